This is an optimization exercise on Yosys and OpenROAD, whose aim is small area, a short achievable clock period and few clock cycles per item, not a production implementation. At most, simulation tests tie the RTL to the original design; equivalence was not proved. Runs are listed by start time; runs that overlapped did not see each other's results, and the first one shown may already differ from the original design. Not every run is shown, and edits may drop behaviour that the tests do not exercise. Function not checked in runs 1 to 12, 17, 18, 20, 21, 25 to 35, 37, 38, 45, 46, 49, 50, 52, 53, 58 and 59: the RTL went through the layout flow alone. Power and IR drop assume default switching activity.

<file path="constraint.sdc">
create_clock -name core_clock -period 4.5 [get_ports {clk}]
set_input_delay 0.9000 -clock core_clock [delete_from_list [all_inputs] [get_ports {clk}]]
set_output_delay 0.9000 -clock core_clock [all_outputs]
set_load 0.01 [all_outputs]
</file>
<file path="design.v">
`timescale 1ns/10ps
`default_nettype none
module xbus_filter (
    input  logic        clk,
    input  logic        arst_n,
    input  logic [65:0] in_pkt,
    input  logic [7:0]  pad_value,
    output logic        vec_wr_en,
    output logic [15:0] vec_din,
    input  logic        vec_full,
    output logic        cache_full
);
    logic [1:0]  tag;
    logic        is_head;
    logic        is_body;
    logic [15:0] hx;
    logic [15:0] hy;
    assign tag = in_pkt[65:64];
    assign is_head = tag == 2'd1;
    assign is_body = tag == 2'd2;
    assign hx = in_pkt[15:0];
    assign hy = in_pkt[31:16];
    logic       x_lo;
    logic       x_hi;
    logic       y_lo;
    logic       y_hi;
    logic [7:0] ex;
    logic [7:0] ey;
    assign x_lo = hx[15:3] == '0;
    assign x_hi = hx == 16'hffff;
    assign y_lo = hy[15:3] == '0;
    assign y_hi = hy == 16'hffff;
    always_comb begin
        ex[0] = x_hi;
        ey[0] = y_hi;
        for (int i = 1; i < 8; i++) begin
            ex[i] = x_lo && hx[2:0] == 3'(i - 1);
            ey[i] = y_lo && hy[2:0] == 3'(i - 1);
        end
    end
    logic [5:0] h_colmask;
    logic [5:0] h_rowmask;
    always_comb begin
        for (int c = 0; c < 6; c++) begin
            h_colmask[c] = ex[c] | ex[c + 1] | ex[c + 2];
            h_rowmask[c] = ey[c] | ey[c + 1] | ey[c + 2];
        end
    end
    logic [2:0] h_cv;
    logic [2:0] h_rv;
    always_comb begin
        for (int k = 0; k < 3; k++) begin
            h_cv[k] = 1'b0;
            h_rv[k] = 1'b0;
            for (int i = 0; i < 8; i++) begin
                if (i - 1 + k >= 1 && i - 1 + k <= 6) begin
                    h_cv[k] = h_cv[k] | ex[i];
                    h_rv[k] = h_rv[k] | ey[i];
                end
            end
        end
    end
    logic [1:0] h_base;
    assign h_base = {hy[0], 1'b0} + hx[1:0] + 2'd1;
    function automatic logic [3:0] need_of(input int b, input logic [5:0] rm,
                                           input logic [5:0] cm);
        logic [3:0] n;
        n = '0;
        if (b < 9) begin
            for (int l = 0; l < 4; l++) begin
                n[l] = rm[(4 * b + l) / 6] & cm[(4 * b + l) % 6];
            end
        end
        need_of = n;
    endfunction
    logic [3:0]      ib;            
    logic [5:0]      colmask;
    logic [5:0]      rowmask;
    logic [2:0][3:0] nd;
    logic [3:0]      nd_next;       
    logic [2:0][3:0] nd_head;
    always_comb begin
        nd_next = 4'b1111;
        for (int b = 0; b < 9; b++) begin
            if (ib == 4'(b)) begin
                nd_next = (b + 3 < 9) ? need_of(b + 3, rowmask, colmask)
                        : ((b + 3 == 9) ? 4'b0000 : 4'b1111);
            end
        end
        for (int j = 0; j < 3; j++) begin
            nd_head[j] = need_of(j, h_rowmask, h_colmask);
        end
    end
    always_ff @(posedge clk or negedge arst_n) begin
        if (!arst_n) begin
            ib <= 4'd9;
            nd <= {4'b1111, 4'b1111, 4'b0000};
        end else if (is_head) begin
            ib <= 4'd0;
            nd <= nd_head;
        end else if (is_body) begin
            ib <= ib + 4'd1;
            nd <= {nd_next, nd[2:1]};
        end
    end
    always_ff @(posedge clk) begin
        if (is_head) begin
            colmask <= h_colmask;
            rowmask <= h_rowmask;
        end
    end
    logic [3:0] wr;
    assign wr = is_body ? nd[0] : 4'd0;
    logic [3:0]       wp;
    logic [3:0]       rp;
    logic [3:0][1:0]  cnt;
    logic [3:0]       pop;
    logic [3:0][15:0] head;
    for (genvar l = 0; l < 4; l++) begin : g_lane
        logic [15:0] m0;
        logic [15:0] m1;
        always_ff @(posedge clk or negedge arst_n) begin
            if (!arst_n) begin
                wp[l] <= 1'b0;
                rp[l] <= 1'b0;
                cnt[l] <= '0;
            end else begin
                if (wr[l]) wp[l] <= !wp[l];
                if (pop[l]) rp[l] <= !rp[l];
                cnt[l] <= cnt[l] + 2'(wr[l]) - 2'(pop[l]);
            end
        end
        always_ff @(posedge clk) begin
            if (wr[l] && !wp[l]) m0 <= {in_pkt[8 * (4 + l) +: 8], in_pkt[8 * l +: 8]};
            if (wr[l] && wp[l]) m1 <= {in_pkt[8 * (4 + l) +: 8], in_pkt[8 * l +: 8]};
        end
        assign head[l] = rp[l] ? m1 : m0;
    end
    logic [8:0] pos;
    logic [8:0] opad;           
    logic [1:0] obase;
    logic       pend;
    logic [2:0] prv;
    logic [2:0] pcv;
    logic [1:0] pbase;
    logic [2:0] vfh;
    localparam logic [17:0] LPAT = {2'd2, 2'd1, 2'd0, 2'd0, 2'd3, 2'd2, 2'd2, 2'd1, 2'd0};
    logic [2:0]      lv;
    logic [2:0]      lpad;
    logic [2:0][1:0] lrel;
    logic [2:0][1:0] llane;
    always_comb begin
        for (int j = 0; j < 3; j++) begin
            lv[j] = 1'b0;
            lpad[j] = 1'b0;
            lrel[j] = 2'd0;
            for (int i = 0; i + j < 9; i++) begin
                lv[j] = lv[j] | pos[i];
                lpad[j] = lpad[j] | (pos[i] & opad[i + j]);
                lrel[j] = lrel[j] | ({2{pos[i]}} & LPAT[2 * (i + j) +: 2]);
            end
            llane[j] = obase + lrel[j];
        end
    end
    logic       can_emit;
    logic       emit;
    logic       take;
    logic [8:0] new_pad;
    logic [1:0] new_base;
    assign can_emit = !(vec_full && vfh == 3'b111);
    assign emit = lv[0] && (lpad[0] || cnt[llane[0]] != 2'd0) && can_emit;
    assign take = pos == 9'd0 || (emit && pos[8]);
    always_comb begin
        pop = '0;
        if (emit && !lpad[0]) pop[llane[0]] = 1'b1;
        for (int kh = 0; kh < 3; kh++) begin
            for (int kw = 0; kw < 3; kw++) begin
                new_pad[kh * 3 + kw] = pend ? !(prv[kh] && pcv[kw]) : !(h_rv[kh] && h_cv[kw]);
            end
        end
        new_base = pend ? pbase : h_base;
    end
    always_ff @(posedge clk or negedge arst_n) begin
        if (!arst_n) begin
            pos <= '0;
            pend <= 1'b0;
            vfh <= '0;
            vec_wr_en <= 1'b0;
        end else begin
            vfh <= {vfh[1:0], vec_full};
            vec_wr_en <= emit;
            if (take) begin
                pos <= {8'd0, pend || is_head};
            end else if (emit) begin
                pos <= {pos[7:0], 1'b0};
            end
            if (is_head && !(take && !pend)) begin
                pend <= 1'b1;
            end else if (take) begin
                pend <= 1'b0;
            end
        end
    end
    always_ff @(posedge clk) begin
        if (take) begin
            opad <= new_pad;
            obase <= new_base;
        end
        if (is_head) begin
            prv <= h_rv;
            pcv <= h_cv;
            pbase <= h_base;
        end
        vec_din <= lpad[0] ? {pad_value, pad_value} : head[llane[0]];
    end
    logic            cf_prev;       
    logic [3:0][1:0] used;
    logic [3:0][1:0] wcnt;
    logic            cf_n;
    logic [2:0]      ce;
    logic [2:0]      av;
    always_comb begin
        ce[0] = !(vec_full && vfh == 3'b111);
        ce[1] = !(vec_full && vfh[1:0] == 2'b11);
        ce[2] = !(vec_full && vfh[0]);
        av[0] = lv[0] && ce[0] && (lpad[0] || cnt[llane[0]] != 2'd0);
        av[1] = av[0] && lv[1] && ce[1]
            && (lpad[1] || cnt[llane[1]] > 2'({1'b0, !lpad[0] && llane[0] == llane[1]}));
        av[2] = av[1] && lv[2] && ce[2]
            && (lpad[2] || {1'b0, cnt[llane[2]]}
                > 3'(!lpad[0] && llane[0] == llane[2]) + 3'(!lpad[1] && llane[1] == llane[2]));
        for (int l = 0; l < 4; l++) begin
            used[l] = 2'(av[0] && !lpad[0] && llane[0] == 2'(l))
                    + 2'(av[1] && !lpad[1] && llane[1] == 2'(l))
                    + 2'(av[2] && !lpad[2] && llane[2] == 2'(l));
        end
        cf_n = 1'b0;
        for (int l = 0; l < 4; l++) begin
            if (is_head) begin
                wcnt[l] = 2'(nd_head[0][l] && !cache_full)
                        + 2'(nd_head[cache_full ? 0 : 1][l]);
            end else begin
                wcnt[l] = 2'(nd[0][l] && !cf_prev)
                        + 2'(nd[cf_prev ? 0 : 1][l] && !cache_full)
                        + 2'(nd[2 - 32'(cf_prev) - 32'(cache_full)][l]);
            end
            if ({1'b0, cnt[l]} + {1'b0, wcnt[l]} > 3'd2 + {1'b0, used[l]}) cf_n = 1'b1;
        end
        if (pend && (ib == 4'd9 || 32'(ib) + 32'(!cf_prev) + 32'(!cache_full) >= 9)) begin
            cf_n = 1'b1;
        end
    end
    always_ff @(posedge clk or negedge arst_n) begin
        if (!arst_n) begin
            cache_full <= 1'b0;
            cf_prev <= 1'b0;
        end else begin
            cache_full <= cf_n;
            cf_prev <= cache_full;
        end
    end
endmodule
`default_nettype wire
</file>
<file path="run.sh">
#!/bin/bash
# synth_recipe.tcl (not shown) runs the flow's synth.tcl, then flattens the netlist and writes it again
# the make line also repeats each setting of config.mk as NAME=value (left out here)
make -C /OpenROAD-flow-scripts/flow DESIGN_CONFIG=/design/flow/config.mk WORK_HOME=/design/flow/orfs CLKGATE_MAP_FILE= SYNTH_SCRIPT=/design/flow/synth_recipe.tcl finish
</file>
<file path="config.mk">
export PLATFORM = sky130hd
export DESIGN_NAME = xbus_filter
export DESIGN_NICKNAME = xbus_filter
export VERILOG_FILES = /design/flow/design.v
export SDC_FILE = /design/flow/constraint.sdc
export NUM_CORES = 4
export LEC_CHECK = 0
export CAP_MARGIN = 20
export CORE_MARGIN = 2
export CORE_UTILIZATION = 40
export SETUP_SLACK_MARGIN = 2.2
export SLEW_MARGIN = 20
</file>
==> reports/results.ini, run 1 <==
[synth]
yosysWarnings=1
synth_edf_count=157
ys_seq_elements=221
synth_cell_types=71
yosysSeqAreaShare=0.5572
syn-num-nets=1018
netlist_area_um2=11210
ys.flop_type=edfxtp_1
synthArstFlopShare=0.2172
syn_area_per_cell_um2=12.60
syn_inst=890

[detailed_routing]
drt_iter0_markers=562
vias=7800
drc=0
wl_um=29220
drtPass1Iterations=8
postRouteAntennaNets=0
routed_via_density=5.342
wl_per_cell_um=20.02

[power_and_ir_drop]
p_per_area_nw_per_um2=724.5
internal-power_mw=6.657
seq_power_share=0.294
peakVddDrop_v=0.0004651
p_leak_nw=5.771
p_comb_frac=0.513
switchingPower_mw=3.960
switching_share=0.3730
clockPowerShare=0.193

[floorplanning]
fp-row-count=61
num_io_pins=95
die_y_um=171.4
dieArea_um2=29390
die_width_um=171.4
design.core.area_um2=27710
start_util=0.4048

[setup_path]
worst_setup_path_end_kind=register
setup.worst_path.start=pos[2]
crit_path_max_incr_delay_ps=470
worstPathMaxFanout=6
cp.arrival_ps=4910
rr_worst_depth=17
ff2ff_setup_slack_ps=-0.08
cp-start-kind=register
path_class=register to register
cp_cell_sequence=or2_2 -> ha_1 -> xor2_1 -> xnor2_2 -> buf_4 -> mux4_2 -> ha_1 -> a22oi_1 -> nand4_1 -> a2111oi_4 -> nand3b_1 -> nor3_2 -> fa_1 -> ha_1 -> nor3_1 -> nor4_1 -> nand3_1
r2r-start=pos[2]
crit-reg2reg-capture=cache_full
worstPathRequired_ps=4910
cpMostUsedCell=ha_1
cp_slowest_cell=fa_1

[clocking]
htree_levels=1
root_buffer=clkbuf_16
ctsHoldBuffers=0
clock_latency_ps=540
numCtsBuffers=24
clk_pin_slew_ps=60
clk_path_buf_depth=3
cts_tree=built
cts.sinks=221

[sta]
maxSlewHeadroom=0.3085
tightest_slew_ps=1037
max_freq_mhz=222.2
final.min_clock_period_ps=4500
fin_skew_ps=14.82
fin_ws_ps=-0.08171
finalHoldViolCount=0
drv_slew=0
min_period_over_period=1.000
rsz0062_at_grt=true
setup_viol_count_final=1

[worst_hold_path]
hold_class=input pin to asynchronous set/reset pin

[placement]
gp_congestion=0.8541
place_hpwl_um=20910
dp.cells=1383
io_buffers=94

[global_routing]
grt_pass1_vias=7651
antenna_found_initial=1
grt_max_degree=31
grt_pass1_wl_um=44710
grt_use_total=0.2018
overflow=0

[cells_and_area]
drive_gt1_frac=0.2597
area_growth_pct=30.68
final_common_cell=edfxtp_1
diodes=0
final_util=0.5290
fin_nets=1192
final_cell_mix=157 x edfxtp_1, 85 x buf_4, 70 x mux2i_1
fin_cells=1460

[run_status]
status=complete, but fails checks
so_faults=negative setup slack

[flow_run]
maxCapViolCount=0

registers in the layout, summed over array words and instances (netlist names), 4 cells and up:
register   count
cnt            8
colmask        6
g_lane.m0     64
g_lane.m1     64
ib             4
nd            12
opad           9
pos            9
rowmask        4
rp             4
vec_din       16
wp             4
per-stage QoR:
step                power [mW]  setup slack [ps]  cell area, µm²  setup TNS (ps)  hold slack [ps]
floorplan                6.519             142.9           11440               0            373.2
global placement         7.751            -264.9           13120          -264.9            383.7
detailed placement       7.834            -341.8           13120          -341.8            407.8
CTS                      10.27             7.701           14340               0            371.5
global route             11.29            -230.4           14660          -230.4            409.4
finish                   10.62          -0.08171           14660        -0.08171            376.7
timing repair:
action,CTS,global route
pin swaps,18,20
gates resized for setup,81,69
endpoints found under the hold margin,0,0
cloned,2,2
setup buffers,22,7
endpoints found under the setup margin,206,97
how the worst max path moves through the flow:
stage / end / slack [ps] / cells past startpoint
global placement: cache_full / -260 / 16
CTS: cache_full / 8 / 17
global route: cache_full / -230 / 17
finish: cache_full / -0.08 / 17
floorplan: cache_full / 140 / 19
detailed placement: cache_full / -340 / 15
power by group through the flow:
stage	clock network, mW	registers (mW)	logic (mW)
final	2.05	3.12	5.45
after CTS	2.09	3.13	5.05
after global placement	0	3.16	4.60
after floorplan	0	2.93	3.59
after detailed placement	0	3.16	4.67
after global routing	2.17	3.19	5.93
cells by family (layout without fill, tap and decap cells):
group           count (synthesis)  after routing  share of synthesized area
simple gates                  250            251                     0.1180
flops                         221            221                     0.5572
compound gates                144            145                    0.08089
mux                           105            105                     0.1207
buf+inv                        89            279                    0.03414
fa+ha+maj                      51             51                    0.06560
xor+xnor                       30             30                    0.02343
synth_stat cells (5+ instances only):
| cell type | count | area [µm²] |
|---|---|---|
| a31oi_1 | 12 | 75.07 |
| nand4_1 | 14 | 87.58 |
| dfxtp_1 | 16 | 320.3 |
| dfstp_2 | 10 | 262.8 |
| nand3_1 | 19 | 95.09 |
| xor2_1 | 10 | 87.58 |
| nor2_1 | 38 | 142.6 |
| mux2_2 | 7 | 78.83 |
| buf_1 | 9 | 33.78 |
| dfrtp_1 | 38 | 950.9 |
| mux2_4 | 8 | 120.1 |
| a22oi_1 | 10 | 75.07 |
| buf_2 | 5 | 25.02 |
| mux4_2 | 19 | 427.9 |
| nor4b_1 | 6 | 52.55 |
| clkbuf_1 | 30 | 112.6 |
| nor3_1 | 25 | 125.1 |
| xnor2_1 | 20 | 175.2 |
| inv_1 | 38 | 142.6 |
| nor2b_1 | 17 | 106.4 |
| fa_1 | 13 | 260.3 |
| and3_1 | 13 | 81.33 |
| nand2_1 | 65 | 244.0 |
| mux2i_1 | 70 | 700.7 |
| nand3b_1 | 6 | 45.04 |
| o21ai_0 | 29 | 145.1 |
| a32oi_1 | 5 | 43.79 |
| edfxtp_1 | 157 | 4715 |
| or2_2 | 7 | 43.79 |
| nor4_1 | 12 | 75.07 |
| a21oi_1 | 51 | 255.2 |
| ha_1 | 38 | 475.5 |
worst max-delay path: cells and delay by family (launching register included):
| kind | cells | cell delay, ps |
|---|---|---|
| AOI/OAI and AO/OA | 2 | 510 |
| xor gates and xnor gates | 2 | 430 |
| adders and majority gates | 4 | 1280 |
| buffers and inverters | 1 | 190 |
| DFF | 1 | 370 |
| muxes | 1 | 300 |
| and+or+nand+nor | 7 | 1300 |
final cells by class:
cell class	instances	area (µm²)
clock buffer	29	619.3
multi-input combinational	582	5105
timing repair buffer	196	1848
tap	378	473.0
clock inverter	15	207.7
inverter	39	153.9
sequential	221	6248
fill	2352	13050
per-layer routing:
| metal | track usage | wire length, µm | vias to the layer above |
|---|---|---|---|
| met5 | 0 | 0 | - |
| met2 | 0.3101 | 13250 | 213 |
| met4 | 0.04237 | 482 | 0 |
| li1 | - | - | 3699 |
| met1 | 0.3035 | 13880 | 3848 |
| met3 | 0.03014 | 1613 | 40 |
==> run 2, diff against run 1 <==
--- a/design.v
+++ b/design.v
@@ -61,7 +61,9 @@
         end
     end
     logic [1:0] h_base;
+    logic [3:0] h_base_oh;
     assign h_base = {hy[0], 1'b0} + hx[1:0] + 2'd1;
+    assign h_base_oh = 4'b0001 << h_base;
     function automatic logic [3:0] need_of(input int b, input logic [5:0] rm,
                                            input logic [5:0] cm);
         logic [3:0] n;
@@ -78,7 +80,7 @@
     logic [5:0]      rowmask;
     logic [2:0][3:0] nd;
     logic [3:0]      nd_next;       
-    logic [2:0][3:0] nd_head;
+    logic [1:0][3:0] nd_head;
     always_comb begin
         nd_next = 4'b1111;
         for (int b = 0; b < 9; b++) begin
@@ -87,7 +89,7 @@
                         : ((b + 3 == 9) ? 4'b0000 : 4'b1111);
             end
         end
-        for (int j = 0; j < 3; j++) begin
+        for (int j = 0; j < 2; j++) begin
             nd_head[j] = need_of(j, h_rowmask, h_colmask);
         end
     end
@@ -97,7 +99,7 @@
             nd <= {4'b1111, 4'b1111, 4'b0000};
         end else if (is_head) begin
             ib <= 4'd0;
-            nd <= nd_head;
+            nd <= {need_of(2, h_rowmask, h_colmask), nd_head};
         end else if (is_body) begin
             ib <= ib + 4'd1;
             nd <= {nd_next, nd[2:1]};
@@ -113,7 +115,8 @@
     assign wr = is_body ? nd[0] : 4'd0;
     logic [3:0]       wp;
     logic [3:0]       rp;
-    logic [3:0][1:0]  cnt;
+    logic [3:0]       t1;
+    logic [3:0]       t2;
     logic [3:0]       pop;
     logic [3:0][15:0] head;
     for (genvar l = 0; l < 4; l++) begin : g_lane
@@ -123,11 +126,18 @@
             if (!arst_n) begin
                 wp[l] <= 1'b0;
                 rp[l] <= 1'b0;
-                cnt[l] <= '0;
+                t1[l] <= 1'b0;
+                t2[l] <= 1'b0;
             end else begin
                 if (wr[l]) wp[l] <= !wp[l];
                 if (pop[l]) rp[l] <= !rp[l];
-                cnt[l] <= cnt[l] + 2'(wr[l]) - 2'(pop[l]);
+                if (wr[l] && !pop[l]) begin
+                    t1[l] <= 1'b1;
+                    t2[l] <= t1[l];
+                end else if (!wr[l] && pop[l]) begin
+                    t1[l] <= t2[l];
+                    t2[l] <= 1'b0;
+                end
             end
         end
         always_ff @(posedge clk) begin
@@ -138,47 +148,51 @@
     end
     logic [8:0] pos;
     logic [8:0] opad;           
-    logic [1:0] obase;
+    logic [3:0] obase;          
     logic       pend;
     logic [2:0] prv;
     logic [2:0] pcv;
-    logic [1:0] pbase;
+    logic [3:0] pbase;
     logic [2:0] vfh;
     localparam logic [17:0] LPAT = {2'd2, 2'd1, 2'd0, 2'd0, 2'd3, 2'd2, 2'd2, 2'd1, 2'd0};
+    function automatic logic [3:0] rotl(input logic [3:0] v, input logic [1:0] n);
+        logic [7:0] d;
+        d = {v, v} << n;
+        rotl = d[7:4];
+    endfunction
     logic [2:0]      lv;
     logic [2:0]      lpad;
-    logic [2:0][1:0] lrel;
-    logic [2:0][1:0] llane;
+    logic [2:0][3:0] lane;
     always_comb begin
         for (int j = 0; j < 3; j++) begin
             lv[j] = 1'b0;
             lpad[j] = 1'b0;
-            lrel[j] = 2'd0;
+            lane[j] = 4'd0;
             for (int i = 0; i + j < 9; i++) begin
                 lv[j] = lv[j] | pos[i];
                 lpad[j] = lpad[j] | (pos[i] & opad[i + j]);
-                lrel[j] = lrel[j] | ({2{pos[i]}} & LPAT[2 * (i + j) +: 2]);
-            end
-            llane[j] = obase + lrel[j];
+                lane[j] = lane[j] | ({4{pos[i]}} & rotl(obase, LPAT[2 * (i + j) +: 2]));
+            end
         end
     end
     logic       can_emit;
+    logic       have0;
     logic       emit;
     logic       take;
     logic [8:0] new_pad;
-    logic [1:0] new_base;
+    logic [3:0] new_base;
     assign can_emit = !(vec_full && vfh == 3'b111);
-    assign emit = lv[0] && (lpad[0] || cnt[llane[0]] != 2'd0) && can_emit;
+    assign have0 = lpad[0] || (lane[0] & t1) != 4'd0;
+    assign emit = lv[0] && have0 && can_emit;
     assign take = pos == 9'd0 || (emit && pos[8]);
-    always_comb begin
-        pop = '0;
-        if (emit && !lpad[0]) pop[llane[0]] = 1'b1;
+    assign pop = (emit && !lpad[0]) ? lane[0] : 4'd0;
+    always_comb begin
         for (int kh = 0; kh < 3; kh++) begin
             for (int kw = 0; kw < 3; kw++) begin
                 new_pad[kh * 3 + kw] = pend ? !(prv[kh] && pcv[kw]) : !(h_rv[kh] && h_cv[kw]);
             end
         end
-        new_base = pend ? pbase : h_base;
+        new_base = pend ? pbase : h_base_oh;
     end
     always_ff @(posedge clk or negedge arst_n) begin
         if (!arst_n) begin
@@ -201,6 +215,13 @@
             end
         end
     end
+    logic [15:0] sel_pix;
+    always_comb begin
+        sel_pix = '0;
+        for (int l = 0; l < 4; l++) begin
+            sel_pix = sel_pix | ({16{lane[0][l]}} & head[l]);
+        end
+    end
     always_ff @(posedge clk) begin
         if (take) begin
             opad <= new_pad;
@@ -209,46 +230,65 @@
         if (is_head) begin
             prv <= h_rv;
             pcv <= h_cv;
-            pbase <= h_base;
-        end
-        vec_din <= lpad[0] ? {pad_value, pad_value} : head[llane[0]];
-    end
-    logic            cf_prev;       
-    logic [3:0][1:0] used;
-    logic [3:0][1:0] wcnt;
-    logic            cf_n;
-    logic [2:0]      ce;
-    logic [2:0]      av;
+            pbase <= h_base_oh;
+        end
+        vec_din <= lpad[0] ? {pad_value, pad_value} : sel_pix;
+    end
+    logic       cf_prev;        
+    logic [2:0] ce;
+    logic [2:0] av;
+    logic       same01;
+    logic       same12;
+    logic [3:0] a0;
+    logic [3:0] a1;
+    logic [3:0] a2;
+    logic [3:0] u1;             
+    logic [3:0] u2;             
+    logic [3:0] f1;             
+    logic [3:0] f2;             
+    logic [3:0] na;
+    logic [3:0] nb;
+    logic [3:0] nc;
+    logic [3:0] w1;             
+    logic [3:0] w2;
+    logic [3:0] w3;
+    logic [3:0] hw1;
+    logic [3:0] hw2;
+    logic [3:0] ov;
+    logic [3:0] hov;
+    logic       cf_n;
+    logic       pend_hit;
     always_comb begin
         ce[0] = !(vec_full && vfh == 3'b111);
         ce[1] = !(vec_full && vfh[1:0] == 2'b11);
         ce[2] = !(vec_full && vfh[0]);
-        av[0] = lv[0] && ce[0] && (lpad[0] || cnt[llane[0]] != 2'd0);
+        same01 = !lpad[0] && (pos[2] || pos[5]);
+        same12 = !lpad[1] && (pos[1] || pos[4]);
+        av[0] = lv[0] && ce[0] && have0;
         av[1] = av[0] && lv[1] && ce[1]
-            && (lpad[1] || cnt[llane[1]] > 2'({1'b0, !lpad[0] && llane[0] == llane[1]}));
+            && (lpad[1] || (lane[1] & (same01 ? t2 : t1)) != 4'd0);
         av[2] = av[1] && lv[2] && ce[2]
-            && (lpad[2] || {1'b0, cnt[llane[2]]}
-                > 3'(!lpad[0] && llane[0] == llane[2]) + 3'(!lpad[1] && llane[1] == llane[2]));
-        for (int l = 0; l < 4; l++) begin
-            used[l] = 2'(av[0] && !lpad[0] && llane[0] == 2'(l))
-                    + 2'(av[1] && !lpad[1] && llane[1] == 2'(l))
-                    + 2'(av[2] && !lpad[2] && llane[2] == 2'(l));
-        end
-        cf_n = 1'b0;
-        for (int l = 0; l < 4; l++) begin
-            if (is_head) begin
-                wcnt[l] = 2'(nd_head[0][l] && !cache_full)
-                        + 2'(nd_head[cache_full ? 0 : 1][l]);
-            end else begin
-                wcnt[l] = 2'(nd[0][l] && !cf_prev)
-                        + 2'(nd[cf_prev ? 0 : 1][l] && !cache_full)
-                        + 2'(nd[2 - 32'(cf_prev) - 32'(cache_full)][l]);
-            end
-            if ({1'b0, cnt[l]} + {1'b0, wcnt[l]} > 3'd2 + {1'b0, used[l]}) cf_n = 1'b1;
-        end
-        if (pend && (ib == 4'd9 || 32'(ib) + 32'(!cf_prev) + 32'(!cache_full) >= 9)) begin
-            cf_n = 1'b1;
-        end
+            && (lpad[2] || (lane[2] & (same12 ? t2 : t1)) != 4'd0);
+        a0 = (av[0] && !lpad[0]) ? lane[0] : 4'd0;
+        a1 = (av[1] && !lpad[1]) ? lane[1] : 4'd0;
+        a2 = (av[2] && !lpad[2]) ? lane[2] : 4'd0;
+        u1 = a0 | a1 | a2;
+        u2 = (a0 & a1) | (a1 & a2);
+        f1 = ~t2 | u1;
+        f2 = ~t1 | (~t2 & u1) | u2;
+        na = nd[0];
+        nb = (cf_prev && cache_full) ? 4'd0 : nd[1];
+        nc = (cf_prev || cache_full) ? 4'd0 : nd[2];
+        w1 = na | nb | nc;
+        w2 = (na & nb) | (na & nc) | (nb & nc);
+        w3 = na & nb & nc;
+        ov = (w1 & ~f1) | (w2 & ~f2) | w3;
+        hw1 = nd_head[0] | (cache_full ? 4'd0 : nd_head[1]);
+        hw2 = cache_full ? 4'd0 : (nd_head[0] & nd_head[1]);
+        hov = (hw1 & ~f1) | (hw2 & ~f2);
+        pend_hit = pend && (ib == 4'd9 || (ib == 4'd8 && !(cf_prev && cache_full))
+                            || (ib == 4'd7 && !cf_prev && !cache_full));
+        cf_n = (is_head ? hov != 4'd0 : ov != 4'd0) || pend_hit;
     end
     always_ff @(posedge clk or negedge arst_n) begin
         if (!arst_n) begin
--- a/config.mk
+++ b/config.mk
@@ -8,5 +8,4 @@
 export CAP_MARGIN = 20
 export CORE_MARGIN = 2
 export CORE_UTILIZATION = 40
-export SETUP_SLACK_MARGIN = 2.2
 export SLEW_MARGIN = 20
==> run 2 against run 1 <==
Against the previous run: the run now finishes clean; worst setup slack better by 1100 ps; fmax is 34% higher; wire length is 3.2% lower; clock power is 3% lower; first-iteration DRC count is 17% higher; sequential power is 6.7% higher; clock-buffer cell count is 7 higher; non-clock buffer count is 86 lower; core utilization is 4.4 points lower; total power is 14% lower; sequential share of layout area is 7.9 points higher; synthesized cell count is 0.67% higher; largest cell class unchanged.
==> reports/results.ini, run 2 <==
[run_status]
status=finished clean

[synth]
synth_common_cells=161 x edfxtp_1, 77 x nor2_1, 69 x mux2i_1, 69 x nand2_1, 45 x nor3_1
yosysSeqAreaShare=0.6032
synth_top_area_frac=0.4579
syn_inst=896
synthArstFlopShare=0.2133
yosysWarnings=1
synth_area_leaders=edfxtp_1 46%, dfrtp_1 9.0%, mux2i_1 6.5%
ys_seq_elements=225
synth_cell_types=74
syn_area_per_cell_um2=11.78
syn-num-nets=983
synth_edf_count=161
yosysMostFrequentCell=edfxtp_1
ys.flop_type=edfxtp_1
synth_area_leader_cell=edfxtp_1
netlist_area_um2=10560

[floorplanning]
die_width_um=166.5
fp-row-count=59
start_util=0.4063
num_io_pins=95
design.core.area_um2=25980
dieArea_um2=27710
die_y_um=166.5

[sta]
rsz0062_at_grt=false
fin_ws_ps=1131
max_freq_mhz=296.8
finalHoldViolCount=0
tns_ps=0
fin_skew_ps=13.55
min_period_over_period=0.7487
maxSlewHeadroom=0.3040
final.min_clock_period_ps=3369
timing.hold.ws_ps=278.1
drv_slew=0
setup_viol_count_final=0
tightest_slew_ps=1044

[cells_and_area]
fin_nets=1069
largestRegisters=g_lane.m0 x64, g_lane.m1 x64, vec_din x16
diodes=0
final_common_cell=edfxtp_1
area_growth_pct=19.29
final_cell_mix=161 x edfxtp_1, 93 x clkdlybuf4s50_1, 77 x nor2_1
drive_gt1_frac=0.07992
fill_cells=2338
final_util=0.4847

[detailed_routing]
drc=0
vias=7680
wl_um=28280
postRouteAntennaNets=0
drtPass1Iterations=6
m1WireLength_um=12340
routed_via_density=5.749
dr_wl_met3_um=1719
maxUsedRoutingLayer=met4
wl_per_cell_um=21.16
drt_iter0_markers=659
dr_wl_met2_um=13270

[power_and_ir_drop]
p_leak_nw=4.570
p_per_area_nw_per_um2=725.7
peakVddDrop_v=0.0004080
total_power_mw=9.141

[setup_path]
worstPathRequired_ps=4700
cp.buffers_inverters=4
cp_cell_sequence=a222oi_1 -> and4_1 -> buf_4 -> nand2b_1 -> o2111ai_2 -> o21ai_1 -> buf_4 -> inv_1 -> a21oi_1 -> inv_1
cp-start-kind=register
worstPathMaxFanout=18
path_delay_family=compound AO/OA/AOI/OAI gates
path_class=register to register
worst_setup_path_end_kind=register
cp.depth=10
crit_path_max_incr_delay_ps=560
rr_worst_depth=10
cp_slowest_cell=dfrtp_1
cp.arrival_ps=3570

[placement]
gp_congestion=0.9122
dp_worst_setup_slack_ps=896.4
place_hpwl_um=20150
io_buffers=94

[clocking]
htree_levels=1
cts.sinks=225
clock_latency_ps=530
ctsHoldBuffers=0
cts.repair.resized=0
cts_setup_buffers=0
cts_tree=built
numCtsBuffers=25
root_buffer=clkbuf_16
clk_pin_slew_ps=60
clk_path_buf_depth=3

[global_routing]
grt_use_total=0.2016
grt_pass1_wl_um=43810
antenna_found_initial=0
overflow=0
grt_max_degree=35
grt_pass1_vias=7478

[flow_run]
maxCapViolCount=0

[worst_hold_path]
hold_class=input pin to asynchronous set/reset pin

-- run 2: final cells by class --
type | instances | area [µm²] | share of cell area
Inverter | 27 | 101.3 | 0.008046
Multi-Input combinational cell | 593 | 3842 | 0.3051
Clock inverter | 10 | 90.09 | 0.007152
Tap cell | 335 | 419.2 | 0.03328
Timing Repair Buffer | 110 | 1056 | 0.08384
Sequential cell | 225 | 6369 | 0.5056
Clock buffer | 36 | 718.2 | 0.05702
-- run 2: through the flow --
stage               instances  instance area [µm²]
floorplan                 896                10560
global placement         1290                11790
detailed placement       1290                11790
CTS                      1336                12600
global route             1336                12600
finish                   1336                12600
-- run 2: path summary, 6_finish.rpt --
path / start / endpoint / slack (ps)
min reg2reg: vfh[1] / vfh[2] / 370
min in group core_clock: vfh[1] / vfh[2] / 370
max: pos[2] / opad[1] / 1130
min: arst_n / pos[7] / 280
max in group asynchronous: arst_n / ib[0] / 3380
max reg2reg: pos[2] / opad[1] / 1130
-- run 2: logic make-up after synthesis --
group,after synthesis,share of synthesized area
AND/OR/NAND/NOR,285,0.1308
flip-flops,225,0.6032
AO/OA/AOI/OAI,214,0.1421
buffers and inverters,78,0.03318
multiplexers,73,0.06968
adder cells (fa/ha/maj),11,0.01280
XOR/XNOR,10,0.008295
-- run 2: routing by layer --
metal / track usage / vias up
li1: - / 3617
met1: 0.2797 / 3737
met2: 0.3250 / 275
met3: 0.03208 / 51
met4: 0.06709 / 0
met5: 0 / -
-- run 2: where the power goes --
| part | internal (mW) | leakage (nW) | switching, mW |
|---|---|---|---|
| logic | 1.52 | 2.01 | 2.31 |
| registers | 2.71 | 2.16 | 0.619 |
| clock network | 1.17 | 0.399 | 0.814 |
| total | 5.40 | 4.57 | 3.74 |
==> run 3, diff against run 2 <==
--- a/config.mk
+++ b/config.mk
@@ -8,4 +8,5 @@
 export CAP_MARGIN = 20
 export CORE_MARGIN = 2
 export CORE_UTILIZATION = 40
+export SETUP_SLACK_MARGIN = 1.5
 export SLEW_MARGIN = 20
==> run 3 against run 2 <==
Against the previous run: still clean on timing, DRC and antenna; clock power about the same; via count increased by 3.0%; critical path depth unchanged; die area stayed put; synthesized cell count is the same; worst setup slack better by 400 ps; wire length increased by 4.0%; critical path type unchanged; critical endpoint is now obase[3]; largest cell class unchanged.
==> reports/results.ini, run 3 <==
[clocking]
cts.sinks=225
numCtsBuffers=25
htree_levels=1
cts_tree=built
root_buffer=clkbuf_16
ctsHoldBuffers=0
clk_pin_slew_ps=60
clk_path_buf_depth=3
clock_latency_ps=530

[detailed_routing]
drt_iter0_markers=688
dr_wl_met2_um=13920
vias=7911
drc=0
drtPass1Iterations=5
wl_um=29410
dr_wl_met3_um=1889
routed_via_density=5.737
m1WireLength_um=12720
wl_per_cell_um=21.32

[placement]
dp_worst_setup_slack_ps=896.4
io_buffers=94
gp_congestion=0.9122
dp.cells=1290
place_hpwl_um=20150

[setup_path]
cp-start-kind=register
cp.buffers_inverters=4
r2r-start=pos[5]
worstPathRequired_ps=4740
path_delay_family=compound AO/OA/AOI/OAI gates
crit-reg2reg-capture=obase[3]
rr_worst_depth=10
cp_cell_sequence=a222oi_1 -> and4_1 -> buf_8 -> nand2b_1 -> o2111ai_4 -> o21ai_2 -> buf_6 -> inv_1 -> a21oi_4 -> clkinvlp_4
worst_setup_path_end_kind=register
path_class=register to register
worstPathMaxFanout=18
crit_path_max_incr_delay_ps=460
cp_slowest_cell=dfrtp_2
cp-endpoint=obase[3]
cp.arrival_ps=3220

[synth]
yosysMostFrequentCell=edfxtp_1
synth_common_cells=161 x edfxtp_1, 77 x nor2_1, 69 x mux2i_1, 69 x nand2_1, 45 x nor3_1
synth-xor-area-share=0.008295
syn_area_per_cell_um2=11.78
synth-compound-area-share=0.1421
syn_inst=896
synth_cell_types=74
ys_seq_elements=225
synthMuxAreaShare=0.06968
synth_comb_area_leader=compound AO/OA/AOI/OAI gates
synth_simple_gate_area_frac=0.1308
yosysWarnings=1
synth_edf_count=161
synth_area_leader_cell=edfxtp_1
synthAdderAreaFrac=0.01280
synthArstFlopShare=0.2133
syn-num-nets=983
yosysSeqAreaShare=0.6032

[global_routing]
grt-busiest-layer=met2
grt_pass1_wl_um=44410
met3_usage=0.03327
grt_pass1_vias=7558
grt_max_degree=35
grt_use_total=0.2041
use_met1=0.2827
antenna_found_initial=0

[sta]
maxSlewHeadroom=0.2991
tns_ps=0
fin_skew_ps=12.21
rsz0062_at_grt=true
setup_viol_count_final=0
timing.hold.ws_ps=278.2
fin_ws_ps=1526
max_freq_mhz=336.3
tightest_slew_ps=1051
min_period_over_period=0.6609
finalHoldViolCount=0
final.min_clock_period_ps=2974
drv_slew=0

[worst_hold_path]
hold_class=input pin to asynchronous set/reset pin

[cells_and_area]
fin_nets=1112
multi_input_area_um2=3984
area_growth_pct=24.20
fill_cells=2292
seq_area_um2=6380
final_util=0.5047
largestRegisters=g_lane.m0 x64, g_lane.m1 x64, vec_din x16
finalInstanceArea_um2=13110
drive_gt1_frac=0.1466
fin_cells=1379
final_cell_mix=161 x edfxtp_1, 92 x clkdlybuf4s50_1, 76 x nor2_1
diodes=0

[floorplanning]
num_io_pins=95
start_util=0.4063
die_width_um=166.5
dieArea_um2=27710
fp-row-count=59
design.core.area_um2=25980
die_y_um=166.5

[run_status]
status=finished clean

[power_and_ir_drop]
total_power_mw=10.02
p_leak_nw=4.821

[flow_run]
maxCapViolCount=0

==> run 3: changes by cell type in the layout (fill, tap and decap cells not counted), moves of 2 or more <==
cell,before,now
dfrtp_2,0,9
buf_2,1,3
a22oi_1,19,15
nor4b_4,0,2
buf_6,0,2
o21ai_0,39,37
nor4_1,7,3
nor3_1,45,43
buf_4,16,51
dfrtp_1,38,29
nor3_2,0,2
nor4_2,0,4
a22oi_2,2,6
==> run 3: layout make-up <==
type,count,area share
repair inverters,1,0.0005725
flip-flops and latches,225,0.4865
multi-input cells,593,0.3038
clock buffers,36,0.05477
repair buffers,152,0.1078
well taps,335,0.03196
inverters,27,0.007728
clock inverters,10,0.006870
==> run 3: worst register-to-register path, stage by stage (launching register included) <==
cell,delay [ps]
dfrtp_2,460
a222oi_1,420
and4_1,290
buf_8,180
nand2b_1,190
o2111ai_4,190
o21ai_2,270
buf_6,170
inv_1,100
a21oi_4,190
clkinvlp_4,230
==> run 3: where the power goes <==
part	switching [mW]	leakage [nW]	internal, mW	total [mW]
clock	0.815	0.399	1.17	1.99
sequential	0.571	2.15	2.72	3.29
combinational	2.71	2.28	2.04	4.74
==> run 3: worst min-delay path by stage <==
stage / from / end / slack (ps)
after global routing: arst_n / pos[7] / 300
after CTS: arst_n / pos[7] / 280
final: arst_n / pos[7] / 280
after floorplan: vfh[1] / vfh[2] / 350
after detailed placement: vfh[1] / vfh[2] / 360
after global placement: vfh[1] / vfh[2] / 350
==> run 3: what timing repair did <==
| action | CTS | global route |
|---|---|---|
| gates resized for setup | 11 | 37 |
| cloned | 1 | 1 |
| pin swaps | 3 | 15 |
| setup buffers | 12 | 29 |
| setup endpoints to repair | 15 | 20 |
==> run 4, diff against run 3 <==
--- a/config.mk
+++ b/config.mk
@@ -8,5 +8,5 @@
 export CAP_MARGIN = 20
 export CORE_MARGIN = 2
 export CORE_UTILIZATION = 40
-export SETUP_SLACK_MARGIN = 1.5
+export SETUP_SLACK_MARGIN = 2.3
 export SLEW_MARGIN = 20
==> run 4 against run 3 <==
Against the previous run: clock-buffer cell count rose by 4; wire length increased by 4.1%; cell count up 3.1%; critical path type unchanged; critical endpoint is now cache_full; largest power group unchanged.
==> reports/results.ini, run 4 <==
[run_status]
status=finished clean

[setup_path]
cp-start-kind=register
worstPathRequired_ps=4900
cp.arrival_ps=3390
r2r-start=pos[6]
setup.worst_path.start=pos[6]
cp.buffers_inverters=1
cp_cell_sequence=a222oi_1 -> nand4_1 -> buf_12 -> nor2_4 -> a211oi_2 -> a211oi_4 -> nand2_2 -> or3_1 -> a32oi_1 -> nor4b_4 -> a22oi_2
ff2ff_setup_slack_ps=1500
path_delay_family=compound AO/OA/AOI/OAI gates
cp_slowest_cell=dfrtp_2
crit_path_max_incr_delay_ps=490
worstPathMaxFanout=9
worst_setup_path_end_kind=register

[synth]
ys_seq_elements=225
synth_cell_types=74
synth_top_area_frac=0.4579
yosysSeqAreaShare=0.6032
synth-xor-area-share=0.008295
synthAdderAreaFrac=0.01280
synthArstFlopShare=0.2133
synth_area_leader_cell=edfxtp_1
yosysWarnings=1
syn_area_per_cell_um2=11.78
netlist_area_um2=10560
synth_comb_area_leader=compound AO/OA/AOI/OAI gates
synth_edf_count=161
synth_common_cells=161 x edfxtp_1, 77 x nor2_1, 69 x mux2i_1, 69 x nand2_1, 45 x nor3_1
yosysMostFrequentCell=edfxtp_1
syn_inst=896
synthMuxAreaShare=0.06968
synth_simple_gate_area_frac=0.1308
syn-num-nets=983

[detailed_routing]
dr_wl_met3_um=1929
wl_um=30610
routed_via_density=5.793
wl_per_cell_um=21.52
dr_wl_met2_um=14000
vias=8238
m1WireLength_um=13770
drtPass1Iterations=7
drc=0
postRouteAntennaNets=0

[global_routing]
met3_usage=0.02923
antenna_found_initial=1
grt-busiest-layer=met2
overflow=0
use_met1=0.3054
grt_pass1_vias=7712
grt_use_total=0.2097
grt_pass1_wl_um=45500
grt_max_degree=49
use_met2=0.3234

[clocking]
cts_tree=built
numCtsBuffers=25
clk_pin_slew_ps=60
htree_levels=1
clock_latency_ps=530
clk_path_buf_depth=3
root_buffer=clkbuf_16
cts.sinks=225

[power_and_ir_drop]
peakVddDrop_v=0.0004562
p_per_area_nw_per_um2=792.7
switching_share=0.4068
internal-power_mw=6.642
seq_power_share=0.300
clockPowerShare=0.171
p_comb_frac=0.529
p_leak_nw=5.229

[floorplanning]
design.core.area_um2=25980
dieArea_um2=27710
num_io_pins=95
start_util=0.4063
die_width_um=166.5
fp-row-count=59

[sta]
final.min_clock_period_ps=2997
setup_viol_count_final=0
fin_skew_ps=7.245
rsz0062_at_grt=true
tightest_slew_ps=1133
min_period_over_period=0.6660
max_freq_mhz=333.7
maxSlewHeadroom=0.2449
tns_ps=0
drv_slew=0

[cells_and_area]
fin_cells=1422
largestRegisters=g_lane.m0 x64, g_lane.m1 x64, vec_din x16
fill_cells=2209
final_common_cell=edfxtp_1
multi_input_area_um2=4593
seq_area_um2=6380
final_cell_mix=161 x edfxtp_1, 68 x mux2i_1, 64 x nand2_1, 64 x buf_4, 61 x nor2_1
drive_gt1_frac=0.2855
final_util=0.5435
area_growth_pct=33.76
fin_nets=1154

[placement]
io_buffers=94
dp.cells=1285
gp_congestion=0.8817
place_hpwl_um=20070

[worst_hold_path]
hold_class=register to register

[flow_run]
maxCapViolCount=0

==> run 4: area by class of cell <==
cell class / count / area share
Sequential cell: 225 / 0.4517
Timing Repair Buffer: 194 / 0.1296
Clock buffer: 40 / 0.05112
Multi-Input combinational cell: 593 / 0.3252
Antenna cell: 1 / 0.0001772
Tap cell: 335 / 0.02968
Inverter: 27 / 0.008416
Clock inverter: 6 / 0.003278
Timing Repair inverter: 1 / 0.0007973
==> run 4: worst paths after layout <==
check	endpoint	depth (start not counted)
hold reg to reg	vfh[2]	0
setup reg to reg	cache_full	11
setup / recovery	cache_full	11
hold / removal	vfh[2]	0
max in group asynchronous	ib[2]	2
min in group asynchronous	pend	2
==> run 4: power groups by stage <==
| stage | clock network (mW) | registers (mW) | logic, mW |
|---|---|---|---|
| detailed placement | 0 | 3.40 | 4.01 |
| global route | 2.03 | 3.41 | 6.33 |
| global placement | 0 | 3.40 | 3.98 |
| finish | 1.91 | 3.36 | 5.92 |
| CTS | 1.96 | 3.33 | 4.91 |
| floorplan | 0 | 2.96 | 2.96 |
==> run 4: what timing repair did <==
action	4_1_cts	5_1_grt
gates resized for setup	184	119
cloned	2	0
endpoints found under the setup margin	228	105
hold endpoints to repair	0	0
setup buffers	43	45
pin swaps	31	57
==> run 4: through the flow <==
| stage | hold slack [ps] | instance area [µm²] | worst slack [ps] | total power [mW] |
|---|---|---|---|---|
| 3_5_place_dp | 356.4 | 11960 | 976.1 | 7.412 |
| 2_1_floorplan | 346.1 | 10800 | 1838 | 5.925 |
| 5_1_grt | 379.7 | 14120 | 1366 | 11.77 |
| 3_3_place_gp | 351.7 | 11960 | 1068 | 7.377 |
| 4_1_cts | 368.9 | 13400 | 1627 | 10.19 |
| 6_report | 370.3 | 14120 | 1503 | 11.20 |
==> run 5, diff against run 4 <==
--- a/design.v
+++ b/design.v
@@ -146,35 +146,35 @@
         end
         assign head[l] = rp[l] ? m1 : m0;
     end
+    logic       act;
     logic [8:0] pos;
-    logic [8:0] opad;           
-    logic [3:0] obase;          
+    logic [8:0] opad;
+    logic [3:0] lane0;
     logic       pend;
     logic [2:0] prv;
     logic [2:0] pcv;
     logic [3:0] pbase;
     logic [2:0] vfh;
-    localparam logic [17:0] LPAT = {2'd2, 2'd1, 2'd0, 2'd0, 2'd3, 2'd2, 2'd2, 2'd1, 2'd0};
-    function automatic logic [3:0] rotl(input logic [3:0] v, input logic [1:0] n);
-        logic [7:0] d;
-        d = {v, v} << n;
-        rotl = d[7:4];
+    function automatic logic [3:0] rotl1(input logic [3:0] v);
+        rotl1 = {v[2:0], v[3]};
+    endfunction
+    function automatic logic [3:0] rotl2(input logic [3:0] v);
+        rotl2 = {v[1:0], v[3:2]};
     endfunction
     logic [2:0]      lv;
     logic [2:0]      lpad;
     logic [2:0][3:0] lane;
-    always_comb begin
-        for (int j = 0; j < 3; j++) begin
-            lv[j] = 1'b0;
-            lpad[j] = 1'b0;
-            lane[j] = 4'd0;
-            for (int i = 0; i + j < 9; i++) begin
-                lv[j] = lv[j] | pos[i];
-                lpad[j] = lpad[j] | (pos[i] & opad[i + j]);
-                lane[j] = lane[j] | ({4{pos[i]}} & rotl(obase, LPAT[2 * (i + j) +: 2]));
-            end
-        end
-    end
+    logic            row_end0;      
+    logic            row_end1;      
+    assign row_end0 = pos[2] | pos[5];
+    assign row_end1 = pos[1] | pos[4];
+    assign lv[0] = act;
+    assign lv[1] = act & !pos[8];
+    assign lv[2] = act & !pos[8] & !pos[7];
+    assign lpad = opad[2:0];
+    assign lane[0] = lane0;
+    assign lane[1] = row_end0 ? lane0 : rotl1(lane0);
+    assign lane[2] = (row_end0 | row_end1) ? rotl1(lane0) : rotl2(lane0);
     logic       can_emit;
     logic       have0;
     logic       emit;
@@ -182,10 +182,10 @@
     logic [8:0] new_pad;
     logic [3:0] new_base;
     assign can_emit = !(vec_full && vfh == 3'b111);
-    assign have0 = lpad[0] || (lane[0] & t1) != 4'd0;
-    assign emit = lv[0] && have0 && can_emit;
-    assign take = pos == 9'd0 || (emit && pos[8]);
-    assign pop = (emit && !lpad[0]) ? lane[0] : 4'd0;
+    assign have0 = lpad[0] || (lane0 & t1) != 4'd0;
+    assign emit = act && have0 && can_emit;
+    assign take = !act || (emit && pos[8]);
+    assign pop = (emit && !lpad[0]) ? lane0 : 4'd0;
     always_comb begin
         for (int kh = 0; kh < 3; kh++) begin
             for (int kw = 0; kw < 3; kw++) begin
@@ -196,7 +196,7 @@
     end
     always_ff @(posedge clk or negedge arst_n) begin
         if (!arst_n) begin
-            pos <= '0;
+            act <= 1'b0;
             pend <= 1'b0;
             vfh <= '0;
             vec_wr_en <= 1'b0;
@@ -204,9 +204,7 @@
             vfh <= {vfh[1:0], vec_full};
             vec_wr_en <= emit;
             if (take) begin
-                pos <= {8'd0, pend || is_head};
-            end else if (emit) begin
-                pos <= {pos[7:0], 1'b0};
+                act <= pend || is_head;
             end
             if (is_head && !(take && !pend)) begin
                 pend <= 1'b1;
@@ -219,13 +217,18 @@
     always_comb begin
         sel_pix = '0;
         for (int l = 0; l < 4; l++) begin
-            sel_pix = sel_pix | ({16{lane[0][l]}} & head[l]);
+            sel_pix = sel_pix | ({16{lane0[l]}} & head[l]);
         end
     end
     always_ff @(posedge clk) begin
         if (take) begin
+            pos <= 9'd1;
             opad <= new_pad;
-            obase <= new_base;
+            lane0 <= new_base;
+        end else if (emit) begin
+            pos <= {pos[7:0], 1'b0};
+            opad <= {1'b1, opad[8:1]};
+            lane0 <= lane[1];
         end
         if (is_head) begin
             prv <= h_rv;
@@ -252,6 +255,8 @@
     logic [3:0] w1;             
     logic [3:0] w2;
     logic [3:0] w3;
+    logic       h01;
+    logic       h0and1;
     logic [3:0] hw1;
     logic [3:0] hw2;
     logic [3:0] ov;
@@ -262,8 +267,8 @@
         ce[0] = !(vec_full && vfh == 3'b111);
         ce[1] = !(vec_full && vfh[1:0] == 2'b11);
         ce[2] = !(vec_full && vfh[0]);
-        same01 = !lpad[0] && (pos[2] || pos[5]);
-        same12 = !lpad[1] && (pos[1] || pos[4]);
+        same01 = !lpad[0] && row_end0;
+        same12 = !lpad[1] && row_end1;
         av[0] = lv[0] && ce[0] && have0;
         av[1] = av[0] && lv[1] && ce[1]
             && (lpad[1] || (lane[1] & (same01 ? t2 : t1)) != 4'd0);
@@ -283,8 +288,10 @@
         w2 = (na & nb) | (na & nc) | (nb & nc);
         w3 = na & nb & nc;
         ov = (w1 & ~f1) | (w2 & ~f2) | w3;
-        hw1 = nd_head[0] | (cache_full ? 4'd0 : nd_head[1]);
-        hw2 = cache_full ? 4'd0 : (nd_head[0] & nd_head[1]);
+        h01 = h_rowmask[0] | h_rowmask[1];
+        h0and1 = h_rowmask[0] & h_rowmask[1] & !cache_full;
+        hw1 = {4{h01}};
+        hw2 = {h0and1, h0and1, 2'b00};
         hov = (hw1 & ~f1) | (hw2 & ~f2);
         pend_hit = pend && (ib == 4'd9 || (ib == 4'd8 && !(cf_prev && cache_full))
                             || (ib == 4'd7 && !cf_prev && !cache_full));
--- a/config.mk
+++ b/config.mk
@@ -8,5 +8,4 @@
 export CAP_MARGIN = 20
 export CORE_MARGIN = 2
 export CORE_UTILIZATION = 40
-export SETUP_SLACK_MARGIN = 2.3
 export SLEW_MARGIN = 20
==> run 5 against run 4 <==
Against the previous run: die area fell by 2.5%; critical path type unchanged; still clean on timing, DRC and antenna; core utilization fell by 5.0 points; clock power rose by 8%; register-to-register slack got worse by 410 ps.
==> reports/results.ini, run 5 <==
[setup_path]
worstPathRequired_ps=4900
cp.arrival_ps=3800
worstPathMaxFanout=22
cp-start-kind=register
path_class=register to register
worst_setup_path_end_kind=register
setup.worst_path.start=lane0[0]

[clocking]
root_buffer=clkbuf_16
cts_setup_buffers=0
clock_latency_ps=540
cts.sinks=226
cts_tree=built

[placement]
dp_worst_setup_slack_ps=579.2
io_buffers=94
gp_congestion=0.8733
place_hpwl_um=18160
dp.cells=1214

[cells_and_area]
fin_nets=998
drive_gt1_frac=0.1667
sh_seq_area=0.5113
clk_share=0.06782
final_cell_mix=161 x edfxtp_1, 93 x clkdlybuf4s50_1, 72 x a21oi_1
multi_input_area_um2=3685
multi_input_area_share=0.2968
largestRegisters=g_lane.m0 x64, g_lane.m1 x64, vec_din x16
fill_cells=2221
multi_input_cells=530
seq_area_um2=6349
bufAreaShareNonClock=0.08566
fin_cells=1260
final_common_cell=edfxtp_1
num-clock-buffers=34
largest_cell_class=flip-flops and latches
inverters_excl_clock=17
area_growth_pct=20.73

[synth]
ys.flop_type=edfxtp_1
yosysSeqAreaShare=0.6174
synth-xor-area-share=0.008517
synthMuxAreaShare=0.09892
synthArstFlopShare=0.1770
synth_simple_gate_area_frac=0.1004
synth_area_leader_cell=edfxtp_1
netlist_area_um2=10280
synth_cell_types=61
syn_area_per_cell_um2=12.63
synth_edf_count=161
syn_inst=814
yosysMostFrequentCell=edfxtp_1
synth_top_area_frac=0.4701
synth_area_leaders=edfxtp_1 47%, mux2_2 7.6%, dfrtp_1 7.3%
synth-compound-area-share=0.1346
ys_seq_elements=226
synth_common_cells=161 x edfxtp_1, 72 x a21oi_1, 69 x mux2_2
yosysWarnings=1

[floorplanning]
tap_cells=330
die_width_um=164.3
die_y_um=164.3
dieArea_um2=27010
start_util=0.4084
design.core.area_um2=25180
num_io_pins=95
fp-row-count=58

[power_and_ir_drop]
peakVddDrop_v=0.0002671
internal-power_mw=4.991
clockPowerShare=0.273
p_seq_mw=3.19
p_clk_mw=2.06
power_leader=sequential cells
seq_power_share=0.423
p_leak_nw=4.411
p_per_area_nw_per_um2=607.2
p_comb_frac=0.304
switching_share=0.3380
switchingPower_mw=2.548

[detailed_routing]
dr_wl_met3_um=1057
dr_wl_met2_um=13140
postRouteAntennaNets=0
drtPass1Iterations=7
drc=0
wl_per_cell_um=20.62
drt_iter0_markers=594
routed_via_density=5.534
m1WireLength_um=11390

[global_routing]
overflow=0
use_met2=0.3421
grt_pass1_vias=6877
grt_use_total=0.1909
grt-busiest-layer=met2
use_met1=0.2449

[run_status]
status=finished clean

[sta]
maxSlewHeadroom=0.3110
max_freq_mhz=293.7
fin_ws_ps=1095
setup_viol_count_final=0
fin_skew_ps=10.79
tightest_slew_ps=1034
drv_slew=0
tns_ps=0
finalHoldViolCount=0
min_period_over_period=0.7566

[flow_run]
maxCapViolCount=0

[worst_hold_path]
hold_class=register to register

[run 5: cell types whose count changed after synthesis, sizes merged, moves of 11 or more]
cell / before / now
mux2i: 69 / 24
nor2: 77 / 53
nand2: 70 / 59
o22ai: 38 / 6
nor3: 45 / 15
a222oi: 4 / 17
a21oi: 26 / 72
mux2: 4 / 69
nor2b: 8 / 26
a22oi: 21 / 3
buf: 20 / 3
[run 5: critical path: stages (launching register included)]
cell and delay (ps):
edfxtp_1 930, mux2i_1 320, o22ai_2 300, o2111ai_4 240, o41ai_1 600, nor3b_1 100, a211o_1 300, a2111oi_2 370
a22oi_1 110
[run 5: final timing paths]
check / slack [ps] / end / depth (start not counted)
setup / recovery: 1100 / cache_full / 8
hold / removal: 400 / vfh[2] / 0
setup reg to reg: 1100 / cache_full / 8
hold reg to reg: 400 / vfh[2] / 0
max in group asynchronous: 3620 / nd[0] / 2
min in group asynchronous: 470 / t2[2] / 2
[run 5: metrics by stage]
step / cell area, µm² / hold WS [ps] / util / total power, mW
2_1_floorplan: 10280 / 366.0 / - / 4.693
3_3_place_gp: 11570 / 378.4 / 0.4596 / 5.508
3_5_place_dp: 11570 / 390.3 / 0.4596 / 5.524
4_1_cts: 12420 / 406.2 / 0.4930 / 7.580
5_1_grt: 12420 / 428.6 / 0.4930 / 7.927
6_report: 12420 / 398.7 / 0.4930 / 7.539
[run 5: cell families after synthesis]
| family | count (synthesis) |
|---|---|
| multiplexers | 93 |
| adder cells (fa/ha/maj) | 13 |
| flip-flops | 226 |
| AND/OR/NAND/NOR | 211 |
| XOR/XNOR | 10 |
| buffers and inverters | 58 |
| AO/OA/AOI/OAI | 203 |
==> run 6, diff against run 5 <==
--- a/config.mk
+++ b/config.mk
@@ -8,4 +8,5 @@
 export CAP_MARGIN = 20
 export CORE_MARGIN = 2
 export CORE_UTILIZATION = 40
+export SETUP_SLACK_MARGIN = 2.0
 export SLEW_MARGIN = 20
==> run 6 against run 5 <==
Against the previous run: still clean; clock power down 2%; sequential power down 3%; worst hold slack worse by 7.0 ps; core utilization up 2.7 points; worst setup slack gained 660 ps; synthesized area is the same; first-iteration DRC count is 12% lower.
==> reports/results.ini, run 6 <==
[sta]
max_freq_mhz=364.1
final.min_clock_period_ps=2746
tightest_slew_ps=862.4
rsz0062_at_grt=true
tns_ps=0
finalHoldViolCount=0
fin_ws_ps=1754
drv_slew=0
fin_skew_ps=16.30
maxSlewHeadroom=0.4250
min_period_over_period=0.6103

[power_and_ir_drop]
seq_power_share=0.378
switchingPower_mw=2.795
p_leak_nw=4.756
switching_share=0.3395
peakVddDrop_v=0.0003440
p_comb_frac=0.376
p_per_area_nw_per_um2=628.1
total_power_mw=8.231
internal-power_mw=5.436
clockPowerShare=0.245

[setup_path]
cp_slowest_cell=edfxtp_1
path_delay_family=compound AO/OA/AOI/OAI gates
cp.buffers_inverters=2
worst_setup_path_end_kind=register
worstPathRequired_ps=4870
cp.arrival_ps=3120
cp-start-kind=register
cp_cell_sequence=buf_12 -> o21bai_4 -> mux2i_1 -> o22ai_2 -> o2111ai_4 -> buf_6 -> o41ai_4 -> nor3_1 -> a211o_1 -> a2111oi_4 -> a22oi_1
worstPathMaxFanout=6
path_class=register to register

[synth]
synth_area_leaders=edfxtp_1 47%, mux2_2 7.6%, dfrtp_1 7.3%
synth_edf_count=161
synthMuxAreaShare=0.09892
syn_area_per_cell_um2=12.63
synth_area_leader_cell=edfxtp_1
synthAdderAreaFrac=0.01509
ys.flop_type=edfxtp_1
netlist_area_um2=10280
synth_cell_types=61
synth_simple_gate_area_frac=0.1004
yosysSeqAreaShare=0.6174
yosysWarnings=1
ys_seq_elements=226
synth_top_area_frac=0.4701
yosysMostFrequentCell=edfxtp_1
syn_inst=814
synth_comb_area_leader=compound AO/OA/AOI/OAI gates
synth-xor-area-share=0.008517
synthArstFlopShare=0.1770
synth_common_cells=161 x edfxtp_1, 72 x a21oi_1, 69 x mux2_2

[detailed_routing]
drt_iter0_markers=523
routed_via_density=5.640
vias=7304
wl_um=27400
postRouteAntennaNets=0
drc=0
drtPass1Iterations=5
wl_per_cell_um=21.16

[placement]
gp_congestion=0.8551
io_buffers=94
dpl_cell_area_um2=11630
dp_worst_setup_slack_ps=1015
place_hpwl_um=18340

[cells_and_area]
fin_nets=1031
finalInstanceArea_um2=13110
drive_gt1_frac=0.2536
final_util=0.5204
final_cell_mix=161 x edfxtp_1, 70 x a21oi_1, 69 x mux2_2, 69 x clkdlybuf4s50_1, 54 x nand2_1
largestRegisters=g_lane.m0 x64, g_lane.m1 x64, vec_din x16
final_common_cell=edfxtp_1
area_growth_pct=27.44
fill_cells=2148

[clocking]
numCtsBuffers=24
clk_path_buf_depth=3
root_buffer=clkbuf_16
clock_latency_ps=510
htree_levels=1
clk_pin_slew_ps=60
cts.sinks=226
ctsHoldBuffers=0
cts_tree=built

[global_routing]
use_met2=0.3370
met3_usage=0.03333
use_met1=0.2521
overflow=0
grt_pass1_vias=6929
grt_max_degree=53
grt_use_total=0.1964
antenna_found_initial=3
grt_pass1_wl_um=39850
grt-busiest-layer=met2

[floorplanning]
fp-row-count=58
num_io_pins=95
dieArea_um2=27010
die_width_um=164.3
die_y_um=164.3
design.core.area_um2=25180
start_util=0.4084

[run_status]
status=finished clean

[worst_hold_path]
hold_class=input pin to asynchronous set/reset pin

[flow_run]
maxCapViolCount=0

run 6: power groups by stage:
stage                     clock network, mW  logic (mW)  registers [mW]
final                                  2.02        3.10            3.11
after detailed placement                  0        2.37            3.23
after CTS                              2.05        2.77            3.11
after floorplan                           0        1.83            2.93
after global placement                    0        2.35            3.22
after global routing                   2.14        3.33            3.17
run 6: cell families after synthesis:
logic type,after synthesis
compound gates,203
xor+xnor,10
fa+ha+maj,13
buf+inv,58
flops,226
mux,93
simple gates,211
run 6: path summary, 6_finish.rpt:
check                        start  slack [ps]         end  depth (start not counted)
min in group core_clock     vfh[1]         410      vfh[2]                          0
max                        opad[0]        1750  cache_full                         11
min                         arst_n         390       rp[2]                          1
max reg2reg                opad[0]        1750  cache_full                         11
min reg2reg                 vfh[1]         410      vfh[2]                          0
max in group asynchronous   arst_n        3700       rp[0]                          1
run 6: layout make-up:
cell class	count	area [µm²]	share of cell area
clock inverter	5	80.08	0.006110
clock buffer	39	738.2	0.05633
inverter	17	63.81	0.004869
sequential	226	6351	0.4846
tap	330	412.9	0.03151
timing repair buffer	145	1356	0.1035
multi-input combinational	530	4095	0.3125
antenna	3	7.507	0.0005728
run 6: repair_timing:
action,in CTS,in global routing
pin swaps,13,19
cloned,1,0
setup buffers,21,21
setup endpoints to repair,49,96
resized for setup,49,61
run 6: metal layers:
| layer | wire [µm] | vias up |
|---|---|---|
| met4 | 807 | 0 |
| li1 | - | 3385 |
| met3 | 1692 | 49 |
| met5 | 0 | - |
| met2 | 13670 | 249 |
| met1 | 11230 | 3621 |
run 6: metrics by stage:
stage | hold WS [ps] | std cells
floorplan | 374.7 | 814
global placement | 383.1 | 1205
detailed placement | 404.4 | 1205
CTS | 416.9 | 1271
global route | 419.5 | 1292
finish | 391.7 | 1295
==> run 7, diff against run 6 <==
--- a/design.v
+++ b/design.v
@@ -272,7 +272,7 @@
         av[0] = lv[0] && ce[0] && have0;
         av[1] = av[0] && lv[1] && ce[1]
             && (lpad[1] || (lane[1] & (same01 ? t2 : t1)) != 4'd0);
-        av[2] = av[1] && lv[2] && ce[2]
+        av[2] = 1'b0 && lv[2] && ce[2]
             && (lpad[2] || (lane[2] & (same12 ? t2 : t1)) != 4'd0);
         a0 = (av[0] && !lpad[0]) ? lane[0] : 4'd0;
         a1 = (av[1] && !lpad[1]) ? lane[1] : 4'd0;
==> run 7 against run 6 <==
Against the previous run: non-clock buffer count down 18; final area shrank 3.8%; cell count shrank 2.5%; global-route usage up 0.053 points; via count fell by 2.5%; synthesized cell count fell by 1.1%; clock skew is 3.5 ps lower; synthesized area rose by 0.15%; wire length fell by 2.3%; first-iteration DRC count increased by 40%; combinational power down 23%; largest power group unchanged; highest routed layer unchanged.
==> reports/results.ini, run 7 <==
[synth]
yosysWarnings=1
yosysSeqAreaShare=0.6165
synth_cell_types=75
synth-xor-area-share=0.008504
synth_comb_area_leader=compound AO/OA/AOI/OAI gates
ys_seq_elements=226
synth_area_leader_cell=edfxtp_1
syn-num-nets=892
synthMuxAreaShare=0.09173
synth_common_cells=161 x edfxtp_1, 67 x mux2_2, 53 x nand2_1
yosysMostFrequentCell=edfxtp_1
syn_inst=805
syn_area_per_cell_um2=12.79
synth-compound-area-share=0.1293
synthArstFlopShare=0.1770
synth_top_area_frac=0.4694
netlist_area_um2=10300
ys.flop_type=edfxtp_1
synthAdderAreaFrac=0.01640
synth_simple_gate_area_frac=0.1093
synth_edf_count=161
synth_area_leaders=edfxtp_1 47%, mux2_2 7.3%, dfrtp_1 7.3%

[sta]
fin_skew_ps=12.80
setup_viol_count_final=0
rsz0062_at_grt=false
drv_slew=0
final.min_clock_period_ps=2464
tightest_slew_ps=795.4
max_freq_mhz=405.8
finalHoldViolCount=0
tns_ps=0
min_period_over_period=0.5476
maxSlewHeadroom=0.4697

[cells_and_area]
final_cell_mix=161 x edfxtp_1, 68 x clkdlybuf4s50_1, 67 x mux2_2
fin_nets=1002
final_common_cell=edfxtp_1
largestRegisters=g_lane.m0 x64, g_lane.m1 x64, vec_din x16
drive_gt1_frac=0.2069
fin_cells=1263
area_growth_pct=22.37
diodes=0
fill_cells=2228

[floorplanning]
dieArea_um2=27050
num_io_pins=95
start_util=0.4078
die_y_um=164.5
design.core.area_um2=25250
fp-row-count=58
die_width_um=164.5

[clocking]
clk_pin_slew_ps=60
cts_tree=built
numCtsBuffers=25
htree_levels=1
clock_latency_ps=520
cts.sinks=226
clk_path_buf_depth=3
root_buffer=clkbuf_16
ctsHoldBuffers=0

[global_routing]
grt_use_total=0.1969
grt_pass1_wl_um=40340
antenna_found_initial=0
grt_max_degree=41
grt_pass1_vias=6910
overflow=0

[detailed_routing]
postRouteAntennaNets=0
drtPass1Iterations=8
drc=0
wl_per_cell_um=21.20
routed_via_density=5.640
vias=7123
wl_um=26780
drt_iter0_markers=731

[setup_path]
cp_slowest_cell=clkdlybuf4s50_1
cp.arrival_ps=2720
crit_path_max_incr_delay_ps=550
worst_setup_path_end_kind=register
ff2ff_setup_slack_ps=2140
worstPathMaxFanout=4
path_class=input pin to register
worstPathRequired_ps=4750
cp_cell_sequence=clkdlybuf4s50_1 -> nand4_1 -> or4_4 -> o31ai_4 -> or2_1 -> and2b_2 -> a32o_1 -> o21ai_1
cp-start-kind=input pin

[placement]
dp.cells=1194
io_buffers=94
gp_congestion=0.8181
place_hpwl_um=17860

[power_and_ir_drop]
peakVddDrop_v=0.0002809
p_per_area_nw_per_um2=591.0
p_leak_nw=4.569
total_power_mw=7.448

[flow_run]
maxCapViolCount=0

[worst_hold_path]
hold_class=input pin to asynchronous set/reset pin

[run_status]
status=finished clean

run 7: worst paths after layout:
check	cells past startpoint	to	from
max	8	opad[2]	in_pkt[8]
max reg2reg	9	cache_full	ib[0]
max in group asynchronous	1	cache_full	arst_n
min reg2reg	0	vfh[1]	vfh[0]
min in group core_clock	0	vfh[1]	vfh[0]
min	1	nd[3]	arst_n
run 7: final cells by class:
| type | instances | area [µm²] | share of cell area |
|---|---|---|---|
| clock buffer | 31 | 648.1 | 0.05143 |
| clock inverter | 14 | 121.4 | 0.009631 |
| inverter | 15 | 56.30 | 0.004468 |
| multi-input combinational | 520 | 3806 | 0.3020 |
| sequential | 226 | 6350 | 0.5039 |
| tap | 330 | 412.9 | 0.03276 |
| timing repair buffer | 127 | 1207 | 0.09581 |
run 7: power by group:
group	internal [mW]	switching (mW)	total, mW
sequential	2.67	0.443	3.12
combinational	1.12	1.27	2.39
clock	1.13	0.808	1.94
total	4.93	2.52	7.45
run 7: worst max-delay path, delay by kind of cell:
kind            cells  cell delay [ps]
simple gates        4              990
buf+inv             1              550
compound gates      3              280
run 7: stage by stage:
step	cell area (µm²)	hold slack [ps]	setup slack, ps	util
final	12600	397.1	2036	0.4990
after global routing	12600	415.4	2015	0.4990
after detailed placement	11480	393.1	1043	0.4547
after floorplan	10300	373.5	2014	-
after CTS	12400	399.3	1965	0.4910
after global placement	11480	394.5	1148	0.4547
run 7: what timing repair did:
item	CTS	global route
pin swaps	13	13
resized for setup	27	37
setup buffers	13	11
setup endpoints to repair	36	88
run 7: routing by layer:
metal / track usage / up-vias / routed length [µm]
li1: - / 3305 / -
met1: 0.2574 / 3507 / 11210
met2: 0.3479 / 271 / 13300
met3: 0.02963 / 40 / 1791
met4: 0.04229 / 0 / 479
met5: 0 / - / 0
==> run 8, diff against run 7 <==
--- a/config.mk
+++ b/config.mk
@@ -8,5 +8,5 @@
 export CAP_MARGIN = 20
 export CORE_MARGIN = 2
 export CORE_UTILIZATION = 40
-export SETUP_SLACK_MARGIN = 2.0
+export SETUP_SLACK_MARGIN = 2.5
 export SLEW_MARGIN = 20
==> run 8 against run 7 <==
Against the previous run: register-to-register slack gained 140 ps; clock power up 4%; fmax rose by 11%; sequential power barely moved; sequential cell count stayed put; synthesized area unchanged; still clean; non-clock buffer count is 34 higher; first-iteration DRC count is 5.7% lower; highest routed layer is now met5; critical path type is now register to register; largest power group unchanged.
==> reports/results.ini, run 8 <==
[cells_and_area]
multi_input_area_um2=4279
area_growth_pct=30.66
buffers=161
multi_input_cells=523
num-clock-buffers=29
final_cell_mix=161 x edfxtp_1, 66 x mux2_2, 46 x nand2_1, 46 x a21oi_1, 45 x buf_4
seq_area_um2=6360
seq_cells=226
clk_share=0.06006
final_util=0.5328
multi_input_area_share=0.3180
final_common_cell=edfxtp_1
fill_cells=2131
largestRegisters=g_lane.m0 x64, g_lane.m1 x64, vec_din x16
largest_cell_class=flip-flops and latches
bufAreaShareNonClock=0.1145
drive_gt1_frac=0.3615
inverters_excl_clock=15
diodes=0

[synth]
synth_comb_area_leader=compound AO/OA/AOI/OAI gates
synth_common_cells=161 x edfxtp_1, 67 x mux2_2, 53 x nand2_1
synth_simple_gate_area_frac=0.1093
ys.flop_type=edfxtp_1
synth_top_area_frac=0.4694
netlist_area_um2=10300
synth-xor-area-share=0.008504
synth_edf_count=161
synth_cell_types=75
syn-num-nets=892
synth-compound-area-share=0.1293
yosysSeqAreaShare=0.6165
synth_area_leader_cell=edfxtp_1
ys_seq_elements=226
synthArstFlopShare=0.1770
synthMuxAreaShare=0.09173
syn_inst=805
yosysWarnings=1
syn_area_per_cell_um2=12.79
synth_area_leaders=edfxtp_1 47%, mux2_2 7.3%, dfrtp_1 7.3%

[sta]
min_period_over_period=0.4942
setup_viol_count_final=0
maxSlewHeadroom=0.5011
tightest_slew_ps=748.4
finalHoldViolCount=0
rsz0062_at_grt=true
max_freq_mhz=449.6
drv_slew=0
tns_ps=0
fin_skew_ps=15.79

[floorplanning]
tap_cells=330
design.core.area_um2=25250
fp-row-count=58
die_width_um=164.5
num_io_pins=95
start_util=0.4078
dieArea_um2=27050
die_y_um=164.5

[setup_path]
cp_slowest_cell=edfxtp_1
cp_cell_sequence=buf_6 -> o21bai_4 -> mux2i_2 -> o22ai_2 -> buf_4 -> o21ai_4 -> maj3_2 -> a32oi_2 -> a2bb2oi_2
crit_path_max_incr_delay_ps=410
worstPathRequired_ps=4910
cp.arrival_ps=2640
cp-start-kind=register
path_class=register to register
worst_setup_path_end_kind=register

[global_routing]
grt_use_total=0.2036
grt-busiest-layer=met2
grt_pass1_vias=7147
met3_usage=0.03064
use_met2=0.3528
use_met1=0.2655
grt_pass1_wl_um=41870
grt_max_degree=41
overflow=0
antenna_found_initial=1

[clocking]
root_buffer=clkbuf_16
numCtsBuffers=25
clk_path_buf_depth=3
clock_latency_ps=530
htree_levels=1
clk_pin_slew_ps=60
cts_tree=built
cts.sinks=226

[worst_hold_path]
hold_class=register to register

[detailed_routing]
postRouteAntennaNets=0
routed_via_density=5.630
wl_per_cell_um=21.57
vias=7324
drc=0
dr_wl_met3_um=1570
dr_wl_met2_um=13860
drtPass1Iterations=6
m1WireLength_um=11890
maxUsedRoutingLayer=met5
wl_um=28060

[power_and_ir_drop]
p_per_area_nw_per_um2=595.6
peakVddDrop_v=0.0003011
p_leak_nw=4.815

[run_status]
status=finished clean

[flow_run]
maxCapViolCount=0

[placement]
gp_congestion=0.8816
place_hpwl_um=17880

run 8: changes by cell type in the layout (fill, tap and decap cells not counted), sizes merged:
cell           previous run  this run
dlygate4sd2              11         0
buf                      34       102
clkinv                   10        12
bufbuf                    0         1
clkdlybuf4s50            68        41
clkdlybuf4s15             0         9
clkbuf                   32        36
and2                      5         8
inv                      16        17
dlymetal6s2s             13         1
run 8: metrics by stage:
step	std cells	hold slack [ps]	power [mW]	instance area (µm²)	setup slack, ps
after floorplan	805	373.5	4.635	10420	2063
after global placement	1192	387.6	5.385	11570	1052
after detailed placement	1192	394.8	5.393	11570	956.3
after CTS	1279	389.1	7.683	12990	2282
after global routing	1301	413.5	8.420	13460	2194
final	1301	391.7	8.015	13460	2276
run 8: critical path: cells and delay by family (launching register included):
kind	cells	cell delay [ps]
adders and majority gates	1	310
muxes	1	180
buffers and inverters	2	340
AOI/OAI and AO/OA	5	870
DFF	1	410
run 8: path summary, 6_finish.rpt:
kind	start	endpoint	slack [ps]	cells past startpoint
worst max register to register	opad[0]	cache_full	2280	9
worst max-delay path	opad[0]	cache_full	2280	9
worst min-delay path	vfh[0]	vfh[1]	390	0
worst min register to register	vfh[0]	vfh[1]	390	0
min in group asynchronous	arst_n	pend	460	2
max in group asynchronous	arst_n	rp[1]	3590	2
run 8: power by group:
group	switching, mW	internal (mW)
combinational	1.51	1.40
sequential	0.415	2.68
clock	0.836	1.17
total	2.76	5.25
run 8: timing repair:
action | CTS | global route
gates cloned | 4 | 1
endpoints found under the hold margin | 0 | 0
setup endpoints to repair | 236 | 190
pin swaps | 38 | 51
gates resized for setup | 265 | 103
setup buffers | 37 | 21
==> run 9, diff against run 8 <==
--- a/config.mk
+++ b/config.mk
@@ -8,5 +8,5 @@
 export CAP_MARGIN = 20
 export CORE_MARGIN = 2
 export CORE_UTILIZATION = 40
-export SETUP_SLACK_MARGIN = 2.5
+export SETUP_SLACK_MARGIN = 3.0
 export SLEW_MARGIN = 20
==> run 9 against run 8 <==
Against the previous run: still clean on timing, DRC and antenna; worst setup slack better by 5.0 ps; clock skew down 8.3 ps; clock-buffer cell count up 7; combinational power up 9.6%; fmax up 0.23%; worst hold slack better by 24 ps; cell count up 3.2%; wire length up 4.9%; first-iteration DRC count down 2.8%; largest power group is now combinational logic; highest routed layer unchanged.
==> reports/results.ini, run 9 <==
[power_and_ir_drop]
p_comb_frac=0.388
peakVddDrop_v=0.0002674
seq_power_share=0.377
p_per_area_nw_per_um2=585.1
switchingPower_mw=2.806
total_power_mw=8.230
clockPowerShare=0.235
p_leak_nw=5.116
internal-power_mw=5.424
switching_share=0.3410

[cells_and_area]
fin_cells=1342
area_growth_pct=36.59
finalInstanceArea_um2=14070
largestRegisters=g_lane.m0 x64, g_lane.m1 x64, vec_din x16
final_cell_mix=161 x edfxtp_1, 65 x mux2_2, 52 x buf_4
final_util=0.5570
drive_gt1_frac=0.3887
fin_nets=1081
final_common_cell=edfxtp_1

[flow_run]
maxCapViolCount=0

[synth]
ys.flop_type=edfxtp_1
syn_inst=805
yosysSeqAreaShare=0.6165
syn-num-nets=892
synth_cell_types=75
synth_common_cells=161 x edfxtp_1, 67 x mux2_2, 53 x nand2_1
yosysMostFrequentCell=edfxtp_1
netlist_area_um2=10300
ys_seq_elements=226
synth_edf_count=161
yosysWarnings=1
syn_area_per_cell_um2=12.79
synth_area_leader_cell=edfxtp_1
synth_area_leaders=edfxtp_1 47%, mux2_2 7.3%, dfrtp_1 7.3%
synthArstFlopShare=0.1770
synth_top_area_frac=0.4694

[global_routing]
overflow=0
antenna_found_initial=2
grt_pass1_vias=7345
grt_use_total=0.2114
grt_max_degree=41
grt_pass1_wl_um=43080

[setup_path]
worstPathMaxFanout=3
rr_worst_depth=9
setup.worst_path.start=vec_full
worstPathRequired_ps=4890
worst_setup_path_end_kind=register
cp.arrival_ps=2610
cp-start-kind=input pin
crit-reg2reg-capture=cache_full
cp-endpoint=cache_full
r2r-start=vfh[1]
path_class=input pin to register
ff2ff_setup_slack_ps=2310

[sta]
tns_ps=0
final.min_clock_period_ps=2219
fin_skew_ps=7.526
tightest_slew_ps=807.5
rsz0062_at_grt=true
min_period_over_period=0.4931
maxSlewHeadroom=0.4617
finalHoldViolCount=0
fin_ws_ps=2281
drv_slew=0
timing.hold.ws_ps=415.2
max_freq_mhz=450.6
setup_viol_count_final=0

[floorplanning]
num_io_pins=95
dieArea_um2=27050
start_util=0.4078
die_y_um=164.5
design.core.area_um2=25250
die_width_um=164.5
fp-row-count=58

[worst_hold_path]
hold_start=vfh[1]
min_delay_path_depth=0
hold_class=register to register
hold_path_end=vfh[2]

[run_status]
status=finished clean

[clocking]
clock_latency_ps=510
cts.repair.resized=355
numCtsBuffers=25
htree_levels=1
ctsHoldBuffers=0
cts_setup_buffers=83
clk_pin_slew_ps=60
clk_path_buf_depth=3
cts.sinks=226
cts_tree=built
root_buffer=clkbuf_16

[placement]
dp_worst_setup_slack_ps=1000
dpl_cell_area_um2=11640
gp_congestion=0.8153
io_buffers=94
dp.cells=1187
place_hpwl_um=17730

[detailed_routing]
postRouteAntennaNets=0
drc=0
drtPass1Iterations=5
drt_iter0_markers=670
routed_via_density=5.707
wl_per_cell_um=21.94
vias=7659
wl_um=29450

## run 9: cell types whose count changed in the layout (fill, tap and decap cells not counted), moves of 6 or more
cell and change:
o21ai_1 +12, buf_8 +6, dfxtp_2 +8, buf_4 +7, clkbuf_1 +9, o21ai_0 -6, buf_6 +30, clkinv_2 -6
dfxtp_1 -8
## run 9: power groups by stage
stage / combinational [mW] / clock (mW) / sequential [mW]
2_1_floorplan: 1.74 / 0 / 2.95
3_3_place_gp: 2.07 / 0 / 3.30
3_5_place_dp: 2.09 / 0 / 3.30
4_1_cts: 2.94 / 1.97 / 3.07
5_1_grt: 3.40 / 2.05 / 3.14
6_report: 3.19 / 1.94 / 3.10
## run 9: cells by family (layout without fill, tap and decap cells)
family	count (synthesis)	count (layout)	share of synthesized area
compound gates	191	191	0.1293
xor+xnor	10	10	0.008505
fa+ha+maj	14	14	0.01640
buf+inv	59	258	0.02831
flops	226	226	0.6165
mux	86	86	0.09173
other cells	0	1	0
simple gates	219	226	0.1093
## run 9: area by class of cell
cell class | instances | area, µm²
fillers | 2050 | 11190
flip-flops and latches | 226 | 6377
multi-input cells | 527 | 4410
repair buffers | 199 | 2019
clock buffers | 36 | 666.9
well taps | 330 | 412.9
clock inverters | 8 | 96.34
inverters | 15 | 81.33
diodes | 1 | 2.502
## run 9: critical path, cell delays in order
cell       delay [ps]
buf_6             100
and4_4            150
nor3b_4           330
buf_6             160
buf_6             100
a32oi_1           100
o21a_1            210
maj3_2            310
nor3_2            170
a2bb2oi_1          80
## run 9: layer usage
metal	wire, µm	GRT usage	vias to the layer above
li1	-	-	3485
met2	14840	0.3813	279
met3	1717	0.03014	58
met4	799	0.05534	2
met1	12080	0.2665	3835
met5	13	0	-
==> run 10, diff against run 9 <==
--- a/config.mk
+++ b/config.mk
@@ -8,5 +8,6 @@
 export CAP_MARGIN = 20
 export CORE_MARGIN = 2
 export CORE_UTILIZATION = 40
-export SETUP_SLACK_MARGIN = 3.0
+export CTS_BUF_LIST = sky130_fd_sc_hd__clkbuf_8
+export SETUP_SLACK_MARGIN = 2.5
 export SLEW_MARGIN = 20
==> run 10 against run 9 <==
Against the previous run: first-iteration DRC count shrank 11%; fmax increased by 0.55%; sequential share of layout area is 2.0 points higher; highest routed layer unchanged; total power fell by 3.5%; synthesized area stayed put; global-route usage decreased by 0.56 points; critical path type is now register to register; still clean.
==> reports/results.ini, run 10 <==
[synth]
synth_comb_area_leader=compound AO/OA/AOI/OAI gates
synth_cell_types=75
syn-num-nets=892
ys.flop_type=edfxtp_1
synth_common_cells=161 x edfxtp_1, 67 x mux2_2, 53 x nand2_1
synth_area_leaders=edfxtp_1 47%, mux2_2 7.3%, dfrtp_1 7.3%
synth_simple_gate_area_frac=0.1093
synthMuxAreaShare=0.09173
yosysSeqAreaShare=0.6165
synth-compound-area-share=0.1293
synthAdderAreaFrac=0.01640
synth_top_area_frac=0.4694
yosysMostFrequentCell=edfxtp_1
synth-xor-area-share=0.008504
netlist_area_um2=10300
syn_area_per_cell_um2=12.79
synthArstFlopShare=0.1770
syn_inst=805
synth_area_leader_cell=edfxtp_1
yosysWarnings=1
ys_seq_elements=226
synth_edf_count=161

[flow_run]
maxCapViolCount=0

[sta]
maxSlewHeadroom=0.5012
fin_skew_ps=19.05
rsz0062_at_grt=true
max_freq_mhz=453.1
tns_ps=0
finalHoldViolCount=0
tightest_slew_ps=748.2
fin_ws_ps=2293
setup_viol_count_final=0
final.min_clock_period_ps=2207
min_period_over_period=0.4904
drv_slew=0

[power_and_ir_drop]
p_comb_frac=0.371
p_per_area_nw_per_um2=591.3
comb_power_mw=2.95
power_leader=sequential cells
peakVddDrop_v=0.0003583
clockPowerShare=0.238
internal-power_mw=5.182
seq_power_share=0.391
p_clk_mw=1.89
total_power_mw=7.940
switchingPower_mw=2.758
p_seq_mw=3.10
switching_share=0.3473
p_leak_nw=4.884

[floorplanning]
fp-row-count=58
start_util=0.4078
num_io_pins=95
dieArea_um2=27050
design.core.area_um2=25250
die_y_um=164.5
die_width_um=164.5

[placement]
dp_worst_setup_slack_ps=956.3
io_buffers=94
dpl_cell_area_um2=11570
place_hpwl_um=17880
gp_congestion=0.8816

[clocking]
numCtsBuffers=40
clock_latency_ps=540
htree_levels=2
cts_setup_buffers=36
ctsHoldBuffers=0
clk_pin_slew_ps=60
cts_tree=built
cts.repair.resized=263
cts.sinks=226
clk_path_buf_depth=3
root_buffer=clkbuf_8

[worst_hold_path]
hold_start=vfh[0]
hold_class=register to register
hold_path_end=vfh[1]
min_delay_path_depth=0

[setup_path]
worstPathMaxFanout=21
rr_worst_depth=9
ff2ff_setup_slack_ps=2290
worst_setup_path_end_kind=register
r2r-start=lane0[3]
worstPathRequired_ps=4910
crit-reg2reg-capture=cache_full
setup.worst_path.start=lane0[3]
cp-start-kind=register
path_class=register to register
cp-endpoint=cache_full
cp.arrival_ps=2620

[global_routing]
grt_use_total=0.2058
antenna_found_initial=1
grt_pass1_wl_um=42120
overflow=0
grt_max_degree=41
grt_pass1_vias=7285

[cells_and_area]
final_cell_mix=161 x edfxtp_1, 66 x mux2_2, 48 x a21oi_1
finalInstanceArea_um2=13430
fin_nets=1058
largestRegisters=g_lane.m0 x64, g_lane.m1 x64, vec_din x16
fill_cells=2142
final_util=0.5317
area_growth_pct=30.37
final_common_cell=edfxtp_1
diodes=0
drive_gt1_frac=0.3600

[detailed_routing]
drt_iter0_markers=595
vias=7389
drc=0
drtPass1Iterations=5
wl_um=28290
routed_via_density=5.556
postRouteAntennaNets=0
wl_per_cell_um=21.27

[run_status]
status=finished clean

-- run 10: changes by cell type in the layout (fill, tap and decap cells not counted), sizes merged --
| cell | change |
|---|---|
| buf | -43 |
| inv | +18 |
| clkbuf | +16 |
| and3 | -4 |
| clkdlybuf4s15 | +3 |
| dlygate4sd2 | -3 |
| bufbuf | +1 |
| clkdlybuf4s50 | +1 |
| clkinvlp | -1 |
| diode | -1 |
| dlymetal6s2s | +1 |
-- run 10: metrics by stage --
stage	hold WS [ps]	std cells
6_report	400.5	1330
5_1_grt	419.3	1330
4_1_cts	395.0	1303
3_5_place_dp	394.8	1192
3_3_place_gp	387.6	1192
2_1_floorplan	373.5	805
-- run 10: worst max-delay path, stage by stage, from the launching register on --
cell       delay [ps]
edfxtp_1          350
buf_8             200
a222oi_1          100
buf_4             180
and3_4            210
nor3_1            320
o21ai_4           120
maj3_2            320
a32oi_2           180
a2bb2oi_2          80
-- run 10: layer usage --
metal / GRT usage / wire (µm) / vias up / part of all wire
li1: - / - / 3428 / -
met1: 0.2625 / 11890 / 3651 / 0.42
met3: 0.04119 / 1671 / 49 / 0.059
met5: 0 / 13 / - / 0.00046
met4: 0.06917 / 774 / 2 / 0.027
met2: 0.3513 / 13940 / 259 / 0.49
-- run 10: area by class of cell --
| type | instances | area [µm²] | share of cell area |
|---|---|---|---|
| Clock inverter | 25 | 165.2 | 0.01230 |
| Sequential cell | 226 | 6361 | 0.4738 |
| Multi-Input combinational cell | 523 | 4230 | 0.3151 |
| Inverter | 15 | 56.30 | 0.004193 |
| Timing Repair Buffer | 165 | 1568 | 0.1168 |
| Tap cell | 330 | 412.9 | 0.03075 |
| Clock buffer | 46 | 633.1 | 0.04715 |
==> run 11, diff against run 10 <==
--- a/config.mk
+++ b/config.mk
@@ -8,6 +8,6 @@
 export CAP_MARGIN = 20
 export CORE_MARGIN = 2
 export CORE_UTILIZATION = 40
-export CTS_BUF_LIST = sky130_fd_sc_hd__clkbuf_8
+export CTS_BUF_LIST = sky130_fd_sc_hd__clkbuf_4
 export SETUP_SLACK_MARGIN = 2.5
 export SLEW_MARGIN = 20
==> run 11 against run 10 <==
Against the previous run: total power decreased by 0.81%; worst setup slack better by 37 ps; clock power fell by 5%; synthesized area stayed put; via count increased by 1.2%; sequential cell count stayed put; die area did not move; sequential share of layout area is 0.33 points higher; fmax is 1.7% higher; global-route usage barely moved; highest routed layer unchanged.
==> reports/results.ini, run 11 <==
[clocking]
clock_latency_ps=690
numCtsBuffers=59
clk_pin_slew_ps=70
cts.sinks=226
clk_path_buf_depth=3
root_buffer=clkbuf_4
cts_tree=built
htree_levels=2

[floorplanning]
fp-row-count=58
die_y_um=164.5
start_util=0.4078
num_io_pins=95
dieArea_um2=27050
die_width_um=164.5
design.core.area_um2=25250

[run_status]
status=finished clean

[global_routing]
overflow=0
grt_pass1_wl_um=42350
grt_pass1_vias=7477
grt_max_degree=41
use_met2=0.3518
met3_usage=0.04596
grt-busiest-layer=met2
antenna_found_initial=3
use_met1=0.2609
grt_use_total=0.2063

[setup_path]
cp-start-kind=register
worst_setup_path_end_kind=register
cp-endpoint=lane0[0]
worstPathMaxFanout=6
cp_cell_sequence=buf_12 -> a222oi_1 -> buf_4 -> and3_4 -> nor2b_4 -> nand2_4 -> and2_4 -> a211oi_2 -> a21oi_2
cp.buffers_inverters=2
setup.worst_path.start=lane0[1]
path_class=register to register
cp.arrival_ps=2660
ff2ff_setup_slack_ps=2330
worstPathRequired_ps=4990
rr_worst_depth=9
crit_path_max_incr_delay_ps=430
cp.depth=9
path_delay_family=simple AND/OR/NAND/NOR gates
r2r-start=lane0[1]
cp_slowest_cell=edfxtp_1
crit-reg2reg-capture=lane0[0]

[synth]
syn-num-nets=892
yosysMostFrequentCell=edfxtp_1
synth_area_leader_cell=edfxtp_1
synth_common_cells=161 x edfxtp_1, 67 x mux2_2, 53 x nand2_1
syn_area_per_cell_um2=12.79
yosysSeqAreaShare=0.6165
netlist_area_um2=10300
ys.flop_type=edfxtp_1
synth_top_area_frac=0.4694
synth_edf_count=161
synth_area_leaders=edfxtp_1 47%, mux2_2 7.3%, dfrtp_1 7.3%
syn_inst=805
ys_seq_elements=226
synth_cell_types=75
yosysWarnings=1
synthArstFlopShare=0.1770

[placement]
gp_congestion=0.8816
place_hpwl_um=17880
io_buffers=94

[cells_and_area]
drive_gt1_frac=0.3895
area_growth_pct=29.72
fin_nets=1068
final_cell_mix=161 x edfxtp_1, 93 x clkbuf_4, 66 x mux2_2
largestRegisters=g_lane.m0 x64, g_lane.m1 x64, vec_din x16
final_common_cell=edfxtp_1

[detailed_routing]
drt_iter0_markers=649
drtPass1Iterations=5
postRouteAntennaNets=0
vias=7479
drc=0
wl_um=28060
wl_per_cell_um=20.58
routed_via_density=5.487

[sta]
tns_ps=0
min_period_over_period=0.4823
tightest_slew_ps=740.8
drv_slew=0
rsz0062_at_grt=true
finalHoldViolCount=0
fin_skew_ps=56.58
final.min_clock_period_ps=2170
setup_viol_count_final=0
maxSlewHeadroom=0.5061
max_freq_mhz=460.8

[worst_hold_path]
hold_class=input pin to asynchronous set/reset pin

[power_and_ir_drop]
peakVddDrop_v=0.0002994
total_power_mw=7.875
p_leak_nw=4.820
p_per_area_nw_per_um2=589.5

[flow_run]
maxCapViolCount=0

==> run 11: timing repair <==
item                       4_1_cts  5_1_grt
resized for setup              265       60
setup buffers                   38       15
pin swaps                       45       39
setup endpoints to repair      227       65
hold buffers                     0        0
cloned                           4        1
==> run 11: final cells by class <==
| type | count | area [µm²] |
|---|---|---|
| diodes | 1 | 2.502 |
| clock buffers | 93 | 698.2 |
| clock inverters | 19 | 86.33 |
| fillers | 2177 | 11900 |
| inverters | 15 | 56.30 |
| multi-input cells | 523 | 4189 |
| flip-flops and latches | 226 | 6374 |
| well taps | 330 | 412.9 |
| repair buffers | 156 | 1540 |
==> run 11: cells by family (layout without fill, tap and decap cells) <==
kind of cell,count (synthesis),count (layout),synth area share
buf+inv,59,283,0.02831
xor+xnor,10,10,0.008505
fa+ha+maj,14,14,0.01640
compound gates,191,191,0.1293
flops,226,226,0.6165
other cells,0,1,0
simple gates,219,222,0.1093
mux,86,86,0.09173
==> run 11: metrics by stage <==
step           std cells    util  hold WS [ps]  cell area, µm²  setup WS, ps
6_report            1363  0.5290         310.5           13360          2330
5_1_grt             1363  0.5290         290.9           13360          2257
4_1_cts             1346  0.5131         267.6           12960          2335
3_5_place_dp        1192  0.4581         394.8           11570         956.3
3_3_place_gp        1192  0.4581         387.6           11570          1052
2_1_floorplan        805       -         373.5           10420          2063
==> run 11: metal layers <==
layer,up-vias,wire (µm)
met4,4,665
met5,-,25
met3,55,1742
met1,3678,11740
met2,244,13880
li1,3498,-
==> run 11: power by group <==
group | switching [mW] | internal (mW) | total, mW | leakage (nW)
Combinational | 1.52 | 1.46 | 2.97 | 2.23
Clock | 0.845 | 0.945 | 1.79 | 0.475
Sequential | 0.419 | 2.69 | 3.11 | 2.11
==> run 12, diff against run 11 <==
--- a/design.v
+++ b/design.v
@@ -158,23 +158,16 @@
     function automatic logic [3:0] rotl1(input logic [3:0] v);
         rotl1 = {v[2:0], v[3]};
     endfunction
-    function automatic logic [3:0] rotl2(input logic [3:0] v);
-        rotl2 = {v[1:0], v[3:2]};
-    endfunction
-    logic [2:0]      lv;
-    logic [2:0]      lpad;
-    logic [2:0][3:0] lane;
-    logic            row_end0;      
-    logic            row_end1;      
+    logic       row_end0;
+    logic       lv1;
+    logic       lpad0;
+    logic       lpad1;
+    logic [3:0] lane1;
     assign row_end0 = pos[2] | pos[5];
-    assign row_end1 = pos[1] | pos[4];
-    assign lv[0] = act;
-    assign lv[1] = act & !pos[8];
-    assign lv[2] = act & !pos[8] & !pos[7];
-    assign lpad = opad[2:0];
-    assign lane[0] = lane0;
-    assign lane[1] = row_end0 ? lane0 : rotl1(lane0);
-    assign lane[2] = (row_end0 | row_end1) ? rotl1(lane0) : rotl2(lane0);
+    assign lv1 = !pos[8];
+    assign lpad0 = opad[0];
+    assign lpad1 = opad[1];
+    assign lane1 = row_end0 ? lane0 : rotl1(lane0);
     logic       can_emit;
     logic       have0;
     logic       emit;
@@ -182,17 +175,17 @@
     logic [8:0] new_pad;
     logic [3:0] new_base;
     assign can_emit = !(vec_full && vfh == 3'b111);
-    assign have0 = lpad[0] || (lane0 & t1) != 4'd0;
+    assign have0 = lpad0 || (lane0 & t1) != 4'd0;
     assign emit = act && have0 && can_emit;
     assign take = !act || (emit && pos[8]);
-    assign pop = (emit && !lpad[0]) ? lane0 : 4'd0;
+    assign pop = (emit && !lpad0) ? lane0 : 4'd0;
     always_comb begin
         for (int kh = 0; kh < 3; kh++) begin
             for (int kw = 0; kw < 3; kw++) begin
-                new_pad[kh * 3 + kw] = pend ? !(prv[kh] && pcv[kw]) : !(h_rv[kh] && h_cv[kw]);
+                new_pad[kh * 3 + kw] = !(prv[kh] && pcv[kw]);
             end
         end
-        new_base = pend ? pbase : h_base_oh;
+        new_base = pbase;
     end
     always_ff @(posedge clk or negedge arst_n) begin
         if (!arst_n) begin
@@ -204,9 +197,9 @@
             vfh <= {vfh[1:0], vec_full};
             vec_wr_en <= emit;
             if (take) begin
-                act <= pend || is_head;
+                act <= pend;
             end
-            if (is_head && !(take && !pend)) begin
+            if (is_head) begin
                 pend <= 1'b1;
             end else if (take) begin
                 pend <= 1'b0;
@@ -228,23 +221,20 @@
         end else if (emit) begin
             pos <= {pos[7:0], 1'b0};
             opad <= {1'b1, opad[8:1]};
-            lane0 <= lane[1];
+            lane0 <= lane1;
         end
         if (is_head) begin
             prv <= h_rv;
             pcv <= h_cv;
             pbase <= h_base_oh;
         end
-        vec_din <= lpad[0] ? {pad_value, pad_value} : sel_pix;
+        vec_din <= lpad0 ? {pad_value, pad_value} : sel_pix;
     end
     logic       cf_prev;        
-    logic [2:0] ce;
-    logic [2:0] av;
-    logic       same01;
-    logic       same12;
-    logic [3:0] a0;
-    logic [3:0] a1;
-    logic [3:0] a2;
+    logic       ce1;
+    logic       c1;
+    logic       p0;
+    logic       p1;
     logic [3:0] u1;             
     logic [3:0] u2;             
     logic [3:0] f1;             
@@ -264,21 +254,13 @@
     logic       cf_n;
     logic       pend_hit;
     always_comb begin
-        ce[0] = !(vec_full && vfh == 3'b111);
-        ce[1] = !(vec_full && vfh[1:0] == 2'b11);
-        ce[2] = !(vec_full && vfh[0]);
-        same01 = !lpad[0] && row_end0;
-        same12 = !lpad[1] && row_end1;
-        av[0] = lv[0] && ce[0] && have0;
-        av[1] = av[0] && lv[1] && ce[1]
-            && (lpad[1] || (lane[1] & (same01 ? t2 : t1)) != 4'd0);
-        av[2] = 1'b0 && lv[2] && ce[2]
-            && (lpad[2] || (lane[2] & (same12 ? t2 : t1)) != 4'd0);
-        a0 = (av[0] && !lpad[0]) ? lane[0] : 4'd0;
-        a1 = (av[1] && !lpad[1]) ? lane[1] : 4'd0;
-        a2 = (av[2] && !lpad[2]) ? lane[2] : 4'd0;
-        u1 = a0 | a1 | a2;
-        u2 = (a0 & a1) | (a1 & a2);
+        ce1 = !(vec_full && vfh[1:0] == 2'b11);
+        c1 = lpad1 || (row_end0 ? ((lane0 & (lpad0 ? t1 : t2)) != 4'd0)
+                                : ((rotl1(lane0) & t1) != 4'd0));
+        p0 = emit && !lpad0;
+        p1 = emit && lv1 && ce1 && c1 && !lpad1;
+        u1 = (p0 ? lane0 : 4'd0) | (p1 ? lane1 : 4'd0);
+        u2 = (p0 && p1 && row_end0) ? lane0 : 4'd0;
         f1 = ~t2 | u1;
         f2 = ~t1 | (~t2 & u1) | u2;
         na = nd[0];
--- a/config.mk
+++ b/config.mk
@@ -8,6 +8,5 @@
 export CAP_MARGIN = 20
 export CORE_MARGIN = 2
 export CORE_UTILIZATION = 40
-export CTS_BUF_LIST = sky130_fd_sc_hd__clkbuf_4
 export SETUP_SLACK_MARGIN = 2.5
 export SLEW_MARGIN = 20
==> run 12 against run 11 <==
Against the previous run: critical path type is now input pin to register; clock-buffer cell count is 64 lower; final area is 0.30% higher; worst setup slack worse by 85 ps; synthesized area is 3.0% lower; first-iteration DRC count is 3.9% lower; non-clock buffer count is 12 higher; largest cell class unchanged; global-route usage is 0.20 points lower; critical path depth is 1 lower; core utilization is 2.0 points higher.
==> reports/results.ini, run 12 <==
[detailed_routing]
drc=0
dr_wl_met2_um=12420
postRouteAntennaNets=0
dr_wl_met3_um=2051
vias=7210
wl_um=27070
maxUsedRoutingLayer=met4
wl_per_cell_um=20.98
drtPass1Iterations=7
routed_via_density=5.589
drt_iter0_markers=624
m1WireLength_um=12220

[synth]
ys_seq_elements=226
ys.flop_type=edfxtp_1
yosysMostFrequentCell=edfxtp_1
netlist_area_um2=9987
synth_area_leaders=edfxtp_1 48%, mux2_2 7.6%, dfrtp_1 7.5%
synth_common_cells=161 x edfxtp_1, 77 x nand2_1, 67 x mux2_2
synthArstFlopShare=0.1770
yosysWarnings=1
synth_cell_types=65
synth_edf_count=161
synth_area_leader_cell=edfxtp_1
synth_top_area_frac=0.4841
yosysSeqAreaShare=0.6357
syn-num-nets=879
syn_inst=792
syn_area_per_cell_um2=12.61

[placement]
gp_congestion=0.8384
place_hpwl_um=16730
dpl_cell_area_um2=11420
io_buffers=94

[global_routing]
grt_use_total=0.2043
grt_pass1_wl_um=41210
overflow=0
grt_max_degree=41
antenna_found_initial=1
grt_pass1_vias=7042

[setup_path]
worst_setup_path_end_kind=register
cp.arrival_ps=2680
cp-start-kind=input pin
path_class=input pin to register
worstPathMaxFanout=4
worstPathRequired_ps=4920

[power_and_ir_drop]
internal-power_mw=5.256
clockPowerShare=0.260
p_comb_frac=0.352
power_leader=sequential cells
p_clk_mw=2.06
comb_power_mw=2.80
switching_share=0.3379
peakVddDrop_v=0.0002456
seq_power_share=0.388
p_leak_nw=4.796
p_per_area_nw_per_um2=592.4
p_seq_mw=3.08
switchingPower_mw=2.682

[floorplanning]
num_io_pins=95
dieArea_um2=26250
tap_cells=324
die_width_um=162.0
start_util=0.4095
design.core.area_um2=24390
fp-row-count=57
die_y_um=162.0

[cells_and_area]
fin_nets=1034
inverters_excl_clock=18
sh_seq_area=0.4746
clk_share=0.06172
buffers=168
diodes=1
final_cell_mix=161 x edfxtp_1, 67 x mux2_2, 55 x nand2_1
seq_cells=226
area_growth_pct=34.16
seq_area_um2=6360
num-clock-buffers=29
final_util=0.5493
multi_input_area_um2=4163
largestRegisters=g_lane.m0 x64, g_lane.m1 x64, vec_din x16
multi_input_cells=508
final_common_cell=edfxtp_1
bufAreaShareNonClock=0.1168
largest_cell_class=flip-flops and latches
finalInstanceArea_um2=13400
multi_input_area_share=0.3107
drive_gt1_frac=0.3751
fill_cells=2018

[clocking]
ctsHoldBuffers=0
cts.sinks=226
root_buffer=clkbuf_16
cts_tree=built
numCtsBuffers=25
clk_pin_slew_ps=70
htree_levels=1
clock_latency_ps=540
clk_path_buf_depth=3

[run_status]
status=finished clean

[sta]
setup_viol_count_final=0
rsz0062_at_grt=true
tightest_slew_ps=984.9
drv_slew=0
final.min_clock_period_ps=2256
max_freq_mhz=443.3
min_period_over_period=0.5013
tns_ps=0
maxSlewHeadroom=0.3434
finalHoldViolCount=0
fin_skew_ps=10.94
timing.hold.ws_ps=407.3

[flow_run]
maxCapViolCount=0

[worst_hold_path]
hold_class=register to register

[run 12: worst paths after layout]
check	from	endpoint	slack, ps	depth (start not counted)
worst max-delay path	vec_full	cache_full	2240	8
worst min-delay path	vfh[0]	vfh[1]	410	0
worst max register to register	opad[1]	cache_full	2260	7
worst min register to register	vfh[0]	vfh[1]	410	0
max in group asynchronous	arst_n	act	3280	1
min in group asynchronous	arst_n	vec_wr_en	520	1
[run 12: timing repair]
item / 4_1_cts / 5_1_grt
pin swaps: 43 / 50
setup endpoints to repair: 235 / 163
cloned: 6 / 1
setup buffers: 46 / 20
gates resized for setup: 194 / 120
[run 12: critical path, cell delays in order]
cell	delay, ps
buf_6	100
a311o_2	440
a31oi_4	210
and3_4	250
a32oi_4	120
a32oi_1	230
nand4_1	100
o32a_1	340
[run 12: kinds of logic (layout without fill, tap and decap cells)]
group / count (synthesis) / count (layout) / share of synthesized area
adder cells (fa/ha/maj): 10 / 10 / 0.01253
AND/OR/NAND/NOR: 216 / 220 / 0.1059
flip-flops: 226 / 226 / 0.6357
buffers and inverters: 62 / 231 / 0.02493
multiplexers: 75 / 75 / 0.08356
XOR/XNOR: 10 / 10 / 0.008770
other: 0 / 1 / 0
AO/OA/AOI/OAI: 193 / 193 / 0.1287
[run 12: through the flow]
stage               power [mW]  setup slack [ps]  std cells
finish                   7.938              2244       1290
global route             8.313              2170       1290
CTS                      7.741              2267       1268
detailed placement       5.166              1112       1171
global placement         5.162              1160       1171
floorplan                4.469              2087        792
[run 12: routing by layer]
metal / track usage / vias up
met5: 0 / -
met4: 0.04224 / 0
met3: 0.03166 / 28
met2: 0.3180 / 265
met1: 0.3047 / 3569
li1: - / 3348
==> run 13, diff against run 12 <==
--- a/design.v
+++ b/design.v
@@ -174,7 +174,7 @@
     logic       take;
     logic [8:0] new_pad;
     logic [3:0] new_base;
-    assign can_emit = !(vec_full && vfh == 3'b111);
+    assign can_emit = vfh != 3'b111;
     assign have0 = lpad0 || (lane0 & t1) != 4'd0;
     assign emit = act && have0 && can_emit;
     assign take = !act || (emit && pos[8]);
@@ -254,7 +254,7 @@
     logic       cf_n;
     logic       pend_hit;
     always_comb begin
-        ce1 = !(vec_full && vfh[1:0] == 2'b11);
+        ce1 = vfh[1:0] != 2'b11;
         c1 = lpad1 || (row_end0 ? ((lane0 & (lpad0 ? t1 : t2)) != 4'd0)
                                 : ((rotl1(lane0) & t1) != 4'd0));
         p0 = emit && !lpad0;
--- a/config.mk
+++ b/config.mk
@@ -8,5 +8,6 @@
 export CAP_MARGIN = 20
 export CORE_MARGIN = 2
 export CORE_UTILIZATION = 40
-export SETUP_SLACK_MARGIN = 2.5
+export CTS_BUF_LIST = sky130_fd_sc_hd__clkbuf_4
+export SETUP_SLACK_MARGIN = 2.8
 export SLEW_MARGIN = 20
==> run 13 against run 12 <==
Against the previous run: combinational power up 11%; worst setup slack lost 17 ps; sequential power barely moved; fmax is 0.74% lower; critical endpoint unchanged; clock-buffer cell count increased by 68; die area decreased by 0.36%; still clean on timing, DRC and antenna; synthesized area fell by 0.38%; non-clock buffer count fell by 3.
==> reports/results.ini, run 13 <==
[clocking]
clk_path_buf_depth=3
clock_latency_ps=700
htree_levels=2
root_buffer=clkbuf_4
numCtsBuffers=59
cts.repair.resized=259
ctsHoldBuffers=0

[setup_path]
cp_slowest_cell=edfxtp_1
r2r-start=lane0[1]
setup.worst_path.start=lane0[1]
cp-endpoint=cache_full
ff2ff_setup_slack_ps=2230
worst_setup_path_end_kind=register
worstPathMaxFanout=5
cp.depth=9
path_class=register to register
cp.arrival_ps=2880
cp.buffers_inverters=2
worstPathRequired_ps=5110
rr_worst_depth=9
cp_cell_sequence=buf_12 -> a22oi_4 -> a311o_2 -> inv_6 -> and4_4 -> a211o_1 -> a41oi_2 -> a311oi_1 -> a41oi_1
cp-start-kind=register
crit_path_max_incr_delay_ps=460

[power_and_ir_drop]
power_leader=combinational logic
p_clk_mw=1.81
clockPowerShare=0.226
switchingPower_mw=2.832
comb_power_mw=3.11
p_per_area_nw_per_um2=593.5
seq_power_share=0.385
switching_share=0.3544
peakVddDrop_v=0.0002245
internal-power_mw=5.160
p_seq_mw=3.08
p_comb_frac=0.389
p_leak_nw=4.909

[sta]
max_freq_mhz=440.1
drv_slew=0
final.min_clock_period_ps=2272
rsz0062_at_grt=true
maxSlewHeadroom=0.5927
finalHoldViolCount=0
tns_ps=0
min_period_over_period=0.5050
fin_skew_ps=42.53
tightest_slew_ps=607.2
setup_viol_count_final=0

[detailed_routing]
wl_um=27760
drtPass1Iterations=5
vias=7490
routed_via_density=5.528
drt_iter0_markers=734
wl_per_cell_um=20.49
postRouteAntennaNets=0
drc=0

[synth]
synth_area_leader_cell=edfxtp_1
synth_area_leaders=edfxtp_1 49%, mux2_2 7.6%, dfrtp_1 7.5%
synth_common_cells=161 x edfxtp_1, 84 x nand2_1, 67 x a21oi_1, 67 x mux2_2, 51 x nor2_1
ys_seq_elements=226
yosysSeqAreaShare=0.6381
ys.flop_type=edfxtp_1
synthAdderAreaFrac=0.01258
yosysMostFrequentCell=edfxtp_1
syn_inst=790
yosysWarnings=1
syn_area_per_cell_um2=12.59
synth_comb_area_leader=compound AO/OA/AOI/OAI gates
synth_edf_count=161
synth-compound-area-share=0.1329
synth_simple_gate_area_frac=0.1024
netlist_area_um2=9950
synth_cell_types=65
synth-xor-area-share=0.008803
synth_top_area_frac=0.4859
synthMuxAreaShare=0.08187

[flow_run]
maxCapViolCount=0

[worst_hold_path]
hold_class=input pin to asynchronous set/reset pin

[cells_and_area]
multi_input_area_um2=4168
seq_area_um2=6377
fin_nets=1068
final_cell_mix=161 x edfxtp_1, 97 x clkbuf_4, 67 x nand2_1
final_common_cell=edfxtp_1
fill_cells=2074
largestRegisters=g_lane.m0 x64, g_lane.m1 x64, vec_din x16
area_growth_pct=35.35

[placement]
gp_congestion=0.8630
io_buffers=94
place_hpwl_um=17410

[global_routing]
grt_max_degree=41
antenna_found_initial=1
grt_pass1_wl_um=41510
grt_pass1_vias=7089
overflow=0
grt_use_total=0.2076

[floorplanning]
design.core.area_um2=24390
start_util=0.4079
die_y_um=161.7
fp-row-count=57
dieArea_um2=26150
die_width_um=161.7
num_io_pins=95

[run_status]
status=finished clean

-- run 13: cell types whose count changed in the layout (fill, tap and decap cells not counted), sizes merged, moves of 4 or more --
cell           previous run  this run
clkbuf                   52       104
buf                      90       100
clkdlybuf4s15             5         9
nor2                     44        51
nor2b                    26        15
a221oi                    6         2
nand2                    81        90
nor3                      7        11
-- run 13: per-stage QoR --
| stage | setup slack [ps] | total power [mW] | area (µm²) | hold slack (ps) | instances |
|---|---|---|---|---|---|
| floorplan | 2236 | 4.574 | 10340 | 388.4 | 790 |
| global placement | 1340 | 5.295 | 11460 | 409.3 | 1171 |
| detailed placement | 1236 | 5.301 | 11460 | 415.8 | 1171 |
| CTS | 2286 | 7.619 | 13020 | 361.2 | 1332 |
| global route | 2152 | 8.406 | 13470 | 118.8 | 1355 |
| finish | 2228 | 7.992 | 13470 | 138.4 | 1355 |
-- run 13: cells by family (layout without fill, tap and decap cells) --
logic type	Yosys count	after routing
other	0	1
DFF	226	226
muxes	73	73
AOI/OAI and AO/OA	195	195
and+or+nand+nor	218	223
buffers and inverters	58	293
adders and majority gates	10	10
xor gates and xnor gates	10	10
-- run 13: final cells by class --
class,count,share of cell area
well taps,324,0.03010
repair buffers,165,0.1205
diodes,1,0.0001858
clock inverters,13,0.004367
flip-flops and latches,226,0.4736
inverters,18,0.007712
multi-input cells,511,0.3095
clock buffers,97,0.05407
-- run 13: per-layer routing --
layer | vias up | part of all wire | global-route usage
met3 | 55 | 0.075 | 0.04545
met4 | 0 | 0.021 | 0.05994
met1 | 3662 | 0.46 | 0.3069
met2 | 316 | 0.45 | 0.3091
met5 | - | 0 | 0
li1 | 3457 | - | -
Testbench counts for the RTL of run 13, summed over its fixed seeds: cycles 4,179, windows 384.
==> run 14, diff against run 13 <==
--- a/config.mk
+++ b/config.mk
@@ -9,5 +9,5 @@
 export CORE_MARGIN = 2
 export CORE_UTILIZATION = 40
 export CTS_BUF_LIST = sky130_fd_sc_hd__clkbuf_4
-export SETUP_SLACK_MARGIN = 2.8
+export SETUP_SLACK_MARGIN = 2.5
 export SLEW_MARGIN = 20
==> run 14 against run 13 <==
Against the previous run: synthesized area is the same; register-to-register slack gained 130 ps; fmax grew 5.9%; non-clock buffer count shrank 8; clock-buffer cell count shrank 4; first-iteration DRC count grew 2.2%; sequential share of layout area grew 1.0 points; final area shrank 2.3%; clock skew grew 31 ps.
==> reports/results.ini, run 14 <==
[run_status]
status=finished clean

[global_routing]
grt_max_degree=49
use_met2=0.3100
overflow=0
antenna_found_initial=1
met3_usage=0.04341
grt_pass1_vias=7228
grt_use_total=0.2032
grt-busiest-layer=met2
grt_pass1_wl_um=40890
use_met1=0.2908

[power_and_ir_drop]
p_leak_nw=4.788
switchingPower_mw=2.704
internal-power_mw=5.012
p_comb_frac=0.368
switching_share=0.3504
p_per_area_nw_per_um2=586.4
peakVddDrop_v=0.0002498
total_power_mw=7.716
clockPowerShare=0.229
seq_power_share=0.403

[sta]
tightest_slew_ps=777.8
maxSlewHeadroom=0.4815
min_period_over_period=0.4767
tns_ps=0
fin_skew_ps=73.13
timing.hold.ws_ps=176.7
rsz0062_at_grt=true
fin_ws_ps=2355
final.min_clock_period_ps=2145
max_freq_mhz=466.2
drv_slew=0
finalHoldViolCount=0
setup_viol_count_final=0

[worst_hold_path]
hold_class=input pin to asynchronous set/reset pin

[clocking]
cts.repair.resized=176
clk_pin_slew_ps=80
clk_path_buf_depth=3
cts_tree=built
clock_latency_ps=730
htree_levels=2
cts_setup_buffers=32
root_buffer=clkbuf_4
cts.sinks=226
numCtsBuffers=57
ctsHoldBuffers=0

[floorplanning]
fp-row-count=57
design.core.area_um2=24390
num_io_pins=95
dieArea_um2=26150
start_util=0.4079
die_width_um=161.7
die_y_um=161.7

[synth]
synth_common_cells=161 x edfxtp_1, 84 x nand2_1, 67 x a21oi_1, 67 x mux2_2, 51 x nor2_1
synth_area_leader_cell=edfxtp_1
synth_area_leaders=edfxtp_1 49%, mux2_2 7.6%, dfrtp_1 7.5%
netlist_area_um2=9950
syn_inst=790
synth_top_area_frac=0.4859
yosysMostFrequentCell=edfxtp_1
yosysSeqAreaShare=0.6381
ys_seq_elements=226
synthArstFlopShare=0.1770
synth_cell_types=65
yosysWarnings=1
syn-num-nets=877
syn_area_per_cell_um2=12.59
synth_edf_count=161
ys.flop_type=edfxtp_1

[cells_and_area]
fin_cells=1343
largestRegisters=g_lane.m0 x64, g_lane.m1 x64, vec_din x16
final_common_cell=edfxtp_1
final_cell_mix=161 x edfxtp_1, 93 x clkbuf_4, 76 x nand2_1
drive_gt1_frac=0.3595
fill_cells=2121
area_growth_pct=32.24
fin_nets=1056
final_util=0.5394
finalInstanceArea_um2=13160

[detailed_routing]
routed_via_density=5.476
drc=0
dr_wl_met3_um=2074
wl_per_cell_um=20.16
m1WireLength_um=12180
postRouteAntennaNets=0
maxUsedRoutingLayer=met4
wl_um=27070
drtPass1Iterations=6
vias=7354
dr_wl_met2_um=12170
drt_iter0_markers=750

[setup_path]
cp.arrival_ps=1250
worst_setup_path_end_kind=output port
worstPathRequired_ps=3600
cp-start-kind=register
cp.buffers_inverters=1
path_delay_family=flip-flops
worstPathMaxFanout=2
cp_cell_sequence=buf_6
crit_path_max_incr_delay_ps=430
path_class=register to output port
cp_slowest_cell=dfrtp_2

[placement]
dp.cells=1173
io_buffers=94
gp_congestion=0.8483
dp_worst_setup_slack_ps=1109
dpl_cell_area_um2=11280
place_hpwl_um=17340

[flow_run]
maxCapViolCount=0

-- run 14: cell count changes in the layout (fill, tap and decap cells not counted), moves of 9 or more --
cell           delta
buf_6            -12
o21ai_1          -16
dlygate4sd2_1    +14
buf_2            -11
nand2_1           +9
o21ai_0          +13
-- run 14: power groups by stage --
| stage | Combinational [mW] | Clock [mW] | Sequential (mW) |
|---|---|---|---|
| 2_1_floorplan | 1.55 | 0 | 2.92 |
| 3_3_place_gp | 2.09 | 0 | 3.12 |
| 3_5_place_dp | 2.10 | 0 | 3.13 |
| 4_1_cts | 2.55 | 1.82 | 3.09 |
| 5_1_grt | 3.05 | 1.92 | 3.17 |
| 6_report | 2.84 | 1.77 | 3.11 |
-- run 14: layout make-up --
cell class | instances | area (µm²) | area share
multi-input combinational | 509 | 3973 | 0.3019
clock inverter | 15 | 66.31 | 0.005040
inverter | 18 | 75.07 | 0.005706
tap | 324 | 405.4 | 0.03081
sequential | 226 | 6367 | 0.4839
clock buffer | 93 | 698.2 | 0.05306
timing repair buffer | 157 | 1570 | 0.1193
antenna | 1 | 2.502 | 0.0001902
-- run 14: path summary, 6_finish.rpt --
path | startpoint | end | slack (ps) | depth (start not counted)
setup / recovery | cache_full | cache_full | 2350 | 1
hold / removal | arst_n | t2[1] | 180 | 1
setup reg to reg | lane0[3] | opad[0] | 2350 | 11
hold reg to reg | pos[1] | pos[2] | 450 | 2
max in group asynchronous | arst_n | ib[1] | 3820 | 1
min in group core_clock | pos[1] | pos[2] | 450 | 2
-- run 14: logic make-up after synthesis --
kind of cell / synth area share
adders and majority gates: 0.01258
muxes: 0.08187
xor gates and xnor gates: 0.008803
buffers and inverters: 0.02339
and+or+nand+nor: 0.1024
DFF: 0.6381
AOI/OAI and AO/OA: 0.1329
==> run 15, diff against run 14 <==
==> flow/run.sh (new file) <==
#!/bin/bash
# Standard ORFS layout with two changes: the port buffers start as buf_1
# (the resizer still upsizes the ones on critical paths) and CTS inserts no
# dummy loads. Each tool's output goes to its own log in the work folder.
set -euo pipefail
bash standard.sh \
  'BUFFER_PORTS_ARGS=-buffer_cell sky130_fd_sc_hd__buf_1' \
  'CTS_ARGS=-sink_clustering_enable -repair_clock_nets -dont_use_dummy_load -buf_list sky130_fd_sc_hd__clkbuf_4' \
  finish > make_finish.log 2>&1
==> standard.sh (new file) <==
#!/bin/bash
# synth_recipe.tcl (not shown) runs the flow's synth.tcl, then flattens the netlist and writes it again
# the make line also repeats each setting of config.mk as NAME=value (left out here)
make -C /OpenROAD-flow-scripts/flow DESIGN_CONFIG=/design/flow/config.mk WORK_HOME=/design/flow/orfs CLKGATE_MAP_FILE= SYNTH_SCRIPT=/design/flow/synth_recipe.tcl "${@:-finish}"
removed: run.sh
==> run 15 against run 14 <==
Against the previous run: still clean on timing, DRC and antenna; sequential power barely moved; synthesized area did not move; total power fell by 8.5%; final area fell by 8.7%; combinational power fell by 4%; worst setup slack got worse by 47 ps; largest power group unchanged; highest routed layer unchanged.
==> reports/results.ini, run 15 <==
[clocking]
htree_levels=2
clk_path_buf_depth=3
numCtsBuffers=56
cts.sinks=226
clk_pin_slew_ps=70
cts_tree=built
root_buffer=clkbuf_4
ctsHoldBuffers=0
clock_latency_ps=700

[setup_path]
crit-reg2reg-capture=cache_full
worstPathRequired_ps=5030
worstPathMaxFanout=5
path_delay_family=compound AO/OA/AOI/OAI gates
rr_worst_depth=9
path_class=register to register
cp.arrival_ps=2720
cp_slowest_cell=edfxtp_1
cp_cell_sequence=buf_6 -> a22oi_4 -> a311o_2 -> inv_6 -> and4_4 -> a211o_1 -> a41oi_2 -> a311oi_1 -> a41oi_1
ff2ff_setup_slack_ps=2310
r2r-start=lane0[1]
worst_setup_path_end_kind=register
cp.buffers_inverters=2
cp-start-kind=register
cp.depth=9
crit_path_max_incr_delay_ps=400

[synth]
synth_area_leader_cell=edfxtp_1
synthAdderAreaFrac=0.01258
synth_top_area_frac=0.4859
synth-xor-area-share=0.008803
syn-num-nets=877
syn_area_per_cell_um2=12.59
synth_common_cells=161 x edfxtp_1, 84 x nand2_1, 67 x a21oi_1, 67 x mux2_2, 51 x nor2_1
synth_edf_count=161
synth_area_leaders=edfxtp_1 49%, mux2_2 7.6%, dfrtp_1 7.5%
syn_inst=790
ys_seq_elements=226
yosysWarnings=1
yosysSeqAreaShare=0.6381
netlist_area_um2=9950
synth_simple_gate_area_frac=0.1024
ys.flop_type=edfxtp_1
synthArstFlopShare=0.1770
yosysMostFrequentCell=edfxtp_1
synth_comb_area_leader=compound AO/OA/AOI/OAI gates
synth-compound-area-share=0.1329
synthMuxAreaShare=0.08187
synth_cell_types=65

[sta]
tightest_slew_ps=727.4
final.min_clock_period_ps=2192
setup_viol_count_final=0
finalHoldViolCount=0
maxSlewHeadroom=0.5151
fin_skew_ps=87.82
fin_ws_ps=2308
timing.hold.ws_ps=273.6
max_freq_mhz=456.3
tns_ps=0
rsz0062_at_grt=true
min_period_over_period=0.4870
drv_slew=0

[power_and_ir_drop]
p_per_area_nw_per_um2=587.9
peakVddDrop_v=0.0002353
p_leak_nw=4.198
total_power_mw=7.060

[flow_run]
maxCapViolCount=0

[placement]
dp.cells=1171
dp_worst_setup_slack_ps=1340
io_buffers=94
gp_congestion=0.8759
place_hpwl_um=16890
dpl_cell_area_um2=10680

[cells_and_area]
final_util=0.4924
seq_area_um2=6375
multi_input_area_um2=3787
area_growth_pct=20.70
final_cell_mix=161 x edfxtp_1, 76 x nand2_1, 71 x buf_1
fin_cells=1280
final_common_cell=edfxtp_1
fin_nets=1043
fill_cells=2187
largestRegisters=g_lane.m0 x64, g_lane.m1 x64, vec_din x16
drive_gt1_frac=0.3134
finalInstanceArea_um2=12010

[floorplanning]
die_width_um=161.7
design.core.area_um2=24390
dieArea_um2=26150
num_io_pins=95
fp-row-count=57
start_util=0.4079
die_y_um=161.7

[worst_hold_path]
hold_class=input pin to asynchronous set/reset pin

[detailed_routing]
routed_via_density=5.624
wl_um=25850
drc=0
drtPass1Iterations=6
drt_iter0_markers=933
wl_per_cell_um=20.20
vias=7199
postRouteAntennaNets=0

[global_routing]
overflow=0
grt_use_total=0.1931
grt_pass1_vias=6814
grt_max_degree=49
antenna_found_initial=1
grt_pass1_wl_um=38750

[run_status]
status=finished clean

==> run 15: kinds of logic (layout without fill, tap and decap cells) <==
logic type,count (synthesis),after routing
AOI/OAI and AO/OA,195,195
and+or+nand+nor,218,219
muxes,73,73
DFF,226,226
xor gates and xnor gates,10,10
adders and majority gates,10,10
buffers and inverters,58,221
other,0,2
==> run 15: cell type report <==
type,count,area share
antenna,2,0.0004168
clock buffer,56,0.03501
inverter,18,0.006251
multi-input combinational,507,0.3154
sequential,226,0.5308
tap,324,0.03376
timing repair buffer,147,0.07835
==> run 15: worst max-delay path by stage <==
stage / from / to / slack (ps)
floorplan: in_pkt[25] / cache_full / 2230
finish: lane0[1] / cache_full / 2310
CTS: cache_full / cache_full / 2380
global placement: opad[0] / cache_full / 1440
global route: lane0[1] / cache_full / 2210
detailed placement: opad[0] / lane0[1] / 1340
==> run 15: routing by layer <==
layer  routed length, µm  GRT usage  vias up
li1                    -          -     3348
met1               11540     0.2837     3472
met2               11520     0.2797      328
met3                2188    0.05031       51
met4                 600    0.06315        0
met5                   0          0        -
==> run 15: power breakdown <==
group          leakage, nW  switching [mW]  internal, mW
Clock                0.258           0.701         0.560
Sequential            2.10           0.412          2.67
Combinational         1.84            1.42          1.30
==> run 15: timing repair <==
item | in CTS | in global routing
gates cloned | 2 | 1
gates resized for setup | 71 | 52
pin swaps | 9 | 24
endpoints found under the setup margin | 86 | 54
setup buffers | 26 | 22
==> run 16, diff against run 15 <==
--- a/flow/run.sh
+++ b/flow/run.sh
@@ -6,4 +6,5 @@
 bash standard.sh \
   'BUFFER_PORTS_ARGS=-buffer_cell sky130_fd_sc_hd__buf_1' \
   'CTS_ARGS=-sink_clustering_enable -repair_clock_nets -dont_use_dummy_load -buf_list sky130_fd_sc_hd__clkbuf_4' \
+  MATCH_CELL_FOOTPRINT=0 \
   finish > make_finish.log 2>&1
==> run 16 against run 15 <==
Against the previous run: fmax up 1.9%; synthesized cell count stayed put; critical path type unchanged; via count increased by 0.46%; final area decreased by 0.59%; clock skew fell by 3.6 ps; combinational power down 5%; highest routed layer unchanged; worst setup slack gained 42 ps; non-clock buffer count is 5 lower; sequential cell count did not move.
==> reports/results.ini, run 16 <==
[floorplanning]
die_y_um=161.7
die_width_um=161.7
fp-row-count=57
dieArea_um2=26150
start_util=0.4079
num_io_pins=95

[run_status]
status=finished clean

[global_routing]
grt_pass1_wl_um=38460
met3_usage=0.04648
use_met2=0.2848
grt_pass1_vias=6802
grt_max_degree=49
use_met1=0.2823
grt_use_total=0.1923
overflow=0
grt-busiest-layer=met2

[power_and_ir_drop]
p_clk_mw=1.27
clockPowerShare=0.182
p_leak_nw=4.155
power_leader=sequential cells
switching_share=0.3616
internal-power_mw=4.442
seq_power_share=0.445
comb_power_mw=2.59
p_seq_mw=3.10
p_comb_frac=0.373
p_per_area_nw_per_um2=582.8

[cells_and_area]
fill_cells=2232
largestRegisters=g_lane.m0 x64, g_lane.m1 x64, vec_din x16
final_cell_mix=161 x edfxtp_1, 78 x nand2_1, 70 x buf_1
final_common_cell=edfxtp_1
area_growth_pct=19.98
drive_gt1_frac=0.3105

[clocking]
clk_pin_slew_ps=60
cts.repair.resized=86
cts_tree=built
cts.sinks=226
clock_latency_ps=680
root_buffer=clkbuf_4
numCtsBuffers=56
htree_levels=2
clk_path_buf_depth=3
cts_setup_buffers=29
ctsHoldBuffers=0

[setup_path]
rr_worst_depth=8
cp_cell_sequence=a22oi_4 -> buf_6 -> a2111oi_4 -> nand2_2 -> o311ai_4 -> a41oi_2 -> a311oi_2 -> a41oi_1
cp-start-kind=register
ff2ff_setup_slack_ps=2350
cp.arrival_ps=2650
cp_slowest_cell=dfrtp_2
r2r-start=t1[0]
cp.depth=8
worst_setup_path_end_kind=register
crit-reg2reg-capture=cache_full
setup.worst_path.start=t1[0]
path_delay_family=compound AO/OA/AOI/OAI gates
cp.buffers_inverters=1
worstPathRequired_ps=5000
path_class=register to register

[placement]
io_buffers=94
dp_worst_setup_slack_ps=1342
place_hpwl_um=16710

[worst_hold_path]
hold_class=input pin to asynchronous set/reset pin

[detailed_routing]
dr_wl_met3_um=2245
dr_wl_met2_um=11380
m1WireLength_um=11680
drtPass1Iterations=6
drt_iter0_markers=688
postRouteAntennaNets=0
drc=0
vias=7232
wl_per_cell_um=20.31
wl_um=25890
maxUsedRoutingLayer=met4

[sta]
max_freq_mhz=465.1
rsz0062_at_grt=true
final.min_clock_period_ps=2150
fin_skew_ps=84.25
fin_ws_ps=2350
drv_slew=0
setup_viol_count_final=0
tns_ps=0
tightest_slew_ps=785.9
min_period_over_period=0.4778
finalHoldViolCount=0
maxSlewHeadroom=0.4761

[synth]
syn_inst=790
yosysWarnings=1
synth_common_cells=161 x edfxtp_1, 84 x nand2_1, 67 x a21oi_1, 67 x mux2_2, 51 x nor2_1
synth_edf_count=161
synth_area_leader_cell=edfxtp_1
syn_area_per_cell_um2=12.59
syn-num-nets=877
synthArstFlopShare=0.1770
synth_area_leaders=edfxtp_1 49%, mux2_2 7.6%, dfrtp_1 7.5%
synth_top_area_frac=0.4859
synth_cell_types=65
ys.flop_type=edfxtp_1
netlist_area_um2=9950
ys_seq_elements=226
yosysSeqAreaShare=0.6381

[flow_run]
maxCapViolCount=0

-- run 16: cell count changes in the layout (fill, tap and decap cells not counted), moves of 3 or more --
cell / delta
o21ai_0: -4
buf_4: -5
clkbuf_2: +4
o21ai_1: +3
-- run 16: through the flow --
stage               hold WS [ps]  utilization  cells  area (µm²)  power (mW)
finish                     303.0       0.4894   1275       11940       6.957
global route               315.5       0.4894   1275       11940       7.336
CTS                        285.4       0.4751   1256       11590       6.767
detailed placement         412.4       0.4376   1170       10670       5.034
global placement           410.3       0.4376   1170       10670       5.031
floorplan                  388.4            -    790       10080       4.470
-- run 16: logic make-up (layout without fill, tap and decap cells) --
| family | count (synthesis) | count (layout) | synth area share |
|---|---|---|---|
| buf+inv | 58 | 216 | 0.02339 |
| flops | 226 | 226 | 0.6381 |
| simple gates | 218 | 220 | 0.1024 |
| xor+xnor | 10 | 10 | 0.008803 |
| fa+ha+maj | 10 | 10 | 0.01258 |
| mux | 73 | 73 | 0.08187 |
| compound gates | 195 | 195 | 0.1329 |
| other cells | 0 | 1 | 0 |
-- run 16: worst reg2reg max path, cell delays in order (launching register included) --
cell       delay (ps)
dfrtp_2           490
a22oi_4            90
buf_6             150
a2111oi_4         440
nand2_2           210
o311ai_4          140
a41oi_2           150
a311oi_2          270
a41oi_1            60
-- run 16: final cells by class --
cell class / count / area [µm²] / area share
inverters: 18 / 82.58 / 0.006918
clock buffers: 56 / 420.4 / 0.03522
multi-input cells: 508 / 3794 / 0.3178
repair buffers: 142 / 863.3 / 0.07232
flip-flops and latches: 226 / 6370 / 0.5336
diodes: 1 / 2.502 / 0.0002096
well taps: 324 / 405.4 / 0.03396
==> run 17, diff against run 16 <==
--- a/design.v
+++ b/design.v
@@ -118,7 +118,8 @@
     logic [3:0]       t1;
     logic [3:0]       t2;
     logic [3:0]       pop;
-    logic [3:0][15:0] head;
+    logic [3:0][15:0] ent0;
+    logic [3:0][15:0] ent1;
     for (genvar l = 0; l < 4; l++) begin : g_lane
         logic [15:0] m0;
         logic [15:0] m1;
@@ -144,7 +145,8 @@
             if (wr[l] && !wp[l]) m0 <= {in_pkt[8 * (4 + l) +: 8], in_pkt[8 * l +: 8]};
             if (wr[l] && wp[l]) m1 <= {in_pkt[8 * (4 + l) +: 8], in_pkt[8 * l +: 8]};
         end
-        assign head[l] = rp[l] ? m1 : m0;
+        assign ent0[l] = m0;
+        assign ent1[l] = m1;
     end
     logic       act;
     logic [8:0] pos;
@@ -206,11 +208,15 @@
             end
         end
     end
-    logic [15:0] sel_pix;
-    always_comb begin
-        sel_pix = '0;
+    logic [3:0]  sel0;
+    logic [3:0]  sel1;
+    logic [15:0] vec_next;
+    assign sel0 = lpad0 ? 4'd0 : (lane0 & ~rp);
+    assign sel1 = lpad0 ? 4'd0 : (lane0 & rp);
+    always_comb begin
+        vec_next = {16{lpad0}} & {pad_value, pad_value};
         for (int l = 0; l < 4; l++) begin
-            sel_pix = sel_pix | ({16{lane0[l]}} & head[l]);
+            vec_next = vec_next | ({16{sel0[l]}} & ent0[l]) | ({16{sel1[l]}} & ent1[l]);
         end
     end
     always_ff @(posedge clk) begin
@@ -228,7 +234,7 @@
             pcv <= h_cv;
             pbase <= h_base_oh;
         end
-        vec_din <= lpad0 ? {pad_value, pad_value} : sel_pix;
+        vec_din <= vec_next;
     end
     logic       cf_prev;        
     logic       ce1;
==> run 17 against run 16 <==
Against the previous run: sequential share of layout area is 1.5 points higher; clock-buffer cell count is 3 higher; synthesized cell count is 1.6% lower; die area is 2.0% lower; critical path depth is 1 higher; sequential power is 2% higher; worst hold slack worse by 210 ps; core utilization is 0.71 points lower; via count is 3.2% lower; final area is 2.6% lower; fmax is 11% lower; critical path type unchanged; largest power group unchanged.
==> reports/results.ini, run 17 <==
[sta]
final.min_clock_period_ps=2411
maxSlewHeadroom=0.5211
drv_slew=0
fin_ws_ps=2089
max_freq_mhz=414.7
finalHoldViolCount=0
tightest_slew_ps=718.3
tns_ps=0
fin_skew_ps=117.5
setup_viol_count_final=0
min_period_over_period=0.5359
rsz0062_at_grt=true
timing.hold.ws_ps=95.32

[setup_path]
cp-start-kind=register
worstPathMaxFanout=8
worst_setup_path_end_kind=register
cp_cell_sequence=mux2_4 -> a222oi_1 -> a2111oi_4 -> buf_6 -> a21boi_4 -> o311ai_0 -> o211ai_1 -> nor3_1 -> a31oi_1
cp_slowest_cell=edfxtp_1
path_class=register to register
r2r-start=opad[0]
path_delay_family=compound AO/OA/AOI/OAI gates
crit_path_max_incr_delay_ps=530
cp.buffers_inverters=1
worstPathRequired_ps=5040
cp.arrival_ps=2950
setup.worst_path.start=opad[0]

[cells_and_area]
area_growth_pct=19.24
largestRegisters=g_lane.m0 x64, g_lane.m1 x64, vec_din x16
final_cell_mix=161 x edfxtp_1, 90 x nand2_1, 70 x buf_1
fin_nets=1017
final_util=0.4823
drive_gt1_frac=0.2511
final_common_cell=edfxtp_1

[placement]
io_buffers=94
gp_congestion=0.8697
place_hpwl_um=17260
dp_worst_setup_slack_ps=1477

[power_and_ir_drop]
switching_share=0.3592
p_leak_nw=4.122
clockPowerShare=0.188
total_power_mw=6.914
p_per_area_nw_per_um2=594.7
seq_power_share=0.457
p_clk_mw=1.30
p_seq_mw=3.16
power_leader=sequential cells
peakVddDrop_v=0.0002324
comb_power_mw=2.45
internal-power_mw=4.431
p_comb_frac=0.354
switchingPower_mw=2.483

[floorplanning]
design.core.area_um2=24110
num_io_pins=95
fp-row-count=57
start_util=0.4045
dieArea_um2=25640
die_y_um=160.1
die_width_um=160.1

[detailed_routing]
routed_via_density=5.587
drtPass1Iterations=5
vias=7001
drc=0
wl_per_cell_um=20.54
drt_iter0_markers=665
postRouteAntennaNets=0
wl_um=25730

[clocking]
clk_path_buf_depth=3
cts.sinks=226
cts_tree=built
ctsHoldBuffers=0
root_buffer=clkbuf_4
htree_levels=2
clk_pin_slew_ps=60
clock_latency_ps=730
numCtsBuffers=59

[synth]
syn-num-nets=864
ys.flop_type=edfxtp_1
yosysMostFrequentCell=edfxtp_1
synthArstFlopShare=0.1770
syn_inst=777
yosysSeqAreaShare=0.6511
synth_cell_types=59
yosysWarnings=1
syn_area_per_cell_um2=12.55
synth_common_cells=161 x edfxtp_1, 94 x nand2_1, 44 x nor2_1
synth_edf_count=161
netlist_area_um2=9751
synth_top_area_frac=0.4958
synth_area_leaders=edfxtp_1 50%, dfrtp_1 7.7%, dfxtp_1 5.1%
ys_seq_elements=226
synth_area_leader_cell=edfxtp_1

[global_routing]
antenna_found_initial=1
grt_use_total=0.1995
grt_pass1_vias=6754
grt_pass1_wl_um=39030
overflow=0
grt_max_degree=52

[worst_hold_path]
hold_class=input pin to asynchronous set/reset pin

[run_status]
status=finished clean

[flow_run]
maxCapViolCount=0

[run 17: cell type report]
class / count / area [µm²]
Clock buffer: 59 / 442.9
Inverter: 15 / 61.31
Multi-Input combinational cell: 499 / 3573
Antenna cell: 1 / 2.502
Tap cell: 324 / 405.4
Sequential cell: 226 / 6376
Timing Repair Buffer: 129 / 764.5
Fill cell: 2229 / 12480
[run 17: layer usage]
layer	global-route usage	vias up	wire [µm]
li1	-	3257	-
met1	0.2899	3416	11920
met2	0.2906	280	11170
met3	0.04961	48	1991
met4	0.07166	0	651
met5	0	-	0
[run 17: worst paths after layout]
path / end / slack [ps] / depth (start not counted)
max: cache_full / 2090 / 9
min in group core_clock: g_lane[3].m1[12] / 370 / 1
max reg2reg: cache_full / 2090 / 9
max in group asynchronous: rp[3] / 3640 / 2
min reg2reg: vfh[1] / 400 / 0
min: ib[2] / 100 / 1
[run 17: cells by family (layout without fill, tap and decap cells)]
group / after synthesis / in the layout / synth area share
xor+xnor: 10 / 10 / 0.008983
buf+inv: 52 / 203 / 0.02027
fa+ha+maj: 11 / 11 / 0.01386
other cells: 0 / 1 / 0
simple gates: 231 / 231 / 0.1101
mux: 59 / 59 / 0.06339
compound gates: 188 / 188 / 0.1323
flops: 226 / 226 / 0.6511
[run 17: repair_timing]
item / in CTS / in global routing
setup buffers: 22 / 9
endpoints found under the setup margin: 98 / 62
gates resized for setup: 104 / 51
pin swaps: 10 / 19
[run 17: stage by stage]
step / cells / cell area (µm²)
4_1_cts: 1243 / 11390
3_3_place_gp: 1162 / 10500
2_1_floorplan: 777 / 9847
6_report: 1253 / 11630
3_5_place_dp: 1162 / 10500
5_1_grt: 1253 / 11630
==> run 18, diff against run 17 <==
--- a/design.v
+++ b/design.v
@@ -161,15 +161,23 @@
         rotl1 = {v[2:0], v[3]};
     endfunction
     logic       row_end0;
+    logic       row_end1;
     logic       lv1;
+    logic       lv2;
     logic       lpad0;
     logic       lpad1;
+    logic       lpad2;
     logic [3:0] lane1;
+    logic [3:0] lane2;
     assign row_end0 = pos[2] | pos[5];
+    assign row_end1 = pos[1] | pos[4];
     assign lv1 = !pos[8];
+    assign lv2 = !pos[8] && !pos[7];
     assign lpad0 = opad[0];
     assign lpad1 = opad[1];
+    assign lpad2 = opad[2];
     assign lane1 = row_end0 ? lane0 : rotl1(lane0);
+    assign lane2 = (row_end0 || row_end1) ? rotl1(lane0) : {lane0[1:0], lane0[3:2]};
     logic       can_emit;
     logic       have0;
     logic       emit;
@@ -238,9 +246,12 @@
     end
     logic       cf_prev;        
     logic       ce1;
+    logic       ce2;
     logic       c1;
+    logic       c2;
     logic       p0;
     logic       p1;
+    logic       p2;
     logic [3:0] u1;             
     logic [3:0] u2;             
     logic [3:0] f1;             
@@ -261,12 +272,16 @@
     logic       pend_hit;
     always_comb begin
         ce1 = vfh[1:0] != 2'b11;
+        ce2 = !vfh[0];
         c1 = lpad1 || (row_end0 ? ((lane0 & (lpad0 ? t1 : t2)) != 4'd0)
                                 : ((rotl1(lane0) & t1) != 4'd0));
+        c2 = lpad2 || (row_end1 ? ((lane1 & (lpad1 ? t1 : t2)) != 4'd0)
+                                : ((lane2 & t1) != 4'd0));
         p0 = emit && !lpad0;
         p1 = emit && lv1 && ce1 && c1 && !lpad1;
-        u1 = (p0 ? lane0 : 4'd0) | (p1 ? lane1 : 4'd0);
-        u2 = (p0 && p1 && row_end0) ? lane0 : 4'd0;
+        p2 = emit && lv1 && ce1 && c1 && lv2 && ce2 && c2 && !lpad2;
+        u1 = (p0 ? lane0 : 4'd0) | (p1 ? lane1 : 4'd0) | (p2 ? lane2 : 4'd0);
+        u2 = ((p0 && p1 && row_end0) ? lane0 : 4'd0) | ((p1 && p2 && row_end1) ? lane1 : 4'd0);
         f1 = ~t2 | u1;
         f2 = ~t1 | (~t2 & u1) | u2;
         na = nd[0];
==> run 18 against run 17 <==
Against the previous run: sequential cell count unchanged; synthesized cell count up 9.8%; register-to-register slack worse by 300 ps; sequential power about the same; global-route usage up 0.92 points; worst setup slack worse by 300 ps; total power up 10%; non-clock buffer count up 24; fmax down 11%; critical endpoint unchanged.
==> reports/results.ini, run 18 <==
[run_status]
status=finished clean

[global_routing]
grt_pass1_vias=7385
antenna_found_initial=1
grt_max_degree=53
grt_pass1_wl_um=42420
grt_use_total=0.2087
overflow=0

[detailed_routing]
drt_iter0_markers=629
postRouteAntennaNets=0
routed_via_density=5.636
wl_per_cell_um=20.66
drc=0
drtPass1Iterations=5
vias=7620
wl_um=27930

[sta]
max_freq_mhz=368.2
tightest_slew_ps=570.4
tns_ps=0
final.min_clock_period_ps=2716
drv_slew=0
fin_ws_ps=1784
setup_viol_count_final=0
min_period_over_period=0.6035
rsz0062_at_grt=true
finalHoldViolCount=0
fin_skew_ps=84.15

[synth]
yosysSeqAreaShare=0.6277
ys_seq_elements=226
synth_top_area_frac=0.4780
syn_area_per_cell_um2=11.86
synth_comb_area_leader=compound AO/OA/AOI/OAI gates
ys.flop_type=edfxtp_1
synth_area_leader_cell=edfxtp_1
yosysWarnings=1
synth-xor-area-share=0.008660
netlist_area_um2=10110
synth_common_cells=161 x edfxtp_1, 87 x nand2_1, 71 x nor2_1
synth_cell_types=65
synthAdderAreaFrac=0.01435
synthMuxAreaShare=0.06124
synth-compound-area-share=0.1320
syn-num-nets=940
syn_inst=853
synth_area_leaders=edfxtp_1 48%, dfrtp_1 7.4%, dfxtp_1 4.9%
synth_edf_count=161
yosysMostFrequentCell=edfxtp_1
synth_simple_gate_area_frac=0.1319
synthArstFlopShare=0.1770

[clocking]
clock_latency_ps=700
htree_levels=2
root_buffer=clkbuf_4
cts_tree=built
clk_path_buf_depth=3
clk_pin_slew_ps=60
cts.sinks=226
numCtsBuffers=58

[floorplanning]
fp-row-count=58
num_io_pins=95
die_width_um=163.0
design.core.area_um2=25040
dieArea_um2=26570
start_util=0.4039
die_y_um=163.0

[setup_path]
path_class=register to register
worstPathMaxFanout=8
cp_cell_sequence=a21oi_1 -> a211o_1 -> nor4_1 -> nand4_1 -> o221a_2 -> a221oi_2 -> and4bb_1 -> o2111ai_1
worstPathRequired_ps=4960
cp.arrival_ps=3180
path_delay_family=compound AO/OA/AOI/OAI gates
ff2ff_setup_slack_ps=1780
worst_setup_path_end_kind=register
cp.buffers_inverters=0
cp_slowest_cell=dfrtp_1

[power_and_ir_drop]
p_clk_mw=1.29
clockPowerShare=0.170
power_leader=sequential cells
p_comb_frac=0.413
peakVddDrop_v=0.0002914
total_power_mw=7.620
switchingPower_mw=2.905
p_per_area_nw_per_um2=621.3
p_leak_nw=4.412
p_seq_mw=3.18
seq_power_share=0.417
internal-power_mw=4.715
switching_share=0.3812

[cells_and_area]
fin_nets=1110
finalInstanceArea_um2=12260
largestRegisters=g_lane.m0 x64, g_lane.m1 x64, vec_din x16
multi_input_area_um2=4009
final_cell_mix=161 x edfxtp_1, 82 x nand2_1, 69 x buf_1
fin_cells=1352
area_growth_pct=21.25
fill_cells=2261
seq_area_um2=6377
final_common_cell=edfxtp_1

[worst_hold_path]
hold_class=input pin to asynchronous set/reset pin

[flow_run]
maxCapViolCount=0

[placement]
gp_congestion=0.8423
place_hpwl_um=18470
dp.cells=1236
dp_worst_setup_slack_ps=1203

[run 18: final timing paths]
kind                                 start          to  depth (start not counted)
setup / recovery                     t1[2]  cache_full                          8
hold / removal                      arst_n       rp[2]                          2
setup reg to reg                     t1[2]  cache_full                          8
hold reg to reg            g_lane[0].m1[0]  vec_din[0]                          2
max in group asynchronous           arst_n       t1[0]                          2
min in group core_clock           vec_full      vfh[0]                          1
[run 18: cell families after synthesis]
group / after synthesis
AOI/OAI and AO/OA: 205
and+or+nand+nor: 277
adders and majority gates: 12
xor gates and xnor gates: 10
buffers and inverters: 63
DFF: 226
muxes: 60
[run 18: repair_timing]
action | CTS | global route
hold buffers | 0 | 0
gates cloned | 2 | 0
gates resized for setup | 120 | 64
hold endpoints to repair | 0 | 0
pin swaps | 25 | 10
endpoints found under the setup margin | 100 | 79
setup buffers | 34 | 21
[run 18: per-layer routing]
layer	vias up	GRT usage	routed length, µm	share of wire
li1	3560	-	-	-
met5	-	0	0	0
met3	50	0.04393	1996	0.071
met4	0	0.06436	602	0.022
met2	308	0.3107	12570	0.45
met1	3702	0.3068	12760	0.46
[run 18: per-stage QoR]
stage                     hold slack [ps]    util
after floorplan                     384.1       -
final                               298.9  0.4898
after global placement              430.6  0.4331
after detailed placement            418.3  0.4331
after CTS                           262.5  0.4747
after global routing                309.1  0.4898
[run 18: worst reg2reg max path: cells and delay by family (launching register included)]
kind,cells,cell delay [ps]
DFF,1,540
AOI/OAI and AO/OA,5,1270
and+or+nand+nor,3,750
[run 18: final cells by class]
cell class | instances | area share
clock buffer | 58 | 0.03551
antenna | 1 | 0.0002041
sequential | 226 | 0.5200
tap | 330 | 0.03367
multi-input combinational | 566 | 0.3269
inverter | 18 | 0.006224
timing repair buffer | 153 | 0.07744
==> run 19, diff against run 18 <==
--- a/design.v
+++ b/design.v
@@ -161,23 +161,15 @@
         rotl1 = {v[2:0], v[3]};
     endfunction
     logic       row_end0;
-    logic       row_end1;
     logic       lv1;
-    logic       lv2;
     logic       lpad0;
     logic       lpad1;
-    logic       lpad2;
     logic [3:0] lane1;
-    logic [3:0] lane2;
     assign row_end0 = pos[2] | pos[5];
-    assign row_end1 = pos[1] | pos[4];
     assign lv1 = !pos[8];
-    assign lv2 = !pos[8] && !pos[7];
     assign lpad0 = opad[0];
     assign lpad1 = opad[1];
-    assign lpad2 = opad[2];
     assign lane1 = row_end0 ? lane0 : rotl1(lane0);
-    assign lane2 = (row_end0 || row_end1) ? rotl1(lane0) : {lane0[1:0], lane0[3:2]};
     logic       can_emit;
     logic       have0;
     logic       emit;
@@ -246,16 +238,13 @@
     end
     logic       cf_prev;        
     logic       ce1;
-    logic       ce2;
-    logic       c1;
-    logic       c2;
-    logic       p0;
-    logic       p1;
-    logic       p2;
-    logic [3:0] u1;             
-    logic [3:0] u2;             
-    logic [3:0] f1;             
-    logic [3:0] f2;             
+    logic       go1;            
+    logic [3:0] q0;             
+    logic [3:0] q1;             
+    logic [3:0] nu1;            
+    logic [3:0] nu2;            
+    logic [3:0] nf1;            
+    logic [3:0] nf2;            
     logic [3:0] na;
     logic [3:0] nb;
     logic [3:0] nc;
@@ -272,30 +261,27 @@
     logic       pend_hit;
     always_comb begin
         ce1 = vfh[1:0] != 2'b11;
-        ce2 = !vfh[0];
-        c1 = lpad1 || (row_end0 ? ((lane0 & (lpad0 ? t1 : t2)) != 4'd0)
-                                : ((rotl1(lane0) & t1) != 4'd0));
-        c2 = lpad2 || (row_end1 ? ((lane1 & (lpad1 ? t1 : t2)) != 4'd0)
-                                : ((lane2 & t1) != 4'd0));
-        p0 = emit && !lpad0;
-        p1 = emit && lv1 && ce1 && c1 && !lpad1;
-        p2 = emit && lv1 && ce1 && c1 && lv2 && ce2 && c2 && !lpad2;
-        u1 = (p0 ? lane0 : 4'd0) | (p1 ? lane1 : 4'd0) | (p2 ? lane2 : 4'd0);
-        u2 = ((p0 && p1 && row_end0) ? lane0 : 4'd0) | ((p1 && p2 && row_end1) ? lane1 : 4'd0);
-        f1 = ~t2 | u1;
-        f2 = ~t1 | (~t2 & u1) | u2;
+        go1 = emit && lv1 && ce1 && !lpad1;
+        for (int l = 0; l < 4; l++) begin
+            q0[l] = act && can_emit && !lpad0 && lane0[l] && t1[l];
+            q1[l] = go1 && lane1[l] && (row_end0 ? (lpad0 ? t1[l] : t2[l]) : t1[l]);
+        end
+        nu1 = ~(q0 | q1);
+        nu2 = ~(q0 & q1);
+        nf1 = t2 & nu1;
+        nf2 = t1 & (t2 | nu1) & nu2;
         na = nd[0];
         nb = (cf_prev && cache_full) ? 4'd0 : nd[1];
         nc = (cf_prev || cache_full) ? 4'd0 : nd[2];
         w1 = na | nb | nc;
         w2 = (na & nb) | (na & nc) | (nb & nc);
         w3 = na & nb & nc;
-        ov = (w1 & ~f1) | (w2 & ~f2) | w3;
+        ov = (w1 & nf1) | (w2 & nf2) | w3;
         h01 = h_rowmask[0] | h_rowmask[1];
         h0and1 = h_rowmask[0] & h_rowmask[1] & !cache_full;
         hw1 = {4{h01}};
         hw2 = {h0and1, h0and1, 2'b00};
-        hov = (hw1 & ~f1) | (hw2 & ~f2);
+        hov = (hw1 & nf1) | (hw2 & nf2);
         pend_hit = pend && (ib == 4'd9 || (ib == 4'd8 && !(cf_prev && cache_full))
                             || (ib == 4'd7 && !cf_prev && !cache_full));
         cf_n = (is_head ? hov != 4'd0 : ov != 4'd0) || pend_hit;
--- a/config.mk
+++ b/config.mk
@@ -9,5 +9,5 @@
 export CORE_MARGIN = 2
 export CORE_UTILIZATION = 40
 export CTS_BUF_LIST = sky130_fd_sc_hd__clkbuf_4
-export SETUP_SLACK_MARGIN = 2.5
+export SETUP_SLACK_MARGIN = 3.0
 export SLEW_MARGIN = 20
==> run 19 against run 18 <==
Against the previous run: still clean on timing, DRC and antenna; core utilization up 7.8 points; sequential share of layout area down 4.4 points; wire length up 4.6%; clock power about the same; non-clock buffer count up 53; clock-buffer cell count unchanged; sequential cell count unchanged; worst hold slack worse by 120 ps; sequential power down 2%; register-to-register slack better by 680 ps; die area down 4.3%.
==> reports/results.ini, run 19 <==
[setup_path]
cp-endpoint=cache_full
setup.worst_path.start=cache_full
cp_cell_sequence=buf_6
path_delay_family=flip-flops
worst_setup_path_end_kind=output port
rr_worst_depth=10
cp-start-kind=register
crit_path_max_incr_delay_ps=440
path_class=register to output port
worstPathRequired_ps=3600
ff2ff_setup_slack_ps=2460
r2r-start=lane0[0]
crit-reg2reg-capture=t2[2]
cp_slowest_cell=dfrtp_2
cp.buffers_inverters=1
cp.arrival_ps=1200
worstPathMaxFanout=2
cp.depth=1

[global_routing]
antenna_found_initial=1
grt_max_degree=30
grt_pass1_vias=7441
overflow=0
use_met1=0.3237
grt_use_total=0.2225
grt_pass1_wl_um=43490
met3_usage=0.05105
use_met2=0.3339
grt-busiest-layer=met2

[detailed_routing]
wl_um=29200
routed_via_density=5.713
postRouteAntennaNets=0
wl_per_cell_um=21.79
drt_iter0_markers=683
vias=7656
drc=0
drtPass1Iterations=5

[cells_and_area]
finalInstanceArea_um2=13400
fin_cells=1340
fin_nets=1108
final_cell_mix=161 x edfxtp_1, 64 x nand2_1, 60 x buf_4
drive_gt1_frac=0.4298
final_util=0.5675
final_common_cell=edfxtp_1
fill_cells=1969
largestRegisters=g_lane.m0 x64, g_lane.m1 x64, vec_din x16
area_growth_pct=38.59

[power_and_ir_drop]
clockPowerShare=0.162
total_power_mw=7.967
p_leak_nw=4.802
p_comb_frac=0.447
switchingPower_mw=2.917
p_per_area_nw_per_um2=594.5
seq_power_share=0.391
switching_share=0.3662
peakVddDrop_v=0.0002214
internal-power_mw=5.049

[clocking]
htree_levels=2
cts.sinks=226
clk_path_buf_depth=3
ctsHoldBuffers=0
root_buffer=clkbuf_4
clk_pin_slew_ps=70
numCtsBuffers=58
cts_tree=built
clock_latency_ps=690

[synth]
synth_area_leaders=edfxtp_1 50%, dfrtp_1 7.8%, dfxtp_1 5.2%
synth_edf_count=161
synthArstFlopShare=0.1770
yosysWarnings=1
synth_cell_types=65
synth_top_area_frac=0.5000
synth_common_cells=161 x edfxtp_1, 96 x nand2_1, 53 x nor2_1
netlist_area_um2=9669
synth_area_leader_cell=edfxtp_1
ys.flop_type=edfxtp_1
ys_seq_elements=226
syn-num-nets=871
yosysMostFrequentCell=edfxtp_1
syn_area_per_cell_um2=12.33
yosysSeqAreaShare=0.6566
syn_inst=784

[placement]
place_hpwl_um=18030
dp_worst_setup_slack_ps=1660
dpl_cell_area_um2=10670
gp_congestion=0.8205
dp.cells=1167
io_buffers=94

[floorplanning]
design.core.area_um2=23610
num_io_pins=95
fp-row-count=56
start_util=0.4095
dieArea_um2=25430
die_y_um=159.5
die_width_um=159.5

[run_status]
status=finished clean

[sta]
timing.hold.ws_ps=177.6
finalHoldViolCount=0
tns_ps=0
setup_viol_count_final=0
drv_slew=0
fin_ws_ps=2396
min_period_over_period=0.4675
rsz0062_at_grt=true
tightest_slew_ps=436.5
max_freq_mhz=475.4
fin_skew_ps=106.1
final.min_clock_period_ps=2104
maxSlewHeadroom=0.7007

[flow_run]
maxCapViolCount=0

[worst_hold_path]
hold_class=input pin to asynchronous set/reset pin

## run 19: cell count changes in the layout (fill, tap and decap cells not counted), moves of 13 or more
cell | before | now
nor2_1 | 56 | 27
mux2i_1 | 47 | 20
buf_6 | 23 | 49
a21oi_1 | 40 | 22
nand2_1 | 82 | 64
buf_1 | 69 | 52
nand2_2 | 3 | 19
buf_4 | 47 | 60
## run 19: power groups by stage
stage | combinational, mW | clock [mW] | sequential, mW
5_1_grt | 3.80 | 1.42 | 3.16
4_1_cts | 2.97 | 1.32 | 3.08
2_1_floorplan | 1.60 | 0 | 2.98
3_3_place_gp | 2.03 | 0 | 3.12
6_report | 3.56 | 1.29 | 3.12
3_5_place_dp | 2.05 | 0 | 3.12
## run 19: timing repair
item,CTS,global route
resized for setup,238,130
pin swaps,53,56
setup buffers,73,33
endpoints found under the hold margin,0,0
endpoints found under the setup margin,241,140
cloned,6,1
## run 19: logic make-up (layout without fill, tap and decap cells)
kind of cell    Yosys count  in the layout  share of synthesized area
buf+inv                  50            280                    0.02135
simple gates            257            262                     0.1264
flops                   226            226                     0.6566
xor+xnor                 10             10                   0.009059
compound gates          197            197                     0.1370
mux                      33             33                    0.03545
other cells               0              2                          0
fa+ha+maj                11             11                    0.01410
## run 19: area by class of cell
type / count / area, µm² / area share
diodes: 2 / 5.005 / 0.0003735
repair buffers: 206 / 1725 / 0.1288
well taps: 319 / 399.1 / 0.02979
clock buffers: 58 / 435.4 / 0.03249
multi-input cells: 513 / 4355 / 0.3250
inverters: 16 / 102.6 / 0.007656
flip-flops and latches: 226 / 6377 / 0.4759
## run 19: routing by layer
layer | wire length, µm | up-vias
li1 | - | 3477
met1 | 13120 | 3813
met4 | 353 | 0
met3 | 2329 | 34
met5 | 0 | -
met2 | 13400 | 332
Testbench counts for the RTL of run 19, summed over its fixed seeds: cycles 4,179, windows 384.
==> run 20, diff against run 19 <==
--- a/design.v
+++ b/design.v
@@ -161,15 +161,23 @@
         rotl1 = {v[2:0], v[3]};
     endfunction
     logic       row_end0;
+    logic       row_end1;
     logic       lv1;
+    logic       lv2;
     logic       lpad0;
     logic       lpad1;
+    logic       lpad2;
     logic [3:0] lane1;
+    logic [3:0] lane2;
     assign row_end0 = pos[2] | pos[5];
+    assign row_end1 = pos[1] | pos[4];
     assign lv1 = !pos[8];
+    assign lv2 = !pos[8] && !pos[7];
     assign lpad0 = opad[0];
     assign lpad1 = opad[1];
+    assign lpad2 = opad[2];
     assign lane1 = row_end0 ? lane0 : rotl1(lane0);
+    assign lane2 = (row_end0 || row_end1) ? rotl1(lane0) : {lane0[1:0], lane0[3:2]};
     logic       can_emit;
     logic       have0;
     logic       emit;
@@ -238,9 +246,13 @@
     end
     logic       cf_prev;        
     logic       ce1;
+    logic       ce2;
     logic       go1;            
+    logic [3:0] s1;             
+    logic       go2;            
     logic [3:0] q0;             
     logic [3:0] q1;             
+    logic [3:0] q2;             
     logic [3:0] nu1;            
     logic [3:0] nu2;            
     logic [3:0] nf1;            
@@ -261,13 +273,19 @@
     logic       pend_hit;
     always_comb begin
         ce1 = vfh[1:0] != 2'b11;
+        ce2 = !vfh[0];
+        for (int l = 0; l < 4; l++) begin
+            s1[l] = lane1[l] && (row_end0 ? (lpad0 ? t1[l] : t2[l]) : t1[l]);
+        end
         go1 = emit && lv1 && ce1 && !lpad1;
+        go2 = emit && lv1 && ce1 && (lpad1 || s1 != 4'd0) && lv2 && ce2 && !lpad2;
         for (int l = 0; l < 4; l++) begin
             q0[l] = act && can_emit && !lpad0 && lane0[l] && t1[l];
-            q1[l] = go1 && lane1[l] && (row_end0 ? (lpad0 ? t1[l] : t2[l]) : t1[l]);
+            q1[l] = go1 && s1[l];
+            q2[l] = go2 && lane2[l] && (row_end1 ? (lpad1 ? t1[l] : t2[l]) : t1[l]);
         end
-        nu1 = ~(q0 | q1);
-        nu2 = ~(q0 & q1);
+        nu1 = ~(q0 | q1 | q2);
+        nu2 = ~((q0 & q1) | (q1 & q2));
         nf1 = t2 & nu1;
         nf2 = t1 & (t2 | nu1) & nu2;
         na = nd[0];
--- a/config.mk
+++ b/config.mk
@@ -9,5 +9,5 @@
 export CORE_MARGIN = 2
 export CORE_UTILIZATION = 40
 export CTS_BUF_LIST = sky130_fd_sc_hd__clkbuf_4
-export SETUP_SLACK_MARGIN = 3.0
+export SETUP_SLACK_MARGIN = 2.3
 export SLEW_MARGIN = 20
==> run 20 against run 19 <==
Against the previous run: still clean on timing, DRC and antenna; final area shrank 14%; wire length shrank 7.3%; sequential share of layout area grew 7.8 points; register-to-register slack lost 210 ps; clock-buffer cell count grew 1; critical endpoint is now cache_full; largest power group is now sequential cells.
==> reports/results.ini, run 20 <==
[run_status]
status=finished clean

[detailed_routing]
drt_iter0_markers=729
maxUsedRoutingLayer=met4
wl_per_cell_um=21.16
dr_wl_met3_um=1791
drtPass1Iterations=5
dr_wl_met2_um=12840
wl_um=27070
drc=0
vias=7405
routed_via_density=5.790
postRouteAntennaNets=0
m1WireLength_um=12110

[setup_path]
cp-start-kind=register
worst_setup_path_end_kind=register
worstPathRequired_ps=5090
cp.buffers_inverters=1
cp.arrival_ps=2830
cp_slowest_cell=edfxtp_1
cp_cell_sequence=buf_12 -> mux2_4 -> a221oi_2 -> nand4_1 -> nand3_2 -> o211ai_2 -> a21boi_2 -> o211a_1 -> o32a_1
path_class=register to register
crit_path_max_incr_delay_ps=450
path_delay_family=compound AO/OA/AOI/OAI gates
worstPathMaxFanout=7

[sta]
min_period_over_period=0.4996
max_freq_mhz=444.8
fin_skew_ps=119.8
tns_ps=0
timing.hold.ws_ps=312.8
maxSlewHeadroom=0.2617
finalHoldViolCount=0
rsz0062_at_grt=true
setup_viol_count_final=0
fin_ws_ps=2252
drv_slew=0
final.min_clock_period_ps=2248
tightest_slew_ps=1107

[worst_hold_path]
hold_class=input pin to asynchronous set/reset pin

[synth]
syn-num-nets=883
netlist_area_um2=9797
yosysMostFrequentCell=edfxtp_1
synth_edf_count=161
synth_area_leaders=edfxtp_1 49%, dfrtp_1 7.7%, dfxtp_1 5.1%
synth_top_area_frac=0.4935
yosysWarnings=1
yosysSeqAreaShare=0.6480
synth_common_cells=161 x edfxtp_1, 94 x nand2_1, 53 x nor2_1
ys_seq_elements=226
synth_cell_types=67
ys.flop_type=edfxtp_1
syn_inst=796
synth_area_leader_cell=edfxtp_1
syn_area_per_cell_um2=12.31
synthArstFlopShare=0.1770

[placement]
io_buffers=94
gp_congestion=0.8599
dpl_cell_area_um2=10550
dp.cells=1179
place_hpwl_um=17460
dp_worst_setup_slack_ps=1207

[global_routing]
grt_max_degree=47
overflow=0
use_met2=0.3341
antenna_found_initial=1
use_met1=0.2937
met3_usage=0.04442
grt_pass1_vias=7163
grt_pass1_wl_um=41820
grt-busiest-layer=met2
grt_use_total=0.2097

[clocking]
cts.sinks=226
clk_pin_slew_ps=70
cts_tree=built
htree_levels=2
ctsHoldBuffers=0
clk_path_buf_depth=3
clock_latency_ps=690
root_buffer=clkbuf_4
numCtsBuffers=59

[floorplanning]
dieArea_um2=25760
fp-row-count=57
die_y_um=160.5
num_io_pins=95
design.core.area_um2=24180
die_width_um=160.5
start_util=0.4052

[cells_and_area]
final_common_cell=edfxtp_1
fin_cells=1279
fill_cells=2225
finalInstanceArea_um2=11480
fin_nets=1042
multi_input_area_um2=3435
drive_gt1_frac=0.1994
seq_area_um2=6356
largestRegisters=g_lane.m0 x64, g_lane.m1 x64, vec_din x16
final_cell_mix=161 x edfxtp_1, 92 x nand2_1, 92 x buf_1
area_growth_pct=17.15
final_util=0.4747

[power_and_ir_drop]
p_leak_nw=4.051
total_power_mw=6.961
peakVddDrop_v=0.0003734
p_per_area_nw_per_um2=606.5

[flow_run]
maxCapViolCount=0

-- run 20: changes by cell type after synthesis, sizes merged, moves of 8 or more --
cell,previous run,this run
a21oi,35,46
a222oi,2,17
a22o,0,12
mux2i,26,9
nor2b,19,11
-- run 20: final timing paths --
| kind | start | slack [ps] | to | depth (start not counted) |
|---|---|---|---|---|
| setup reg to reg | opad[0] | 2250 | cache_full | 9 |
| hold reg to reg | g_lane[1].m0[6] | 420 | vec_din[6] | 2 |
| setup / recovery | opad[0] | 2250 | cache_full | 9 |
| min in group core_clock | in_pkt[39] | 410 | g_lane[0].m0[15] | 1 |
| max in group asynchronous | arst_n | 3690 | t1[2] | 2 |
| hold / removal | arst_n | 310 | wp[1] | 2 |
-- run 20: kinds of logic (layout without fill, tap and decap cells) --
group	count (synthesis)	after routing	synth area share
buf+inv	64	221	0.02912
simple gates	246	246	0.1226
other cells	0	2	0
compound gates	224	224	0.1608
flops	226	226	0.6480
mux	18	18	0.01954
fa+ha+maj	10	10	0.01277
xor+xnor	8	8	0.007152
-- run 20: cell type report --
type / count / share of cell area
clock buffer: 59 / 0.03859
tap: 324 / 0.03532
antenna: 2 / 0.0004361
timing repair buffer: 141 / 0.06541
inverter: 21 / 0.007195
sequential: 226 / 0.5538
multi-input combinational: 506 / 0.2992
-- run 20: what timing repair did --
| action | CTS | global route |
|---|---|---|
| setup buffers | 23 | 15 |
| pin swaps | 8 | 19 |
| cloned | 1 | 0 |
| hold endpoints to repair | 0 | 0 |
| setup endpoints to repair | 57 | 44 |
| resized for setup | 26 | 17 |
-- run 20: where the power goes --
group	internal, mW	switching, mW
clock network	0.589	0.703
logic	1.12	1.48
registers	2.72	0.357
total	4.43	2.54
==> run 21, diff against run 20 <==
--- a/config.mk
+++ b/config.mk
@@ -9,5 +9,5 @@
 export CORE_MARGIN = 2
 export CORE_UTILIZATION = 40
 export CTS_BUF_LIST = sky130_fd_sc_hd__clkbuf_4
-export SETUP_SLACK_MARGIN = 2.3
+export SETUP_SLACK_MARGIN = 2.5
 export SLEW_MARGIN = 20
==> run 21 against run 20 <==
Against the previous run: sequential cell count is the same; register-to-register slack lost 30 ps; non-clock buffer count grew 53; core utilization grew 4.0 points; clock power is essentially flat; sequential share of layout area shrank 4.2 points; combinational power grew 29%; clock-buffer cell count shrank 2; via count grew 4.2%; clock skew shrank 13 ps; critical endpoint unchanged; highest routed layer unchanged.
==> reports/results.ini, run 21 <==
[setup_path]
cp_slowest_cell=dfrtp_2
cp.buffers_inverters=1
worstPathMaxFanout=6
cp-start-kind=register
cp.depth=8
crit-reg2reg-capture=cache_full
cp_cell_sequence=inv_1 -> a211oi_4 -> nor4b_4 -> nand3_2 -> o211ai_2 -> a21boi_2 -> o211a_1 -> o32a_1
cp-endpoint=cache_full
rr_worst_depth=8
crit_path_max_incr_delay_ps=560
path_class=register to register
ff2ff_setup_slack_ps=2220
path_delay_family=compound AO/OA/AOI/OAI gates
r2r-start=act
cp.arrival_ps=2790
setup.worst_path.start=act
worst_setup_path_end_kind=register
worstPathRequired_ps=5010

[power_and_ir_drop]
total_power_mw=7.752
p_per_area_nw_per_um2=622.7
peakVddDrop_v=0.0002878
p_leak_nw=4.520

[sta]
tightest_slew_ps=664.5
tns_ps=0
max_freq_mhz=439.5
rsz0062_at_grt=true
drv_slew=0
min_period_over_period=0.5056
setup_viol_count_final=0
maxSlewHeadroom=0.5560
fin_skew_ps=106.4
finalHoldViolCount=0
final.min_clock_period_ps=2275
timing.hold.ws_ps=304.1

[clocking]
clk_path_buf_depth=3
root_buffer=clkbuf_4
cts.sinks=226
clk_pin_slew_ps=70
numCtsBuffers=57
htree_levels=2
cts_tree=built
ctsHoldBuffers=0
clock_latency_ps=710

[synth]
syn_area_per_cell_um2=12.31
synth_area_leader_cell=edfxtp_1
synth_area_leaders=edfxtp_1 49%, dfrtp_1 7.7%, dfxtp_1 5.1%
ys_seq_elements=226
synth_common_cells=161 x edfxtp_1, 94 x nand2_1, 53 x nor2_1
yosysMostFrequentCell=edfxtp_1
netlist_area_um2=9797
synth_top_area_frac=0.4935
ys.flop_type=edfxtp_1
synth_cell_types=67
yosysWarnings=1
yosysSeqAreaShare=0.6480
synthArstFlopShare=0.1770
syn_inst=796
syn-num-nets=883
synth_edf_count=161

[detailed_routing]
wl_um=29090
drtPass1Iterations=7
postRouteAntennaNets=0
vias=7718
drc=0
routed_via_density=5.794
drt_iter0_markers=876
wl_per_cell_um=21.84

[floorplanning]
die_y_um=160.5
die_width_um=160.5
num_io_pins=95
dieArea_um2=25760
design.core.area_um2=24180
fp-row-count=57
start_util=0.4052

[flow_run]
maxCapViolCount=0

[global_routing]
overflow=0
grt_pass1_wl_um=41710
grt_max_degree=47
antenna_found_initial=1
grt_use_total=0.2108
grt_pass1_vias=7247

[cells_and_area]
fin_nets=1096
final_util=0.5149
largestRegisters=g_lane.m0 x64, g_lane.m1 x64, vec_din x16
fin_cells=1332
final_cell_mix=161 x edfxtp_1, 89 x nand2_1, 76 x buf_4
area_growth_pct=27.06
drive_gt1_frac=0.3237
final_common_cell=edfxtp_1

[placement]
place_hpwl_um=17220
gp_congestion=0.8788
io_buffers=94
dp.cells=1178

[run_status]
status=finished clean

[worst_hold_path]
hold_class=input pin to asynchronous set/reset pin

-- run 21: stage by stage --
step                cell area (µm²)  setup WS [ps]
finish                        12450           2225
global route                  12450           2170
CTS                           11590           2285
detailed placement            10540           1249
global placement              10540           1306
floorplan                      9912           2249
-- run 21: repair_timing --
item                       4_1_cts  5_1_grt
hold endpoints to repair         0        0
resized for setup              100       92
setup buffers                   40       51
pin swaps                       30       39
setup endpoints to repair       97      113
cloned                           2        3
-- run 21: where the power goes --
group / switching, mW / leakage [nW] / internal (mW)
clock network: 0.721 / 0.262 / 0.570
logic: 1.72 / 2.14 / 1.62
registers: 0.390 / 2.11 / 2.73
total: 2.83 / 4.52 / 4.92
-- run 21: area by class of cell --
| cell class | instances | area (µm²) |
|---|---|---|
| Sequential cell | 226 | 6369 |
| Inverter | 21 | 85.08 |
| Timing Repair Buffer | 194 | 1388 |
| Antenna cell | 1 | 2.502 |
| Clock buffer | 57 | 427.9 |
| Fill cell | 2123 | 11730 |
| Tap cell | 324 | 405.4 |
| Multi-Input combinational cell | 509 | 3771 |
-- run 21: kinds of logic (layout without fill, tap and decap cells) --
logic type | count (synthesis) | after routing | synth area share
AO/OA/AOI/OAI | 224 | 224 | 0.1608
XOR/XNOR | 8 | 8 | 0.007152
adder cells (fa/ha/maj) | 10 | 10 | 0.01277
buffers and inverters | 64 | 272 | 0.02912
flip-flops | 226 | 226 | 0.6480
multiplexers | 18 | 18 | 0.01954
other | 0 | 1 | 0
AND/OR/NAND/NOR | 246 | 249 | 0.1226
-- run 21: per-layer routing --
layer  GRT usage  vias up  part of all wire
li1            -     3500                 -
met1      0.2984     3781              0.43
met2      0.3286      364              0.46
met3     0.04339       73             0.082
met4     0.06470        0             0.027
met5           0        -                 0
==> run 22, diff against run 21 <==
--- a/design.v
+++ b/design.v
@@ -161,23 +161,15 @@
         rotl1 = {v[2:0], v[3]};
     endfunction
     logic       row_end0;
-    logic       row_end1;
     logic       lv1;
-    logic       lv2;
     logic       lpad0;
     logic       lpad1;
-    logic       lpad2;
     logic [3:0] lane1;
-    logic [3:0] lane2;
     assign row_end0 = pos[2] | pos[5];
-    assign row_end1 = pos[1] | pos[4];
     assign lv1 = !pos[8];
-    assign lv2 = !pos[8] && !pos[7];
     assign lpad0 = opad[0];
     assign lpad1 = opad[1];
-    assign lpad2 = opad[2];
     assign lane1 = row_end0 ? lane0 : rotl1(lane0);
-    assign lane2 = (row_end0 || row_end1) ? rotl1(lane0) : {lane0[1:0], lane0[3:2]};
     logic       can_emit;
     logic       have0;
     logic       emit;
@@ -246,13 +238,9 @@
     end
     logic       cf_prev;        
     logic       ce1;
-    logic       ce2;
     logic       go1;            
-    logic [3:0] s1;             
-    logic       go2;            
     logic [3:0] q0;             
     logic [3:0] q1;             
-    logic [3:0] q2;             
     logic [3:0] nu1;            
     logic [3:0] nu2;            
     logic [3:0] nf1;            
@@ -273,19 +261,13 @@
     logic       pend_hit;
     always_comb begin
         ce1 = vfh[1:0] != 2'b11;
-        ce2 = !vfh[0];
-        for (int l = 0; l < 4; l++) begin
-            s1[l] = lane1[l] && (row_end0 ? (lpad0 ? t1[l] : t2[l]) : t1[l]);
-        end
         go1 = emit && lv1 && ce1 && !lpad1;
-        go2 = emit && lv1 && ce1 && (lpad1 || s1 != 4'd0) && lv2 && ce2 && !lpad2;
         for (int l = 0; l < 4; l++) begin
             q0[l] = act && can_emit && !lpad0 && lane0[l] && t1[l];
-            q1[l] = go1 && s1[l];
-            q2[l] = go2 && lane2[l] && (row_end1 ? (lpad1 ? t1[l] : t2[l]) : t1[l]);
+            q1[l] = go1 && lane1[l] && (row_end0 ? (lpad0 ? t1[l] : t2[l]) : t1[l]);
         end
-        nu1 = ~(q0 | q1 | q2);
-        nu2 = ~((q0 & q1) | (q1 & q2));
+        nu1 = ~(q0 | q1);
+        nu2 = ~(q0 & q1);
         nf1 = t2 & nu1;
         nf2 = t1 & (t2 | nu1) & nu2;
         na = nd[0];
==> run 22 against run 21 <==
Against the previous run: still clean; wire length shrank 9.7%; final area is 7.2% lower; worst hold slack gained 100 ps; sequential share of layout area up 4.0 points; global-route usage is 0.87 points lower; register-to-register slack better by 220 ps; fmax rose by 8.8%; sequential power fell by 1%; synthesized area decreased by 1.3%; synthesized cell count fell by 1.5%; clock power hardly changed; critical endpoint is now cache_full.
==> reports/results.ini, run 22 <==
[worst_hold_path]
hold_path_end=g_lane[1].m0[10]
hold_class=input pin to register
min_delay_path_depth=1
hold_start=in_pkt[42]

[setup_path]
cp_cell_sequence=buf_6
rr_worst_depth=7
cp.arrival_ps=1190
cp_slowest_cell=dfrtp_2
worstPathRequired_ps=3600
setup.worst_path.start=cache_full
path_class=register to output port
cp.depth=1
cp.buffers_inverters=1
crit-reg2reg-capture=cache_full
path_delay_family=flip-flops
ff2ff_setup_slack_ps=2440
worst_setup_path_end_kind=output port
crit_path_max_incr_delay_ps=410
cp-start-kind=register
worstPathMaxFanout=2
cp-endpoint=cache_full
r2r-start=vfh[0]

[clocking]
clock_latency_ps=690
cts_tree=built
clk_path_buf_depth=3
clk_pin_slew_ps=60
htree_levels=2
root_buffer=clkbuf_4
cts.sinks=226
numCtsBuffers=58

[placement]
io_buffers=94
gp_congestion=0.8892
dp_worst_setup_slack_ps=1420
dp.cells=1169
place_hpwl_um=17680
dpl_cell_area_um2=10420

[cells_and_area]
final_util=0.4892
final_cell_mix=161 x edfxtp_1, 89 x nand2_1, 74 x buf_1
final_common_cell=edfxtp_1
largestRegisters=g_lane.m0 x64, g_lane.m1 x64, vec_din x16
finalInstanceArea_um2=11550
drive_gt1_frac=0.2412
fin_nets=1026
fill_cells=2140
fin_cells=1258
area_growth_pct=19.47

[detailed_routing]
vias=7233
m1WireLength_um=11940
wl_per_cell_um=20.87
drt_iter0_markers=654
wl_um=26260
drtPass1Iterations=5
maxUsedRoutingLayer=met4
dr_wl_met3_um=2176
dr_wl_met2_um=11630
drc=0
routed_via_density=5.750
postRouteAntennaNets=0

[sta]
drv_slew=0
setup_viol_count_final=0
min_period_over_period=0.4648
rsz0062_at_grt=true
finalHoldViolCount=0
fin_skew_ps=97.07
tightest_slew_ps=773.0
final.min_clock_period_ps=2091
maxSlewHeadroom=0.4847
tns_ps=0
fin_ws_ps=2409
timing.hold.ws_ps=409.1
max_freq_mhz=478.1

[synth]
synth_common_cells=161 x edfxtp_1, 96 x nand2_1, 53 x nor2_1
netlist_area_um2=9669
synth_area_leader_cell=edfxtp_1
synth_area_leaders=edfxtp_1 50%, dfrtp_1 7.8%, dfxtp_1 5.2%
syn-num-nets=871
synthArstFlopShare=0.1770
synth_top_area_frac=0.5000
synth_cell_types=65
syn_area_per_cell_um2=12.33
yosysWarnings=1
ys_seq_elements=226
ys.flop_type=edfxtp_1
yosysMostFrequentCell=edfxtp_1
yosysSeqAreaShare=0.6566
syn_inst=784
synth_edf_count=161

[floorplanning]
num_io_pins=95
dieArea_um2=25430
start_util=0.4095
die_width_um=159.5
fp-row-count=56
design.core.area_um2=23610
die_y_um=159.5

[global_routing]
antenna_found_initial=1
grt_max_degree=46
grt_use_total=0.2021
overflow=0
grt_pass1_wl_um=39560
grt_pass1_vias=6811

[power_and_ir_drop]
peakVddDrop_v=0.0002181
p_leak_nw=3.997
p_per_area_nw_per_um2=591.9
total_power_mw=6.838

[flow_run]
maxCapViolCount=0

[run_status]
status=finished clean

run 22: kinds of logic (layout without fill, tap and decap cells):
group                    after synthesis  after routing  share of synthesized area
AO/OA/AOI/OAI                        197            197                     0.1370
adder cells (fa/ha/maj)               11             11                    0.01410
AND/OR/NAND/NOR                      257            257                     0.1264
multiplexers                          33             33                    0.03545
other                                  0              2                          0
buffers and inverters                 50            203                    0.02135
flip-flops                           226            226                     0.6566
XOR/XNOR                              10             10                   0.009059
run 22: report_power, final:
group / leakage (nW) / internal (mW) / switching [mW] / total (mW)
combinational: 1.62 / 1.08 / 1.38 / 2.46
sequential: 2.11 / 2.71 / 0.373 / 3.08
clock: 0.267 / 0.579 / 0.718 / 1.30
total: 4.00 / 4.37 / 2.47 / 6.84
run 22: area by class of cell:
| type | count | area (µm²) | share of cell area |
|---|---|---|---|
| Sequential cell | 226 | 6371 | 0.5515 |
| Antenna cell | 2 | 5.005 | 0.0004332 |
| Multi-Input combinational cell | 508 | 3488 | 0.3020 |
| Clock buffer | 58 | 435.4 | 0.03769 |
| Timing Repair Buffer | 129 | 790.8 | 0.06845 |
| Tap cell | 319 | 399.1 | 0.03455 |
| Inverter | 16 | 62.56 | 0.005415 |
run 22: what timing repair did:
item | CTS | global route
cloned | 1 | 0
hold buffers | 1 | 0
pin swaps | 12 | 11
endpoints found under the setup margin | 85 | 69
endpoints found under the hold margin | 1 | 0
setup buffers | 18 | 9
resized for setup | 89 | 52
run 22: metal layers:
layer	GRT usage	vias to the layer above
met1	0.3054	3542
met3	0.03751	47
met2	0.2967	347
li1	-	3297
met4	0.05826	0
met5	0	-
Testbench counts for the RTL of run 22, summed over its fixed seeds: cycles 4,179, windows 384.
==> run 23, diff against run 22 <==
--- a/config.mk
+++ b/config.mk
@@ -7,7 +7,7 @@
 export LEC_CHECK = 0
 export CAP_MARGIN = 20
 export CORE_MARGIN = 2
-export CORE_UTILIZATION = 40
+export CORE_UTILIZATION = 60
 export CTS_BUF_LIST = sky130_fd_sc_hd__clkbuf_4
 export SETUP_SLACK_MARGIN = 2.5
 export SLEW_MARGIN = 20
==> run 23 against run 22 <==
Against the previous run: fmax down 5.0%; via count increased by 1.4%; clock skew is 22 ps lower; combinational power about the same; global-route usage rose by 9.5 points; core utilization up 23 points; synthesized area unchanged; wire length shrank 2.3%; synthesized cell count did not move; non-clock buffer count shrank 3; highest routed layer unchanged; worst hold slack got worse by 37 ps.
==> reports/results.ini, run 23 <==
[cells_and_area]
final_common_cell=edfxtp_1
fin_nets=1023
drive_gt1_frac=0.2430
final_util=0.7194
area_growth_pct=17.75
largestRegisters=g_lane.m0 x64, g_lane.m1 x64, vec_din x16
seq_area_um2=6367
final_cell_mix=161 x edfxtp_1, 90 x nand2_1, 73 x buf_1
fill_cells=1106
multi_input_area_um2=3556

[clocking]
htree_levels=2
clock_latency_ps=680
clk_path_buf_depth=3
numCtsBuffers=57
clk_pin_slew_ps=70
root_buffer=clkbuf_4
cts_tree=built
cts.sinks=226

[power_and_ir_drop]
peakVddDrop_v=0.0003529
total_power_mw=6.848
p_per_area_nw_per_um2=601.4
p_leak_nw=3.966

[floorplanning]
num_io_pins=95
dieArea_um2=17150
fp-row-count=46
die_y_um=130.9
design.core.area_um2=15830
die_width_um=130.9
start_util=0.6109

[setup_path]
ff2ff_setup_slack_ps=2300
crit_path_max_incr_delay_ps=490
cp_cell_sequence=a222oi_1 -> nand2_2 -> buf_6 -> buf_6 -> a41oi_2 -> a31oi_4 -> a41oi_2 -> a211oi_2 -> a31oi_1
worstPathMaxFanout=5
worstPathRequired_ps=5040
path_class=register to register
worst_setup_path_end_kind=register
cp_slowest_cell=a222oi_1
cp.arrival_ps=2750
cp-start-kind=register

[synth]
synth_top_area_frac=0.5000
synth-compound-area-share=0.1370
syn_inst=784
synthMuxAreaShare=0.03546
ys_seq_elements=226
synth_area_leaders=edfxtp_1 50%, dfrtp_1 7.8%, dfxtp_1 5.2%
synth_simple_gate_area_frac=0.1264
netlist_area_um2=9669
synth_cell_types=65
yosysWarnings=1
ys.flop_type=edfxtp_1
synth_comb_area_leader=compound AO/OA/AOI/OAI gates
synth_common_cells=161 x edfxtp_1, 96 x nand2_1, 53 x nor2_1
syn-num-nets=871
synth-xor-area-share=0.009058
yosysMostFrequentCell=edfxtp_1
synth_area_leader_cell=edfxtp_1
yosysSeqAreaShare=0.6566
syn_area_per_cell_um2=12.33
synthArstFlopShare=0.1770
synth_edf_count=161
synthAdderAreaFrac=0.01410

[sta]
rsz0062_at_grt=true
drv_slew=0
tns_ps=0
finalHoldViolCount=0
min_period_over_period=0.4891
tightest_slew_ps=954.2
maxSlewHeadroom=0.3639
fin_skew_ps=74.67
final.min_clock_period_ps=2201
setup_viol_count_final=0
max_freq_mhz=454.4

[detailed_routing]
dr_wl_met2_um=12080
vias=7331
dr_wl_met3_um=2412
drc=0
m1WireLength_um=10390
drtPass1Iterations=5
postRouteAntennaNets=0
wl_um=25660
maxUsedRoutingLayer=met4
routed_via_density=6.369
drt_iter0_markers=768
wl_per_cell_um=22.30

[run_status]
status=finished clean

[global_routing]
use_met2=0.4654
grt_pass1_wl_um=37870
met3_usage=0.07207
overflow=0
grt_pass1_vias=7024
grt-busiest-layer=met2
antenna_found_initial=1
use_met1=0.4075
grt_use_total=0.2976
grt_max_degree=46

[placement]
io_buffers=94
place_hpwl_um=16510
gp_congestion=0.9586

[flow_run]
maxCapViolCount=0

[worst_hold_path]
hold_class=input pin to asynchronous set/reset pin

==> run 23: stage by stage <==
| stage | setup WS [ps] | area [µm²] | instances | hold WS (ps) |
|---|---|---|---|---|
| 5_1_grt | 2172 | 11390 | 1151 | 346.1 |
| 2_1_floorplan | 2221 | 9763 | 784 | 391.3 |
| 3_5_place_dp | 1174 | 10260 | 1062 | 410.1 |
| 3_3_place_gp | 1320 | 10260 | 1062 | 402.3 |
| 6_report | 2299 | 11390 | 1151 | 372.3 |
| 4_1_cts | 2394 | 11010 | 1138 | 336.1 |
==> run 23: cell type report <==
| cell class | count | area share |
|---|---|---|
| flip-flops and latches | 226 | 0.5592 |
| multi-input cells | 509 | 0.3123 |
| repair buffers | 126 | 0.06143 |
| clock buffers | 57 | 0.03758 |
| well taps | 216 | 0.02374 |
| inverters | 16 | 0.005495 |
| diodes | 1 | 0.0002198 |
==> run 23: critical path: cells and delay by family, from the launching register on <==
family                 cells  cell delay, ps
AND/OR/NAND/NOR            1             210
AO/OA/AOI/OAI              6            1190
flip-flops                 1             430
buffers and inverters      2             280
==> run 23: power breakdown <==
group | switching (mW) | total, mW | internal, mW
clock | 0.699 | 1.27 | 0.570
sequential | 0.387 | 3.09 | 2.70
combinational | 1.42 | 2.49 | 1.07
total | 2.50 | 6.85 | 4.35
==> run 23: final timing paths <==
path,to,cells after the start,start
max,cache_full,9,lane0[0]
min reg2reg,pos[5],2,pos[4]
min in group core_clock,vfh[0],1,vec_full
max reg2reg,cache_full,9,lane0[0]
max in group asynchronous,ib[1],1,arst_n
min,t1[2],1,arst_n
==> run 23: timing repair <==
item                                    CTS  global route
endpoints found under the setup margin   92            73
gates cloned                              1             0
hold buffers                              0             0
setup buffers                            18            12
pin swaps                                12            15
gates resized for setup                  74            66
==> run 24, diff against run 23 <==
--- a/config.mk
+++ b/config.mk
@@ -7,7 +7,9 @@
 export LEC_CHECK = 0
 export CAP_MARGIN = 20
 export CORE_MARGIN = 2
-export CORE_UTILIZATION = 60
+export CORE_UTILIZATION = 40
 export CTS_BUF_LIST = sky130_fd_sc_hd__clkbuf_4
+export CTS_CLUSTER_DIAMETER = 60
+export CTS_CLUSTER_SIZE = 30
 export SETUP_SLACK_MARGIN = 2.5
 export SLEW_MARGIN = 20
==> run 24 against run 23 <==
Against the previous run: clock power about the same; sequential share of layout area decreased by 0.77 points; first-iteration DRC count down 15%; sequential power about the same.
==> reports/results.ini, run 24 <==
[worst_hold_path]
hold_path_end=g_lane[1].m0[10]
hold_start=in_pkt[42]
hold_class=input pin to register
min_delay_path_depth=1

[setup_path]
worst_setup_path_end_kind=output port
ff2ff_setup_slack_ps=2440
cp.depth=1
cp_slowest_cell=dfrtp_2
cp.arrival_ps=1190
crit_path_max_incr_delay_ps=410
crit-reg2reg-capture=cache_full
worstPathMaxFanout=2
setup.worst_path.start=cache_full
cp.buffers_inverters=1
cp_cell_sequence=buf_6
r2r-start=vfh[0]
worstPathRequired_ps=3600
path_class=register to output port
rr_worst_depth=7
cp-endpoint=cache_full
path_delay_family=flip-flops
cp-start-kind=register

[placement]
dp_worst_setup_slack_ps=1420
place_hpwl_um=17680
io_buffers=94
gp_congestion=0.8892
dpl_cell_area_um2=10420

[flow_run]
maxCapViolCount=0

[global_routing]
grt-busiest-layer=met1
met3_usage=0.03751
overflow=0
grt_pass1_wl_um=39560
grt_use_total=0.2021
use_met2=0.2967
use_met1=0.3054
grt_pass1_vias=6811
antenna_found_initial=1
grt_max_degree=46

[power_and_ir_drop]
switchingPower_mw=2.471
p_comb_frac=0.360
peakVddDrop_v=0.0002181
seq_power_share=0.450
switching_share=0.3615
internal-power_mw=4.366
p_leak_nw=3.997
clockPowerShare=0.190
total_power_mw=6.838
p_per_area_nw_per_um2=591.9

[synth]
ys.flop_type=edfxtp_1
synth_cell_types=65
syn_inst=784
yosysSeqAreaShare=0.6566
synth_top_area_frac=0.5000
synth_area_leader_cell=edfxtp_1
synth_area_leaders=edfxtp_1 50%, dfrtp_1 7.8%, dfxtp_1 5.2%
syn-num-nets=871
synth_edf_count=161
ys_seq_elements=226
yosysWarnings=1
yosysMostFrequentCell=edfxtp_1
synthArstFlopShare=0.1770
synth_common_cells=161 x edfxtp_1, 96 x nand2_1, 53 x nor2_1
netlist_area_um2=9669
syn_area_per_cell_um2=12.33

[sta]
min_period_over_period=0.4648
tns_ps=0
fin_skew_ps=97.07
tightest_slew_ps=773.0
timing.hold.ws_ps=409.1
maxSlewHeadroom=0.4847
drv_slew=0
max_freq_mhz=478.1
finalHoldViolCount=0
final.min_clock_period_ps=2091
setup_viol_count_final=0
rsz0062_at_grt=true
fin_ws_ps=2409

[floorplanning]
die_y_um=159.5
num_io_pins=95
fp-row-count=56
start_util=0.4095
dieArea_um2=25430
design.core.area_um2=23610
die_width_um=159.5

[clocking]
clk_pin_slew_ps=60
cts.sinks=226
numCtsBuffers=58
htree_levels=2
clk_path_buf_depth=3
root_buffer=clkbuf_4
clock_latency_ps=690
cts_tree=built

[cells_and_area]
area_growth_pct=19.47
finalInstanceArea_um2=11550
final_common_cell=edfxtp_1
drive_gt1_frac=0.2412
final_cell_mix=161 x edfxtp_1, 89 x nand2_1, 74 x buf_1
fin_nets=1026
largestRegisters=g_lane.m0 x64, g_lane.m1 x64, vec_din x16

[detailed_routing]
drtPass1Iterations=5
drt_iter0_markers=654
dr_wl_met3_um=2176
wl_per_cell_um=20.87
dr_wl_met2_um=11630
postRouteAntennaNets=0
wl_um=26260
vias=7233
maxUsedRoutingLayer=met4
drc=0
m1WireLength_um=11940
routed_via_density=5.750

[run_status]
status=finished clean

[run 24: cell count changes in the layout (fill, tap and decap cells not counted), moves of 2 or more]
cell / delta
buf_12: +3
buf_2: -3
buf_4: -2
buf_6: +2
dfxtp_1: -2
dfxtp_2: +2
ha_1: +2
ha_4: -2
nor3b_2: +2
o21ai_0: +2
o21ai_1: -2
[run 24: kinds of logic (layout without fill, tap and decap cells)]
group,Yosys count,in the layout,share of synthesized area
simple gates,257,257,0.1264
flops,226,226,0.6566
compound gates,197,197,0.1370
buf+inv,50,203,0.02135
mux,33,33,0.03545
fa+ha+maj,11,11,0.01410
xor+xnor,10,10,0.009059
other cells,0,2,0
[run 24: area by class of cell]
class	instances	area, µm²
fill	2140	12060
sequential	226	6371
multi-input combinational	508	3488
timing repair buffer	129	790.8
clock buffer	58	435.4
tap	319	399.1
inverter	16	62.56
antenna	2	5.005
[run 24: repair_timing]
item,in CTS,in global routing
cloned,1,0
resized for setup,89,52
endpoints found under the hold margin,1,0
setup endpoints to repair,85,69
setup buffers,18,9
pin swaps,12,11
hold buffers,1,0
[run 24: power by group through the flow]
stage          combinational (mW)  sequential, mW  clock, mW
2_1_floorplan                1.42            2.97          0
3_3_place_gp                 1.91            3.10          0
3_5_place_dp                 1.93            3.10          0
4_1_cts                      2.29            3.05       1.34
5_1_grt                      2.67            3.13       1.43
6_report                     2.46            3.08       1.30
[run 24: through the flow]
step / util / cells
2_1_floorplan: - / 784
3_3_place_gp: 0.4412 / 1169
6_report: 0.4892 / 1258
5_1_grt: 0.4892 / 1258
3_5_place_dp: 0.4412 / 1169
4_1_cts: 0.4770 / 1247
==> run 25, diff against run 24 <==
--- a/design.v
+++ b/design.v
@@ -61,9 +61,7 @@
         end
     end
     logic [1:0] h_base;
-    logic [3:0] h_base_oh;
     assign h_base = {hy[0], 1'b0} + hx[1:0] + 2'd1;
-    assign h_base_oh = 4'b0001 << h_base;
     function automatic logic [3:0] need_of(input int b, input logic [5:0] rm,
                                            input logic [5:0] cm);
         logic [3:0] n;
@@ -149,13 +147,14 @@
         assign ent1[l] = m1;
     end
     logic       act;
-    logic [8:0] pos;
+    logic [2:0] okh;
+    logic [2:0] okw;
     logic [8:0] opad;
     logic [3:0] lane0;
     logic       pend;
     logic [2:0] prv;
     logic [2:0] pcv;
-    logic [3:0] pbase;
+    logic [1:0] pbase;
     logic [2:0] vfh;
     function automatic logic [3:0] rotl1(input logic [3:0] v);
         rotl1 = {v[2:0], v[3]};
@@ -165,8 +164,8 @@
     logic       lpad0;
     logic       lpad1;
     logic [3:0] lane1;
-    assign row_end0 = pos[2] | pos[5];
-    assign lv1 = !pos[8];
+    assign row_end0 = okw[2];
+    assign lv1 = !(okh[2] && okw[2]);
     assign lpad0 = opad[0];
     assign lpad1 = opad[1];
     assign lane1 = row_end0 ? lane0 : rotl1(lane0);
@@ -179,7 +178,7 @@
     assign can_emit = vfh != 3'b111;
     assign have0 = lpad0 || (lane0 & t1) != 4'd0;
     assign emit = act && have0 && can_emit;
-    assign take = !act || (emit && pos[8]);
+    assign take = !act || (emit && okh[2] && okw[2]);
     assign pop = (emit && !lpad0) ? lane0 : 4'd0;
     always_comb begin
         for (int kh = 0; kh < 3; kh++) begin
@@ -187,7 +186,7 @@
                 new_pad[kh * 3 + kw] = !(prv[kh] && pcv[kw]);
             end
         end
-        new_base = pbase;
+        new_base = 4'b0001 << pbase;
     end
     always_ff @(posedge clk or negedge arst_n) begin
         if (!arst_n) begin
@@ -221,18 +220,20 @@
     end
     always_ff @(posedge clk) begin
         if (take) begin
-            pos <= 9'd1;
+            okh <= 3'b001;
+            okw <= 3'b001;
             opad <= new_pad;
             lane0 <= new_base;
         end else if (emit) begin
-            pos <= {pos[7:0], 1'b0};
+            okw <= {okw[1:0], okw[2]};
+            if (okw[2]) okh <= {okh[1:0], okh[2]};
             opad <= {1'b1, opad[8:1]};
             lane0 <= lane1;
         end
         if (is_head) begin
             prv <= h_rv;
             pcv <= h_cv;
-            pbase <= h_base_oh;
+            pbase <= h_base;
         end
         vec_din <= vec_next;
     end
--- a/config.mk
+++ b/config.mk
@@ -9,7 +9,5 @@
 export CORE_MARGIN = 2
 export CORE_UTILIZATION = 40
 export CTS_BUF_LIST = sky130_fd_sc_hd__clkbuf_4
-export CTS_CLUSTER_DIAMETER = 60
-export CTS_CLUSTER_SIZE = 30
 export SETUP_SLACK_MARGIN = 2.5
 export SLEW_MARGIN = 20
==> run 25 against run 24 <==
Against the previous run: critical path depth rose by 8; cell count fell by 1.8%; combinational power fell by 22%; still clean on timing, DRC and antenna; first-iteration DRC count rose by 4.4%; global-route usage rose by 1.3 points.
==> reports/results.ini, run 25 <==
[synth]
syn_inst=760
synth_area_leaders=edfxtp_1 50%, dfrtp_1 7.9%, dfxtp_1 4.7%
synth_comb_area_leader=compound AO/OA/AOI/OAI gates
syn_area_per_cell_um2=12.46
synth_cell_types=68
synthAdderAreaFrac=0.01533
synth-xor-area-share=0.008323
synth_top_area_frac=0.5042
synth_edf_count=159
synth_area_leader_cell=edfxtp_1
synthMuxAreaShare=0.01731
synth_simple_gate_area_frac=0.1243
synth-compound-area-share=0.1539
yosysMostFrequentCell=edfxtp_1
yosysSeqAreaShare=0.6577
netlist_area_um2=9470
yosysWarnings=1
synth_common_cells=159 x edfxtp_1, 88 x nand2_1, 42 x o21ai_0
syn-num-nets=847
synthArstFlopShare=0.1810
ys_seq_elements=221
ys.flop_type=edfxtp_1

[global_routing]
use_met1=0.2880
met3_usage=0.04517
grt-busiest-layer=met2
grt_use_total=0.2151
grt_pass1_vias=6876
grt_max_degree=48
grt_pass1_wl_um=40050
antenna_found_initial=1
use_met2=0.3505
overflow=0

[detailed_routing]
wl_um=27020
routed_via_density=5.768
drt_iter0_markers=683
dr_wl_met2_um=13170
postRouteAntennaNets=0
drc=0
drtPass1Iterations=5
maxUsedRoutingLayer=met4
dr_wl_met3_um=1884
vias=7123
wl_per_cell_um=21.88
m1WireLength_um=11400

[placement]
dp.cells=1140
place_hpwl_um=16920
dp_worst_setup_slack_ps=1567
io_buffers=94
gp_congestion=0.8648

[cells_and_area]
final_cell_mix=159 x edfxtp_1, 81 x nand2_1, 69 x buf_1
final_util=0.4909
final_common_cell=edfxtp_1
seq_area_um2=6251
fill_cells=2110
fin_nets=1004
drive_gt1_frac=0.2579
fin_cells=1235
largestRegisters=g_lane.m0 x64, g_lane.m1 x64, vec_din x16
multi_input_area_um2=3522
area_growth_pct=20.95

[setup_path]
cp-start-kind=register
path_class=register to register
worstPathMaxFanout=4
crit-reg2reg-capture=t1[3]
ff2ff_setup_slack_ps=2370
cp.buffers_inverters=3
cp_slowest_cell=edfxtp_1
worstPathRequired_ps=5010
crit_path_max_incr_delay_ps=440
worst_setup_path_end_kind=register
cp_cell_sequence=a222oi_1 -> buf_4 -> buf_4 -> nand2_1 -> buf_4 -> nand2b_1 -> ha_1 -> nor3_1 -> a21oi_1
r2r-start=lane0[1]
cpMostUsedCell=buf_4
path_delay_family=buffers and inverters
cp.arrival_ps=2640
rr_worst_depth=9

[sta]
maxSlewHeadroom=0.4821
fin_skew_ps=94.46
max_freq_mhz=468.7
drv_slew=0
fin_ws_ps=2366
rsz0062_at_grt=true
final.min_clock_period_ps=2134
setup_viol_count_final=0
tightest_slew_ps=775.0
tns_ps=0
min_period_over_period=0.4742
finalHoldViolCount=0

[clocking]
numCtsBuffers=57
clock_latency_ps=710
htree_levels=2
clk_pin_slew_ps=70
ctsHoldBuffers=0
clk_path_buf_depth=3
root_buffer=clkbuf_4
cts.sinks=221
cts_tree=built

[power_and_ir_drop]
p_leak_nw=3.953
peakVddDrop_v=0.0002648
p_per_area_nw_per_um2=531.7

[worst_hold_path]
hold_class=input pin to asynchronous set/reset pin

[floorplanning]
num_io_pins=95
design.core.area_um2=23330
die_y_um=157.9
fp-row-count=56
die_width_um=157.9
dieArea_um2=24920
start_util=0.4059

[flow_run]
maxCapViolCount=0

[run_status]
status=finished clean

-- run 25: worst max path at each step --
stage               startpoint    endpoint  slack [ps]  cells after the start
finish                lane0[1]       t1[3]        2370                      9
global route          lane0[1]    lane0[2]        2290                     10
CTS                 cache_full  cache_full        2360                      1
detailed placement  in_pkt[17]  cache_full        1570                      7
global placement    in_pkt[17]  cache_full        1530                      7
floorplan           in_pkt[25]      nd[10]        2210                      7
-- run 25: repair_timing --
item / CTS / global route
pin swaps: 12 / 17
setup endpoints to repair: 83 / 80
resized for setup: 92 / 71
setup buffers: 24 / 11
gates cloned: 1 / 1
-- run 25: cells by family after synthesis --
family / Yosys count
compound gates: 207
xor+xnor: 9
fa+ha+maj: 12
buf+inv: 55
flops: 221
mux: 16
simple gates: 240
-- run 25: stage by stage --
stage                     area, µm²  power [mW]  hold slack (ps)
after floorplan                9563       3.822            365.9
after global placement        10210       4.328            376.9
after detailed placement      10210       4.353            387.0
after CTS                     11110       5.928            303.0
after global routing          11450       6.416            326.4
final                         11450       6.091            321.0
-- run 25: cell type report --
| class | instances | area share |
|---|---|---|
| Sequential cell | 221 | 0.5457 |
| Multi-Input combinational cell | 486 | 0.3075 |
| Timing Repair Buffer | 132 | 0.06750 |
| Clock buffer | 57 | 0.03736 |
| Tap cell | 319 | 0.03484 |
| Inverter | 19 | 0.006882 |
| Antenna cell | 1 | 0.0002185 |
-- run 25: power by group --
part,switching (mW),internal (mW),leakage [nW]
Sequential,0.324,2.56,2.07
Combinational,1.05,0.864,1.62
Clock,0.720,0.570,0.262
Total,2.10,3.99,3.95
==> run 26, diff against run 25 <==
==> flow/run.sh (replaced) <==
#!/bin/bash
# Standard ORFS layout with two changes: the port buffers start as buf_1
# (the resizer still upsizes the ones on critical paths) and CTS uses its own
# clustering and inserts no dummy loads. Each tool's output goes to its own
# log in the work folder.
set -euo pipefail
bash standard.sh \
  'BUFFER_PORTS_ARGS=-buffer_cell sky130_fd_sc_hd__buf_1' \
  'CTS_ARGS=-sink_clustering_enable -repair_clock_nets -dont_use_dummy_load -buf_list {sky130_fd_sc_hd__clkbuf_4 sky130_fd_sc_hd__clkbuf_8} -sink_clustering_size 12 -sink_clustering_max_diameter 50' \
  MATCH_CELL_FOOTPRINT=0 \
  finish > make_finish.log 2>&1
--- a/config.mk
+++ b/config.mk
@@ -8,6 +8,5 @@
 export CAP_MARGIN = 20
 export CORE_MARGIN = 2
 export CORE_UTILIZATION = 40
-export CTS_BUF_LIST = sky130_fd_sc_hd__clkbuf_4
 export SETUP_SLACK_MARGIN = 2.5
 export SLEW_MARGIN = 20
==> run 26 against run 25 <==
Against the previous run: still clean on timing, DRC and antenna; clock power down 6%; wire length down 2.1%; core utilization down 0.32 points; critical path depth down 2.
==> reports/results.ini, run 26 <==
[worst_hold_path]
hold_class=register to register
hold_start=vfh[1]
min_delay_path_depth=0
hold_path_end=vfh[2]

[setup_path]
path_delay_family=compound AO/OA/AOI/OAI gates
worstPathMaxFanout=5
cp_cell_sequence=a222oi_1 -> a211o_1 -> and3b_2 -> o32ai_4 -> o32a_1 -> a211oi_2 -> a21oi_1
worstPathRequired_ps=5010
worst_setup_path_end_kind=register
cp_slowest_cell=a222oi_1
cp.buffers_inverters=0
r2r-start=lane0[0]
path_class=register to register
cp-start-kind=register
cp.arrival_ps=2610
ff2ff_setup_slack_ps=2400
crit-reg2reg-capture=cache_full
rr_worst_depth=7

[sta]
finalHoldViolCount=0
max_freq_mhz=476.4
min_period_over_period=0.4665
drv_slew=0
fin_ws_ps=2401
tightest_slew_ps=643.8
maxSlewHeadroom=0.5708
rsz0062_at_grt=true
setup_viol_count_final=0
timing.hold.ws_ps=342.5
fin_skew_ps=102.5
tns_ps=0

[detailed_routing]
drt_iter0_markers=635
wl_per_cell_um=21.85
wl_um=26460
routed_via_density=5.686
drc=0
drtPass1Iterations=5
postRouteAntennaNets=0

[cells_and_area]
area_growth_pct=20.17
drive_gt1_frac=0.2108
seq_area_um2=6242
buffers=139
multi_input_area_share=0.2995
fill_cells=2084
num-clock-buffers=28
largest_cell_class=flip-flops and latches
finalInstanceArea_um2=11380
final_util=0.4878
clk_share=0.03386
final_cell_mix=159 x edfxtp_1, 85 x nand2_1, 65 x buf_1
multi_input_cells=485
seq_cells=221
fin_nets=981

[power_and_ir_drop]
switchingPower_mw=1.986
p_leak_nw=3.928
seq_power_share=0.489
switching_share=0.3391
peakVddDrop_v=0.0002502
p_comb_frac=0.304
internal-power_mw=3.870
p_per_area_nw_per_um2=514.5
clockPowerShare=0.207

[placement]
dp_worst_setup_slack_ps=1567
gp_congestion=0.8648
place_hpwl_um=16920
dpl_cell_area_um2=10210

[synth]
synth_area_leaders=edfxtp_1 50%, dfrtp_1 7.9%, dfxtp_1 4.7%
synthArstFlopShare=0.1810
synth-xor-area-share=0.008323
yosysMostFrequentCell=edfxtp_1
yosysSeqAreaShare=0.6577
synthAdderAreaFrac=0.01533
syn_area_per_cell_um2=12.46
netlist_area_um2=9470
synth_simple_gate_area_frac=0.1243
synth_common_cells=159 x edfxtp_1, 88 x nand2_1, 42 x o21ai_0
synth_area_leader_cell=edfxtp_1
synth-compound-area-share=0.1539
synth_comb_area_leader=compound AO/OA/AOI/OAI gates
synth_cell_types=68
synthMuxAreaShare=0.01731
yosysWarnings=1

[flow_run]
maxCapViolCount=0

[run_status]
status=finished clean

[floorplanning]
start_util=0.4059
num_io_pins=95
dieArea_um2=24920
die_y_um=157.9
die_width_um=157.9
tap_cells=319
fp-row-count=56

[clocking]
numCtsBuffers=28
ctsHoldBuffers=0
clk_path_buf_depth=3
cts_tree=built
clock_latency_ps=590
root_buffer=clkbuf_8
htree_levels=1
clk_pin_slew_ps=80

[global_routing]
overflow=0
grt_pass1_vias=6734
grt_max_degree=48
grt_use_total=0.2133

-- run 26: cell counts after synthesis --
No cell type changed its count.
-- run 26: cells by family (layout without fill, tap and decap cells) --
kind of cell,Yosys count,in the layout
AOI/OAI and AO/OA,207,207
adders and majority gates,12,12
xor gates and xnor gates,9,9
DFF,221,221
muxes,16,16
and+or+nand+nor,240,241
buffers and inverters,55,186
-- run 26: power groups by stage --
stage | clock [mW] | sequential, mW | combinational (mW)
6_report | 1.21 | 2.86 | 1.78
5_1_grt | 1.32 | 2.91 | 1.94
4_1_cts | 1.24 | 2.86 | 1.67
3_5_place_dp | 0 | 2.92 | 1.44
3_3_place_gp | 0 | 2.91 | 1.42
2_1_floorplan | 0 | 2.79 | 1.03
-- run 26: timing repair --
action | 4_1_cts | 5_1_grt
gates cloned | 1 | 0
pin swaps | 22 | 16
setup endpoints to repair | 92 | 59
setup buffers | 31 | 11
resized for setup | 64 | 65
-- run 26: worst max path at each step --
stage                     slack, ps  startpoint  cells after the start         end
after CTS                      2420  cache_full                      1  cache_full
after global placement         1530  in_pkt[17]                      7  cache_full
after floorplan                2210  in_pkt[25]                      7      nd[10]
after global routing           2330    lane0[0]                      7  cache_full
after detailed placement       1570  in_pkt[17]                      7  cache_full
final                          2400    lane0[0]                      7  cache_full
-- run 26: layer usage --
| layer | track usage | vias up | wire (µm) |
|---|---|---|---|
| met1 | 0.2914 | 3406 | 11380 |
| li1 | - | 3182 | - |
| met5 | 0 | - | 0 |
| met3 | 0.03394 | 47 | 1655 |
| met2 | 0.3516 | 251 | 12780 |
| met4 | 0.06407 | 0 | 641 |
==> run 27, diff against run 26 <==
--- a/flow/run.sh
+++ b/flow/run.sh
@@ -6,6 +6,6 @@
 set -euo pipefail
 bash standard.sh \
   'BUFFER_PORTS_ARGS=-buffer_cell sky130_fd_sc_hd__buf_1' \
-  'CTS_ARGS=-sink_clustering_enable -repair_clock_nets -dont_use_dummy_load -buf_list {sky130_fd_sc_hd__clkbuf_4 sky130_fd_sc_hd__clkbuf_8} -sink_clustering_size 12 -sink_clustering_max_diameter 50' \
+  'CTS_ARGS=-sink_clustering_enable -repair_clock_nets -dont_use_dummy_load -buf_list sky130_fd_sc_hd__clkbuf_8 -sink_clustering_size 16 -sink_clustering_max_diameter 60' \
   MATCH_CELL_FOOTPRINT=0 \
   finish > make_finish.log 2>&1
==> run 27 against run 26 <==
Against the previous run: still clean on timing, DRC and antenna; combinational power is 2% higher; final area about the same; wire length up 0.34%; die area unchanged; worst setup slack improved by 14 ps; worst hold slack better by 33 ps; clock power is 12% lower; clock skew down 14 ps; sequential power about the same; total power is 1.8% lower; core utilization hardly changed; critical endpoint unchanged; largest power group unchanged; highest routed layer unchanged.
==> reports/results.ini, run 27 <==
[synth]
synth_comb_area_leader=compound AO/OA/AOI/OAI gates
ys.flop_type=edfxtp_1
synth_area_leaders=edfxtp_1 50%, dfrtp_1 7.9%, dfxtp_1 4.7%
syn_area_per_cell_um2=12.46
synth_top_area_frac=0.5042
synth_simple_gate_area_frac=0.1243
synthArstFlopShare=0.1810
synth_common_cells=159 x edfxtp_1, 88 x nand2_1, 42 x o21ai_0
synth_area_leader_cell=edfxtp_1
syn-num-nets=847
yosysSeqAreaShare=0.6577
synthMuxAreaShare=0.01731
yosysMostFrequentCell=edfxtp_1
synthAdderAreaFrac=0.01533
synth_cell_types=68
yosysWarnings=1
ys_seq_elements=221
netlist_area_um2=9470
syn_inst=760
synth-xor-area-share=0.008323
synth_edf_count=159

[setup_path]
worst_setup_path_end_kind=register
path_delay_family=simple AND/OR/NAND/NOR gates
worstPathMaxFanout=7
cp.arrival_ps=2580
cp_cell_sequence=buf_4 -> nor4_2 -> nand4_1 -> or2_4 -> a21oi_4 -> buf_4 -> and3_1 -> a211oi_2 -> a21oi_1
cp-start-kind=input pin
cp.buffers_inverters=2
cp_slowest_cell=or2_4
path_class=input pin to register
cpMostUsedCell=buf_4
worstPathRequired_ps=4990

[clocking]
cts_setup_buffers=28
numCtsBuffers=21
cts.sinks=221
cts.repair.resized=67
clk_path_buf_depth=3
ctsHoldBuffers=0
cts_tree=built
root_buffer=clkbuf_8
clock_latency_ps=560
htree_levels=1
clk_pin_slew_ps=100

[detailed_routing]
drtPass1Iterations=6
drc=0
routed_via_density=5.752
wl_per_cell_um=21.94
vias=6960
drt_iter0_markers=596
wl_um=26550

[cells_and_area]
multi_input_area_share=0.3053
sh_seq_area=0.5487
fin_nets=980
final_cell_mix=159 x edfxtp_1, 83 x nand2_1, 74 x buf_1
buffers=144
multi_input_cells=486
drive_gt1_frac=0.2054
largest_cell_class=flip-flops and latches
num-clock-buffers=21
final_common_cell=edfxtp_1
seq_cells=221
area_growth_pct=20.07
multi_input_area_um2=3472
bufAreaShareNonClock=0.07846
diodes=0
final_util=0.4873
fill_cells=2083
clk_share=0.02542
largestRegisters=g_lane.m0 x64, g_lane.m1 x64, vec_din x16

[placement]
gp_congestion=0.8648
place_hpwl_um=16920
io_buffers=94
dpl_cell_area_um2=10210

[floorplanning]
die_y_um=157.9
dieArea_um2=24920
num_io_pins=95
start_util=0.4059
design.core.area_um2=23330
die_width_um=157.9
tap_cells=319
fp-row-count=56

[sta]
final.min_clock_period_ps=2085
max_freq_mhz=479.6
timing.hold.ws_ps=376.0
finalHoldViolCount=0
tightest_slew_ps=677.9
setup_viol_count_final=0
min_period_over_period=0.4634
maxSlewHeadroom=0.5470
drv_slew=0

[global_routing]
grt_pass1_wl_um=39560
grt_use_total=0.2114
antenna_found_initial=0
grt_max_degree=48
grt_pass1_vias=6606
overflow=0

[power_and_ir_drop]
total_power_mw=5.747
peakVddDrop_v=0.0002851
p_leak_nw=3.894

[flow_run]
maxCapViolCount=0

[run_status]
status=finished clean

[worst_hold_path]
hold_class=register to register

[run 27: changes by cell type in the layout (fill, tap and decap cells not counted), sizes merged]
cell / before / now
clkbuf: 48 / 32
buf: 119 / 133
nand2: 89 / 90
[run 27: worst register-to-register path, cell delays in order, from the launching register on]
cell and delay (ps):
edfxtp_1 440, a222oi_1 390, nand2_1 190, buf_4 190, nand2_1 100, nor3_1 80
o31ai_1 400, a211oi_2 130, a21oi_1 120
[run 27: logic make-up after synthesis]
logic type / after synthesis
mux: 16
xor+xnor: 9
flops: 221
simple gates: 240
compound gates: 207
fa+ha+maj: 12
buf+inv: 55
[run 27: where the power goes]
group / internal (mW) / total [mW] / switching, mW
Clock: 0.417 / 1.07 / 0.651
Sequential: 2.54 / 2.86 / 0.316
Combinational: 0.801 / 1.82 / 1.02
[run 27: final timing paths]
check,from,to,slack [ps],cells after the start
worst min-delay path,vfh[1],vfh[2],380,0
worst min register to register,vfh[1],vfh[2],380,0
worst max register to register,lane0[1],cache_full,2440,8
worst max-delay path,in_pkt[23],cache_full,2410,9
min in group asynchronous,arst_n,nd[1],420,2
max in group asynchronous,arst_n,t1[1],3600,2
[run 27: per-layer routing]
layer,routed length [µm],vias to the layer above,part of all wire,GRT usage
li1,-,3182,-,-
met1,11230,3426,0.42,0.2916
met2,12830,310,0.48,0.3482
met3,1891,42,0.071,0.03285
met4,598,0,0.023,0.05801
met5,0,-,0,0
[run 27: through the flow]
step           setup slack, ps  cells
6_report                  2415   1210
3_3_place_gp              1532   1140
5_1_grt                   2351   1210
3_5_place_dp              1567   1140
2_1_floorplan             2206    760
4_1_cts                   2435   1190
==> run 28, diff against run 27 <==
--- a/design.v
+++ b/design.v
@@ -76,9 +76,10 @@
     logic [3:0]      ib;            
     logic [5:0]      colmask;
     logic [5:0]      rowmask;
+    logic            fresh;
     logic [2:0][3:0] nd;
+    logic [2:0][3:0] nde;           
     logic [3:0]      nd_next;       
-    logic [1:0][3:0] nd_head;
     always_comb begin
         nd_next = 4'b1111;
         for (int b = 0; b < 9; b++) begin
@@ -87,20 +88,25 @@
                         : ((b + 3 == 9) ? 4'b0000 : 4'b1111);
             end
         end
-        for (int j = 0; j < 2; j++) begin
-            nd_head[j] = need_of(j, h_rowmask, h_colmask);
+        for (int j = 0; j < 3; j++) begin
+            nde[j] = fresh ? need_of(j, rowmask, colmask) : nd[j];
         end
     end
     always_ff @(posedge clk or negedge arst_n) begin
         if (!arst_n) begin
             ib <= 4'd9;
+            fresh <= 1'b0;
             nd <= {4'b1111, 4'b1111, 4'b0000};
-        end else if (is_head) begin
-            ib <= 4'd0;
-            nd <= {need_of(2, h_rowmask, h_colmask), nd_head};
-        end else if (is_body) begin
-            ib <= ib + 4'd1;
-            nd <= {nd_next, nd[2:1]};
+        end else begin
+            fresh <= is_head;
+            if (is_head) begin
+                ib <= 4'd0;
+            end else if (is_body) begin
+                ib <= ib + 4'd1;
+                nd <= {nd_next, nde[2:1]};
+            end else begin
+                nd <= nde;
+            end
         end
     end
     always_ff @(posedge clk) begin
@@ -110,7 +116,7 @@
         end
     end
     logic [3:0] wr;
-    assign wr = is_body ? nd[0] : 4'd0;
+    assign wr = is_body ? nde[0] : 4'd0;
     logic [3:0]       wp;
     logic [3:0]       rp;
     logic [3:0]       t1;
@@ -271,15 +277,15 @@
         nu2 = ~(q0 & q1);
         nf1 = t2 & nu1;
         nf2 = t1 & (t2 | nu1) & nu2;
-        na = nd[0];
-        nb = (cf_prev && cache_full) ? 4'd0 : nd[1];
-        nc = (cf_prev || cache_full) ? 4'd0 : nd[2];
+        na = nde[0];
+        nb = (cf_prev && cache_full) ? 4'd0 : nde[1];
+        nc = (cf_prev || cache_full) ? 4'd0 : nde[2];
         w1 = na | nb | nc;
         w2 = (na & nb) | (na & nc) | (nb & nc);
         w3 = na & nb & nc;
         ov = (w1 & nf1) | (w2 & nf2) | w3;
-        h01 = h_rowmask[0] | h_rowmask[1];
-        h0and1 = h_rowmask[0] & h_rowmask[1] & !cache_full;
+        h01 = hy[15] || hy[2:0] <= 3'd2;
+        h0and1 = hy[2:1] == 2'd0 && !cache_full;
         hw1 = {4{h01}};
         hw2 = {h0and1, h0and1, 2'b00};
         hov = (hw1 & nf1) | (hw2 & nf2);
==> run 28 against run 27 <==
Against the previous run: still clean; critical path depth unchanged; wire length is 0.24% lower; first-iteration DRC count up 5.0%; fmax down 1.2%; total power is 9.2% higher; clock power about the same; global-route usage fell by 1.6 points; core utilization down 0.77 points; final area rose by 2.0%; clock skew down 24 ps; cell count is 4.0% higher; critical endpoint unchanged; largest cell class unchanged; highest routed layer unchanged.
==> reports/results.ini, run 28 <==
[synth]
syn_area_per_cell_um2=12.03
synth-compound-area-share=0.1368
synth_cell_types=67
synthAdderAreaFrac=0.01585
syn_inst=814
yosysMostFrequentCell=edfxtp_1
synth_edf_count=161
ys_seq_elements=224
synth_common_cells=161 x edfxtp_1, 94 x nand2_1, 59 x o21ai_0
synthArstFlopShare=0.1830
synth_simple_gate_area_frac=0.1365
synth_comb_area_leader=compound AO/OA/AOI/OAI gates
synth-xor-area-share=0.007157
synth_area_leaders=edfxtp_1 49%, dfrtp_1 7.9%, dfxtp_1 4.5%
synthMuxAreaShare=0.02876
synth_top_area_frac=0.4939
yosysSeqAreaShare=0.6449
yosysWarnings=1
netlist_area_um2=9789
syn-num-nets=901
synth_area_leader_cell=edfxtp_1
ys.flop_type=edfxtp_1

[sta]
setup_viol_count_final=0
tns_ps=0
max_freq_mhz=473.8
rsz0062_at_grt=true
min_period_over_period=0.4690
fin_skew_ps=65.21
finalHoldViolCount=0
final.min_clock_period_ps=2111
maxSlewHeadroom=0.4973
tightest_slew_ps=754.0
drv_slew=0

[global_routing]
antenna_found_initial=1
overflow=0
grt_max_degree=53
grt_pass1_wl_um=39050
grt_pass1_vias=6743
grt_use_total=0.1957

[setup_path]
cp-start-kind=register
setup.worst_path.start=lane0[2]
cp.arrival_ps=2490
worst_setup_path_end_kind=register
path_class=register to register
worstPathRequired_ps=4880
r2r-start=lane0[2]
worstPathMaxFanout=3

[cells_and_area]
fin_cells=1258
largestRegisters=g_lane.m0 x64, g_lane.m1 x64, vec_din x16
diodes=0
final_common_cell=edfxtp_1
fin_nets=1023
drive_gt1_frac=0.1842
final_cell_mix=161 x edfxtp_1, 91 x buf_1, 87 x nand2_1
area_growth_pct=18.47

[clocking]
cts.repair.resized=25
cts.sinks=224
cts_setup_buffers=10
ctsHoldBuffers=0
clk_path_buf_depth=3
clock_latency_ps=560
numCtsBuffers=23
root_buffer=clkbuf_8
cts_tree=built
htree_levels=1
clk_pin_slew_ps=100

[detailed_routing]
postRouteAntennaNets=0
drc=0
drt_iter0_markers=626
wl_per_cell_um=21.05
routed_via_density=5.691
drtPass1Iterations=5
wl_um=26480
vias=7159

[floorplanning]
die_y_um=160.4
fp-row-count=57
design.core.area_um2=24180
die_width_um=160.4
dieArea_um2=25740
start_util=0.4049
num_io_pins=95

[placement]
io_buffers=94
place_hpwl_um=17350
gp_congestion=0.8440
dp.cells=1194

[power_and_ir_drop]
total_power_mw=6.277
peakVddDrop_v=0.0002884
p_leak_nw=3.940
p_per_area_nw_per_um2=541.3

[run_status]
status=finished clean

[worst_hold_path]
hold_class=input pin to asynchronous set/reset pin

[flow_run]
maxCapViolCount=0

## run 28: changes by cell type after synthesis, moves of 7 or more
cell	previous run	this run
nor2b_1	19	12
mux2i_1	13	27
nand4_1	13	26
a31oi_1	23	14
a222oi_1	12	2
o21ai_0	42	59
nor2_1	40	49
nand3_1	28	36
## run 28: routing by layer
layer | vias up | wire length, µm | track usage
met4 | 0 | 635 | 0.05364
met3 | 48 | 1742 | 0.03254
met5 | - | 0 | 0
met2 | 261 | 12700 | 0.3141
met1 | 3530 | 11410 | 0.2771
li1 | 3320 | - | -
## run 28: through the flow
step                setup WS [ps]    util  hold WS, ps  cell area, µm²
floorplan                    2485       -        378.4            9921
global placement             1880  0.4336        391.3           10480
detailed placement           1793  0.4336        409.2           10480
CTS                          2266  0.4560        408.5           11030
global route                 2316  0.4797        444.2           11600
finish                       2389  0.4797        418.2           11600
## run 28: cell type report
cell class	instances	area, µm²
sequential	224	6326
inverter	21	93.84
multi-input combinational	529	3685
timing repair buffer	137	770.7
clock buffer	23	316.6
fill	2167	12580
tap	324	405.4
## run 28: report_power, final
group	leakage, nW	internal (mW)	switching, mW
sequential	2.10	2.61	0.348
combinational	1.67	0.934	1.28
clock	0.165	0.455	0.646
total	3.94	4.00	2.27
## run 28: path summary, 6_finish.rpt
kind	endpoint	slack, ps	depth (start not counted)
worst min-delay path	wp[2]	420	2
min in group core_clock	vfh[2]	430	0
max in group asynchronous	fresh	3610	2
worst max-delay path	cache_full	2390	9
worst min register to register	vfh[2]	430	0
worst max register to register	cache_full	2390	9
## run 28: critical path: stages, from the launching register on
cell and delay [ps]:
edfxtp_1 460, buf_6 170, mux2i_4 80, nor4_4 370
buf_4 190, a31oi_4 70, a21oi_2 130, nand3b_1 130
o221ai_1 110, o31a_1 290
==> run 29, diff against run 28 <==
--- a/flow/run.sh
+++ b/flow/run.sh
@@ -6,6 +6,6 @@
 set -euo pipefail
 bash standard.sh \
   'BUFFER_PORTS_ARGS=-buffer_cell sky130_fd_sc_hd__buf_1' \
-  'CTS_ARGS=-sink_clustering_enable -repair_clock_nets -dont_use_dummy_load -buf_list sky130_fd_sc_hd__clkbuf_8 -sink_clustering_size 16 -sink_clustering_max_diameter 60' \
+  'CTS_ARGS=-sink_clustering_enable -repair_clock_nets -dont_use_dummy_load -buf_list {sky130_fd_sc_hd__clkbuf_4 sky130_fd_sc_hd__clkbuf_8} -sink_clustering_size 12 -sink_clustering_max_diameter 50' \
   MATCH_CELL_FOOTPRINT=0 \
   finish > make_finish.log 2>&1
==> run 29 against run 28 <==
Against the previous run: global-route usage rose by 0.17 points; total power is 1.5% higher; worst hold slack worse by 34 ps; wire length shrank 1.3%; final area is 0.13% higher; still clean on timing, DRC and antenna; clock power up 12%; highest routed layer unchanged; fmax increased by 0.69%; cell count rose by 0.40%.
==> reports/results.ini, run 29 <==
[setup_path]
cp.buffers_inverters=1
crit_path_max_incr_delay_ps=490
cp.depth=8
cp_cell_sequence=a222oi_1 -> buf_4 -> nand2_8 -> a31oi_4 -> a21oi_2 -> o2111a_1 -> o221ai_2 -> o31a_1
rr_worst_depth=8
worst_setup_path_end_kind=register
cp_slowest_cell=a222oi_1
worstPathMaxFanout=6
cp-start-kind=register
path_delay_family=compound AO/OA/AOI/OAI gates
path_class=register to register
worstPathRequired_ps=5030
cp.arrival_ps=2630

[floorplanning]
num_io_pins=95
dieArea_um2=25740
start_util=0.4049
design.core.area_um2=24180
die_y_um=160.4
die_width_um=160.4
fp-row-count=57

[cells_and_area]
largestRegisters=g_lane.m0 x64, g_lane.m1 x64, vec_din x16
area_growth_pct=18.62
fin_nets=1028
final_util=0.4803
fin_cells=1263
final_common_cell=edfxtp_1
diodes=0
finalInstanceArea_um2=11610
drive_gt1_frac=0.1874
final_cell_mix=161 x edfxtp_1, 87 x nand2_1, 86 x buf_1

[power_and_ir_drop]
p_per_area_nw_per_um2=548.9
p_leak_nw=3.978
total_power_mw=6.374
peakVddDrop_v=0.0002597

[clocking]
clock_latency_ps=590
htree_levels=1
ctsHoldBuffers=0
cts.sinks=224
cts_tree=built
root_buffer=clkbuf_8
numCtsBuffers=29
clk_pin_slew_ps=80
clk_path_buf_depth=3

[global_routing]
grt_pass1_wl_um=39400
grt-busiest-layer=met2
met3_usage=0.03693
use_met2=0.3145
grt_use_total=0.1974
grt_pass1_vias=6823
antenna_found_initial=1
overflow=0
use_met1=0.2796
grt_max_degree=53

[detailed_routing]
postRouteAntennaNets=0
routed_via_density=5.632
drt_iter0_markers=623
drtPass1Iterations=5
wl_um=26130
wl_per_cell_um=20.69
vias=7113
drc=0

[sta]
final.min_clock_period_ps=2096
maxSlewHeadroom=0.4716
rsz0062_at_grt=true
finalHoldViolCount=0
drv_slew=0
fin_skew_ps=101.7
max_freq_mhz=477.1
tns_ps=0
tightest_slew_ps=792.6
setup_viol_count_final=0
min_period_over_period=0.4658
timing.hold.ws_ps=384.6
fin_ws_ps=2404

[synth]
synthAdderAreaFrac=0.01585
ys.flop_type=edfxtp_1
synth_common_cells=161 x edfxtp_1, 94 x nand2_1, 59 x o21ai_0
synth_cell_types=67
syn-num-nets=901
syn_inst=814
synth_comb_area_leader=compound AO/OA/AOI/OAI gates
synthMuxAreaShare=0.02876
synth-xor-area-share=0.007157
ys_seq_elements=224
yosysSeqAreaShare=0.6449
yosysWarnings=1
yosysMostFrequentCell=edfxtp_1
synthArstFlopShare=0.1830
synth_top_area_frac=0.4939
synth_area_leaders=edfxtp_1 49%, dfrtp_1 7.9%, dfxtp_1 4.5%
synth_edf_count=161
syn_area_per_cell_um2=12.03
netlist_area_um2=9789
synth-compound-area-share=0.1368
synth_simple_gate_area_frac=0.1365
synth_area_leader_cell=edfxtp_1

[placement]
gp_congestion=0.8440
place_hpwl_um=17350
dpl_cell_area_um2=10480
io_buffers=94
dp.cells=1194
dp_worst_setup_slack_ps=1793

[worst_hold_path]
hold_class=input pin to asynchronous set/reset pin

[flow_run]
maxCapViolCount=0

[run_status]
status=finished clean

## run 29: cell count changes in the layout (fill, tap and decap cells not counted), moves of 3 or more
cell / before / now
buf_1: 91 / 86
buf_6: 6 / 3
buf_4: 31 / 34
clkbuf_8: 24 / 29
nor2_1: 37 / 40
clkbuf_2: 2 / 7
## run 29: layout make-up
type	count	area [µm²]
multi-input cells	529	3620
inverters	21	93.84
repair buffers	136	767.0
flip-flops and latches	224	6327
clock buffers	29	399.1
fillers	2163	12560
well taps	324	405.4
## run 29: timing repair
| item | in CTS | in global routing |
|---|---|---|
| gates resized for setup | 39 | 61 |
| gates cloned | 2 | 1 |
| endpoints found under the setup margin | 190 | 55 |
| setup buffers | 20 | 17 |
| pin swaps | 9 | 21 |
## run 29: worst paths after layout
check / from / to / slack [ps]
min reg2reg: vfh[1] / vfh[2] / 440
max reg2reg: lane0[0] / cache_full / 2400
min in group core_clock: vfh[1] / vfh[2] / 440
max in group asynchronous: arst_n / fresh / 3600
min: arst_n / nd[2] / 380
max: lane0[0] / cache_full / 2400
## run 29: logic make-up after synthesis
kind of cell	after synthesis
AND/OR/NAND/NOR	273
flip-flops	224
AO/OA/AOI/OAI	204
buffers and inverters	64
multiplexers	28
adder cells (fa/ha/maj)	13
XOR/XNOR	8
## run 29: power breakdown
group	internal, mW	switching (mW)	leakage (nW)
registers	2.62	0.334	2.10
logic	0.917	1.28	1.67
clock network	0.565	0.662	0.209
## run 29: layer usage
layer	vias up	routed length [µm]	part of all wire
met4	0	604	0.023
met1	3451	11330	0.43
li1	3322	-	-
met5	-	0	0
met3	44	1933	0.074
met2	296	12260	0.47
==> run 30, diff against run 29 <==
--- a/design.v
+++ b/design.v
@@ -76,10 +76,9 @@
     logic [3:0]      ib;            
     logic [5:0]      colmask;
     logic [5:0]      rowmask;
-    logic            fresh;
     logic [2:0][3:0] nd;
-    logic [2:0][3:0] nde;           
     logic [3:0]      nd_next;       
+    logic [1:0][3:0] nd_head;
     always_comb begin
         nd_next = 4'b1111;
         for (int b = 0; b < 9; b++) begin
@@ -88,25 +87,20 @@
                         : ((b + 3 == 9) ? 4'b0000 : 4'b1111);
             end
         end
-        for (int j = 0; j < 3; j++) begin
-            nde[j] = fresh ? need_of(j, rowmask, colmask) : nd[j];
+        for (int j = 0; j < 2; j++) begin
+            nd_head[j] = need_of(j, h_rowmask, h_colmask);
         end
     end
     always_ff @(posedge clk or negedge arst_n) begin
         if (!arst_n) begin
             ib <= 4'd9;
-            fresh <= 1'b0;
             nd <= {4'b1111, 4'b1111, 4'b0000};
-        end else begin
-            fresh <= is_head;
-            if (is_head) begin
-                ib <= 4'd0;
-            end else if (is_body) begin
-                ib <= ib + 4'd1;
-                nd <= {nd_next, nde[2:1]};
-            end else begin
-                nd <= nde;
-            end
+        end else if (is_head) begin
+            ib <= 4'd0;
+            nd <= {need_of(2, h_rowmask, h_colmask), nd_head};
+        end else if (is_body) begin
+            ib <= ib + 4'd1;
+            nd <= {nd_next, nd[2:1]};
         end
     end
     always_ff @(posedge clk) begin
@@ -116,7 +110,7 @@
         end
     end
     logic [3:0] wr;
-    assign wr = is_body ? nde[0] : 4'd0;
+    assign wr = is_body ? nd[0] : 4'd0;
     logic [3:0]       wp;
     logic [3:0]       rp;
     logic [3:0]       t1;
@@ -166,15 +160,23 @@
         rotl1 = {v[2:0], v[3]};
     endfunction
     logic       row_end0;
+    logic       row_end1;
     logic       lv1;
+    logic       lv2;
     logic       lpad0;
     logic       lpad1;
+    logic       lpad2;
     logic [3:0] lane1;
+    logic [3:0] lane2;
     assign row_end0 = okw[2];
+    assign row_end1 = okw[1];
     assign lv1 = !(okh[2] && okw[2]);
+    assign lv2 = !(okh[2] && (okw[1] || okw[2]));
     assign lpad0 = opad[0];
     assign lpad1 = opad[1];
+    assign lpad2 = opad[2];
     assign lane1 = row_end0 ? lane0 : rotl1(lane0);
+    assign lane2 = (row_end0 || row_end1) ? rotl1(lane0) : {lane0[1:0], lane0[3:2]};
     logic       can_emit;
     logic       have0;
     logic       emit;
@@ -245,9 +247,13 @@
     end
     logic       cf_prev;        
     logic       ce1;
+    logic       ce2;
     logic       go1;            
+    logic [3:0] s1;             
+    logic       go2;            
     logic [3:0] q0;             
     logic [3:0] q1;             
+    logic [3:0] q2;             
     logic [3:0] nu1;            
     logic [3:0] nu2;            
     logic [3:0] nf1;            
@@ -268,24 +274,30 @@
     logic       pend_hit;
     always_comb begin
         ce1 = vfh[1:0] != 2'b11;
+        ce2 = !vfh[0];
+        for (int l = 0; l < 4; l++) begin
+            s1[l] = lane1[l] && (row_end0 ? (lpad0 ? t1[l] : t2[l]) : t1[l]);
+        end
         go1 = emit && lv1 && ce1 && !lpad1;
+        go2 = emit && lv1 && ce1 && (lpad1 || s1 != 4'd0) && lv2 && ce2 && !lpad2;
         for (int l = 0; l < 4; l++) begin
             q0[l] = act && can_emit && !lpad0 && lane0[l] && t1[l];
-            q1[l] = go1 && lane1[l] && (row_end0 ? (lpad0 ? t1[l] : t2[l]) : t1[l]);
+            q1[l] = go1 && s1[l];
+            q2[l] = go2 && lane2[l] && (row_end1 ? (lpad1 ? t1[l] : t2[l]) : t1[l]);
         end
-        nu1 = ~(q0 | q1);
-        nu2 = ~(q0 & q1);
+        nu1 = ~(q0 | q1 | q2);
+        nu2 = ~((q0 & q1) | (q1 & q2));
         nf1 = t2 & nu1;
         nf2 = t1 & (t2 | nu1) & nu2;
-        na = nde[0];
-        nb = (cf_prev && cache_full) ? 4'd0 : nde[1];
-        nc = (cf_prev || cache_full) ? 4'd0 : nde[2];
+        na = nd[0];
+        nb = (cf_prev && cache_full) ? 4'd0 : nd[1];
+        nc = (cf_prev || cache_full) ? 4'd0 : nd[2];
         w1 = na | nb | nc;
         w2 = (na & nb) | (na & nc) | (nb & nc);
         w3 = na & nb & nc;
         ov = (w1 & nf1) | (w2 & nf2) | w3;
-        h01 = hy[15] || hy[2:0] <= 3'd2;
-        h0and1 = hy[2:1] == 2'd0 && !cache_full;
+        h01 = h_rowmask[0] | h_rowmask[1];
+        h0and1 = h_rowmask[0] & h_rowmask[1] & !cache_full;
         hw1 = {4{h01}};
         hw2 = {h0and1, h0and1, 2'b00};
         hov = (hw1 & nf1) | (hw2 & nf2);
==> run 30 against run 29 <==
Against the previous run: still clean on timing, DRC and antenna; register-to-register slack lost 200 ps; worst setup slack lost 200 ps; wire length grew 6.0%; critical endpoint unchanged; largest power group unchanged.
==> reports/results.ini, run 30 <==
[global_routing]
use_met2=0.3444
overflow=0
grt_max_degree=48
antenna_found_initial=0
use_met1=0.2904
met3_usage=0.03922
grt_pass1_vias=7134
grt-busiest-layer=met2
grt_pass1_wl_um=41620
grt_use_total=0.2111

[cells_and_area]
diodes=0
final_cell_mix=159 x edfxtp_1, 90 x nand2_1, 77 x buf_1
largestRegisters=g_lane.m0 x64, g_lane.m1 x64, vec_din x16
drive_gt1_frac=0.2412
area_growth_pct=22.75
fill_cells=2114
fin_nets=1022
final_common_cell=edfxtp_1

[synth]
synth_common_cells=159 x edfxtp_1, 93 x nand2_1, 52 x nor2_1
synth_area_leader_cell=edfxtp_1
synth-compound-area-share=0.1622
ys_seq_elements=221
syn_inst=785
synth_edf_count=159
yosysMostFrequentCell=edfxtp_1
synth_comb_area_leader=compound AO/OA/AOI/OAI gates
synthArstFlopShare=0.1810
syn-num-nets=872
synth_area_leaders=edfxtp_1 49%, dfrtp_1 7.7%, dfxtp_1 4.5%
synth_top_area_frac=0.4929
netlist_area_um2=9687
ys.flop_type=edfxtp_1
yosysWarnings=1
synthAdderAreaFrac=0.01511
synth_cell_types=71
synth_simple_gate_area_frac=0.1297
synthMuxAreaShare=0.01524
yosysSeqAreaShare=0.6430
synth-xor-area-share=0.007233
syn_area_per_cell_um2=12.34

[clocking]
clk_pin_slew_ps=60
cts_setup_buffers=42
cts.sinks=221
cts_tree=built
cts.repair.resized=74
clk_path_buf_depth=3
numCtsBuffers=25
root_buffer=clkbuf_8
htree_levels=1
clock_latency_ps=560
ctsHoldBuffers=0

[setup_path]
r2r-start=opad[0]
cp_slowest_cell=edfxtp_1
worstPathMaxFanout=6
cp.arrival_ps=2730
cp.buffers_inverters=1
crit_path_max_incr_delay_ps=440
crit-reg2reg-capture=cache_full
setup.worst_path.start=opad[0]
ff2ff_setup_slack_ps=2210
cp-start-kind=register
worst_setup_path_end_kind=register
worstPathRequired_ps=4930
rr_worst_depth=9
path_delay_family=compound AO/OA/AOI/OAI gates
path_class=register to register
cp-endpoint=cache_full
cp.depth=9
cp_cell_sequence=buf_12 -> mux2_4 -> a221oi_4 -> nand4_4 -> nand3_2 -> nand4_1 -> o211a_1 -> o2111a_1 -> a21oi_2

[sta]
fin_ws_ps=2209
fin_skew_ps=56.36
min_period_over_period=0.5092
rsz0062_at_grt=true
drv_slew=0
tns_ps=0
max_freq_mhz=436.4
setup_viol_count_final=0
final.min_clock_period_ps=2291
tightest_slew_ps=611.7
maxSlewHeadroom=0.5922
finalHoldViolCount=0
timing.hold.ws_ps=427.1

[detailed_routing]
routed_via_density=5.784
drtPass1Iterations=5
dr_wl_met2_um=13330
postRouteAntennaNets=0
m1WireLength_um=11950
wl_per_cell_um=22.12
wl_um=27700
drc=0
vias=7241
dr_wl_met3_um=1901
drt_iter0_markers=739
maxUsedRoutingLayer=met4

[floorplanning]
die_width_um=159.6
die_y_um=159.6
num_io_pins=95
start_util=0.4102
fp-row-count=56
dieArea_um2=25480
design.core.area_um2=23610

[placement]
dp_worst_setup_slack_ps=1646
place_hpwl_um=17440
io_buffers=94
gp_congestion=0.8457

[run_status]
status=finished clean

[worst_hold_path]
hold_class=register to register

[power_and_ir_drop]
p_leak_nw=4.074
peakVddDrop_v=0.0002953
p_per_area_nw_per_um2=552.7

[flow_run]
maxCapViolCount=0

run 30: cell types whose count changed after synthesis, moves of 9 or more:
cell	delta
mux2i_1	-19
nor2b_1	+9
buf_2	+9
nand3_1	-12
a31oi_1	+12
a221o_1	+11
a22o_1	+12
a222oi_1	+14
nand4_1	-12
o21ai_0	-29
run 30: per-stage QoR:
| stage | instances | area, µm² | total power [mW] | utilization |
|---|---|---|---|---|
| 2_1_floorplan | 785 | 9786 | 4.227 | - |
| 6_report | 1252 | 11890 | 6.572 | 0.5036 |
| 5_1_grt | 1252 | 11890 | 6.919 | 0.5036 |
| 3_5_place_dp | 1164 | 10450 | 4.849 | 0.4425 |
| 3_3_place_gp | 1164 | 10450 | 4.828 | 0.4425 |
| 4_1_cts | 1233 | 11470 | 6.415 | 0.4860 |
run 30: area by class of cell:
type / instances / area [µm²] / area share
multi-input combinational: 500 / 3727 / 0.3135
timing repair buffer: 166 / 1100 / 0.09250
inverter: 21 / 81.33 / 0.006840
clock buffer: 25 / 344.1 / 0.02894
sequential: 221 / 6238 / 0.5247
tap: 319 / 399.1 / 0.03357
run 30: where the power goes:
group | switching [mW] | leakage (nW) | internal [mW]
registers | 0.360 | 2.07 | 2.60
clock network | 0.647 | 0.180 | 0.493
logic | 1.38 | 1.83 | 1.10
run 30: worst min path at each step:
stage | startpoint | end | slack [ps] | depth (start not counted)
after floorplan | vfh[1] | vfh[2] | 370 | 0
after global placement | vfh[1] | vfh[2] | 420 | 0
after detailed placement | vfh[1] | vfh[2] | 420 | 0
after CTS | vfh[1] | vfh[2] | 430 | 0
after global routing | vfh[1] | vfh[2] | 440 | 0
final | vfh[1] | vfh[2] | 430 | 0
==> run 31, diff against run 30 <==
--- a/flow/run.sh
+++ b/flow/run.sh
@@ -6,6 +6,6 @@
 set -euo pipefail
 bash standard.sh \
   'BUFFER_PORTS_ARGS=-buffer_cell sky130_fd_sc_hd__buf_1' \
-  'CTS_ARGS=-sink_clustering_enable -repair_clock_nets -dont_use_dummy_load -buf_list {sky130_fd_sc_hd__clkbuf_4 sky130_fd_sc_hd__clkbuf_8} -sink_clustering_size 12 -sink_clustering_max_diameter 50' \
+  'CTS_ARGS=-sink_clustering_enable -repair_clock_nets -dont_use_dummy_load -buf_list sky130_fd_sc_hd__clkbuf_8 -sink_clustering_size 16 -sink_clustering_max_diameter 60' \
   MATCH_CELL_FOOTPRINT=0 \
   finish > make_finish.log 2>&1
==> run 31 against run 30 <==
Against the previous run: still clean on timing, DRC and antenna; register-to-register slack hardly changed; clock-buffer cell count down 5; synthesized area stayed put; first-iteration DRC count is 8.4% higher; die area unchanged; total power down 1.8%; sequential power is essentially flat; global-route usage about the same; largest power group unchanged.
==> reports/results.ini, run 31 <==
[run_status]
status=finished clean

[floorplanning]
die_y_um=159.6
fp-row-count=56
dieArea_um2=25480
num_io_pins=95
start_util=0.4102
die_width_um=159.6
design.core.area_um2=23610

[clocking]
numCtsBuffers=20
clock_latency_ps=530
ctsHoldBuffers=0
clk_path_buf_depth=3
clk_pin_slew_ps=80
htree_levels=1
cts_tree=built
cts.sinks=221
root_buffer=clkbuf_8

[setup_path]
worst_setup_path_end_kind=register
cp-start-kind=register
cp.arrival_ps=2720
worstPathRequired_ps=4940
path_class=register to register
worstPathMaxFanout=6

[sta]
finalHoldViolCount=0
fin_skew_ps=38.71
timing.hold.ws_ps=421.1
min_period_over_period=0.5064
tns_ps=0
drv_slew=0
tightest_slew_ps=587.9
final.min_clock_period_ps=2279
maxSlewHeadroom=0.6071
fin_ws_ps=2221
setup_viol_count_final=0
max_freq_mhz=438.8
rsz0062_at_grt=true

[placement]
dpl_cell_area_um2=10450
io_buffers=94
gp_congestion=0.8457
place_hpwl_um=17440
dp_worst_setup_slack_ps=1646
dp.cells=1164

[global_routing]
antenna_found_initial=0
overflow=0
grt_max_degree=48
grt_pass1_vias=7026
grt_pass1_wl_um=41680
grt_use_total=0.2113

[cells_and_area]
largestRegisters=g_lane.m0 x64, g_lane.m1 x64, vec_din x16
fin_cells=1244
fill_cells=2106
finalInstanceArea_um2=11850
final_common_cell=edfxtp_1
final_util=0.5019
seq_area_um2=6240
final_cell_mix=159 x edfxtp_1, 88 x nand2_1, 77 x buf_1
multi_input_area_um2=3736
area_growth_pct=22.35
drive_gt1_frac=0.2368
diodes=0
fin_nets=1014

[synth]
syn-num-nets=872
synth_area_leader_cell=edfxtp_1
synth_area_leaders=edfxtp_1 49%, dfrtp_1 7.7%, dfxtp_1 4.5%
yosysWarnings=1
ys.flop_type=edfxtp_1
netlist_area_um2=9687
synth_edf_count=159
ys_seq_elements=221
syn_area_per_cell_um2=12.34
synth_common_cells=159 x edfxtp_1, 93 x nand2_1, 52 x nor2_1
syn_inst=785
yosysSeqAreaShare=0.6430
yosysMostFrequentCell=edfxtp_1
synthArstFlopShare=0.1810
synth_cell_types=71
synth_top_area_frac=0.4929

[power_and_ir_drop]
switching_share=0.3645
comb_power_mw=2.48
p_clk_mw=1.03
p_comb_frac=0.384
internal-power_mw=4.103
p_leak_nw=4.046
power_leader=sequential cells
total_power_mw=6.456
p_seq_mw=2.94
seq_power_share=0.455
p_per_area_nw_per_um2=544.8
clockPowerShare=0.160
switchingPower_mw=2.353
peakVddDrop_v=0.0002646

[detailed_routing]
postRouteAntennaNets=0
wl_per_cell_um=22.05
maxUsedRoutingLayer=met4
m1WireLength_um=11990
routed_via_density=5.806
dr_wl_met3_um=1821
vias=7223
drt_iter0_markers=801
dr_wl_met2_um=13060
wl_um=27430
drtPass1Iterations=5
drc=0

[worst_hold_path]
hold_class=register to register

[flow_run]
maxCapViolCount=0

## run 31: cell counts after synthesis
Identical to the previous run, type by type.
## run 31: layer usage
| layer | global-route usage | vias up |
|---|---|---|
| met3 | 0.03688 | 35 |
| met1 | 0.2950 | 3622 |
| met4 | 0.05289 | 0 |
| met2 | 0.3440 | 267 |
| met5 | 0 | - |
| li1 | - | 3299 |
## run 31: area by class of cell
type,count,area share
clock buffers,20,0.02323
flip-flops and latches,221,0.5265
repair buffers,163,0.09428
multi-input cells,500,0.3152
inverters,21,0.007073
well taps,319,0.03368
## run 31: what timing repair did
item,4_1_cts,5_1_grt
endpoints found under the setup margin,99,89
pin swaps,27,23
cloned,2,0
gates resized for setup,65,81
setup buffers,42,16
## run 31: worst paths after layout
check / startpoint / to / slack, ps / cells past startpoint
worst max register to register: opad[0] / cache_full / 2220 / 9
worst min-delay path: vfh[1] / vfh[2] / 420 / 0
max in group asynchronous: arst_n / act / 3610 / 2
worst max-delay path: opad[0] / cache_full / 2220 / 9
worst min register to register: vfh[1] / vfh[2] / 420 / 0
min in group asynchronous: arst_n / rp[2] / 440 / 2
## run 31: critical path, cell delays in order, from the launching register on
cell and delay (ps):
edfxtp_1 440, buf_12 170, mux2_4 320, a221oi_4 260
nand4_4 200, nand3_2 130, o2111a_1 240, a31oi_4 60
o2111a_1 270, a21oi_2 90
## run 31: cells by family (layout without fill, tap and decap cells)
logic type / Yosys count / count (layout) / synth area share
buffers and inverters: 65 / 204 / 0.02751
muxes: 13 / 13 / 0.01524
xor gates and xnor gates: 8 / 8 / 0.007234
AOI/OAI and AO/OA: 206 / 207 / 0.1622
adders and majority gates: 12 / 12 / 0.01511
and+or+nand+nor: 260 / 260 / 0.1297
DFF: 221 / 221 / 0.6430
==> run 32, diff against run 31 <==
--- a/design.v
+++ b/design.v
@@ -160,23 +160,15 @@
         rotl1 = {v[2:0], v[3]};
     endfunction
     logic       row_end0;
-    logic       row_end1;
     logic       lv1;
-    logic       lv2;
     logic       lpad0;
     logic       lpad1;
-    logic       lpad2;
     logic [3:0] lane1;
-    logic [3:0] lane2;
     assign row_end0 = okw[2];
-    assign row_end1 = okw[1];
     assign lv1 = !(okh[2] && okw[2]);
-    assign lv2 = !(okh[2] && (okw[1] || okw[2]));
     assign lpad0 = opad[0];
     assign lpad1 = opad[1];
-    assign lpad2 = opad[2];
     assign lane1 = row_end0 ? lane0 : rotl1(lane0);
-    assign lane2 = (row_end0 || row_end1) ? rotl1(lane0) : {lane0[1:0], lane0[3:2]};
     logic       can_emit;
     logic       have0;
     logic       emit;
@@ -247,13 +239,9 @@
     end
     logic       cf_prev;        
     logic       ce1;
-    logic       ce2;
     logic       go1;            
-    logic [3:0] s1;             
-    logic       go2;            
     logic [3:0] q0;             
     logic [3:0] q1;             
-    logic [3:0] q2;             
     logic [3:0] nu1;            
     logic [3:0] nu2;            
     logic [3:0] nf1;            
@@ -274,19 +262,13 @@
     logic       pend_hit;
     always_comb begin
         ce1 = vfh[1:0] != 2'b11;
-        ce2 = !vfh[0];
-        for (int l = 0; l < 4; l++) begin
-            s1[l] = lane1[l] && (row_end0 ? (lpad0 ? t1[l] : t2[l]) : t1[l]);
-        end
         go1 = emit && lv1 && ce1 && !lpad1;
-        go2 = emit && lv1 && ce1 && (lpad1 || s1 != 4'd0) && lv2 && ce2 && !lpad2;
         for (int l = 0; l < 4; l++) begin
             q0[l] = act && can_emit && !lpad0 && lane0[l] && t1[l];
-            q1[l] = go1 && s1[l];
-            q2[l] = go2 && lane2[l] && (row_end1 ? (lpad1 ? t1[l] : t2[l]) : t1[l]);
+            q1[l] = go1 && lane1[l] && (row_end0 ? (lpad0 ? t1[l] : t2[l]) : t1[l]);
         end
-        nu1 = ~(q0 | q1 | q2);
-        nu2 = ~((q0 & q1) | (q1 & q2));
+        nu1 = ~(q0 | q1);
+        nu2 = ~(q0 & q1);
         nf1 = t2 & nu1;
         nf2 = t1 & (t2 | nu1) & nu2;
         na = nd[0];
--- a/config.mk
+++ b/config.mk
@@ -8,5 +8,5 @@
 export CAP_MARGIN = 20
 export CORE_MARGIN = 2
 export CORE_UTILIZATION = 40
-export SETUP_SLACK_MARGIN = 2.5
+export SETUP_SLACK_MARGIN = 2.4
 export SLEW_MARGIN = 20
==> run 32 against run 31 <==
Against the previous run: core utilization is 2.0 points lower; combinational power down 29%; global-route usage down 0.22 points; still clean; total power decreased by 13%; highest routed layer unchanged.
==> reports/results.ini, run 32 <==
[run_status]
status=finished clean

[setup_path]
worstPathRequired_ps=4970
rr_worst_depth=7
cp-start-kind=register
worstPathMaxFanout=5
ff2ff_setup_slack_ps=2350
crit-reg2reg-capture=cache_full
r2r-start=lane0[0]
path_class=register to register
worst_setup_path_end_kind=register
cp.arrival_ps=2620

[cells_and_area]
largestRegisters=g_lane.m0 x64, g_lane.m1 x64, vec_din x16
fill_cells=2078
final_cell_mix=159 x edfxtp_1, 82 x nand2_1, 81 x buf_1
bufAreaShareNonClock=0.06237
multi_input_area_um2=3561
buffers=129
largest_cell_class=flip-flops and latches
fin_cells=1194
final_common_cell=edfxtp_1
final_util=0.4823
inverters_excl_clock=19
clk_share=0.02446
diodes=0
area_growth_pct=18.83
seq_area_um2=6237
seq_cells=221
multi_input_area_share=0.3164
num-clock-buffers=20
multi_input_cells=486
sh_seq_area=0.5543
finalInstanceArea_um2=11250
drive_gt1_frac=0.1977
fin_nets=964

[sta]
rsz0062_at_grt=true
tightest_slew_ps=946.9
setup_viol_count_final=0
fin_skew_ps=64.48
finalHoldViolCount=0
maxSlewHeadroom=0.3688
drv_slew=0
min_period_over_period=0.4779
tns_ps=0
final.min_clock_period_ps=2151
max_freq_mhz=465.0

[power_and_ir_drop]
internal-power_mw=3.690
p_per_area_nw_per_um2=501.6
seq_power_share=0.506
p_comb_frac=0.311
switchingPower_mw=1.955
clockPowerShare=0.183
total_power_mw=5.644
peakVddDrop_v=0.0003700
switching_share=0.3463
p_leak_nw=3.778

[placement]
dp.cells=1142
dpl_cell_area_um2=10210
io_buffers=94
place_hpwl_um=16930
gp_congestion=0.8287

[clocking]
ctsHoldBuffers=0
htree_levels=1
clk_pin_slew_ps=90
numCtsBuffers=20
cts.sinks=221
root_buffer=clkbuf_8
clock_latency_ps=550
clk_path_buf_depth=3
cts_tree=built

[global_routing]
grt_max_degree=48
grt_use_total=0.2092
overflow=0
antenna_found_initial=0
grt_pass1_vias=6461
grt_pass1_wl_um=38980

[synth]
synthAdderAreaFrac=0.01533
synth_top_area_frac=0.5042
yosysSeqAreaShare=0.6577
syn_area_per_cell_um2=12.46
netlist_area_um2=9470
yosysWarnings=1
synth_simple_gate_area_frac=0.1243
synth_area_leaders=edfxtp_1 50%, dfrtp_1 7.9%, dfxtp_1 4.7%
synth_edf_count=159
yosysMostFrequentCell=edfxtp_1
synth_cell_types=68
synth_comb_area_leader=compound AO/OA/AOI/OAI gates
ys_seq_elements=221
synth_area_leader_cell=edfxtp_1
synthArstFlopShare=0.1810
synth-xor-area-share=0.008323
synthMuxAreaShare=0.01731
ys.flop_type=edfxtp_1
syn_inst=760
synth-compound-area-share=0.1539
synth_common_cells=159 x edfxtp_1, 88 x nand2_1, 42 x o21ai_0
syn-num-nets=847

[detailed_routing]
wl_per_cell_um=21.96
wl_um=26220
drt_iter0_markers=597
drc=0
drtPass1Iterations=5
postRouteAntennaNets=0
routed_via_density=5.694
vias=6799

[floorplanning]
dieArea_um2=24920
start_util=0.4059
die_y_um=157.9
design.core.area_um2=23330
tap_cells=319
die_width_um=157.9
num_io_pins=95
fp-row-count=56

[worst_hold_path]
hold_class=register to register
hold_start=vfh[1]
hold_path_end=vfh[2]
min_delay_path_depth=0

[flow_run]
maxCapViolCount=0

-- run 32: worst max-delay path by stage --
stage          depth (start not counted)        from           to
6_report                               7    lane0[0]   cache_full
5_1_grt                                8    lane0[0]   cache_full
4_1_cts                                5     opad[0]  vec_din[13]
3_5_place_dp                           7  in_pkt[17]   cache_full
3_3_place_gp                           7  in_pkt[17]   cache_full
2_1_floorplan                          7  in_pkt[25]       nd[10]
-- run 32: routing by layer --
layer  up-vias  routed length (µm)  track usage
met4         0                 591      0.05498
li1       3151                   -            -
met5         -                   0            0
met2       240               13110       0.3536
met3        39                1601      0.02902
met1      3369               10920       0.2840
-- run 32: worst max-delay path, cell delays in order (launching register included) --
cell      delay (ps)
edfxtp_1         440
a222oi_1         450
a211o_2          300
and2b_2          260
o22a_1           250
o31ai_1          130
a211oi_2         120
a21oi_1          120
-- run 32: repair_timing --
action / in CTS / in global routing
cloned: 1 / 1
endpoints found under the setup margin: 93 / 74
pin swaps: 12 / 24
setup buffers: 20 / 10
resized for setup: 40 / 99
-- run 32: power groups by stage --
stage	combinational [mW]	clock (mW)	sequential [mW]
6_report	1.76	1.03	2.85
5_1_grt	1.93	1.12	2.90
4_1_cts	1.61	1.05	2.84
3_5_place_dp	1.43	0	2.91
3_3_place_gp	1.42	0	2.91
2_1_floorplan	1.03	0	2.79
-- run 32: stage by stage --
stage,worst slack [ps],hold WS (ps)
after CTS,2369,392.2
after global placement,1507,375.0
after floorplan,2206,365.9
final,2349,389.3
after global routing,2265,421.4
after detailed placement,1554,377.8
==> run 33, diff against run 32 <==
--- a/config.mk
+++ b/config.mk
@@ -8,5 +8,5 @@
 export CAP_MARGIN = 20
 export CORE_MARGIN = 2
 export CORE_UTILIZATION = 40
-export SETUP_SLACK_MARGIN = 2.4
+export SETUP_SLACK_MARGIN = 2.6
 export SLEW_MARGIN = 20
==> run 33 against run 32 <==
Against the previous run: global-route usage is essentially flat; worst setup slack lost 26 ps; critical path depth grew 2; worst hold slack gained 11 ps; die area is the same; fmax shrank 1.2%; sequential cell count is the same; clock power is essentially flat; final area grew 4.9%; via count grew 2.6%; cell count grew 2.2%.
==> reports/results.ini, run 33 <==
[run_status]
status=finished clean

[synth]
synthArstFlopShare=0.1810
synth_top_area_frac=0.5042
synth_area_leaders=edfxtp_1 50%, dfrtp_1 7.9%, dfxtp_1 4.7%
yosysSeqAreaShare=0.6577
syn_area_per_cell_um2=12.46
synthAdderAreaFrac=0.01533
synth_common_cells=159 x edfxtp_1, 88 x nand2_1, 42 x o21ai_0
syn-num-nets=847
synth_edf_count=159
ys_seq_elements=221
syn_inst=760
yosysMostFrequentCell=edfxtp_1
synth_area_leader_cell=edfxtp_1
yosysWarnings=1
synth-xor-area-share=0.008323
synth_simple_gate_area_frac=0.1243
synth_cell_types=68
synth_comb_area_leader=compound AO/OA/AOI/OAI gates
ys.flop_type=edfxtp_1
netlist_area_um2=9470
synthMuxAreaShare=0.01731
synth-compound-area-share=0.1539

[placement]
dp.cells=1143
io_buffers=94
place_hpwl_um=17270
gp_congestion=0.8626

[detailed_routing]
drc=0
dr_wl_met3_um=1991
maxUsedRoutingLayer=met4
wl_per_cell_um=21.89
m1WireLength_um=11760
dr_wl_met2_um=12500
wl_um=26710
drtPass1Iterations=5
drt_iter0_markers=667
vias=6978
postRouteAntennaNets=0
routed_via_density=5.720

[setup_path]
worstPathRequired_ps=4880
crit_path_max_incr_delay_ps=530
path_delay_family=flip-flops
path_class=register to register
worstPathMaxFanout=6
cp_slowest_cell=edfxtp_1
cp.buffers_inverters=2
worst_setup_path_end_kind=register
cp_cell_sequence=buf_6 -> buf_4 -> mux2i_1 -> o22a_1 -> nor3_4 -> maj3_2 -> nor3b_4 -> a221oi_2 -> a21oi_1
cp-start-kind=register
cp.arrival_ps=2560

[cells_and_area]
fin_cells=1220
drive_gt1_frac=0.2919
final_cell_mix=159 x edfxtp_1, 74 x nand2_1, 58 x buf_1
largestRegisters=g_lane.m0 x64, g_lane.m1 x64, vec_din x16
final_common_cell=edfxtp_1
area_growth_pct=24.65
fin_nets=990
diodes=0

[power_and_ir_drop]
p_seq_mw=2.90
comb_power_mw=2.09
p_clk_mw=1.02
p_per_area_nw_per_um2=509.5
p_leak_nw=4.108
internal-power_mw=3.941
switchingPower_mw=2.074
clockPowerShare=0.170
peakVddDrop_v=0.0003027
switching_share=0.3448
p_comb_frac=0.347
seq_power_share=0.483
power_leader=sequential cells

[clocking]
root_buffer=clkbuf_8
cts.sinks=221
clk_pin_slew_ps=90
cts_tree=built
clk_path_buf_depth=3
clock_latency_ps=540
numCtsBuffers=20
htree_levels=1

[sta]
max_freq_mhz=459.4
tns_ps=0
timing.hold.ws_ps=400.3
finalHoldViolCount=0
tightest_slew_ps=666.0
maxSlewHeadroom=0.5550
fin_skew_ps=49.91
setup_viol_count_final=0
drv_slew=0
min_period_over_period=0.4837
final.min_clock_period_ps=2177
rsz0062_at_grt=true

[global_routing]
antenna_found_initial=0
grt-busiest-layer=met2
grt_max_degree=48
use_met1=0.2996
overflow=0
use_met2=0.3360
met3_usage=0.03203
grt_use_total=0.2089
grt_pass1_vias=6661
grt_pass1_wl_um=39470

[floorplanning]
die_y_um=157.9
die_width_um=157.9
start_util=0.4059
dieArea_um2=24920
design.core.area_um2=23330
num_io_pins=95
fp-row-count=56

[worst_hold_path]
hold_class=register to register

[flow_run]
maxCapViolCount=0

## run 33: metrics by stage
step | power (mW) | util | area, µm² | setup WS, ps
final | 6.015 | 0.5060 | 11810 | 2323
after global routing | 6.313 | 0.5060 | 11810 | 2199
after CTS | 5.729 | 0.4820 | 11250 | 2321
after detailed placement | 4.365 | 0.4405 | 10280 | 1659
after global placement | 4.345 | 0.4405 | 10280 | 1731
after floorplan | 3.832 | - | 9637 | 2207
## run 33: repair_timing
action / in CTS / in global routing
resized for setup: 134 / 107
setup endpoints to repair: 90 / 114
hold buffers: 0 / 0
pin swaps: 24 / 36
setup buffers: 31 / 23
cloned: 2 / 1
## run 33: layout make-up
| type | instances | area (µm²) |
|---|---|---|
| Fill cell | 2038 | 11530 |
| Sequential cell | 221 | 6255 |
| Multi-Input combinational cell | 487 | 3766 |
| Timing Repair Buffer | 154 | 1031 |
| Tap cell | 319 | 399.1 |
| Clock buffer | 20 | 275.3 |
| Inverter | 19 | 78.83 |
## run 33: final timing paths
path	slack (ps)	to	depth (start not counted)	start
min	400	vfh[1]	0	vfh[0]
max reg2reg	2320	cache_full	9	opad[0]
min reg2reg	400	vfh[1]	0	vfh[0]
max	2320	cache_full	9	opad[0]
min in group asynchronous	440	t2[2]	2	arst_n
max in group asynchronous	3600	ib[1]	2	arst_n
## run 33: logic make-up (layout without fill, tap and decap cells)
| logic type | Yosys count | in the layout |
|---|---|---|
| xor+xnor | 9 | 9 |
| compound gates | 207 | 207 |
| simple gates | 240 | 243 |
| buf+inv | 55 | 193 |
| fa+ha+maj | 12 | 12 |
| mux | 16 | 16 |
| flops | 221 | 221 |
==> run 34, diff against run 33 <==
--- a/flow/run.sh
+++ b/flow/run.sh
@@ -6,6 +6,6 @@
 set -euo pipefail
 bash standard.sh \
   'BUFFER_PORTS_ARGS=-buffer_cell sky130_fd_sc_hd__buf_1' \
-  'CTS_ARGS=-sink_clustering_enable -repair_clock_nets -dont_use_dummy_load -buf_list sky130_fd_sc_hd__clkbuf_8 -sink_clustering_size 16 -sink_clustering_max_diameter 60' \
+  'CTS_ARGS=-sink_clustering_enable -repair_clock_nets -dont_use_dummy_load -buf_list sky130_fd_sc_hd__clkbuf_16 -sink_clustering_size 30 -sink_clustering_max_diameter 100' \
   MATCH_CELL_FOOTPRINT=0 \
   finish > make_finish.log 2>&1
--- a/config.mk
+++ b/config.mk
@@ -8,5 +8,5 @@
 export CAP_MARGIN = 20
 export CORE_MARGIN = 2
 export CORE_UTILIZATION = 40
-export SETUP_SLACK_MARGIN = 2.6
+export SETUP_SLACK_MARGIN = 2.5
 export SLEW_MARGIN = 20
==> run 34 against run 33 <==
Against the previous run: still clean on timing, DRC and antenna; global-route usage is 0.43 points higher; die area stayed put; clock power is 5% higher; sequential share of layout area is 0.73 points higher; synthesized cell count stayed put; via count is 0.56% higher; sequential power hardly changed; critical path depth is 1 lower.
==> reports/results.ini, run 34 <==
[run_status]
status=finished clean

[power_and_ir_drop]
p_comb_frac=0.327
internal-power_mw=3.851
p_leak_nw=3.961
p_per_area_nw_per_um2=503.9
seq_power_share=0.490
switchingPower_mw=1.999
clockPowerShare=0.183
switching_share=0.3417
peakVddDrop_v=0.0002887

[sta]
finalHoldViolCount=0
final.min_clock_period_ps=2201
min_period_over_period=0.4890
setup_viol_count_final=0
rsz0062_at_grt=true
timing.hold.ws_ps=406.7
tns_ps=0
max_freq_mhz=454.4
tightest_slew_ps=602.3

[clocking]
clk_path_buf_depth=3
cts_tree=built
root_buffer=clkbuf_16
htree_levels=1
clock_latency_ps=480
clk_pin_slew_ps=120
numCtsBuffers=11

[cells_and_area]
sh_seq_area=0.5372
area_growth_pct=22.60
clk_share=0.02371
final_util=0.4976
seq_cells=221
buffers=158
multi_input_area_share=0.3063
final_cell_mix=159 x edfxtp_1, 84 x nand2_1, 73 x buf_1
bufAreaShareNonClock=0.09170
multi_input_area_um2=3556
diodes=0
largest_cell_class=flip-flops and latches
multi_input_cells=486
largestRegisters=g_lane.m0 x64, g_lane.m1 x64, vec_din x16
seq_area_um2=6237
inverters_excl_clock=19
final_common_cell=edfxtp_1
num-clock-buffers=11
fin_nets=984

[synth]
yosysSeqAreaShare=0.6577
synth_simple_gate_area_frac=0.1243
yosysMostFrequentCell=edfxtp_1
ys_seq_elements=221
synth-xor-area-share=0.008323
synth_comb_area_leader=compound AO/OA/AOI/OAI gates
syn_inst=760
syn-num-nets=847
synth_edf_count=159
synthMuxAreaShare=0.01731
ys.flop_type=edfxtp_1
synthArstFlopShare=0.1810
synth_top_area_frac=0.5042
synth_area_leader_cell=edfxtp_1
yosysWarnings=1
synthAdderAreaFrac=0.01533
synth_cell_types=68
syn_area_per_cell_um2=12.46

[worst_hold_path]
hold_class=register to register
hold_start=vfh[1]

[setup_path]
cp_slowest_cell=edfxtp_1
worstPathRequired_ps=4890
path_delay_family=compound AO/OA/AOI/OAI gates
path_class=register to register
crit_path_max_incr_delay_ps=460
worstPathMaxFanout=5
cp-start-kind=register
cp.arrival_ps=2590
setup.worst_path.start=lane0[1]
r2r-start=lane0[1]
worst_setup_path_end_kind=register
cp.buffers_inverters=1
cp_cell_sequence=a222oi_1 -> buf_4 -> a211o_4 -> and2b_2 -> o22a_1 -> o31ai_1 -> a211oi_2 -> a21oi_1

[global_routing]
overflow=0
grt_max_degree=48
grt_use_total=0.2132
grt_pass1_wl_um=39910
grt_pass1_vias=6645
antenna_found_initial=0

[detailed_routing]
drtPass1Iterations=5
postRouteAntennaNets=0
wl_per_cell_um=22.32
wl_um=27090
drc=0
drt_iter0_markers=679
routed_via_density=5.780

[placement]
gp_congestion=0.8648
io_buffers=94
place_hpwl_um=16920

[floorplanning]
design.core.area_um2=23330
fp-row-count=56
num_io_pins=95
start_util=0.4059
tap_cells=319
dieArea_um2=24920
die_width_um=157.9
die_y_um=157.9

[run 34: cell counts after synthesis]
Identical to the previous run, type by type.
[run 34: timing repair]
| item | 4_1_cts | 5_1_grt |
|---|---|---|
| cloned | 1 | 1 |
| endpoints found under the setup margin | 135 | 98 |
| gates resized for setup | 89 | 68 |
| endpoints found under the hold margin | 0 | 0 |
| setup buffers | 37 | 24 |
| pin swaps | 24 | 23 |
[run 34: power groups by stage]
stage,clock network [mW],logic [mW],registers (mW)
final,1.07,1.91,2.87
after global routing,1.15,2.08,2.91
after CTS,1.08,1.75,2.86
after detailed placement,0,1.44,2.92
after global placement,0,1.42,2.91
after floorplan,0,1.03,2.79
[run 34: worst paths after layout]
path                               to  slack, ps  cells past startpoint
min reg2reg                    vfh[2]        410                      0
min in group asynchronous   vec_wr_en        470                      2
max in group asynchronous       t1[1]       3600                      2
min                            vfh[2]        410                      0
max reg2reg                cache_full       2300                      8
max                        cache_full       2300                      8
[run 34: stage by stage]
stage | cell area, µm² | total power, mW | cells | setup WS (ps)
3_5_place_dp | 10210 | 4.353 | 1140 | 1567
5_1_grt | 11610 | 6.134 | 1214 | 2249
2_1_floorplan | 9563 | 3.822 | 760 | 2206
6_report | 11610 | 5.850 | 1214 | 2299
3_3_place_gp | 10210 | 4.328 | 1140 | 1532
4_1_cts | 11160 | 5.682 | 1189 | 2343
[run 34: per-layer routing]
| metal | wire, µm | global-route usage |
|---|---|---|
| met5 | 0 | 0 |
| met2 | 13200 | 0.3522 |
| met1 | 11320 | 0.2936 |
| met3 | 1836 | 0.02956 |
| met4 | 731 | 0.06364 |
==> run 35, diff against run 34 <==
--- a/design.v
+++ b/design.v
@@ -278,8 +278,8 @@
         w2 = (na & nb) | (na & nc) | (nb & nc);
         w3 = na & nb & nc;
         ov = (w1 & nf1) | (w2 & nf2) | w3;
-        h01 = h_rowmask[0] | h_rowmask[1];
-        h0and1 = h_rowmask[0] & h_rowmask[1] & !cache_full;
+        h01 = hy[15] || hy[2:0] <= 3'd2;
+        h0and1 = hy[2:1] == 2'd0 && !cache_full;
         hw1 = {4{h01}};
         hw2 = {h0and1, h0and1, 2'b00};
         hov = (hw1 & nf1) | (hw2 & nf2);
--- a/flow/run.sh
+++ b/flow/run.sh
@@ -6,6 +6,6 @@
 set -euo pipefail
 bash standard.sh \
   'BUFFER_PORTS_ARGS=-buffer_cell sky130_fd_sc_hd__buf_1' \
-  'CTS_ARGS=-sink_clustering_enable -repair_clock_nets -dont_use_dummy_load -buf_list sky130_fd_sc_hd__clkbuf_16 -sink_clustering_size 30 -sink_clustering_max_diameter 100' \
+  'CTS_ARGS=-sink_clustering_enable -repair_clock_nets -dont_use_dummy_load -buf_list sky130_fd_sc_hd__clkbuf_8 -sink_clustering_size 16 -sink_clustering_max_diameter 60' \
   MATCH_CELL_FOOTPRINT=0 \
   finish > make_finish.log 2>&1
==> run 35 against run 34 <==
Against the previous run: highest routed layer unchanged; critical path depth increased by 1; via count fell by 3.9%; register-to-register slack improved by 50 ps; die area rose by 0.54%; largest power group unchanged; core utilization fell by 0.86 points; sequential power increased by 3%; sequential cell count stayed put; synthesized cell count grew 0.92%; still clean on timing, DRC and antenna; worst hold slack gained 27 ps; critical endpoint is now nd[11]; fmax up 2.3%; largest cell class unchanged; clock power about the same; clock-buffer cell count increased by 11.
==> reports/results.ini, run 35 <==
[detailed_routing]
wl_per_cell_um=20.44
vias=6743
drtPass1Iterations=5
wl_um=24940
drc=0
postRouteAntennaNets=0
drt_iter0_markers=494

[setup_path]
rr_worst_depth=9
crit_path_max_incr_delay_ps=550
worstPathMaxFanout=6
setup.worst_path.start=ib[0]
worst_setup_path_end_kind=register
cp_cell_sequence=inv_2 -> ha_4 -> nor3b_4 -> and3_1 -> o31ai_2 -> o21ai_1 -> a221oi_2 -> nor3_1 -> a221o_1
r2r-start=ib[0]
worstPathRequired_ps=4920
path_class=register to register
cp_slowest_cell=dfstp_2
cp.arrival_ps=2570
path_delay_family=compound AO/OA/AOI/OAI gates
ff2ff_setup_slack_ps=2350
crit-reg2reg-capture=nd[11]
cp-start-kind=register

[synth]
synth_area_leaders=edfxtp_1 50%, dfrtp_1 7.9%, dfxtp_1 4.6%
syn_area_per_cell_um2=12.42
synth_area_leader_cell=edfxtp_1
synth_common_cells=159 x edfxtp_1, 93 x nand2_1, 49 x nor2_1
synth_top_area_frac=0.5014
yosysWarnings=1
syn-num-nets=854
synth_cell_types=65
ys.flop_type=edfxtp_1
netlist_area_um2=9523
yosysMostFrequentCell=edfxtp_1
ys_seq_elements=221
synthArstFlopShare=0.1810
synth_edf_count=159
syn_inst=767
yosysSeqAreaShare=0.6541

[global_routing]
overflow=0
grt_pass1_wl_um=36820
grt_use_total=0.1961
grt_max_degree=43
grt_pass1_vias=6289

[clocking]
htree_levels=1
clk_path_buf_depth=3
ctsHoldBuffers=0
clk_pin_slew_ps=110
root_buffer=clkbuf_8
cts.sinks=221
numCtsBuffers=22
cts_tree=built
clock_latency_ps=550

[placement]
gp_congestion=0.7996
place_hpwl_um=16710
io_buffers=94
dpl_cell_area_um2=10350

[sta]
tns_ps=0
max_freq_mhz=465.0
tightest_slew_ps=609.8
maxSlewHeadroom=0.5925
rsz0062_at_grt=true
final.min_clock_period_ps=2151
fin_skew_ps=68.56
drv_slew=0
finalHoldViolCount=0

[run_status]
status=finished clean

[power_and_ir_drop]
internal-power_mw=4.032
p_comb_frac=0.358
p_seq_mw=2.96
p_leak_nw=3.943
p_per_area_nw_per_um2=548.7
clockPowerShare=0.170
comb_power_mw=2.25
seq_power_share=0.471
switchingPower_mw=2.248
switching_share=0.3579
power_leader=sequential cells
peakVddDrop_v=0.0002388
p_clk_mw=1.07

[floorplanning]
die_y_um=158.3
dieArea_um2=25060
start_util=0.4069
die_width_um=158.3
num_io_pins=95
fp-row-count=56
design.core.area_um2=23400

[cells_and_area]
final_common_cell=edfxtp_1
drive_gt1_frac=0.2198
finalInstanceArea_um2=11440
fin_nets=990
fill_cells=2108
diodes=0
final_cell_mix=159 x edfxtp_1, 86 x nand2_1, 84 x buf_1
area_growth_pct=20.18
largestRegisters=g_lane.m0 x64, g_lane.m1 x64, vec_din x16
multi_input_area_um2=3672
seq_area_um2=6236

[worst_hold_path]
hold_path_end=vec_din[1]
hold_start=g_lane[3].m0[1]
hold_class=register to register
min_delay_path_depth=2

[flow_run]
maxCapViolCount=0

-- run 35: through the flow --
step | std cells | hold WS [ps] | power, mW | setup WS [ps] | utilization
floorplan | 767 | 418.1 | 4.136 | 2402 | -
global placement | 1154 | 436.0 | 4.709 | 1668 | 0.4422
detailed placement | 1154 | 440.5 | 4.730 | 1644 | 0.4422
CTS | 1197 | 434.1 | 5.953 | 2296 | 0.4674
global route | 1220 | 454.3 | 6.618 | 2264 | 0.4890
finish | 1220 | 433.4 | 6.280 | 2349 | 0.4890
-- run 35: repair_timing --
action                     CTS  global route
setup endpoints to repair   84            60
gates cloned                 1             1
gates resized for setup     39            80
pin swaps                    9            27
setup buffers               20            22
-- run 35: layout make-up --
type                       instances  area share
timing repair buffer             143     0.06702
inverter                          16    0.005904
tap                              319     0.03487
multi-input combinational        499      0.3209
clock buffer                      22     0.02646
sequential                       221      0.5449
-- run 35: worst max path at each step --
stage	endpoint	slack [ps]	cells past startpoint
3_3_place_gp	nd[9]	1670	8
5_1_grt	nd[11]	2260	9
3_5_place_dp	nd[9]	1640	8
6_report	nd[11]	2350	9
4_1_cts	nd[11]	2300	9
2_1_floorplan	nd[4]	2400	5
-- run 35: routing by layer --
layer  wire, µm  vias to the layer above  part of all wire  GRT usage
li1           -                     3176                 -          -
met1      11760                     3319              0.47     0.2940
met2      11210                      223              0.45     0.3035
met3       1525                       25             0.061    0.02940
met4        439                        0             0.018    0.04290
met5          0                        -                 0          0
-- run 35: cell families after synthesis --
group           count (synthesis)  synth area share
compound gates                177            0.1261
mux                            36           0.03876
xor+xnor                        9          0.008278
buf+inv                        49           0.02168
simple gates                  263            0.1359
flops                         221            0.6541
fa+ha+maj                      12           0.01524
==> run 36, diff against run 35 <==
--- a/design.v
+++ b/design.v
@@ -73,19 +73,16 @@
         end
         need_of = n;
     endfunction
-    logic [3:0]      ib;            
+    logic [9:0]      ib;            
     logic [5:0]      colmask;
     logic [5:0]      rowmask;
     logic [2:0][3:0] nd;
     logic [3:0]      nd_next;       
     logic [1:0][3:0] nd_head;
     always_comb begin
-        nd_next = 4'b1111;
-        for (int b = 0; b < 9; b++) begin
-            if (ib == 4'(b)) begin
-                nd_next = (b + 3 < 9) ? need_of(b + 3, rowmask, colmask)
-                        : ((b + 3 == 9) ? 4'b0000 : 4'b1111);
-            end
+        nd_next = {4{ib[9] | ib[8] | ib[7]}};
+        for (int b = 0; b < 6; b++) begin
+            nd_next = nd_next | ({4{ib[b]}} & need_of(b + 3, rowmask, colmask));
         end
         for (int j = 0; j < 2; j++) begin
             nd_head[j] = need_of(j, h_rowmask, h_colmask);
@@ -93,13 +90,13 @@
     end
     always_ff @(posedge clk or negedge arst_n) begin
         if (!arst_n) begin
-            ib <= 4'd9;
+            ib <= 10'b10_0000_0000;
             nd <= {4'b1111, 4'b1111, 4'b0000};
         end else if (is_head) begin
-            ib <= 4'd0;
+            ib <= 10'b00_0000_0001;
             nd <= {need_of(2, h_rowmask, h_colmask), nd_head};
         end else if (is_body) begin
-            ib <= ib + 4'd1;
+            ib <= {ib[8:0], 1'b0};
             nd <= {nd_next, nd[2:1]};
         end
     end
@@ -283,8 +280,8 @@
         hw1 = {4{h01}};
         hw2 = {h0and1, h0and1, 2'b00};
         hov = (hw1 & nf1) | (hw2 & nf2);
-        pend_hit = pend && (ib == 4'd9 || (ib == 4'd8 && !(cf_prev && cache_full))
-                            || (ib == 4'd7 && !cf_prev && !cache_full));
+        pend_hit = pend && (ib[9] || (ib[8] && !(cf_prev && cache_full))
+                            || (ib[7] && !cf_prev && !cache_full));
         cf_n = (is_head ? hov != 4'd0 : ov != 4'd0) || pend_hit;
     end
     always_ff @(posedge clk or negedge arst_n) begin
--- a/flow/run.sh
+++ b/flow/run.sh
@@ -6,6 +6,6 @@
 set -euo pipefail
 bash standard.sh \
   'BUFFER_PORTS_ARGS=-buffer_cell sky130_fd_sc_hd__buf_1' \
-  'CTS_ARGS=-sink_clustering_enable -repair_clock_nets -dont_use_dummy_load -buf_list sky130_fd_sc_hd__clkbuf_8 -sink_clustering_size 16 -sink_clustering_max_diameter 60' \
+  'CTS_ARGS=-sink_clustering_enable -repair_clock_nets -dont_use_dummy_load -buf_list {sky130_fd_sc_hd__clkbuf_4 sky130_fd_sc_hd__clkbuf_8} -sink_clustering_size 12 -sink_clustering_max_diameter 50' \
   MATCH_CELL_FOOTPRINT=0 \
   finish > make_finish.log 2>&1
==> run 36 against run 35 <==
Against the previous run: critical path type unchanged; still clean on timing, DRC and antenna; via count shrank 3.3%; critical path depth shrank 1; cell count shrank 3.7%; core utilization shrank 1.9 points.
==> reports/results.ini, run 36 <==
[run_status]
status=finished clean

[clocking]
ctsHoldBuffers=0
cts_setup_buffers=11
cts.repair.resized=27
cts_tree=built
htree_levels=1
clk_pin_slew_ps=70
root_buffer=clkbuf_8
numCtsBuffers=29
clk_path_buf_depth=3
clock_latency_ps=560

[power_and_ir_drop]
clockPowerShare=0.212
switching_share=0.3353
total_power_mw=5.872
internal-power_mw=3.903
peakVddDrop_v=0.0002396
p_leak_nw=3.749
p_comb_frac=0.292

[floorplanning]
dieArea_um2=24750
die_width_um=157.3
fp-row-count=56
die_y_um=157.3
start_util=0.4043
tap_cells=319
num_io_pins=95

[setup_path]
cp-start-kind=register
cp_slowest_cell=edfxtp_1
worst_setup_path_end_kind=register
cp.buffers_inverters=1
cp.arrival_ps=2650
worstPathMaxFanout=6
cp_cell_sequence=buf_12 -> mux2i_1 -> o22ai_1 -> or3b_4 -> maj3_2 -> a21oi_2 -> o211ai_1 -> o22a_1
path_delay_family=compound AO/OA/AOI/OAI gates
worstPathRequired_ps=4900
crit_path_max_incr_delay_ps=450
path_class=register to register

[cells_and_area]
final_util=0.4704
area_growth_pct=16.37
drive_gt1_frac=0.1624
multi_input_cells=466
final_common_cell=edfxtp_1
final_cell_mix=159 x edfxtp_1, 92 x nand2_1, 83 x buf_1
bufAreaShareNonClock=0.05820
multi_input_area_share=0.2809
multi_input_area_um2=3074
num-clock-buffers=29
fill_cells=2123
fin_nets=941
seq_area_um2=6381
largestRegisters=g_lane.m0 x64, g_lane.m1 x64, vec_din x16
sh_seq_area=0.5831
clk_share=0.03647
diodes=0
largest_cell_class=flip-flops and latches

[global_routing]
use_met1=0.2910
met3_usage=0.03607
overflow=0
grt_pass1_vias=6307
grt_use_total=0.2037
grt-busiest-layer=met2
antenna_found_initial=0

[sta]
setup_viol_count_final=0
drv_slew=0
final.min_clock_period_ps=2249
maxSlewHeadroom=0.5217
fin_skew_ps=49.51
max_freq_mhz=444.5
finalHoldViolCount=0
rsz0062_at_grt=true
min_period_over_period=0.4999
tns_ps=0
timing.hold.ws_ps=414.6

[synth]
yosysMostFrequentCell=edfxtp_1
syn_area_per_cell_um2=12.66
synth_edf_count=159
netlist_area_um2=9404
syn-num-nets=826
synth_area_leader_cell=edfxtp_1
yosysSeqAreaShare=0.6782
ys.flop_type=edfxtp_1
synthArstFlopShare=0.2026
ys_seq_elements=227
synth_top_area_frac=0.5077
synth_area_leaders=edfxtp_1 51%, dfrtp_1 9.8%, dfxtp_1 4.7%
syn_inst=743
synth_cell_types=56
yosysWarnings=1
synth_common_cells=159 x edfxtp_1, 96 x nand2_1, 49 x o21ai_0

[detailed_routing]
maxUsedRoutingLayer=met4
dr_wl_met3_um=1970
routed_via_density=5.551
drtPass1Iterations=5
drt_iter0_markers=680
drc=0
vias=6522
m1WireLength_um=10920
postRouteAntennaNets=0
wl_um=25300
dr_wl_met2_um=11690

[placement]
place_hpwl_um=16310
io_buffers=94
gp_congestion=0.8484

run 36: cell types whose count changed after synthesis, moves of 6 or more:
cell | before | now
a222oi_1 | 3 | 9
a22oi_1 | 18 | 33
buf_2 | 12 | 1
clkbuf_1 | 18 | 31
dfrtp_1 | 30 | 37
mux2i_1 | 29 | 16
nand3_1 | 30 | 22
nor2_1 | 49 | 43
nor3_1 | 11 | 3
o21ai_0 | 40 | 49
o22ai_1 | 11 | 5
run 36: cells by family after synthesis:
| family | Yosys count | share of synthesized area |
|---|---|---|
| AO/OA/AOI/OAI | 186 | 0.1317 |
| XOR/XNOR | 9 | 0.008383 |
| adder cells (fa/ha/maj) | 9 | 0.01131 |
| buffers and inverters | 51 | 0.02408 |
| flip-flops | 227 | 0.6782 |
| multiplexers | 20 | 0.02182 |
| AND/OR/NAND/NOR | 241 | 0.1245 |
run 36: path summary, 6_finish.rpt:
check | startpoint | end | slack (ps) | depth (start not counted)
max | opad[0] | cache_full | 2250 | 8
min | vfh[1] | vfh[2] | 410 | 0
max reg2reg | opad[0] | cache_full | 2250 | 8
min reg2reg | vfh[1] | vfh[2] | 410 | 0
max in group asynchronous | arst_n | act | 3560 | 2
min in group asynchronous | arst_n | vec_wr_en | 450 | 2
run 36: power by group through the flow:
stage / clock network [mW] / logic (mW) / registers (mW)
final: 1.25 / 1.71 / 2.91
after floorplan: 0 / 1.08 / 2.84
after global placement: 0 / 1.43 / 2.97
after detailed placement: 0 / 1.45 / 2.97
after CTS: 1.28 / 1.62 / 2.91
after global routing: 1.36 / 1.87 / 2.95
run 36: stage by stage:
step                      std cells  area (µm²)
after floorplan                 743        9523
after global placement         1124       10140
after detailed placement       1124       10140
after CTS                      1166       10730
after global routing           1175       10940
final                          1175       10940
Testbench counts for the RTL of run 36, summed over its fixed seeds: cycles 4,179, windows 384.
==> run 37, diff against run 36 <==
--- a/design.v
+++ b/design.v
@@ -166,18 +166,29 @@
     assign lpad0 = opad[0];
     assign lpad1 = opad[1];
     assign lane1 = row_end0 ? lane0 : rotl1(lane0);
-    logic       can_emit;
-    logic       have0;
     logic       emit;
+    logic       emit_n;
     logic       take;
     logic [8:0] new_pad;
     logic [3:0] new_base;
-    assign can_emit = vfh != 3'b111;
-    assign have0 = lpad0 || (lane0 & t1) != 4'd0;
-    assign emit = act && have0 && can_emit;
+    logic       act_n;
+    logic       pad0_n;
+    logic [3:0] lane0_n;
+    logic [3:0] t1_n;
+    logic [2:0] vfh_n;
     assign take = !act || (emit && okh[2] && okw[2]);
     assign pop = (emit && !lpad0) ? lane0 : 4'd0;
     always_comb begin
+        act_n = take ? pend : act;
+        pad0_n = take ? new_pad[0] : (emit ? opad[1] : opad[0]);
+        lane0_n = take ? new_base : (emit ? lane1 : lane0);
+        for (int l = 0; l < 4; l++) begin
+            t1_n[l] = (wr[l] && !pop[l]) || (t1[l] && !(pop[l] && !wr[l])) || (t2[l] && pop[l]);
+        end
+        vfh_n = {vfh[1:0], vec_full};
+        emit_n = act_n && vfh_n != 3'b111 && (pad0_n || (lane0_n & t1_n) != 4'd0);
+    end
+    always_comb begin
         for (int kh = 0; kh < 3; kh++) begin
             for (int kw = 0; kw < 3; kw++) begin
                 new_pad[kh * 3 + kw] = !(prv[kh] && pcv[kw]);
@@ -188,11 +199,13 @@
     always_ff @(posedge clk or negedge arst_n) begin
         if (!arst_n) begin
             act <= 1'b0;
+            emit <= 1'b0;
             pend <= 1'b0;
             vfh <= '0;
             vec_wr_en <= 1'b0;
         end else begin
-            vfh <= {vfh[1:0], vec_full};
+            vfh <= vfh_n;
+            emit <= emit_n;
             vec_wr_en <= emit;
             if (take) begin
                 act <= pend;
@@ -261,7 +274,7 @@
         ce1 = vfh[1:0] != 2'b11;
         go1 = emit && lv1 && ce1 && !lpad1;
         for (int l = 0; l < 4; l++) begin
-            q0[l] = act && can_emit && !lpad0 && lane0[l] && t1[l];
+            q0[l] = pop[l];
             q1[l] = go1 && lane1[l] && (row_end0 ? (lpad0 ? t1[l] : t2[l]) : t1[l]);
         end
         nu1 = ~(q0 | q1);
--- a/flow/run.sh
+++ b/flow/run.sh
@@ -6,6 +6,6 @@
 set -euo pipefail
 bash standard.sh \
   'BUFFER_PORTS_ARGS=-buffer_cell sky130_fd_sc_hd__buf_1' \
-  'CTS_ARGS=-sink_clustering_enable -repair_clock_nets -dont_use_dummy_load -buf_list {sky130_fd_sc_hd__clkbuf_4 sky130_fd_sc_hd__clkbuf_8} -sink_clustering_size 12 -sink_clustering_max_diameter 50' \
+  'CTS_ARGS=-sink_clustering_enable -repair_clock_nets -dont_use_dummy_load -buf_list sky130_fd_sc_hd__clkbuf_8 -sink_clustering_size 16 -sink_clustering_max_diameter 60' \
   MATCH_CELL_FOOTPRINT=0 \
   finish > make_finish.log 2>&1
==> run 37 against run 36 <==
Against the previous run: combinational power decreased by 25%; synthesized cell count decreased by 2.8%; cell count decreased by 2.5%; still clean on timing, DRC and antenna; final area decreased by 1.2%; clock-buffer cell count decreased by 7; critical path type unchanged; clock skew increased by 16 ps; wire length decreased by 2.0%; largest power group unchanged; sequential share of layout area increased by 0.36 points; non-clock buffer count increased by 1; first-iteration DRC count decreased by 4.6%; largest cell class unchanged.
==> reports/results.ini, run 37 <==
[run_status]
status=finished clean

[clocking]
root_buffer=clkbuf_8
cts.sinks=227
clk_path_buf_depth=3
clk_pin_slew_ps=100
cts_tree=built
numCtsBuffers=22
clock_latency_ps=560
htree_levels=1

[synth]
synth_top_area_frac=0.4996
netlist_area_um2=9316
synth_common_cells=155 x edfxtp_1, 97 x nand2_1, 38 x o21ai_0
syn_inst=722
synth_edf_count=155
yosysMostFrequentCell=edfxtp_1
synth_cell_types=51
syn_area_per_cell_um2=12.90
synth_area_leaders=edfxtp_1 50%, dfrtp_1 9.9%, dfxtp_1 5.6%
synth_area_leader_cell=edfxtp_1
syn-num-nets=809
synthArstFlopShare=0.2026
ys.flop_type=edfxtp_1
yosysSeqAreaShare=0.6802
yosysWarnings=1
ys_seq_elements=227

[detailed_routing]
dr_wl_met2_um=11780
maxUsedRoutingLayer=met4
dr_wl_met3_um=1747
m1WireLength_um=10640
drt_iter0_markers=649
vias=6402
drc=0
wl_um=24780
routed_via_density=5.586
postRouteAntennaNets=0
wl_per_cell_um=21.63

[setup_path]
ff2ff_setup_slack_ps=2320
worst_setup_path_end_kind=register
rr_worst_depth=8
cp-start-kind=register
cp.depth=8
cp_slowest_cell=edfxtp_1
crit_path_max_incr_delay_ps=410
worstPathRequired_ps=4890
r2r-start=opad[1]
path_class=register to register
cp.arrival_ps=2570
worstPathMaxFanout=3
setup.worst_path.start=opad[1]
path_delay_family=compound AO/OA/AOI/OAI gates
cp-endpoint=cache_full
crit-reg2reg-capture=cache_full
cp.buffers_inverters=1
cp_cell_sequence=nand2b_4 -> a221oi_4 -> buf_4 -> nand2_4 -> maj3_2 -> a32oi_2 -> a41oi_2 -> a2111o_1

[sta]
tightest_slew_ps=735.8
final.min_clock_period_ps=2182
min_period_over_period=0.4850
setup_viol_count_final=0
drv_slew=0
rsz0062_at_grt=true
tns_ps=0
finalHoldViolCount=0
fin_skew_ps=65.74
maxSlewHeadroom=0.5083
max_freq_mhz=458.2

[power_and_ir_drop]
switching_share=0.3161
switchingPower_mw=1.636
internal-power_mw=3.539
seq_power_share=0.544
p_comb_frac=0.247
p_per_area_nw_per_um2=478.8
clockPowerShare=0.209
peakVddDrop_v=0.0002773

[placement]
io_buffers=94
place_hpwl_um=15950
gp_congestion=0.8077

[global_routing]
met3_usage=0.03019
overflow=0
grt_max_degree=47
grt_pass1_wl_um=37550
use_met1=0.2802
antenna_found_initial=0
use_met2=0.3352
grt_use_total=0.2033
grt_pass1_vias=6308
grt-busiest-layer=met2

[floorplanning]
start_util=0.4090
num_io_pins=95
design.core.area_um2=22780
dieArea_um2=24530
fp-row-count=55
die_width_um=156.6
die_y_um=156.6

[cells_and_area]
final_util=0.4745
area_growth_pct=16.01
final_cell_mix=155 x edfxtp_1, 89 x nand2_1, 86 x buf_1
drive_gt1_frac=0.1513
fin_nets=922
largestRegisters=g_lane.m0 x64, g_lane.m1 x64, vec_din x16
diodes=0

[worst_hold_path]
hold_class=input pin to asynchronous set/reset pin

[flow_run]
maxCapViolCount=0

## run 37: cell types whose count changed after synthesis, sizes merged, moves of 5 or more
cell / change
o21ai: -12
clkbuf: -11
nor2: -10
a222oi: +8
a31oi: -6
buf: +6
and2: -5
inv: +5
nand3: -5
nand4: -5
## run 37: what timing repair did
action	in CTS	in global routing
setup buffers	17	2
cloned	1	0
pin swaps	11	8
hold buffers	0	0
gates resized for setup	35	19
setup endpoints to repair	106	35
## run 37: logic make-up after synthesis
| group | synth area share |
|---|---|
| adder cells (fa/ha/maj) | 0.02001 |
| AND/OR/NAND/NOR | 0.1113 |
| flip-flops | 0.6802 |
| multiplexers | 0.01531 |
| XOR/XNOR | 0.009401 |
| AO/OA/AOI/OAI | 0.1416 |
| buffers and inverters | 0.02216 |
## run 37: layout make-up
cell class                      count  area, µm²
Clock buffer                       22      302.8
Tap cell                          313      391.6
Timing Repair Buffer              121      595.6
Sequential cell                   227       6341
Fill cell                        2038      11970
Multi-Input combinational cell    444       3098
Inverter                           19      78.83
## run 37: through the flow
stage | total power [mW] | setup slack, ps | area (µm²) | std cells | hold slack (ps)
floorplan | 3.539 | 2317 | 9489 | 722 | 405.8
finish | 5.175 | 2318 | 10810 | 1146 | 306.6
global placement | 3.952 | 1721 | 10170 | 1104 | 431.8
global route | 5.449 | 2260 | 10810 | 1146 | 289.1
detailed placement | 3.964 | 1728 | 10170 | 1104 | 437.8
CTS | 5.175 | 2334 | 10730 | 1144 | 279.0
## run 37: power by group through the flow
stage	logic [mW]	clock network (mW)	registers (mW)
6_report	1.28	1.08	2.81
5_1_grt	1.41	1.18	2.85
4_1_cts	1.26	1.11	2.80
3_5_place_dp	1.10	0	2.86
3_3_place_gp	1.09	0	2.86
2_1_floorplan	0.746	0	2.79
==> run 38, diff against run 37 <==
--- a/flow/run.sh
+++ b/flow/run.sh
@@ -6,6 +6,6 @@
 set -euo pipefail
 bash standard.sh \
   'BUFFER_PORTS_ARGS=-buffer_cell sky130_fd_sc_hd__buf_1' \
-  'CTS_ARGS=-sink_clustering_enable -repair_clock_nets -dont_use_dummy_load -buf_list sky130_fd_sc_hd__clkbuf_8 -sink_clustering_size 16 -sink_clustering_max_diameter 60' \
+  'CTS_ARGS=-sink_clustering_enable -repair_clock_nets -dont_use_dummy_load -buf_list {sky130_fd_sc_hd__clkbuf_4 sky130_fd_sc_hd__clkbuf_8} -sink_clustering_size 12 -sink_clustering_max_diameter 50' \
   MATCH_CELL_FOOTPRINT=0 \
   finish > make_finish.log 2>&1
==> run 38 against run 37 <==
Against the previous run: fmax down 0.28%; via count rose by 1.0%; still clean on timing, DRC and antenna; final area is 0.78% higher; sequential power barely moved; global-route usage is 0.072 points higher.
==> reports/results.ini, run 38 <==
[clocking]
cts_tree=built
root_buffer=clkbuf_8
numCtsBuffers=28
clock_latency_ps=590
clk_path_buf_depth=3
cts.sinks=227
cts.repair.resized=34
ctsHoldBuffers=0
cts_setup_buffers=19
clk_pin_slew_ps=80
htree_levels=1

[synth]
synth_cell_types=51
synth_common_cells=155 x edfxtp_1, 97 x nand2_1, 38 x o21ai_0
yosysMostFrequentCell=edfxtp_1
syn_inst=722
synthArstFlopShare=0.2026
synth_area_leader_cell=edfxtp_1
netlist_area_um2=9316
yosysWarnings=1
ys_seq_elements=227
yosysSeqAreaShare=0.6802
ys.flop_type=edfxtp_1
syn-num-nets=809
synth_top_area_frac=0.4996
synth_area_leaders=edfxtp_1 50%, dfrtp_1 9.9%, dfxtp_1 5.6%
syn_area_per_cell_um2=12.90
synth_edf_count=155

[power_and_ir_drop]
switching_share=0.3113
p_leak_nw=3.764
p_comb_frac=0.241
p_per_area_nw_per_um2=487.8
seq_power_share=0.530
peakVddDrop_v=0.0002147
p_clk_mw=1.22
total_power_mw=5.313
clockPowerShare=0.229
p_seq_mw=2.81
switchingPower_mw=1.654
power_leader=sequential cells
comb_power_mw=1.28
internal-power_mw=3.659

[global_routing]
grt_use_total=0.2040
grt_pass1_vias=6354
grt_pass1_wl_um=37700
use_met2=0.3359
use_met1=0.2811
overflow=0
met3_usage=0.03212
grt_max_degree=47
grt-busiest-layer=met2
antenna_found_initial=0

[detailed_routing]
wl_per_cell_um=21.70
postRouteAntennaNets=0
routed_via_density=5.611
drt_iter0_markers=656
dr_wl_met3_um=1959
m1WireLength_um=10630
maxUsedRoutingLayer=met4
drtPass1Iterations=5
dr_wl_met2_um=11790
drc=0
vias=6469
wl_um=25020

[floorplanning]
design.core.area_um2=22780
dieArea_um2=24530
die_y_um=156.6
start_util=0.4090
fp-row-count=55
die_width_um=156.6
num_io_pins=95

[run_status]
status=finished clean

[flow_run]
maxCapViolCount=0

[cells_and_area]
largestRegisters=g_lane.m0 x64, g_lane.m1 x64, vec_din x16
multi_input_area_um2=3083
diodes=0
drive_gt1_frac=0.1643
seq_area_um2=6341
finalInstanceArea_um2=10890
area_growth_pct=16.91
final_cell_mix=155 x edfxtp_1, 88 x nand2_1, 82 x buf_1
fin_nets=929
final_util=0.4782
final_common_cell=edfxtp_1
fill_cells=2029

[sta]
maxSlewHeadroom=0.5051
tightest_slew_ps=740.6
setup_viol_count_final=0
min_period_over_period=0.4863
rsz0062_at_grt=true
max_freq_mhz=457.0
drv_slew=0
finalHoldViolCount=0
tns_ps=0
fin_skew_ps=86.55
final.min_clock_period_ps=2188

[setup_path]
cp.arrival_ps=2580
worstPathRequired_ps=4890
worst_setup_path_end_kind=register
cp-start-kind=register
path_class=register to register
worstPathMaxFanout=8

[placement]
place_hpwl_um=15950
io_buffers=94
dpl_cell_area_um2=10170
gp_congestion=0.8077

[worst_hold_path]
hold_class=input pin to asynchronous set/reset pin

## run 38: cell types whose count changed in the layout (fill, tap and decap cells not counted), moves of 2 or more
cell | before | now
buf_1 | 86 | 82
clkbuf_2 | 8 | 11
clkbuf_8 | 22 | 28
nand2_2 | 2 | 5
nand2_4 | 5 | 3
## run 38: final timing paths
kind / start / to / slack, ps / cells past startpoint
setup / recovery: opad[0] / cache_full / 2310 / 8
hold / removal: arst_n / nd[2] / 240 / 1
setup reg to reg: opad[0] / cache_full / 2310 / 8
hold reg to reg: g_lane[2].m0[1] / vec_din[1] / 390 / 2
max in group asynchronous: arst_n / emit / 3360 / 2
min in group core_clock: g_lane[2].m0[1] / vec_din[1] / 390 / 2
## run 38: final cells by class
| type | count | area share |
|---|---|---|
| tap | 313 | 0.03596 |
| multi-input combinational | 444 | 0.2831 |
| sequential | 227 | 0.5822 |
| inverter | 19 | 0.007237 |
| timing repair buffer | 122 | 0.05617 |
| clock buffer | 28 | 0.03538 |
## run 38: stage by stage
step,hold slack (ps),setup slack [ps],cells
floorplan,405.8,2317,722
finish,243.9,2312,1153
detailed placement,437.8,1728,1104
global route,234.1,2254,1153
CTS,218.6,2347,1152
global placement,431.8,1721,1104
## run 38: kinds of logic (layout without fill, tap and decap cells)
family	after synthesis	in the layout	synth area share
AOI/OAI and AO/OA	185	185	0.1416
xor gates and xnor gates	10	10	0.009401
adders and majority gates	16	16	0.02001
buffers and inverters	51	169	0.02216
DFF	227	227	0.6802
muxes	14	14	0.01531
and+or+nand+nor	219	219	0.1113
## run 38: critical path: stages (launching register included)
cell      delay (ps)
edfxtp_1         430
buf_12           180
mux2i_1          140
o22ai_2          250
nand2_4           80
maj3_2           300
a32oi_2          200
a41oi_2          140
a2111o_1         360
==> run 39, diff against run 38 <==
--- a/design.v
+++ b/design.v
@@ -166,29 +166,18 @@
     assign lpad0 = opad[0];
     assign lpad1 = opad[1];
     assign lane1 = row_end0 ? lane0 : rotl1(lane0);
+    logic       can_emit;
+    logic       have0;
     logic       emit;
-    logic       emit_n;
     logic       take;
     logic [8:0] new_pad;
     logic [3:0] new_base;
-    logic       act_n;
-    logic       pad0_n;
-    logic [3:0] lane0_n;
-    logic [3:0] t1_n;
-    logic [2:0] vfh_n;
+    assign can_emit = vfh != 3'b111;
+    assign have0 = lpad0 || (lane0 & t1) != 4'd0;
+    assign emit = act && have0 && can_emit;
     assign take = !act || (emit && okh[2] && okw[2]);
     assign pop = (emit && !lpad0) ? lane0 : 4'd0;
     always_comb begin
-        act_n = take ? pend : act;
-        pad0_n = take ? new_pad[0] : (emit ? opad[1] : opad[0]);
-        lane0_n = take ? new_base : (emit ? lane1 : lane0);
-        for (int l = 0; l < 4; l++) begin
-            t1_n[l] = (wr[l] && !pop[l]) || (t1[l] && !(pop[l] && !wr[l])) || (t2[l] && pop[l]);
-        end
-        vfh_n = {vfh[1:0], vec_full};
-        emit_n = act_n && vfh_n != 3'b111 && (pad0_n || (lane0_n & t1_n) != 4'd0);
-    end
-    always_comb begin
         for (int kh = 0; kh < 3; kh++) begin
             for (int kw = 0; kw < 3; kw++) begin
                 new_pad[kh * 3 + kw] = !(prv[kh] && pcv[kw]);
@@ -199,13 +188,11 @@
     always_ff @(posedge clk or negedge arst_n) begin
         if (!arst_n) begin
             act <= 1'b0;
-            emit <= 1'b0;
             pend <= 1'b0;
             vfh <= '0;
             vec_wr_en <= 1'b0;
         end else begin
-            vfh <= vfh_n;
-            emit <= emit_n;
+            vfh <= {vfh[1:0], vec_full};
             vec_wr_en <= emit;
             if (take) begin
                 act <= pend;
@@ -274,7 +261,7 @@
         ce1 = vfh[1:0] != 2'b11;
         go1 = emit && lv1 && ce1 && !lpad1;
         for (int l = 0; l < 4; l++) begin
-            q0[l] = pop[l];
+            q0[l] = act && can_emit && !lpad0 && lane0[l] && t1[l];
             q1[l] = go1 && lane1[l] && (row_end0 ? (lpad0 ? t1[l] : t2[l]) : t1[l]);
         end
         nu1 = ~(q0 | q1);
--- a/flow/run.sh
+++ b/flow/run.sh
@@ -6,6 +6,6 @@
 set -euo pipefail
 bash standard.sh \
   'BUFFER_PORTS_ARGS=-buffer_cell sky130_fd_sc_hd__buf_1' \
-  'CTS_ARGS=-sink_clustering_enable -repair_clock_nets -dont_use_dummy_load -buf_list {sky130_fd_sc_hd__clkbuf_4 sky130_fd_sc_hd__clkbuf_8} -sink_clustering_size 12 -sink_clustering_max_diameter 50' \
+  'CTS_ARGS=-sink_clustering_enable -repair_clock_nets -dont_use_dummy_load -buf_list sky130_fd_sc_hd__clkbuf_8 -sink_clustering_size 16 -sink_clustering_max_diameter 60' \
   MATCH_CELL_FOOTPRINT=0 \
   finish > make_finish.log 2>&1
==> run 39 against run 38 <==
Against the previous run: still clean; non-clock buffer count is 2 lower; total power is 7.8% higher; sequential share of layout area is 0.70 points higher; combinational power is 32% higher; first-iteration DRC count is 2.6% lower; critical path depth stayed put; core utilization is 1.3 points lower; largest power group unchanged.
==> reports/results.ini, run 39 <==
[sta]
maxSlewHeadroom=0.5454
setup_viol_count_final=0
fin_ws_ps=2335
min_period_over_period=0.4811
tns_ps=0
tightest_slew_ps=680.3
finalHoldViolCount=0
timing.hold.ws_ps=418.3
final.min_clock_period_ps=2165

[power_and_ir_drop]
switchingPower_mw=1.929
seq_power_share=0.506
p_clk_mw=1.13
p_leak_nw=3.703
power_leader=sequential cells
clockPowerShare=0.198
p_comb_frac=0.296
p_seq_mw=2.90
switching_share=0.3367
p_per_area_nw_per_um2=528.9
internal-power_mw=3.799
total_power_mw=5.728
peakVddDrop_v=0.0002289
comb_power_mw=1.69

[placement]
dp_worst_setup_slack_ps=1515
place_hpwl_um=16310
gp_congestion=0.8484
io_buffers=94
dp.cells=1124

[cells_and_area]
drive_gt1_frac=0.1553
final_cell_mix=159 x edfxtp_1, 93 x nand2_1, 83 x buf_1
fin_cells=1169
final_common_cell=edfxtp_1
area_growth_pct=15.18
fin_nets=935
diodes=0
largestRegisters=g_lane.m0 x64, g_lane.m1 x64, vec_din x16

[floorplanning]
fp-row-count=56
num_io_pins=95
die_width_um=157.3
design.core.area_um2=23260
die_y_um=157.3

[global_routing]
grt_use_total=0.2027
grt_pass1_wl_um=37490
antenna_found_initial=0
grt_max_degree=51

[synth]
synth-compound-area-share=0.1317
yosysWarnings=1
ys.flop_type=edfxtp_1
synth_edf_count=159
synth_common_cells=159 x edfxtp_1, 96 x nand2_1, 49 x o21ai_0
synth_top_area_frac=0.5077
syn_inst=743
synthArstFlopShare=0.2026
yosysSeqAreaShare=0.6782
synthAdderAreaFrac=0.01131
synth_simple_gate_area_frac=0.1245
synth_comb_area_leader=compound AO/OA/AOI/OAI gates
syn-num-nets=826
synth_area_leaders=edfxtp_1 51%, dfrtp_1 9.8%, dfxtp_1 4.7%
synth_area_leader_cell=edfxtp_1
syn_area_per_cell_um2=12.66
yosysMostFrequentCell=edfxtp_1
synthMuxAreaShare=0.02182
ys_seq_elements=227

[detailed_routing]
drtPass1Iterations=8
drc=0
wl_um=24950
routed_via_density=5.542
vias=6479
wl_per_cell_um=21.35
postRouteAntennaNets=0

[setup_path]
cp-start-kind=register
crit-reg2reg-capture=cache_full
cp_slowest_cell=edfxtp_1
worstPathRequired_ps=4920
rr_worst_depth=8
cp.depth=8
cp-endpoint=cache_full
r2r-start=opad[0]
path_class=register to register
worstPathMaxFanout=5
setup.worst_path.start=opad[0]
crit_path_max_incr_delay_ps=450
cp_cell_sequence=buf_12 -> mux2i_1 -> o22ai_1 -> or3b_4 -> maj3_2 -> a21oi_2 -> o211ai_1 -> o22a_1
worst_setup_path_end_kind=register
cp.buffers_inverters=1
path_delay_family=compound AO/OA/AOI/OAI gates
cp.arrival_ps=2580
ff2ff_setup_slack_ps=2340

[clocking]
cts.sinks=227
root_buffer=clkbuf_8
clk_path_buf_depth=3
numCtsBuffers=24
htree_levels=1
cts_tree=built
clk_pin_slew_ps=80
ctsHoldBuffers=0

[run_status]
status=finished clean

[worst_hold_path]
min_delay_path_depth=0
hold_path_end=vfh[2]
hold_class=register to register

[flow_run]
maxCapViolCount=0

## run 39: cell types whose count changed after synthesis, sizes merged, moves of 5 or more
cell,previous run,this run
and2,0,5
buf,12,6
nand3,17,22
nand4,10,15
a222oi,17,9
a31oi,16,22
clkbuf,20,31
nor2,33,43
inv,19,14
o21ai,38,50
## run 39: what timing repair did
item | in CTS | in global routing
gates cloned | 2 | 0
setup buffers | 14 | 5
resized for setup | 31 | 33
endpoints found under the setup margin | 90 | 68
pin swaps | 9 | 10
## run 39: kinds of logic after synthesis
group / Yosys count
multiplexers: 20
flip-flops: 227
AO/OA/AOI/OAI: 186
XOR/XNOR: 9
AND/OR/NAND/NOR: 241
buffers and inverters: 51
adder cells (fa/ha/maj): 9
## run 39: metal layers
layer  part of all wire  global-route usage
met1               0.44              0.2862
met2               0.47              0.3267
met3              0.074             0.03579
met4              0.019             0.04892
met5                  0                   0
## run 39: through the flow
stage | utilization | instance area, µm²
after floorplan | - | 9523
after global placement | 0.4357 | 10140
after detailed placement | 0.4359 | 10140
after CTS | 0.4594 | 10690
after global routing | 0.4656 | 10830
final | 0.4656 | 10830
## run 39: worst register-to-register path, stage by stage (launching register included)
cell      delay, ps
edfxtp_1        450
buf_12          170
mux2i_1         110
o22ai_1         150
or3b_4          410
maj3_2          330
a21oi_2         120
o211ai_1         80
o22a_1          240
## run 39: final cells by class
type,count,area [µm²]
multi-input combinational,465,3028
inverter,14,52.55
timing repair buffer,120,639.4
fill,2125,12430
sequential,227,6382
tap,319,399.1
clock buffer,24,330.3
Testbench counts for the RTL of run 39, summed over its fixed seeds: cycles 4,179, windows 384.
==> run 40, diff against run 39 <==
--- a/design.v
+++ b/design.v
@@ -166,18 +166,40 @@
     assign lpad0 = opad[0];
     assign lpad1 = opad[1];
     assign lane1 = row_end0 ? lane0 : rotl1(lane0);
-    logic       can_emit;
-    logic       have0;
     logic       emit;
+    logic       emit_n;
     logic       take;
     logic [8:0] new_pad;
     logic [3:0] new_base;
-    assign can_emit = vfh != 3'b111;
-    assign have0 = lpad0 || (lane0 & t1) != 4'd0;
-    assign emit = act && have0 && can_emit;
+    logic       act_n;
+    logic       pad0_n;
+    logic [3:0] lane0_n;
+    logic [3:0] t1_n;
+    logic [3:0] t2_n;
+    logic [2:0] vfh_n;
+    logic       pad1_n;
+    logic       row_end0_n;
+    logic [3:0] lane1_n;
+    logic [3:0] s1_n;
+    logic [3:0] s1;             
     assign take = !act || (emit && okh[2] && okw[2]);
     assign pop = (emit && !lpad0) ? lane0 : 4'd0;
     always_comb begin
+        act_n = take ? pend : act;
+        pad0_n = take ? new_pad[0] : (emit ? opad[1] : opad[0]);
+        lane0_n = take ? new_base : (emit ? lane1 : lane0);
+        for (int l = 0; l < 4; l++) begin
+            t1_n[l] = (wr[l] && !pop[l]) || (t1[l] && !(pop[l] && !wr[l])) || (t2[l] && pop[l]);
+            t2_n[l] = (wr[l] && !pop[l]) ? t1[l] : (t2[l] && !pop[l]);
+        end
+        vfh_n = {vfh[1:0], vec_full};
+        emit_n = act_n && vfh_n != 3'b111 && (pad0_n || (lane0_n & t1_n) != 4'd0);
+        pad1_n = take ? new_pad[1] : (emit ? opad[2] : opad[1]);
+        row_end0_n = take ? 1'b0 : (emit ? okw[1] : okw[2]);
+        lane1_n = row_end0_n ? lane0_n : rotl1(lane0_n);
+        s1_n = lane1_n & (row_end0_n && !pad0_n ? t2_n : t1_n);
+    end
+    always_comb begin
         for (int kh = 0; kh < 3; kh++) begin
             for (int kw = 0; kw < 3; kw++) begin
                 new_pad[kh * 3 + kw] = !(prv[kh] && pcv[kw]);
@@ -188,11 +210,15 @@
     always_ff @(posedge clk or negedge arst_n) begin
         if (!arst_n) begin
             act <= 1'b0;
+            emit <= 1'b0;
+            s1 <= 4'd0;
             pend <= 1'b0;
             vfh <= '0;
             vec_wr_en <= 1'b0;
         end else begin
-            vfh <= {vfh[1:0], vec_full};
+            vfh <= vfh_n;
+            emit <= emit_n;
+            s1 <= s1_n;
             vec_wr_en <= emit;
             if (take) begin
                 act <= pend;
@@ -261,8 +287,8 @@
         ce1 = vfh[1:0] != 2'b11;
         go1 = emit && lv1 && ce1 && !lpad1;
         for (int l = 0; l < 4; l++) begin
-            q0[l] = act && can_emit && !lpad0 && lane0[l] && t1[l];
-            q1[l] = go1 && lane1[l] && (row_end0 ? (lpad0 ? t1[l] : t2[l]) : t1[l]);
+            q0[l] = pop[l];
+            q1[l] = go1 && s1[l];
         end
         nu1 = ~(q0 | q1);
         nu2 = ~(q0 & q1);
--- a/flow/run.sh
+++ b/flow/run.sh
@@ -6,6 +6,6 @@
 set -euo pipefail
 bash standard.sh \
   'BUFFER_PORTS_ARGS=-buffer_cell sky130_fd_sc_hd__buf_1' \
-  'CTS_ARGS=-sink_clustering_enable -repair_clock_nets -dont_use_dummy_load -buf_list sky130_fd_sc_hd__clkbuf_8 -sink_clustering_size 16 -sink_clustering_max_diameter 60' \
+  'CTS_ARGS=-sink_clustering_enable -repair_clock_nets -dont_use_dummy_load -buf_list {sky130_fd_sc_hd__clkbuf_4 sky130_fd_sc_hd__clkbuf_8} -sink_clustering_size 12 -sink_clustering_max_diameter 50' \
   MATCH_CELL_FOOTPRINT=0 \
   finish > make_finish.log 2>&1
==> run 40 against run 39 <==
Against the previous run: clock power rose by 4%; core utilization up 0.38 points; first-iteration DRC count shrank 26%; register-to-register slack improved by 98 ps; final area increased by 1.7%; clock-buffer cell count grew 2; wire length decreased by 1.9%; global-route usage fell by 0.53 points; cell count is 1.1% lower; total power down 4.4%; via count down 0.60%; synthesized cell count shrank 3.6%; critical endpoint is now emit; largest cell class unchanged; largest power group unchanged; highest routed layer unchanged.
==> reports/results.ini, run 40 <==
[detailed_routing]
drc=0
postRouteAntennaNets=0
vias=6440
drt_iter0_markers=475
drtPass1Iterations=7
routed_via_density=5.571
wl_per_cell_um=21.17
wl_um=24470

[sta]
setup_viol_count_final=0
finalHoldViolCount=0
final.min_clock_period_ps=2067
rsz0062_at_grt=true
timing.hold.ws_ps=371.0
max_freq_mhz=483.9
tns_ps=0
fin_ws_ps=2433
tightest_slew_ps=692.1
fin_skew_ps=56.42
drv_slew=0
min_period_over_period=0.4592
maxSlewHeadroom=0.5386

[floorplanning]
num_io_pins=95
die_y_um=158.7
dieArea_um2=25180
design.core.area_um2=23470
start_util=0.4078
tap_cells=319
fp-row-count=56
die_width_um=158.7

[synth]
synth_common_cells=155 x edfxtp_1, 86 x nand2_1, 41 x dfrtp_1
synth_simple_gate_area_frac=0.1116
syn_area_per_cell_um2=13.37
ys_seq_elements=231
syn_inst=716
synth_area_leaders=edfxtp_1 49%, dfrtp_1 11%, dfxtp_1 5.4%
yosysMostFrequentCell=edfxtp_1
yosysWarnings=1
synth_comb_area_leader=compound AO/OA/AOI/OAI gates
synthAdderAreaFrac=0.01529
synth_cell_types=69
synth-xor-area-share=0.009150
yosysSeqAreaShare=0.6725
synth_top_area_frac=0.4863
ys.flop_type=edfxtp_1
syn-num-nets=803
netlist_area_um2=9572
synthArstFlopShare=0.2165
synth_area_leader_cell=edfxtp_1
synthMuxAreaShare=0.01503
synth-compound-area-share=0.1515
synth_edf_count=155

[clocking]
numCtsBuffers=26
clk_path_buf_depth=3
root_buffer=clkbuf_8
cts.sinks=231
clock_latency_ps=540
cts_tree=built
clk_pin_slew_ps=60
htree_levels=1

[cells_and_area]
sh_seq_area=0.5846
fill_cells=2110
diodes=0
fin_nets=926
inverters_excl_clock=23
largestRegisters=g_lane.m0 x64, g_lane.m1 x64, vec_din x16
final_util=0.4695
clk_share=0.03247
area_growth_pct=15.12
seq_area_um2=6442
fin_cells=1156
largest_cell_class=flip-flops and latches
multi_input_area_um2=3082
multi_input_cells=432
drive_gt1_frac=0.1661
final_common_cell=edfxtp_1
finalInstanceArea_um2=11020
num-clock-buffers=26
bufAreaShareNonClock=0.05825
multi_input_area_share=0.2797
final_cell_mix=155 x edfxtp_1, 85 x buf_1, 83 x nand2_1
buffers=125
seq_cells=231

[global_routing]
grt_pass1_wl_um=37130
antenna_found_initial=0
overflow=0
grt_max_degree=51
grt_pass1_vias=6266
grt_use_total=0.1974

[setup_path]
worst_setup_path_end_kind=register
cp-start-kind=register
path_class=register to register
cp.arrival_ps=2430
worstPathRequired_ps=4870
worstPathMaxFanout=10

[power_and_ir_drop]
p_per_area_nw_per_um2=496.8
peakVddDrop_v=0.0002216
total_power_mw=5.474
p_leak_nw=3.827

[placement]
place_hpwl_um=16310
dpl_cell_area_um2=10370
dp.cells=1106
io_buffers=94
gp_congestion=0.8471
dp_worst_setup_slack_ps=1804

[flow_run]
maxCapViolCount=0

[run_status]
status=finished clean

[worst_hold_path]
hold_class=register to register

-- run 40: changes by cell type in the layout (fill, tap and decap cells not counted), sizes merged, moves of 8 or more --
cell	previous run	this run
inv	14	22
a31oi	22	13
nand2b	11	3
nor2	43	29
a22o	5	15
a222oi	9	17
nand2	96	87
nor2b	20	6
-- run 40: worst paths after layout --
path	startpoint	endpoint	slack [ps]	depth (start not counted)
max	opad[0]	emit	2430	8
min	vfh[0]	vfh[1]	370	0
max reg2reg	opad[0]	emit	2430	8
min reg2reg	vfh[0]	vfh[1]	370	0
max in group asynchronous	arst_n	emit	3460	2
min in group asynchronous	arst_n	rp[0]	460	2
-- run 40: layer usage --
| layer | global-route usage | share of wire | up-vias | wire length, µm |
|---|---|---|---|---|
| met5 | 0 | 0 | - | 0 |
| met4 | 0.05706 | 0.018 | 0 | 439 |
| met3 | 0.04164 | 0.079 | 38 | 1940 |
| met2 | 0.3218 | 0.47 | 259 | 11470 |
| met1 | 0.2672 | 0.43 | 3133 | 10620 |
| li1 | - | - | 3010 | - |
-- run 40: critical path, stage by stage (launching register included) --
cell and delay, ps:
edfxtp_1 460, buf_12 180, nand3b_4 230, inv_4 100, ha_4 110, inv_1 30
a221o_1 350, a222oi_1 350, a31oi_1 120
-- run 40: power breakdown --
| part | internal, mW | total (mW) | switching (mW) |
|---|---|---|---|
| logic | 0.619 | 1.43 | 0.807 |
| registers | 2.62 | 2.88 | 0.265 |
| clock network | 0.512 | 1.17 | 0.656 |
| total | 3.75 | 5.47 | 1.73 |
-- run 40: what timing repair did --
item                                    4_1_cts  5_1_grt
pin swaps                                     1        4
endpoints found under the setup margin      109       27
hold buffers                                  0        0
gates resized for setup                      18       17
setup buffers                                 3       21
Testbench counts for the RTL of run 40, summed over its fixed seeds: cycles 4,179, windows 384.
==> run 41, diff against run 40 <==
--- a/flow/run.sh
+++ b/flow/run.sh
@@ -6,6 +6,6 @@
 set -euo pipefail
 bash standard.sh \
   'BUFFER_PORTS_ARGS=-buffer_cell sky130_fd_sc_hd__buf_1' \
-  'CTS_ARGS=-sink_clustering_enable -repair_clock_nets -dont_use_dummy_load -buf_list {sky130_fd_sc_hd__clkbuf_4 sky130_fd_sc_hd__clkbuf_8} -sink_clustering_size 12 -sink_clustering_max_diameter 50' \
+  'CTS_ARGS=-sink_clustering_enable -repair_clock_nets -dont_use_dummy_load -buf_list sky130_fd_sc_hd__clkbuf_8 -sink_clustering_size 16 -sink_clustering_max_diameter 60' \
   MATCH_CELL_FOOTPRINT=0 \
   finish > make_finish.log 2>&1
==> run 41 against run 40 <==
Against the previous run: still clean; final area down 0.60%; core utilization shrank 0.28 points; fmax is 0.21% lower; synthesized area unchanged; clock-buffer cell count down 5; non-clock buffer count shrank 1; worst setup slack worse by 4.3 ps; clock power is 9% lower; wire length barely moved; largest cell class unchanged; largest power group unchanged.
==> reports/results.ini, run 41 <==
[cells_and_area]
fill_cells=2101
final_cell_mix=155 x edfxtp_1, 87 x buf_1, 82 x nand2_1
fin_nets=920
multi_input_area_um2=3098
fin_cells=1150
diodes=0
drive_gt1_frac=0.1588
largestRegisters=g_lane.m0 x64, g_lane.m1 x64, vec_din x16
final_common_cell=edfxtp_1
final_util=0.4666
area_growth_pct=14.43

[power_and_ir_drop]
peakVddDrop_v=0.0002518
p_per_area_nw_per_um2=487.4
p_leak_nw=3.784

[synth]
syn-num-nets=803
synth_cell_types=69
synthMuxAreaShare=0.01503
yosysMostFrequentCell=edfxtp_1
synth-compound-area-share=0.1515
synth_comb_area_leader=compound AO/OA/AOI/OAI gates
ys.flop_type=edfxtp_1
netlist_area_um2=9572
synthArstFlopShare=0.2165
yosysWarnings=1
synth_edf_count=155
syn_inst=716
synth_simple_gate_area_frac=0.1116
synth_area_leaders=edfxtp_1 49%, dfrtp_1 11%, dfxtp_1 5.4%
syn_area_per_cell_um2=13.37
synth-xor-area-share=0.009150
synth_common_cells=155 x edfxtp_1, 86 x nand2_1, 41 x dfrtp_1
synthAdderAreaFrac=0.01529
synth_area_leader_cell=edfxtp_1

[setup_path]
cp.buffers_inverters=3
cp.arrival_ps=2430
cp_slowest_cell=edfxtp_1
rr_worst_depth=8
path_class=register to register
crit_path_max_incr_delay_ps=460
worstPathRequired_ps=4860
cp.depth=8
cp_cell_sequence=buf_12 -> nand3b_4 -> inv_4 -> ha_4 -> inv_1 -> a221o_1 -> a222oi_1 -> a31oi_1
cp-start-kind=register
path_delay_family=compound AO/OA/AOI/OAI gates
worst_setup_path_end_kind=register

[clocking]
clk_pin_slew_ps=70
cts.sinks=231
cts_setup_buffers=7
root_buffer=clkbuf_8
clk_path_buf_depth=3
clock_latency_ps=530
numCtsBuffers=21
ctsHoldBuffers=0
cts.repair.resized=15
cts_tree=built
htree_levels=1

[sta]
max_freq_mhz=482.9
drv_slew=0
fin_ws_ps=2429
maxSlewHeadroom=0.5311
setup_viol_count_final=0
fin_skew_ps=56.10
min_period_over_period=0.4602
tightest_slew_ps=703.3
tns_ps=0
final.min_clock_period_ps=2071

[placement]
io_buffers=94
dp_worst_setup_slack_ps=1804
dp.cells=1106
gp_congestion=0.8471
place_hpwl_um=16310

[worst_hold_path]
hold_class=register to register
min_delay_path_depth=0

[floorplanning]
start_util=0.4078
die_y_um=158.7
die_width_um=158.7
num_io_pins=95
fp-row-count=56
dieArea_um2=25180

[detailed_routing]
dr_wl_met2_um=11550
m1WireLength_um=10580
postRouteAntennaNets=0
wl_um=24460
wl_per_cell_um=21.27
drc=0
routed_via_density=5.582
drtPass1Iterations=5
maxUsedRoutingLayer=met4
drt_iter0_markers=546
dr_wl_met3_um=1866
vias=6419

[global_routing]
use_met2=0.3228
grt-busiest-layer=met2
grt_use_total=0.1975
overflow=0
met3_usage=0.04028
antenna_found_initial=0
grt_max_degree=51
grt_pass1_wl_um=37090
use_met1=0.2665

[run_status]
status=finished clean

[flow_run]
maxCapViolCount=0

==> run 41: worst paths after layout <==
path	from	endpoint	slack [ps]
setup reg to reg	opad[0]	emit	2430
hold / removal	vfh[0]	vfh[1]	360
setup / recovery	opad[0]	emit	2430
hold reg to reg	vfh[0]	vfh[1]	360
min in group asynchronous	arst_n	rp[0]	480
max in group asynchronous	arst_n	emit	3440
==> run 41: report_power, final <==
part | total [mW] | switching (mW) | internal (mW)
Combinational | 1.40 | 0.794 | 0.602
Sequential | 2.88 | 0.268 | 2.61
Clock | 1.06 | 0.642 | 0.418
Total | 5.34 | 1.70 | 3.63
==> run 41: cells by family after synthesis <==
| kind of cell | count (synthesis) |
|---|---|
| flip-flops | 231 |
| AND/OR/NAND/NOR | 201 |
| AO/OA/AOI/OAI | 195 |
| buffers and inverters | 53 |
| multiplexers | 14 |
| adder cells (fa/ha/maj) | 12 |
| XOR/XNOR | 10 |
==> run 41: layout make-up <==
| type | instances | share of cell area |
|---|---|---|
| Sequential cell | 231 | 0.5882 |
| Timing Repair Buffer | 124 | 0.05735 |
| Inverter | 23 | 0.008796 |
| Clock buffer | 21 | 0.02639 |
| Tap cell | 319 | 0.03644 |
| Multi-Input combinational cell | 432 | 0.2828 |
==> run 41: stage by stage <==
| step | instance area [µm²] | total power [mW] |
|---|---|---|
| after floorplan | 9709 | 3.758 |
| after global placement | 10370 | 4.166 |
| after detailed placement | 10370 | 4.177 |
| after CTS | 10760 | 5.270 |
| after global routing | 10950 | 5.617 |
| final | 10950 | 5.338 |
==> run 41: worst register-to-register path, stage by stage, from the launching register on <==
cell and delay, ps:
edfxtp_1 460, buf_12 170, nand3b_4 230, inv_4 100, ha_4 110, inv_1 30
a221o_1 350, a222oi_1 340, a31oi_1 120
==> run 42, diff against run 41 <==
--- a/design.v
+++ b/design.v
@@ -193,7 +193,14 @@
             t2_n[l] = (wr[l] && !pop[l]) ? t1[l] : (t2[l] && !pop[l]);
         end
         vfh_n = {vfh[1:0], vec_full};
-        emit_n = act_n && vfh_n != 3'b111 && (pad0_n || (lane0_n & t1_n) != 4'd0);
+        if (take) begin
+            emit_n = pend && (new_pad[0] || (new_base & t1_n) != 4'd0);
+        end else if (emit) begin
+            emit_n = act && (opad[1] || (lane1 & t1_n) != 4'd0);
+        end else begin
+            emit_n = act && (opad[0] || (lane0 & t1_n) != 4'd0);
+        end
+        emit_n = emit_n && vfh_n != 3'b111;
         pad1_n = take ? new_pad[1] : (emit ? opad[2] : opad[1]);
         row_end0_n = take ? 1'b0 : (emit ? okw[1] : okw[2]);
         lane1_n = row_end0_n ? lane0_n : rotl1(lane0_n);
==> run 42 against run 41 <==
Against the previous run: critical path depth down 2; largest power group unchanged; still clean; sequential power about the same; via count up 5.3%; synthesized area up 0.97%; worst setup slack better by 75 ps; final area up 2.3%; die area up 0.94%; worst hold slack better by 63 ps; wire length up 4.5%; non-clock buffer count up 4.
==> reports/results.ini, run 42 <==
[run_status]
status=finished clean

[worst_hold_path]
min_delay_path_depth=0
hold_class=register to register
hold_start=vfh[0]

[sta]
maxSlewHeadroom=0.4187
final.min_clock_period_ps=1995
tns_ps=0
min_period_over_period=0.4434
drv_slew=0
rsz0062_at_grt=true
setup_viol_count_final=0
tightest_slew_ps=871.9
fin_skew_ps=68.17
fin_ws_ps=2505
timing.hold.ws_ps=418.4
finalHoldViolCount=0

[cells_and_area]
multi_input_area_share=0.2977
largest_cell_class=flip-flops and latches
sh_seq_area=0.5751
fill_cells=2134
multi_input_area_um2=3334
final_cell_mix=155 x edfxtp_1, 88 x nand2_1, 80 x buf_1
clk_share=0.02580
inverters_excl_clock=17
bufAreaShareNonClock=0.05809
buffers=128
diodes=0
seq_area_um2=6441
drive_gt1_frac=0.1807
fin_cells=1188
area_growth_pct=15.90
finalInstanceArea_um2=11200

[synth]
synthArstFlopShare=0.2165
synth_edf_count=155
yosysMostFrequentCell=edfxtp_1
synth_area_leader_cell=edfxtp_1
synth_cell_types=64
synth_common_cells=155 x edfxtp_1, 93 x nand2_1, 57 x o21ai_0
synth_top_area_frac=0.4816
synth_area_leaders=edfxtp_1 48%, dfrtp_1 11%, dfxtp_1 5.4%
ys_seq_elements=231
yosysSeqAreaShare=0.6661
syn-num-nets=842
ys.flop_type=edfxtp_1
netlist_area_um2=9664

[setup_path]
worstPathRequired_ps=4850
rr_worst_depth=6
worst_setup_path_end_kind=register
worstPathMaxFanout=5
crit-reg2reg-capture=cache_full
cp.arrival_ps=2350
r2r-start=opad[1]
cp-start-kind=register

[placement]
dp.cells=1137
dpl_cell_area_um2=10480
io_buffers=94
gp_congestion=0.8071
dp_worst_setup_slack_ps=1781
place_hpwl_um=16690

[clocking]
numCtsBuffers=21
cts_tree=built
cts.repair.resized=16
root_buffer=clkbuf_8
clock_latency_ps=550
clk_pin_slew_ps=90
clk_path_buf_depth=3
ctsHoldBuffers=0

[detailed_routing]
wl_um=25550
drt_iter0_markers=581
vias=6759
postRouteAntennaNets=0
wl_per_cell_um=21.51
drc=0
routed_via_density=5.689

[power_and_ir_drop]
p_clk_mw=1.08
p_leak_nw=3.882
switchingPower_mw=1.733
clockPowerShare=0.202
p_per_area_nw_per_um2=477.1
internal-power_mw=3.612
power_leader=sequential cells
comb_power_mw=1.39
peakVddDrop_v=0.0002874
p_comb_frac=0.260
p_seq_mw=2.87
switching_share=0.3242
seq_power_share=0.537

[floorplanning]
num_io_pins=95
tap_cells=319
dieArea_um2=25420
die_y_um=159.4
fp-row-count=56
start_util=0.4093
design.core.area_um2=23610
die_width_um=159.4

[global_routing]
grt_use_total=0.1967
grt_pass1_wl_um=38680
overflow=0
grt_max_degree=51
grt_pass1_vias=6423
antenna_found_initial=0

[flow_run]
maxCapViolCount=0

-- run 42: cell types whose count changed after synthesis, sizes merged, moves of 4 or more --
cell	change
nand2	+6
and3	+4
inv	-5
nor2b	+7
o21ai	+13
buf	+6
o31ai	-4
a221o	-4
nor2	+9
-- run 42: worst max-delay path by stage --
| stage | startpoint | to | slack, ps | cells past startpoint |
|---|---|---|---|---|
| 2_1_floorplan | in_pkt[64] | emit | 2410 | 10 |
| 3_3_place_gp | in_pkt[64] | g_lane[1].m0[13] | 1780 | 5 |
| 3_5_place_dp | in_pkt[64] | g_lane[1].m0[13] | 1780 | 5 |
| 4_1_cts | in_pkt[0] | nd[0] | 2500 | 6 |
| 5_1_grt | emit | s1[0] | 2420 | 8 |
| 6_report | opad[1] | cache_full | 2500 | 6 |
-- run 42: worst max-delay path, cell delays in order (launching register included) --
cell      delay [ps]
edfxtp_1         420
and2b_2          290
nand4_1          160
maj3_2           330
a32o_2           260
a311oi_2         250
a41oi_1          140
-- run 42: routing by layer --
| metal | share of wire | wire length [µm] | global-route usage | up-vias |
|---|---|---|---|---|
| met3 | 0.071 | 1825 | 0.03126 | 37 |
| met2 | 0.47 | 11980 | 0.3194 | 257 |
| met5 | 0 | 0 | 0 | - |
| met1 | 0.44 | 11240 | 0.2769 | 3346 |
| met4 | 0.020 | 511 | 0.05083 | 0 |
| li1 | - | - | - | 3119 |
-- run 42: kinds of logic (layout without fill, tap and decap cells) --
family                     count (synthesis)  in the layout  synth area share
DFF                                      231            231            0.6661
and+or+nand+nor                          231            231            0.1213
xor gates and xnor gates                  10             10          0.009062
adders and majority gates                 14             14           0.01722
AOI/OAI and AO/OA                        200            200            0.1455
muxes                                     17             17           0.01825
buffers and inverters                     52            166           0.02253
Testbench counts for the RTL of run 42, summed over its fixed seeds: cycles 4,179, windows 384.
==> run 43, diff against run 42 <==
--- a/flow/run.sh
+++ b/flow/run.sh
@@ -6,6 +6,6 @@
 set -euo pipefail
 bash standard.sh \
   'BUFFER_PORTS_ARGS=-buffer_cell sky130_fd_sc_hd__buf_1' \
-  'CTS_ARGS=-sink_clustering_enable -repair_clock_nets -dont_use_dummy_load -buf_list sky130_fd_sc_hd__clkbuf_8 -sink_clustering_size 16 -sink_clustering_max_diameter 60' \
+  'CTS_ARGS=-sink_clustering_enable -repair_clock_nets -dont_use_dummy_load -buf_list {sky130_fd_sc_hd__clkbuf_4 sky130_fd_sc_hd__clkbuf_8} -sink_clustering_size 12 -sink_clustering_max_diameter 50' \
   MATCH_CELL_FOOTPRINT=0 \
   finish > make_finish.log 2>&1
==> run 43 against run 42 <==
Against the previous run: clock power rose by 14%; largest power group unchanged; global-route usage barely moved; fmax rose by 1.2%; largest cell class unchanged; first-iteration DRC count rose by 5.7%; critical endpoint unchanged; cell count barely moved; synthesized area did not move; worst hold slack got worse by 2.7 ps; still clean on timing, DRC and antenna; synthesized cell count did not move; register-to-register slack improved by 20 ps.
==> reports/results.ini, run 43 <==
[setup_path]
ff2ff_setup_slack_ps=2530
cp_cell_sequence=and2b_2 -> nand4_1 -> maj3_2 -> a32o_2 -> a311oi_2 -> a41oi_1
crit-reg2reg-capture=cache_full
cp.arrival_ps=2350
cp-start-kind=register
crit_path_max_incr_delay_ps=400
path_class=register to register
cp_slowest_cell=edfxtp_1
worst_setup_path_end_kind=register
worstPathRequired_ps=4880
cp.buffers_inverters=0
worstPathMaxFanout=5
path_delay_family=compound AO/OA/AOI/OAI gates
rr_worst_depth=6
r2r-start=opad[1]

[floorplanning]
die_width_um=159.4
design.core.area_um2=23610
start_util=0.4093
num_io_pins=95
fp-row-count=56
die_y_um=159.4
dieArea_um2=25420

[cells_and_area]
area_growth_pct=16.11
drive_gt1_frac=0.1747
seq_area_um2=6441
multi_input_area_um2=3304
largestRegisters=g_lane.m0 x64, g_lane.m1 x64, vec_din x16
final_common_cell=edfxtp_1
fin_nets=959
finalInstanceArea_um2=11220
fin_cells=1189
final_util=0.4752
fill_cells=2124
diodes=0
final_cell_mix=155 x edfxtp_1, 87 x nand2_1, 82 x buf_1

[synth]
ys.flop_type=edfxtp_1
yosysMostFrequentCell=edfxtp_1
synth_edf_count=155
synth_area_leader_cell=edfxtp_1
syn_area_per_cell_um2=12.80
synth_common_cells=155 x edfxtp_1, 93 x nand2_1, 57 x o21ai_0
synthArstFlopShare=0.2165
synth_top_area_frac=0.4816
syn-num-nets=842
synth_cell_types=64
yosysSeqAreaShare=0.6661
yosysWarnings=1
netlist_area_um2=9664
syn_inst=755
ys_seq_elements=231
synth_area_leaders=edfxtp_1 48%, dfrtp_1 11%, dfxtp_1 5.4%

[global_routing]
grt_pass1_vias=6462
overflow=0
grt_max_degree=51
grt_use_total=0.1969
antenna_found_initial=1
grt_pass1_wl_um=38740

[clocking]
clock_latency_ps=550
root_buffer=clkbuf_8
cts_tree=built
cts.sinks=231
numCtsBuffers=28
htree_levels=1
ctsHoldBuffers=0
clk_path_buf_depth=3
clk_pin_slew_ps=60

[worst_hold_path]
hold_start=vfh[0]
hold_class=register to register
min_delay_path_depth=0
hold_path_end=vfh[1]

[sta]
rsz0062_at_grt=true
min_period_over_period=0.4382
maxSlewHeadroom=0.4019
tightest_slew_ps=897.2
fin_skew_ps=45.59
final.min_clock_period_ps=1972
tns_ps=0
max_freq_mhz=507.2
setup_viol_count_final=0
timing.hold.ws_ps=415.6
drv_slew=0
fin_ws_ps=2528
finalHoldViolCount=0

[detailed_routing]
m1WireLength_um=11150
drt_iter0_markers=614
drtPass1Iterations=5
wl_per_cell_um=21.44
dr_wl_met3_um=1720
maxUsedRoutingLayer=met5
wl_um=25500
routed_via_density=5.699
vias=6776
postRouteAntennaNets=0
drc=0
dr_wl_met2_um=12030

[placement]
place_hpwl_um=16690
dp_worst_setup_slack_ps=1781
gp_congestion=0.8071
dp.cells=1137
io_buffers=94
dpl_cell_area_um2=10480

[power_and_ir_drop]
p_per_area_nw_per_um2=487.9
total_power_mw=5.475
p_leak_nw=3.903
peakVddDrop_v=0.0002863

[flow_run]
maxCapViolCount=0

[run_status]
status=finished clean

==> run 43: cell counts after synthesis <==
Identical to the previous run, type by type.
==> run 43: how the worst max path moves through the flow <==
stage / start / endpoint / cells past startpoint
detailed placement: in_pkt[64] / g_lane[1].m0[13] / 5
global route: in_pkt[64] / emit / 11
finish: opad[1] / cache_full / 6
CTS: cache_full / cache_full / 1
floorplan: in_pkt[64] / emit / 10
global placement: in_pkt[64] / g_lane[1].m0[13] / 5
==> run 43: what timing repair did <==
| action | 4_1_cts | 5_1_grt |
|---|---|---|
| pin swaps | 4 | 16 |
| cloned | 0 | 2 |
| gates resized for setup | 16 | 41 |
| setup endpoints to repair | 136 | 25 |
| setup buffers | 15 | 7 |
==> run 43: power by group <==
group          leakage (nW)  switching, mW  internal, mW  total, mW
clock                 0.201          0.679         0.547       1.23
combinational          1.49          0.795         0.581       1.38
sequential             2.21          0.264          2.61       2.87
==> run 43: layout make-up <==
| cell class | count | area share |
|---|---|---|
| clock buffer | 28 | 0.03434 |
| inverter | 16 | 0.007025 |
| multi-input combinational | 472 | 0.2945 |
| sequential | 231 | 0.5740 |
| tap | 319 | 0.03557 |
| timing repair buffer | 122 | 0.05408 |
| timing repair inverter | 1 | 0.0004460 |
==> run 43: cell families (layout without fill, tap and decap cells) <==
group	count (synthesis)	count (layout)	synth area share
DFF	231	231	0.6661
and+or+nand+nor	231	231	0.1213
AOI/OAI and AO/OA	200	200	0.1455
buffers and inverters	52	167	0.02253
muxes	17	17	0.01825
adders and majority gates	14	14	0.01722
xor gates and xnor gates	10	10	0.009062
==> run 43: routing by layer <==
layer,vias to the layer above,global-route usage
li1,3119,-
met1,3357,0.2763
met2,256,0.3211
met3,42,0.02970
met4,2,0.05248
met5,-,0
==> run 44, diff against run 43 <==
--- a/config.mk
+++ b/config.mk
@@ -8,5 +8,5 @@
 export CAP_MARGIN = 20
 export CORE_MARGIN = 2
 export CORE_UTILIZATION = 40
-export SETUP_SLACK_MARGIN = 2.5
+export SETUP_SLACK_MARGIN = 2.7
 export SLEW_MARGIN = 20
==> run 44 against run 43 <==
Against the previous run: still clean; first-iteration DRC count down 5.4%; clock power down 6%; final area up 5.9%; non-clock buffer count up 26; critical endpoint unchanged; largest cell class unchanged.
==> reports/results.ini, run 44 <==
[run_status]
status=finished clean

[global_routing]
antenna_found_initial=0
met3_usage=0.03386
grt_pass1_wl_um=40020
use_met2=0.3249
grt-busiest-layer=met2
grt_pass1_vias=6876
overflow=0
grt_use_total=0.2028
grt_max_degree=45
use_met1=0.2844

[floorplanning]
die_width_um=159.4
num_io_pins=95
dieArea_um2=25420
die_y_um=159.4
start_util=0.4093
fp-row-count=56
design.core.area_um2=23610

[clocking]
htree_levels=1
clk_path_buf_depth=3
clock_latency_ps=550
cts.sinks=231
root_buffer=clkbuf_8
cts_tree=built
ctsHoldBuffers=0
numCtsBuffers=25
clk_pin_slew_ps=70

[detailed_routing]
wl_per_cell_um=21.59
dr_wl_met3_um=1662
maxUsedRoutingLayer=met4
dr_wl_met2_um=12170
drc=0
postRouteAntennaNets=0
wl_um=26140
drtPass1Iterations=5
m1WireLength_um=11590
routed_via_density=5.665
vias=6860
drt_iter0_markers=581

[sta]
finalHoldViolCount=0
drv_slew=0
max_freq_mhz=512.4
maxSlewHeadroom=0.4461
setup_viol_count_final=0
fin_skew_ps=45.26
min_period_over_period=0.4337
tns_ps=0
tightest_slew_ps=830.9
final.min_clock_period_ps=1952
rsz0062_at_grt=true
timing.hold.ws_ps=413.0

[synth]
synth_edf_count=155
synth_area_leaders=edfxtp_1 48%, dfrtp_1 11%, dfxtp_1 5.4%
yosysMostFrequentCell=edfxtp_1
synth-xor-area-share=0.009063
synth_simple_gate_area_frac=0.1213
synth_comb_area_leader=compound AO/OA/AOI/OAI gates
synthAdderAreaFrac=0.01722
synth-compound-area-share=0.1455
yosysSeqAreaShare=0.6661
synthArstFlopShare=0.2165
synth_common_cells=155 x edfxtp_1, 93 x nand2_1, 57 x o21ai_0
ys_seq_elements=231
synth_top_area_frac=0.4816
yosysWarnings=1
syn_area_per_cell_um2=12.80
syn-num-nets=842
netlist_area_um2=9664
synthMuxAreaShare=0.01825
syn_inst=755
synth_area_leader_cell=edfxtp_1
ys.flop_type=edfxtp_1
synth_cell_types=64

[cells_and_area]
fin_nets=981
finalInstanceArea_um2=11880
multi_input_area_um2=3495
largestRegisters=g_lane.m0 x64, g_lane.m1 x64, vec_din x16
seq_area_um2=6457
diodes=0
final_cell_mix=155 x edfxtp_1, 86 x nand2_1, 53 x buf_1
drive_gt1_frac=0.2646
final_common_cell=edfxtp_1
area_growth_pct=22.95
fin_cells=1211
fill_cells=2089

[placement]
gp_congestion=0.8108
dp.cells=1137
dpl_cell_area_um2=10550
io_buffers=94
place_hpwl_um=16590

[setup_path]
crit_path_max_incr_delay_ps=390
worstPathMaxFanout=6
cp_cell_sequence=and2b_4 -> nand4_1 -> maj3_2 -> a32o_1 -> a311oi_2 -> a41oi_1
cp-start-kind=register
worst_setup_path_end_kind=register
r2r-start=opad[1]
worstPathRequired_ps=4870
cp.arrival_ps=2320
setup.worst_path.start=opad[1]
cp_slowest_cell=edfxtp_1
cp-endpoint=cache_full
path_class=register to register
rr_worst_depth=6
ff2ff_setup_slack_ps=2550
crit-reg2reg-capture=cache_full

[power_and_ir_drop]
p_leak_nw=4.219
p_per_area_nw_per_um2=481.1
peakVddDrop_v=0.0002813

[flow_run]
maxCapViolCount=0

[worst_hold_path]
hold_class=register to register
hold_start=vfh[0]
min_delay_path_depth=0

-- run 44: cell counts after synthesis --
No cell type changed its count.
-- run 44: cell families after synthesis --
group           Yosys count
compound gates          200
xor+xnor                 10
fa+ha+maj                14
buf+inv                  52
flops                   231
mux                      17
simple gates            231
-- run 44: critical path: cells and delay by family (launching register included) --
family,cells,cell delay (ps)
AO/OA/AOI/OAI,3,600
flip-flops,1,390
AND/OR/NAND/NOR,2,440
adder cells (fa/ha/maj),1,330
-- run 44: how the worst min path moves through the flow --
stage | endpoint
after CTS | vfh[1]
after global routing | vfh[1]
after floorplan | vfh[1]
after global placement | vfh[1]
final | vfh[1]
after detailed placement | vfh[1]
-- run 44: final cells by class --
class	instances	share of cell area
Sequential cell	231	0.5434
Multi-Input combinational cell	472	0.2941
Timing Repair Buffer	148	0.09235
Inverter	16	0.007581
Tap cell	319	0.03359
Clock buffer	25	0.02896
-- run 44: where the power goes --
group / switching [mW] / leakage (nW) / total (mW) / internal, mW
combinational: 0.855 / 1.83 / 1.65 / 0.796
clock: 0.671 / 0.180 / 1.16 / 0.493
sequential: 0.282 / 2.21 / 2.90 / 2.62
total: 1.81 / 4.22 / 5.72 / 3.91
-- run 44: metrics by stage --
step / power, mW / util / setup WS (ps)
2_1_floorplan: 3.737 / - / 2398
3_3_place_gp: 4.154 / 0.4468 / 1853
3_5_place_dp: 4.168 / 0.4468 / 1846
4_1_cts: 5.605 / 0.4853 / 2536
5_1_grt: 6.002 / 0.5032 / 2515
6_report: 5.717 / 0.5032 / 2548
-- run 44: timing repair --
item	4_1_cts	5_1_grt
gates resized for setup	116	90
pin swaps	18	27
cloned	2	0
setup endpoints to repair	169	68
setup buffers	31	16
==> run 45, diff against run 44 <==
--- a/design.v
+++ b/design.v
@@ -158,13 +158,17 @@
     endfunction
     logic       row_end0;
     logic       lv1;
+    logic       lv2;
     logic       lpad0;
     logic       lpad1;
+    logic       lpad2;
     logic [3:0] lane1;
     assign row_end0 = okw[2];
     assign lv1 = !(okh[2] && okw[2]);
+    assign lv2 = !(okh[2] && (okw[1] || okw[2]));
     assign lpad0 = opad[0];
     assign lpad1 = opad[1];
+    assign lpad2 = opad[2];
     assign lane1 = row_end0 ? lane0 : rotl1(lane0);
     logic       emit;
     logic       emit_n;
@@ -182,6 +186,10 @@
     logic [3:0] lane1_n;
     logic [3:0] s1_n;
     logic [3:0] s1;             
+    logic       row_end1_n;
+    logic [3:0] lane2_n;
+    logic [3:0] s2_n;
+    logic [3:0] s2;             
     assign take = !act || (emit && okh[2] && okw[2]);
     assign pop = (emit && !lpad0) ? lane0 : 4'd0;
     always_comb begin
@@ -205,6 +213,9 @@
         row_end0_n = take ? 1'b0 : (emit ? okw[1] : okw[2]);
         lane1_n = row_end0_n ? lane0_n : rotl1(lane0_n);
         s1_n = lane1_n & (row_end0_n && !pad0_n ? t2_n : t1_n);
+        row_end1_n = take ? 1'b0 : (emit ? okw[0] : okw[1]);
+        lane2_n = (row_end0_n || row_end1_n) ? rotl1(lane0_n) : {lane0_n[1:0], lane0_n[3:2]};
+        s2_n = lane2_n & (row_end1_n && !pad1_n ? t2_n : t1_n);
     end
     always_comb begin
         for (int kh = 0; kh < 3; kh++) begin
@@ -219,6 +230,7 @@
             act <= 1'b0;
             emit <= 1'b0;
             s1 <= 4'd0;
+            s2 <= 4'd0;
             pend <= 1'b0;
             vfh <= '0;
             vec_wr_en <= 1'b0;
@@ -226,6 +238,7 @@
             vfh <= vfh_n;
             emit <= emit_n;
             s1 <= s1_n;
+            s2 <= s2_n;
             vec_wr_en <= emit;
             if (take) begin
                 act <= pend;
@@ -272,6 +285,9 @@
     logic       go1;            
     logic [3:0] q0;             
     logic [3:0] q1;             
+    logic       ce2;
+    logic       go2;            
+    logic [3:0] q2;             
     logic [3:0] nu1;            
     logic [3:0] nu2;            
     logic [3:0] nf1;            
@@ -293,12 +309,15 @@
     always_comb begin
         ce1 = vfh[1:0] != 2'b11;
         go1 = emit && lv1 && ce1 && !lpad1;
+        ce2 = !vfh[0];
+        go2 = emit && lv1 && ce1 && (lpad1 || s1 != 4'd0) && lv2 && ce2 && !lpad2;
         for (int l = 0; l < 4; l++) begin
             q0[l] = pop[l];
             q1[l] = go1 && s1[l];
+            q2[l] = go2 && s2[l];
         end
-        nu1 = ~(q0 | q1);
-        nu2 = ~(q0 & q1);
+        nu1 = ~(q0 | q1 | q2);
+        nu2 = ~((q0 & q1) | (q1 & q2));
         nf1 = t2 & nu1;
         nf2 = t1 & (t2 | nu1) & nu2;
         na = nd[0];
--- a/config.mk
+++ b/config.mk
@@ -8,5 +8,5 @@
 export CAP_MARGIN = 20
 export CORE_MARGIN = 2
 export CORE_UTILIZATION = 40
-export SETUP_SLACK_MARGIN = 2.7
+export SETUP_SLACK_MARGIN = 2.5
 export SLEW_MARGIN = 20
==> run 45 against run 44 <==
Against the previous run: global-route usage increased by 0.53 points; highest routed layer unchanged; still clean on timing, DRC and antenna; die area up 2.1%; critical path depth up 4; cell count grew 0.83%; largest cell class unchanged.
==> reports/results.ini, run 45 <==
[synth]
synthAdderAreaFrac=0.01369
synth_top_area_frac=0.4716
ys.flop_type=edfxtp_1
synth_cell_types=62
synth-compound-area-share=0.1507
synthArstFlopShare=0.2298
synthMuxAreaShare=0.02092
syn-num-nets=865
syn_inst=778
synth_area_leader_cell=edfxtp_1
syn_area_per_cell_um2=12.69
yosysMostFrequentCell=edfxtp_1
synth_common_cells=155 x edfxtp_1, 76 x nand2_1, 45 x dfrtp_1
netlist_area_um2=9869
synth_comb_area_leader=compound AO/OA/AOI/OAI gates
synth_simple_gate_area_frac=0.1201
synth-xor-area-share=0.008874
synth_edf_count=155

[clocking]
htree_levels=1
ctsHoldBuffers=0
clock_latency_ps=570
clk_path_buf_depth=3
numCtsBuffers=29
clk_pin_slew_ps=60
root_buffer=clkbuf_8
cts.sinks=235

[detailed_routing]
dr_wl_met3_um=1795
wl_um=26940
postRouteAntennaNets=0
m1WireLength_um=12230
dr_wl_met2_um=12380
wl_per_cell_um=22.06
routed_via_density=5.715
drtPass1Iterations=5
vias=6978
maxUsedRoutingLayer=met4
drc=0

[floorplanning]
dieArea_um2=25950
start_util=0.4070
die_y_um=161.1
num_io_pins=95
die_width_um=161.1
fp-row-count=57

[setup_path]
worstPathMaxFanout=5
ff2ff_setup_slack_ps=2170
worstPathRequired_ps=4920
r2r-start=opad[0]
crit-reg2reg-capture=emit
worst_setup_path_end_kind=register
cp.buffers_inverters=2
path_class=register to register
cp-start-kind=register
rr_worst_depth=10
cp_slowest_cell=edfxtp_1
path_delay_family=compound AO/OA/AOI/OAI gates

[power_and_ir_drop]
p_leak_nw=4.041
switchingPower_mw=1.815
switching_share=0.3220
internal-power_mw=3.823
seq_power_share=0.519
total_power_mw=5.638
p_clk_mw=1.27
p_comb_frac=0.255
comb_power_mw=1.44
peakVddDrop_v=0.0002282
power_leader=sequential cells

[sta]
timing.hold.ws_ps=456.7
final.min_clock_period_ps=2334
tightest_slew_ps=734.5
fin_ws_ps=2166
tns_ps=0
finalHoldViolCount=0
setup_viol_count_final=0
min_period_over_period=0.5187
max_freq_mhz=428.5
rsz0062_at_grt=true

[cells_and_area]
final_util=0.4771
fin_nets=986
fin_cells=1221
area_growth_pct=17.23
final_common_cell=edfxtp_1
largestRegisters=g_lane.m0 x64, g_lane.m1 x64, vec_din x16
final_cell_mix=155 x edfxtp_1, 86 x buf_1, 71 x nand2_1
finalInstanceArea_um2=11570
diodes=0
drive_gt1_frac=0.1717

[placement]
gp_congestion=0.8490
dp_worst_setup_slack_ps=1494
dpl_cell_area_um2=10790
io_buffers=94
place_hpwl_um=18060

[global_routing]
grt_use_total=0.2081
grt_pass1_vias=6899
antenna_found_initial=0
grt_pass1_wl_um=41240
grt_max_degree=55

[worst_hold_path]
min_delay_path_depth=2
hold_start=okh[1]
hold_class=register to register
hold_path_end=okh[1]

[flow_run]
maxCapViolCount=0

[run_status]
status=finished clean

==> run 45: cell types whose count changed in the layout (fill, tap and decap cells not counted), moves of 9 or more <==
cell / delta
buf_1: +33
nand2_1: -15
o21ai_0: -10
buf_2: -10
buf_4: -17
nand2b_1: +13
buf_6: -11
dfxtp_1: +9
inv_1: +11
==> run 45: layout make-up <==
| cell class | count | area [µm²] |
|---|---|---|
| Tap cell | 324 | 405.4 |
| Sequential cell | 235 | 6541 |
| Clock buffer | 29 | 399.1 |
| Timing Repair Buffer | 125 | 664.4 |
| Fill cell | 2228 | 12680 |
| Inverter | 25 | 107.6 |
| Multi-Input combinational cell | 483 | 3452 |
==> run 45: timing repair <==
item | CTS | global route
setup endpoints to repair | 104 | 32
hold endpoints to repair | 0 | 0
gates resized for setup | 34 | 22
pin swaps | 12 | 6
setup buffers | 16 | 4
cloned | 0 | 0
==> run 45: metal layers <==
metal | up-vias | global-route usage
met1 | 3487 | 0.2971
met2 | 224 | 0.3318
met4 | 0 | 0.05114
met5 | - | 0
met3 | 41 | 0.03801
li1 | 3226 | -
==> run 45: cell families after synthesis <==
logic type / count (synthesis)
AOI/OAI and AO/OA: 209
xor gates and xnor gates: 10
adders and majority gates: 11
buffers and inverters: 60
DFF: 235
muxes: 19
and+or+nand+nor: 234
==> run 45: how the worst max path moves through the flow <==
stage           end  cells after the start  startpoint  slack [ps]
4_1_cts        emit                     10     opad[0]        2170
3_5_place_dp   emit                     10  in_pkt[64]        1490
2_1_floorplan  emit                     10  in_pkt[64]        1990
3_3_place_gp   emit                     10  in_pkt[64]        1560
6_report       emit                     10     opad[0]        2170
5_1_grt        emit                     10     opad[0]        2080
==> run 46, diff against run 45 <==
--- a/flow/run.sh
+++ b/flow/run.sh
@@ -6,6 +6,6 @@
 set -euo pipefail
 bash standard.sh \
   'BUFFER_PORTS_ARGS=-buffer_cell sky130_fd_sc_hd__buf_1' \
-  'CTS_ARGS=-sink_clustering_enable -repair_clock_nets -dont_use_dummy_load -buf_list {sky130_fd_sc_hd__clkbuf_4 sky130_fd_sc_hd__clkbuf_8} -sink_clustering_size 12 -sink_clustering_max_diameter 50' \
+  'CTS_ARGS=-sink_clustering_enable -repair_clock_nets -dont_use_dummy_load -buf_list sky130_fd_sc_hd__clkbuf_8 -sink_clustering_size 16 -sink_clustering_max_diameter 60' \
   MATCH_CELL_FOOTPRINT=0 \
   finish > make_finish.log 2>&1
==> run 46 against run 45 <==
Against the previous run: still clean on timing, DRC and antenna; first-iteration DRC count up 18%; non-clock buffer count is the same; clock skew is 3.2 ps higher; via count is 0.67% lower; highest routed layer unchanged.
==> reports/results.ini, run 46 <==
[sta]
min_period_over_period=0.5173
timing.hold.ws_ps=455.7
tns_ps=0
final.min_clock_period_ps=2328
maxSlewHeadroom=0.5106
max_freq_mhz=429.6
fin_skew_ps=46.37
tightest_slew_ps=734.1

[cells_and_area]
diodes=0
clk_share=0.02637
seq_area_um2=6541
area_growth_pct=16.35
seq_cells=235
final_cell_mix=155 x edfxtp_1, 87 x buf_1, 71 x nand2_1
fin_nets=979
multi_input_area_um2=3463
largest_cell_class=flip-flops and latches
num-clock-buffers=22
multi_input_area_share=0.3016
fill_cells=2235
buffers=125
final_common_cell=edfxtp_1
finalInstanceArea_um2=11480
inverters_excl_clock=25
multi_input_cells=483

[synth]
synth_edf_count=155
syn-num-nets=865
netlist_area_um2=9869
synthMuxAreaShare=0.02092
ys.flop_type=edfxtp_1
synthAdderAreaFrac=0.01369
synth_comb_area_leader=compound AO/OA/AOI/OAI gates
synth_simple_gate_area_frac=0.1201
ys_seq_elements=235
synth_cell_types=62
syn_area_per_cell_um2=12.69
yosysSeqAreaShare=0.6624
synth-xor-area-share=0.008874
syn_inst=778
synth_common_cells=155 x edfxtp_1, 76 x nand2_1, 45 x dfrtp_1
yosysMostFrequentCell=edfxtp_1
synth_area_leaders=edfxtp_1 47%, dfrtp_1 11%, dfxtp_1 5.3%
synth_top_area_frac=0.4716
synth-compound-area-share=0.1507
synth_area_leader_cell=edfxtp_1
synthArstFlopShare=0.2298

[global_routing]
antenna_found_initial=0
met3_usage=0.04391
overflow=0
grt_pass1_vias=6828
grt-busiest-layer=met2
use_met1=0.2937
grt_max_degree=55

[floorplanning]
tap_cells=324
die_y_um=161.1
design.core.area_um2=24250
fp-row-count=57
num_io_pins=95
dieArea_um2=25950

[power_and_ir_drop]
peakVddDrop_v=0.0002243
p_comb_frac=0.264
p_per_area_nw_per_um2=477.9
switchingPower_mw=1.797
clockPowerShare=0.203
internal-power_mw=3.691
switching_share=0.3274
p_leak_nw=3.990

[setup_path]
cp_slowest_cell=a221o_1
setup.worst_path.start=in_pkt[64]
worstPathMaxFanout=8
cp_cell_sequence=clkbuf_2 -> inv_8 -> ha_4 -> nand2_4 -> inv_1 -> ha_1 -> a221o_1 -> a221oi_2 -> a21oi_1 -> o21a_1 -> o2111a_1
worst_setup_path_end_kind=register
r2r-start=opad[0]
path_class=input pin to register
cp.arrival_ps=2730

[clocking]
cts_tree=built
numCtsBuffers=22
clock_latency_ps=560
cts.sinks=235
htree_levels=1
clk_pin_slew_ps=70
root_buffer=clkbuf_8
clk_path_buf_depth=3

[flow_run]
maxCapViolCount=0

[detailed_routing]
wl_um=26980
m1WireLength_um=11720
vias=6931
postRouteAntennaNets=0
wl_per_cell_um=22.22
drtPass1Iterations=6
dr_wl_met3_um=2321
dr_wl_met2_um=12500
maxUsedRoutingLayer=met4
drt_iter0_markers=603

[placement]
io_buffers=94
dp.cells=1172
gp_congestion=0.8490
place_hpwl_um=18060
dpl_cell_area_um2=10790

[worst_hold_path]
hold_class=register to register
hold_start=okh[1]

[run_status]
status=finished clean

run 46: changes by cell type in the layout (fill, tap and decap cells not counted), sizes merged:
cell | previous run | this run
buf | 118 | 119
clkbuf | 36 | 28
run 46: repair_timing:
item,in CTS,in global routing
hold buffers,0,0
gates resized for setup,37,21
pin swaps,10,5
setup buffers,16,4
endpoints found under the setup margin,105,26
run 46: cells by family (layout without fill, tap and decap cells):
kind of cell	Yosys count	count (layout)
AOI/OAI and AO/OA	209	209
buffers and inverters	60	172
xor gates and xnor gates	10	10
adders and majority gates	11	11
muxes	19	19
DFF	235	235
and+or+nand+nor	234	234
run 46: path summary, 6_finish.rpt:
| kind | endpoint | slack (ps) | cells past startpoint |
|---|---|---|---|
| worst max-delay path | emit | 2170 | 11 |
| worst min-delay path | okh[1] | 460 | 2 |
| worst max register to register | emit | 2180 | 10 |
| worst min register to register | okh[1] | 460 | 2 |
| max in group asynchronous | emit | 3470 | 2 |
| min in group asynchronous | vfh[0] | 510 | 2 |
run 46: through the flow:
step / power (mW) / utilization / setup slack, ps
floorplan: 3.784 / - / 1990
finish: 5.488 / 0.4736 / 2172
global placement: 4.234 / 0.4452 / 1564
CTS: 5.463 / 0.4685 / 2172
global route: 5.780 / 0.4736 / 2071
detailed placement: 4.250 / 0.4452 / 1494
run 46: power by group through the flow:
stage	clock (mW)	sequential, mW	combinational, mW
floorplan	0	2.89	0.895
global placement	0	2.99	1.24
detailed placement	0	3.00	1.25
CTS	1.14	2.92	1.40
global route	1.22	2.97	1.59
finish	1.12	2.92	1.45
run 46: critical path, delay by kind of cell:
family / cells / cell delay [ps]
and+or+nand+nor: 1 / 80
buffers and inverters: 3 / 260
AOI/OAI and AO/OA: 5 / 1050
adders and majority gates: 2 / 430
==> run 47, diff against run 46 <==
==> design.v: back to that of run 42 <==
--- a/flow/run.sh
+++ b/flow/run.sh
@@ -6,6 +6,6 @@
 set -euo pipefail
 bash standard.sh \
   'BUFFER_PORTS_ARGS=-buffer_cell sky130_fd_sc_hd__buf_1' \
-  'CTS_ARGS=-sink_clustering_enable -repair_clock_nets -dont_use_dummy_load -buf_list sky130_fd_sc_hd__clkbuf_8 -sink_clustering_size 16 -sink_clustering_max_diameter 60' \
+  'CTS_ARGS=-sink_clustering_enable -repair_clock_nets -dont_use_dummy_load -buf_list {sky130_fd_sc_hd__clkbuf_4 sky130_fd_sc_hd__clkbuf_8} -sink_clustering_size 12 -sink_clustering_max_diameter 50' \
   MATCH_CELL_FOOTPRINT=0 \
   finish > make_finish.log 2>&1
--- a/config.mk
+++ b/config.mk
@@ -7,6 +7,6 @@
 export LEC_CHECK = 0
 export CAP_MARGIN = 20
 export CORE_MARGIN = 2
-export CORE_UTILIZATION = 40
+export CORE_UTILIZATION = 50
 export SETUP_SLACK_MARGIN = 2.5
 export SLEW_MARGIN = 20
==> run 47 against run 46 <==
Against the previous run: clock power rose by 7%; fmax rose by 16%; still clean on timing, DRC and antenna; critical path type unchanged; clock skew rose by 3.4 ps; wire length fell by 3.8%; clock-buffer cell count rose by 5; sequential cell count fell by 4; critical endpoint is now prv[0]; highest routed layer unchanged.
==> reports/results.ini, run 47 <==
[clocking]
clk_pin_slew_ps=60
htree_levels=1
numCtsBuffers=27
root_buffer=clkbuf_8
clock_latency_ps=560
cts_tree=built
ctsHoldBuffers=0
clk_path_buf_depth=3
cts.sinks=231

[synth]
netlist_area_um2=9664
synth_area_leader_cell=edfxtp_1
ys.flop_type=edfxtp_1
synth_top_area_frac=0.4816
yosysMostFrequentCell=edfxtp_1
synth_edf_count=155
syn_inst=755
yosysWarnings=1
syn-num-nets=842
syn_area_per_cell_um2=12.80
ys_seq_elements=231
synth_cell_types=64
synth_common_cells=155 x edfxtp_1, 93 x nand2_1, 57 x o21ai_0
synthArstFlopShare=0.2165
yosysSeqAreaShare=0.6661
synth_area_leaders=edfxtp_1 48%, dfrtp_1 11%, dfxtp_1 5.4%

[floorplanning]
dieArea_um2=20460
die_y_um=143.0
design.core.area_um2=18830
start_util=0.5132
num_io_pins=95
die_width_um=143.0
fp-row-count=50

[sta]
setup_viol_count_final=0
max_freq_mhz=496.2
rsz0062_at_grt=true
tightest_slew_ps=861.8
tns_ps=0
drv_slew=0
timing.hold.ws_ps=235.0
min_period_over_period=0.4479
finalHoldViolCount=0
fin_skew_ps=49.78
final.min_clock_period_ps=2015
maxSlewHeadroom=0.4254

[run_status]
status=finished clean

[global_routing]
grt_pass1_wl_um=39010
antenna_found_initial=0
grt_use_total=0.2539
overflow=0
grt_max_degree=45
grt_pass1_vias=6874

[placement]
place_hpwl_um=17290
gp_congestion=0.9035
io_buffers=94

[power_and_ir_drop]
total_power_mw=5.504
p_clk_mw=1.20
seq_power_share=0.526
peakVddDrop_v=0.0002630
internal-power_mw=3.752
power_leader=sequential cells
switchingPower_mw=1.753
p_per_area_nw_per_um2=494.3
switching_share=0.3184
comb_power_mw=1.41
clockPowerShare=0.218
p_comb_frac=0.256
p_leak_nw=3.890
p_seq_mw=2.89

[detailed_routing]
postRouteAntennaNets=0
maxUsedRoutingLayer=met4
m1WireLength_um=11000
routed_via_density=6.035
drtPass1Iterations=8
drt_iter0_markers=703
drc=0
vias=6819
dr_wl_met3_um=1663
dr_wl_met2_um=12420
wl_per_cell_um=22.96
wl_um=25950

[setup_path]
path_delay_family=simple AND/OR/NAND/NOR gates
cp.arrival_ps=2390
setup.worst_path.start=in_pkt[25]
crit_path_max_incr_delay_ps=330
worst_setup_path_end_kind=register
worstPathMaxFanout=4
r2r-start=opad[1]
rr_worst_depth=6
crit-reg2reg-capture=cache_full
cp.buffers_inverters=2
cp-start-kind=input pin
ff2ff_setup_slack_ps=2530
worstPathRequired_ps=4870
path_class=input pin to register
cp_slowest_cell=nor4_2
cp_cell_sequence=buf_1 -> nor4_2 -> nand4_1 -> buf_4 -> nor3_1 -> or2_2

[cells_and_area]
final_cell_mix=155 x edfxtp_1, 88 x nand2_1, 84 x buf_1
final_common_cell=edfxtp_1
area_growth_pct=15.24
final_util=0.5914
drive_gt1_frac=0.1713
largestRegisters=g_lane.m0 x64, g_lane.m1 x64, vec_din x16
diodes=0
fin_nets=959

[worst_hold_path]
hold_class=input pin to asynchronous set/reset pin

[flow_run]
maxCapViolCount=0

==> run 47: logic make-up after synthesis <==
logic type                 count (synthesis)  synth area share
muxes                                     17           0.01825
AOI/OAI and AO/OA                        200            0.1455
and+or+nand+nor                          231            0.1213
buffers and inverters                     52           0.02253
adders and majority gates                 14           0.01722
DFF                                      231            0.6661
xor gates and xnor gates                  10          0.009062
==> run 47: metal layers <==
layer  track usage  vias to the layer above
met5             0                        -
met4       0.08181                        0
met2        0.4238                      296
met1        0.3444                     3349
met3       0.03756                       55
li1              -                     3119
==> run 47: final cells by class <==
class	instances	area [µm²]
clock buffer	27	371.6
fill	1533	7694
inverter	16	78.83
multi-input combinational	472	3283
sequential	231	6444
tap	260	325.3
timing repair buffer	123	629.4
timing repair inverter	1	5.005
==> run 47: repair_timing <==
action | 4_1_cts | 5_1_grt
pin swaps | 5 | 9
setup endpoints to repair | 121 | 33
setup buffers | 8 | 13
gates resized for setup | 23 | 27
cloned | 0 | 2
==> run 47: per-stage QoR <==
step           instances  instance area (µm²)  worst slack (ps)
6_report            1130                11140              2485
5_1_grt             1130                11140              2403
4_1_cts             1115                10910              2506
3_5_place_dp        1080                10420              1755
3_3_place_gp        1080                10420              1798
2_1_floorplan        755                 9852              2407
==> run 47: worst max path at each step <==
stage | end | slack [ps] | depth (start not counted)
after floorplan | emit | 2410 | 10
after global placement | nd[3] | 1800 | 6
after detailed placement | nd[3] | 1750 | 6
after CTS | vec_din[11] | 2510 | 4
after global routing | emit | 2400 | 10
final | prv[0] | 2480 | 6
==> run 47: worst reg2reg max path: stages (launching register included) <==
cell	delay, ps
edfxtp_1	390
and2b_4	320
nand4_1	140
maj3_2	330
a32o_1	270
a311oi_2	210
a41oi_1	130
Testbench counts for the RTL of run 47, summed over its fixed seeds: cycles 4,179, windows 384.
==> run 48, diff against run 47 <==
--- a/config.mk
+++ b/config.mk
@@ -7,6 +7,7 @@
 export LEC_CHECK = 0
 export CAP_MARGIN = 20
 export CORE_MARGIN = 2
-export CORE_UTILIZATION = 50
+export CORE_UTILIZATION = 40
+export PLACE_DENSITY = 0.7
 export SETUP_SLACK_MARGIN = 2.5
 export SLEW_MARGIN = 20
==> run 48 against run 47 <==
Against the previous run: still clean on timing, DRC and antenna; clock-buffer cell count unchanged; combinational power decreased by 3%; sequential share of layout area decreased by 0.070 points; first-iteration DRC count decreased by 2.3%; critical endpoint is now cache_full.
==> reports/results.ini, run 48 <==
[synth]
synthArstFlopShare=0.2165
netlist_area_um2=9664
synth_edf_count=155
synth_area_leader_cell=edfxtp_1
yosysSeqAreaShare=0.6661
syn_inst=755
ys_seq_elements=231
syn-num-nets=842
yosysWarnings=1
synth_top_area_frac=0.4816
yosysMostFrequentCell=edfxtp_1
syn_area_per_cell_um2=12.80
synth_common_cells=155 x edfxtp_1, 93 x nand2_1, 57 x o21ai_0
synth_cell_types=64
ys.flop_type=edfxtp_1
synth_area_leaders=edfxtp_1 48%, dfrtp_1 11%, dfxtp_1 5.4%

[cells_and_area]
fin_cells=1187
area_growth_pct=15.35
final_util=0.4721
drive_gt1_frac=0.1647
final_common_cell=edfxtp_1
largestRegisters=g_lane.m0 x64, g_lane.m1 x64, vec_din x16
finalInstanceArea_um2=11150
diodes=0
fin_nets=957
final_cell_mix=155 x edfxtp_1, 88 x nand2_1, 87 x buf_1

[floorplanning]
num_io_pins=95
dieArea_um2=25420
start_util=0.4093
die_width_um=159.4
design.core.area_um2=23610
die_y_um=159.4
fp-row-count=56

[setup_path]
cp_slowest_cell=edfxtp_1
path_class=register to register
worstPathMaxFanout=5
cp-start-kind=register
crit_path_max_incr_delay_ps=490
cp.arrival_ps=2340
worstPathRequired_ps=4860
cp_cell_sequence=buf_4 -> nand3b_4 -> maj3_1 -> and3_1 -> a311oi_2 -> a41oi_1
worst_setup_path_end_kind=register

[clocking]
clock_latency_ps=560
clk_path_buf_depth=3
cts.sinks=231
root_buffer=clkbuf_8
clk_pin_slew_ps=60
ctsHoldBuffers=0
cts_tree=built
htree_levels=1
numCtsBuffers=27

[sta]
tightest_slew_ps=696.3
fin_skew_ps=48.68
setup_viol_count_final=0
fin_ws_ps=2519
finalHoldViolCount=0
min_period_over_period=0.4402
timing.hold.ws_ps=413.1
final.min_clock_period_ps=1981
drv_slew=0
max_freq_mhz=504.9
tns_ps=0
maxSlewHeadroom=0.5347
rsz0062_at_grt=true

[detailed_routing]
routed_via_density=5.712
wl_per_cell_um=20.64
m1WireLength_um=10210
dr_wl_met2_um=11270
wl_um=24500
dr_wl_met3_um=2201
postRouteAntennaNets=0
maxUsedRoutingLayer=met5
drc=0
drt_iter0_markers=687
vias=6780
drtPass1Iterations=6

[global_routing]
use_met2=0.3008
grt_pass1_vias=6621
grt_use_total=0.1881
grt_pass1_wl_um=37320
grt-busiest-layer=met2
overflow=0
met3_usage=0.03803
grt_max_degree=51
antenna_found_initial=1
use_met1=0.2514

[placement]
io_buffers=94
dp.cells=1137
dpl_cell_area_um2=10480
dp_worst_setup_slack_ps=1809
place_hpwl_um=15890
gp_congestion=0.8460

[worst_hold_path]
hold_class=register to register

[power_and_ir_drop]
seq_power_share=0.527
switching_share=0.3169
peakVddDrop_v=0.0002529
internal-power_mw=3.729
p_leak_nw=3.857
switchingPower_mw=1.730
total_power_mw=5.458
clockPowerShare=0.222
p_per_area_nw_per_um2=489.6
p_comb_frac=0.252

[run_status]
status=finished clean

[flow_run]
maxCapViolCount=0

-- run 48: cell counts after synthesis --
Identical to the previous run, type by type.
-- run 48: kinds of logic after synthesis --
kind of cell,after synthesis,share of synthesized area
compound gates,200,0.1455
buf+inv,52,0.02253
fa+ha+maj,14,0.01722
xor+xnor,10,0.009062
flops,231,0.6661
simple gates,231,0.1213
mux,17,0.01825
-- run 48: area by class of cell --
cell class / count / area [µm²]
tap: 319 / 399.1
timing repair buffer: 121 / 585.6
sequential: 231 / 6442
clock buffer: 27 / 371.6
multi-input combinational: 472 / 3268
fill: 2090 / 12460
timing repair inverter: 1 / 5.005
inverter: 16 / 76.32
-- run 48: path summary, 6_finish.rpt --
path | cells after the start | slack [ps] | start | to
worst min register to register | 0 | 410 | vfh[0] | vfh[1]
worst min-delay path | 0 | 410 | vfh[0] | vfh[1]
min in group asynchronous | 2 | 480 | arst_n | rp[1]
max in group asynchronous | 2 | 3490 | arst_n | cache_full
worst max register to register | 6 | 2520 | opad[0] | cache_full
worst max-delay path | 6 | 2520 | opad[0] | cache_full
-- run 48: worst max-delay path, delay by kind of cell (launching register included) --
kind,cells,cell delay (ps)
buf+inv,1,200
flops,1,490
fa+ha+maj,1,370
compound gates,2,380
simple gates,2,380
-- run 48: power by group through the flow --
stage               sequential [mW]  combinational, mW  clock [mW]
floorplan                      2.86              0.864           0
global placement               2.93               1.17           0
detailed placement             2.94               1.19           0
CTS                            2.87               1.32        1.24
global route                   2.91               1.50        1.30
finish                         2.87               1.37        1.21
-- run 48: timing repair --
item | CTS | global route
gates resized for setup | 18 | 24
setup buffers | 12 | 10
cloned | 0 | 1
endpoints found under the setup margin | 132 | 58
pin swaps | 2 | 6
==> run 49, diff against run 48 <==
--- a/design.v
+++ b/design.v
@@ -281,7 +281,6 @@
     logic [3:0] nc;
     logic [3:0] w1;             
     logic [3:0] w2;
-    logic [3:0] w3;
     logic       h01;
     logic       h0and1;
     logic [3:0] hw1;
@@ -306,8 +305,7 @@
         nc = (cf_prev || cache_full) ? 4'd0 : nd[2];
         w1 = na | nb | nc;
         w2 = (na & nb) | (na & nc) | (nb & nc);
-        w3 = na & nb & nc;
-        ov = (w1 & nf1) | (w2 & nf2) | w3;
+        ov = (w1 & nf1) | (w2 & nf2);
         h01 = hy[15] || hy[2:0] <= 3'd2;
         h0and1 = hy[2:1] == 2'd0 && !cache_full;
         hw1 = {4{h01}};
==> run 49 against run 48 <==
Against the previous run: cell count fell by 0.93%; highest routed layer is now met4; largest cell class unchanged; worst hold slack improved by 16 ps; clock power is essentially flat; sequential power increased by 2%; synthesized area down 1.2%; sequential share of layout area down 0.31 points; core utilization grew 0.53 points; final area increased by 0.52%.
==> reports/results.ini, run 49 <==
[synth]
yosysMostFrequentCell=edfxtp_1
ys_seq_elements=231
yosysSeqAreaShare=0.6742
synth_area_leader_cell=edfxtp_1
synth_area_leaders=edfxtp_1 49%, dfrtp_1 11%, dfxtp_1 5.5%
synth_common_cells=155 x edfxtp_1, 74 x nand2_1, 41 x dfrtp_1
synthArstFlopShare=0.2165
netlist_area_um2=9548
synth_top_area_frac=0.4875
synth_edf_count=155
synth_cell_types=66

[power_and_ir_drop]
p_comb_frac=0.254
internal-power_mw=3.795
switchingPower_mw=1.745
total_power_mw=5.540
p_per_area_nw_per_um2=494.4
clockPowerShare=0.217
power_leader=sequential cells
peakVddDrop_v=0.0002821
p_seq_mw=2.93
seq_power_share=0.529
switching_share=0.3149
comb_power_mw=1.41
p_clk_mw=1.20

[setup_path]
cp_slowest_cell=o41ai_1
worst_setup_path_end_kind=register
worstPathMaxFanout=8
cp-start-kind=input pin
cpMostUsedCell=ha_4
path_class=input pin to register
cp_cell_sequence=clkbuf_2 -> inv_8 -> ha_4 -> nand2_4 -> inv_2 -> ha_4 -> a311oi_4 -> o22ai_1 -> o41ai_1 -> o21ai_1 -> a41o_1
path_delay_family=compound AO/OA/AOI/OAI gates
cp.buffers_inverters=3
worstPathRequired_ps=4940
cp.arrival_ps=2770
crit_path_max_incr_delay_ps=350

[clocking]
cts.sinks=231
htree_levels=1
clk_pin_slew_ps=70
numCtsBuffers=27
ctsHoldBuffers=0
root_buffer=clkbuf_8

[placement]
dp_worst_setup_slack_ps=1440
place_hpwl_um=16700
gp_congestion=0.8662
dpl_cell_area_um2=10420
io_buffers=94

[sta]
tns_ps=0
maxSlewHeadroom=0.5376
drv_slew=0
setup_viol_count_final=0
rsz0062_at_grt=true
max_freq_mhz=428.3
fin_skew_ps=59.75
tightest_slew_ps=692.0
fin_ws_ps=2165
min_period_over_period=0.5189
finalHoldViolCount=0

[cells_and_area]
finalInstanceArea_um2=11210
final_common_cell=edfxtp_1
seq_area_um2=6441
inverters_excl_clock=26
multi_input_area_share=0.2887
buffers=126
drive_gt1_frac=0.1890
largestRegisters=g_lane.m0 x64, g_lane.m1 x64, vec_din x16
multi_input_cells=447
seq_cells=231
bufAreaShareNonClock=0.05762
fin_nets=946
final_cell_mix=155 x edfxtp_1, 82 x buf_1, 70 x nand2_1
sh_seq_area=0.5748
diodes=0
fill_cells=2066
area_growth_pct=17.36
clk_share=0.03316
multi_input_area_um2=3236

[floorplanning]
die_width_um=158.5
tap_cells=319
die_y_um=158.5
design.core.area_um2=23470
num_io_pins=95
fp-row-count=56
dieArea_um2=25120

[global_routing]
grt_pass1_wl_um=38500
grt_use_total=0.2045
grt_pass1_vias=6794
overflow=0
antenna_found_initial=0
grt_max_degree=51
use_met2=0.3412

[detailed_routing]
vias=6863
routed_via_density=5.836
drtPass1Iterations=5
drc=0
drt_iter0_markers=793
wl_per_cell_um=21.82
wl_um=25660
postRouteAntennaNets=0

[run_status]
status=finished clean

[worst_hold_path]
hold_class=register to register

[flow_run]
maxCapViolCount=0

==> run 49: cell types whose count changed in the layout (fill, tap and decap cells not counted), sizes merged, moves of 3 or more <==
cell	change
nand3	+5
and3	-5
a21boi	+3
a22oi	-6
clkbuf	+4
o21ai	-14
a221oi	+7
nand2	-16
nor3	-3
a21oi	+5
inv	+11
mux2i	-5
nand4	+3
nand2b	+4
==> run 49: metal layers <==
metal,part of all wire,vias up
met5,0,-
met4,0.018,0
met3,0.083,33
met2,0.48,375
met1,0.42,3375
li1,-,3080
==> run 49: cell families (layout without fill, tap and decap cells) <==
logic type / Yosys count / count (layout) / share of synthesized area
AOI/OAI and AO/OA: 199 / 199 / 0.1496
DFF: 231 / 231 / 0.6742
xor gates and xnor gates: 10 / 10 / 0.009174
muxes: 11 / 11 / 0.01324
adders and majority gates: 14 / 14 / 0.01743
and+or+nand+nor: 213 / 213 / 0.1113
buffers and inverters: 61 / 179 / 0.02503
==> run 49: what timing repair did <==
item / 4_1_cts / 5_1_grt
setup buffers: 19 / 7
pin swaps: 14 / 13
resized for setup: 32 / 32
endpoints found under the setup margin: 118 / 25
==> run 49: worst paths after layout <==
path	from	depth (start not counted)	slack [ps]	endpoint
worst max-delay path	in_pkt[64]	11	2170	emit
worst min-delay path	vfh[0]	0	430	vfh[1]
worst max register to register	opad[0]	10	2200	emit
worst min register to register	vfh[0]	0	430	vfh[1]
max in group asynchronous	arst_n	2	3490	cache_full
min in group asynchronous	arst_n	2	490	t1[1]
==> run 49: metrics by stage <==
step                cells  utilization  hold WS, ps
global placement     1123       0.4441        387.0
floorplan             739            -        374.4
finish               1176       0.4774        428.8
global route         1176       0.4774        438.3
detailed placement   1123       0.4441        403.7
CTS                  1169       0.4710        422.5
==> run 50, diff against run 49 <==
--- a/config.mk
+++ b/config.mk
@@ -8,6 +8,5 @@
 export CAP_MARGIN = 20
 export CORE_MARGIN = 2
 export CORE_UTILIZATION = 40
-export PLACE_DENSITY = 0.7
 export SETUP_SLACK_MARGIN = 2.5
 export SLEW_MARGIN = 20
==> run 50 against run 49 <==
Against the previous run: worst hold slack worse by 9.3 ps; die area unchanged; critical path depth unchanged; non-clock buffer count up 11; combinational power about the same; critical path type unchanged; critical endpoint unchanged.
==> reports/results.ini, run 50 <==
[power_and_ir_drop]
p_seq_mw=2.93
comb_power_mw=1.44
clockPowerShare=0.221
switching_share=0.3154
p_leak_nw=3.969
p_clk_mw=1.24
switchingPower_mw=1.768
internal-power_mw=3.837
p_comb_frac=0.256
peakVddDrop_v=0.0002648
seq_power_share=0.523

[detailed_routing]
routed_via_density=5.735
postRouteAntennaNets=0
wl_um=25600
drc=0
wl_per_cell_um=21.55
vias=6813
drt_iter0_markers=549
drtPass1Iterations=5

[sta]
tightest_slew_ps=682.7
fin_skew_ps=32.77
setup_viol_count_final=0
maxSlewHeadroom=0.5438
final.min_clock_period_ps=2340
drv_slew=0
max_freq_mhz=427.4
min_period_over_period=0.5200
finalHoldViolCount=0
rsz0062_at_grt=true

[global_routing]
grt_pass1_wl_um=38430
grt_max_degree=51
antenna_found_initial=0
grt_pass1_vias=6598
grt_use_total=0.2038

[setup_path]
cp.arrival_ps=2770
ff2ff_setup_slack_ps=2170
path_class=input pin to register
crit_path_max_incr_delay_ps=370
cp_cell_sequence=clkbuf_4 -> inv_8 -> ha_4 -> nand2_4 -> inv_2 -> ha_4 -> a311oi_4 -> o22ai_1 -> o41ai_1 -> o21ai_1 -> a41o_1
r2r-start=opad[0]
worstPathMaxFanout=8
worst_setup_path_end_kind=register
crit-reg2reg-capture=emit
worstPathRequired_ps=4930
setup.worst_path.start=in_pkt[64]
cp-endpoint=emit
cpMostUsedCell=ha_4
cp-start-kind=input pin
rr_worst_depth=11

[placement]
gp_congestion=0.8454
place_hpwl_um=16290
dpl_cell_area_um2=10440
io_buffers=94

[cells_and_area]
seq_cells=231
drive_gt1_frac=0.2117
largest_cell_class=flip-flops and latches
inverters_excl_clock=26
num-clock-buffers=28
buffers=137
area_growth_pct=19.64
multi_input_area_share=0.2890
bufAreaShareNonClock=0.06813
multi_input_cells=447
finalInstanceArea_um2=11420
fill_cells=2111
clk_share=0.03373
diodes=0
final_cell_mix=155 x edfxtp_1, 75 x buf_1, 69 x nand2_1
multi_input_area_um2=3302
seq_area_um2=6441
largestRegisters=g_lane.m0 x64, g_lane.m1 x64, vec_din x16

[floorplanning]
tap_cells=319
start_util=0.4068
die_y_um=158.5
fp-row-count=56
dieArea_um2=25120
die_width_um=158.5
num_io_pins=95

[clocking]
cts.sinks=231
cts_tree=built
clk_path_buf_depth=3
clk_pin_slew_ps=60
cts.repair.resized=38
numCtsBuffers=28
ctsHoldBuffers=0
htree_levels=1
root_buffer=clkbuf_8
clock_latency_ps=550

[synth]
synth_cell_types=66
syn-num-nets=826
synthArstFlopShare=0.2165
yosysMostFrequentCell=edfxtp_1
yosysSeqAreaShare=0.6742
netlist_area_um2=9548
ys_seq_elements=231
yosysWarnings=1
ys.flop_type=edfxtp_1
syn_inst=739
synth_edf_count=155
synth_common_cells=155 x edfxtp_1, 74 x nand2_1, 41 x dfrtp_1

[flow_run]
maxCapViolCount=0

[run_status]
status=finished clean

[run 50: cell types whose count changed in the layout (fill, tap and decap cells not counted), sizes merged]
cell    delta
buf        +7
clkbuf     +5
clkinv     +1
inv        -1
[run 50: critical path: cells and delay by family]
family	cells	cell delay, ps
buffers and inverters	3	230
adders and majority gates	2	360
and+or+nand+nor	1	110
AOI/OAI and AO/OA	5	1160
[run 50: kinds of logic after synthesis]
logic type                 Yosys count  synth area share
DFF                                231            0.6742
and+or+nand+nor                    213            0.1113
AOI/OAI and AO/OA                  199            0.1496
buffers and inverters               61           0.02503
adders and majority gates           14           0.01743
muxes                               11           0.01324
xor gates and xnor gates            10          0.009174
[run 50: routing by layer]
metal  global-route usage  vias up  share of wire
met2               0.3404      269           0.48
met1               0.2814     3400           0.43
met5                    0        -              0
met4              0.05148        0          0.020
li1                     -     3108              -
met3              0.02967       36          0.064
[run 50: how the worst min path moves through the flow]
stage                     startpoint  endpoint  depth (start not counted)
after global routing          vfh[0]    vfh[1]                          0
after floorplan               vfh[0]    vfh[1]                          0
after detailed placement      vfh[0]    vfh[1]                          0
after CTS                     vfh[0]    vfh[1]                          0
final                         vfh[0]    vfh[1]                          0
after global placement        vfh[0]    vfh[1]                          0
[run 50: stage by stage]
step | utilization | cells | hold WS, ps | setup slack (ps) | power [mW]
2_1_floorplan | - | 739 | 374.4 | 1948 | 3.710
3_3_place_gp | 0.4447 | 1124 | 398.3 | 1519 | 4.138
3_5_place_dp | 0.4447 | 1124 | 394.5 | 1494 | 4.147
4_1_cts | 0.4756 | 1176 | 419.2 | 2197 | 5.524
5_1_grt | 0.4867 | 1188 | 434.3 | 2055 | 5.876
6_report | 0.4867 | 1188 | 419.5 | 2160 | 5.605
==> run 51, diff against run 50 <==
--- a/design.v
+++ b/design.v
@@ -281,6 +281,7 @@
     logic [3:0] nc;
     logic [3:0] w1;             
     logic [3:0] w2;
+    logic [3:0] w3;
     logic       h01;
     logic       h0and1;
     logic [3:0] hw1;
@@ -305,7 +306,8 @@
         nc = (cf_prev || cache_full) ? 4'd0 : nd[2];
         w1 = na | nb | nc;
         w2 = (na & nb) | (na & nc) | (nb & nc);
-        ov = (w1 & nf1) | (w2 & nf2);
+        w3 = na & nb & nc;
+        ov = (w1 & nf1) | (w2 & nf2) | w3;
         h01 = hy[15] || hy[2:0] <= 3'd2;
         h0and1 = hy[2:1] == 2'd0 && !cache_full;
         hw1 = {4{h01}};
--- a/config.mk
+++ b/config.mk
@@ -8,5 +8,5 @@
 export CAP_MARGIN = 20
 export CORE_MARGIN = 2
 export CORE_UTILIZATION = 40
-export SETUP_SLACK_MARGIN = 2.5
+export SETUP_SLACK_MARGIN = 2.45
 export SLEW_MARGIN = 20
==> run 51 against run 50 <==
Against the previous run: critical path type is now register to register; total power down 1.7%; clock-buffer cell count unchanged; worst hold slack worse by 22 ps; clock power about the same; synthesized area up 1.2%; final area down 1.4%; register-to-register slack better by 290 ps; first-iteration DRC count up 4.2%; clock skew up 54 ps; die area up 1.2%.
==> reports/results.ini, run 51 <==
[detailed_routing]
drc=0
drt_iter0_markers=572
wl_per_cell_um=21.24
postRouteAntennaNets=0
routed_via_density=5.617
vias=6724
drtPass1Iterations=6
wl_um=25420

[sta]
rsz0062_at_grt=true
timing.hold.ws_ps=397.1
maxSlewHeadroom=0.5379
finalHoldViolCount=0
fin_ws_ps=2456
drv_slew=0
final.min_clock_period_ps=2044
max_freq_mhz=489.2
tightest_slew_ps=693.2
setup_viol_count_final=0
tns_ps=0
fin_skew_ps=87.15
min_period_over_period=0.4543

[synth]
synth_cell_types=64
synth_edf_count=155
synth_common_cells=155 x edfxtp_1, 93 x nand2_1, 57 x o21ai_0
yosysMostFrequentCell=edfxtp_1
syn-num-nets=842
yosysWarnings=1
ys.flop_type=edfxtp_1
syn_inst=755
ys_seq_elements=231
netlist_area_um2=9664
synth_area_leaders=edfxtp_1 48%, dfrtp_1 11%, dfxtp_1 5.4%
syn_area_per_cell_um2=12.80
synthArstFlopShare=0.2165
synth_area_leader_cell=edfxtp_1
yosysSeqAreaShare=0.6661
synth_top_area_frac=0.4816

[placement]
place_hpwl_um=16570
dp_worst_setup_slack_ps=1725
gp_congestion=0.8016
dp.cells=1135
dpl_cell_area_um2=10440
io_buffers=94

[cells_and_area]
final_util=0.4768
drive_gt1_frac=0.1720
fin_cells=1197
final_common_cell=edfxtp_1
area_growth_pct=16.51
final_cell_mix=155 x edfxtp_1, 88 x nand2_1, 88 x buf_1
fin_nets=967
fill_cells=2173
diodes=0
largestRegisters=g_lane.m0 x64, g_lane.m1 x64, vec_din x16
finalInstanceArea_um2=11260
multi_input_area_um2=3258
seq_area_um2=6441

[run_status]
status=finished clean

[setup_path]
worst_setup_path_end_kind=register
cp.arrival_ps=2400
rr_worst_depth=6
ff2ff_setup_slack_ps=2460
crit-reg2reg-capture=cache_full
worstPathMaxFanout=6
cp-start-kind=register
setup.worst_path.start=opad[1]
path_class=register to register
worstPathRequired_ps=4860
r2r-start=opad[1]
cp-endpoint=cache_full

[floorplanning]
die_y_um=159.4
dieArea_um2=25420
die_width_um=159.4
num_io_pins=95
design.core.area_um2=23610
fp-row-count=56
start_util=0.4093

[power_and_ir_drop]
p_leak_nw=3.919
comb_power_mw=1.41
seq_power_share=0.522
peakVddDrop_v=0.0002259
p_clk_mw=1.23
total_power_mw=5.511
p_per_area_nw_per_um2=489.5
switching_share=0.3157
clockPowerShare=0.223
switchingPower_mw=1.740
p_comb_frac=0.255
internal-power_mw=3.772
power_leader=sequential cells
p_seq_mw=2.88

[clocking]
ctsHoldBuffers=0
cts.sinks=231
clock_latency_ps=580
cts_tree=built
htree_levels=1
numCtsBuffers=28
root_buffer=clkbuf_8
clk_path_buf_depth=3
clk_pin_slew_ps=60

[flow_run]
maxCapViolCount=0

[global_routing]
grt_max_degree=51
antenna_found_initial=0
overflow=0
grt_pass1_vias=6629
grt_pass1_wl_um=38810
grt_use_total=0.1969

[worst_hold_path]
hold_class=register to register
min_delay_path_depth=0

-- run 51: critical path, cell delays in order, from the launching register on --
cell and delay, ps:
edfxtp_1 410, and2b_2 300, nand4_1 150, maj3_2 340, a32o_1 280, a311oi_2 220, a41oi_1 130
-- run 51: metal layers --
| layer | vias up | wire length, µm | track usage |
|---|---|---|---|
| met5 | - | 0 | 0 |
| met4 | 0 | 637 | 0.06240 |
| met3 | 37 | 1422 | 0.03230 |
| met2 | 231 | 12000 | 0.3166 |
| met1 | 3314 | 11360 | 0.2746 |
| li1 | 3142 | - | - |
-- run 51: what timing repair did --
item	4_1_cts	5_1_grt
setup buffers	25	8
resized for setup	23	23
gates cloned	0	1
setup endpoints to repair	136	35
pin swaps	7	10
-- run 51: final cells by class --
type | instances | share of cell area
inverter | 16 | 0.006779
sequential | 231 | 0.5721
timing repair inverter | 1 | 0.0006667
multi-input combinational | 472 | 0.2894
timing repair buffer | 130 | 0.06145
clock buffer | 28 | 0.03423
tap | 319 | 0.03545
-- run 51: worst min path at each step --
stage | startpoint | to | slack (ps)
after floorplan | vfh[0] | vfh[1] | 370
after global placement | vfh[0] | vfh[1] | 390
after detailed placement | vfh[0] | vfh[1] | 390
after CTS | vfh[0] | vfh[1] | 400
after global routing | vfh[0] | vfh[1] | 440
final | vfh[0] | vfh[1] | 400
-- run 51: logic make-up after synthesis --
kind of cell | share of synthesized area
buffers and inverters | 0.02253
muxes | 0.01825
xor gates and xnor gates | 0.009062
DFF | 0.6661
adders and majority gates | 0.01722
and+or+nand+nor | 0.1213
AOI/OAI and AO/OA | 0.1455
Testbench counts for the RTL of run 51, summed over its fixed seeds: cycles 4,179, windows 384.
==> run 52, diff against run 51 <==
--- a/design.v
+++ b/design.v
@@ -174,8 +174,11 @@
     logic       act_n;
     logic       pad0_n;
     logic [3:0] lane0_n;
-    logic [3:0] t1_n;
-    logic [3:0] t2_n;
+    logic [1:0][3:0] wc;
+    logic [1:0][3:0] t1c;
+    logic [1:0][3:0] t2c;
+    logic [1:0]      emc;
+    logic [1:0][3:0] s1c;
     logic [2:0] vfh_n;
     logic       pad1_n;
     logic       row_end0_n;
@@ -188,23 +191,28 @@
         act_n = take ? pend : act;
         pad0_n = take ? new_pad[0] : (emit ? opad[1] : opad[0]);
         lane0_n = take ? new_base : (emit ? lane1 : lane0);
-        for (int l = 0; l < 4; l++) begin
-            t1_n[l] = (wr[l] && !pop[l]) || (t1[l] && !(pop[l] && !wr[l])) || (t2[l] && pop[l]);
-            t2_n[l] = (wr[l] && !pop[l]) ? t1[l] : (t2[l] && !pop[l]);
-        end
         vfh_n = {vfh[1:0], vec_full};
-        if (take) begin
-            emit_n = pend && (new_pad[0] || (new_base & t1_n) != 4'd0);
-        end else if (emit) begin
-            emit_n = act && (opad[1] || (lane1 & t1_n) != 4'd0);
-        end else begin
-            emit_n = act && (opad[0] || (lane0 & t1_n) != 4'd0);
-        end
-        emit_n = emit_n && vfh_n != 3'b111;
         pad1_n = take ? new_pad[1] : (emit ? opad[2] : opad[1]);
         row_end0_n = take ? 1'b0 : (emit ? okw[1] : okw[2]);
         lane1_n = row_end0_n ? lane0_n : rotl1(lane0_n);
-        s1_n = lane1_n & (row_end0_n && !pad0_n ? t2_n : t1_n);
+        for (int c = 0; c < 2; c++) begin
+            for (int l = 0; l < 4; l++) begin
+                wc[c][l] = (c == 1) && nd[0][l];
+                t1c[c][l] = (wc[c][l] && !pop[l]) || (t1[l] && !(pop[l] && !wc[c][l]))
+                         || (t2[l] && pop[l]);
+                t2c[c][l] = (wc[c][l] && !pop[l]) ? t1[l] : (t2[l] && !pop[l]);
+            end
+            if (take) begin
+                emc[c] = pend && (new_pad[0] || (new_base & t1c[c]) != 4'd0);
+            end else if (emit) begin
+                emc[c] = act && (opad[1] || (lane1 & t1c[c]) != 4'd0);
+            end else begin
+                emc[c] = act && (opad[0] || (lane0 & t1c[c]) != 4'd0);
+            end
+            s1c[c] = lane1_n & (row_end0_n && !pad0_n ? t2c[c] : t1c[c]);
+        end
+        emit_n = (is_body ? emc[1] : emc[0]) && vfh_n != 3'b111;
+        s1_n = is_body ? s1c[1] : s1c[0];
     end
     always_comb begin
         for (int kh = 0; kh < 3; kh++) begin
--- a/flow/run.sh
+++ b/flow/run.sh
@@ -6,6 +6,6 @@
 set -euo pipefail
 bash standard.sh \
   'BUFFER_PORTS_ARGS=-buffer_cell sky130_fd_sc_hd__buf_1' \
-  'CTS_ARGS=-sink_clustering_enable -repair_clock_nets -dont_use_dummy_load -buf_list {sky130_fd_sc_hd__clkbuf_4 sky130_fd_sc_hd__clkbuf_8} -sink_clustering_size 12 -sink_clustering_max_diameter 50' \
+  'CTS_ARGS=-sink_clustering_enable -repair_clock_nets -dont_use_dummy_load -buf_list sky130_fd_sc_hd__clkbuf_8 -sink_clustering_size 16 -sink_clustering_max_diameter 60' \
   MATCH_CELL_FOOTPRINT=0 \
   finish > make_finish.log 2>&1
--- a/config.mk
+++ b/config.mk
@@ -8,5 +8,6 @@
 export CAP_MARGIN = 20
 export CORE_MARGIN = 2
 export CORE_UTILIZATION = 40
-export SETUP_SLACK_MARGIN = 2.45
+export PLACE_DENSITY = 0.7
+export SETUP_SLACK_MARGIN = 2.5
 export SLEW_MARGIN = 20
==> run 52 against run 51 <==
Against the previous run: still clean; total power decreased by 0.37%; die area increased by 2.6%; sequential power about the same; sequential cell count unchanged; sequential share of layout area decreased by 0.76 points; clock-buffer cell count decreased by 8; worst hold slack got worse by 92 ps; clock skew decreased by 19 ps; clock power decreased by 15%; final area increased by 1.5%; first-iteration DRC count increased by 97%; synthesized cell count increased by 6.5%; critical path type unchanged; highest routed layer unchanged.
==> reports/results.ini, run 52 <==
[run_status]
status=finished clean

[setup_path]
cp.arrival_ps=2550
cp_cell_sequence=buf_6 -> nand3b_4 -> a211oi_2 -> a21oi_2 -> mux4_2 -> o211a_1 -> o32a_1
worstPathMaxFanout=6
path_class=register to register
cp-start-kind=register
worstPathRequired_ps=4880
crit_path_max_incr_delay_ps=450
worst_setup_path_end_kind=register
cp_slowest_cell=mux4_2

[global_routing]
antenna_found_initial=0
grt_use_total=0.2036
overflow=0
grt_pass1_wl_um=41230
grt_max_degree=42
grt_pass1_vias=6954

[sta]
fin_skew_ps=68.29
tightest_slew_ps=626.7
timing.hold.ws_ps=304.7
setup_viol_count_final=0
maxSlewHeadroom=0.5822
fin_ws_ps=2330
rsz0062_at_grt=true
tns_ps=0
finalHoldViolCount=0
min_period_over_period=0.4822
final.min_clock_period_ps=2170
max_freq_mhz=460.9
drv_slew=0

[synth]
synthArstFlopShare=0.2165
synth_area_leader_cell=edfxtp_1
synth_area_leaders=edfxtp_1 47%, dfrtp_1 10%, dfxtp_1 5.2%
syn_area_per_cell_um2=12.34
synth-compound-area-share=0.1665
synth_cell_types=68
synth_comb_area_leader=compound AO/OA/AOI/OAI gates
ys_seq_elements=231
synth_common_cells=155 x edfxtp_1, 73 x nand2_1, 47 x o21ai_0
synth_edf_count=155
yosysMostFrequentCell=edfxtp_1
synth_simple_gate_area_frac=0.1219
ys.flop_type=edfxtp_1
synthMuxAreaShare=0.01375
synth_top_area_frac=0.4691
syn_inst=804
netlist_area_um2=9922
yosysWarnings=1
synth-xor-area-share=0.009710
yosysSeqAreaShare=0.6488

[cells_and_area]
final_common_cell=edfxtp_1
largestRegisters=g_lane.m0 x64, g_lane.m1 x64, vec_din x16
drive_gt1_frac=0.1519
area_growth_pct=15.13
finalInstanceArea_um2=11420
final_util=0.4697
fin_nets=1000
final_cell_mix=155 x edfxtp_1, 91 x buf_1, 69 x nand2_1
fin_cells=1239

[detailed_routing]
drt_iter0_markers=1128
drc=0
postRouteAntennaNets=0
drtPass1Iterations=7
wl_um=27130
vias=7310
routed_via_density=5.900
wl_per_cell_um=21.90

[clocking]
numCtsBuffers=20
htree_levels=1
cts.repair.resized=27
cts_tree=built
clk_pin_slew_ps=80
clk_path_buf_depth=3
cts.sinks=231
ctsHoldBuffers=0
clock_latency_ps=540
root_buffer=clkbuf_8

[placement]
dp_worst_setup_slack_ps=1658
place_hpwl_um=18140
gp_congestion=0.8654
dp.cells=1185
dpl_cell_area_um2=10710
io_buffers=94

[floorplanning]
start_util=0.4080
design.core.area_um2=24320
dieArea_um2=26080
die_y_um=161.5
fp-row-count=57
die_width_um=161.5

[power_and_ir_drop]
seq_power_share=0.527
comb_power_mw=1.54
p_leak_nw=4.050
internal-power_mw=3.667
clockPowerShare=0.192
p_clk_mw=1.05
p_per_area_nw_per_um2=480.7
switchingPower_mw=1.824
total_power_mw=5.491
peakVddDrop_v=0.0001736
p_comb_frac=0.281
p_seq_mw=2.90

[worst_hold_path]
hold_class=input pin to asynchronous set/reset pin

[flow_run]
maxCapViolCount=0

## run 52: changes by cell type in the layout (fill, tap and decap cells not counted), moves of 5 or more
cell,previous run,this run
a21oi_1,20,38
a221o_1,0,10
a22oi_1,32,19
buf_4,29,38
clkbuf_8,28,20
inv_1,9,22
nand2_1,88,69
nand2b_1,3,11
nor3b_1,1,9
o21ai_0,47,30
o21ai_1,10,15
## run 52: area by class of cell
| type | instances | area, µm² | share of cell area |
|---|---|---|---|
| sequential | 231 | 6449 | 0.5645 |
| multi-input combinational | 499 | 3443 | 0.3014 |
| timing repair buffer | 139 | 750.7 | 0.06572 |
| tap | 324 | 405.4 | 0.03549 |
| clock buffer | 20 | 275.3 | 0.02410 |
| inverter | 26 | 100.1 | 0.008762 |
## run 52: final timing paths
path	from	end	slack [ps]	depth (start not counted)
max reg2reg	opad[0]	emit	2330	7
min reg2reg	vfh[0]	vfh[1]	430	0
max in group asynchronous	arst_n	cache_full	3230	2
min in group core_clock	vfh[0]	vfh[1]	430	0
max	opad[0]	emit	2330	7
min	arst_n	rp[3]	300	1
## run 52: metal layers
layer  up-vias  part of all wire  track usage
met5         -                 0            0
met4         0             0.017      0.04586
met3        38             0.073      0.02465
met2       336              0.47       0.3265
met1      3618              0.44       0.2984
li1       3318                 -            -
## run 52: critical path: cells and delay by family, from the launching register on
kind                   cells  cell delay [ps]
flip-flops                 1              430
AO/OA/AOI/OAI              4              830
buffers and inverters      1              160
multiplexers               1              450
AND/OR/NAND/NOR            1              200
## run 52: cells by family after synthesis
family,Yosys count
XOR/XNOR,11
multiplexers,12
flip-flops,231
adder cells (fa/ha/maj),7
AO/OA/AOI/OAI,234
AND/OR/NAND/NOR,235
buffers and inverters,74
==> run 53, diff against run 52 <==
--- a/flow/run.sh
+++ b/flow/run.sh
@@ -6,6 +6,6 @@
 set -euo pipefail
 bash standard.sh \
   'BUFFER_PORTS_ARGS=-buffer_cell sky130_fd_sc_hd__buf_1' \
-  'CTS_ARGS=-sink_clustering_enable -repair_clock_nets -dont_use_dummy_load -buf_list sky130_fd_sc_hd__clkbuf_8 -sink_clustering_size 16 -sink_clustering_max_diameter 60' \
+  'CTS_ARGS=-sink_clustering_enable -repair_clock_nets -dont_use_dummy_load -buf_list {sky130_fd_sc_hd__clkbuf_4 sky130_fd_sc_hd__clkbuf_8} -sink_clustering_size 12 -sink_clustering_max_diameter 50' \
   MATCH_CELL_FOOTPRINT=0 \
   finish > make_finish.log 2>&1
--- a/config.mk
+++ b/config.mk
@@ -8,6 +8,5 @@
 export CAP_MARGIN = 20
 export CORE_MARGIN = 2
 export CORE_UTILIZATION = 40
-export PLACE_DENSITY = 0.7
 export SETUP_SLACK_MARGIN = 2.5
 export SLEW_MARGIN = 20
==> run 53 against run 52 <==
Against the previous run: total power rose by 3.2%; cell count rose by 0.32%; wire length rose by 2.4%; largest cell class unchanged; global-route usage rose by 0.24 points; synthesized area did not move; fmax rose by 0.99%; non-clock buffer count fell by 5; critical path depth did not move; sequential cell count did not move.
==> reports/results.ini, run 53 <==
[run_status]
status=finished clean

[cells_and_area]
fin_nets=1004
finalInstanceArea_um2=11510
drive_gt1_frac=0.1545
largest_cell_class=flip-flops and latches
seq_area_um2=6450
num-clock-buffers=27
largestRegisters=g_lane.m0 x64, g_lane.m1 x64, vec_din x16
multi_input_cells=501
multi_input_area_um2=3470
buffers=134
final_cell_mix=155 x edfxtp_1, 90 x buf_1, 69 x nand2_1
fin_cells=1243
sh_seq_area=0.5603
final_util=0.4734
seq_cells=231
area_growth_pct=16.03
bufAreaShareNonClock=0.06217
fill_cells=2187
multi_input_area_share=0.3014
clk_share=0.03228

[global_routing]
overflow=0
grt_use_total=0.2060
grt_max_degree=42
antenna_found_initial=0
grt_pass1_wl_um=41220

[sta]
min_period_over_period=0.4774
finalHoldViolCount=0
fin_skew_ps=59.70
drv_slew=0
tns_ps=0
final.min_clock_period_ps=2148
timing.hold.ws_ps=263.9
max_freq_mhz=465.4
maxSlewHeadroom=0.5863
rsz0062_at_grt=true
fin_ws_ps=2352
tightest_slew_ps=614.9

[floorplanning]
tap_cells=324
dieArea_um2=26080
start_util=0.4080
die_y_um=161.5
die_width_um=161.5
design.core.area_um2=24320
num_io_pins=95

[setup_path]
cp-start-kind=register
cp.arrival_ps=2540
worst_setup_path_end_kind=register
path_delay_family=compound AO/OA/AOI/OAI gates
crit_path_max_incr_delay_ps=480
worstPathRequired_ps=4900
cp.buffers_inverters=1
worstPathMaxFanout=10
cp_slowest_cell=mux4_2
path_class=register to register
cp_cell_sequence=buf_12 -> nand3b_4 -> a211oi_2 -> a21oi_1 -> mux4_2 -> o211a_1 -> o32a_1

[power_and_ir_drop]
switching_share=0.3302
p_leak_nw=4.091
internal-power_mw=3.795
peakVddDrop_v=0.0002513
total_power_mw=5.666
seq_power_share=0.511
clockPowerShare=0.213
switchingPower_mw=1.871
p_comb_frac=0.277
p_per_area_nw_per_um2=492.1

[placement]
dp_worst_setup_slack_ps=1613
gp_congestion=0.8737
dp.cells=1184
io_buffers=94
place_hpwl_um=18000
dpl_cell_area_um2=10700

[clocking]
numCtsBuffers=27
root_buffer=clkbuf_8
ctsHoldBuffers=0
cts.sinks=231
clock_latency_ps=570
htree_levels=1

[synth]
synth_area_leader_cell=edfxtp_1
yosysMostFrequentCell=edfxtp_1
synth_common_cells=155 x edfxtp_1, 73 x nand2_1, 47 x o21ai_0
synth_area_leaders=edfxtp_1 47%, dfrtp_1 10%, dfxtp_1 5.2%
synth_edf_count=155
ys_seq_elements=231
yosysWarnings=1
synth_cell_types=68
yosysSeqAreaShare=0.6488
ys.flop_type=edfxtp_1
netlist_area_um2=9922
syn_area_per_cell_um2=12.34
synthArstFlopShare=0.2165

[detailed_routing]
dr_wl_met2_um=12630
vias=7306
maxUsedRoutingLayer=met4
drtPass1Iterations=6
drt_iter0_markers=767
wl_per_cell_um=22.35
dr_wl_met3_um=2203
postRouteAntennaNets=0
routed_via_density=5.878
m1WireLength_um=12260

[worst_hold_path]
hold_class=input pin to asynchronous set/reset pin

run 53: cell types whose count changed in the layout (fill, tap and decap cells not counted), sizes merged:
cell | previous run | this run
a21o | 4 | 5
buf | 136 | 130
clkbuf | 23 | 31
nand3 | 25 | 26
run 53: logic make-up (layout without fill, tap and decap cells):
group / after synthesis / after routing / synth area share
xor+xnor: 11 / 11 / 0.009710
simple gates: 235 / 236 / 0.1219
buf+inv: 74 / 187 / 0.03077
compound gates: 234 / 235 / 0.1665
mux: 12 / 12 / 0.01375
flops: 231 / 231 / 0.6488
fa+ha+maj: 7 / 7 / 0.008575
run 53: repair_timing:
item / in CTS / in global routing
setup endpoints to repair: 186 / 41
setup buffers: 13 / 17
gates cloned: 0 / 2
endpoints found under the hold margin: 0 / 0
gates resized for setup: 17 / 32
pin swaps: 3 / 5
run 53: power groups by stage:
stage | clock network (mW) | logic [mW] | registers (mW)
4_1_cts | 1.24 | 1.41 | 2.88
2_1_floorplan | 0 | 0.969 | 2.79
6_report | 1.20 | 1.57 | 2.89
3_5_place_dp | 0 | 1.27 | 2.97
5_1_grt | 1.31 | 1.71 | 2.93
3_3_place_gp | 0 | 1.26 | 2.97
run 53: worst paths after layout:
path	startpoint	endpoint	slack, ps	cells after the start
worst min register to register	vfh[0]	vfh[1]	420	0
min in group core_clock	vfh[0]	vfh[1]	420	0
worst min-delay path	arst_n	wp[1]	260	1
worst max-delay path	opad[0]	emit	2350	7
max in group asynchronous	arst_n	emit	3340	2
worst max register to register	opad[0]	emit	2350	7
run 53: routing by layer:
layer  vias to the layer above  GRT usage
li1                       3334          -
met1                      3588     0.3023
met2                       329     0.3203
met3                        55    0.02928
met4                         0    0.05925
met5                         -          0
==> run 54, diff against run 53 <==
--- a/design.v
+++ b/design.v
@@ -174,11 +174,8 @@
     logic       act_n;
     logic       pad0_n;
     logic [3:0] lane0_n;
-    logic [1:0][3:0] wc;
-    logic [1:0][3:0] t1c;
-    logic [1:0][3:0] t2c;
-    logic [1:0]      emc;
-    logic [1:0][3:0] s1c;
+    logic [3:0] t1_n;
+    logic [3:0] t2_n;
     logic [2:0] vfh_n;
     logic       pad1_n;
     logic       row_end0_n;
@@ -191,28 +188,23 @@
         act_n = take ? pend : act;
         pad0_n = take ? new_pad[0] : (emit ? opad[1] : opad[0]);
         lane0_n = take ? new_base : (emit ? lane1 : lane0);
+        for (int l = 0; l < 4; l++) begin
+            t1_n[l] = (wr[l] && !pop[l]) || (t1[l] && !(pop[l] && !wr[l])) || (t2[l] && pop[l]);
+            t2_n[l] = (wr[l] && !pop[l]) ? t1[l] : (t2[l] && !pop[l]);
+        end
         vfh_n = {vfh[1:0], vec_full};
+        if (take) begin
+            emit_n = pend && (new_pad[0] || (new_base & t1_n) != 4'd0);
+        end else if (emit) begin
+            emit_n = act && (opad[1] || (lane1 & t1_n) != 4'd0);
+        end else begin
+            emit_n = act && (opad[0] || (lane0 & t1_n) != 4'd0);
+        end
+        emit_n = emit_n && vfh_n != 3'b111;
         pad1_n = take ? new_pad[1] : (emit ? opad[2] : opad[1]);
         row_end0_n = take ? 1'b0 : (emit ? okw[1] : okw[2]);
         lane1_n = row_end0_n ? lane0_n : rotl1(lane0_n);
-        for (int c = 0; c < 2; c++) begin
-            for (int l = 0; l < 4; l++) begin
-                wc[c][l] = (c == 1) && nd[0][l];
-                t1c[c][l] = (wc[c][l] && !pop[l]) || (t1[l] && !(pop[l] && !wc[c][l]))
-                         || (t2[l] && pop[l]);
-                t2c[c][l] = (wc[c][l] && !pop[l]) ? t1[l] : (t2[l] && !pop[l]);
-            end
-            if (take) begin
-                emc[c] = pend && (new_pad[0] || (new_base & t1c[c]) != 4'd0);
-            end else if (emit) begin
-                emc[c] = act && (opad[1] || (lane1 & t1c[c]) != 4'd0);
-            end else begin
-                emc[c] = act && (opad[0] || (lane0 & t1c[c]) != 4'd0);
-            end
-            s1c[c] = lane1_n & (row_end0_n && !pad0_n ? t2c[c] : t1c[c]);
-        end
-        emit_n = (is_body ? emc[1] : emc[0]) && vfh_n != 3'b111;
-        s1_n = is_body ? s1c[1] : s1c[0];
+        s1_n = lane1_n & (row_end0_n && !pad0_n ? t2_n : t1_n);
     end
     always_comb begin
         for (int kh = 0; kh < 3; kh++) begin
--- a/flow/run.sh
+++ b/flow/run.sh
@@ -6,6 +6,6 @@
 set -euo pipefail
 bash standard.sh \
   'BUFFER_PORTS_ARGS=-buffer_cell sky130_fd_sc_hd__buf_1' \
-  'CTS_ARGS=-sink_clustering_enable -repair_clock_nets -dont_use_dummy_load -buf_list {sky130_fd_sc_hd__clkbuf_4 sky130_fd_sc_hd__clkbuf_8} -sink_clustering_size 12 -sink_clustering_max_diameter 50' \
+  'CTS_ARGS=-sink_clustering_enable -repair_clock_nets -dont_use_dummy_load -buf_list sky130_fd_sc_hd__clkbuf_8 -sink_clustering_size 16 -sink_clustering_max_diameter 60' \
   MATCH_CELL_FOOTPRINT=0 \
   finish > make_finish.log 2>&1
--- a/config.mk
+++ b/config.mk
@@ -8,5 +8,6 @@
 export CAP_MARGIN = 20
 export CORE_MARGIN = 2
 export CORE_UTILIZATION = 40
+export PLACE_DENSITY = 0.7
 export SETUP_SLACK_MARGIN = 2.5
 export SLEW_MARGIN = 20
==> run 54 against run 53 <==
Against the previous run: still clean; worst setup slack improved by 180 ps; critical path depth fell by 6; final area fell by 4.2%; clock skew fell by 16 ps; worst hold slack improved by 160 ps; sequential share of layout area rose by 2.4 points.
==> reports/results.ini, run 54 <==
[setup_path]
crit_path_max_incr_delay_ps=440
path_delay_family=flip-flops
worst_setup_path_end_kind=output port
path_class=register to output port
r2r-start=opad[0]
worstPathRequired_ps=3600
cp_cell_sequence=buf_6
worstPathMaxFanout=2
cp-start-kind=register
cp_slowest_cell=dfrtp_2
crit-reg2reg-capture=cache_full
cp.buffers_inverters=1
cp.arrival_ps=1070
rr_worst_depth=6
ff2ff_setup_slack_ps=2530

[placement]
dp.cells=1137
place_hpwl_um=15890
dp_worst_setup_slack_ps=1809
gp_congestion=0.8460
io_buffers=94

[worst_hold_path]
hold_start=vfh[0]
min_delay_path_depth=0
hold_class=register to register
hold_path_end=vfh[1]

[clocking]
clock_latency_ps=550
ctsHoldBuffers=0
root_buffer=clkbuf_8
clk_path_buf_depth=3
numCtsBuffers=20
clk_pin_slew_ps=80
cts.sinks=231
htree_levels=1
cts_tree=built

[power_and_ir_drop]
peakVddDrop_v=0.0002415
p_leak_nw=3.800
p_per_area_nw_per_um2=479.3

[detailed_routing]
drtPass1Iterations=6
maxUsedRoutingLayer=met5
drt_iter0_markers=593
routed_via_density=5.699
m1WireLength_um=10290
vias=6714
postRouteAntennaNets=0
wl_per_cell_um=20.60
drc=0
dr_wl_met2_um=11210
wl_um=24270
dr_wl_met3_um=1978

[synth]
synthAdderAreaFrac=0.01722
ys_seq_elements=231
synth-xor-area-share=0.009063
yosysMostFrequentCell=edfxtp_1
syn_inst=755
synth_comb_area_leader=compound AO/OA/AOI/OAI gates
synth_simple_gate_area_frac=0.1213
syn-num-nets=842
synth_area_leader_cell=edfxtp_1
yosysSeqAreaShare=0.6661
synth_cell_types=64
synth_common_cells=155 x edfxtp_1, 93 x nand2_1, 57 x o21ai_0
synthMuxAreaShare=0.01825
netlist_area_um2=9664
synth_top_area_frac=0.4816
syn_area_per_cell_um2=12.80
synth-compound-area-share=0.1455
synthArstFlopShare=0.2165
yosysWarnings=1
synth_edf_count=155
synth_area_leaders=edfxtp_1 48%, dfrtp_1 11%, dfxtp_1 5.4%
ys.flop_type=edfxtp_1

[floorplanning]
fp-row-count=56
die_y_um=159.4
tap_cells=319
num_io_pins=95
die_width_um=159.4
design.core.area_um2=23610
start_util=0.4093
dieArea_um2=25420

[cells_and_area]
seq_area_um2=6442
sh_seq_area=0.5842
largest_cell_class=flip-flops and latches
fill_cells=2094
largestRegisters=g_lane.m0 x64, g_lane.m1 x64, vec_din x16
clk_share=0.02496
seq_cells=231
final_cell_mix=155 x edfxtp_1, 88 x nand2_1, 87 x buf_1
final_common_cell=edfxtp_1
buffers=119
multi_input_cells=472
area_growth_pct=14.11
bufAreaShareNonClock=0.05185
multi_input_area_share=0.2954
diodes=0
fin_nets=948
num-clock-buffers=20
drive_gt1_frac=0.1560
inverters_excl_clock=17
fin_cells=1178
multi_input_area_um2=3258

[sta]
fin_ws_ps=2531
final.min_clock_period_ps=1969
maxSlewHeadroom=0.5409
drv_slew=0
tightest_slew_ps=688.7
finalHoldViolCount=0
max_freq_mhz=507.9
fin_skew_ps=43.42
rsz0062_at_grt=true
tns_ps=0
min_period_over_period=0.4375
setup_viol_count_final=0

[global_routing]
grt_pass1_vias=6499
antenna_found_initial=1
grt_max_degree=51
grt_pass1_wl_um=37030
grt_use_total=0.1869
overflow=0

[run_status]
status=finished clean

[flow_run]
maxCapViolCount=0

run 54: changes by cell type in the layout (fill, tap and decap cells not counted), sizes merged, moves of 10 or more:
cell	delta
a21oi	-18
a221o	-10
a22oi	+12
buf	-16
inv	-10
nand2	+20
run 54: timing repair:
| action | CTS | global route |
|---|---|---|
| cloned | 0 | 1 |
| gates resized for setup | 19 | 22 |
| setup buffers | 12 | 8 |
| pin swaps | 2 | 5 |
| endpoints found under the hold margin | 0 | 0 |
| endpoints found under the setup margin | 135 | 28 |
run 54: worst max path at each step:
stage	startpoint	end	slack [ps]	depth (start not counted)
after global routing	opad[0]	emit	2460	10
after CTS	cache_full	cache_full	2500	1
after detailed placement	in_pkt[64]	g_lane[0].m0[8]	1810	5
after floorplan	in_pkt[64]	emit	2410	10
after global placement	in_pkt[64]	g_lane[0].m0[13]	1840	5
final	cache_full	cache_full	2530	1
run 54: where the power goes:
| part | total, mW | leakage (nW) | switching (mW) | internal [mW] |
|---|---|---|---|---|
| registers | 2.88 | 2.21 | 0.269 | 2.61 |
| logic | 1.36 | 1.45 | 0.775 | 0.584 |
| clock network | 1.05 | 0.144 | 0.651 | 0.399 |
run 54: through the flow:
step	instance area (µm²)	power, mW	utilization	hold slack, ps
after floorplan	9852	3.723	-	374.4
after global placement	10480	4.107	0.4439	391.6
after detailed placement	10480	4.133	0.4439	404.8
after CTS	10910	5.242	0.4621	418.5
after global routing	11030	5.538	0.4670	433.9
final	11030	5.285	0.4670	424.0
run 54: routing by layer:
layer	GRT usage	up-vias
met4	0.06901	2
met1	0.2547	3265
li1	-	3100
met2	0.2986	294
met5	0	-
met3	0.03569	53
Testbench counts for the RTL of run 54, summed over its fixed seeds: cycles 4,179, windows 384.
==> run 55, diff against run 54 <==
--- a/config.mk
+++ b/config.mk
@@ -8,6 +8,6 @@
 export CAP_MARGIN = 20
 export CORE_MARGIN = 2
 export CORE_UTILIZATION = 40
-export PLACE_DENSITY = 0.7
+export PLACE_DENSITY = 0.8
 export SETUP_SLACK_MARGIN = 2.5
 export SLEW_MARGIN = 20
==> run 55 against run 54 <==
Against the previous run: still clean on timing, DRC and antenna; core utilization increased by 0.33 points; register-to-register slack got worse by 60 ps; synthesized cell count stayed put; critical path depth rose by 8; cell count increased by 0.51%; global-route usage grew 0.24 points; largest cell class unchanged.
==> reports/results.ini, run 55 <==
[detailed_routing]
drt_iter0_markers=914
postRouteAntennaNets=0
drtPass1Iterations=8
routed_via_density=5.912
drc=0
m1WireLength_um=9622
wl_per_cell_um=20.92
maxUsedRoutingLayer=met4
vias=7000
dr_wl_met2_um=12110
dr_wl_met3_um=2237
wl_um=24770

[worst_hold_path]
hold_class=input pin to asynchronous set/reset pin

[clocking]
cts.sinks=231
cts_tree=built
clk_path_buf_depth=3
clock_latency_ps=540
root_buffer=clkbuf_8
htree_levels=1
numCtsBuffers=19
ctsHoldBuffers=0
clk_pin_slew_ps=100

[power_and_ir_drop]
clockPowerShare=0.192
switchingPower_mw=1.720
internal-power_mw=3.592
p_per_area_nw_per_um2=478.3
seq_power_share=0.543
total_power_mw=5.312
p_leak_nw=3.817
peakVddDrop_v=0.0001811

[setup_path]
worstPathRequired_ps=4900
worst_setup_path_end_kind=register
cp_cell_sequence=nand3b_4 -> inv_1 -> ha_1 -> nor2b_2 -> o21ai_0 -> nand4_1 -> o21ai_1 -> o21ai_1 -> o2bb2ai_1
cp-start-kind=register
cp.arrival_ps=2440
path_class=register to register
cp_slowest_cell=edfxtp_1
cpMostUsedCell=o21ai_1
crit_path_max_incr_delay_ps=520
worstPathMaxFanout=6

[sta]
rsz0062_at_grt=true
setup_viol_count_final=0
fin_skew_ps=56.88
tightest_slew_ps=694.7
tns_ps=0
final.min_clock_period_ps=2031
fin_ws_ps=2469
finalHoldViolCount=0
maxSlewHeadroom=0.5358
drv_slew=0
timing.hold.ws_ps=286.7

[synth]
synthArstFlopShare=0.2165
synth_cell_types=64
synth_comb_area_leader=compound AO/OA/AOI/OAI gates
syn-num-nets=842
synth_common_cells=155 x edfxtp_1, 93 x nand2_1, 57 x o21ai_0
synth_simple_gate_area_frac=0.1213
synth-compound-area-share=0.1455
syn_inst=755
yosysWarnings=1
yosysMostFrequentCell=edfxtp_1
synth_area_leader_cell=edfxtp_1
netlist_area_um2=9664
ys.flop_type=edfxtp_1
synth-xor-area-share=0.009063
yosysSeqAreaShare=0.6661
synth_area_leaders=edfxtp_1 48%, dfrtp_1 11%, dfxtp_1 5.4%
synthAdderAreaFrac=0.01722

[placement]
place_hpwl_um=16200
gp_congestion=0.8884
dp.cells=1137
dp_worst_setup_slack_ps=1756
dpl_cell_area_um2=10480
io_buffers=94

[cells_and_area]
multi_input_area_um2=3294
fin_nets=954
final_common_cell=edfxtp_1
diodes=0
largestRegisters=g_lane.m0 x64, g_lane.m1 x64, vec_din x16
final_cell_mix=155 x edfxtp_1, 88 x nand2_1, 87 x buf_1
finalInstanceArea_um2=11110
drive_gt1_frac=0.1653
final_util=0.4704
seq_area_um2=6444
fin_cells=1184

[global_routing]
overflow=0
use_met2=0.3211
grt-busiest-layer=met2
grt_use_total=0.1892
grt_max_degree=45
grt_pass1_wl_um=38070
grt_pass1_vias=6814
antenna_found_initial=0
use_met1=0.2454

[floorplanning]
start_util=0.4093
design.core.area_um2=23610
fp-row-count=56
dieArea_um2=25420
die_width_um=159.4
die_y_um=159.4

[flow_run]
maxCapViolCount=0

[run_status]
status=finished clean

-- run 55: cell counts after synthesis --
Identical to the previous run, type by type.
-- run 55: final timing paths --
kind	from	endpoint	slack, ps	depth (start not counted)
min in group core_clock	vfh[0]	vfh[1]	420	0
worst max register to register	opad[0]	emit	2470	9
worst min-delay path	arst_n	t2[3]	290	1
worst max-delay path	opad[0]	emit	2470	9
max in group asynchronous	arst_n	nd[10]	3350	2
worst min register to register	vfh[0]	vfh[1]	420	0
-- run 55: kinds of logic (layout without fill, tap and decap cells) --
family / count (synthesis) / after routing
AOI/OAI and AO/OA: 200 / 200
buffers and inverters: 52 / 162
and+or+nand+nor: 231 / 231
muxes: 17 / 17
DFF: 231 / 231
adders and majority gates: 14 / 14
xor gates and xnor gates: 10 / 10
-- run 55: final cells by class --
cell class	instances	share of cell area
flip-flops and latches	231	0.5802
multi-input cells	472	0.2966
repair buffers	126	0.05621
well taps	319	0.03594
clock buffers	19	0.02354
inverters	16	0.006872
repair inverters	1	0.0006759
-- run 55: power groups by stage --
stage	Sequential, mW	Clock, mW	Combinational (mW)
after CTS	2.87	1.03	1.32
after global routing	2.92	1.12	1.53
final	2.88	1.02	1.41
after floorplan	2.86	0	0.864
after global placement	2.93	0	1.17
after detailed placement	2.94	0	1.19
-- run 55: timing repair --
action                     4_1_cts  5_1_grt
setup buffers                   17       10
gates resized for setup         21       28
pin swaps                        5       10
cloned                           0        1
setup endpoints to repair      140       23
-- run 55: critical path, delay by kind of cell, from the launching register on --
family	cells	cell delay [ps]
and+or+nand+nor	3	440
adders and majority gates	1	200
buffers and inverters	1	180
DFF	1	520
AOI/OAI and AO/OA	4	550
==> run 56, diff against run 55 <==
--- a/config.mk
+++ b/config.mk
@@ -8,6 +8,7 @@
 export CAP_MARGIN = 20
 export CORE_MARGIN = 2
 export CORE_UTILIZATION = 40
-export PLACE_DENSITY = 0.8
+export GPL_ROUTABILITY_DRIVEN = 0
+export PLACE_DENSITY = 0.7
 export SETUP_SLACK_MARGIN = 2.5
 export SLEW_MARGIN = 20
==> run 56 against run 55 <==
Against the previous run: global-route usage down 0.24 points; critical endpoint is now cache_full; wire length down 2.0%; via count down 4.1%; non-clock buffer count down 7; first-iteration DRC count down 35%; worst hold slack better by 140 ps; still clean on timing, DRC and antenna; critical path depth down 8; synthesized cell count unchanged; synthesized area unchanged.
==> reports/results.ini, run 56 <==
[clocking]
cts_tree=built
ctsHoldBuffers=0
numCtsBuffers=20
cts.repair.resized=19
clock_latency_ps=550
htree_levels=1
cts_setup_buffers=12
cts.sinks=231
root_buffer=clkbuf_8
clk_pin_slew_ps=80
clk_path_buf_depth=3

[floorplanning]
design.core.area_um2=23610
start_util=0.4093
num_io_pins=95
fp-row-count=56
die_y_um=159.4
tap_cells=319
dieArea_um2=25420
die_width_um=159.4

[placement]
io_buffers=94
dpl_cell_area_um2=10480
place_hpwl_um=15890

[synth]
synth_area_leaders=edfxtp_1 48%, dfrtp_1 11%, dfxtp_1 5.4%
synth_common_cells=155 x edfxtp_1, 93 x nand2_1, 57 x o21ai_0
yosysMostFrequentCell=edfxtp_1
yosysWarnings=1
synthArstFlopShare=0.2165
syn_area_per_cell_um2=12.80
synth_top_area_frac=0.4816
ys.flop_type=edfxtp_1
syn_inst=755
yosysSeqAreaShare=0.6661
ys_seq_elements=231
netlist_area_um2=9664
synth_cell_types=64
synth_edf_count=155
syn-num-nets=842
synth_area_leader_cell=edfxtp_1

[setup_path]
cp_cell_sequence=buf_6
cp_slowest_cell=dfrtp_2
worst_setup_path_end_kind=output port
worstPathRequired_ps=3600
cp-start-kind=register
path_delay_family=flip-flops
crit_path_max_incr_delay_ps=440
path_class=register to output port
cp.buffers_inverters=1
worstPathMaxFanout=2
cp.arrival_ps=1070

[power_and_ir_drop]
p_per_area_nw_per_um2=479.3
peakVddDrop_v=0.0002415
p_leak_nw=3.800
total_power_mw=5.285

[detailed_routing]
routed_via_density=5.699
vias=6714
wl_um=24270
wl_per_cell_um=20.60
drc=0
postRouteAntennaNets=0
drtPass1Iterations=6
drt_iter0_markers=593

[cells_and_area]
bufAreaShareNonClock=0.05185
clk_share=0.02496
seq_area_um2=6442
num-clock-buffers=20
buffers=119
multi_input_cells=472
largest_cell_class=flip-flops and latches
seq_cells=231
area_growth_pct=14.11
finalInstanceArea_um2=11030
fill_cells=2094
final_common_cell=edfxtp_1
diodes=0
multi_input_area_um2=3258
sh_seq_area=0.5842
final_cell_mix=155 x edfxtp_1, 88 x nand2_1, 87 x buf_1
final_util=0.4670
multi_input_area_share=0.2954
fin_nets=948
largestRegisters=g_lane.m0 x64, g_lane.m1 x64, vec_din x16
drive_gt1_frac=0.1560
inverters_excl_clock=17

[sta]
fin_skew_ps=43.42
final.min_clock_period_ps=1969
finalHoldViolCount=0
setup_viol_count_final=0
timing.hold.ws_ps=424.0
min_period_over_period=0.4375
tightest_slew_ps=688.7
rsz0062_at_grt=true
tns_ps=0
max_freq_mhz=507.9
maxSlewHeadroom=0.5409
drv_slew=0

[global_routing]
overflow=0
antenna_found_initial=1
grt_max_degree=51
grt_use_total=0.1869
grt_pass1_vias=6499
grt_pass1_wl_um=37030

[flow_run]
maxCapViolCount=0

[worst_hold_path]
hold_class=register to register

[run_status]
status=finished clean

[run 56: cell counts after synthesis]
Identical to the previous run, type by type.
[run 56: layer usage]
layer  wire, µm  track usage  up-vias
li1           -            -     3100
met4        783      0.06901        2
met1      10290       0.2547     3265
met3       1978      0.03569       53
met2      11210       0.2986      294
met5         13            0        -
[run 56: power by group]
part / total (mW) / switching [mW] / internal [mW] / leakage, nW
Sequential: 2.88 / 0.269 / 2.61 / 2.21
Combinational: 1.36 / 0.775 / 0.584 / 1.45
Clock: 1.05 / 0.651 / 0.399 / 0.144
[run 56: metrics by stage]
step	worst slack [ps]	cells
2_1_floorplan	2407	755
5_1_grt	2457	1178
3_5_place_dp	1809	1137
4_1_cts	2500	1169
6_report	2531	1178
3_3_place_gp	1837	1137
[run 56: cell families after synthesis]
| kind of cell | count (synthesis) | share of synthesized area |
|---|---|---|
| XOR/XNOR | 10 | 0.009062 |
| flip-flops | 231 | 0.6661 |
| AO/OA/AOI/OAI | 200 | 0.1455 |
| multiplexers | 17 | 0.01825 |
| AND/OR/NAND/NOR | 231 | 0.1213 |
| adder cells (fa/ha/maj) | 14 | 0.01722 |
| buffers and inverters | 52 | 0.02253 |
[run 56: path summary, 6_finish.rpt]
| check | start | end | slack (ps) | cells after the start |
|---|---|---|---|---|
| min in group asynchronous | arst_n | t2[1] | 480 | 2 |
| hold / removal | vfh[0] | vfh[1] | 420 | 0 |
| hold reg to reg | vfh[0] | vfh[1] | 420 | 0 |
| setup / recovery | cache_full | cache_full | 2530 | 1 |
| setup reg to reg | opad[0] | cache_full | 2530 | 6 |
| max in group asynchronous | arst_n | cache_full | 3490 | 2 |
==> run 57, diff against run 56 <==
--- a/design.v
+++ b/design.v
@@ -194,11 +194,11 @@
         end
         vfh_n = {vfh[1:0], vec_full};
         if (take) begin
-            emit_n = pend && (new_pad[0] || (new_base & t1_n) != 4'd0);
+            emit_n = pend && (new_pad[0] || (new_base & (wr | (pop & t2) | (~pop & t1))) != 4'd0);
         end else if (emit) begin
-            emit_n = act && (opad[1] || (lane1 & t1_n) != 4'd0);
+            emit_n = opad[1] || s1 != 4'd0 || (lane1 & wr) != 4'd0;
         end else begin
-            emit_n = act && (opad[0] || (lane0 & t1_n) != 4'd0);
+            emit_n = act && (opad[0] || (lane0 & (t1 | wr)) != 4'd0);
         end
         emit_n = emit_n && vfh_n != 3'b111;
         pad1_n = take ? new_pad[1] : (emit ? opad[2] : opad[1]);
--- a/flow/run.sh
+++ b/flow/run.sh
@@ -6,6 +6,6 @@
 set -euo pipefail
 bash standard.sh \
   'BUFFER_PORTS_ARGS=-buffer_cell sky130_fd_sc_hd__buf_1' \
-  'CTS_ARGS=-sink_clustering_enable -repair_clock_nets -dont_use_dummy_load -buf_list sky130_fd_sc_hd__clkbuf_8 -sink_clustering_size 16 -sink_clustering_max_diameter 60' \
+  'CTS_ARGS=-sink_clustering_enable -repair_clock_nets -dont_use_dummy_load -buf_list {sky130_fd_sc_hd__clkbuf_4 sky130_fd_sc_hd__clkbuf_8} -sink_clustering_size 12 -sink_clustering_max_diameter 50' \
   MATCH_CELL_FOOTPRINT=0 \
   finish > make_finish.log 2>&1
--- a/config.mk
+++ b/config.mk
@@ -8,7 +8,5 @@
 export CAP_MARGIN = 20
 export CORE_MARGIN = 2
 export CORE_UTILIZATION = 40
-export GPL_ROUTABILITY_DRIVEN = 0
-export PLACE_DENSITY = 0.7
 export SETUP_SLACK_MARGIN = 2.5
 export SLEW_MARGIN = 20
==> run 57 against run 56 <==
Against the previous run: still clean; synthesized area hardly changed; clock-buffer cell count is 7 higher; critical path depth up 4; worst setup slack got worse by 58 ps; cell count grew 0.34%; highest routed layer is now met4; clock power up 16%; register-to-register slack got worse by 60 ps; wire length rose by 6.2%; clock skew down 13 ps; die area about the same.
==> reports/results.ini, run 57 <==
[synth]
synth_common_cells=155 x edfxtp_1, 84 x nand2_1, 50 x o21ai_0
synthArstFlopShare=0.2165
yosysSeqAreaShare=0.6656
ys.flop_type=edfxtp_1
syn_area_per_cell_um2=12.63
synth_cell_types=59
synth_area_leader_cell=edfxtp_1
syn_inst=766
yosysMostFrequentCell=edfxtp_1
yosysWarnings=1
ys_seq_elements=231
synth_area_leaders=edfxtp_1 48%, dfrtp_1 11%, dfxtp_1 5.4%
netlist_area_um2=9672
syn-num-nets=853
synth_top_area_frac=0.4812
synth_edf_count=155

[power_and_ir_drop]
clockPowerShare=0.228
power_leader=sequential cells
p_leak_nw=3.830
internal-power_mw=3.626
comb_power_mw=1.22
seq_power_share=0.543
p_clk_mw=1.22
switching_share=0.3192
p_seq_mw=2.89
switchingPower_mw=1.700
p_comb_frac=0.229
p_per_area_nw_per_um2=484.6
peakVddDrop_v=0.0002477

[clocking]
cts_tree=built
htree_levels=1
cts.sinks=231
root_buffer=clkbuf_8
clock_latency_ps=550
ctsHoldBuffers=0
clk_pin_slew_ps=80
numCtsBuffers=27
clk_path_buf_depth=3

[setup_path]
worstPathRequired_ps=4900
crit_path_max_incr_delay_ps=610
cp.buffers_inverters=2
rr_worst_depth=5
cp-start-kind=register
r2r-start=opad[0]
worst_setup_path_end_kind=register
cp_slowest_cell=a222oi_1
ff2ff_setup_slack_ps=2470
cp.depth=5
cp-endpoint=vec_din[5]
cp_cell_sequence=buf_12 -> nor3b_2 -> buf_4 -> a222oi_1 -> nand2_1
setup.worst_path.start=opad[0]
crit-reg2reg-capture=vec_din[5]
worstPathMaxFanout=21
path_delay_family=compound AO/OA/AOI/OAI gates
cp.arrival_ps=2420
path_class=register to register

[global_routing]
grt_max_degree=45
grt_use_total=0.1992
grt_pass1_vias=6633
overflow=0
grt_pass1_wl_um=39380
antenna_found_initial=1

[floorplanning]
die_y_um=159.5
start_util=0.4096
dieArea_um2=25440
num_io_pins=95
die_width_um=159.5
design.core.area_um2=23610
fp-row-count=56

[cells_and_area]
final_common_cell=edfxtp_1
final_cell_mix=155 x edfxtp_1, 89 x buf_1, 79 x nand2_1
area_growth_pct=13.65
fin_nets=952
drive_gt1_frac=0.1414
diodes=0
finalInstanceArea_um2=10990
largestRegisters=g_lane.m0 x64, g_lane.m1 x64, vec_din x16

[flow_run]
maxCapViolCount=0

[placement]
gp_congestion=0.8370
io_buffers=94
place_hpwl_um=17410
dpl_cell_area_um2=10440

[detailed_routing]
postRouteAntennaNets=0
drt_iter0_markers=585
drtPass1Iterations=6
wl_um=25760
routed_via_density=5.701
drc=0
vias=6739
wl_per_cell_um=21.80

[sta]
drv_slew=0
tightest_slew_ps=685.5
tns_ps=0
max_freq_mhz=493.3
rsz0062_at_grt=true
fin_skew_ps=30.26
setup_viol_count_final=0
min_period_over_period=0.4505
finalHoldViolCount=0
maxSlewHeadroom=0.5419
final.min_clock_period_ps=2027

[run_status]
status=finished clean

[worst_hold_path]
hold_class=input pin to asynchronous set/reset pin

[run 57: cell types whose count changed after synthesis, sizes merged, moves of 4 or more]
| cell | delta |
|---|---|
| nor4 | +4 |
| nand3b | -5 |
| a211oi | -4 |
| mux2 | -4 |
| a22oi | +4 |
| a21oi | +5 |
| nor2 | +9 |
| clkbuf | +7 |
[run 57: per-layer routing]
metal | vias to the layer above | track usage | part of all wire
li1 | 3116 | - | -
met1 | 3301 | 0.2941 | 0.44
met2 | 278 | 0.3072 | 0.45
met3 | 44 | 0.03334 | 0.082
met4 | 0 | 0.04917 | 0.019
met5 | - | 0 | 0
[run 57: metrics by stage]
step	std cells	utilization	setup WS, ps	hold slack, ps	total power, mW
3_5_place_dp	1145	0.4421	1774	392.9	4.035
6_report	1182	0.4655	2473	303.8	5.326
3_3_place_gp	1145	0.4421	1841	381.8	4.027
5_1_grt	1182	0.4655	2451	303.4	5.588
4_1_cts	1174	0.4603	2485	294.9	5.259
2_1_floorplan	766	-	2375	366.6	3.659
[run 57: kinds of logic after synthesis]
family	Yosys count	share of synthesized area
DFF	231	0.6656
buffers and inverters	59	0.02639
adders and majority gates	14	0.01733
xor gates and xnor gates	10	0.009055
AOI/OAI and AO/OA	198	0.1424
and+or+nand+nor	238	0.1225
muxes	16	0.01669
[run 57: what timing repair did]
action                     CTS  global route
pin swaps                    1             8
setup endpoints to repair  103            36
gates resized for setup     17            17
setup buffers                1             8
cloned                       1             0
[run 57: cell type report]
cell class,instances,area [µm²]
repair buffers,109,488.0
repair inverters,1,5.005
multi-input cells,476,3202
clock buffers,27,371.6
flip-flops and latches,231,6441
inverters,19,85.08
fillers,2206,12620
well taps,319,399.1
Testbench counts for the RTL of run 57, summed over its fixed seeds: cycles 4,179, windows 384.
==> run 58, diff against run 57 <==
--- a/design.v
+++ b/design.v
@@ -158,13 +158,17 @@
     endfunction
     logic       row_end0;
     logic       lv1;
+    logic       lv2;
     logic       lpad0;
     logic       lpad1;
+    logic       lpad2;
     logic [3:0] lane1;
     assign row_end0 = okw[2];
     assign lv1 = !(okh[2] && okw[2]);
+    assign lv2 = !(okh[2] && (okw[1] || okw[2]));
     assign lpad0 = opad[0];
     assign lpad1 = opad[1];
+    assign lpad2 = opad[2];
     assign lane1 = row_end0 ? lane0 : rotl1(lane0);
     logic       emit;
     logic       emit_n;
@@ -182,6 +186,10 @@
     logic [3:0] lane1_n;
     logic [3:0] s1_n;
     logic [3:0] s1;             
+    logic       row_end1_n;
+    logic [3:0] lane2_n;
+    logic [3:0] s2_n;
+    logic [3:0] s2;             
     assign take = !act || (emit && okh[2] && okw[2]);
     assign pop = (emit && !lpad0) ? lane0 : 4'd0;
     always_comb begin
@@ -205,6 +213,9 @@
         row_end0_n = take ? 1'b0 : (emit ? okw[1] : okw[2]);
         lane1_n = row_end0_n ? lane0_n : rotl1(lane0_n);
         s1_n = lane1_n & (row_end0_n && !pad0_n ? t2_n : t1_n);
+        row_end1_n = take ? 1'b0 : (emit ? okw[0] : okw[1]);
+        lane2_n = (row_end0_n || row_end1_n) ? rotl1(lane0_n) : {lane0_n[1:0], lane0_n[3:2]};
+        s2_n = lane2_n & (row_end1_n && !pad1_n ? t2_n : t1_n);
     end
     always_comb begin
         for (int kh = 0; kh < 3; kh++) begin
@@ -219,6 +230,7 @@
             act <= 1'b0;
             emit <= 1'b0;
             s1 <= 4'd0;
+            s2 <= 4'd0;
             pend <= 1'b0;
             vfh <= '0;
             vec_wr_en <= 1'b0;
@@ -226,6 +238,7 @@
             vfh <= vfh_n;
             emit <= emit_n;
             s1 <= s1_n;
+            s2 <= s2_n;
             vec_wr_en <= emit;
             if (take) begin
                 act <= pend;
@@ -272,6 +285,9 @@
     logic       go1;            
     logic [3:0] q0;             
     logic [3:0] q1;             
+    logic       ce2;
+    logic       go2;            
+    logic [3:0] q2;             
     logic [3:0] nu1;            
     logic [3:0] nu2;            
     logic [3:0] nf1;            
@@ -293,12 +309,15 @@
     always_comb begin
         ce1 = vfh[1:0] != 2'b11;
         go1 = emit && lv1 && ce1 && !lpad1;
+        ce2 = !vfh[0];
+        go2 = emit && lv1 && ce1 && (lpad1 || s1 != 4'd0) && lv2 && ce2 && !lpad2;
         for (int l = 0; l < 4; l++) begin
             q0[l] = pop[l];
             q1[l] = go1 && s1[l];
+            q2[l] = go2 && s2[l];
         end
-        nu1 = ~(q0 | q1);
-        nu2 = ~(q0 & q1);
+        nu1 = ~(q0 | q1 | q2);
+        nu2 = ~((q0 & q1) | (q1 & q2));
         nf1 = t2 & nu1;
         nf2 = t1 & (t2 | nu1) & nu2;
         na = nd[0];
==> run 58 against run 57 <==
Against the previous run: sequential share of layout area decreased by 4.1 points; fmax down 7.7%; die area increased by 4.6%; core utilization up 1.5 points; register-to-register slack worse by 170 ps; sequential cell count grew 4; combinational power increased by 39%; non-clock buffer count rose by 26; synthesized cell count is 5.9% higher; largest cell class unchanged; synthesized area grew 4.7%; largest power group unchanged; global-route usage is 1.2 points higher; clock power hardly changed.
==> reports/results.ini, run 58 <==
[clocking]
clk_pin_slew_ps=60
numCtsBuffers=27
ctsHoldBuffers=0
htree_levels=1
root_buffer=clkbuf_8
cts.sinks=235
clock_latency_ps=560
cts_tree=built

[synth]
synth-xor-area-share=0.008648
yosysWarnings=1
ys.flop_type=edfxtp_1
synth_comb_area_leader=compound AO/OA/AOI/OAI gates
synth_area_leaders=edfxtp_1 46%, dfrtp_1 11%, dfxtp_1 5.1%
synthMuxAreaShare=0.03126
syn-num-nets=898
synthAdderAreaFrac=0.01532
synth_cell_types=76
synth_area_leader_cell=edfxtp_1
synthArstFlopShare=0.2298
syn_area_per_cell_um2=12.49
syn_inst=811
synth_top_area_frac=0.4596
synth_common_cells=155 x edfxtp_1, 70 x nand2_1, 46 x nor2_1
yosysSeqAreaShare=0.6455
ys_seq_elements=235
synth-compound-area-share=0.1626
synth_simple_gate_area_frac=0.1117
synth_edf_count=155

[global_routing]
grt_use_total=0.2107
grt_pass1_wl_um=42770
grt_pass1_vias=7135
use_met2=0.3398
antenna_found_initial=0
grt_max_degree=55
met3_usage=0.03631
overflow=0
grt-busiest-layer=met2
use_met1=0.2977

[sta]
finalHoldViolCount=0
max_freq_mhz=455.2
rsz0062_at_grt=true
fin_skew_ps=54.68
tns_ps=0
setup_viol_count_final=0
final.min_clock_period_ps=2197
tightest_slew_ps=767.4
drv_slew=0
min_period_over_period=0.4882

[detailed_routing]
routed_via_density=5.854
maxUsedRoutingLayer=met4
dr_wl_met2_um=13210
postRouteAntennaNets=0
drt_iter0_markers=663
wl_per_cell_um=22.09
vias=7405
drtPass1Iterations=5
wl_um=27940
m1WireLength_um=12360
dr_wl_met3_um=1755

[flow_run]
maxCapViolCount=0

[power_and_ir_drop]
comb_power_mw=1.70
p_per_area_nw_per_um2=488.8
p_clk_mw=1.21
p_comb_frac=0.289
p_seq_mw=2.97
seq_power_share=0.505
internal-power_mw=3.920
total_power_mw=5.876
power_leader=sequential cells
switching_share=0.3328
switchingPower_mw=1.955

[setup_path]
worst_setup_path_end_kind=register
ff2ff_setup_slack_ps=2300
cp-start-kind=register
path_class=register to register
cp.arrival_ps=2640
worstPathRequired_ps=4940
crit_path_max_incr_delay_ps=550
cp_slowest_cell=or4_4
cp_cell_sequence=or4_4 -> o211a_4 -> a221o_1 -> a211oi_2 -> a211oi_1 -> a32oi_1

[worst_hold_path]
hold_class=register to register

[cells_and_area]
finalInstanceArea_um2=12020
fin_nets=1024
final_common_cell=edfxtp_1
diodes=0
area_growth_pct=18.69
fin_cells=1265
final_cell_mix=155 x edfxtp_1, 84 x buf_1, 62 x nand2_1
largestRegisters=g_lane.m0 x64, g_lane.m1 x64, vec_din x16
drive_gt1_frac=0.2128

[placement]
io_buffers=94
dpl_cell_area_um2=11060
place_hpwl_um=19040
gp_congestion=0.8643
dp.cells=1204

[run_status]
status=finished clean

[floorplanning]
fp-row-count=58
start_util=0.4045
die_y_um=163.1
die_width_um=163.1
design.core.area_um2=25040
dieArea_um2=26610

==> run 58: changes by cell type in the layout (fill, tap and decap cells not counted), moves of 6 or more <==
cell	before	now
buf_4	13	34
o21ai_0	48	38
nor3_1	4	11
nand2b_1	5	13
nand2_1	79	62
o21ai_1	5	15
mux2_4	0	7
a22oi_1	36	29
inv_4	1	7
a22oi_2	0	6
nor2_1	40	33
a21oi_1	24	37
==> run 58: timing repair <==
action,4_1_cts,5_1_grt
pin swaps,7,14
setup buffers,14,20
resized for setup,28,65
setup endpoints to repair,172,32
==> run 58: final cells by class <==
class                      instances  area, µm²
fill                            2293      13020
sequential                       235       6548
multi-input combinational        516       3845
timing repair buffer             135      725.7
clock buffer                      27      371.6
inverter                          22      117.6
tap                              330      412.9
==> run 58: cell families after synthesis <==
kind of cell             count (synthesis)
XOR/XNOR                                10
buffers and inverters                   60
multiplexers                            30
flip-flops                             235
adder cells (fa/ha/maj)                 13
AO/OA/AOI/OAI                          236
AND/OR/NAND/NOR                        227
==> run 58: final timing paths <==
kind | start | endpoint | cells after the start
min in group asynchronous | arst_n | wp[1] | 2
max in group asynchronous | arst_n | emit | 2
min reg2reg | vfh[0] | vfh[1] | 0
max | s1[2] | cache_full | 6
max reg2reg | s1[2] | cache_full | 6
min | vfh[0] | vfh[1] | 0
==> run 58: metrics by stage <==
step	utilization	worst slack, ps	hold WS, ps
finish	0.4801	2303	433.3
global route	0.4801	2270	450.2
CTS	0.4647	2282	440.3
detailed placement	0.4419	1694	428.4
global placement	0.4419	1737	419.7
floorplan	-	2407	374.5
==> run 58: critical path: cells and delay by family (launching register included) <==
family / cells / cell delay, ps
AO/OA/AOI/OAI: 5 / 1170
AND/OR/NAND/NOR: 1 / 550
flip-flops: 1 / 380
==> run 59, diff against run 58 <==
--- a/flow/run.sh
+++ b/flow/run.sh
@@ -6,6 +6,6 @@
 set -euo pipefail
 bash standard.sh \
   'BUFFER_PORTS_ARGS=-buffer_cell sky130_fd_sc_hd__buf_1' \
-  'CTS_ARGS=-sink_clustering_enable -repair_clock_nets -dont_use_dummy_load -buf_list {sky130_fd_sc_hd__clkbuf_4 sky130_fd_sc_hd__clkbuf_8} -sink_clustering_size 12 -sink_clustering_max_diameter 50' \
+  'CTS_ARGS=-sink_clustering_enable -repair_clock_nets -dont_use_dummy_load -buf_list sky130_fd_sc_hd__clkbuf_8 -sink_clustering_size 16 -sink_clustering_max_diameter 60' \
   MATCH_CELL_FOOTPRINT=0 \
   finish > make_finish.log 2>&1
--- a/config.mk
+++ b/config.mk
@@ -8,5 +8,6 @@
 export CAP_MARGIN = 20
 export CORE_MARGIN = 2
 export CORE_UTILIZATION = 40
+export PLACE_DENSITY = 0.7
 export SETUP_SLACK_MARGIN = 2.5
 export SLEW_MARGIN = 20
==> run 59 against run 58 <==
Against the previous run: via count rose by 0.68%; sequential share of layout area increased by 0.75 points; register-to-register slack improved by 50 ps; final area shrank 1.5%; die area stayed put.
==> reports/results.ini, run 59 <==
[placement]
gp_congestion=0.9122
place_hpwl_um=18460
dp_worst_setup_slack_ps=1777
io_buffers=94

[setup_path]
crit_path_max_incr_delay_ps=540
cp.arrival_ps=2540
r2r-start=s1[0]
cp-start-kind=register
cp_slowest_cell=or4_4
worst_setup_path_end_kind=register
worstPathRequired_ps=4900
setup.worst_path.start=s1[0]
cp_cell_sequence=or4_4 -> o211a_4 -> a221o_1 -> a211oi_2 -> a211oi_1 -> a32oi_1
worstPathMaxFanout=6
path_class=register to register

[floorplanning]
design.core.area_um2=25040
tap_cells=330
die_width_um=163.1
die_y_um=163.1
num_io_pins=95
fp-row-count=58
dieArea_um2=26610
start_util=0.4045

[clocking]
clock_latency_ps=540
cts_tree=built
root_buffer=clkbuf_8
ctsHoldBuffers=0
cts.repair.resized=34
cts_setup_buffers=16
clk_path_buf_depth=3
numCtsBuffers=21
htree_levels=1
clk_pin_slew_ps=100
cts.sinks=235

[cells_and_area]
diodes=0
final_util=0.4731
multi_input_area_share=0.3205
clk_share=0.02440
drive_gt1_frac=0.1868
final_cell_mix=155 x edfxtp_1, 81 x buf_1, 63 x nand2_1
multi_input_area_um2=3796
seq_cells=235
sh_seq_area=0.5522
seq_area_um2=6541
largestRegisters=g_lane.m0 x64, g_lane.m1 x64, vec_din x16
area_growth_pct=16.96
bufAreaShareNonClock=0.05831
fill_cells=2238
inverters_excl_clock=22
multi_input_cells=516
num-clock-buffers=21
largest_cell_class=flip-flops and latches
final_common_cell=edfxtp_1
fin_nets=1010
buffers=127

[detailed_routing]
vias=7455
postRouteAntennaNets=0
drc=0
drt_iter0_markers=824
drtPass1Iterations=5
wl_per_cell_um=22.14
wl_um=27700
routed_via_density=5.959

[flow_run]
maxCapViolCount=0

[global_routing]
grt_pass1_vias=7244
grt_pass1_wl_um=42320
antenna_found_initial=0
grt_max_degree=44
overflow=0
grt_use_total=0.2079

[sta]
drv_slew=0
final.min_clock_period_ps=2142
min_period_over_period=0.4760
finalHoldViolCount=0
tightest_slew_ps=824.8
setup_viol_count_final=0
fin_ws_ps=2358
tns_ps=0
maxSlewHeadroom=0.4443
max_freq_mhz=466.8
fin_skew_ps=54.30
rsz0062_at_grt=true

[synth]
ys.flop_type=edfxtp_1
yosysWarnings=1
ys_seq_elements=235
yosysSeqAreaShare=0.6455
yosysMostFrequentCell=edfxtp_1
synthArstFlopShare=0.2298
synth_top_area_frac=0.4596
netlist_area_um2=10130
synth_area_leaders=edfxtp_1 46%, dfrtp_1 11%, dfxtp_1 5.1%
syn_area_per_cell_um2=12.49
syn-num-nets=898
synth_edf_count=155
synth_area_leader_cell=edfxtp_1
synth_common_cells=155 x edfxtp_1, 70 x nand2_1, 46 x nor2_1
synth_cell_types=76
syn_inst=811

[run_status]
status=finished clean

[power_and_ir_drop]
peakVddDrop_v=0.0002379
p_per_area_nw_per_um2=479.4
p_leak_nw=4.054

[worst_hold_path]
hold_class=input pin to asynchronous set/reset pin

-- run 59: per-layer routing --
metal,wire length [µm],vias to the layer above,GRT usage
met5,0,-,0
met4,853,0,0.06436
met3,2356,64,0.03250
met2,12760,365,0.3378
met1,11730,3691,0.2883
li1,-,3335,-
-- run 59: worst paths after layout --
path                       slack [ps]  depth (start not counted)          to
hold reg to reg                   460                          1      okh[0]
setup reg to reg                 2360                          6  cache_full
hold / removal                    380                          1   vec_wr_en
max in group asynchronous        3150                          2  cache_full
setup / recovery                 2360                          6  cache_full
min in group core_clock           460                          1      okh[0]
-- run 59: cells by family after synthesis --
logic type / Yosys count / synth area share
AOI/OAI and AO/OA: 236 / 0.1626
xor gates and xnor gates: 10 / 0.008649
adders and majority gates: 13 / 0.01532
buffers and inverters: 60 / 0.02496
DFF: 235 / 0.6455
muxes: 30 / 0.03126
and+or+nand+nor: 227 / 0.1117
-- run 59: where the power goes --
part	leakage (nW)	switching, mW	total (mW)	internal, mW
registers	2.26	0.309	2.96	2.65
logic	1.64	0.944	1.63	0.688
clock network	0.151	0.670	1.09	0.418
-- run 59: critical path: cells and delay by family (launching register included) --
family | cells | cell delay (ps)
AOI/OAI and AO/OA | 5 | 1050
DFF | 1 | 410
and+or+nand+nor | 1 | 540
-- run 59: metrics by stage --
| step | hold slack, ps | std cells | power [mW] | instance area [µm²] |
|---|---|---|---|---|
| final | 382.2 | 1251 | 5.678 | 11850 |
| after global routing | 420.9 | 1251 | 5.946 | 11850 |
| after CTS | 392.0 | 1240 | 5.569 | 11610 |
| after detailed placement | 441.5 | 1203 | 4.379 | 11060 |
| after global placement | 446.7 | 1203 | 4.349 | 11060 |
| after floorplan | 374.5 | 811 | 3.895 | 10400 |
==> run 60, diff against run 59 <==
==> design.v: back to that of run 57 <==
==> run 60 against run 59 <==
Against the previous run: clock-buffer cell count shrank 1; cell count shrank 5.6%; die area shrank 4.4%; worst setup slack gained 200 ps; critical path type is now input pin to register; critical endpoint is now nd[0]; highest routed layer unchanged.
==> reports/results.ini, run 60 <==
[sta]
setup_viol_count_final=0
finalHoldViolCount=0
rsz0062_at_grt=false
min_period_over_period=0.4321
maxSlewHeadroom=0.4607
final.min_clock_period_ps=1945
fin_ws_ps=2555
fin_skew_ps=68.24
tns_ps=0
max_freq_mhz=514.2
timing.hold.ws_ps=403.7
tightest_slew_ps=808.9
drv_slew=0

[clocking]
cts_tree=built
htree_levels=1
clk_path_buf_depth=3
ctsHoldBuffers=0
clock_latency_ps=520
cts.sinks=231
root_buffer=clkbuf_8
clk_pin_slew_ps=80
numCtsBuffers=20

[detailed_routing]
routed_via_density=5.809
vias=6861
wl_per_cell_um=21.30
drc=0
wl_um=25150
drtPass1Iterations=6
postRouteAntennaNets=0
drt_iter0_markers=910

[global_routing]
grt_pass1_vias=6716
grt_pass1_wl_um=38820
overflow=0
grt_max_degree=51
antenna_found_initial=0
grt_use_total=0.1952

[run_status]
status=finished clean

[synth]
synth_area_leaders=edfxtp_1 48%, dfrtp_1 11%, dfxtp_1 5.4%
ys.flop_type=edfxtp_1
synth_top_area_frac=0.4812
synthArstFlopShare=0.2165
synth_edf_count=155
ys_seq_elements=231
yosysWarnings=1
synth_cell_types=59
yosysMostFrequentCell=edfxtp_1
syn_inst=766
synth_area_leader_cell=edfxtp_1
yosysSeqAreaShare=0.6656
syn-num-nets=853
netlist_area_um2=9672
synth_common_cells=155 x edfxtp_1, 84 x nand2_1, 50 x o21ai_0
syn_area_per_cell_um2=12.63

[power_and_ir_drop]
total_power_mw=5.136
p_leak_nw=3.789
p_per_area_nw_per_um2=470.3
peakVddDrop_v=0.0001991

[worst_hold_path]
min_delay_path_depth=0
hold_class=register to register
hold_path_end=vfh[1]
hold_start=vfh[0]

[setup_path]
cp-start-kind=input pin
cp_slowest_cell=nor4_2
setup.worst_path.start=in_pkt[4]
rr_worst_depth=6
r2r-start=opad[1]
crit-reg2reg-capture=cache_full
cp_cell_sequence=buf_1 -> nor4_2 -> nand4_1 -> buf_4 -> or2_4 -> o21ai_4 -> a221oi_1 -> a21oi_1
cp.arrival_ps=2350
cp.buffers_inverters=2
worstPathRequired_ps=4900
cp.depth=8
path_delay_family=simple AND/OR/NAND/NOR gates
worst_setup_path_end_kind=register
crit_path_max_incr_delay_ps=290
ff2ff_setup_slack_ps=2560
cp-endpoint=nd[0]
worstPathMaxFanout=4
path_class=input pin to register

[cells_and_area]
area_growth_pct=12.90
final_util=0.4624
final_cell_mix=155 x edfxtp_1, 84 x buf_1, 79 x nand2_1
fin_cells=1181
diodes=0
final_common_cell=edfxtp_1
finalInstanceArea_um2=10920
largestRegisters=g_lane.m0 x64, g_lane.m1 x64, vec_din x16
fin_nets=951
drive_gt1_frac=0.1462

[placement]
dp.cells=1144
io_buffers=94
gp_congestion=0.8819
dp_worst_setup_slack_ps=1799
dpl_cell_area_um2=10430
place_hpwl_um=16700

[floorplanning]
die_y_um=159.5
start_util=0.4096
fp-row-count=56
design.core.area_um2=23610
num_io_pins=95
die_width_um=159.5
dieArea_um2=25440

[flow_run]
maxCapViolCount=0

run 60: cell type report:
| type | count | area (µm²) |
|---|---|---|
| multi-input combinational | 476 | 3183 |
| fill | 2149 | 12690 |
| inverter | 19 | 85.08 |
| clock buffer | 20 | 275.3 |
| timing repair inverter | 1 | 5.005 |
| sequential | 231 | 6441 |
| timing repair buffer | 115 | 530.5 |
| tap | 319 | 399.1 |
run 60: layer usage:
layer | global-route usage | share of wire | vias to the layer above
met5 | 0 | 0 | -
met4 | 0.05909 | 0.023 | 0
met3 | 0.03517 | 0.086 | 44
met2 | 0.3172 | 0.47 | 367
met1 | 0.2679 | 0.42 | 3334
li1 | - | - | 3116
run 60: timing repair:
action / 4_1_cts / 5_1_grt
setup buffers: 9 / 7
endpoints found under the setup margin: 124 / 42
pin swaps: 1 / 2
gates cloned: 1 / 0
resized for setup: 14 / 22
run 60: cell families (layout without fill, tap and decap cells):
group,Yosys count,after routing,synth area share
and+or+nand+nor,238,238,0.1225
adders and majority gates,14,14,0.01733
muxes,16,16,0.01669
AOI/OAI and AO/OA,198,198,0.1424
buffers and inverters,59,155,0.02639
xor gates and xnor gates,10,10,0.009055
DFF,231,231,0.6656
run 60: worst register-to-register path, delay by kind of cell (launching register included):
| kind | cells | cell delay, ps |
|---|---|---|
| adder cells (fa/ha/maj) | 1 | 340 |
| flip-flops | 1 | 450 |
| AO/OA/AOI/OAI | 3 | 550 |
| AND/OR/NAND/NOR | 2 | 460 |
run 60: where the power goes:
part           internal [mW]  leakage, nW  total (mW)  switching, mW
registers               2.60         2.21        2.88          0.283
clock network          0.399        0.144        1.04          0.637
logic                  0.501         1.44        1.22          0.718
Testbench counts for the RTL of run 60, summed over its fixed seeds: cycles 4,179, windows 384.
==> run 61, diff against run 60 <==
--- a/flow/run.sh
+++ b/flow/run.sh
@@ -6,6 +6,6 @@
 set -euo pipefail
 bash standard.sh \
   'BUFFER_PORTS_ARGS=-buffer_cell sky130_fd_sc_hd__buf_1' \
-  'CTS_ARGS=-sink_clustering_enable -repair_clock_nets -dont_use_dummy_load -buf_list sky130_fd_sc_hd__clkbuf_8 -sink_clustering_size 16 -sink_clustering_max_diameter 60' \
+  'CTS_ARGS=-sink_clustering_enable -repair_clock_nets -dont_use_dummy_load -buf_list {sky130_fd_sc_hd__clkbuf_4 sky130_fd_sc_hd__clkbuf_8} -sink_clustering_size 12 -sink_clustering_max_diameter 50' \
   MATCH_CELL_FOOTPRINT=0 \
   finish > make_finish.log 2>&1
==> run 61 against run 60 <==
Against the previous run: worst setup slack got worse by 39 ps; register-to-register slack improved by 30 ps; worst hold slack got worse by 6.1 ps; core utilization rose by 0.52 points; clock power rose by 15%; still clean; cell count rose by 0.76%; die area did not move; critical path type unchanged.
==> reports/results.ini, run 61 <==
[setup_path]
path_delay_family=simple AND/OR/NAND/NOR gates
crit_path_max_incr_delay_ps=620
worstPathRequired_ps=4920
worst_setup_path_end_kind=register
cp.depth=6
rr_worst_depth=6
path_class=input pin to register
ff2ff_setup_slack_ps=2590
cp_cell_sequence=buf_1 -> nand4_1 -> or4_1 -> o21ai_4 -> a221oi_1 -> a21oi_1
cp.arrival_ps=2400
worstPathMaxFanout=8
cp.buffers_inverters=1
r2r-start=emit
cp-start-kind=input pin
crit-reg2reg-capture=cache_full

[floorplanning]
start_util=0.4096
num_io_pins=95
design.core.area_um2=23610
dieArea_um2=25440
fp-row-count=56
die_y_um=159.5
die_width_um=159.5

[clocking]
ctsHoldBuffers=0
cts_tree=built
clock_latency_ps=570
cts.sinks=231
htree_levels=1
clk_pin_slew_ps=60
clk_path_buf_depth=3
root_buffer=clkbuf_8

[worst_hold_path]
hold_start=vfh[0]
min_delay_path_depth=0
hold_path_end=vfh[1]

[detailed_routing]
dr_wl_met2_um=11700
drt_iter0_markers=890
dr_wl_met3_um=2140
postRouteAntennaNets=0
drtPass1Iterations=5
vias=6927
routed_via_density=5.821
drc=0
maxUsedRoutingLayer=met4
m1WireLength_um=10440
wl_um=25090

[synth]
syn_area_per_cell_um2=12.63
synth-xor-area-share=0.009056
yosysMostFrequentCell=edfxtp_1
synth_top_area_frac=0.4812
syn_inst=766
synthMuxAreaShare=0.01669
synth_common_cells=155 x edfxtp_1, 84 x nand2_1, 50 x o21ai_0
yosysSeqAreaShare=0.6656
syn-num-nets=853
synth_area_leader_cell=edfxtp_1
synthArstFlopShare=0.2165
synthAdderAreaFrac=0.01734
synth-compound-area-share=0.1424
yosysWarnings=1
ys.flop_type=edfxtp_1
synth_simple_gate_area_frac=0.1225
netlist_area_um2=9672
synth_area_leaders=edfxtp_1 48%, dfrtp_1 11%, dfxtp_1 5.4%
synth_edf_count=155

[cells_and_area]
seq_area_um2=6442
area_growth_pct=14.18
largestRegisters=g_lane.m0 x64, g_lane.m1 x64, vec_din x16
fill_cells=2115
multi_input_area_um2=3192
drive_gt1_frac=0.1573
fin_nets=960
final_common_cell=edfxtp_1
final_cell_mix=155 x edfxtp_1, 82 x buf_1, 79 x nand2_1
final_util=0.4677
diodes=0

[sta]
min_period_over_period=0.4408
tns_ps=0
setup_viol_count_final=0
rsz0062_at_grt=true
finalHoldViolCount=0
fin_skew_ps=79.85
timing.hold.ws_ps=397.6
fin_ws_ps=2516
maxSlewHeadroom=0.4773

[global_routing]
grt_max_degree=51
overflow=0
grt_use_total=0.1955
grt_pass1_vias=6791
antenna_found_initial=0
grt-busiest-layer=met2
met3_usage=0.03673
use_met2=0.3121
grt_pass1_wl_um=38870
use_met1=0.2679

[placement]
dp_worst_setup_slack_ps=1799
gp_congestion=0.8819
place_hpwl_um=16700
io_buffers=94

[power_and_ir_drop]
p_leak_nw=3.854
p_per_area_nw_per_um2=481.1
total_power_mw=5.313

[run_status]
status=finished clean

[flow_run]
maxCapViolCount=0

[run 61: cell counts after synthesis]
No cell type changed its count.
[run 61: cell type report]
class,instances,area share
Timing Repair inverter,1,0.0004532
Sequential cell,231,0.5834
Tap cell,319,0.03614
Clock buffer,27,0.03365
Multi-Input combinational cell,476,0.2890
Inverter,19,0.007705
Timing Repair Buffer,117,0.04963
[run 61: metrics by stage]
| step | instances | instance area, µm² |
|---|---|---|
| 4_1_cts | 1180 | 10900 |
| 6_report | 1190 | 11040 |
| 5_1_grt | 1190 | 11040 |
| 3_5_place_dp | 1144 | 10430 |
| 2_1_floorplan | 766 | 9823 |
| 3_3_place_gp | 1144 | 10430 |
[run 61: what timing repair did]
item                                    in CTS  in global routing
hold endpoints to repair                     0                  0
pin swaps                                    1                  6
endpoints found under the setup margin      93                 37
gates cloned                                 1                  0
resized for setup                           16                 22
setup buffers                                8                 10
[run 61: power breakdown]
part	internal, mW	total [mW]	switching (mW)
sequential	2.60	2.89	0.287
combinational	0.508	1.22	0.713
clock	0.530	1.20	0.675
total	3.64	5.31	1.67
[run 61: kinds of logic (layout without fill, tap and decap cells)]
kind of cell,after synthesis,after routing
multiplexers,16,16
buffers and inverters,59,164
AND/OR/NAND/NOR,238,238
adder cells (fa/ha/maj),14,14
XOR/XNOR,10,10
AO/OA/AOI/OAI,198,198
flip-flops,231,231
[run 61: worst max path at each step]
stage                    start    endpoint  slack (ps)
floorplan           in_pkt[64]        emit        2370
global placement    in_pkt[64]       nd[4]        1870
detailed placement  in_pkt[64]       nd[5]        1800
CTS                       emit  cache_full        2490
global route        in_pkt[64]       s1[1]        2470
finish               in_pkt[2]       nd[0]        2520
==> run 62, diff against run 61 <==
--- a/flow/run.sh
+++ b/flow/run.sh
@@ -6,6 +6,6 @@
 set -euo pipefail
 bash standard.sh \
   'BUFFER_PORTS_ARGS=-buffer_cell sky130_fd_sc_hd__buf_1' \
-  'CTS_ARGS=-sink_clustering_enable -repair_clock_nets -dont_use_dummy_load -buf_list {sky130_fd_sc_hd__clkbuf_4 sky130_fd_sc_hd__clkbuf_8} -sink_clustering_size 12 -sink_clustering_max_diameter 50' \
+  'CTS_ARGS=-sink_clustering_enable -repair_clock_nets -dont_use_dummy_load -buf_list sky130_fd_sc_hd__clkbuf_8 -sink_clustering_size 16 -sink_clustering_max_diameter 60' \
   MATCH_CELL_FOOTPRINT=0 \
   finish > make_finish.log 2>&1
--- a/config.mk
+++ b/config.mk
@@ -8,6 +8,5 @@
 export CAP_MARGIN = 20
 export CORE_MARGIN = 2
 export CORE_UTILIZATION = 40
-export PLACE_DENSITY = 0.7
 export SETUP_SLACK_MARGIN = 2.5
 export SLEW_MARGIN = 20
==> run 62 against run 61 <==
Against the previous run: largest power group unchanged; worst hold slack worse by 92 ps; fmax is 2.5% lower; die area stayed put; first-iteration DRC count is 33% lower; synthesized area stayed put; clock skew is 4.6 ps higher; combinational power is 5% lower; final area is 1.2% lower; critical path type is now register to register.
==> reports/results.ini, run 62 <==
[clocking]
ctsHoldBuffers=0
cts.repair.resized=16
clk_path_buf_depth=3
cts.sinks=231
root_buffer=clkbuf_8
cts_setup_buffers=3
numCtsBuffers=21
cts_tree=built
htree_levels=1
clk_pin_slew_ps=100
clock_latency_ps=550

[sta]
setup_viol_count_final=0
tightest_slew_ps=703.9
final.min_clock_period_ps=2034
max_freq_mhz=491.5
fin_ws_ps=2466
tns_ps=0
rsz0062_at_grt=true
finalHoldViolCount=0
min_period_over_period=0.4521
fin_skew_ps=84.41
drv_slew=0
maxSlewHeadroom=0.5296
timing.hold.ws_ps=305.3

[floorplanning]
num_io_pins=95
die_width_um=159.5
start_util=0.4096
die_y_um=159.5
design.core.area_um2=23610
dieArea_um2=25440
fp-row-count=56

[flow_run]
maxCapViolCount=0

[setup_path]
worstPathMaxFanout=21
cp-start-kind=register
rr_worst_depth=5
worstPathRequired_ps=4870
setup.worst_path.start=opad[0]
ff2ff_setup_slack_ps=2470
r2r-start=opad[0]
cp-endpoint=vec_din[5]
path_class=register to register
crit-reg2reg-capture=vec_din[5]
worst_setup_path_end_kind=register
cp.arrival_ps=2410

[synth]
yosysMostFrequentCell=edfxtp_1
synth_top_area_frac=0.4812
ys_seq_elements=231
syn-num-nets=853
synth_cell_types=59
synth_edf_count=155
synth_area_leader_cell=edfxtp_1
synth_area_leaders=edfxtp_1 48%, dfrtp_1 11%, dfxtp_1 5.4%
syn_inst=766
ys.flop_type=edfxtp_1
yosysSeqAreaShare=0.6656
syn_area_per_cell_um2=12.63
netlist_area_um2=9672
synth_common_cells=155 x edfxtp_1, 84 x nand2_1, 50 x o21ai_0
synthArstFlopShare=0.2165
yosysWarnings=1

[cells_and_area]
finalInstanceArea_um2=10910
drive_gt1_frac=0.1415
final_cell_mix=155 x edfxtp_1, 84 x buf_1, 79 x nand2_1
largestRegisters=g_lane.m0 x64, g_lane.m1 x64, vec_din x16
fin_cells=1174
seq_area_um2=6441
final_util=0.4622
diodes=0
multi_input_area_um2=3201
final_common_cell=edfxtp_1
fin_nets=944
fill_cells=2206
area_growth_pct=12.85

[worst_hold_path]
hold_class=input pin to asynchronous set/reset pin

[global_routing]
overflow=0
grt_pass1_wl_um=39390
grt_pass1_vias=6634
use_met2=0.3101
grt_max_degree=45
met3_usage=0.03022
grt-busiest-layer=met2
use_met1=0.2949
antenna_found_initial=1
grt_use_total=0.1995

[run_status]
status=finished clean

[placement]
dp_worst_setup_slack_ps=1774
dpl_cell_area_um2=10440
gp_congestion=0.8370
place_hpwl_um=17410
io_buffers=94
dp.cells=1145

[detailed_routing]
postRouteAntennaNets=0
routed_via_density=5.736
drtPass1Iterations=6
drc=0
wl_per_cell_um=21.91
vias=6734
wl_um=25730
drt_iter0_markers=593

[power_and_ir_drop]
p_per_area_nw_per_um2=470.8
p_leak_nw=3.780
peakVddDrop_v=0.0002442
total_power_mw=5.139

-- run 62: cell counts after synthesis --
Identical to the previous run, type by type.
-- run 62: cell families (layout without fill, tap and decap cells) --
group,after synthesis,in the layout,synth area share
AOI/OAI and AO/OA,198,198,0.1424
xor gates and xnor gates,10,10,0.009055
adders and majority gates,14,14,0.01733
buffers and inverters,59,148,0.02639
DFF,231,231,0.6656
muxes,16,16,0.01669
and+or+nand+nor,238,238,0.1225
-- run 62: worst min path at each step --
stage | from | slack (ps) | depth (start not counted) | end
4_1_cts | arst_n | 300 | 1 | wp[2]
3_5_place_dp | vfh[0] | 390 | 0 | vfh[1]
2_1_floorplan | vfh[0] | 370 | 0 | vfh[1]
5_1_grt | arst_n | 320 | 1 | wp[2]
6_report | arst_n | 310 | 1 | wp[2]
3_3_place_gp | vfh[0] | 380 | 0 | vfh[1]
-- run 62: per-layer routing --
layer	part of all wire	wire length (µm)
met5	0	0
met4	0.018	458
met3	0.072	1864
met2	0.45	11650
met1	0.46	11750
-- run 62: where the power goes --
| part | internal [mW] | switching, mW | total (mW) | leakage [nW] |
|---|---|---|---|---|
| sequential | 2.59 | 0.296 | 2.89 | 2.21 |
| combinational | 0.469 | 0.695 | 1.16 | 1.42 |
| clock | 0.418 | 0.666 | 1.08 | 0.151 |
-- run 62: cell type report --
class                           count  share of cell area
Tap cell                          319             0.03657
Sequential cell                   231              0.5902
Clock buffer                       21             0.02648
Inverter                           19            0.007795
Timing Repair Buffer              107             0.04528
Multi-Input combinational cell    476              0.2932
Timing Repair inverter              1           0.0004586
-- run 62: worst max-delay path: stages (launching register included) --
cell      delay (ps)
edfxtp_1         560
buf_12           230
nor3b_2           60
buf_4            220
a222oi_1         600
nand2_1          210
==> run 63, diff against run 62 <==
--- a/config.mk
+++ b/config.mk
@@ -5,8 +5,9 @@
 export SDC_FILE = /design/flow/constraint.sdc
 export NUM_CORES = 4
 export LEC_CHECK = 0
-export CAP_MARGIN = 20
+export CAP_MARGIN = 10
 export CORE_MARGIN = 2
 export CORE_UTILIZATION = 40
+export PLACE_DENSITY = 0.7
 export SETUP_SLACK_MARGIN = 2.5
-export SLEW_MARGIN = 20
+export SLEW_MARGIN = 10
==> run 63 against run 62 <==
Against the previous run: still clean on timing, DRC and antenna; worst hold slack improved by 98 ps; worst setup slack improved by 90 ps; combinational power increased by 5%; critical path depth increased by 3; die area unchanged; critical path type is now input pin to register.
==> reports/results.ini, run 63 <==
[run_status]
status=finished clean

[clocking]
root_buffer=clkbuf_8
clk_pin_slew_ps=80
clock_latency_ps=520
ctsHoldBuffers=0
numCtsBuffers=20
clk_path_buf_depth=3
htree_levels=1
cts_tree=built
cts.sinks=231

[power_and_ir_drop]
p_seq_mw=2.88
power_leader=sequential cells
peakVddDrop_v=0.0001991
clockPowerShare=0.202
p_leak_nw=3.789
comb_power_mw=1.22
switchingPower_mw=1.638
seq_power_share=0.561
internal-power_mw=3.498
p_per_area_nw_per_um2=470.3
switching_share=0.3189
p_comb_frac=0.237
p_clk_mw=1.04

[setup_path]
cp_cell_sequence=buf_1 -> nor4_2 -> nand4_1 -> buf_4 -> or2_4 -> o21ai_4 -> a221oi_1 -> a21oi_1
worst_setup_path_end_kind=register
cp.buffers_inverters=2
cp-start-kind=input pin
cp_slowest_cell=nor4_2
path_class=input pin to register
cp.arrival_ps=2350
worstPathRequired_ps=4900
crit_path_max_incr_delay_ps=290
worstPathMaxFanout=4
path_delay_family=simple AND/OR/NAND/NOR gates

[synth]
synth-xor-area-share=0.009056
synth_comb_area_leader=compound AO/OA/AOI/OAI gates
synth_common_cells=155 x edfxtp_1, 84 x nand2_1, 50 x o21ai_0
synth_edf_count=155
synth_top_area_frac=0.4812
synthMuxAreaShare=0.01669
synth_cell_types=59
synth_area_leaders=edfxtp_1 48%, dfrtp_1 11%, dfxtp_1 5.4%
ys_seq_elements=231
syn_area_per_cell_um2=12.63
syn_inst=766
yosysSeqAreaShare=0.6656
yosysWarnings=1
netlist_area_um2=9672
synth_area_leader_cell=edfxtp_1
synth_simple_gate_area_frac=0.1225
synthArstFlopShare=0.2165
ys.flop_type=edfxtp_1
yosysMostFrequentCell=edfxtp_1
synth-compound-area-share=0.1424
synthAdderAreaFrac=0.01734
syn-num-nets=853

[global_routing]
grt_use_total=0.1952
use_met1=0.2679
use_met2=0.3172
antenna_found_initial=0
overflow=0
grt-busiest-layer=met2
grt_max_degree=51
met3_usage=0.03517
grt_pass1_wl_um=38820
grt_pass1_vias=6716

[detailed_routing]
drtPass1Iterations=6
m1WireLength_um=10510
wl_per_cell_um=21.30
drt_iter0_markers=910
routed_via_density=5.809
drc=0
dr_wl_met2_um=11890
maxUsedRoutingLayer=met4
dr_wl_met3_um=2159
vias=6861
postRouteAntennaNets=0
wl_um=25150

[sta]
timing.hold.ws_ps=403.7
tns_ps=0
drv_slew=0
maxSlewHeadroom=0.4607
rsz0062_at_grt=false
setup_viol_count_final=0
tightest_slew_ps=808.9
final.min_clock_period_ps=1945
fin_skew_ps=68.24
max_freq_mhz=514.2
finalHoldViolCount=0
min_period_over_period=0.4321

[floorplanning]
die_y_um=159.5
num_io_pins=95
die_width_um=159.5
dieArea_um2=25440
fp-row-count=56
start_util=0.4096
design.core.area_um2=23610

[placement]
gp_congestion=0.8819
io_buffers=94
place_hpwl_um=16700

[cells_and_area]
final_common_cell=edfxtp_1
fin_nets=951
diodes=0
largestRegisters=g_lane.m0 x64, g_lane.m1 x64, vec_din x16
drive_gt1_frac=0.1462
final_cell_mix=155 x edfxtp_1, 84 x buf_1, 79 x nand2_1
area_growth_pct=12.90
fill_cells=2149

[flow_run]
maxCapViolCount=0

[worst_hold_path]
hold_class=register to register

run 63: changes by cell type in the layout (fill, tap and decap cells not counted), sizes merged:
cell    delta
clkbuf     -1
buf        +8
run 63: per-stage QoR:
step / area, µm² / total power [mW] / util / setup WS, ps / instances
2_1_floorplan: 9823 / 3.659 / - / 2375 / 766
3_3_place_gp: 10430 / 3.983 / 0.4416 / 1866 / 1144
3_5_place_dp: 10430 / 4.006 / 0.4416 / 1799 / 1144
4_1_cts: 10810 / 5.073 / 0.4579 / 2503 / 1174
5_1_grt: 10920 / 5.401 / 0.4624 / 2495 / 1181
6_report: 10920 / 5.136 / 0.4624 / 2555 / 1181
run 63: worst paths after layout:
| path | start | endpoint | slack [ps] | cells past startpoint |
|---|---|---|---|---|
| max in group asynchronous | arst_n | cache_full | 3480 | 2 |
| min in group asynchronous | arst_n | act | 490 | 2 |
| setup reg to reg | opad[1] | cache_full | 2560 | 6 |
| hold reg to reg | vfh[0] | vfh[1] | 400 | 0 |
| hold / removal | vfh[0] | vfh[1] | 400 | 0 |
| setup / recovery | in_pkt[4] | nd[0] | 2560 | 8 |
run 63: cell type report:
cell class / count / area (µm²) / area share
Sequential cell: 231 / 6441 / 0.5899
Clock buffer: 20 / 275.3 / 0.02521
Multi-Input combinational cell: 476 / 3183 / 0.2915
Timing Repair inverter: 1 / 5.005 / 0.0004583
Inverter: 19 / 85.08 / 0.007792
Timing Repair Buffer: 115 / 530.5 / 0.04858
Tap cell: 319 / 399.1 / 0.03655
run 63: timing repair:
item / CTS / global route
gates resized for setup: 14 / 22
setup buffers: 9 / 7
pin swaps: 1 / 2
gates cloned: 1 / 0
endpoints found under the setup margin: 124 / 42
==> run 64, diff against run 63 <==
--- a/config.mk
+++ b/config.mk
@@ -5,9 +5,9 @@
 export SDC_FILE = /design/flow/constraint.sdc
 export NUM_CORES = 4
 export LEC_CHECK = 0
-export CAP_MARGIN = 10
+export CAP_MARGIN = 0
 export CORE_MARGIN = 2
 export CORE_UTILIZATION = 40
 export PLACE_DENSITY = 0.7
 export SETUP_SLACK_MARGIN = 2.5
-export SLEW_MARGIN = 10
+export SLEW_MARGIN = 0
==> run 64 against run 63 <==
Against the previous run: die area unchanged; global-route usage unchanged; wire length is the same; clock skew unchanged; sequential power about the same; clock power about the same; via count stayed put; sequential cell count stayed put; critical path type unchanged; largest cell class unchanged.
==> reports/results.ini, run 64 <==
[run_status]
status=finished clean

[clocking]
cts_tree=built
cts.sinks=231
clock_latency_ps=520
clk_path_buf_depth=3
clk_pin_slew_ps=80
numCtsBuffers=20
cts_setup_buffers=9
ctsHoldBuffers=0
htree_levels=1
cts.repair.resized=14
root_buffer=clkbuf_8

[detailed_routing]
routed_via_density=5.809
postRouteAntennaNets=0
wl_um=25150
drt_iter0_markers=910
vias=6861
wl_per_cell_um=21.30
drtPass1Iterations=6
drc=0

[synth]
synth_common_cells=155 x edfxtp_1, 84 x nand2_1, 50 x o21ai_0
synthArstFlopShare=0.2165
syn-num-nets=853
ys_seq_elements=231
synth_cell_types=59
synth_area_leaders=edfxtp_1 48%, dfrtp_1 11%, dfxtp_1 5.4%
ys.flop_type=edfxtp_1
netlist_area_um2=9672
synth_area_leader_cell=edfxtp_1
yosysMostFrequentCell=edfxtp_1
syn_area_per_cell_um2=12.63
syn_inst=766
yosysWarnings=1
synth_top_area_frac=0.4812
synth_edf_count=155
yosysSeqAreaShare=0.6656

[global_routing]
grt_use_total=0.1952
grt_pass1_wl_um=38820
grt_max_degree=51
antenna_found_initial=0
grt_pass1_vias=6716
overflow=0

[sta]
tns_ps=0
tightest_slew_ps=808.9
min_period_over_period=0.4321
drv_slew=0
setup_viol_count_final=0
max_freq_mhz=514.2
maxSlewHeadroom=0.4607
finalHoldViolCount=0
fin_skew_ps=68.24
rsz0062_at_grt=false
timing.hold.ws_ps=403.7
final.min_clock_period_ps=1945

[power_and_ir_drop]
p_leak_nw=3.789
p_per_area_nw_per_um2=470.3
peakVddDrop_v=0.0001991
total_power_mw=5.136

[setup_path]
worst_setup_path_end_kind=register
path_delay_family=simple AND/OR/NAND/NOR gates
cp_cell_sequence=buf_1 -> nor4_2 -> nand4_1 -> buf_4 -> or2_4 -> o21ai_4 -> a221oi_1 -> a21oi_1
cp.arrival_ps=2350
cp-start-kind=input pin
path_class=input pin to register
cp.buffers_inverters=2
worstPathRequired_ps=4900
cp_slowest_cell=nor4_2
crit_path_max_incr_delay_ps=290
worstPathMaxFanout=4

[placement]
gp_congestion=0.8819
io_buffers=94
place_hpwl_um=16700
dp.cells=1144

[floorplanning]
start_util=0.4096
design.core.area_um2=23610
die_y_um=159.5
die_width_um=159.5
num_io_pins=95
fp-row-count=56
dieArea_um2=25440

[cells_and_area]
diodes=0
final_cell_mix=155 x edfxtp_1, 84 x buf_1, 79 x nand2_1
area_growth_pct=12.90
drive_gt1_frac=0.1462
fin_nets=951
fin_cells=1181
final_common_cell=edfxtp_1
largestRegisters=g_lane.m0 x64, g_lane.m1 x64, vec_din x16

[flow_run]
maxCapViolCount=0

[worst_hold_path]
hold_class=register to register

## run 64: worst paths after layout
path	startpoint	to	slack, ps	cells after the start
setup / recovery	in_pkt[4]	nd[0]	2560	8
hold / removal	vfh[0]	vfh[1]	400	0
setup reg to reg	opad[1]	cache_full	2560	6
hold reg to reg	vfh[0]	vfh[1]	400	0
max in group asynchronous	arst_n	cache_full	3480	2
min in group asynchronous	arst_n	act	490	2
## run 64: logic make-up (layout without fill, tap and decap cells)
logic type,after synthesis,after routing,share of synthesized area
fa+ha+maj,14,14,0.01733
buf+inv,59,155,0.02639
mux,16,16,0.01669
compound gates,198,198,0.1424
xor+xnor,10,10,0.009055
simple gates,238,238,0.1225
flops,231,231,0.6656
## run 64: area by class of cell
type	count	area, µm²
fill	2149	12690
sequential	231	6441
multi-input combinational	476	3183
timing repair buffer	115	530.5
tap	319	399.1
clock buffer	20	275.3
inverter	19	85.08
timing repair inverter	1	5.005
## run 64: metrics by stage
stage                 util  area [µm²]  setup WS (ps)
global placement    0.4416       10430           1866
detailed placement  0.4416       10430           1799
floorplan                -        9823           2375
global route        0.4624       10920           2495
CTS                 0.4579       10810           2503
finish              0.4624       10920           2555
## run 64: metal layers
layer  up-vias  routed length (µm)  GRT usage
li1       3116                   -          -
met1      3334               10510     0.2679
met2       367               11890     0.3172
met3        44                2159    0.03517
met4         0                 591    0.05909
met5         -                   0          0
## run 64: power breakdown
| part | internal (mW) | leakage [nW] | switching [mW] |
|---|---|---|---|
| clock | 0.399 | 0.144 | 0.637 |
| combinational | 0.501 | 1.44 | 0.718 |
| sequential | 2.60 | 2.21 | 0.283 |
| total | 3.50 | 3.79 | 1.64 |
==> run 65, diff against run 64 <==
--- a/config.mk
+++ b/config.mk
@@ -5,9 +5,9 @@
 export SDC_FILE = /design/flow/constraint.sdc
 export NUM_CORES = 4
 export LEC_CHECK = 0
-export CAP_MARGIN = 0
+export CAP_MARGIN = 20
 export CORE_MARGIN = 2
 export CORE_UTILIZATION = 40
 export PLACE_DENSITY = 0.7
-export SETUP_SLACK_MARGIN = 2.5
-export SLEW_MARGIN = 0
+export SETUP_SLACK_MARGIN = 2.55
+export SLEW_MARGIN = 20
==> run 65 against run 64 <==
Against the previous run: final area increased by 2.0%; largest cell class unchanged; worst hold slack lost 1.5 ps; total power up 2.1%; first-iteration DRC count down 11%.
==> reports/results.ini, run 65 <==
[placement]
io_buffers=94
place_hpwl_um=16660
gp_congestion=0.8452
dpl_cell_area_um2=10460
dp_worst_setup_slack_ps=1804

[floorplanning]
start_util=0.4096
dieArea_um2=25440
num_io_pins=95
fp-row-count=56
die_width_um=159.5
design.core.area_um2=23610
die_y_um=159.5
tap_cells=319

[sta]
drv_slew=0
setup_viol_count_final=0
min_period_over_period=0.4331
maxSlewHeadroom=0.5426
rsz0062_at_grt=true
timing.hold.ws_ps=402.2
fin_ws_ps=2551
finalHoldViolCount=0
final.min_clock_period_ps=1949
max_freq_mhz=513.1
fin_skew_ps=50.45
tns_ps=0
tightest_slew_ps=684.5

[synth]
synthArstFlopShare=0.2165
synth-compound-area-share=0.1424
syn-num-nets=853
synthAdderAreaFrac=0.01734
synth-xor-area-share=0.009056
yosysSeqAreaShare=0.6656
synth_comb_area_leader=compound AO/OA/AOI/OAI gates
synth_area_leaders=edfxtp_1 48%, dfrtp_1 11%, dfxtp_1 5.4%
netlist_area_um2=9672
yosysWarnings=1
synth_common_cells=155 x edfxtp_1, 84 x nand2_1, 50 x o21ai_0
synth_cell_types=59
syn_inst=766
ys_seq_elements=231
synthMuxAreaShare=0.01669
synth_simple_gate_area_frac=0.1225
syn_area_per_cell_um2=12.63
synth_area_leader_cell=edfxtp_1
yosysMostFrequentCell=edfxtp_1

[clocking]
root_buffer=clkbuf_8
clk_path_buf_depth=3
numCtsBuffers=21
clock_latency_ps=530
cts.sinks=231
htree_levels=1
ctsHoldBuffers=0
cts.repair.resized=28
cts_setup_buffers=8
clk_pin_slew_ps=90

[detailed_routing]
routed_via_density=5.762
drc=0
wl_um=25430
postRouteAntennaNets=0
wl_per_cell_um=21.40
drtPass1Iterations=5
vias=6845

[power_and_ir_drop]
internal-power_mw=3.558
p_leak_nw=3.901
switchingPower_mw=1.686
peakVddDrop_v=0.0001931
clockPowerShare=0.206

[setup_path]
worstPathRequired_ps=4880
worst_setup_path_end_kind=register
cp.arrival_ps=2330
cp-start-kind=register
crit-reg2reg-capture=cache_full
path_class=register to register
ff2ff_setup_slack_ps=2550
setup.worst_path.start=opad[1]
worstPathMaxFanout=5
r2r-start=opad[1]

[global_routing]
grt_max_degree=51
grt_use_total=0.1957
grt_pass1_vias=6678
grt_pass1_wl_um=38710

[cells_and_area]
buffers=121
fill_cells=2091
drive_gt1_frac=0.1784
largestRegisters=g_lane.m0 x64, g_lane.m1 x64, vec_din x16
multi_input_cells=476
largest_cell_class=flip-flops and latches
clk_share=0.02596
area_growth_pct=15.12
seq_area_um2=6445
multi_input_area_share=0.2928
multi_input_area_um2=3261
inverters_excl_clock=20
final_common_cell=edfxtp_1
finalInstanceArea_um2=11130
seq_cells=231
bufAreaShareNonClock=0.05843
diodes=0

[worst_hold_path]
hold_class=register to register
min_delay_path_depth=0

[run_status]
status=finished clean

[flow_run]
maxCapViolCount=0

run 65: cell types whose count changed in the layout (fill, tap and decap cells not counted), moves of 2 or more:
cell and delta:
clkbuf_2 +7, o21ai_0 -9, buf_1 -15, buf_4 +7, buf_8 +2, buf_6 +3
nor4_4 +4, o21ai_1 +9, nor2_2 -2, dfxtp_2 +3, dfxtp_1 -3, nor4_2 -4
run 65: worst max-delay path: stages, from the launching register on:
cell and delay [ps]:
edfxtp_1 430, and2b_4 320, nand4_1 180, maj3_2 370, a22o_1 220, a311oi_2 230, a31oi_1 60
run 65: metrics by stage:
stage               std cells  total power [mW]    util
finish                   1188             5.244  0.4715
detailed placement       1144             4.024  0.4429
global route             1188             5.509  0.4715
global placement         1144             3.992  0.4429
floorplan                 766             3.663       -
CTS                      1174             5.147  0.4609
run 65: layer usage:
layer	vias up	part of all wire	GRT usage
met4	0	0.020	0.05826
met3	35	0.089	0.03621
li1	3128	-	-
met5	-	0	0
met2	314	0.48	0.3137
met1	3368	0.41	0.2724
run 65: how the worst min path moves through the flow:
stage               slack (ps)  startpoint      to
global placement           380      vfh[0]  vfh[1]
floorplan                  370      vfh[0]  vfh[1]
detailed placement         390      vfh[0]  vfh[1]
finish                     400      vfh[0]  vfh[1]
CTS                        400      vfh[0]  vfh[1]
global route               430      vfh[0]  vfh[1]
run 65: power groups by stage:
| stage | registers [mW] | logic [mW] | clock network, mW |
|---|---|---|---|
| 2_1_floorplan | 2.83 | 0.831 | 0 |
| 3_3_place_gp | 2.94 | 1.05 | 0 |
| 3_5_place_dp | 2.95 | 1.08 | 0 |
| 4_1_cts | 2.88 | 1.18 | 1.09 |
| 5_1_grt | 2.92 | 1.40 | 1.18 |
| 6_report | 2.89 | 1.28 | 1.08 |
==> run 66, diff against run 65 <==
--- a/config.mk
+++ b/config.mk
@@ -9,5 +9,5 @@
 export CORE_MARGIN = 2
 export CORE_UTILIZATION = 40
 export PLACE_DENSITY = 0.7
-export SETUP_SLACK_MARGIN = 2.55
+export SETUP_SLACK_MARGIN = 2.6
 export SLEW_MARGIN = 20
==> run 66 against run 65 <==
Against the previous run: still clean; sequential share of layout area fell by 1.4 points; first-iteration DRC count fell by 15%; total power rose by 1.3%; sequential power barely moved; sequential cell count did not move; final area rose by 2.6%; worst hold slack improved by 1.2 ps; critical path type unchanged.
==> reports/results.ini, run 66 <==
[sta]
setup_viol_count_final=0
min_period_over_period=0.4320
fin_ws_ps=2556
final.min_clock_period_ps=1944
fin_skew_ps=118.6
maxSlewHeadroom=0.5616
drv_slew=0
tns_ps=0
timing.hold.ws_ps=403.4
tightest_slew_ps=657.5
max_freq_mhz=514.5
finalHoldViolCount=0
rsz0062_at_grt=true

[setup_path]
path_class=register to register
crit_path_max_incr_delay_ps=460
cp.arrival_ps=2280
cp_slowest_cell=edfxtp_1
path_delay_family=compound AO/OA/AOI/OAI gates
worstPathMaxFanout=7
worst_setup_path_end_kind=register
cp-start-kind=register
cp.buffers_inverters=0
cp_cell_sequence=nor2b_4 -> nand2_4 -> maj3_2 -> a22o_1 -> a311oi_2 -> a31oi_1
worstPathRequired_ps=4840

[clocking]
clk_pin_slew_ps=90
ctsHoldBuffers=0
cts.sinks=231
numCtsBuffers=20
root_buffer=clkbuf_8
cts_tree=built
clk_path_buf_depth=3
htree_levels=1
clock_latency_ps=560

[synth]
synth_top_area_frac=0.4812
syn_area_per_cell_um2=12.63
ys.flop_type=edfxtp_1
syn-num-nets=853
yosysSeqAreaShare=0.6656
yosysWarnings=1
syn_inst=766
synth_area_leaders=edfxtp_1 48%, dfrtp_1 11%, dfxtp_1 5.4%
synthArstFlopShare=0.2165
yosysMostFrequentCell=edfxtp_1
netlist_area_um2=9672
ys_seq_elements=231
synth_cell_types=59
synth_edf_count=155
synth_common_cells=155 x edfxtp_1, 84 x nand2_1, 50 x o21ai_0
synth_area_leader_cell=edfxtp_1

[floorplanning]
num_io_pins=95
die_y_um=159.5
die_width_um=159.5
start_util=0.4096
dieArea_um2=25440
design.core.area_um2=23610
fp-row-count=56

[global_routing]
grt_use_total=0.1952
grt_pass1_vias=6742
overflow=0
antenna_found_initial=0
grt_max_degree=51
grt_pass1_wl_um=38820

[cells_and_area]
final_util=0.4837
final_common_cell=edfxtp_1
finalInstanceArea_um2=11420
largestRegisters=g_lane.m0 x64, g_lane.m1 x64, vec_din x16
fill_cells=2071
fin_cells=1195
diodes=0
multi_input_area_um2=3338
drive_gt1_frac=0.2237
area_growth_pct=18.09
fin_nets=965
seq_area_um2=6454
final_cell_mix=155 x edfxtp_1, 78 x nand2_1, 54 x buf_1

[placement]
gp_congestion=0.8971
place_hpwl_um=16870
io_buffers=94
dpl_cell_area_um2=10470
dp.cells=1144
dp_worst_setup_slack_ps=1867

[run_status]
status=finished clean

[power_and_ir_drop]
peakVddDrop_v=0.0001641
switchingPower_mw=1.686
total_power_mw=5.310
internal-power_mw=3.624
seq_power_share=0.547
switching_share=0.3175
p_leak_nw=4.059
clockPowerShare=0.194
p_comb_frac=0.259
p_per_area_nw_per_um2=465.0

[detailed_routing]
vias=6942
routed_via_density=5.809
drtPass1Iterations=7
wl_um=25590
drt_iter0_markers=686
wl_per_cell_um=21.41
postRouteAntennaNets=0
drc=0

[flow_run]
maxCapViolCount=0

[worst_hold_path]
hold_class=register to register

## run 66: worst paths after layout
kind / startpoint / slack [ps] / to / cells past startpoint
min reg2reg: vfh[0] / 400 / vfh[1] / 0
max: opad[0] / 2560 / cache_full / 6
min: vfh[0] / 400 / vfh[1] / 0
max reg2reg: opad[0] / 2560 / cache_full / 6
min in group asynchronous: arst_n / 470 / nd[2] / 2
max in group asynchronous: arst_n / 3470 / cache_full / 2
## run 66: cell type report
class,instances,share of cell area
sequential,231,0.5651
multi-input combinational,476,0.2923
timing repair buffer,130,0.07647
clock buffer,20,0.02410
tap,319,0.03495
inverter,19,0.007121
## run 66: power groups by stage
| stage | sequential (mW) | combinational (mW) | clock (mW) |
|---|---|---|---|
| after floorplan | 2.83 | 0.835 | 0 |
| after global placement | 2.94 | 1.05 | 0 |
| after detailed placement | 2.95 | 1.07 | 0 |
| after CTS | 2.89 | 1.28 | 1.06 |
| after global routing | 2.94 | 1.49 | 1.14 |
| final | 2.90 | 1.37 | 1.03 |
## run 66: cells by family (layout without fill, tap and decap cells)
| kind of cell | Yosys count | in the layout | synth area share |
|---|---|---|---|
| buf+inv | 59 | 169 | 0.02639 |
| mux | 16 | 16 | 0.01669 |
| fa+ha+maj | 14 | 14 | 0.01733 |
| compound gates | 198 | 198 | 0.1424 |
| xor+xnor | 10 | 10 | 0.009055 |
| flops | 231 | 231 | 0.6656 |
| simple gates | 238 | 238 | 0.1225 |
## run 66: metal layers
layer  GRT usage  wire length (µm)
met5           0                 0
met4     0.05744               557
met3     0.03464              2214
met2      0.3209             12280
met1      0.2657             10540
## run 66: what timing repair did
action                                  CTS  global route
gates resized for setup                  70            71
pin swaps                                 4            13
endpoints found under the setup margin   92            35
setup buffers                            18            13
==> run 67, diff against run 66 <==
--- a/flow/run.sh
+++ b/flow/run.sh
@@ -6,6 +6,6 @@
 set -euo pipefail
 bash standard.sh \
   'BUFFER_PORTS_ARGS=-buffer_cell sky130_fd_sc_hd__buf_1' \
-  'CTS_ARGS=-sink_clustering_enable -repair_clock_nets -dont_use_dummy_load -buf_list sky130_fd_sc_hd__clkbuf_8 -sink_clustering_size 16 -sink_clustering_max_diameter 60' \
+  'CTS_ARGS=-sink_clustering_enable -repair_clock_nets -dont_use_dummy_load -buf_list sky130_fd_sc_hd__clkbuf_8 -root_buf sky130_fd_sc_hd__clkbuf_16 -sink_clustering_size 16 -sink_clustering_max_diameter 60' \
   MATCH_CELL_FOOTPRINT=0 \
   finish > make_finish.log 2>&1
--- a/config.mk
+++ b/config.mk
@@ -9,5 +9,5 @@
 export CORE_MARGIN = 2
 export CORE_UTILIZATION = 40
 export PLACE_DENSITY = 0.7
-export SETUP_SLACK_MARGIN = 2.6
+export SETUP_SLACK_MARGIN = 2.5
 export SLEW_MARGIN = 20
==> run 67 against run 66 <==
Against the previous run: largest cell class unchanged; via count decreased by 1.4%; sequential cell count did not move; still clean; fmax is 2.1% lower; die area unchanged; critical endpoint is now nd[0]; cell count fell by 0.75%; highest routed layer unchanged.
==> reports/results.ini, run 67 <==
[run_status]
status=finished clean

[sta]
timing.hold.ws_ps=403.0
fin_skew_ps=64.91
fin_ws_ps=2514
tns_ps=0
setup_viol_count_final=0
finalHoldViolCount=0
tightest_slew_ps=799.4
final.min_clock_period_ps=1986
drv_slew=0
rsz0062_at_grt=true
min_period_over_period=0.4414
max_freq_mhz=503.5
maxSlewHeadroom=0.4671

[synth]
syn_area_per_cell_um2=12.63
yosysSeqAreaShare=0.6656
ys_seq_elements=231
syn_inst=766
synth_area_leader_cell=edfxtp_1
synth_cell_types=59
yosysMostFrequentCell=edfxtp_1
synth_edf_count=155
ys.flop_type=edfxtp_1
synth_area_leaders=edfxtp_1 48%, dfrtp_1 11%, dfxtp_1 5.4%
synthArstFlopShare=0.2165
netlist_area_um2=9672
synth_common_cells=155 x edfxtp_1, 84 x nand2_1, 50 x o21ai_0
syn-num-nets=853
yosysWarnings=1
synth_top_area_frac=0.4812

[cells_and_area]
fin_cells=1186
final_common_cell=edfxtp_1
final_util=0.4655
area_growth_pct=13.63
largestRegisters=g_lane.m0 x64, g_lane.m1 x64, vec_din x16
diodes=0
fin_nets=956
final_cell_mix=155 x edfxtp_1, 85 x buf_1, 79 x nand2_1
drive_gt1_frac=0.1511
finalInstanceArea_um2=10990

[setup_path]
cp.arrival_ps=2350
path_delay_family=simple AND/OR/NAND/NOR gates
cp.buffers_inverters=2
ff2ff_setup_slack_ps=2560
crit-reg2reg-capture=cache_full
worstPathMaxFanout=4
cp-start-kind=input pin
cp.depth=8
rr_worst_depth=6
worstPathRequired_ps=4870
cp-endpoint=nd[0]
crit_path_max_incr_delay_ps=290
setup.worst_path.start=in_pkt[4]
cp_cell_sequence=buf_1 -> nor4_2 -> nand4_1 -> buf_4 -> or2_4 -> o21ai_4 -> a221oi_1 -> a21oi_1
r2r-start=opad[1]
cp_slowest_cell=nor4_2
path_class=input pin to register
worst_setup_path_end_kind=register

[floorplanning]
fp-row-count=56
die_y_um=159.5
start_util=0.4096
design.core.area_um2=23610
die_width_um=159.5
dieArea_um2=25440
num_io_pins=95

[clocking]
root_buffer=clkbuf_16
htree_levels=1
ctsHoldBuffers=0
clock_latency_ps=480
numCtsBuffers=20
clk_pin_slew_ps=80
clk_path_buf_depth=3
cts.sinks=231
cts_tree=built

[placement]
place_hpwl_um=16700
dp_worst_setup_slack_ps=1799
dpl_cell_area_um2=10430
io_buffers=94
gp_congestion=0.8819
dp.cells=1144

[detailed_routing]
drc=0
postRouteAntennaNets=0
wl_um=25200
vias=6848
wl_per_cell_um=21.25
routed_via_density=5.774
drtPass1Iterations=5
drt_iter0_markers=906

[power_and_ir_drop]
p_per_area_nw_per_um2=474.4
total_power_mw=5.214
peakVddDrop_v=0.0002010
p_leak_nw=3.823

[global_routing]
grt_use_total=0.1963
grt_max_degree=51
grt_pass1_wl_um=39000
antenna_found_initial=0
grt_pass1_vias=6704
overflow=0

[flow_run]
maxCapViolCount=0

[worst_hold_path]
hold_class=register to register

## run 67: report_power, final
group          total [mW]  internal, mW  switching, mW  leakage, nW
Combinational        1.23         0.508          0.719         1.45
Clock                1.11         0.460          0.645        0.159
Sequential           2.88          2.60          0.285         2.21
Total                5.21          3.57           1.65         3.82
## run 67: worst min path at each step
stage                      start      to  slack, ps  depth (start not counted)
after floorplan           vfh[0]  vfh[1]        370                          0
after global placement    vfh[0]  vfh[1]        370                          0
after detailed placement  vfh[0]  vfh[1]        400                          0
after CTS                 vfh[0]  vfh[1]        410                          0
after global routing      vfh[0]  vfh[1]        420                          0
final                     vfh[0]  vfh[1]        400                          0
## run 67: layout make-up
type / instances / area (µm²)
Timing Repair inverter: 1 / 5.005
Sequential cell: 231 / 6441
Multi-Input combinational cell: 476 / 3184
Tap cell: 319 / 399.1
Inverter: 19 / 85.08
Fill cell: 2147 / 12620
Timing Repair Buffer: 120 / 566.8
Clock buffer: 20 / 309.0
## run 67: timing repair
action | CTS | global route
endpoints found under the hold margin | 0 | 0
cloned | 1 | 0
setup endpoints to repair | 125 | 27
pin swaps | 1 | 4
setup buffers | 10 | 11
resized for setup | 16 | 22
## run 67: cells by family after synthesis
kind of cell	share of synthesized area
and+or+nand+nor	0.1225
DFF	0.6656
AOI/OAI and AO/OA	0.1424
buffers and inverters	0.02639
muxes	0.01669
adders and majority gates	0.01733
xor gates and xnor gates	0.009055
## run 67: per-layer routing
layer	up-vias	GRT usage	part of all wire
li1	3129	-	-
met2	327	0.3203	0.47
met5	-	0	0
met3	41	0.03048	0.079
met1	3351	0.2708	0.43
met4	0	0.06116	0.026
==> run 68, diff against run 67 <==
==> flow/run.sh (replaced) <==
#!/bin/bash
# Standard ORFS layout with two changes: the port buffers start as buf_1
# (the resizer still upsizes the ones on critical paths) and CTS uses its own
# clustering and inserts no dummy loads. Each tool's output goes to its own
# log in the work folder.
set -euo pipefail
bash standard.sh \
  'BUFFER_PORTS_ARGS=-buffer_cell sky130_fd_sc_hd__buf_1' \
  'CTS_ARGS=-sink_clustering_enable -repair_clock_nets -dont_use_dummy_load -buf_list sky130_fd_sc_hd__clkbuf_8 -sink_clustering_size 14 -sink_clustering_max_diameter 50' \
  MATCH_CELL_FOOTPRINT=0 \
  finish > make_finish.log 2>&1
==> run 68 against run 67 <==
Against the previous run: final area about the same; via count is 0.37% higher; wire length shrank 0.41%; synthesized area unchanged; total power increased by 0.79%; core utilization about the same; clock power rose by 4%; sequential share of layout area barely moved; synthesized cell count did not move; fmax grew 0.51%; sequential power is essentially flat; sequential cell count did not move; highest routed layer unchanged.
==> reports/results.ini, run 68 <==
[run_status]
status=finished clean

[power_and_ir_drop]
clockPowerShare=0.219
p_seq_mw=2.89
power_leader=sequential cells
total_power_mw=5.255
p_comb_frac=0.231
switchingPower_mw=1.660
peakVddDrop_v=0.0002076
comb_power_mw=1.22
switching_share=0.3158
p_per_area_nw_per_um2=478.1

[placement]
gp_congestion=0.8819
place_hpwl_um=16700
dpl_cell_area_um2=10430
io_buffers=94

[cells_and_area]
diodes=0
inverters_excl_clock=20
num-clock-buffers=25
multi_input_area_share=0.2905
multi_input_area_um2=3193
seq_cells=231
area_growth_pct=13.65
clk_share=0.03130
seq_area_um2=6441
largestRegisters=g_lane.m0 x64, g_lane.m1 x64, vec_din x16
sh_seq_area=0.5860
largest_cell_class=flip-flops and latches
final_common_cell=edfxtp_1
finalInstanceArea_um2=10990
fin_nets=955
fill_cells=2121
drive_gt1_frac=0.1501

[flow_run]
maxCapViolCount=0

[synth]
syn_area_per_cell_um2=12.63
synth_top_area_frac=0.4812
netlist_area_um2=9672
yosysWarnings=1
yosysMostFrequentCell=edfxtp_1
yosysSeqAreaShare=0.6656
synth_edf_count=155
synth_area_leader_cell=edfxtp_1
ys.flop_type=edfxtp_1
synth_area_leaders=edfxtp_1 48%, dfrtp_1 11%, dfxtp_1 5.4%
ys_seq_elements=231
syn_inst=766
syn-num-nets=853

[global_routing]
grt_use_total=0.1954
overflow=0
grt_max_degree=51
antenna_found_initial=0
grt_pass1_vias=6781
grt_pass1_wl_um=38850

[clocking]
clk_path_buf_depth=3
root_buffer=clkbuf_8
clk_pin_slew_ps=60
ctsHoldBuffers=0
htree_levels=1
numCtsBuffers=25
clock_latency_ps=550
cts_tree=built
cts.sinks=231

[sta]
maxSlewHeadroom=0.4600
setup_viol_count_final=0
finalHoldViolCount=0
final.min_clock_period_ps=1976
tns_ps=0
min_period_over_period=0.4391
rsz0062_at_grt=true
drv_slew=0
tightest_slew_ps=810.0

[setup_path]
rr_worst_depth=6
worst_setup_path_end_kind=register
r2r-start=opad[1]
path_class=input pin to register
crit_path_max_incr_delay_ps=620
cp.buffers_inverters=1
worstPathMaxFanout=8
path_delay_family=simple AND/OR/NAND/NOR gates
ff2ff_setup_slack_ps=2570
cp-start-kind=input pin

[detailed_routing]
vias=6873
m1WireLength_um=10590
maxUsedRoutingLayer=met4
drtPass1Iterations=5
dr_wl_met2_um=11680
wl_per_cell_um=21.18
dr_wl_met3_um=2222
postRouteAntennaNets=0
wl_um=25100
routed_via_density=5.800

[worst_hold_path]
hold_path_end=vfh[1]
min_delay_path_depth=0
hold_class=register to register
hold_start=vfh[0]

[floorplanning]
start_util=0.4096
design.core.area_um2=23610
die_y_um=159.5
fp-row-count=56
dieArea_um2=25440
tap_cells=319
num_io_pins=95
die_width_um=159.5

==> run 68: changes by cell type in the layout (fill, tap and decap cells not counted), moves of 2 or more <==
cell,change
clkbuf_2,+2
buf_4,-5
o21ai_1,-2
clkbuf_16,-3
buf_1,-2
o21ai_0,+2
nor2_2,-2
clkbuf_8,+8
==> run 68: worst max path at each step <==
stage / from / endpoint / slack [ps] / cells past startpoint
floorplan: in_pkt[64] / emit / 2370 / 9
global placement: in_pkt[64] / nd[4] / 1870 / 6
detailed placement: in_pkt[64] / nd[5] / 1800 / 6
CTS: in_pkt[64] / g_lane[0].m1[0] / 2500 / 4
global route: opad[0] / emit / 2480 / 6
finish: in_pkt[2] / nd[0] / 2520 / 6
==> run 68: cells by family after synthesis <==
logic type	after synthesis	share of synthesized area
AND/OR/NAND/NOR	238	0.1225
flip-flops	231	0.6656
buffers and inverters	59	0.02639
XOR/XNOR	10	0.009055
AO/OA/AOI/OAI	198	0.1424
multiplexers	16	0.01669
adder cells (fa/ha/maj)	14	0.01733
==> run 68: per-layer routing <==
| metal | up-vias | GRT usage |
|---|---|---|
| li1 | 3132 | - |
| met5 | - | 0 |
| met2 | 322 | 0.3148 |
| met1 | 3378 | 0.2681 |
| met4 | 0 | 0.06529 |
| met3 | 41 | 0.03517 |
==> run 68: stage by stage <==
stage	cells	setup WS, ps	utilization
floorplan	766	2375	-
global placement	1144	1866	0.4416
detailed placement	1144	1799	0.4416
CTS	1178	2501	0.4604
global route	1185	2484	0.4655
finish	1185	2524	0.4655
==> run 68: what timing repair did <==
action / in CTS / in global routing
setup buffers: 8 / 7
pin swaps: 1 / 6
endpoints found under the setup margin: 91 / 72
gates cloned: 1 / 0
resized for setup: 12 / 24

[what the ideal ports hide]
How much do the figures lean on ideal ports? The routed layouts below were timed once more, with nothing changed but the port constraints.
Step 1: set_driving_cell puts a clkbuf_16 on clk and a buf_2 on each other input, an assumption about the parent block.
Step 2 adds t to the input delays and takes it off the output delays; t is the mean of the earliest and latest rising clock arrival at the registers after step 1. Input paths then give back, and output paths get back, about the clock's delay inside the block.
Three values: ideal, step 1, step 2; two values: the first two.
run | t, ns | setup slack, ns | worst setup path at the end | worst register clock-pin slew, ns | worst slew at a driven data input, ns
run 1 | 0.581 | 0.000 / 0.000 / -0.110 | input to register | 0.07 / 0.07 | 0.07
run 2 | 0.575 | 1.131 / 1.131 / 0.826 | input to register | 0.06 / 0.06 | 0.08
run 3 | 0.575 | 1.526 / 1.526 / 1.012 | input to register | 0.06 / 0.06 | 0.08
run 4 | 0.573 | 1.503 / 1.503 / 1.127 | input to register | 0.06 / 0.06 | 0.07
run 5 | 0.577 | 1.095 / 1.095 / 0.620 | input to register | 0.06 / 0.06 | 0.07
run 6 | 0.551 | 1.754 / 1.754 / 1.392 | input to register | 0.06 / 0.06 | 0.06
run 7 | 0.558 | 2.036 / 2.055 / 1.497 | input to register | 0.06 / 0.06 | 0.07
run 8 | 0.573 | 2.276 / 2.276 / 1.771 | input to register | 0.06 / 0.06 | 0.08
run 9 | 0.554 | 2.281 / 2.296 / 1.743 | input to register | 0.06 / 0.06 | 0.07
run 10 | 0.570 | 2.293 / 2.293 / 1.767 | input to register | 0.06 / 0.06 | 0.09
run 11 | 0.708 | 2.330 / 2.325 / 1.643 | input to register | 0.07 / 0.07 | 0.07
run 12 | 0.583 | 2.244 / 2.260 / 1.678 | input to register | 0.07 / 0.07 | 0.08
run 13 | 0.726 | 2.228 / 2.228 / 2.019 | input to register | 0.08 / 0.08 | 0.07
run 14 | 0.730 | 2.355 / 2.311 / 1.763 | input to register | 0.08 / 0.08 | 0.06
run 15 | 0.695 | 2.308 / 2.308 / 1.845 | input to register | 0.07 / 0.07 | 0.06
run 16 | 0.680 | 2.350 / 2.350 / 1.872 | input to register | 0.07 / 0.07 | 0.06
run 17 | 0.704 | 2.089 / 2.089 / 1.815 | input to register | 0.07 / 0.07 | 0.06
run 18 | 0.688 | 1.784 / 1.784 / 1.784 | register to register | 0.07 / 0.07 | 0.06
run 19 | 0.680 | 2.396 / 2.354 / 1.954 | input to register | 0.07 / 0.07 | 0.06
run 20 | 0.667 | 2.252 / 2.252 / 1.726 | input to register | 0.07 / 0.07 | 0.07
run 21 | 0.701 | 2.225 / 2.225 / 1.833 | input to register | 0.07 / 0.07 | 0.06
run 22 | 0.685 | 2.409 / 2.365 / 1.826 | input to register | 0.07 / 0.07 | 0.05
run 23 | 0.681 | 2.299 / 2.299 / 1.833 | input to register | 0.07 / 0.07 | 0.06
run 24 | 0.685 | 2.409 / 2.365 / 1.826 | input to register | 0.07 / 0.07 | 0.05
run 25 | 0.709 | 2.366 / 2.364 / 1.816 | input to register | 0.07 / 0.07 | 0.06
run 26 | 0.576 | 2.401 / 2.401 / 1.851 | input to register | 0.08 / 0.08 | 0.08
run 27 | 0.562 | 2.415 / 2.419 / 1.856 | input to register | 0.10 / 0.10 | 0.08
run 28 | 0.569 | 2.389 / 2.389 / 1.962 | input to register | 0.10 / 0.10 | 0.09
run 29 | 0.584 | 2.404 / 2.404 / 2.053 | input to register | 0.08 / 0.08 | 0.08
run 30 | 0.572 | 2.209 / 2.204 / 1.887 | input to register | 0.08 / 0.08 | 0.06
run 31 | 0.555 | 2.221 / 2.221 / 1.848 | input to register | 0.10 / 0.10 | 0.07
run 32 | 0.562 | 2.349 / 2.349 / 1.808 | input to register | 0.10 / 0.10 | 0.06
run 33 | 0.558 | 2.323 / 2.323 / 1.920 | input to register | 0.10 / 0.10 | 0.08
run 34 | 0.518 | 2.299 / 2.299 / 1.946 | input to register | 0.12 / 0.12 | 0.08
run 35 | 0.563 | 2.349 / 2.349 / 1.958 | input to register | 0.11 / 0.11 | 0.05
run 36 | 0.581 | 2.251 / 2.251 / 1.930 | input to register | 0.08 / 0.08 | 0.08
run 37 | 0.553 | 2.318 / 2.318 / 1.903 | input to register | 0.10 / 0.10 | 0.07
run 38 | 0.573 | 2.312 / 2.312 / 1.895 | input to register | 0.08 / 0.08 | 0.06
run 39 | 0.565 | 2.335 / 2.335 / 1.983 | input to register | 0.10 / 0.10 | 0.07
run 40 | 0.559 | 2.433 / 2.433 / 1.923 | input to register | 0.08 / 0.08 | 0.06
run 41 | 0.547 | 2.429 / 2.429 / 1.928 | input to register | 0.10 / 0.10 | 0.06
run 42 | 0.564 | 2.505 / 2.505 / 1.997 | input to register | 0.10 / 0.10 | 0.07
run 43 | 0.575 | 2.528 / 2.494 / 2.023 | input to register | 0.08 / 0.08 | 0.07
run 44 | 0.574 | 2.548 / 2.514 / 2.061 | input to register | 0.08 / 0.08 | 0.08
run 45 | 0.588 | 2.166 / 2.166 / 1.610 | input to register | 0.08 / 0.08 | 0.07
run 46 | 0.572 | 2.172 / 2.175 / 1.618 | input to register | 0.10 / 0.10 | 0.06
run 47 | 0.571 | 2.485 / 2.503 / 1.932 | input to register | 0.09 / 0.09 | 0.05
run 48 | 0.574 | 2.519 / 2.486 / 2.012 | input to register | 0.08 / 0.08 | 0.07
run 49 | 0.559 | 2.165 / 2.182 / 1.623 | input to register | 0.08 / 0.08 | 0.07
run 50 | 0.583 | 2.160 / 2.172 / 1.595 | input to register | 0.08 / 0.08 | 0.06
run 51 | 0.581 | 2.456 / 2.456 / 1.920 | input to register | 0.08 / 0.08 | 0.06
run 52 | 0.540 | 2.330 / 2.330 / 1.976 | input to register | 0.10 / 0.10 | 0.07
run 53 | 0.582 | 2.352 / 2.352 / 1.976 | input to register | 0.08 / 0.08 | 0.07
run 54 | 0.557 | 2.531 / 2.490 / 1.998 | input to register | 0.11 / 0.11 | 0.07
run 55 | 0.551 | 2.469 / 2.469 / 1.952 | input to register | 0.10 / 0.10 | 0.07
run 56 | 0.557 | 2.531 / 2.490 / 1.998 | input to register | 0.11 / 0.11 | 0.07
run 57 | 0.575 | 2.473 / 2.473 / 2.006 | input to register | 0.08 / 0.08 | 0.06
run 58 | 0.578 | 2.303 / 2.303 / 1.922 | input to register | 0.08 / 0.08 | 0.04
run 59 | 0.559 | 2.358 / 2.358 / 1.995 | input to register | 0.10 / 0.10 | 0.06
run 60 | 0.528 | 2.555 / 2.513 / 2.039 | input to register | 0.10 / 0.10 | 0.05
run 61 | 0.575 | 2.516 / 2.492 / 1.930 | input to register | 0.08 / 0.08 | 0.05
run 62 | 0.552 | 2.466 / 2.466 / 1.975 | input to register | 0.11 / 0.11 | 0.06
run 63 | 0.528 | 2.555 / 2.513 / 2.039 | input to register | 0.10 / 0.10 | 0.05
run 64 | 0.528 | 2.555 / 2.513 / 2.039 | input to register | 0.10 / 0.10 | 0.05
run 65 | 0.552 | 2.551 / 2.533 / 1.995 | input to register | 0.10 / 0.10 | 0.07
run 66 | 0.541 | 2.556 / 2.544 / 2.045 | input to register | 0.10 / 0.10 | 0.06
run 67 | 0.494 | 2.514 / 2.539 / 2.047 | input to register | 0.10 / 0.10 | 0.05
run 68 | 0.565 | 2.524 / 2.496 / 1.952 | input to register | 0.09 / 0.09 | 0.05
For run 11, which loses most, drivers alone change the setup slack by -0.005 ns; drivers and shift together by -0.687 ns.
